Source: an optimization exercise on an open RTL-to-GDS flow (aim: small area, a short achievable clock period and few clock cycles per item). Production flows keep margins and buffers that such runs may drop.
Where RTL was checked, it was by simulation tests only, not by an equivalence proof against the original.
Runs are listed by start time; runs that overlapped did not see each other's results, and the first one shown may already differ from the original design.
Some runs may be left out. An edit can pass the tests and still lose a function that they never use.
The RTL of runs 5, 6, 8 to 18, 26, 30, 33, 38, 41 to 43, 45 and 46 was laid out without a check of its function.
Power and IR drop assume default switching activity.

==> flow/design.v <==
package wavp_pkg;
    localparam int QueueDepth = 2;
    localparam int PosW = 6;
    localparam logic [PosW-1:0] PosSat = 6'd36;
    localparam logic [3:0] ChunkLimitReset = 4'd10;
    localparam logic [31:0] TagRiff = 32'h5249_4646;
    localparam logic [31:0] TagWave = 32'h5741_5645;
    localparam logic [31:0] TagData = 32'h6461_7461;
    localparam logic [2:0] StHeader      = 3'd0;
    localparam logic [2:0] StPayload     = 3'd1;
    localparam logic [2:0] StDone        = 3'd2;
    localparam logic [2:0] StBadRiff     = 3'd3;
    localparam logic [2:0] StBadWave     = 3'd4;
    localparam logic [2:0] StBadChannels = 3'd5;
    localparam logic [2:0] StNoData      = 3'd6;
    localparam logic [2:0] StTruncated   = 3'd7;
    typedef enum logic [3:0] {
        CAP_NONE,
        CAP_FMT_LO,
        CAP_FMT_HI,
        CAP_CH_LO,
        CAP_CH_HI,
        CAP_RATE_0,
        CAP_RATE_1,
        CAP_RATE_2,
        CAP_RATE_3,
        CAP_BITS_LO,
        CAP_BITS_HI
    } cap_sel_t;
    typedef struct packed {
        cap_sel_t cap;
        logic     riff_chk;
        logic     wave_chk;
        logic     chan_chk;
    } byte_class_t;
    typedef struct packed {
        logic [7:0]  data;
        logic        eof;
        byte_class_t cls;
    } entry_t;
    localparam int EntryW = 16;
    typedef enum logic [3:0] {
        PH_HEADER   = 4'b0001,
        PH_WALK     = 4'b0010,
        PH_PAYLOAD  = 4'b0100,
        PH_FINISHED = 4'b1000
    } phase_t;
endpackage
import wavp_pkg::*;
module wavp_front (
    input  logic             clk,
    input  logic             rst_n,
    input  logic             in_valid,
    output logic             in_stall,
    input  logic [7:0]       byte_value,
    input  logic             end_of_file,
    input  logic             queue_full,
    output logic             push,
    output wavp_pkg::entry_t push_entry
);
    logic [PosW-1:0] pos_reg;
    logic [PosW-1:0] pos_next;
    wavp_pkg::byte_class_t     cls;
    assign in_stall = queue_full;
    assign push     = in_valid && !queue_full;
    always_comb
    begin
        cls          = '0;
        cls.cap      = CAP_NONE;
        cls.riff_chk = (pos_reg == 6'd3);
        cls.wave_chk = (pos_reg == 6'd11);
        cls.chan_chk = (pos_reg == 6'd23);
        case (pos_reg)
            6'd20:   cls.cap = CAP_FMT_LO;
            6'd21:   cls.cap = CAP_FMT_HI;
            6'd22:   cls.cap = CAP_CH_LO;
            6'd23:   cls.cap = CAP_CH_HI;
            6'd24:   cls.cap = CAP_RATE_0;
            6'd25:   cls.cap = CAP_RATE_1;
            6'd26:   cls.cap = CAP_RATE_2;
            6'd27:   cls.cap = CAP_RATE_3;
            6'd34:   cls.cap = CAP_BITS_LO;
            6'd35:   cls.cap = CAP_BITS_HI;
            default: cls.cap = CAP_NONE;
        endcase
    end
    assign push_entry = {byte_value, end_of_file, cls};
    always_comb
    begin
        pos_next = pos_reg;
        if (push)
        begin
            if (end_of_file)
                pos_next = '0;
            else if (pos_reg != PosSat)
                pos_next = pos_reg + 1'b1;
        end
    end
    always_ff @(posedge clk or negedge rst_n)
    begin
        if (!rst_n)
            pos_reg <= '0;
        else
            pos_reg <= pos_next;
    end
endmodule
import wavp_pkg::*;
module wavp_queue #(
    parameter int DEPTH = wavp_pkg::QueueDepth
) (
    input  logic             clk,
    input  logic             rst_n,
    input  logic             push,
    input  wavp_pkg::entry_t push_entry,
    input  logic             pop,
    output logic             full,
    output logic             not_empty,
    output wavp_pkg::entry_t head
);
    localparam int PtrW = (DEPTH > 1) ? $clog2(DEPTH) : 1;
    localparam int CntW = $clog2(DEPTH + 1);
    localparam logic [PtrW-1:0] LastPtr = PtrW'(DEPTH - 1);
    localparam logic [CntW-1:0] FullCnt = CntW'(DEPTH);
    logic [wavp_pkg::EntryW-1:0] slots [DEPTH];
    logic [PtrW-1:0] wr_ptr_reg;
    logic [PtrW-1:0] wr_ptr_next;
    logic [PtrW-1:0] rd_ptr_reg;
    logic [PtrW-1:0] rd_ptr_next;
    logic [CntW-1:0] count_reg;
    logic [CntW-1:0] count_next;
    assign full      = (count_reg == FullCnt);
    assign not_empty = (count_reg != '0);
    assign head      = slots[rd_ptr_reg];
    always_comb
    begin
        wr_ptr_next = wr_ptr_reg;
        rd_ptr_next = rd_ptr_reg;
        count_next  = count_reg;
        if (push)
            wr_ptr_next = (wr_ptr_reg == LastPtr) ? '0 : wr_ptr_reg + 1'b1;
        if (pop)
            rd_ptr_next = (rd_ptr_reg == LastPtr) ? '0 : rd_ptr_reg + 1'b1;
        if (push && !pop)
            count_next = count_reg + 1'b1;
        else if (pop && !push)
            count_next = count_reg - 1'b1;
    end
    always_ff @(posedge clk or negedge rst_n)
    begin
        if (!rst_n)
        begin
            wr_ptr_reg <= '0;
            rd_ptr_reg <= '0;
            count_reg  <= '0;
        end
        else
        begin
            wr_ptr_reg <= wr_ptr_next;
            rd_ptr_reg <= rd_ptr_next;
            count_reg  <= count_next;
        end
    end
    always_ff @(posedge clk)
    begin
        if (push)
            slots[wr_ptr_reg] <= push_entry;
    end
endmodule
import wavp_pkg::*;
module wavp_back (
    input  logic             clk,
    input  logic             rst_n,
    input  logic             not_empty,
    input  wavp_pkg::entry_t head,
    output logic             pop,
    input  logic             cfg_valid,
    output logic             cfg_ready,
    input  logic [3:0]       cfg_data,
    output logic             out_valid,
    input  logic             out_stall,
    output logic             payload_valid,
    output logic [7:0]       payload_byte,
    output logic             payload_last,
    output logic [15:0]      audio_format,
    output logic [15:0]      num_channels,
    output logic [31:0]      sample_freq,
    output logic [15:0]      bits_per_sample,
    output logic [31:0]      payload_size,
    output logic [2:0]       status
);
    logic [3:0]  limit_reg;
    wavp_pkg::phase_t      phase_reg, phase_next, phase_cur;
    logic [63:0] shift_reg, shift_next;
    logic [2:0]  hcount_reg, hcount_next;
    logic [31:0] skip_reg, skip_next;
    logic [3:0]  chunks_reg, chunks_next;
    logic [15:0] fmt_reg, fmt_next;
    logic [15:0] ch_reg, ch_next;
    logic [31:0] rate_reg, rate_next;
    logic [15:0] bits_reg, bits_next;
    logic [31:0] remain_reg, remain_next;
    logic [31:0] psize_reg, psize_next;
    logic [2:0]  status_reg, status_next;
    logic        res_valid, res_last;
    logic [31:0] chunk_size;
    logic [3:0]  chunks_dec;
    logic [31:0] remain_dec;
    logic        ovalid_reg;
    logic        pv_reg, plast_reg;
    logic [7:0]  pbyte_reg;
    logic [15:0] ofmt_reg, och_reg, obits_reg;
    logic [31:0] orate_reg, opsize_reg;
    logic [2:0]  ostatus_reg;
    assign pop       = not_empty && (!ovalid_reg || !out_stall);
    assign cfg_ready = 1'b1;
    assign chunks_dec = chunks_reg - 1'b1;
    assign remain_dec = remain_reg - 1'b1;
    assign chunk_size = {head.data, shift_reg[7:0], shift_reg[15:8], shift_reg[23:16]};
    always_comb
    begin
        phase_next  = phase_reg;
        shift_next  = shift_reg;
        hcount_next = hcount_reg;
        skip_next   = skip_reg;
        chunks_next = chunks_reg;
        fmt_next    = fmt_reg;
        ch_next     = ch_reg;
        rate_next   = rate_reg;
        bits_next   = bits_reg;
        remain_next = remain_reg;
        psize_next  = psize_reg;
        status_next = status_reg;
        res_valid   = 1'b0;
        res_last    = 1'b0;
        phase_cur   = phase_reg;
        if (status_reg < StBadRiff)
        begin
            case (head.cls.cap)
                CAP_FMT_LO:  fmt_next[7:0]    = head.data;
                CAP_FMT_HI:  fmt_next[15:8]   = head.data;
                CAP_CH_LO:   ch_next[7:0]     = head.data;
                CAP_CH_HI:   ch_next[15:8]    = head.data;
                CAP_RATE_0:  rate_next[7:0]   = head.data;
                CAP_RATE_1:  rate_next[15:8]  = head.data;
                CAP_RATE_2:  rate_next[23:16] = head.data;
                CAP_RATE_3:  rate_next[31:24] = head.data;
                CAP_BITS_LO: bits_next[7:0]   = head.data;
                CAP_BITS_HI: bits_next[15:8]  = head.data;
                default:     ;
            endcase
        end
        if (head.cls.chan_chk && status_reg < StBadRiff
            && ch_next != 16'd1 && ch_next != 16'd2)
        begin
            phase_cur   = PH_FINISHED;
            phase_next  = PH_FINISHED;
            status_next = StBadChannels;
        end
        case (phase_cur)
            PH_HEADER:
            begin
                shift_next = {shift_reg[55:0], head.data};
                if (head.cls.riff_chk && shift_next[31:0] != TagRiff)
                begin
                    phase_next  = PH_FINISHED;
                    status_next = StBadRiff;
                end
                else if (head.cls.wave_chk)
                begin
                    if (shift_next[31:0] != TagWave)
                    begin
                        phase_next  = PH_FINISHED;
                        status_next = StBadWave;
                    end
                    else
                    begin
                        phase_next  = PH_WALK;
                        shift_next  = '0;
                        hcount_next = '0;
                        skip_next   = '0;
                        chunks_next = limit_reg;
                    end
                end
            end
            PH_WALK:
            begin
                if (skip_reg != '0)
                    skip_next = skip_reg - 1'b1;
                else
                begin
                    shift_next = {shift_reg[55:0], head.data};
                    if (hcount_reg != 3'd7)
                        hcount_next = hcount_reg + 1'b1;
                    else
                    begin
                        hcount_next = '0;
                        if (chunks_reg == '0)
                        begin
                            phase_next  = PH_FINISHED;
                            status_next = StNoData;
                        end
                        else if (shift_next[63:32] == TagData)
                        begin
                            psize_next = chunk_size;
                            if (chunk_size == '0)
                            begin
                                phase_next  = PH_FINISHED;
                                status_next = StDone;
                            end
                            else
                            begin
                                remain_next = chunk_size;
                                phase_next  = PH_PAYLOAD;
                                status_next = StPayload;
                            end
                        end
                        else
                        begin
                            chunks_next = chunks_dec;
                            if (chunks_dec == '0)
                            begin
                                phase_next  = PH_FINISHED;
                                status_next = StNoData;
                            end
                            else
                                skip_next = chunk_size;
                        end
                    end
                end
            end
            PH_PAYLOAD:
            begin
                res_valid   = 1'b1;
                remain_next = remain_dec;
                if (remain_dec == '0)
                begin
                    res_last    = 1'b1;
                    phase_next  = PH_FINISHED;
                    status_next = StDone;
                end
            end
            default: ;
        endcase
        if (head.eof)
        begin
            if (phase_next == PH_HEADER || phase_next == PH_PAYLOAD)
                status_next = StTruncated;
            else if (phase_next == PH_WALK)
                status_next = StNoData;
        end
    end
    always_ff @(posedge clk or negedge rst_n)
    begin
        if (!rst_n)
            limit_reg <= ChunkLimitReset;
        else if (cfg_valid && cfg_ready)
            limit_reg <= cfg_data;
    end
    always_ff @(posedge clk or negedge rst_n)
    begin
        if (!rst_n)
        begin
            phase_reg  <= PH_HEADER;
            shift_reg  <= '0;
            hcount_reg <= '0;
            skip_reg   <= '0;
            chunks_reg <= '0;
            fmt_reg    <= '0;
            ch_reg     <= '0;
            rate_reg   <= '0;
            bits_reg   <= '0;
            remain_reg <= '0;
            psize_reg  <= '0;
            status_reg <= StHeader;
        end
        else if (pop)
        begin
            if (head.eof)
            begin
                phase_reg  <= PH_HEADER;
                shift_reg  <= '0;
                hcount_reg <= '0;
                skip_reg   <= '0;
                chunks_reg <= '0;
                fmt_reg    <= '0;
                ch_reg     <= '0;
                rate_reg   <= '0;
                bits_reg   <= '0;
                remain_reg <= '0;
                psize_reg  <= '0;
                status_reg <= StHeader;
            end
            else
            begin
                phase_reg  <= phase_next;
                shift_reg  <= shift_next;
                hcount_reg <= hcount_next;
                skip_reg   <= skip_next;
                chunks_reg <= chunks_next;
                fmt_reg    <= fmt_next;
                ch_reg     <= ch_next;
                rate_reg   <= rate_next;
                bits_reg   <= bits_next;
                remain_reg <= remain_next;
                psize_reg  <= psize_next;
                status_reg <= status_next;
            end
        end
    end
    always_ff @(posedge clk or negedge rst_n)
    begin
        if (!rst_n)
            ovalid_reg <= 1'b0;
        else if (pop)
            ovalid_reg <= 1'b1;
        else if (!out_stall)
            ovalid_reg <= 1'b0;
    end
    always_ff @(posedge clk)
    begin
        if (pop)
        begin
            pv_reg      <= res_valid;
            pbyte_reg   <= res_valid ? head.data : 8'd0;
            plast_reg   <= res_last;
            ofmt_reg    <= fmt_next;
            och_reg     <= ch_next;
            orate_reg   <= rate_next;
            obits_reg   <= bits_next;
            opsize_reg  <= psize_next;
            ostatus_reg <= status_next;
        end
    end
    assign out_valid       = ovalid_reg;
    assign payload_valid   = pv_reg;
    assign payload_byte    = pbyte_reg;
    assign payload_last    = plast_reg;
    assign audio_format    = ofmt_reg;
    assign num_channels    = och_reg;
    assign sample_freq     = orate_reg;
    assign bits_per_sample = obits_reg;
    assign payload_size    = opsize_reg;
    assign status          = ostatus_reg;
endmodule
import wavp_pkg::*;
module wav_header_chunk_parser #(
    parameter int QUEUE_DEPTH = wavp_pkg::QueueDepth
) (
    input  logic        clk,
    input  logic        rst_n,
    input  logic        in_valid,
    output logic        in_stall,
    input  logic [7:0]  byte_value,
    input  logic        end_of_file,
    input  logic        cfg_valid,
    output logic        cfg_ready,
    input  logic [3:0]  cfg_data,
    output logic        out_valid,
    input  logic        out_stall,
    output logic        payload_valid,
    output logic [7:0]  payload_byte,
    output logic        payload_last,
    output logic [15:0] audio_format,
    output logic [15:0] num_channels,
    output logic [31:0] sample_freq,
    output logic [15:0] bits_per_sample,
    output logic [31:0] payload_size,
    output logic [2:0]  status
);
    logic   push, pop, queue_full, queue_not_empty;
    wavp_pkg::entry_t push_entry, head;
    wavp_front u_front (
        .clk        (clk),
        .rst_n      (rst_n),
        .in_valid   (in_valid),
        .in_stall   (in_stall),
        .byte_value (byte_value),
        .end_of_file(end_of_file),
        .queue_full (queue_full),
        .push       (push),
        .push_entry (push_entry)
    );
    wavp_queue #(
        .DEPTH(QUEUE_DEPTH)
    ) u_queue (
        .clk       (clk),
        .rst_n     (rst_n),
        .push      (push),
        .push_entry(push_entry),
        .pop       (pop),
        .full      (queue_full),
        .not_empty (queue_not_empty),
        .head      (head)
    );
    wavp_back u_back (
        .clk            (clk),
        .rst_n          (rst_n),
        .not_empty      (queue_not_empty),
        .head           (head),
        .pop            (pop),
        .cfg_valid      (cfg_valid),
        .cfg_ready      (cfg_ready),
        .cfg_data       (cfg_data),
        .out_valid      (out_valid),
        .out_stall      (out_stall),
        .payload_valid  (payload_valid),
        .payload_byte   (payload_byte),
        .payload_last   (payload_last),
        .audio_format   (audio_format),
        .num_channels   (num_channels),
        .sample_freq    (sample_freq),
        .bits_per_sample(bits_per_sample),
        .payload_size   (payload_size),
        .status         (status)
    );
endmodule
==> flow/run.sh <==
#!/bin/bash
# synth_recipe.tcl (not shown) runs the flow's synth.tcl, then flattens the netlist and writes it again
# the make line also repeats each setting of config.mk as NAME=value (left out here)
make -C /OpenROAD-flow-scripts/flow DESIGN_CONFIG=/design/flow/config.mk WORK_HOME=/design/flow/orfs CLKGATE_MAP_FILE= SYNTH_SCRIPT=/design/flow/synth_recipe.tcl finish
==> flow/config.mk <==
export PLATFORM = sky130hd
export DESIGN_NAME = wav_header_chunk_parser
export DESIGN_NICKNAME = wav_header_chunk_parser
export VERILOG_FILES = /design/flow/design.v
export SDC_FILE = /design/flow/constraint.sdc
export NUM_CORES = 4
export LEC_CHECK = 0
export CAP_MARGIN = 20
export CORE_MARGIN = 2
export CORE_UTILIZATION = 40
export SLEW_MARGIN = 20
==> flow/constraint.sdc <==
create_clock -name core_clock -period 5.5 [get_ports {clk}]
set_input_delay 1.1000 -clock core_clock [delete_from_list [all_inputs] [get_ports {clk}]]
set_output_delay 1.1000 -clock core_clock [all_outputs]
set_load 0.01 [all_outputs]
==> results of run 1 <==
==> Yosys cell counts, types with 7 or more instances <==
| cell | number | area (um^2) |
|---|---|---|
| sky130_fd_sc_hd__dfrtp_1 | 258 | 6460 |
| sky130_fd_sc_hd__nand2_1 | 221 | 830 |
| sky130_fd_sc_hd__edfxtp_1 | 157 | 4710 |
| sky130_fd_sc_hd__o21ai_0 | 157 | 786 |
| sky130_fd_sc_hd__a22o_1 | 150 | 1310 |
| sky130_fd_sc_hd__nor2_1 | 148 | 556 |
| sky130_fd_sc_hd__clkbuf_1 | 90 | 338 |
| sky130_fd_sc_hd__a21oi_1 | 87 | 435 |
| sky130_fd_sc_hd__nor3_1 | 57 | 285 |
| sky130_fd_sc_hd__o21ai_1 | 53 | 265 |
| sky130_fd_sc_hd__inv_1 | 29 | 109 |
| sky130_fd_sc_hd__nor4_1 | 28 | 175 |
| sky130_fd_sc_hd__a31oi_1 | 19 | 119 |
| sky130_fd_sc_hd__nand3_1 | 19 | 95.1 |
| sky130_fd_sc_hd__buf_2 | 18 | 90.1 |
| sky130_fd_sc_hd__mux2i_1 | 16 | 160 |
| sky130_fd_sc_hd__nand4_1 | 16 | 100 |
| sky130_fd_sc_hd__o211ai_1 | 15 | 113 |
| sky130_fd_sc_hd__mux2_2 | 14 | 158 |
| sky130_fd_sc_hd__buf_4 | 13 | 97.6 |
| sky130_fd_sc_hd__nand2b_1 | 13 | 81.3 |
| sky130_fd_sc_hd__or3_1 | 13 | 81.3 |
| sky130_fd_sc_hd__ha_1 | 12 | 150 |
| sky130_fd_sc_hd__o31ai_1 | 12 | 90.1 |
| sky130_fd_sc_hd__xnor2_1 | 11 | 96.3 |
| sky130_fd_sc_hd__a22oi_1 | 10 | 75.1 |
| sky130_fd_sc_hd__or4_1 | 10 | 75.1 |
| sky130_fd_sc_hd__and3_1 | 9 | 56.3 |
| sky130_fd_sc_hd__buf_1 | 9 | 33.8 |
| sky130_fd_sc_hd__nor4b_1 | 9 | 78.8 |
| sky130_fd_sc_hd__nor2b_1 | 8 | 50.1 |
| sky130_fd_sc_hd__a21o_1 | 7 | 52.6 |
| sky130_fd_sc_hd__nor3b_1 | 7 | 52.6 |
==> cells by family (layout without fill, tap and decap cells) <==
family / after synthesis / count (layout) / synth area share [%]
AOI/OAI and AO/OA: 570 / 570 / 19.6
other: 1 / 1 / 0.0192
muxes: 34 / 34 / 1.91
buffers and inverters: 168 / 294 / 3.80
DFF: 418 / 418 / 57.7
adders and majority gates: 12 / 12 / 0.770
xor gates and xnor gates: 17 / 17 / 0.840
and+or+nand+nor: 609 / 609 / 15.4
==> cell usage in the layout, fill, tap and decap left out, types with 29 or more instances in the layout <==
cell | Yosys | layout
sky130_fd_sc_hd__o21ai_1 | 53 | 51
sky130_fd_sc_hd__nor2_1 | 148 | 145
sky130_fd_sc_hd__nand2_1 | 221 | 221
sky130_fd_sc_hd__edfxtp_1 | 157 | 157
sky130_fd_sc_hd__a21oi_1 | 87 | 87
sky130_fd_sc_hd__clkdlybuf4s50_1 | 0 | 143
sky130_fd_sc_hd__a22o_1 | 150 | 150
sky130_fd_sc_hd__clkbuf_16 | 0 | 46
sky130_fd_sc_hd__inv_1 | 29 | 29
sky130_fd_sc_hd__o21ai_0 | 157 | 156
sky130_fd_sc_hd__nor3_1 | 57 | 55
sky130_fd_sc_hd__dfrtp_1 | 258 | 258
sky130_fd_sc_hd__buf_4 | 13 | 34
==> path summary, 6_finish.rpt <==
kind	slack (ns)	depth (start not counted)	start	to
max	0.85	9	u_queue.rd_ptr_reg	u_back.opsize_reg[0]
min	0.49	1	rst_n	u_back.shift_reg[11]
max reg2reg	0.85	9	u_queue.rd_ptr_reg	u_back.opsize_reg[0]
min reg2reg	0.49	2	u_back.psize_reg[0]	u_back.psize_reg[0]
max in group asynchronous	3.70	2	rst_n	u_back.rate_reg[30]
min in group core_clock	0.49	2	u_back.psize_reg[0]	u_back.psize_reg[0]
==> layout make-up <==
cell class                      instances  share of cell area (%)
Inverter                               32                   0.544
Tap cell                              615                    3.35
Multi-Input combinational cell       1243                    33.1
Clock buffer                           62                    5.57
Clock inverter                         21                    1.01
Timing Repair Buffer                  179                    7.49
Sequential cell                       418                    48.9
==> per-stage QoR <==
stage          cells  instance area, um^2
6_report        2570                23000
5_1_grt         2570                23000
2_1_floorplan   1829                19500
3_5_place_dp    2487                21500
3_3_place_gp    2487                21500
4_1_cts         2570                23000
==> where the power goes <==
| group | internal (uW) | switching (uW) |
|---|---|---|
| sequential | 4070 | 523 |
| clock | 1830 | 1280 |
| combinational | 1340 | 2150 |
| total | 7230 | 3950 |
==> per-layer routing <==
| metal | vias up | share of wire, % |
|---|---|---|
| li1 | 6963 | - |
| met1 | 7657 | 45 |
| met2 | 530 | 46 |
| met3 | 78 | 6.1 |
| met4 | 0 | 2.2 |
| met5 | - | 0 |
==> flow_summary.html, run 1 <==
<table>
<tr><th>Metric</th><th>Value</th></tr>
<tr><th colspan="2">Status</th></tr>
<tr><td>Outcome</td><td>timing/DRC/antenna clean</td></tr>
<tr><th colspan="2">Critical path</th></tr>
<tr><td>Startpoint types</td><td>flip-flop</td></tr>
<tr><td>Worst Path Required</td><td>5.80 ns</td></tr>
<tr><td>Worst-path maximum fanout</td><td>26</td></tr>
<tr><td>Worst setup path category</td><td>flip-flop to flip-flop</td></tr>
<tr><td>Cell Chain, Critical Path</td><td>mux2i_2 &gt; o2111ai_2 &gt; mux2i_2 &gt; o211ai_2 &gt; o31ai_4 &gt; nand2_1 &gt; or4_2 &gt; nand2_1 &gt; o21ai_1</td></tr>
<tr><td>Critical-path top delay cell</td><td>sky130_fd_sc_hd__or4_2</td></tr>
<tr><td>Combined buffer and inverter count along the critical path</td><td>0</td></tr>
<tr><td>WP data arrival</td><td>4.95 ns</td></tr>
<tr><td>Crit path largest cell delay</td><td>0.97 ns</td></tr>
<tr><td>Worst Setup End Kind</td><td>flip-flop</td></tr>
<tr><td>Top cell family by delay on the critical path</td><td>simple AND/OR/NAND/NOR gates</td></tr>
<tr><th colspan="2">Drt</th></tr>
<tr><td>Final wirelength</td><td>56,000 um</td></tr>
<tr><td>Number of routed nets with antenna violations</td><td>0</td></tr>
<tr><td>Via Count</td><td>15,200</td></tr>
<tr><td>WL per Instance</td><td>21.8 um</td></tr>
<tr><td>Via/cell ratio</td><td>5.93</td></tr>
<tr><td>Iter 0 DRT Violations</td><td>1,591</td></tr>
<tr><td>Detailed-routing iteration count for the pre-antenna-repair pass</td><td>6</td></tr>
<tr><td>Residual DRC count</td><td>0</td></tr>
<tr><th colspan="2">Timing</th></tr>
<tr><td>Unrepaired setup endpoints after global routing</td><td>no</td></tr>
<tr><td>Fmax</td><td>215 MHz</td></tr>
<tr><td>Fin Clk Skew</td><td>0.0163 ns</td></tr>
<tr><td>Worst hold-check slack</td><td>0.486 ns</td></tr>
<tr><td>Count of pins over their slew limit</td><td>0</td></tr>
<tr><td>Final total negative setup slack</td><td>0 ns</td></tr>
<tr><td>Number of failing hold endpoints at the final stage</td><td>0</td></tr>
<tr><td>Final critical-path required period</td><td>4.65 ns</td></tr>
<tr><td>Crit share post-route</td><td>84.6%</td></tr>
<tr><td>Slew HR</td><td>29.9%</td></tr>
<tr><td>Crit path setup slack, layout</td><td>0.846 ns</td></tr>
<tr><td>Slew of the pin with the lowest slew margin</td><td>1.03 ns</td></tr>
<tr><td>Final-report setup violation count</td><td>0</td></tr>
<tr><th colspan="2">Floorplan</th></tr>
<tr><td>Chip Width</td><td>225 um</td></tr>
<tr><td>Starting density of the core</td><td>40.7%</td></tr>
<tr><td>Ports placed on the boundary</td><td>146</td></tr>
<tr><td>Cell Rows</td><td>80</td></tr>
<tr><td>Die area</td><td>50,500 um^2</td></tr>
<tr><td>Vertical extent of the die</td><td>225 um</td></tr>
<tr><td>Core Footprint</td><td>47,900 um^2</td></tr>
<tr><th colspan="2">Power and ir drop</th></tr>
<tr><td>Worst vdd rail ir drop</td><td>0.000273 V</td></tr>
<tr><td>Total leakage power</td><td>0.00938 uW</td></tr>
<tr><td>PwrDens</td><td>486 nW/um^2</td></tr>
<tr><td>Total power of the final layout</td><td>11,200 uW</td></tr>
<tr><th colspan="2">Clock tree</th></tr>
<tr><td>Insertion delay of the later-clocked pin in the worst-skew pair</td><td>0.58 ns</td></tr>
<tr><td>CTS Sinks</td><td>418</td></tr>
<tr><td>Number of cells upsized or downsized after cts</td><td>0</td></tr>
<tr><td>Total clock buffers created by CTS</td><td>45</td></tr>
<tr><td>Buffer cell driving the clock tree root</td><td>sky130_fd_sc_hd__clkbuf_16</td></tr>
<tr><td>CTS tree</td><td>done</td></tr>
<tr><td>H-Tree Level Count</td><td>2</td></tr>
<tr><td>Number of buffers inserted by post-CTS setup repair</td><td>0</td></tr>
<tr><td>Reg clk slew, reported paths</td><td>0.06 ns</td></tr>
<tr><td>Longest Clk Path Bufs</td><td>3</td></tr>
<tr><td>CTS Hold Bufs</td><td>0</td></tr>
<tr><th colspan="2">Yosys</th></tr>
<tr><td>Async set-or-reset flop fraction in the synthesized netlist</td><td>62.4%</td></tr>
<tr><td>Net count after synthesis</td><td>1,859</td></tr>
<tr><td>Proportion of synthesized chip area in sequential cells</td><td>57.7%</td></tr>
<tr><td>Distinct cell type count of the synthesized netlist</td><td>94</td></tr>
<tr><td>Netlist area before placement</td><td>19,500 um^2</td></tr>
<tr><td>Register bit total from synthesis</td><td>418</td></tr>
<tr><td>Post-synth top flop</td><td>sky130_fd_sc_hd__dfrtp_1</td></tr>
<tr><td>Synthesized instance count</td><td>1,829</td></tr>
<tr><td>Post-synth EDFFs</td><td>157</td></tr>
<tr><td>Post-Synthesis Mean Instance Area</td><td>10.7 um^2</td></tr>
<tr><td>Synth warnings</td><td>3</td></tr>
<tr><th colspan="2">GRT</th></tr>
<tr><td>Largest net degree at the start of global routing</td><td>111</td></tr>
<tr><td>Global-route usage over all layers</td><td>22.0%</td></tr>
<tr><td>Grt peak-use layer</td><td>met2</td></tr>
<tr><td>First-pass GRT wire length</td><td>86,700 um</td></tr>
<tr><td>Total overflow reported by the global router</td><td>0</td></tr>
<tr><td>Vias in the first global route</td><td>14,400</td></tr>
<tr><td>Met3 Use GR</td><td>3.32%</td></tr>
<tr><td>Met2 track utilization from global routing</td><td>34.3%</td></tr>
<tr><td>Met1 Use GR</td><td>32.1%</td></tr>
<tr><td>Antenna violations before repair</td><td>0</td></tr>
<tr><th colspan="2">Cells and area</th></tr>
<tr><td>Layout Nets</td><td>1,949</td></tr>
<tr><td>Number of flip-flops under the largest register name</td><td>56</td></tr>
<tr><td>Number of inserted diodes</td><td>0</td></tr>
<tr><td>Proportion of layout cells with a drive suffix above 1</td><td>9.41%</td></tr>
<tr><td>Fill cell instance count of the final layout</td><td>4,304</td></tr>
<tr><td>Post-route core utilization</td><td>47.9%</td></tr>
<tr><td>Area delta synth-&gt;final</td><td>17.9%</td></tr>
<tr><td>Area of the multi-input gates</td><td>7610 um^2</td></tr>
<tr><td>Footprint of the flip-flops and latches</td><td>11,200 um^2</td></tr>
<tr><th colspan="2">Hold path</th></tr>
<tr><td>Worst hold-check path type</td><td>input port to asynchronous set/reset pin</td></tr>
<tr><th colspan="2">Place</th></tr>
<tr><td>Final GP Congestion</td><td>0.902</td></tr>
<tr><td>HPWL after DPL</td><td>36,300 um</td></tr>
<tr><td>Minimum setup slack after placement</td><td>0.805 ns</td></tr>
<tr><td>Number of input and output port buffers inserted</td><td>144</td></tr>
<tr><th colspan="2">Job</th></tr>
<tr><td>MaxCap Viol Count</td><td>0</td></tr>
</table>
Testbench counts, summed over its fixed seeds: cycles 34,680, items 34,664.
==> run 2: changes to the inputs <==
==> flow/design.v (replaced) <==
package wavp_pkg;
    localparam logic [3:0] ChunkLimitReset = 4'd10;
    localparam logic [2:0] StHeader      = 3'd0;
    localparam logic [2:0] StPayload     = 3'd1;
    localparam logic [2:0] StDone        = 3'd2;
    localparam logic [2:0] StBadRiff     = 3'd3;
    localparam logic [2:0] StBadWave     = 3'd4;
    localparam logic [2:0] StBadChannels = 3'd5;
    localparam logic [2:0] StNoData      = 3'd6;
    localparam logic [2:0] StTruncated   = 3'd7;
endpackage
import wavp_pkg::*;
module wav_header_chunk_parser (
    input  logic        clk,
    input  logic        rst_n,
    input  logic        in_valid,
    output logic        in_stall,
    input  logic [7:0]  byte_value,
    input  logic        end_of_file,
    input  logic        cfg_valid,
    output logic        cfg_ready,
    input  logic [3:0]  cfg_data,
    output logic        out_valid,
    input  logic        out_stall,
    output logic        payload_valid,
    output logic [7:0]  payload_byte,
    output logic        payload_last,
    output logic [15:0] audio_format,
    output logic [15:0] num_channels,
    output logic [31:0] sample_freq,
    output logic [15:0] bits_per_sample,
    output logic [31:0] payload_size,
    output logic [2:0]  status
);
    logic [5:0]  pos_q;              
    logic [2:0]  st_q;               
    logic [15:0] fmt_q, ch_q, bits_q;
    logic [31:0] rate_q, psize_q;
    logic [31:0] cnt_q;              
    logic [2:0]  hc_q;               
    logic        skip_q;             
    logic        match_q;            
    logic [3:0]  chunks_q;
    logic [3:0]  limit_q;
    logic        ov_q, pv_q, pl_q;
    logic [7:0]  pb_q;
    logic [5:0]  pos_n;
    logic [2:0]  st_n;
    logic [15:0] fmt_n, ch_n, bits_n;
    logic [31:0] rate_n, psize_n;
    logic [31:0] cnt_n;
    logic [2:0]  hc_n;
    logic        skip_n, match_n;
    logic [3:0]  chunks_n;
    logic        pv_n, pl_n;
    logic        hold, acc;
    logic        first;
    logic [2:0]  st;
    logic        live, chk;
    logic [7:0]  d;
    logic [31:0] size;
    logic [31:0] cnt_dec;
    logic [3:0]  chunks_dec;
    logic [7:0]  hdr_tag, id_tag;
    assign d         = byte_value;
    assign hold      = ov_q & out_stall;
    assign in_stall  = hold;
    assign acc       = in_valid & ~hold;
    assign cfg_ready = 1'b1;
    assign first      = (pos_q == 6'd0);
    assign st         = first ? StHeader : st_q;
    assign live       = (st < StBadRiff);
    assign size       = {d, cnt_q[31:8]};
    assign cnt_dec    = cnt_q - 1'b1;
    assign chunks_dec = chunks_q - 1'b1;
    always_comb
    begin
        case (pos_q[1:0])
            2'd0:    hdr_tag = pos_q[3] ? 8'h57 : 8'h52;
            2'd1:    hdr_tag = pos_q[3] ? 8'h41 : 8'h49;
            2'd2:    hdr_tag = pos_q[3] ? 8'h56 : 8'h46;
            default: hdr_tag = pos_q[3] ? 8'h45 : 8'h46;
        endcase
        case (hc_q[1:0])
            2'd0:    id_tag = 8'h64;
            2'd1:    id_tag = 8'h61;
            2'd2:    id_tag = 8'h74;
            default: id_tag = 8'h61;
        endcase
    end
    always_comb
    begin
        fmt_n    = first ? 16'd0 : fmt_q;
        ch_n     = first ? 16'd0 : ch_q;
        rate_n   = first ? 32'd0 : rate_q;
        bits_n   = first ? 16'd0 : bits_q;
        psize_n  = first ? 32'd0 : psize_q;
        st_n     = st;
        cnt_n    = cnt_q;
        hc_n     = hc_q;
        skip_n   = skip_q;
        match_n  = match_q;
        chunks_n = chunks_q;
        pv_n     = 1'b0;
        pl_n     = 1'b0;
        if (live)
        begin
            case (pos_q)
                6'd20: fmt_n[7:0]    = d;
                6'd21: fmt_n[15:8]   = d;
                6'd22: ch_n[7:0]     = d;
                6'd23: ch_n[15:8]    = d;
                6'd24: rate_n[7:0]   = d;
                6'd25: rate_n[15:8]  = d;
                6'd26: rate_n[23:16] = d;
                6'd27: rate_n[31:24] = d;
                6'd34: bits_n[7:0]   = d;
                6'd35: bits_n[15:8]  = d;
                default: ;
            endcase
        end
        chk = live && (pos_q == 6'd23)
              && !(d == 8'd0 && (ch_q[7:0] == 8'd1 || ch_q[7:0] == 8'd2));
        if (chk)
            st_n = StBadChannels;
        else if (st == StHeader && pos_q < 6'd12)
        begin
            if (pos_q[1:0] == 2'd0)
                match_n = (d == hdr_tag);
            else
                match_n = match_q && (d == hdr_tag);
            if (pos_q == 6'd3 && !match_n)
                st_n = StBadRiff;
            else if (pos_q == 6'd11)
            begin
                if (!match_n)
                    st_n = StBadWave;
                else
                begin
                    hc_n     = 3'd0;
                    skip_n   = 1'b0;
                    chunks_n = limit_q;
                end
            end
        end
        else if (st == StHeader)
        begin
            if (skip_q)
            begin
                cnt_n  = cnt_dec;
                skip_n = (cnt_q != 32'd1);
            end
            else
            begin
                hc_n = hc_q + 1'b1;
                if (!hc_q[2])
                begin
                    if (hc_q[1:0] == 2'd0)
                        match_n = (d == id_tag);
                    else
                        match_n = match_q && (d == id_tag);
                end
                else if (hc_q != 3'd7)
                    cnt_n = size;
                else
                begin
                    if (chunks_q == 4'd0)
                        st_n = StNoData;
                    else if (match_q)
                    begin
                        psize_n = size;
                        cnt_n   = size;
                        st_n    = (size == 32'd0) ? StDone : StPayload;
                    end
                    else
                    begin
                        chunks_n = chunks_dec;
                        cnt_n    = size;
                        skip_n   = (size != 32'd0);
                        if (chunks_dec == 4'd0)
                            st_n = StNoData;
                    end
                end
            end
        end
        else if (st == StPayload)
        begin
            pv_n  = 1'b1;
            cnt_n = cnt_dec;
            if (cnt_q == 32'd1)
            begin
                pl_n = 1'b1;
                st_n = StDone;
            end
        end
        if (end_of_file)
        begin
            if (st_n == StPayload || (st_n == StHeader && pos_q < 6'd11))
                st_n = StTruncated;
            else if (st_n == StHeader)
                st_n = StNoData;
        end
        if (end_of_file)
            pos_n = 6'd0;
        else if (pos_q != 6'd36)
            pos_n = pos_q + 1'b1;
        else
            pos_n = pos_q;
    end
    always_ff @(posedge clk or negedge rst_n)
    begin
        if (!rst_n)
            limit_q <= ChunkLimitReset;
        else if (cfg_valid)
            limit_q <= cfg_data;
    end
    always_ff @(posedge clk or negedge rst_n)
    begin
        if (!rst_n)
        begin
            ov_q  <= 1'b0;
            pos_q <= 6'd0;
        end
        else
        begin
            ov_q <= in_valid | hold;
            if (acc)
                pos_q <= pos_n;
        end
    end
    always_ff @(posedge clk)
    begin
        if (acc)
        begin
            st_q     <= st_n;
            fmt_q    <= fmt_n;
            ch_q     <= ch_n;
            rate_q   <= rate_n;
            bits_q   <= bits_n;
            psize_q  <= psize_n;
            cnt_q    <= cnt_n;
            hc_q     <= hc_n;
            skip_q   <= skip_n;
            match_q  <= match_n;
            chunks_q <= chunks_n;
            pv_q     <= pv_n;
            pl_q     <= pl_n;
            pb_q     <= pv_n ? d : 8'd0;
        end
    end
    assign out_valid       = ov_q;
    assign payload_valid   = pv_q;
    assign payload_byte    = pb_q;
    assign payload_last    = pl_q;
    assign audio_format    = fmt_q;
    assign num_channels    = ch_q;
    assign sample_freq     = rate_q;
    assign bits_per_sample = bits_q;
    assign payload_size    = psize_q;
    assign status          = st_q;
endmodule
==> flow_summary.html, run 2 <==
<table>
<tr><th>Metric</th><th>Value</th></tr>
<tr><th colspan="2">Cells and area</th></tr>
<tr><td>Footprint of the flip-flops and latches</td><td>5260 um^2 (was 11,200 um^2)</td></tr>
<tr><td>Layout Nets</td><td>1,072 (was 1,949)</td></tr>
<tr><td>Most common cell after layout, fill and taps aside</td><td>sky130_fd_sc_hd__nand2_1 (was sky130_fd_sc_hd__dfrtp_1)</td></tr>
<tr><td>Proportion of layout cells with a drive suffix above 1</td><td>7.50% (was 9.41%)</td></tr>
<tr><td>Area delta synth-&gt;final</td><td>24.3% (was 17.9%)</td></tr>
<tr><td>Commonest non-fill, non-tap cells in the layout</td><td>sky130_fd_sc_hd__nand2_1 (267), sky130_fd_sc_hd__edfxtp_1 (166), sky130_fd_sc_hd__clkdlybuf4s50_1 (144) (was sky130_fd_sc_hd__dfrtp_1 (258), sky130_fd_sc_hd__nand2_1 (221), sky130_fd_sc_hd__edfxtp_1 (157))</td></tr>
<tr><td>Number of inserted diodes</td><td>0 (unchanged)</td></tr>
<tr><th colspan="2">Critical path</th></tr>
<tr><td>Cell depth of the worst flop-to-flop path</td><td>8 (was 9)</td></tr>
<tr><td>Startpoint types</td><td>input port (was flip-flop)</td></tr>
<tr><td>Worst Setup End Kind</td><td>flip-flop (unchanged)</td></tr>
<tr><td>End of the worst register-to-register path</td><td>psize_q[27] (was u_back.opsize_reg[0])</td></tr>
<tr><td>Worst reg2reg startpoint</td><td>pos_q[0] (was u_queue.rd_ptr_reg)</td></tr>
<tr><td>WP data arrival</td><td>3.52 ns (was 4.95 ns)</td></tr>
<tr><td>Worst setup path category</td><td>input port to flip-flop (was flip-flop to flip-flop)</td></tr>
<tr><th colspan="2">Timing</th></tr>
<tr><td>Slew of the pin with the lowest slew margin</td><td>0.911 ns (was 1.03 ns)</td></tr>
<tr><td>Crit share post-route</td><td>62.5% (was 84.6%)</td></tr>
<tr><td>Fin Clk Skew</td><td>0.0134 ns (was 0.0163 ns)</td></tr>
<tr><th colspan="2">Yosys</th></tr>
<tr><td>Top-count cell post-synth</td><td>sky130_fd_sc_hd__nand2_1 (was sky130_fd_sc_hd__dfrtp_1)</td></tr>
<tr><td>Post-synth top flop</td><td>sky130_fd_sc_hd__edfxtp_1 (was sky130_fd_sc_hd__dfrtp_1)</td></tr>
<tr><td>Area fraction of the dominant cell type after synthesis</td><td>54.5% (was 33.1%)</td></tr>
<tr><td>Net count after synthesis</td><td>959 (was 1,859)</td></tr>
<tr><td>Proportion of synthesized chip area in sequential cells</td><td>57.6% (was 57.7%)</td></tr>
<tr><td>Post-synth top area cell</td><td>sky130_fd_sc_hd__edfxtp_1 (was sky130_fd_sc_hd__dfrtp_1)</td></tr>
<tr><td>Async set-or-reset flop fraction in the synthesized netlist</td><td>6.21% (was 62.4%)</td></tr>
<tr><td>Cells taking the most area after synthesis</td><td>sky130_fd_sc_hd__edfxtp_1 (55%), sky130_fd_sc_hd__nand2_1 (11%), sky130_fd_sc_hd__o21ai_0 (6.3%), sky130_fd_sc_hd__xnor2_1 (2.7%), sky130_fd_sc_hd__dfrtp_1 (2.5%) (was sky130_fd_sc_hd__dfrtp_1 (33%), sky130_fd_sc_hd__edfxtp_1 (24%), sky130_fd_sc_hd__a22o_1 (6.7%), sky130_fd_sc_hd__nand2_1 (4.3%), sky130_fd_sc_hd__o21ai_0 (4.0%))</td></tr>
<tr><td>Synthesized instance count</td><td>928 (was 1,829)</td></tr>
<tr><td>Post-Synthesis Mean Instance Area</td><td>9.85 um^2 (was 10.7 um^2)</td></tr>
<tr><td>Netlist area before placement</td><td>9140 um^2 (was 19,500 um^2)</td></tr>
<tr><th colspan="2">Place</th></tr>
<tr><td>HPWL after DPL</td><td>15,700 um (was 36,300 um)</td></tr>
<tr><td>Number of input and output port buffers inserted</td><td>144 (unchanged)</td></tr>
<tr><th colspan="2">GRT</th></tr>
<tr><td>Largest net degree at the start of global routing</td><td>107 (was 111)</td></tr>
<tr><td>Vias in the first global route</td><td>6,797 (was 14,400)</td></tr>
<tr><td>Antenna violations before repair</td><td>0 (unchanged)</td></tr>
<tr><th colspan="2">Power and ir drop</th></tr>
<tr><td>PwrDens</td><td>330 nW/um^2 (was 486 nW/um^2)</td></tr>
<tr><td>Total leakage power</td><td>0.00389 uW (was 0.00938 uW)</td></tr>
<tr><th colspan="2">Drt</th></tr>
<tr><td>Detailed-routing iteration count for the pre-antenna-repair pass</td><td>5 (was 6)</td></tr>
<tr><td>Iter 0 DRT Violations</td><td>715 (was 1,591)</td></tr>
<tr><td>Final wirelength</td><td>24,300 um (was 56,000 um)</td></tr>
<tr><td>Residual DRC count</td><td>0 (unchanged)</td></tr>
<tr><td>Number of routed nets with antenna violations</td><td>0 (unchanged)</td></tr>
<tr><th colspan="2">Clock tree</th></tr>
<tr><td>CTS Sinks</td><td>177 (was 418)</td></tr>
<tr><td>Number of cells upsized or downsized after cts</td><td>0 (unchanged)</td></tr>
<tr><td>H-Tree Level Count</td><td>4 (was 2)</td></tr>
<tr><td>Buffer cell driving the clock tree root</td><td>sky130_fd_sc_hd__clkbuf_16 (unchanged)</td></tr>
<tr><th colspan="2">Floorplan</th></tr>
<tr><td>Die area</td><td>24,100 um^2 (was 50,500 um^2)</td></tr>
<tr><td>Cell Rows</td><td>55 (was 80)</td></tr>
<tr><th colspan="2">Hold path</th></tr>
<tr><td>Worst hold-check path type</td><td>flip-flop to flip-flop (was input port to asynchronous set/reset pin)</td></tr>
<tr><td>Worst hold path startpoint</td><td>limit_q[2]</td></tr>
<tr><th colspan="2">Status</th></tr>
<tr><td>Outcome</td><td>timing/DRC/antenna clean (unchanged)</td></tr>
</table>
==> run 2: layout make-up <==
cell class                      instances  share of cell area [%]
Sequential cell                       177                    46.3
Multi-Input combinational cell        673                    31.5
Timing Repair Buffer                  161                    13.8
Clock buffer                           18                    3.78
Tap cell                              285                    3.14
Clock inverter                         14                    1.07
Inverter                               11                   0.363
==> run 2: power by group <==
part | internal [uW] | total, uW | switching, uW | leakage (uW)
clock | 594 | 1160 | 568 | 0.000255
combinational | 342 | 805 | 464 | 0.00190
sequential | 1680 | 1790 | 108 | 0.00174
==> run 2: how the worst min path moves through the flow <==
stage / slack, ns / cells past startpoint / to
floorplan: 0.48 / 1 / limit_q[0]
global placement: 0.50 / 1 / limit_q[2]
detailed placement: 0.50 / 1 / limit_q[2]
CTS: 0.51 / 1 / limit_q[2]
global route: 0.54 / 1 / limit_q[0]
finish: 0.51 / 1 / limit_q[2]
==> run 2: cell families (layout without fill, tap and decap cells) <==
logic type	after synthesis	after routing	synth area share (%)
other cells	1	1	0.0410
simple gates	444	444	22.5
flops	177	177	57.6
buf+inv	78	204	3.65
fa+ha+maj	13	13	1.78
compound gates	175	175	10.5
xor+xnor	35	35	3.35
mux	5	5	0.616
==> run 2: stage by stage <==
step | setup WS, ns | hold WS [ns] | cells | utilization [%] | cell area (um^2)
2_1_floorplan | 0.507 | 0.480 | 928 | - | 9150
3_3_place_gp | 1.64 | 0.495 | 1307 | 48.0 | 10800
3_5_place_dp | 1.62 | 0.497 | 1307 | 48.1 | 10800
4_1_cts | 2.08 | 0.515 | 1339 | 50.5 | 11400
5_1_grt | 1.86 | 0.543 | 1339 | 50.5 | 11400
6_report | 2.06 | 0.507 | 1339 | 50.5 | 11400
==> run 2: worst max-delay path, stage by stage <==
cell,delay [ns]
sky130_fd_sc_hd__clkdlybuf4s50_1,0.69
sky130_fd_sc_hd__nor4_1,0.38
sky130_fd_sc_hd__nand2_1,0.13
sky130_fd_sc_hd__o21a_1,0.33
sky130_fd_sc_hd__nand2b_1,0.24
sky130_fd_sc_hd__nor3_4,0.19
sky130_fd_sc_hd__buf_4,0.42
==> run 2: layer usage <==
layer | GRT usage, % | share of wire, % | wire length, um | vias to the layer above
li1 | - | - | - | 3474
met1 | 28.2 | 46 | 11200 | 3405
met2 | 32.6 | 47 | 11500 | 201
met3 | 3.62 | 4.7 | 1150 | 29
met4 | 5.90 | 1.6 | 399 | 0
met5 | 0 | 0 | 0 | -
Testbench counts for the RTL of run 2, summed over its fixed seeds: cycles 34,672, items 34,664.
==> run 3: changes to the inputs <==
--- a/flow/config.mk
+++ b/flow/config.mk
@@ -5,7 +5,9 @@
 export SDC_FILE = /design/flow/constraint.sdc
 export NUM_CORES = 4
 export LEC_CHECK = 0
+export ABC_AREA = 1
 export CAP_MARGIN = 20
 export CORE_MARGIN = 2
-export CORE_UTILIZATION = 40
+export CORE_UTILIZATION = 70
+export SETUP_SLACK_MARGIN = 3.3
 export SLEW_MARGIN = 20
==> flow_summary.html, run 3 <==
<table>
<tr><th>Metric</th><th>Value</th></tr>
<tr><th colspan="2">Yosys</th></tr>
<tr><td>Top-count cell post-synth</td><td>sky130_fd_sc_hd__nand2_1 (unchanged)</td></tr>
<tr><td>Netlist area before placement</td><td>9190 um^2 (was 9140 um^2)</td></tr>
<tr><td>Arithmetic-cell share of the synthesized area counting full adders, half adders and majority gates</td><td>1.77% (was 1.78%)</td></tr>
<tr><td>Post-synth EDFFs</td><td>166 (unchanged)</td></tr>
<tr><td>Area fraction of the dominant cell type after synthesis</td><td>54.3% (was 54.5%)</td></tr>
<tr><td>Distinct cell type count of the synthesized netlist</td><td>41 (was 68)</td></tr>
<tr><td>Cells taking the most area after synthesis</td><td>sky130_fd_sc_hd__edfxtp_1 (54%), sky130_fd_sc_hd__nand2_1 (8.7%), sky130_fd_sc_hd__o21ai_0 (6.7%), sky130_fd_sc_hd__nand3_1 (6.1%), sky130_fd_sc_hd__inv_1 (4.4%) (was sky130_fd_sc_hd__edfxtp_1 (55%), sky130_fd_sc_hd__nand2_1 (11%), sky130_fd_sc_hd__o21ai_0 (6.3%), sky130_fd_sc_hd__xnor2_1 (2.7%), sky130_fd_sc_hd__dfrtp_1 (2.5%))</td></tr>
<tr><td>Register bit total from synthesis</td><td>177 (unchanged)</td></tr>
<tr><td>Top cell types by occurrence after synthesis</td><td>sky130_fd_sc_hd__nand2_1 (213), sky130_fd_sc_hd__edfxtp_1 (166), sky130_fd_sc_hd__o21ai_0 (123), sky130_fd_sc_hd__nand3_1 (112), sky130_fd_sc_hd__inv_1 (107) (was sky130_fd_sc_hd__nand2_1 (267), sky130_fd_sc_hd__edfxtp_1 (166), sky130_fd_sc_hd__o21ai_0 (115), sky130_fd_sc_hd__clkbuf_1 (57), sky130_fd_sc_hd__nor2_1 (49))</td></tr>
<tr><td>Post-synthesis xor/xnor area fraction</td><td>2.00% (was 3.35%)</td></tr>
<tr><td>Proportion of synthesized chip area in sequential cells</td><td>57.3% (was 57.6%)</td></tr>
<tr><td>Dominant combinational cell family by area after synthesis</td><td>simple AND/OR/NAND/NOR gates (unchanged)</td></tr>
<tr><td>Basic-gate share of the synthesized area counting and, or, nand and nor cells</td><td>21.7% (was 22.5%)</td></tr>
<tr><td>Post-Synthesis Mean Instance Area</td><td>9.11 um^2 (was 9.85 um^2)</td></tr>
<tr><td>Net count after synthesis</td><td>1,039 (was 959)</td></tr>
<tr><td>Post-synth top area cell</td><td>sky130_fd_sc_hd__edfxtp_1 (unchanged)</td></tr>
<tr><td>Compound-gate portion of the synthesized area</td><td>10.1% (was 10.5%)</td></tr>
<tr><td>Proportion of synthesized area in mux cells</td><td>0.245% (was 0.616%)</td></tr>
<tr><td>Synthesized instance count</td><td>1,008 (was 928)</td></tr>
<tr><td>Synth warnings</td><td>1 (unchanged)</td></tr>
<tr><td>Post-synth top flop</td><td>sky130_fd_sc_hd__edfxtp_1 (unchanged)</td></tr>
<tr><td>Async set-or-reset flop fraction in the synthesized netlist</td><td>6.21% (unchanged)</td></tr>
<tr><th colspan="2">Place</th></tr>
<tr><td>HPWL after DPL</td><td>17,600 um (was 15,700 um)</td></tr>
<tr><td>Placement Cell Area</td><td>10,900 um^2 (was 10,800 um^2)</td></tr>
<tr><td>Number of input and output port buffers inserted</td><td>144 (unchanged)</td></tr>
<tr><td>Final GP Congestion</td><td>0.985 (was 0.792)</td></tr>
<tr><th colspan="2">Clock tree</th></tr>
<tr><td>Total clock buffers created by CTS</td><td>17 (unchanged)</td></tr>
<tr><td>Buffer cell driving the clock tree root</td><td>sky130_fd_sc_hd__clkbuf_16 (unchanged)</td></tr>
<tr><td>Number of cells upsized or downsized after cts</td><td>538 (was 0)</td></tr>
<tr><td>CTS Sinks</td><td>177 (unchanged)</td></tr>
<tr><td>H-Tree Level Count</td><td>4 (unchanged)</td></tr>
<tr><td>Number of buffers inserted by post-CTS setup repair</td><td>103 (was 0)</td></tr>
<tr><td>Longest Clk Path Bufs</td><td>2 (unchanged)</td></tr>
<tr><td>CTS Hold Bufs</td><td>0 (unchanged)</td></tr>
<tr><th colspan="2">Floorplan</th></tr>
<tr><td>Vertical extent of the die</td><td>119 um (was 155 um)</td></tr>
<tr><td>Ports placed on the boundary</td><td>146 (unchanged)</td></tr>
<tr><td>Chip Width</td><td>119 um (was 155 um)</td></tr>
<tr><td>Cell Rows</td><td>41 (was 55)</td></tr>
<tr><td>Starting density of the core</td><td>72.2% (was 40.6%)</td></tr>
<tr><th colspan="2">Status</th></tr>
<tr><td>Exit stage</td><td>4_1_cts</td></tr>
<tr><td>Outcome</td><td>did not finish (was timing/DRC/antenna clean)</td></tr>
<tr><td>First Error</td><td>[ERROR DPL-0038] Utilization greater than 100%, impossible to legalize</td></tr>
</table>
## run 3: power by group through the flow
stage	clock network [uW]	registers (uW)	logic, uW
3_5_place_dp	0	1900	1150
2_1_floorplan	0	1930	655
3_3_place_gp	0	1890	1080
## run 3: through the flow
step | utilization [%] | std cells | setup slack, ns | total power [uW] | hold slack, ns
floorplan | - | 1008 | 0.615 | 2580 | 0.488
detailed placement | 85.3 | 1283 | 1.11 | 3050 | 0.538
global placement | 85.3 | 1283 | 1.37 | 2970 | 0.500
## run 3: logic make-up after synthesis
kind of cell | after synthesis
simple gates | 455
compound gates | 180
flops | 177
buf+inv | 159
xor+xnor | 21
fa+ha+maj | 13
mux | 2
other cells | 1
## run 3: worst min path at each step
stage,from,to,depth (start not counted)
2_1_floorplan,limit_q[0],limit_q[0],2
3_3_place_gp,limit_q[2],limit_q[2],2
3_5_place_dp,limit_q[0],limit_q[0],2
==> run 4: changes to the inputs <==
--- a/flow/config.mk
+++ b/flow/config.mk
@@ -5,7 +5,6 @@
 export SDC_FILE = /design/flow/constraint.sdc
 export NUM_CORES = 4
 export LEC_CHECK = 0
-export ABC_AREA = 1
 export CAP_MARGIN = 20
 export CORE_MARGIN = 2
 export CORE_UTILIZATION = 70
==> flow_summary.html, run 4 <==
<table>
<tr><th>Metric</th><th>Value</th></tr>
<tr><th colspan="2">Yosys</th></tr>
<tr><td>Top-count cell post-synth</td><td>sky130_fd_sc_hd__nand2_1 (unchanged)</td></tr>
<tr><td>Post-synth top flop</td><td>sky130_fd_sc_hd__edfxtp_1 (unchanged)</td></tr>
<tr><td>Post-Synthesis Mean Instance Area</td><td>9.85 um^2 (was 9.11 um^2)</td></tr>
<tr><td>Cells taking the most area after synthesis</td><td>sky130_fd_sc_hd__edfxtp_1 (55%), sky130_fd_sc_hd__nand2_1 (11%), sky130_fd_sc_hd__o21ai_0 (6.3%), sky130_fd_sc_hd__xnor2_1 (2.7%), sky130_fd_sc_hd__dfrtp_1 (2.5%) (was sky130_fd_sc_hd__edfxtp_1 (54%), sky130_fd_sc_hd__nand2_1 (8.7%), sky130_fd_sc_hd__o21ai_0 (6.7%), sky130_fd_sc_hd__nand3_1 (6.1%), sky130_fd_sc_hd__inv_1 (4.4%))</td></tr>
<tr><td>Area fraction of the dominant cell type after synthesis</td><td>54.5% (was 54.3%)</td></tr>
<tr><td>Arithmetic-cell share of the synthesized area counting full adders, half adders and majority gates</td><td>1.78% (was 1.77%)</td></tr>
<tr><td>Post-synth EDFFs</td><td>166 (unchanged)</td></tr>
<tr><td>Register bit total from synthesis</td><td>177 (unchanged)</td></tr>
<tr><td>Distinct cell type count of the synthesized netlist</td><td>68 (was 41)</td></tr>
<tr><td>Netlist area before placement</td><td>9140 um^2 (was 9190 um^2)</td></tr>
<tr><td>Post-synth top area cell</td><td>sky130_fd_sc_hd__edfxtp_1 (unchanged)</td></tr>
<tr><td>Async set-or-reset flop fraction in the synthesized netlist</td><td>6.21% (unchanged)</td></tr>
<tr><td>Post-synthesis xor/xnor area fraction</td><td>3.35% (was 2.00%)</td></tr>
<tr><td>Dominant combinational cell family by area after synthesis</td><td>simple AND/OR/NAND/NOR gates (unchanged)</td></tr>
<tr><td>Basic-gate share of the synthesized area counting and, or, nand and nor cells</td><td>22.5% (was 21.7%)</td></tr>
<tr><td>Synthesized instance count</td><td>928 (was 1,008)</td></tr>
<tr><td>Compound-gate portion of the synthesized area</td><td>10.5% (was 10.1%)</td></tr>
<tr><td>Net count after synthesis</td><td>959 (was 1,039)</td></tr>
<tr><td>Proportion of synthesized area in mux cells</td><td>0.616% (was 0.245%)</td></tr>
<tr><td>Top cell types by occurrence after synthesis</td><td>sky130_fd_sc_hd__nand2_1 (267), sky130_fd_sc_hd__edfxtp_1 (166), sky130_fd_sc_hd__o21ai_0 (115), sky130_fd_sc_hd__clkbuf_1 (57), sky130_fd_sc_hd__nor2_1 (49) (was sky130_fd_sc_hd__nand2_1 (213), sky130_fd_sc_hd__edfxtp_1 (166), sky130_fd_sc_hd__o21ai_0 (123), sky130_fd_sc_hd__nand3_1 (112), sky130_fd_sc_hd__inv_1 (107))</td></tr>
<tr><td>Synth warnings</td><td>1 (unchanged)</td></tr>
<tr><td>Proportion of synthesized chip area in sequential cells</td><td>57.6% (was 57.3%)</td></tr>
<tr><th colspan="2">Clock tree</th></tr>
<tr><td>CTS Hold Bufs</td><td>0 (unchanged)</td></tr>
<tr><td>Total clock buffers created by CTS</td><td>17 (unchanged)</td></tr>
<tr><td>H-Tree Level Count</td><td>4 (unchanged)</td></tr>
<tr><td>CTS Sinks</td><td>177 (unchanged)</td></tr>
<tr><td>Longest Clk Path Bufs</td><td>2 (unchanged)</td></tr>
<tr><td>Number of cells upsized or downsized after cts</td><td>516 (was 538)</td></tr>
<tr><td>Number of buffers inserted by post-CTS setup repair</td><td>113 (was 103)</td></tr>
<tr><td>Buffer cell driving the clock tree root</td><td>sky130_fd_sc_hd__clkbuf_16 (unchanged)</td></tr>
<tr><th colspan="2">Status</th></tr>
<tr><td>Exit stage</td><td>4_1_cts (unchanged)</td></tr>
<tr><td>Outcome</td><td>did not finish (unchanged)</td></tr>
<tr><td>First Error</td><td>[ERROR DPL-0038] Utilization greater than 100%, impossible to legalize (unchanged)</td></tr>
<tr><th colspan="2">Place</th></tr>
<tr><td>HPWL after DPL</td><td>15,400 um (was 17,600 um)</td></tr>
<tr><td>Placement Cell Area</td><td>10,700 um^2 (was 10,900 um^2)</td></tr>
<tr><td>Number of input and output port buffers inserted</td><td>144 (unchanged)</td></tr>
<tr><td>Final GP Congestion</td><td>0.885 (was 0.985)</td></tr>
<tr><td>Minimum setup slack after placement</td><td>1.46 ns (was 1.11 ns)</td></tr>
<tr><th colspan="2">Floorplan</th></tr>
<tr><td>Chip Width</td><td>118 um (was 119 um)</td></tr>
<tr><td>Vertical extent of the die</td><td>118 um (was 119 um)</td></tr>
<tr><td>Ports placed on the boundary</td><td>146 (unchanged)</td></tr>
<tr><td>Starting density of the core</td><td>72.1% (was 72.2%)</td></tr>
<tr><td>Cell Rows</td><td>41 (unchanged)</td></tr>
</table>
==> run 4: cell families after synthesis <==
family          count (synthesis)
simple gates                  444
other cells                     1
buf+inv                        78
xor+xnor                       35
flops                         177
fa+ha+maj                      13
compound gates                175
mux                             5
==> run 4: how the worst max path moves through the flow <==
stage	to	slack [ns]	cells past startpoint
2_1_floorplan	cnt_q[0]	2.29	6
3_3_place_gp	psize_q[0]	1.61	7
3_5_place_dp	psize_q[31]	1.46	7
==> run 4: power groups by stage <==
| stage | registers, uW | clock network, uW | logic, uW |
|---|---|---|---|
| after floorplan | 1830 | 0 | 441 |
| after global placement | 1810 | 0 | 764 |
| after detailed placement | 1820 | 0 | 796 |
==> run 4: through the flow <==
step	instances	utilization [%]
2_1_floorplan	928	-
3_3_place_gp	1187	84.3
3_5_place_dp	1187	84.3
==> run 5: changes to the inputs <==
--- a/flow/design.v
+++ b/flow/design.v
@@ -46,9 +46,7 @@
     logic [7:0]  pb_q;
     logic [5:0]  pos_n;
     logic [2:0]  st_n;
-    logic [15:0] fmt_n, ch_n, bits_n;
-    logic [31:0] rate_n, psize_n;
-    logic [31:0] cnt_n;
+    logic        cnt_count, cnt_load, psize_load;
     logic [2:0]  hc_n;
     logic        skip_n, match_n;
     logic [3:0]  chunks_n;
@@ -88,42 +86,30 @@
             default: id_tag = 8'h61;
         endcase
     end
+    logic hdr, walk, pay;
+    logic cnt_one, size_zero;
+    assign hdr       = (st == StHeader) && (pos_q < 6'd12);
+    assign walk      = (st == StHeader) && !(pos_q < 6'd12);
+    assign pay       = (st == StPayload);
+    assign cnt_one   = (cnt_q == 32'd1);
+    assign size_zero = (d == 8'd0) && (cnt_q[31:8] == 24'd0);
+    assign cnt_count  = pay || (walk && skip_q);
+    assign cnt_load   = cnt_count || (walk && hc_q[2]);
+    assign psize_load = walk && !skip_q && (hc_q == 3'd7) && (chunks_q != 4'd0) && match_q;
     always_comb
     begin
-        fmt_n    = first ? 16'd0 : fmt_q;
-        ch_n     = first ? 16'd0 : ch_q;
-        rate_n   = first ? 32'd0 : rate_q;
-        bits_n   = first ? 16'd0 : bits_q;
-        psize_n  = first ? 32'd0 : psize_q;
         st_n     = st;
-        cnt_n    = cnt_q;
         hc_n     = hc_q;
         skip_n   = skip_q;
         match_n  = match_q;
         chunks_n = chunks_q;
         pv_n     = 1'b0;
         pl_n     = 1'b0;
-        if (live)
-        begin
-            case (pos_q)
-                6'd20: fmt_n[7:0]    = d;
-                6'd21: fmt_n[15:8]   = d;
-                6'd22: ch_n[7:0]     = d;
-                6'd23: ch_n[15:8]    = d;
-                6'd24: rate_n[7:0]   = d;
-                6'd25: rate_n[15:8]  = d;
-                6'd26: rate_n[23:16] = d;
-                6'd27: rate_n[31:24] = d;
-                6'd34: bits_n[7:0]   = d;
-                6'd35: bits_n[15:8]  = d;
-                default: ;
-            endcase
-        end
         chk = live && (pos_q == 6'd23)
               && !(d == 8'd0 && (ch_q[7:0] == 8'd1 || ch_q[7:0] == 8'd2));
         if (chk)
             st_n = StBadChannels;
-        else if (st == StHeader && pos_q < 6'd12)
+        else if (hdr)
         begin
             if (pos_q[1:0] == 2'd0)
                 match_n = (d == hdr_tag);
@@ -143,13 +129,10 @@
                 end
             end
         end
-        else if (st == StHeader)
+        else if (walk)
         begin
             if (skip_q)
-            begin
-                cnt_n  = cnt_dec;
-                skip_n = (cnt_q != 32'd1);
-            end
+                skip_n = !cnt_one;
             else
             begin
                 hc_n = hc_q + 1'b1;
@@ -160,34 +143,26 @@
                     else
                         match_n = match_q && (d == id_tag);
                 end
-                else if (hc_q != 3'd7)
-                    cnt_n = size;
-                else
+                else if (hc_q == 3'd7)
                 begin
                     if (chunks_q == 4'd0)
                         st_n = StNoData;
                     else if (match_q)
-                    begin
-                        psize_n = size;
-                        cnt_n   = size;
-                        st_n    = (size == 32'd0) ? StDone : StPayload;
-                    end
+                        st_n = size_zero ? StDone : StPayload;
                     else
                     begin
                         chunks_n = chunks_dec;
-                        cnt_n    = size;
-                        skip_n   = (size != 32'd0);
+                        skip_n   = !size_zero;
                         if (chunks_dec == 4'd0)
                             st_n = StNoData;
                     end
                 end
             end
         end
-        else if (st == StPayload)
-        begin
-            pv_n  = 1'b1;
-            cnt_n = cnt_dec;
-            if (cnt_q == 32'd1)
+        else if (pay)
+        begin
+            pv_n = 1'b1;
+            if (cnt_one)
             begin
                 pl_n = 1'b1;
                 st_n = StDone;
@@ -228,17 +203,51 @@
                 pos_q <= pos_n;
         end
     end
+    logic [7:0]  dcap;
+    logic [9:0]  lane_en;
+    logic        psize_en, cnt_en;
+    assign dcap = first ? 8'd0 : d;
+    always_comb
+    begin
+        lane_en[0] = (pos_q == 6'd20);
+        lane_en[1] = (pos_q == 6'd21);
+        lane_en[2] = (pos_q == 6'd22);
+        lane_en[3] = (pos_q == 6'd23);
+        lane_en[4] = (pos_q == 6'd24);
+        lane_en[5] = (pos_q == 6'd25);
+        lane_en[6] = (pos_q == 6'd26);
+        lane_en[7] = (pos_q == 6'd27);
+        lane_en[8] = (pos_q == 6'd34);
+        lane_en[9] = (pos_q == 6'd35);
+        lane_en    = acc ? (first ? 10'h3ff : (live ? lane_en : 10'd0)) : 10'd0;
+    end
     always_ff @(posedge clk)
     begin
+        if (lane_en[0]) fmt_q[7:0]    <= dcap;
+        if (lane_en[1]) fmt_q[15:8]   <= dcap;
+        if (lane_en[2]) ch_q[7:0]     <= dcap;
+        if (lane_en[3]) ch_q[15:8]    <= dcap;
+        if (lane_en[4]) rate_q[7:0]   <= dcap;
+        if (lane_en[5]) rate_q[15:8]  <= dcap;
+        if (lane_en[6]) rate_q[23:16] <= dcap;
+        if (lane_en[7]) rate_q[31:24] <= dcap;
+        if (lane_en[8]) bits_q[7:0]   <= dcap;
+        if (lane_en[9]) bits_q[15:8]  <= dcap;
+    end
+    assign psize_en = acc && (first || psize_load);
+    assign cnt_en   = acc && cnt_load;
+    always_ff @(posedge clk)
+    begin
+        if (psize_en)
+            psize_q <= first ? 32'd0 : size;
+        if (cnt_en)
+            cnt_q <= cnt_count ? cnt_dec : size;
+    end
+    always_ff @(posedge clk)
+    begin
         if (acc)
         begin
             st_q     <= st_n;
-            fmt_q    <= fmt_n;
-            ch_q     <= ch_n;
-            rate_q   <= rate_n;
-            bits_q   <= bits_n;
-            psize_q  <= psize_n;
-            cnt_q    <= cnt_n;
             hc_q     <= hc_n;
             skip_q   <= skip_n;
             match_q  <= match_n;
--- a/flow/config.mk
+++ b/flow/config.mk
@@ -7,6 +7,5 @@
 export LEC_CHECK = 0
 export CAP_MARGIN = 20
 export CORE_MARGIN = 2
-export CORE_UTILIZATION = 70
-export SETUP_SLACK_MARGIN = 3.3
+export CORE_UTILIZATION = 55
 export SLEW_MARGIN = 20
==> flow_summary.html, run 5 <==
<table>
<tr><th>Metric</th><th>Value</th></tr>
<tr><th colspan="2">Clock tree</th></tr>
<tr><td>Number of buffers inserted by post-CTS setup repair</td><td>0 (was 113)</td></tr>
<tr><td>Longest Clk Path Bufs</td><td>2 (unchanged)</td></tr>
<tr><td>H-Tree Level Count</td><td>4 (unchanged)</td></tr>
<tr><td>Number of cells upsized or downsized after cts</td><td>0 (was 516)</td></tr>
<tr><td>Reg clk slew, reported paths</td><td>0.07 ns</td></tr>
<tr><td>CTS Sinks</td><td>177 (unchanged)</td></tr>
<tr><th colspan="2">Cells and area</th></tr>
<tr><td>Most common cell after layout, fill and taps aside</td><td>sky130_fd_sc_hd__edfxtp_1</td></tr>
<tr><td>Proportion of layout cells with a drive suffix above 1</td><td>6.88%</td></tr>
<tr><td>Commonest non-fill, non-tap cells in the layout</td><td>sky130_fd_sc_hd__edfxtp_1 (166), sky130_fd_sc_hd__clkdlybuf4s50_1 (144), sky130_fd_sc_hd__nor2_1 (78)</td></tr>
<tr><td>Number of inserted diodes</td><td>0</td></tr>
<tr><td>Layout Nets</td><td>788</td></tr>
<tr><td>Area delta synth-&gt;final</td><td>28.5%</td></tr>
<tr><td>Post-layout instance area</td><td>10,100 um^2</td></tr>
<tr><th colspan="2">GRT</th></tr>
<tr><td>Largest net degree at the start of global routing</td><td>66</td></tr>
<tr><th colspan="2">Critical path</th></tr>
<tr><td>Worst Setup End Kind</td><td>flip-flop</td></tr>
<tr><td>WP data arrival</td><td>3.53 ns</td></tr>
<tr><td>Worst Path Required</td><td>5.57 ns</td></tr>
<tr><td>End of the worst register-to-register path</td><td>cnt_q[12]</td></tr>
<tr><td>Startpoint types</td><td>flip-flop</td></tr>
<tr><th colspan="2">Timing</th></tr>
<tr><td>Number of failing hold endpoints at the final stage</td><td>0</td></tr>
<tr><td>Crit share post-route</td><td>62.9%</td></tr>
<tr><td>Unrepaired setup endpoints after global routing</td><td>no</td></tr>
<tr><td>Fin Clk Skew</td><td>0.00885 ns</td></tr>
<tr><td>Worst hold-check slack</td><td>0.510 ns</td></tr>
<tr><td>Final critical-path required period</td><td>3.46 ns</td></tr>
<tr><td>Slew HR</td><td>38.5%</td></tr>
<tr><td>Crit path setup slack, layout</td><td>2.04 ns</td></tr>
<tr><th colspan="2">Yosys</th></tr>
<tr><td>Synth warnings</td><td>1 (unchanged)</td></tr>
<tr><td>Post-Synthesis Mean Instance Area</td><td>12.6 um^2 (was 9.85 um^2)</td></tr>
<tr><td>Area fraction of the dominant cell type after synthesis</td><td>63.7% (was 54.5%)</td></tr>
<tr><td>Cells taking the most area after synthesis</td><td>sky130_fd_sc_hd__edfxtp_1 (64%), sky130_fd_sc_hd__and2_1 (4.0%), sky130_fd_sc_hd__nor2_1 (3.8%), sky130_fd_sc_hd__a21oi_1 (3.3%), sky130_fd_sc_hd__dfrtp_1 (2.9%) (was sky130_fd_sc_hd__edfxtp_1 (55%), sky130_fd_sc_hd__nand2_1 (11%), sky130_fd_sc_hd__o21ai_0 (6.3%), sky130_fd_sc_hd__xnor2_1 (2.7%), sky130_fd_sc_hd__dfrtp_1 (2.5%))</td></tr>
<tr><td>Async set-or-reset flop fraction in the synthesized netlist</td><td>6.21% (unchanged)</td></tr>
<tr><th colspan="2">Power and ir drop</th></tr>
<tr><td>Worst vdd rail ir drop</td><td>0.000264 V</td></tr>
<tr><td>Total power of the final layout</td><td>4090 uW</td></tr>
<tr><th colspan="2">Floorplan</th></tr>
<tr><td>Core Footprint</td><td>13,900 um^2</td></tr>
<tr><td>Starting density of the core</td><td>56.4% (was 72.1%)</td></tr>
<tr><td>Chip Width</td><td>123 um (was 118 um)</td></tr>
<tr><td>Cell Rows</td><td>43 (was 41)</td></tr>
<tr><td>Ports placed on the boundary</td><td>146 (unchanged)</td></tr>
<tr><th colspan="2">Drt</th></tr>
<tr><td>Iter 0 DRT Violations</td><td>737</td></tr>
<tr><td>Number of routed nets with antenna violations</td><td>0</td></tr>
<tr><td>Final wirelength</td><td>18,200 um</td></tr>
<tr><td>WL per Instance</td><td>19.1 um</td></tr>
<tr><th colspan="2">Place</th></tr>
<tr><td>Final GP Congestion</td><td>0.928 (was 0.885)</td></tr>
<tr><td>Number of input and output port buffers inserted</td><td>144 (unchanged)</td></tr>
<tr><td>Placement Cell Area</td><td>9420 um^2 (was 10,700 um^2)</td></tr>
<tr><td>HPWL after DPL</td><td>12,500 um (was 15,400 um)</td></tr>
<tr><th colspan="2">Job</th></tr>
<tr><td>MaxCap Viol Count</td><td>0</td></tr>
<tr><th colspan="2">Status</th></tr>
<tr><td>Outcome</td><td>timing/DRC/antenna clean (was did not finish)</td></tr>
</table>
[run 5: worst max-delay path by stage]
| stage | start | endpoint | slack, ns |
|---|---|---|---|
| floorplan | pos_q[0] | cnt_q[0] | 1.88 |
| global placement | out_stall | chunks_q[0] | 1.71 |
| detailed placement | out_stall | chunks_q[2] | 1.67 |
| CTS | out_stall | chunks_q[0] | 2.10 |
| global route | out_stall | chunks_q[3] | 1.79 |
| finish | pos_q[0] | cnt_q[12] | 2.04 |
[run 5: worst max-delay path, stage by stage, from the launching register on]
cell	delay, ns
sky130_fd_sc_hd__dfrtp_1	0.45
sky130_fd_sc_hd__inv_1	0.13
sky130_fd_sc_hd__ha_1	0.35
sky130_fd_sc_hd__nand2b_1	0.18
sky130_fd_sc_hd__nor2b_1	0.55
sky130_fd_sc_hd__nor2_1	0.17
sky130_fd_sc_hd__nor2_4	0.10
sky130_fd_sc_hd__buf_4	0.50
sky130_fd_sc_hd__a31oi_1	0.10
sky130_fd_sc_hd__nor2_2	0.12
sky130_fd_sc_hd__buf_4	0.41
[run 5: per-stage QoR]
step	cells	utilization, %
final	950	72.5
after global routing	950	72.5
after CTS	949	72.2
after detailed placement	917	67.9
after global placement	917	67.9
after floorplan	620	-
[run 5: layout make-up]
cell class / count / area (um^2)
clock buffer: 17 / 425
sequential: 177 / 5260
clock inverter: 15 / 179
fill: 929 / 3820
multi-input combinational: 398 / 2420
inverter: 14 / 52.6
tap: 180 / 225
timing repair buffer: 149 / 1500
[run 5: report_power, final]
group          internal, uW  leakage (uW)  switching [uW]  total [uW]
combinational           381       0.00144             571         952
sequential             1760       0.00166             138        1900
clock                   721      0.000301             517        1240
[run 5: per-layer routing]
| metal | wire, um | global-route usage (%) | vias to the layer above |
|---|---|---|---|
| li1 | - | - | 2554 |
| met1 | 7970 | 36.2 | 2652 |
| met2 | 8330 | 37.2 | 260 |
| met3 | 1470 | 5.21 | 33 |
| met4 | 392 | 9.02 | 0 |
| met5 | 0 | 0 | - |
[run 5: logic make-up (layout without fill, tap and decap cells)]
group | after synthesis | after routing | synth area share (%)
XOR/XNOR | 33 | 33 | 3.69
buffers and inverters | 45 | 195 | 2.27
flip-flops | 177 | 177 | 67.2
AO/OA/AOI/OAI | 92 | 92 | 7.03
AND/OR/NAND/NOR | 254 | 254 | 17.0
multiplexers | 5 | 5 | 0.703
other | 1 | 1 | 0.0479
adder cells (fa/ha/maj) | 13 | 13 | 2.08
==> run 6: changes to the inputs <==
--- a/flow/config.mk
+++ b/flow/config.mk
@@ -8,4 +8,5 @@
 export CAP_MARGIN = 20
 export CORE_MARGIN = 2
 export CORE_UTILIZATION = 55
+export SETUP_SLACK_MARGIN = 3.0
 export SLEW_MARGIN = 20
==> flow_summary.html, run 6 <==
<table>
<tr><th>Metric</th><th>Value</th></tr>
<tr><th colspan="2">Clock tree</th></tr>
<tr><td>Buffer cell driving the clock tree root</td><td>sky130_fd_sc_hd__clkbuf_16 (unchanged)</td></tr>
<tr><td>CTS tree</td><td>done (unchanged)</td></tr>
<tr><td>Total clock buffers created by CTS</td><td>17 (unchanged)</td></tr>
<tr><td>H-Tree Level Count</td><td>4 (unchanged)</td></tr>
<tr><td>Reg clk slew, reported paths</td><td>0.07 ns (about the same)</td></tr>
<tr><td>Longest Clk Path Bufs</td><td>2 (unchanged)</td></tr>
<tr><th colspan="2">Yosys</th></tr>
<tr><td>Top cell types by occurrence after synthesis</td><td>sky130_fd_sc_hd__edfxtp_1 (166), sky130_fd_sc_hd__nor2_1 (80), sky130_fd_sc_hd__a21oi_1 (52), sky130_fd_sc_hd__and2_1 (50), sky130_fd_sc_hd__nand2_1 (28) (unchanged)</td></tr>
<tr><td>Arithmetic-cell share of the synthesized area counting full adders, half adders and majority gates</td><td>2.08% (unchanged)</td></tr>
<tr><td>Post-synth top flop</td><td>sky130_fd_sc_hd__edfxtp_1 (unchanged)</td></tr>
<tr><td>Register bit total from synthesis</td><td>177 (unchanged)</td></tr>
<tr><td>Dominant combinational cell family by area after synthesis</td><td>simple AND/OR/NAND/NOR gates (unchanged)</td></tr>
<tr><td>Synthesized instance count</td><td>620 (unchanged)</td></tr>
<tr><td>Post-Synthesis Mean Instance Area</td><td>12.6 um^2 (unchanged)</td></tr>
<tr><td>Basic-gate share of the synthesized area counting and, or, nand and nor cells</td><td>17.0% (unchanged)</td></tr>
<tr><td>Proportion of synthesized chip area in sequential cells</td><td>67.2% (unchanged)</td></tr>
<tr><td>Proportion of synthesized area in mux cells</td><td>0.703% (unchanged)</td></tr>
<tr><td>Area fraction of the dominant cell type after synthesis</td><td>63.7% (unchanged)</td></tr>
<tr><td>Netlist area before placement</td><td>7830 um^2 (unchanged)</td></tr>
<tr><th colspan="2">Drt</th></tr>
<tr><td>Iter 0 DRT Violations</td><td>722 (was 737)</td></tr>
<tr><td>WL per Instance</td><td>20.7 um (was 19.1 um)</td></tr>
<tr><td>Residual DRC count</td><td>0 (unchanged)</td></tr>
<tr><td>Via Count</td><td>5,924 (was 5,499)</td></tr>
<tr><td>Via/cell ratio</td><td>5.95 (was 5.79)</td></tr>
<tr><th colspan="2">Critical path</th></tr>
<tr><td>WP data arrival</td><td>2.76 ns (was 3.53 ns)</td></tr>
<tr><td>Worst Path Required</td><td>5.68 ns (was 5.57 ns)</td></tr>
<tr><td>Worst-path maximum fanout</td><td>6 (was 65)</td></tr>
<tr><td>Cell depth of the worst flop-to-flop path</td><td>9 (was 10)</td></tr>
<tr><td>Crit path largest cell delay</td><td>0.47 ns (was 0.55 ns)</td></tr>
<tr><td>Critical-path top delay cell</td><td>sky130_fd_sc_hd__dfrtp_2 (was sky130_fd_sc_hd__nor2b_1)</td></tr>
<tr><th colspan="2">Cells and area</th></tr>
<tr><td>Number of inserted diodes</td><td>0 (unchanged)</td></tr>
<tr><td>Most common cell after layout, fill and taps aside</td><td>sky130_fd_sc_hd__edfxtp_1 (unchanged)</td></tr>
<tr><td>Footprint of the flip-flops and latches</td><td>5270 um^2 (was 5260 um^2)</td></tr>
<tr><th colspan="2">Timing</th></tr>
<tr><td>Slew of the pin with the lowest slew margin</td><td>0.855 ns (was 0.922 ns)</td></tr>
<tr><td>Final total negative setup slack</td><td>0 ns (unchanged)</td></tr>
<tr><td>Count of pins over their slew limit</td><td>0 (unchanged)</td></tr>
<tr><td>Fin Clk Skew</td><td>0.00847 ns (was 0.00885 ns)</td></tr>
<tr><td>Unrepaired setup endpoints after global routing</td><td>yes (was no)</td></tr>
<tr><th colspan="2">Job</th></tr>
<tr><td>MaxCap Viol Count</td><td>0 (unchanged)</td></tr>
<tr><th colspan="2">GRT</th></tr>
<tr><td>Met2 track utilization from global routing</td><td>41.6% (was 37.2%)</td></tr>
<tr><td>Vias in the first global route</td><td>5,304 (was 5,017)</td></tr>
<tr><td>Global-route usage over all layers</td><td>27.2% (was 24.8%)</td></tr>
<tr><th colspan="2">Hold path</th></tr>
<tr><td>Worst hold-check path type</td><td>flip-flop to flip-flop (unchanged)</td></tr>
<tr><th colspan="2">Status</th></tr>
<tr><td>Outcome</td><td>timing/DRC/antenna clean (unchanged)</td></tr>
<tr><th colspan="2">Floorplan</th></tr>
<tr><td>Starting density of the core</td><td>56.4% (unchanged)</td></tr>
<tr><td>Ports placed on the boundary</td><td>146 (unchanged)</td></tr>
<tr><th colspan="2">Power and ir drop</th></tr>
<tr><td>Share of total power in sequential cells</td><td>44.3% (was 46.5%)</td></tr>
<tr><td>Switching power share of the total</td><td>31.8% (was 30.0%)</td></tr>
<tr><td>Design internal power</td><td>2930 uW (was 2860 uW)</td></tr>
<tr><th colspan="2">Place</th></tr>
<tr><td>Number of input and output port buffers inserted</td><td>144 (unchanged)</td></tr>
</table>
## run 6: cell counts after synthesis
No cell type changed its count.
## run 6: cell type report
class                      instances  share of cell area (%)
clock inverter                    13                    1.38
inverter                          14                   0.541
multi-input combinational        400                    26.3
tap                              180                    2.07
timing repair buffer             194                    17.3
sequential                       177                    48.4
clock buffer                      18                    3.95
## run 6: final timing paths
| check | from | end | slack, ns |
|---|---|---|---|
| setup / recovery | pos_q[1] | st_q[0] | 2.92 |
| hold / removal | limit_q[0] | limit_q[0] | 0.53 |
| setup reg to reg | pos_q[1] | st_q[0] | 2.92 |
| hold reg to reg | limit_q[0] | limit_q[0] | 0.53 |
| max in group asynchronous | rst_n | pos_q[3] | 4.08 |
| min in group asynchronous | rst_n | limit_q[0] | 1.01 |
## run 6: critical path, delay by kind of cell, from the launching register on
family	cells	cell delay, ns
simple gates	1	0.31
flops	1	0.47
fa+ha+maj	1	0.20
compound gates	5	1.05
buf+inv	2	0.29
## run 6: cell families after synthesis
family | after synthesis
AOI/OAI and AO/OA | 92
xor gates and xnor gates | 33
adders and majority gates | 13
buffers and inverters | 45
DFF | 177
muxes | 5
other | 1
and+or+nand+nor | 254
## run 6: repair_timing
item | CTS | global route
pin swaps | 16 | 7
setup endpoints to repair | 222 | 164
hold buffers | 0 | 0
resized for setup | 99 | 63
endpoints found under the hold margin | 0 | 0
setup buffers | 36 | 11
cloned | 2 | 0
## run 6: through the flow
stage	util, %	hold WS, ns	setup WS (ns)	cells
finish	78.3	0.529	2.92	996
global route	78.3	0.553	2.86	996
CTS	76.0	0.537	2.98	985
detailed placement	68.3	0.514	1.90	916
global placement	68.3	0.503	1.97	916
floorplan	-	0.481	2.84	620
## run 6: power by group through the flow
stage	clock, uW	combinational [uW]	sequential [uW]
after detailed placement	0	961	1930
after CTS	1200	1100	1900
final	1200	1200	1910
after global placement	0	943	1920
after global routing	1260	1300	1920
after floorplan	0	580	1910
## run 6: metal layers
metal  wire length (um)  vias to the layer above
met1               8640                     2857
li1                   -                     2649
met4                317                        0
met3               2010                       32
met2               9600                      386
met5                  0                        -
==> run 7: changes to the inputs <==
--- a/flow/design.v
+++ b/flow/design.v
@@ -33,6 +33,8 @@
     output logic [2:0]  status
 );
     logic [5:0]  pos_q;              
+    logic        first_q;            
+    logic        ph_h, ph_w, ph_p;   
     logic [2:0]  st_q;               
     logic [15:0] fmt_q, ch_q, bits_q;
     logic [31:0] rate_q, psize_q;
@@ -46,31 +48,36 @@
     logic [7:0]  pb_q;
     logic [5:0]  pos_n;
     logic [2:0]  st_n;
-    logic        cnt_count, cnt_load, psize_load;
+    logic        phh_n, phw_n, php_n;
     logic [2:0]  hc_n;
     logic        skip_n, match_n;
     logic [3:0]  chunks_n;
     logic        pv_n, pl_n;
     logic        hold, acc;
-    logic        first;
-    logic [2:0]  st;
     logic        live, chk;
     logic [7:0]  d;
     logic [31:0] size;
     logic [31:0] cnt_dec;
     logic [3:0]  chunks_dec;
     logic [7:0]  hdr_tag, id_tag;
+    logic        p3, p11, p23;
+    logic        hdr_ok, id_ok;
+    logic        cnt_one, size_zero;
+    logic        cnt_count, cnt_load, psize_load;
     assign d         = byte_value;
     assign hold      = ov_q & out_stall;
     assign in_stall  = hold;
     assign acc       = in_valid & ~hold;
     assign cfg_ready = 1'b1;
-    assign first      = (pos_q == 6'd0);
-    assign st         = first ? StHeader : st_q;
-    assign live       = (st < StBadRiff);
+    assign p3         = (pos_q == 6'd3);
+    assign p11        = (pos_q == 6'd11);
+    assign p23        = (pos_q == 6'd23);
+    assign live       = ph_h || ph_w || ph_p || (st_q == StDone);
     assign size       = {d, cnt_q[31:8]};
     assign cnt_dec    = cnt_q - 1'b1;
     assign chunks_dec = chunks_q - 1'b1;
+    assign cnt_one    = (cnt_q == 32'd1);
+    assign size_zero  = (d == 8'd0) && (cnt_q[31:8] == 24'd0);
     always_comb
     begin
         case (pos_q[1:0])
@@ -86,94 +93,111 @@
             default: id_tag = 8'h61;
         endcase
     end
-    logic hdr, walk, pay;
-    logic cnt_one, size_zero;
-    assign hdr       = (st == StHeader) && (pos_q < 6'd12);
-    assign walk      = (st == StHeader) && !(pos_q < 6'd12);
-    assign pay       = (st == StPayload);
-    assign cnt_one   = (cnt_q == 32'd1);
-    assign size_zero = (d == 8'd0) && (cnt_q[31:8] == 24'd0);
-    assign cnt_count  = pay || (walk && skip_q);
-    assign cnt_load   = cnt_count || (walk && hc_q[2]);
-    assign psize_load = walk && !skip_q && (hc_q == 3'd7) && (chunks_q != 4'd0) && match_q;
+    assign hdr_ok = (d == hdr_tag) && (pos_q[1:0] == 2'd0 || match_q);
+    assign id_ok  = (d == id_tag) && (hc_q[1:0] == 2'd0 || match_q);
+    assign cnt_count  = ph_p || (ph_w && skip_q);
+    assign cnt_load   = cnt_count || (ph_w && hc_q[2]);
+    assign psize_load = ph_w && !skip_q && (hc_q == 3'd7) && (chunks_q != 4'd0) && match_q;
     always_comb
     begin
-        st_n     = st;
+        phh_n    = ph_h;
+        phw_n    = ph_w;
+        php_n    = ph_p;
+        st_n     = st_q;
         hc_n     = hc_q;
         skip_n   = skip_q;
         match_n  = match_q;
         chunks_n = chunks_q;
         pv_n     = 1'b0;
         pl_n     = 1'b0;
-        chk = live && (pos_q == 6'd23)
+        chk = live && p23
               && !(d == 8'd0 && (ch_q[7:0] == 8'd1 || ch_q[7:0] == 8'd2));
         if (chk)
-            st_n = StBadChannels;
-        else if (hdr)
-        begin
-            if (pos_q[1:0] == 2'd0)
-                match_n = (d == hdr_tag);
-            else
-                match_n = match_q && (d == hdr_tag);
-            if (pos_q == 6'd3 && !match_n)
-                st_n = StBadRiff;
-            else if (pos_q == 6'd11)
-            begin
-                if (!match_n)
+        begin
+            phh_n = 1'b0;
+            phw_n = 1'b0;
+            php_n = 1'b0;
+            st_n  = StBadChannels;
+        end
+        else if (ph_h)
+        begin
+            st_n    = StHeader;
+            match_n = hdr_ok;
+            if (p3 && !hdr_ok)
+            begin
+                phh_n = 1'b0;
+                st_n  = StBadRiff;
+            end
+            else if (p11)
+            begin
+                phh_n = 1'b0;
+                if (!hdr_ok)
                     st_n = StBadWave;
                 else
                 begin
+                    phw_n    = 1'b1;
                     hc_n     = 3'd0;
                     skip_n   = 1'b0;
                     chunks_n = limit_q;
                 end
             end
         end
-        else if (walk)
-        begin
+        else if (ph_w)
+        begin
+            st_n = StHeader;
             if (skip_q)
                 skip_n = !cnt_one;
             else
             begin
                 hc_n = hc_q + 1'b1;
                 if (!hc_q[2])
-                begin
-                    if (hc_q[1:0] == 2'd0)
-                        match_n = (d == id_tag);
-                    else
-                        match_n = match_q && (d == id_tag);
-                end
+                    match_n = id_ok;
                 else if (hc_q == 3'd7)
                 begin
                     if (chunks_q == 4'd0)
-                        st_n = StNoData;
+                    begin
+                        phw_n = 1'b0;
+                        st_n  = StNoData;
+                    end
                     else if (match_q)
-                        st_n = size_zero ? StDone : StPayload;
+                    begin
+                        phw_n = 1'b0;
+                        php_n = !size_zero;
+                        st_n  = size_zero ? StDone : StPayload;
+                    end
                     else
                     begin
                         chunks_n = chunks_dec;
                         skip_n   = !size_zero;
                         if (chunks_dec == 4'd0)
-                            st_n = StNoData;
+                        begin
+                            phw_n = 1'b0;
+                            st_n  = StNoData;
+                        end
                     end
                 end
             end
         end
-        else if (pay)
+        else if (ph_p)
         begin
             pv_n = 1'b1;
+            st_n = StPayload;
             if (cnt_one)
             begin
-                pl_n = 1'b1;
-                st_n = StDone;
+                php_n = 1'b0;
+                pl_n  = 1'b1;
+                st_n  = StDone;
             end
         end
         if (end_of_file)
         begin
-            if (st_n == StPayload || (st_n == StHeader && pos_q < 6'd11))
+            if (phh_n || php_n)
                 st_n = StTruncated;
-            else if (st_n == StHeader)
+            else if (phw_n)
                 st_n = StNoData;
+            phh_n = 1'b1;
+            phw_n = 1'b0;
+            php_n = 1'b0;
         end
         if (end_of_file)
             pos_n = 6'd0;
@@ -193,33 +217,44 @@
     begin
         if (!rst_n)
         begin
-            ov_q  <= 1'b0;
-            pos_q <= 6'd0;
+            ov_q    <= 1'b0;
+            pos_q   <= 6'd0;
+            first_q <= 1'b1;
+            ph_h    <= 1'b1;
+            ph_w    <= 1'b0;
+            ph_p    <= 1'b0;
         end
         else
         begin
             ov_q <= in_valid | hold;
             if (acc)
-                pos_q <= pos_n;
+            begin
+                pos_q   <= pos_n;
+                first_q <= end_of_file;
+                ph_h    <= phh_n;
+                ph_w    <= phw_n;
+                ph_p    <= php_n;
+            end
         end
     end
     logic [7:0]  dcap;
+    logic [9:0]  lane;
     logic [9:0]  lane_en;
     logic        psize_en, cnt_en;
-    assign dcap = first ? 8'd0 : d;
+    assign dcap = first_q ? 8'd0 : d;
     always_comb
     begin
-        lane_en[0] = (pos_q == 6'd20);
-        lane_en[1] = (pos_q == 6'd21);
-        lane_en[2] = (pos_q == 6'd22);
-        lane_en[3] = (pos_q == 6'd23);
-        lane_en[4] = (pos_q == 6'd24);
-        lane_en[5] = (pos_q == 6'd25);
-        lane_en[6] = (pos_q == 6'd26);
-        lane_en[7] = (pos_q == 6'd27);
-        lane_en[8] = (pos_q == 6'd34);
-        lane_en[9] = (pos_q == 6'd35);
-        lane_en    = acc ? (first ? 10'h3ff : (live ? lane_en : 10'd0)) : 10'd0;
+        lane[0] = (pos_q == 6'd20);
+        lane[1] = (pos_q == 6'd21);
+        lane[2] = (pos_q == 6'd22);
+        lane[3] = (pos_q == 6'd23);
+        lane[4] = (pos_q == 6'd24);
+        lane[5] = (pos_q == 6'd25);
+        lane[6] = (pos_q == 6'd26);
+        lane[7] = (pos_q == 6'd27);
+        lane[8] = (pos_q == 6'd34);
+        lane[9] = (pos_q == 6'd35);
+        lane_en = acc ? (first_q ? 10'h3ff : (live ? lane : 10'd0)) : 10'd0;
     end
     always_ff @(posedge clk)
     begin
@@ -234,12 +269,12 @@
         if (lane_en[8]) bits_q[7:0]   <= dcap;
         if (lane_en[9]) bits_q[15:8]  <= dcap;
     end
-    assign psize_en = acc && (first || psize_load);
+    assign psize_en = acc && (first_q || psize_load);
     assign cnt_en   = acc && cnt_load;
     always_ff @(posedge clk)
     begin
         if (psize_en)
-            psize_q <= first ? 32'd0 : size;
+            psize_q <= first_q ? 32'd0 : size;
         if (cnt_en)
             cnt_q <= cnt_count ? cnt_dec : size;
     end
==> flow_summary.html, run 7 <==
<table>
<tr><th>Metric</th><th>Value</th></tr>
<tr><th colspan="2">Clock tree</th></tr>
<tr><td>H-Tree Level Count</td><td>4 (unchanged)</td></tr>
<tr><td>CTS tree</td><td>done (unchanged)</td></tr>
<tr><td>Total clock buffers created by CTS</td><td>17 (unchanged)</td></tr>
<tr><td>CTS Sinks</td><td>181 (was 177)</td></tr>
<tr><td>Longest Clk Path Bufs</td><td>2 (unchanged)</td></tr>
<tr><th colspan="2">Yosys</th></tr>
<tr><td>Post-synthesis xor/xnor area fraction</td><td>3.61% (was 3.69%)</td></tr>
<tr><td>Basic-gate share of the synthesized area counting and, or, nand and nor cells</td><td>17.0% (about the same)</td></tr>
<tr><td>Arithmetic-cell share of the synthesized area counting full adders, half adders and majority gates</td><td>1.97% (was 2.08%)</td></tr>
<tr><td>Compound-gate portion of the synthesized area</td><td>9.00% (was 7.03%)</td></tr>
<tr><td>Dominant combinational cell family by area after synthesis</td><td>simple AND/OR/NAND/NOR gates (unchanged)</td></tr>
<tr><td>Top-count cell post-synth</td><td>sky130_fd_sc_hd__edfxtp_1 (unchanged)</td></tr>
<tr><td>Post-synth EDFFs</td><td>166 (unchanged)</td></tr>
<tr><td>Async set-or-reset flop fraction in the synthesized netlist</td><td>8.29% (was 6.21%)</td></tr>
<tr><td>Distinct cell type count of the synthesized netlist</td><td>74 (was 54)</td></tr>
<tr><td>Proportion of synthesized area in mux cells</td><td>0.652% (was 0.703%)</td></tr>
<tr><td>Cells taking the most area after synthesis</td><td>sky130_fd_sc_hd__edfxtp_1 (60%), sky130_fd_sc_hd__dfrtp_1 (3.3%), sky130_fd_sc_hd__nor2b_1 (3.3%), sky130_fd_sc_hd__xnor2_1 (2.9%), sky130_fd_sc_hd__nand2_1 (2.8%) (was sky130_fd_sc_hd__edfxtp_1 (64%), sky130_fd_sc_hd__and2_1 (4.0%), sky130_fd_sc_hd__nor2_1 (3.8%), sky130_fd_sc_hd__a21oi_1 (3.3%), sky130_fd_sc_hd__dfrtp_1 (2.9%))</td></tr>
<tr><td>Post-synth top flop</td><td>sky130_fd_sc_hd__edfxtp_1 (unchanged)</td></tr>
<tr><td>Synthesized instance count</td><td>649 (was 620)</td></tr>
<tr><td>Net count after synthesis</td><td>680 (was 651)</td></tr>
<tr><td>Post-synth top area cell</td><td>sky130_fd_sc_hd__edfxtp_1 (unchanged)</td></tr>
<tr><th colspan="2">Timing</th></tr>
<tr><td>Fin Clk Skew</td><td>0.0117 ns (was 0.00847 ns)</td></tr>
<tr><td>Number of failing hold endpoints at the final stage</td><td>0 (unchanged)</td></tr>
<tr><td>Crit share post-route</td><td>45.5% (was 47.0%)</td></tr>
<tr><td>Final-report setup violation count</td><td>0 (unchanged)</td></tr>
<tr><td>Slew HR</td><td>21.6% (was 43.0%)</td></tr>
<tr><td>Slew of the pin with the lowest slew margin</td><td>1.17 ns (was 0.855 ns)</td></tr>
<tr><th colspan="2">Critical path</th></tr>
<tr><td>Cell depth of the worst flop-to-flop path</td><td>6 (was 9)</td></tr>
<tr><td>WP data arrival</td><td>2.62 ns (was 2.76 ns)</td></tr>
<tr><td>Worst reg2reg startpoint</td><td>st_q[0] (was pos_q[1])</td></tr>
<tr><td>End of the worst register-to-register path</td><td>ch_q[12] (was st_q[0])</td></tr>
<tr><th colspan="2">GRT</th></tr>
<tr><td>Largest net degree at the start of global routing</td><td>64 (was 65)</td></tr>
<tr><td>Global-route usage over all layers</td><td>26.8% (was 27.2%)</td></tr>
<tr><td>First-pass GRT wire length</td><td>32,300 um (was 30,300 um)</td></tr>
<tr><td>Vias in the first global route</td><td>5,647 (was 5,304)</td></tr>
<tr><th colspan="2">Power and ir drop</th></tr>
<tr><td>Total power of the final layout</td><td>3860 uW (was 4300 uW)</td></tr>
<tr><th colspan="2">Cells and area</th></tr>
<tr><td>Footprint of the flip-flops and latches</td><td>5370 um^2 (was 5270 um^2)</td></tr>
<tr><td>Most common cell after layout, fill and taps aside</td><td>sky130_fd_sc_hd__edfxtp_1 (unchanged)</td></tr>
<tr><td>Commonest non-fill, non-tap cells in the layout</td><td>sky130_fd_sc_hd__edfxtp_1 (166), sky130_fd_sc_hd__clkdlybuf4s50_1 (126), sky130_fd_sc_hd__nand2_1 (59) (was sky130_fd_sc_hd__edfxtp_1 (166), sky130_fd_sc_hd__clkdlybuf4s50_1 (124), sky130_fd_sc_hd__nor2_1 (72))</td></tr>
<tr><th colspan="2">Place</th></tr>
<tr><td>Number of input and output port buffers inserted</td><td>144 (unchanged)</td></tr>
<tr><th colspan="2">Status</th></tr>
<tr><td>Outcome</td><td>timing/DRC/antenna clean (unchanged)</td></tr>
<tr><th colspan="2">Floorplan</th></tr>
<tr><td>Core Footprint</td><td>14,600 um^2 (was 13,900 um^2)</td></tr>
<tr><td>Cell Rows</td><td>44 (was 43)</td></tr>
<tr><td>Chip Width</td><td>126 um (was 123 um)</td></tr>
<tr><td>Vertical extent of the die</td><td>126 um (was 123 um)</td></tr>
<tr><th colspan="2">Hold path</th></tr>
<tr><td>Worst hold-check path type</td><td>flip-flop to flip-flop (unchanged)</td></tr>
<tr><th colspan="2">Drt</th></tr>
<tr><td>Detailed-routing iteration count for the pre-antenna-repair pass</td><td>6 (was 5)</td></tr>
<tr><td>Final wirelength</td><td>21,400 um (was 20,600 um)</td></tr>
<tr><td>Number of routed nets with antenna violations</td><td>0 (unchanged)</td></tr>
<tr><td>Via/cell ratio</td><td>5.90 (was 5.95)</td></tr>
</table>
run 7: worst max-delay path, stage by stage:
cell and delay, ns:
sky130_fd_sc_hd__clkdlybuf4s50_1 0.60, sky130_fd_sc_hd__nand2_8 0.25, sky130_fd_sc_hd__clkinv_8 0.21, sky130_fd_sc_hd__nand2_2 0.11, sky130_fd_sc_hd__a211oi_4 0.33
run 7: timing repair:
action	CTS	global route
gates resized for setup	61	65
cloned	2	0
pin swaps	14	22
setup buffers	19	32
setup endpoints to repair	220	163
run 7: final cells by class:
cell class,count,area share (%)
Multi-Input combinational cell,418,27.5
Inverter,20,0.834
Clock inverter,15,1.29
Clock buffer,17,3.78
Sequential cell,181,47.8
Antenna cell,1,0.0222
Tap cell,184,2.05
Timing Repair Buffer,196,16.8
run 7: worst min-delay path by stage:
stage	from	end	slack, ns	depth (start not counted)
detailed placement	limit_q[2]	limit_q[2]	0.50	1
CTS	limit_q[2]	limit_q[2]	0.51	1
finish	limit_q[2]	limit_q[2]	0.51	1
global placement	limit_q[2]	limit_q[2]	0.50	1
floorplan	limit_q[1]	limit_q[1]	0.47	2
global route	limit_q[2]	limit_q[2]	0.53	1
run 7: metal layers:
metal	track usage, %	vias up	wire, um
met3	6.71	33	1760
met4	10.1	0	472
met1	37.8	2990	9120
li1	-	2753	-
met5	0	-	0
met2	40.6	308	10100
run 7: cell families (layout without fill, tap and decap cells):
group	after synthesis	in the layout
flops	181	181
compound gates	114	115
buf+inv	52	248
mux	5	5
xor+xnor	34	34
other cells	1	2
simple gates	249	250
fa+ha+maj	13	13
run 7: where the power goes:
part	switching [uW]	leakage (uW)	total [uW]	internal, uW
registers	146	0.00173	1850	1700
clock network	548	0.000272	1180	634
logic	465	0.00196	832	367
total	1160	0.00396	3860	2710
run 7: stage by stage:
| stage | utilization (%) | cell area (um^2) | hold slack, ns | cells | setup slack (ns) |
|---|---|---|---|---|---|
| detailed placement | 67.5 | 9850 | 0.497 | 946 | 1.89 |
| CTS | 73.9 | 10800 | 0.513 | 999 | 2.83 |
| global route | 77.1 | 11200 | 0.529 | 1032 | 2.94 |
| global placement | 67.5 | 9850 | 0.498 | 946 | 1.92 |
| finish | 77.1 | 11200 | 0.507 | 1032 | 3.00 |
| floorplan | - | 8340 | 0.470 | 649 | 2.88 |
Testbench counts for the RTL of run 7, summed over its fixed seeds: cycles 34,672, items 34,664.
==> run 8: changes to the inputs <==
--- a/flow/design.v
+++ b/flow/design.v
@@ -53,7 +53,9 @@
     logic        skip_n, match_n;
     logic [3:0]  chunks_n;
     logic        pv_n, pl_n;
-    logic        hold, acc;
+    logic        hold, acc, take, src_eof;
+    logic        sk_v, sk_eof;
+    logic [7:0]  sk_d;
     logic        live, chk;
     logic [7:0]  d;
     logic [31:0] size;
@@ -64,10 +66,12 @@
     logic        hdr_ok, id_ok;
     logic        cnt_one, size_zero;
     logic        cnt_count, cnt_load, psize_load;
-    assign d         = byte_value;
     assign hold      = ov_q & out_stall;
-    assign in_stall  = hold;
-    assign acc       = in_valid & ~hold;
+    assign in_stall  = sk_v;
+    assign take      = in_valid & ~sk_v;
+    assign acc       = (sk_v | in_valid) & ~hold;
+    assign d         = sk_v ? sk_d : byte_value;
+    assign src_eof   = sk_v ? sk_eof : end_of_file;
     assign cfg_ready = 1'b1;
     assign p3         = (pos_q == 6'd3);
     assign p11        = (pos_q == 6'd11);
@@ -189,7 +193,7 @@
                 st_n  = StDone;
             end
         end
-        if (end_of_file)
+        if (src_eof)
         begin
             if (phh_n || php_n)
                 st_n = StTruncated;
@@ -199,7 +203,7 @@
             phw_n = 1'b0;
             php_n = 1'b0;
         end
-        if (end_of_file)
+        if (src_eof)
             pos_n = 6'd0;
         else if (pos_q != 6'd36)
             pos_n = pos_q + 1'b1;
@@ -218,6 +222,7 @@
         if (!rst_n)
         begin
             ov_q    <= 1'b0;
+            sk_v    <= 1'b0;
             pos_q   <= 6'd0;
             first_q <= 1'b1;
             ph_h    <= 1'b1;
@@ -226,11 +231,15 @@
         end
         else
         begin
-            ov_q <= in_valid | hold;
+            ov_q <= acc | hold;
+            if (take && hold)
+                sk_v <= 1'b1;
+            else if (!hold)
+                sk_v <= 1'b0;
             if (acc)
             begin
                 pos_q   <= pos_n;
-                first_q <= end_of_file;
+                first_q <= src_eof;
                 ph_h    <= phh_n;
                 ph_w    <= phw_n;
                 ph_p    <= php_n;
@@ -280,6 +289,14 @@
     end
     always_ff @(posedge clk)
     begin
+        if (!sk_v)
+        begin
+            sk_d   <= byte_value;
+            sk_eof <= end_of_file;
+        end
+    end
+    always_ff @(posedge clk)
+    begin
         if (acc)
         begin
             st_q     <= st_n;
==> flow/flow/run.sh (new file) <==
#!/bin/bash
# Standard ORFS layout, except that the port buffers use a small buffer cell
# (buf_1) instead of the delay-buffer cell buffer_ports picks by default;
# repair_design / repair_timing still resize them where needed.
set -euo pipefail
export BUFFER_PORTS_ARGS="-buffer_cell sky130_fd_sc_hd__buf_1"
bash standard.sh > standard.log 2>&1
==> flow/standard.sh (new file) <==
#!/bin/bash
# synth_recipe.tcl (not shown) runs the flow's synth.tcl, then flattens the netlist and writes it again
# the make line also repeats each setting of config.mk as NAME=value (left out here)
make -C /OpenROAD-flow-scripts/flow DESIGN_CONFIG=/design/flow/config.mk WORK_HOME=/design/flow/orfs CLKGATE_MAP_FILE= SYNTH_SCRIPT=/design/flow/synth_recipe.tcl "${@:-finish}"
--- a/flow/config.mk
+++ b/flow/config.mk
@@ -8,5 +8,5 @@
 export CAP_MARGIN = 20
 export CORE_MARGIN = 2
 export CORE_UTILIZATION = 55
-export SETUP_SLACK_MARGIN = 3.0
+export SETUP_SLACK_MARGIN = 3.3
 export SLEW_MARGIN = 20
removed: flow/run.sh
==> flow_summary.html, run 8 <==
<table>
<tr><th>Metric</th><th>Value</th></tr>
<tr><th colspan="2">Status</th></tr>
<tr><td>Outcome</td><td>timing/DRC/antenna clean (unchanged)</td></tr>
<tr><th colspan="2">Drt</th></tr>
<tr><td>Met1 wire length</td><td>9270 um (was 9120 um)</td></tr>
<tr><td>Uppermost metal layer occupied by signal nets</td><td>met4 (unchanged)</td></tr>
<tr><td>WL per Instance</td><td>20.6 um (was 20.8 um)</td></tr>
<tr><td>Via Count</td><td>6,303 (was 6,084)</td></tr>
<tr><td>Iter 0 DRT Violations</td><td>675 (was 596)</td></tr>
<tr><th colspan="2">Floorplan</th></tr>
<tr><td>Core Footprint</td><td>15,000 um^2 (was 14,600 um^2)</td></tr>
<tr><td>Chip Width</td><td>128 um (was 126 um)</td></tr>
<tr><th colspan="2">Clock tree</th></tr>
<tr><td>Buffer cell driving the clock tree root</td><td>sky130_fd_sc_hd__clkbuf_16 (unchanged)</td></tr>
<tr><td>CTS Sinks</td><td>191 (was 181)</td></tr>
<tr><td>H-Tree Level Count</td><td>4 (unchanged)</td></tr>
<tr><td>Longest Clk Path Bufs</td><td>2 (unchanged)</td></tr>
<tr><td>CTS tree</td><td>done (unchanged)</td></tr>
<tr><th colspan="2">Timing</th></tr>
<tr><td>Fin Clk Skew</td><td>0.0192 ns (was 0.0117 ns)</td></tr>
<tr><td>Crit share post-route</td><td>53.0% (was 45.5%)</td></tr>
<tr><td>Final critical-path required period</td><td>2.91 ns (was 2.50 ns)</td></tr>
<tr><td>Slew HR</td><td>37.7% (was 21.6%)</td></tr>
<tr><td>Fmax</td><td>343 MHz (was 400 MHz)</td></tr>
<tr><td>Count of pins over their slew limit</td><td>0 (unchanged)</td></tr>
<tr><td>Slew of the pin with the lowest slew margin</td><td>0.935 ns (was 1.17 ns)</td></tr>
<tr><td>Final total negative setup slack</td><td>0 ns (unchanged)</td></tr>
<tr><th colspan="2">Power and ir drop</th></tr>
<tr><td>Total leakage power</td><td>0.00393 uW (was 0.00396 uW)</td></tr>
<tr><td>Share of total power in sequential cells</td><td>49.8% (was 47.9%)</td></tr>
<tr><td>Fraction of power consumed by combinational cells</td><td>16.3% (was 21.5%)</td></tr>
<tr><td>P_sw</td><td>1090 uW (was 1160 uW)</td></tr>
<tr><td>PwrDens</td><td>338 nW/um^2 (was 343 nW/um^2)</td></tr>
<tr><td>Reported clock group power</td><td>1260 uW (was 1180 uW)</td></tr>
<tr><td>Design internal power</td><td>2640 uW (was 2710 uW)</td></tr>
<tr><td>Worst vdd rail ir drop</td><td>0.000210 V (was 0.000369 V)</td></tr>
<tr><th colspan="2">Cells and area</th></tr>
<tr><td>Area of the multi-input gates</td><td>3290 um^2 (was 3090 um^2)</td></tr>
<tr><td>Post-layout instance area</td><td>11,000 um^2 (was 11,200 um^2)</td></tr>
<tr><td>Most common cell after layout, fill and taps aside</td><td>sky130_fd_sc_hd__edfxtp_1 (unchanged)</td></tr>
<tr><td>Fill cell instance count of the final layout</td><td>1,020 (was 899)</td></tr>
<tr><td>Footprint of the flip-flops and latches</td><td>5590 um^2 (was 5370 um^2)</td></tr>
<tr><th colspan="2">Place</th></tr>
<tr><td>Number of input and output port buffers inserted</td><td>144 (unchanged)</td></tr>
<tr><td>HPWL after DPL</td><td>14,000 um (was 13,700 um)</td></tr>
<tr><th colspan="2">Yosys</th></tr>
<tr><td>Synth warnings</td><td>1 (unchanged)</td></tr>
<tr><td>Synthesized instance count</td><td>672 (was 649)</td></tr>
<tr><td>Post-synth top area cell</td><td>sky130_fd_sc_hd__edfxtp_1 (unchanged)</td></tr>
<tr><td>Proportion of synthesized chip area in sequential cells</td><td>66.3% (was 65.1%)</td></tr>
<tr><th colspan="2">Critical path</th></tr>
<tr><td>Worst Setup End Kind</td><td>flip-flop (unchanged)</td></tr>
<tr><td>Worst Path Required</td><td>5.67 ns (was 5.62 ns)</td></tr>
<tr><th colspan="2">Hold path</th></tr>
<tr><td>Worst hold-check path type</td><td>flip-flop to flip-flop (unchanged)</td></tr>
<tr><th colspan="2">GRT</th></tr>
<tr><td>Met2 track utilization from global routing</td><td>42.2% (was 40.6%)</td></tr>
<tr><td>Grt peak-use layer</td><td>met2 (unchanged)</td></tr>
<tr><td>Met3 Use GR</td><td>5.23% (was 6.71%)</td></tr>
<tr><td>Total overflow reported by the global router</td><td>0 (unchanged)</td></tr>
<tr><td>Antenna violations before repair</td><td>0 (was 1)</td></tr>
<tr><th colspan="2">Job</th></tr>
<tr><td>MaxCap Viol Count</td><td>0 (unchanged)</td></tr>
</table>
[run 8: changes by cell type in the layout (fill, tap and decap cells not counted), sizes merged, moves of 7 or more]
cell | before | now
buf | 56 | 212
clkdlybuf4s50 | 126 | 0
nor2 | 47 | 76
mux2i | 2 | 16
nor2b | 43 | 29
inv | 24 | 34
dfxtp | 0 | 9
dlymetal6s2s | 7 | 0
[run 8: area by class of cell]
cell class              count  area share (%)
multi-input cells         426            29.9
clock buffers              17            3.86
flip-flops and latches    191            50.7
inverters                  28            1.10
well taps                 188            2.13
clock inverters            15            1.73
repair buffers            213            10.6
[run 8: final timing paths]
| check | end | depth (start not counted) | start |
|---|---|---|---|
| worst min-delay path | limit_q[1] | 2 | limit_q[1] |
| max in group asynchronous | sk_v | 1 | rst_n |
| worst min register to register | limit_q[1] | 2 | limit_q[1] |
| min in group asynchronous | pos_q[5] | 1 | rst_n |
| worst max-delay path | st_q[2] | 8 | cnt_q[17] |
| worst max register to register | st_q[2] | 8 | cnt_q[17] |
[run 8: kinds of logic (layout without fill, tap and decap cells)]
group	Yosys count	count (layout)	share of synthesized area, %
AOI/OAI and AO/OA	117	118	8.51
and+or+nand+nor	238	239	14.4
muxes	20	20	2.44
buffers and inverters	57	273	2.71
other	1	1	0.0447
DFF	191	191	66.3
xor gates and xnor gates	36	36	3.75
adders and majority gates	12	12	1.79
[run 8: critical path: stages, from the launching register on]
cell	delay, ns
sky130_fd_sc_hd__edfxtp_1	0.50
sky130_fd_sc_hd__nor4_4	0.40
sky130_fd_sc_hd__nand4_1	0.15
sky130_fd_sc_hd__buf_4	0.18
sky130_fd_sc_hd__nor4_4	0.39
sky130_fd_sc_hd__nor2_2	0.07
sky130_fd_sc_hd__a31o_1	0.19
sky130_fd_sc_hd__o311a_1	0.36
sky130_fd_sc_hd__or4_4	0.41
[run 8: what timing repair did]
| item | CTS | global route |
|---|---|---|
| hold buffers | 0 | 0 |
| setup buffers | 34 | 32 |
| pin swaps | 19 | 26 |
| gates cloned | 2 | 0 |
| endpoints found under the setup margin | 290 | 159 |
| gates resized for setup | 60 | 68 |
[run 8: through the flow]
| step | cells | setup WS (ns) | utilization (%) | power, uW | hold WS, ns |
|---|---|---|---|---|---|
| detailed placement | 978 | 2.03 | 61.7 | 2350 | 0.504 |
| CTS | 1046 | 2.47 | 69.7 | 3680 | 0.517 |
| finish | 1078 | 2.59 | 73.3 | 3720 | 0.508 |
| floorplan | 672 | 2.54 | - | 2160 | 0.470 |
| global route | 1078 | 2.49 | 73.3 | 3850 | 0.553 |
| global placement | 978 | 2.12 | 61.7 | 2330 | 0.497 |
==> run 9: changes to the inputs <==
--- a/flow/config.mk
+++ b/flow/config.mk
@@ -7,6 +7,6 @@
 export LEC_CHECK = 0
 export CAP_MARGIN = 20
 export CORE_MARGIN = 2
-export CORE_UTILIZATION = 55
-export SETUP_SLACK_MARGIN = 3.3
+export CORE_UTILIZATION = 50
+export SETUP_SLACK_MARGIN = 3.6
 export SLEW_MARGIN = 20
==> flow_summary.html, run 9 <==
<table>
<tr><th>Metric</th><th>Value</th></tr>
<tr><th colspan="2">Place</th></tr>
<tr><td>Number of input and output port buffers inserted</td><td>144 (unchanged)</td></tr>
<tr><td>HPWL after DPL</td><td>13,600 um (was 14,000 um)</td></tr>
<tr><td>Number of placed instances, taps included</td><td>1,010 (was 978)</td></tr>
<tr><td>Placement Cell Area</td><td>9400 um^2 (was 9270 um^2)</td></tr>
<tr><th colspan="2">Critical path</th></tr>
<tr><td>Startpoint types</td><td>flip-flop (unchanged)</td></tr>
<tr><td>Start point of the critical path</td><td>pos_q[0] (was cnt_q[17])</td></tr>
<tr><td>Cell depth of the worst flop-to-flop path</td><td>7 (was 8)</td></tr>
<tr><td>Register-to-register setup slack</td><td>2.41 ns (was 2.59 ns)</td></tr>
<tr><td>WP data arrival</td><td>3.27 ns (was 3.08 ns)</td></tr>
<tr><td>Worst reg2reg startpoint</td><td>pos_q[0] (was cnt_q[17])</td></tr>
<tr><th colspan="2">Floorplan</th></tr>
<tr><td>Starting density of the core</td><td>50.8% (was 55.9%)</td></tr>
<tr><td>Cell Rows</td><td>47 (was 45)</td></tr>
<tr><td>Ports placed on the boundary</td><td>146 (unchanged)</td></tr>
<tr><td>Vertical extent of the die</td><td>134 um (was 128 um)</td></tr>
<tr><td>Die area</td><td>17,800 um^2 (was 16,300 um^2)</td></tr>
<tr><th colspan="2">Drt</th></tr>
<tr><td>Detailed-routing iteration count for the pre-antenna-repair pass</td><td>5 (unchanged)</td></tr>
<tr><td>WL per Instance</td><td>20.3 um (was 20.6 um)</td></tr>
<tr><td>Residual DRC count</td><td>0 (unchanged)</td></tr>
<tr><td>Final wirelength</td><td>23,500 um (was 22,200 um)</td></tr>
<tr><td>Iter 0 DRT Violations</td><td>679 (was 675)</td></tr>
<tr><td>Via Count</td><td>6,598 (was 6,303)</td></tr>
<tr><th colspan="2">GRT</th></tr>
<tr><td>Largest net degree at the start of global routing</td><td>59 (unchanged)</td></tr>
<tr><td>Met3 Use GR</td><td>3.23% (was 5.23%)</td></tr>
<tr><td>Global-route usage over all layers</td><td>23.5% (was 26.3%)</td></tr>
<tr><td>First-pass GRT wire length</td><td>32,200 um (was 32,300 um)</td></tr>
<tr><td>Grt peak-use layer</td><td>met2 (unchanged)</td></tr>
<tr><th colspan="2">Cells and area</th></tr>
<tr><td>Fill cell instance count of the final layout</td><td>1,095 (was 1,020)</td></tr>
<tr><td>Area delta synth-&gt;final</td><td>44.4% (was 31.2%)</td></tr>
<tr><th colspan="2">Yosys</th></tr>
<tr><td>Proportion of synthesized chip area in sequential cells</td><td>66.3% (unchanged)</td></tr>
<tr><td>Netlist area before placement</td><td>8400 um^2 (unchanged)</td></tr>
<tr><td>Net count after synthesis</td><td>702 (unchanged)</td></tr>
<tr><td>Post-Synthesis Mean Instance Area</td><td>12.5 um^2 (unchanged)</td></tr>
<tr><td>Post-synth top flop</td><td>sky130_fd_sc_hd__edfxtp_1 (unchanged)</td></tr>
<tr><td>Synthesized instance count</td><td>672 (unchanged)</td></tr>
<tr><td>Post-synth top area cell</td><td>sky130_fd_sc_hd__edfxtp_1 (unchanged)</td></tr>
<tr><th colspan="2">Timing</th></tr>
<tr><td>Unrepaired setup endpoints after global routing</td><td>yes (unchanged)</td></tr>
<tr><td>Count of pins over their slew limit</td><td>0 (unchanged)</td></tr>
<tr><td>Fmax</td><td>324 MHz (was 343 MHz)</td></tr>
<tr><td>Slew HR</td><td>31.3% (was 37.7%)</td></tr>
<tr><th colspan="2">Status</th></tr>
<tr><td>Outcome</td><td>timing/DRC/antenna clean (unchanged)</td></tr>
<tr><th colspan="2">Hold path</th></tr>
<tr><td>Worst hold path startpoint</td><td>limit_q[1] (unchanged)</td></tr>
<tr><td>Worst Hold Depth</td><td>2 (unchanged)</td></tr>
<tr><th colspan="2">Power and ir drop</th></tr>
<tr><td>Relative contribution of the clock network to total power</td><td>32.2% (was 33.9%)</td></tr>
<tr><td>PwrDens</td><td>325 nW/um^2 (was 338 nW/um^2)</td></tr>
<tr><th colspan="2">Clock tree</th></tr>
<tr><td>H-Tree Level Count</td><td>4 (unchanged)</td></tr>
<tr><td>Total clock buffers created by CTS</td><td>17 (unchanged)</td></tr>
<tr><td>Insertion delay of the later-clocked pin in the worst-skew pair</td><td>0.44 ns (about the same)</td></tr>
<tr><td>CTS Sinks</td><td>191 (unchanged)</td></tr>
<tr><td>Longest Clk Path Bufs</td><td>2 (unchanged)</td></tr>
</table>
-- run 9: cell counts after synthesis --
Identical to the previous run, type by type.
-- run 9: how the worst max path moves through the flow --
| stage | to | slack, ns | cells past startpoint |
|---|---|---|---|
| CTS | st_q[2] | 2.40 | 7 |
| detailed placement | chunks_q[2] | 2.11 | 8 |
| finish | st_q[2] | 2.41 | 7 |
| global route | st_q[2] | 2.42 | 8 |
| floorplan | st_q[2] | 2.54 | 8 |
| global placement | chunks_q[1] | 2.18 | 8 |
-- run 9: worst max-delay path: stages, from the launching register on --
cell	delay, ns
sky130_fd_sc_hd__dfrtp_2	0.40
sky130_fd_sc_hd__ha_4	0.18
sky130_fd_sc_hd__or4b_2	0.72
sky130_fd_sc_hd__o21ai_0	0.34
sky130_fd_sc_hd__o31ai_1	0.17
sky130_fd_sc_hd__a31o_2	0.27
sky130_fd_sc_hd__o311a_1	0.32
sky130_fd_sc_hd__or4_4	0.42
-- run 9: logic make-up after synthesis --
logic type	share of synthesized area, %
multiplexers	2.44
adder cells (fa/ha/maj)	1.79
other	0.0447
XOR/XNOR	3.75
AO/OA/AOI/OAI	8.51
AND/OR/NAND/NOR	14.4
flip-flops	66.3
buffers and inverters	2.71
-- run 9: power groups by stage --
stage / Clock [uW] / Sequential (uW) / Combinational, uW
finish: 1270 / 1850 / 826
CTS: 1280 / 1840 / 614
global route: 1330 / 1860 / 872
detailed placement: 0 / 1870 / 480
floorplan: 0 / 1880 / 296
global placement: 0 / 1870 / 475
-- run 9: metrics by stage --
stage / worst slack, ns / utilization (%)
2_1_floorplan: 2.54 / -
6_report: 2.41 / 73.4
4_1_cts: 2.40 / 65.7
5_1_grt: 2.42 / 73.4
3_3_place_gp: 2.18 / 56.9
3_5_place_dp: 2.11 / 56.9
-- run 9: repair_timing --
action | 4_1_cts | 5_1_grt
setup buffers | 45 | 65
endpoints found under the setup margin | 415 | 350
gates resized for setup | 91 | 227
cloned | 4 | 2
hold endpoints to repair | 0 | 0
pin swaps | 28 | 60
-- run 9: final cells by class --
cell class                      count  area share (%)
Inverter                           28            1.08
Multi-Input combinational cell    428            30.1
Timing Repair Buffer              259            15.3
Clock inverter                     14            1.60
Sequential cell                   191            46.1
Clock buffer                       18            3.54
Tap cell                          220            2.27
-- run 9: metal layers --
| layer | vias to the layer above | part of all wire, % |
|---|---|---|
| met5 | - | 0 |
| met4 | 0 | 2.6 |
| met3 | 59 | 5.7 |
| met2 | 304 | 51 |
| met1 | 3244 | 41 |
| li1 | 2991 | - |
==> run 10: changes to the inputs <==
--- a/flow/design.v
+++ b/flow/design.v
@@ -65,6 +65,7 @@
     logic        p3, p11, p23;
     logic        hdr_ok, id_ok;
     logic        cnt_one, size_zero;
+    logic        cnt_one_q, hz_q;
     logic        cnt_count, cnt_load, psize_load;
     assign hold      = ov_q & out_stall;
     assign in_stall  = sk_v;
@@ -80,8 +81,8 @@
     assign size       = {d, cnt_q[31:8]};
     assign cnt_dec    = cnt_q - 1'b1;
     assign chunks_dec = chunks_q - 1'b1;
-    assign cnt_one    = (cnt_q == 32'd1);
-    assign size_zero  = (d == 8'd0) && (cnt_q[31:8] == 24'd0);
+    assign cnt_one    = cnt_one_q;
+    assign size_zero  = (d == 8'd0) && hz_q;
     always_comb
     begin
         case (pos_q[1:0])
@@ -285,7 +286,12 @@
         if (psize_en)
             psize_q <= first_q ? 32'd0 : size;
         if (cnt_en)
-            cnt_q <= cnt_count ? cnt_dec : size;
+        begin
+            cnt_q     <= cnt_count ? cnt_dec : size;
+            cnt_one_q <= cnt_count ? (cnt_q == 32'd2)
+                                   : (d == 8'd0 && cnt_q[31:16] == 16'd0 && cnt_q[15:8] == 8'd1);
+            hz_q      <= (d == 8'd0 && cnt_q[31:16] == 16'd0);
+        end
     end
     always_ff @(posedge clk)
     begin
--- a/flow/config.mk
+++ b/flow/config.mk
@@ -7,6 +7,6 @@
 export LEC_CHECK = 0
 export CAP_MARGIN = 20
 export CORE_MARGIN = 2
-export CORE_UTILIZATION = 50
-export SETUP_SLACK_MARGIN = 3.6
+export CORE_UTILIZATION = 55
+export SETUP_SLACK_MARGIN = 3.3
 export SLEW_MARGIN = 20
==> flow_summary.html, run 10 <==
<table>
<tr><th>Metric</th><th>Value</th></tr>
<tr><th colspan="2">Drt</th></tr>
<tr><td>Met1 wire length</td><td>8980 um (was 9600 um)</td></tr>
<tr><td>Via Count</td><td>6,043 (was 6,598)</td></tr>
<tr><td>Final wirelength</td><td>20,800 um (was 23,500 um)</td></tr>
<tr><td>Total length of routed met2 wires</td><td>10,100 um (was 12,000 um)</td></tr>
<tr><td>WL per Instance</td><td>19.7 um (was 20.3 um)</td></tr>
<tr><td>Number of routed nets with antenna violations</td><td>0 (unchanged)</td></tr>
<tr><td>Iter 0 DRT Violations</td><td>340 (was 679)</td></tr>
<tr><th colspan="2">Status</th></tr>
<tr><td>Outcome</td><td>timing/DRC/antenna clean (unchanged)</td></tr>
<tr><th colspan="2">Power and ir drop</th></tr>
<tr><td>Switching power share of the total</td><td>31.7% (was 29.4%)</td></tr>
<tr><td>Total power of the final layout</td><td>4050 uW (was 3940 uW)</td></tr>
<tr><td>Worst vdd rail ir drop</td><td>0.000247 V (was 0.000236 V)</td></tr>
<tr><td>Total leakage power</td><td>0.00377 uW (was 0.00463 uW)</td></tr>
<tr><td>Share of total power in sequential cells</td><td>49.6% (was 46.9%)</td></tr>
<tr><th colspan="2">Floorplan</th></tr>
<tr><td>Starting density of the core</td><td>56.2% (was 50.8%)</td></tr>
<tr><td>Ports placed on the boundary</td><td>146 (unchanged)</td></tr>
<tr><td>Chip Width</td><td>129 um (was 134 um)</td></tr>
<tr><th colspan="2">GRT</th></tr>
<tr><td>First-pass GRT wire length</td><td>31,400 um (was 32,200 um)</td></tr>
<tr><td>Largest net degree at the start of global routing</td><td>63 (was 59)</td></tr>
<tr><td>Global-route usage over all layers</td><td>25.0% (was 23.5%)</td></tr>
<tr><td>Vias in the first global route</td><td>5,803 (was 5,783)</td></tr>
<tr><th colspan="2">Critical path</th></tr>
<tr><td>Cell Chain, Critical Path</td><td>buf_8 &gt; mux2i_4 &gt; inv_2 &gt; or4_4 &gt; a31oi_4 &gt; o2111ai_4 &gt; o21bai_2 &gt; and3_1 &gt; o21ai_1 (was ha_4 &gt; or4b_2 &gt; o21ai_0 &gt; o31ai_1 &gt; a31o_2 &gt; o311a_1 &gt; or4_4)</td></tr>
<tr><td>Worst setup path category</td><td>input port to flip-flop (was flip-flop to flip-flop)</td></tr>
<tr><td>Critical-path top delay cell</td><td>sky130_fd_sc_hd__or4_4 (was sky130_fd_sc_hd__or4b_2)</td></tr>
<tr><td>Worst-path maximum fanout</td><td>4 (was 5)</td></tr>
<tr><td>Startpoint types</td><td>input port (was flip-flop)</td></tr>
<tr><td>WP data arrival</td><td>2.70 ns (was 3.27 ns)</td></tr>
<tr><td>Crit path largest cell delay</td><td>0.43 ns (was 0.72 ns)</td></tr>
<tr><th colspan="2">Place</th></tr>
<tr><td>Number of placed instances, taps included</td><td>978 (was 1,010)</td></tr>
<tr><td>HPWL after DPL</td><td>13,200 um (was 13,600 um)</td></tr>
<tr><th colspan="2">Yosys</th></tr>
<tr><td>Area fraction of the dominant cell type after synthesis</td><td>59.0% (was 59.4%)</td></tr>
<tr><td>Synthesized instance count</td><td>677 (was 672)</td></tr>
<tr><td>Top-count cell post-synth</td><td>sky130_fd_sc_hd__edfxtp_1 (unchanged)</td></tr>
<tr><td>Async set-or-reset flop fraction in the synthesized netlist</td><td>8.29% (was 8.38%)</td></tr>
<tr><td>Post-synth top area cell</td><td>sky130_fd_sc_hd__edfxtp_1 (unchanged)</td></tr>
<tr><td>Post-synth EDFFs</td><td>168 (was 166)</td></tr>
<tr><td>Cells taking the most area after synthesis</td><td>sky130_fd_sc_hd__edfxtp_1 (59%), sky130_fd_sc_hd__dfrtp_1 (3.5%), sky130_fd_sc_hd__nor2_1 (3.5%), sky130_fd_sc_hd__nand2_1 (2.6%), sky130_fd_sc_hd__o21ai_0 (2.3%) (was sky130_fd_sc_hd__edfxtp_1 (59%), sky130_fd_sc_hd__dfrtp_1 (3.6%), sky130_fd_sc_hd__nor2_1 (3.4%), sky130_fd_sc_hd__o21ai_0 (2.9%), sky130_fd_sc_hd__xnor2_1 (2.7%))</td></tr>
<tr><td>Top cell types by occurrence after synthesis</td><td>sky130_fd_sc_hd__edfxtp_1 (168), sky130_fd_sc_hd__nor2_1 (80), sky130_fd_sc_hd__nand2_1 (59), sky130_fd_sc_hd__o21ai_0 (39), sky130_fd_sc_hd__nor2b_1 (30) (was sky130_fd_sc_hd__edfxtp_1 (166), sky130_fd_sc_hd__nor2_1 (75), sky130_fd_sc_hd__nand2_1 (56), sky130_fd_sc_hd__o21ai_0 (48))</td></tr>
<tr><th colspan="2">Timing</th></tr>
<tr><td>Crit share post-route</td><td>46.0% (was 56.2%)</td></tr>
<tr><td>Number of failing hold endpoints at the final stage</td><td>0 (unchanged)</td></tr>
<tr><td>Worst hold-check slack</td><td>0.519 ns (was 0.510 ns)</td></tr>
<tr><td>Fmax</td><td>395 MHz (was 324 MHz)</td></tr>
<tr><th colspan="2">Hold path</th></tr>
<tr><td>Worst hold-check path type</td><td>flip-flop to flip-flop (unchanged)</td></tr>
<tr><th colspan="2">Cells and area</th></tr>
<tr><td>Post-route core utilization</td><td>71.5% (was 73.4%)</td></tr>
<tr><td>Layout Nets</td><td>888 (was 955)</td></tr>
<tr><td>Most common cell after layout, fill and taps aside</td><td>sky130_fd_sc_hd__edfxtp_1 (unchanged)</td></tr>
<tr><td>Post-route insts no fill</td><td>1,059 (was 1,158)</td></tr>
<tr><th colspan="2">Clock tree</th></tr>
<tr><td>Buffer cell driving the clock tree root</td><td>sky130_fd_sc_hd__clkbuf_16 (unchanged)</td></tr>
<tr><td>Longest Clk Path Bufs</td><td>2 (unchanged)</td></tr>
<tr><td>H-Tree Level Count</td><td>4 (unchanged)</td></tr>
</table>
-- run 10: cell types whose count changed in the layout (fill, tap and decap cells not counted), sizes merged, moves of 4 or more --
cell and delta:
buf +22, clkbuf -91, mux2i -4, nand2b +4, nor2 +6, nor3b +6, nor4 -7, or3 -5
xnor2 -4
-- run 10: cell type report --
class	instances	area (um^2)	share of cell area, %
clock buffers	17	425	3.91
clock inverters	15	181	1.67
well taps	188	235	2.16
flip-flops and latches	193	5650	52.0
repair buffers	191	1040	9.60
multi-input cells	429	3230	29.8
inverters	26	103	0.944
-- run 10: power groups by stage --
stage          clock [uW]  combinational [uW]  sequential [uW]
2_1_floorplan           0                 461             2010
3_3_place_gp            0                 653             2040
3_5_place_dp            0                 664             2040
4_1_cts              1250                 760             2000
5_1_grt              1300                 883             2030
6_report             1230                 806             2010
-- run 10: path summary, 6_finish.rpt --
path	startpoint	end	slack, ns	depth (start not counted)
max reg2reg	sk_v	st_q[0]	3.03	9
min	limit_q[0]	limit_q[0]	0.52	1
max	byte_value[1]	st_q[0]	2.97	9
max in group asynchronous	rst_n	sk_v	3.99	1
min reg2reg	limit_q[0]	limit_q[0]	0.52	1
min in group asynchronous	rst_n	limit_q[2]	0.79	1
-- run 10: per-stage QoR --
step                      setup WS [ns]  area (um^2)
after floorplan                    2.62         8750
after global placement             2.31         9370
after detailed placement           2.16         9370
after CTS                          2.95        10500
after global routing               2.93        10900
final                              2.97        10900
-- run 10: cell families after synthesis --
family                   after synthesis  share of synthesized area, %
XOR/XNOR                              33                          3.38
buffers and inverters                 58                          2.79
flip-flops                           193                          65.8
adder cells (fa/ha/maj)               12                          1.76
other                                  1                        0.0439
multiplexers                          17                          2.18
AND/OR/NAND/NOR                      250                          15.2
AO/OA/AOI/OAI                        113                          8.75
-- run 10: per-layer routing --
metal  up-vias  global-route usage, %
met5         -                      0
met2       236                   41.0
met4         0                   7.93
met1      2962                   33.7
met3        31                   5.41
li1       2814                      -
-- run 10: worst max-delay path, delay by kind of cell --
family / cells / cell delay, ns
buf+inv: 2 / 0.16
compound gates: 4 / 0.68
mux: 1 / 0.16
simple gates: 2 / 0.60
-- run 10: what timing repair did --
| item | CTS | global route |
|---|---|---|
| setup buffers | 33 | 13 |
| gates cloned | 3 | 0 |
| resized for setup | 56 | 52 |
| endpoints found under the setup margin | 295 | 189 |
| pin swaps | 20 | 23 |
==> run 11: changes to the inputs <==
--- a/flow/config.mk
+++ b/flow/config.mk
@@ -8,5 +8,5 @@
 export CAP_MARGIN = 20
 export CORE_MARGIN = 2
 export CORE_UTILIZATION = 55
-export SETUP_SLACK_MARGIN = 3.3
+export SETUP_SLACK_MARGIN = 3.0
 export SLEW_MARGIN = 20
==> flow_summary.html, run 11 <==
<table>
<tr><th>Metric</th><th>Value</th></tr>
<tr><th colspan="2">Clock tree</th></tr>
<tr><td>CTS Hold Bufs</td><td>0 (unchanged)</td></tr>
<tr><td>Reg clk slew, reported paths</td><td>0.07 ns (was 0.08 ns)</td></tr>
<tr><td>Insertion delay of the later-clocked pin in the worst-skew pair</td><td>0.43 ns (was 0.44 ns)</td></tr>
<tr><td>CTS Sinks</td><td>193 (unchanged)</td></tr>
<tr><td>CTS tree</td><td>done (unchanged)</td></tr>
<tr><td>Total clock buffers created by CTS</td><td>17 (unchanged)</td></tr>
<tr><td>Longest Clk Path Bufs</td><td>2 (unchanged)</td></tr>
<tr><td>H-Tree Level Count</td><td>4 (unchanged)</td></tr>
<tr><th colspan="2">Power and ir drop</th></tr>
<tr><td>Total leakage power</td><td>0.00363 uW (was 0.00377 uW)</td></tr>
<tr><td>Worst vdd rail ir drop</td><td>0.000243 V (was 0.000247 V)</td></tr>
<tr><th colspan="2">Yosys</th></tr>
<tr><td>Distinct cell type count of the synthesized netlist</td><td>77 (unchanged)</td></tr>
<tr><td>Net count after synthesis</td><td>707 (unchanged)</td></tr>
<tr><td>Post-synth top area cell</td><td>sky130_fd_sc_hd__edfxtp_1 (unchanged)</td></tr>
<tr><td>Register bit total from synthesis</td><td>193 (unchanged)</td></tr>
<tr><td>Post-Synthesis Mean Instance Area</td><td>12.6 um^2 (unchanged)</td></tr>
<tr><td>Proportion of synthesized chip area in sequential cells</td><td>65.8% (unchanged)</td></tr>
<tr><td>Area fraction of the dominant cell type after synthesis</td><td>59.0% (unchanged)</td></tr>
<tr><td>Top-count cell post-synth</td><td>sky130_fd_sc_hd__edfxtp_1 (unchanged)</td></tr>
<tr><td>Post-synth top flop</td><td>sky130_fd_sc_hd__edfxtp_1 (unchanged)</td></tr>
<tr><td>Post-synth EDFFs</td><td>168 (unchanged)</td></tr>
<tr><th colspan="2">Drt</th></tr>
<tr><td>Residual DRC count</td><td>0 (unchanged)</td></tr>
<tr><td>WL per Instance</td><td>19.2 um (was 19.7 um)</td></tr>
<tr><td>Detailed-routing iteration count for the pre-antenna-repair pass</td><td>4 (was 5)</td></tr>
<tr><td>Routed wire length on met3</td><td>1210 um (was 1440 um)</td></tr>
<tr><td>Met1 wire length</td><td>8590 um (was 8980 um)</td></tr>
<tr><td>Via Count</td><td>5,905 (was 6,043)</td></tr>
<tr><th colspan="2">Floorplan</th></tr>
<tr><td>Core Footprint</td><td>15,200 um^2 (unchanged)</td></tr>
<tr><td>Starting density of the core</td><td>56.2% (unchanged)</td></tr>
<tr><th colspan="2">Timing</th></tr>
<tr><td>Slew of the pin with the lowest slew margin</td><td>0.986 ns (was 0.989 ns)</td></tr>
<tr><td>Final total negative setup slack</td><td>0 ns (unchanged)</td></tr>
<tr><td>Fin Clk Skew</td><td>0.00984 ns (was 0.00958 ns)</td></tr>
<tr><td>Count of pins over their slew limit</td><td>0 (unchanged)</td></tr>
<tr><td>Final-report setup violation count</td><td>0 (unchanged)</td></tr>
<tr><td>Number of failing hold endpoints at the final stage</td><td>0 (unchanged)</td></tr>
<tr><th colspan="2">Status</th></tr>
<tr><td>Outcome</td><td>timing/DRC/antenna clean (unchanged)</td></tr>
<tr><th colspan="2">Cells and area</th></tr>
<tr><td>Most common cell after layout, fill and taps aside</td><td>sky130_fd_sc_hd__edfxtp_1 (unchanged)</td></tr>
<tr><td>Post-route insts no fill</td><td>1,042 (was 1,059)</td></tr>
<tr><td>Number of inserted diodes</td><td>0 (unchanged)</td></tr>
<tr><td>Fill cell instance count of the final layout</td><td>1,126 (was 1,074)</td></tr>
<tr><td>Layout Nets</td><td>871 (was 888)</td></tr>
<tr><th colspan="2">Critical path</th></tr>
<tr><td>Start point of the critical path</td><td>byte_value[0] (was byte_value[1])</td></tr>
<tr><td>Worst Path Required</td><td>5.68 ns (was 5.67 ns)</td></tr>
<tr><td>Critical-path top delay cell</td><td>sky130_fd_sc_hd__nor4b_4 (was sky130_fd_sc_hd__or4_4)</td></tr>
<tr><td>WP data arrival</td><td>2.74 ns (was 2.70 ns)</td></tr>
<tr><td>Startpoint types</td><td>input port (unchanged)</td></tr>
<tr><th colspan="2">GRT</th></tr>
<tr><td>Antenna violations before repair</td><td>0 (unchanged)</td></tr>
<tr><td>First-pass GRT wire length</td><td>30,600 um (was 31,400 um)</td></tr>
<tr><th colspan="2">Job</th></tr>
<tr><td>MaxCap Viol Count</td><td>0 (unchanged)</td></tr>
<tr><th colspan="2">Place</th></tr>
<tr><td>Final GP Congestion</td><td>0.862 (was 0.881)</td></tr>
</table>
==> run 11: changes by cell type in the layout (fill, tap and decap cells not counted), sizes merged <==
| cell | previous run | this run |
|---|---|---|
| a21oi | 29 | 28 |
| buf | 188 | 175 |
| bufinv | 0 | 2 |
| clkbuf | 20 | 18 |
| inv | 32 | 30 |
| o21ai | 48 | 47 |
==> run 11: kinds of logic (layout without fill, tap and decap cells) <==
group,after synthesis,after routing,synth area share (%)
simple gates,250,251,15.2
fa+ha+maj,12,12,1.76
flops,193,193,65.8
mux,17,17,2.18
other cells,1,1,0.0439
compound gates,113,113,8.75
buf+inv,58,234,2.79
xor+xnor,33,33,3.38
==> run 11: path summary, 6_finish.rpt <==
check,end,slack (ns),cells after the start
max,st_q[0],2.93,9
max in group asynchronous,sk_v,4.07,1
min,limit_q[1],0.52,2
min reg2reg,limit_q[1],0.52,2
max reg2reg,st_q[0],3.00,7
min in group asynchronous,pos_q[4],0.78,1
==> run 11: layout make-up <==
type / count / share of cell area (%)
Sequential cell: 193 / 53.8
Multi-Input combinational cell: 427 / 28.5
Timing Repair Buffer: 176 / 8.41
Clock buffer: 17 / 4.06
Tap cell: 188 / 2.24
Clock inverter: 15 / 1.91
Inverter: 26 / 1.05
==> run 11: through the flow <==
step	setup WS, ns	hold slack [ns]	instance area [um^2]	utilization, %
floorplan	2.62	0.470	8620	-
global placement	2.28	0.497	9270	61.0
detailed placement	2.20	0.504	9270	61.0
CTS	2.91	0.521	10300	67.6
global route	2.86	0.547	10500	69.0
finish	2.93	0.519	10500	69.0
==> run 11: power by group <==
part           leakage [uW]  internal [uW]  switching, uW
logic               0.00146            273            474
registers           0.00187           1850            162
clock network      0.000301            696            585
==> run 11: repair_timing <==
action | CTS | global route
gates cloned | 1 | 0
pin swaps | 14 | 15
endpoints found under the setup margin | 207 | 55
resized for setup | 47 | 34
hold endpoints to repair | 0 | 0
setup buffers | 21 | 8
==> run 11: worst min-delay path, delay by kind of cell (launching register included) <==
kind | cells | cell delay [ns]
flops | 1 | 0.36
compound gates | 1 | 0.09
buf+inv | 1 | 0.06
==> run 11: layer usage <==
layer  vias to the layer above  global-route usage (%)
li1                       2775                       -
met1                      2892                    33.5
met2                       209                    39.5
met3                        29                    4.24
met4                         0                    9.08
met5                         -                       0
==> run 12: changes to the inputs <==
--- a/flow/design.v
+++ b/flow/design.v
@@ -54,8 +54,8 @@
     logic [3:0]  chunks_n;
     logic        pv_n, pl_n;
     logic        hold, acc, take, src_eof;
-    logic        sk_v, sk_eof;
-    logic [7:0]  sk_d;
+    logic        a_v, a_eof, b_v, b_eof;
+    logic [7:0]  a_d, b_d;
     logic        live, chk;
     logic [7:0]  d;
     logic [31:0] size;
@@ -68,11 +68,11 @@
     logic        cnt_one_q, hz_q;
     logic        cnt_count, cnt_load, psize_load;
     assign hold      = ov_q & out_stall;
-    assign in_stall  = sk_v;
-    assign take      = in_valid & ~sk_v;
-    assign acc       = (sk_v | in_valid) & ~hold;
-    assign d         = sk_v ? sk_d : byte_value;
-    assign src_eof   = sk_v ? sk_eof : end_of_file;
+    assign in_stall  = b_v;
+    assign take      = in_valid & ~b_v;
+    assign acc       = a_v & ~hold;
+    assign d         = a_d;
+    assign src_eof   = a_eof;
     assign cfg_ready = 1'b1;
     assign p3         = (pos_q == 6'd3);
     assign p11        = (pos_q == 6'd11);
@@ -223,7 +223,8 @@
         if (!rst_n)
         begin
             ov_q    <= 1'b0;
-            sk_v    <= 1'b0;
+            a_v     <= 1'b0;
+            b_v     <= 1'b0;
             pos_q   <= 6'd0;
             first_q <= 1'b1;
             ph_h    <= 1'b1;
@@ -233,10 +234,8 @@
         else
         begin
             ov_q <= acc | hold;
-            if (take && hold)
-                sk_v <= 1'b1;
-            else if (!hold)
-                sk_v <= 1'b0;
+            a_v  <= acc ? (b_v | take) : (a_v | take);
+            b_v  <= b_v ? !acc : (take && a_v && !acc);
             if (acc)
             begin
                 pos_q   <= pos_n;
@@ -295,10 +294,15 @@
     end
     always_ff @(posedge clk)
     begin
-        if (!sk_v)
+        if (acc || !a_v)
         begin
-            sk_d   <= byte_value;
-            sk_eof <= end_of_file;
+            a_d   <= b_v ? b_d : byte_value;
+            a_eof <= b_v ? b_eof : end_of_file;
+        end
+        if (!b_v)
+        begin
+            b_d   <= byte_value;
+            b_eof <= end_of_file;
         end
     end
     always_ff @(posedge clk)
--- a/flow/config.mk
+++ b/flow/config.mk
@@ -5,8 +5,9 @@
 export SDC_FILE = /design/flow/constraint.sdc
 export NUM_CORES = 4
 export LEC_CHECK = 0
+export ABC_CLOCK_PERIOD_IN_PS = 2000
 export CAP_MARGIN = 20
 export CORE_MARGIN = 2
 export CORE_UTILIZATION = 55
-export SETUP_SLACK_MARGIN = 3.0
+export SETUP_SLACK_MARGIN = 3.3
 export SLEW_MARGIN = 20
==> flow_summary.html, run 12 <==
<table>
<tr><th>Metric</th><th>Value</th></tr>
<tr><th colspan="2">Job</th></tr>
<tr><td>MaxCap Viol Count</td><td>0 (unchanged)</td></tr>
<tr><th colspan="2">Yosys</th></tr>
<tr><td>Dominant combinational cell family by area after synthesis</td><td>simple AND/OR/NAND/NOR gates (unchanged)</td></tr>
<tr><td>Area fraction of the dominant cell type after synthesis</td><td>60.0% (was 59.0%)</td></tr>
<tr><td>Proportion of synthesized chip area in sequential cells</td><td>66.9% (was 65.8%)</td></tr>
<tr><td>Top cell types by occurrence after synthesis</td><td>sky130_fd_sc_hd__edfxtp_1 (177), sky130_fd_sc_hd__nand2_1 (54), sky130_fd_sc_hd__nor2b_1 (44), sky130_fd_sc_hd__o21ai_0 (42), sky130_fd_sc_hd__nor2_1 (36) (was sky130_fd_sc_hd__edfxtp_1 (168), sky130_fd_sc_hd__nor2_1 (80), sky130_fd_sc_hd__nand2_1 (59), sky130_fd_sc_hd__o21ai_0 (39), sky130_fd_sc_hd__nor2b_1 (30))</td></tr>
<tr><td>Async set-or-reset flop fraction in the synthesized netlist</td><td>8.37% (was 8.29%)</td></tr>
<tr><td>Synthesized instance count</td><td>679 (was 677)</td></tr>
<tr><th colspan="2">Timing</th></tr>
<tr><td>Crit path setup slack, layout</td><td>2.93 ns (about the same)</td></tr>
<tr><td>Worst hold-check slack</td><td>0.473 ns (was 0.519 ns)</td></tr>
<tr><td>Final-report setup violation count</td><td>0 (unchanged)</td></tr>
<tr><td>Fmax</td><td>389 MHz (was 390 MHz)</td></tr>
<tr><td>Number of failing hold endpoints at the final stage</td><td>0 (unchanged)</td></tr>
<tr><th colspan="2">Drt</th></tr>
<tr><td>Iter 0 DRT Violations</td><td>476 (was 401)</td></tr>
<tr><td>Final wirelength</td><td>21,600 um (was 20,000 um)</td></tr>
<tr><td>Via/cell ratio</td><td>5.65 (was 5.67)</td></tr>
<tr><td>WL per Instance</td><td>19.5 um (was 19.2 um)</td></tr>
<tr><td>Detailed-routing iteration count for the pre-antenna-repair pass</td><td>5 (was 4)</td></tr>
<tr><td>Total length of routed met2 wires</td><td>10,400 um (was 9760 um)</td></tr>
<tr><th colspan="2">Cells and area</th></tr>
<tr><td>Proportion of layout cells with a drive suffix above 1</td><td>25.6% (was 18.0%)</td></tr>
<tr><td>Fill cell instance count of the final layout</td><td>1,115 (was 1,126)</td></tr>
<tr><th colspan="2">Critical path</th></tr>
<tr><td>WP data arrival</td><td>2.80 ns (was 2.74 ns)</td></tr>
<tr><td>Start point of the critical path</td><td>hc_q[1] (was byte_value[0])</td></tr>
<tr><th colspan="2">Status</th></tr>
<tr><td>Outcome</td><td>timing/DRC/antenna clean (unchanged)</td></tr>
<tr><th colspan="2">Place</th></tr>
<tr><td>Number of placed instances, taps included</td><td>1,005 (was 979)</td></tr>
<tr><th colspan="2">Floorplan</th></tr>
<tr><td>Starting density of the core</td><td>55.9% (was 56.2%)</td></tr>
<tr><td>Vertical extent of the die</td><td>131 um (was 129 um)</td></tr>
<tr><td>Core Footprint</td><td>15,800 um^2 (was 15,200 um^2)</td></tr>
<tr><th colspan="2">Clock tree</th></tr>
<tr><td>CTS tree</td><td>done (unchanged)</td></tr>
<tr><td>H-Tree Level Count</td><td>1 (was 4)</td></tr>
<tr><td>Reg clk slew, reported paths</td><td>0.07 ns (about the same)</td></tr>
<tr><th colspan="2">GRT</th></tr>
<tr><td>Antenna violations before repair</td><td>0 (unchanged)</td></tr>
<tr><td>Total overflow reported by the global router</td><td>0 (unchanged)</td></tr>
<tr><th colspan="2">Power and ir drop</th></tr>
<tr><td>Worst vdd rail ir drop</td><td>0.000449 V (was 0.000243 V)</td></tr>
<tr><th colspan="2">Hold path</th></tr>
<tr><td>Worst hold path startpoint</td><td>b_d[7] (was limit_q[1])</td></tr>
</table>
==> run 12: cell types whose count changed in the layout (fill, tap and decap cells not counted), moves of 7 or more <==
| cell | change |
|---|---|
| sky130_fd_sc_hd__buf_4 | +32 |
| sky130_fd_sc_hd__nor2b_1 | +14 |
| sky130_fd_sc_hd__and2_1 | +8 |
| sky130_fd_sc_hd__nand2_1 | -7 |
| sky130_fd_sc_hd__nor3_2 | +8 |
| sky130_fd_sc_hd__nor2_4 | +9 |
| sky130_fd_sc_hd__edfxtp_1 | +9 |
| sky130_fd_sc_hd__nor2_1 | -49 |
| sky130_fd_sc_hd__o21ai_1 | +8 |
| sky130_fd_sc_hd__inv_1 | -12 |
| sky130_fd_sc_hd__mux2_2 | +9 |
==> run 12: path summary, 6_finish.rpt <==
path / cells after the start / slack (ns) / end
setup / recovery: 8 / 2.93 / st_q[2]
min in group asynchronous: 1 / 0.76 / ph_w
setup reg to reg: 8 / 2.93 / st_q[2]
max in group asynchronous: 1 / 4.05 / pos_q[1]
hold / removal: 1 / 0.47 / b_d[7]
hold reg to reg: 1 / 0.47 / b_d[7]
==> run 12: power by group through the flow <==
| stage | clock (uW) | sequential [uW] | combinational [uW] |
|---|---|---|---|
| after floorplan | 0 | 2630 | 831 |
| after global placement | 0 | 2690 | 1230 |
| after detailed placement | 0 | 2700 | 1270 |
| after CTS | 1420 | 2640 | 1460 |
| after global routing | 1480 | 2700 | 1740 |
| final | 1400 | 2650 | 1590 |
==> run 12: layout make-up <==
class | count | area, um^2 | area share [%]
Tap cell | 216 | 270 | 2.37
Sequential cell | 203 | 5940 | 52.1
Timing Repair Buffer | 210 | 1110 | 9.72
Timing Repair inverter | 1 | 7.51 | 0.0658
Multi-Input combinational cell | 424 | 3320 | 29.1
Inverter | 19 | 83.8 | 0.735
Clock inverter | 10 | 129 | 1.13
Clock buffer | 27 | 548 | 4.80
==> run 12: timing repair <==
action | CTS | global route
gates resized for setup | 56 | 55
cloned | 3 | 0
pin swaps | 19 | 30
setup endpoints to repair | 193 | 163
setup buffers | 43 | 22
==> run 12: worst max-delay path: stages, from the launching register on <==
cell	delay, ns
sky130_fd_sc_hd__edfxtp_1	0.35
sky130_fd_sc_hd__ha_1	0.15
sky130_fd_sc_hd__ha_2	0.21
sky130_fd_sc_hd__nand4b_1	0.21
sky130_fd_sc_hd__nor4b_4	0.41
sky130_fd_sc_hd__mux2i_2	0.32
sky130_fd_sc_hd__a211o_1	0.17
sky130_fd_sc_hd__a31oi_1	0.06
sky130_fd_sc_hd__or4_1	0.42
==> run 12: routing by layer <==
layer	vias to the layer above	global-route usage, %
li1	2885	-
met1	3061	34.3
met2	287	40.0
met3	43	4.19
met4	0	7.82
met5	-	0
==> run 13: changes to the inputs <==
--- a/flow/design.v
+++ b/flow/design.v
@@ -62,7 +62,10 @@
     logic [31:0] cnt_dec;
     logic [3:0]  chunks_dec;
     logic [7:0]  hdr_tag, id_tag;
-    logic        p3, p11, p23;
+    logic        p3, p11, p23, w7;
+    logic        p3_q, p11_q, p23_q;    
+    logic        w7_q;                  
+    logic        ch0_q, ch1_q;          
     logic        hdr_ok, id_ok;
     logic        cnt_one, size_zero;
     logic        cnt_one_q, hz_q;
@@ -74,9 +77,10 @@
     assign d         = a_d;
     assign src_eof   = a_eof;
     assign cfg_ready = 1'b1;
-    assign p3         = (pos_q == 6'd3);
-    assign p11        = (pos_q == 6'd11);
-    assign p23        = (pos_q == 6'd23);
+    assign p3         = p3_q;
+    assign p11        = p11_q;
+    assign p23        = p23_q;
+    assign w7         = w7_q && ph_w;
     assign live       = ph_h || ph_w || ph_p || (st_q == StDone);
     assign size       = {d, cnt_q[31:8]};
     assign cnt_dec    = cnt_q - 1'b1;
@@ -102,7 +106,7 @@
     assign id_ok  = (d == id_tag) && (hc_q[1:0] == 2'd0 || match_q);
     assign cnt_count  = ph_p || (ph_w && skip_q);
     assign cnt_load   = cnt_count || (ph_w && hc_q[2]);
-    assign psize_load = ph_w && !skip_q && (hc_q == 3'd7) && (chunks_q != 4'd0) && match_q;
+    assign psize_load = w7 && !ch0_q && match_q;
     always_comb
     begin
         phh_n    = ph_h;
@@ -157,9 +161,9 @@
                 hc_n = hc_q + 1'b1;
                 if (!hc_q[2])
                     match_n = id_ok;
-                else if (hc_q == 3'd7)
+                else if (w7)
                 begin
-                    if (chunks_q == 4'd0)
+                    if (ch0_q)
                     begin
                         phw_n = 1'b0;
                         st_n  = StNoData;
@@ -174,7 +178,7 @@
                     begin
                         chunks_n = chunks_dec;
                         skip_n   = !size_zero;
-                        if (chunks_dec == 4'd0)
+                        if (ch1_q)
                         begin
                             phw_n = 1'b0;
                             st_n  = StNoData;
@@ -227,6 +231,9 @@
             b_v     <= 1'b0;
             pos_q   <= 6'd0;
             first_q <= 1'b1;
+            p3_q    <= 1'b0;
+            p11_q   <= 1'b0;
+            p23_q   <= 1'b0;
             ph_h    <= 1'b1;
             ph_w    <= 1'b0;
             ph_p    <= 1'b0;
@@ -238,6 +245,9 @@
             b_v  <= b_v ? !acc : (take && a_v && !acc);
             if (acc)
             begin
+                p3_q    <= !src_eof && (pos_q == 6'd2);
+                p11_q   <= !src_eof && (pos_q == 6'd10);
+                p23_q   <= !src_eof && (pos_q == 6'd22);
                 pos_q   <= pos_n;
                 first_q <= src_eof;
                 ph_h    <= phh_n;
@@ -314,6 +324,9 @@
             skip_q   <= skip_n;
             match_q  <= match_n;
             chunks_q <= chunks_n;
+            ch0_q    <= (chunks_n == 4'd0);
+            ch1_q    <= (chunks_n == 4'd1);
+            w7_q     <= ph_w && !skip_q && (hc_q == 3'd6);
             pv_q     <= pv_n;
             pl_q     <= pl_n;
             pb_q     <= pv_n ? d : 8'd0;
--- a/flow/config.mk
+++ b/flow/config.mk
@@ -5,7 +5,6 @@
 export SDC_FILE = /design/flow/constraint.sdc
 export NUM_CORES = 4
 export LEC_CHECK = 0
-export ABC_CLOCK_PERIOD_IN_PS = 2000
 export CAP_MARGIN = 20
 export CORE_MARGIN = 2
 export CORE_UTILIZATION = 55
==> flow_summary.html, run 13 <==
<table>
<tr><th>Metric</th><th>Value</th></tr>
<tr><th colspan="2">Status</th></tr>
<tr><td>Outcome</td><td>timing/DRC/antenna clean (unchanged)</td></tr>
<tr><th colspan="2">Cells and area</th></tr>
<tr><td>Most common cell after layout, fill and taps aside</td><td>sky130_fd_sc_hd__edfxtp_1 (unchanged)</td></tr>
<tr><td>Layout Nets</td><td>937 (was 911)</td></tr>
<tr><td>Commonest non-fill, non-tap cells in the layout</td><td>sky130_fd_sc_hd__edfxtp_1 (180), sky130_fd_sc_hd__buf_1 (143), sky130_fd_sc_hd__nand2_1 (61) (was sky130_fd_sc_hd__edfxtp_1 (177), sky130_fd_sc_hd__buf_1 (139), sky130_fd_sc_hd__buf_4 (60))</td></tr>
<tr><th colspan="2">Power and ir drop</th></tr>
<tr><td>Worst vdd rail ir drop</td><td>0.000372 V (was 0.000449 V)</td></tr>
<tr><td>Fraction of power consumed by combinational cells</td><td>29.0% (was 28.2%)</td></tr>
<tr><td>P_sw</td><td>1950 uW (was 1910 uW)</td></tr>
<tr><td>PwrDens</td><td>500 nW/um^2 (was 495 nW/um^2)</td></tr>
<tr><td>Relative contribution of the clock network to total power</td><td>25.7% (was 24.8%)</td></tr>
<tr><th colspan="2">Place</th></tr>
<tr><td>Final GP Congestion</td><td>0.899 (was 0.873)</td></tr>
<tr><td>Placement Cell Area</td><td>9890 um^2 (was 9700 um^2)</td></tr>
<tr><th colspan="2">Job</th></tr>
<tr><td>MaxCap Viol Count</td><td>0 (unchanged)</td></tr>
<tr><th colspan="2">Yosys</th></tr>
<tr><td>Post-Synthesis Mean Instance Area</td><td>12.8 um^2 (was 13.0 um^2)</td></tr>
<tr><td>Synth warnings</td><td>1 (unchanged)</td></tr>
<tr><td>Post-synth EDFFs</td><td>180 (was 177)</td></tr>
<tr><td>Synthesized instance count</td><td>704 (was 679)</td></tr>
<tr><td>Net count after synthesis</td><td>733 (was 710)</td></tr>
<tr><td>Distinct cell type count of the synthesized netlist</td><td>63 (was 68)</td></tr>
<tr><td>Proportion of synthesized chip area in sequential cells</td><td>67.7% (was 66.9%)</td></tr>
<tr><th colspan="2">Clock tree</th></tr>
<tr><td>Total clock buffers created by CTS</td><td>22 (was 21)</td></tr>
<tr><td>CTS tree</td><td>done (unchanged)</td></tr>
<tr><td>Reg clk slew, reported paths</td><td>0.06 ns (was 0.07 ns)</td></tr>
<tr><td>H-Tree Level Count</td><td>1 (unchanged)</td></tr>
<tr><td>Insertion delay of the later-clocked pin in the worst-skew pair</td><td>0.49 ns (about the same)</td></tr>
<tr><th colspan="2">Critical path</th></tr>
<tr><td>Worst Setup End Kind</td><td>flip-flop (unchanged)</td></tr>
<tr><td>Crit path largest cell delay</td><td>0.51 ns (was 0.42 ns)</td></tr>
<tr><td>Top cell family by delay on the critical path</td><td>simple AND/OR/NAND/NOR gates (unchanged)</td></tr>
<tr><td>WP data arrival</td><td>3.02 ns (was 2.80 ns)</td></tr>
<tr><td>Combined buffer and inverter count along the critical path</td><td>0 (unchanged)</td></tr>
<tr><th colspan="2">GRT</th></tr>
<tr><td>Global-route usage over all layers</td><td>24.4% (was 24.6%)</td></tr>
<tr><td>Vias in the first global route</td><td>6,155 (was 5,795)</td></tr>
<tr><td>Antenna violations before repair</td><td>0 (unchanged)</td></tr>
<tr><th colspan="2">Floorplan</th></tr>
<tr><td>Chip Width</td><td>132 um (was 131 um)</td></tr>
<tr><td>Ports placed on the boundary</td><td>146 (unchanged)</td></tr>
<tr><td>Die area</td><td>17,400 um^2 (was 17,100 um^2)</td></tr>
<tr><td>Starting density of the core</td><td>56.4% (was 55.9%)</td></tr>
<tr><th colspan="2">Timing</th></tr>
<tr><td>Final total negative setup slack</td><td>0 ns (unchanged)</td></tr>
<tr><td>Final-report setup violation count</td><td>0 (unchanged)</td></tr>
<tr><td>Fin Clk Skew</td><td>0.0101 ns (was 0.00907 ns)</td></tr>
<tr><td>Count of pins over their slew limit</td><td>0 (unchanged)</td></tr>
<tr><td>Unrepaired setup endpoints after global routing</td><td>yes (unchanged)</td></tr>
<tr><td>Number of failing hold endpoints at the final stage</td><td>0 (unchanged)</td></tr>
<tr><td>Crit share post-route</td><td>48.6% (was 46.7%)</td></tr>
<tr><td>Crit path setup slack, layout</td><td>2.82 ns (was 2.93 ns)</td></tr>
<tr><td>Final critical-path required period</td><td>2.68 ns (was 2.57 ns)</td></tr>
<tr><th colspan="2">Drt</th></tr>
<tr><td>WL per Instance</td><td>19.2 um (was 19.5 um)</td></tr>
<tr><td>Final wirelength</td><td>21,900 um (was 21,600 um)</td></tr>
<tr><td>Iter 0 DRT Violations</td><td>573 (was 476)</td></tr>
<tr><td>Number of routed nets with antenna violations</td><td>0 (unchanged)</td></tr>
</table>
-- run 13: cell count changes in the layout (fill, tap and decap cells not counted), moves of 5 or more --
cell                       previous run  this run
sky130_fd_sc_hd__nor2_1              20        34
sky130_fd_sc_hd__o21ai_1             16         4
sky130_fd_sc_hd__nand2_1             50        61
sky130_fd_sc_hd__o21ai_0             33        42
sky130_fd_sc_hd__a21oi_1             18        25
sky130_fd_sc_hd__a21oi_2              8         2
sky130_fd_sc_hd__inv_1               11        17
sky130_fd_sc_hd__buf_6                1         6
sky130_fd_sc_hd__clkbuf_2             5         0
sky130_fd_sc_hd__nand2b_1             7         2
sky130_fd_sc_hd__nor3_1              11        16
-- run 13: final cells by class --
class	instances	area (um^2)
Sequential cell	209	6100
Tap cell	216	270
Clock buffer	34	658
Timing Repair Buffer	210	1090
Clock inverter	6	85.1
Multi-Input combinational cell	443	3290
Fill cell	1129	4350
Inverter	21	87.6
Timing Repair inverter	1	7.51
-- run 13: path summary, 6_finish.rpt --
kind                       startpoint  cells after the start          to  slack, ns
max                         cnt_q[19]                      6        hz_q       2.82
min                            b_d[5]                      1      b_d[5]       0.47
max reg2reg                 cnt_q[19]                      6        hz_q       2.82
min reg2reg                    b_d[5]                      1      b_d[5]       0.47
max in group asynchronous       rst_n                      2  limit_q[3]       4.63
min in group asynchronous       rst_n                      2         b_v       0.58
-- run 13: power groups by stage --
stage	Clock, uW	Combinational [uW]	Sequential [uW]
floorplan	0	793	2670
CTS	1520	1580	2610
global route	1580	1820	2670
finish	1490	1680	2630
global placement	0	1270	2660
detailed placement	0	1310	2670
-- run 13: worst reg2reg max path, delay by kind of cell, from the launching register on --
kind,cells,cell delay [ns]
DFF,1,0.39
and+or+nand+nor,6,2.15
-- run 13: kinds of logic after synthesis --
group / share of synthesized area (%)
multiplexers: 1.95
AND/OR/NAND/NOR: 15.1
other: 0.0417
buffers and inverters: 2.31
AO/OA/AOI/OAI: 8.21
adder cells (fa/ha/maj): 1.53
flip-flops: 67.7
XOR/XNOR: 3.12
-- run 13: repair_timing --
item | in CTS | in global routing
cloned | 3 | 0
setup buffers | 40 | 23
pin swaps | 15 | 28
resized for setup | 64 | 34
endpoints found under the setup margin | 214 | 136
hold buffers | 0 | 0
-- run 13: through the flow --
stage	instances	util (%)
after global placement	1034	62.0
final	1140	72.7
after CTS	1117	70.6
after floorplan	704	-
after global routing	1140	72.7
after detailed placement	1034	62.0
-- run 13: metal layers --
layer  GRT usage (%)  part of all wire (%)  up-vias
li1                -                     -     3007
met1            32.6                    41     3194
met2            41.9                    51      235
met3            3.31                   5.0       41
met4            7.67                   2.7        0
met5               0                     0        -
==> run 14: changes to the inputs <==
--- a/flow/config.mk
+++ b/flow/config.mk
@@ -8,5 +8,5 @@
 export CAP_MARGIN = 20
 export CORE_MARGIN = 2
 export CORE_UTILIZATION = 55
-export SETUP_SLACK_MARGIN = 3.3
+export SETUP_SLACK_MARGIN = 3.0
 export SLEW_MARGIN = 20
==> flow_summary.html, run 14 <==
<table>
<tr><th>Metric</th><th>Value</th></tr>
<tr><th colspan="2">Power and ir drop</th></tr>
<tr><td>Total power of the final layout</td><td>5850 uW (was 5800 uW)</td></tr>
<tr><td>Total leakage power</td><td>0.00395 uW (was 0.00401 uW)</td></tr>
<tr><td>Worst vdd rail ir drop</td><td>0.000334 V (was 0.000372 V)</td></tr>
<tr><th colspan="2">Timing</th></tr>
<tr><td>Count of pins over their slew limit</td><td>0 (unchanged)</td></tr>
<tr><td>Final total negative setup slack</td><td>0 ns (unchanged)</td></tr>
<tr><td>Final critical-path required period</td><td>2.69 ns (was 2.68 ns)</td></tr>
<tr><td>Fmax</td><td>372 MHz (was 374 MHz)</td></tr>
<tr><td>Crit share post-route</td><td>48.9% (was 48.6%)</td></tr>
<tr><td>Slew of the pin with the lowest slew margin</td><td>0.927 ns (was 0.919 ns)</td></tr>
<tr><th colspan="2">Floorplan</th></tr>
<tr><td>Die area</td><td>17,400 um^2 (unchanged)</td></tr>
<tr><td>Starting density of the core</td><td>56.4% (unchanged)</td></tr>
<tr><td>Core Footprint</td><td>15,900 um^2 (unchanged)</td></tr>
<tr><th colspan="2">Critical path</th></tr>
<tr><td>End of the worst register-to-register path</td><td>cnt_one_q (was hz_q)</td></tr>
<tr><td>Worst setup path category</td><td>flip-flop to flip-flop (unchanged)</td></tr>
<tr><td>Startpoint types</td><td>flip-flop (unchanged)</td></tr>
<tr><td>Worst Path Required</td><td>5.85 ns (about the same)</td></tr>
<tr><th colspan="2">Place</th></tr>
<tr><td>Final GP Congestion</td><td>0.848 (was 0.899)</td></tr>
<tr><td>Placement Cell Area</td><td>9780 um^2 (was 9890 um^2)</td></tr>
<tr><td>HPWL after DPL</td><td>13,700 um (was 13,500 um)</td></tr>
<tr><th colspan="2">Clock tree</th></tr>
<tr><td>Reg clk slew, reported paths</td><td>0.06 ns (about the same)</td></tr>
<tr><td>Buffer cell driving the clock tree root</td><td>sky130_fd_sc_hd__clkbuf_16 (unchanged)</td></tr>
<tr><td>CTS tree</td><td>done (unchanged)</td></tr>
<tr><td>Total clock buffers created by CTS</td><td>22 (unchanged)</td></tr>
<tr><th colspan="2">Cells and area</th></tr>
<tr><td>Layout Nets</td><td>920 (was 937)</td></tr>
<tr><td>Number of inserted diodes</td><td>0 (unchanged)</td></tr>
<tr><td>Post-route insts no fill</td><td>1,123 (was 1,140)</td></tr>
<tr><td>Area delta synth-&gt;final</td><td>26.6% (was 28.8%)</td></tr>
<tr><th colspan="2">Status</th></tr>
<tr><td>Outcome</td><td>timing/DRC/antenna clean (unchanged)</td></tr>
<tr><th colspan="2">Drt</th></tr>
<tr><td>WL per Instance</td><td>19.2 um (about the same)</td></tr>
<tr><td>Via/cell ratio</td><td>5.70 (was 5.68)</td></tr>
<tr><td>Detailed-routing iteration count for the pre-antenna-repair pass</td><td>5 (unchanged)</td></tr>
<tr><td>Number of routed nets with antenna violations</td><td>0 (unchanged)</td></tr>
<tr><td>Final wirelength</td><td>21,500 um (was 21,900 um)</td></tr>
<tr><td>Residual DRC count</td><td>0 (unchanged)</td></tr>
<tr><td>Via Count</td><td>6,402 (was 6,477)</td></tr>
<tr><th colspan="2">Hold path</th></tr>
<tr><td>Worst Hold Depth</td><td>1 (unchanged)</td></tr>
<tr><td>Worst hold-check path type</td><td>flip-flop to flip-flop (unchanged)</td></tr>
<tr><td>Destination of the worst hold path</td><td>b_eof (was b_d[5])</td></tr>
<tr><th colspan="2">Yosys</th></tr>
<tr><td>Post-synth top flop</td><td>sky130_fd_sc_hd__edfxtp_1 (unchanged)</td></tr>
<tr><td>Top cell types by occurrence after synthesis</td><td>sky130_fd_sc_hd__edfxtp_1 (180), sky130_fd_sc_hd__nand2_1 (64), sky130_fd_sc_hd__nor2_1 (49), sky130_fd_sc_hd__o21ai_0 (46), sky130_fd_sc_hd__nor2b_1 (41) (unchanged)</td></tr>
<tr><td>Area fraction of the dominant cell type after synthesis</td><td>60.1% (unchanged)</td></tr>
<tr><td>Synthesized instance count</td><td>704 (unchanged)</td></tr>
<tr><td>Net count after synthesis</td><td>733 (unchanged)</td></tr>
<tr><td>Post-synth EDFFs</td><td>180 (unchanged)</td></tr>
<tr><th colspan="2">GRT</th></tr>
<tr><td>Largest net degree at the start of global routing</td><td>67 (unchanged)</td></tr>
<tr><td>Grt peak-use layer</td><td>met2 (unchanged)</td></tr>
<tr><td>First-pass GRT wire length</td><td>32,500 um (was 33,600 um)</td></tr>
<tr><td>Antenna violations before repair</td><td>0 (unchanged)</td></tr>
<tr><th colspan="2">Job</th></tr>
<tr><td>MaxCap Viol Count</td><td>0 (unchanged)</td></tr>
</table>
==> run 14: changes by cell type in the layout (fill, tap and decap cells not counted), moves of 4 or more <==
cell / change
sky130_fd_sc_hd__nor2_2: +6
sky130_fd_sc_hd__clkbuf_1: -6
sky130_fd_sc_hd__buf_4: -17
sky130_fd_sc_hd__nor3_2: -4
sky130_fd_sc_hd__a21oi_1: +4
sky130_fd_sc_hd__nor2_4: -7
==> run 14: cells by family (layout without fill, tap and decap cells) <==
family,after synthesis,in the layout,share of synthesized area [%]
AO/OA/AOI/OAI,121,122,8.21
XOR/XNOR,32,32,3.12
adder cells (fa/ha/maj),11,11,1.53
buffers and inverters,54,255,2.31
flip-flops,209,209,67.7
multiplexers,16,16,1.95
other,1,1,0.0417
AND/OR/NAND/NOR,260,261,15.1
==> run 14: per-stage QoR <==
step | setup slack (ns) | utilization, % | hold slack, ns
floorplan | 2.91 | - | 0.446
global route | 2.73 | 71.4 | 0.488
CTS | 2.86 | 68.8 | 0.475
finish | 2.81 | 71.4 | 0.474
global placement | 2.49 | 61.3 | 0.451
detailed placement | 2.36 | 61.3 | 0.461
==> run 14: layer usage <==
| layer | routed length [um] | vias up |
|---|---|---|
| met5 | 0 | - |
| met4 | 728 | 0 |
| met3 | 1270 | 54 |
| met2 | 10600 | 258 |
| met1 | 8920 | 3118 |
| li1 | - | 2972 |
==> run 14: area by class of cell <==
cell class | count | area (um^2)
well taps | 216 | 270
multi-input cells | 443 | 3160
clock inverters | 11 | 164
flip-flops and latches | 209 | 6100
inverters | 21 | 83.8
repair buffers | 194 | 946
fillers | 1140 | 4550
clock buffers | 29 | 661
==> run 14: power by group <==
part / leakage [uW] / switching, uW / internal [uW]
clock: 0.000400 / 597 / 1040
sequential: 0.00201 / 339 / 2350
combinational: 0.00154 / 988 / 540
==> run 14: worst max-delay path by stage <==
stage / start / end / slack, ns
after global routing: cnt_q[21] / cnt_one_q / 2.73
after CTS: cnt_q[21] / cnt_one_q / 2.86
final: cnt_q[21] / cnt_one_q / 2.81
after detailed placement: pos_q[0] / ch1_q / 2.36
after floorplan: cnt_q[21] / cnt_one_q / 2.91
after global placement: out_stall / cnt_q[12] / 2.49
==> run 14: worst max-delay path: stages, from the launching register on <==
cell and delay, ns:
sky130_fd_sc_hd__edfxtp_1 0.41, sky130_fd_sc_hd__or3_4 0.41, sky130_fd_sc_hd__or4_4 0.44, sky130_fd_sc_hd__or4_4 0.47, sky130_fd_sc_hd__nor3_4 0.14, sky130_fd_sc_hd__or4b_4 0.52
sky130_fd_sc_hd__nor3_2 0.16
==> run 14: what timing repair did <==
action,CTS,global route
gates resized for setup,34,60
endpoints found under the setup margin,52,144
hold buffers,0,0
setup buffers,25,21
pin swaps,6,24
cloned,1,1
==> run 15: changes to the inputs <==
--- a/flow/design.v
+++ b/flow/design.v
@@ -60,6 +60,8 @@
     logic [7:0]  d;
     logic [31:0] size;
     logic [31:0] cnt_dec;
+    logic [3:0]  cz_q;               
+    logic [3:0]  cz_n, brw;
     logic [3:0]  chunks_dec;
     logic [7:0]  hdr_tag, id_tag;
     logic        p3, p11, p23, w7;
@@ -68,7 +70,7 @@
     logic        ch0_q, ch1_q;          
     logic        hdr_ok, id_ok;
     logic        cnt_one, size_zero;
-    logic        cnt_one_q, hz_q;
+    logic        cnt_one_q;
     logic        cnt_count, cnt_load, psize_load;
     assign hold      = ov_q & out_stall;
     assign in_stall  = b_v;
@@ -83,10 +85,18 @@
     assign w7         = w7_q && ph_w;
     assign live       = ph_h || ph_w || ph_p || (st_q == StDone);
     assign size       = {d, cnt_q[31:8]};
-    assign cnt_dec    = cnt_q - 1'b1;
+    assign brw = {cz_q[2] & cz_q[1] & cz_q[0], cz_q[1] & cz_q[0], cz_q[0], 1'b1};
+    always_comb
+    begin
+        for (int k = 0; k < 4; k++)
+        begin
+            cnt_dec[8*k +: 8] = brw[k] ? cnt_q[8*k +: 8] - 8'd1 : cnt_q[8*k +: 8];
+            cz_n[k]           = brw[k] ? (cnt_q[8*k +: 8] == 8'd1) : cz_q[k];
+        end
+    end
     assign chunks_dec = chunks_q - 1'b1;
     assign cnt_one    = cnt_one_q;
-    assign size_zero  = (d == 8'd0) && hz_q;
+    assign size_zero  = (d == 8'd0) && (cz_q[3:1] == 3'b111);
     always_comb
     begin
         case (pos_q[1:0])
@@ -297,9 +307,9 @@
         if (cnt_en)
         begin
             cnt_q     <= cnt_count ? cnt_dec : size;
-            cnt_one_q <= cnt_count ? (cnt_q == 32'd2)
-                                   : (d == 8'd0 && cnt_q[31:16] == 16'd0 && cnt_q[15:8] == 8'd1);
-            hz_q      <= (d == 8'd0 && cnt_q[31:16] == 16'd0);
+            cz_q      <= cnt_count ? cz_n : {d == 8'd0, cz_q[3:1]};
+            cnt_one_q <= cnt_count ? (cz_q[3:1] == 3'b111 && cnt_q[7:0] == 8'd2)
+                                   : (d == 8'd0 && cz_q[3:2] == 2'b11 && cnt_q[15:8] == 8'd1);
         end
     end
     always_ff @(posedge clk)
--- a/flow/config.mk
+++ b/flow/config.mk
@@ -8,5 +8,5 @@
 export CAP_MARGIN = 20
 export CORE_MARGIN = 2
 export CORE_UTILIZATION = 55
-export SETUP_SLACK_MARGIN = 3.0
+export SETUP_SLACK_MARGIN = 3.3
 export SLEW_MARGIN = 20
==> flow_summary.html, run 15 <==
<table>
<tr><th>Metric</th><th>Value</th></tr>
<tr><th colspan="2">Yosys</th></tr>
<tr><td>Cells taking the most area after synthesis</td><td>sky130_fd_sc_hd__edfxtp_1 (60%), sky130_fd_sc_hd__dfrtp_1 (4.4%), sky130_fd_sc_hd__ha_1 (2.5%), sky130_fd_sc_hd__nor2b_1 (2.5%), sky130_fd_sc_hd__nand2_1 (2.3%) (was sky130_fd_sc_hd__edfxtp_1 (60%), sky130_fd_sc_hd__dfrtp_1 (4.5%), sky130_fd_sc_hd__nor2b_1 (2.9%), sky130_fd_sc_hd__nand2_1 (2.7%), sky130_fd_sc_hd__o21ai_0 (2.6%))</td></tr>
<tr><td>Net count after synthesis</td><td>740 (was 733)</td></tr>
<tr><td>Post-Synthesis Mean Instance Area</td><td>13.0 um^2 (was 12.8 um^2)</td></tr>
<tr><td>Async set-or-reset flop fraction in the synthesized netlist</td><td>9.43% (was 9.57%)</td></tr>
<tr><th colspan="2">Critical path</th></tr>
<tr><td>Cell Chain, Critical Path</td><td>inv_4 &gt; ha_4 &gt; nor2_2 &gt; or4_4 &gt; nor4_4 &gt; nand3_2 &gt; or3_4 &gt; nand4_1 &gt; nor3b_2 (was or3_4 &gt; or4_4 &gt; or4_4 &gt; nor3_4 &gt; or4b_4 &gt; nor3_2)</td></tr>
<tr><td>End of the worst register-to-register path</td><td>ch1_q (was cnt_one_q)</td></tr>
<tr><td>Worst setup path category</td><td>flip-flop to flip-flop (unchanged)</td></tr>
<tr><td>Worst reg2reg startpoint</td><td>pos_q[1] (was cnt_q[21])</td></tr>
<tr><td>Start point of the critical path</td><td>pos_q[1] (was cnt_q[21])</td></tr>
<tr><td>Register-to-register setup slack</td><td>2.94 ns (was 2.81 ns)</td></tr>
<tr><td>Cell depth of the worst flop-to-flop path</td><td>9 (was 6)</td></tr>
<tr><td>Worst Setup End Kind</td><td>flip-flop (unchanged)</td></tr>
<tr><td>Endpoint of the worst setup timing path</td><td>ch1_q (was cnt_one_q)</td></tr>
<tr><th colspan="2">Drt</th></tr>
<tr><td>Via Count</td><td>6,436 (was 6,402)</td></tr>
<tr><td>WL per Instance</td><td>19.6 um (was 19.2 um)</td></tr>
<tr><td>Final wirelength</td><td>22,100 um (was 21,500 um)</td></tr>
<tr><td>Residual DRC count</td><td>0 (unchanged)</td></tr>
<tr><td>Via/cell ratio</td><td>5.70 (about the same)</td></tr>
<tr><td>Iter 0 DRT Violations</td><td>507 (was 536)</td></tr>
<tr><th colspan="2">Power and ir drop</th></tr>
<tr><td>PwrDens</td><td>516 nW/um^2 (was 514 nW/um^2)</td></tr>
<tr><td>Total leakage power</td><td>0.00399 uW (was 0.00395 uW)</td></tr>
<tr><th colspan="2">Timing</th></tr>
<tr><td>Final total negative setup slack</td><td>0 ns (unchanged)</td></tr>
<tr><td>Crit share post-route</td><td>46.5% (was 48.9%)</td></tr>
<tr><td>Number of failing hold endpoints at the final stage</td><td>0 (unchanged)</td></tr>
<tr><td>Slew of the pin with the lowest slew margin</td><td>1.03 ns (was 0.927 ns)</td></tr>
<tr><td>Slew HR</td><td>31.0% (was 38.0%)</td></tr>
<tr><td>Count of pins over their slew limit</td><td>0 (unchanged)</td></tr>
<tr><th colspan="2">Cells and area</th></tr>
<tr><td>Most common cell after layout, fill and taps aside</td><td>sky130_fd_sc_hd__edfxtp_1 (unchanged)</td></tr>
<tr><td>Proportion of layout cells with a drive suffix above 1</td><td>20.9% (was 19.2%)</td></tr>
<tr><td>Number of inserted diodes</td><td>0 (unchanged)</td></tr>
<tr><td>Area delta synth-&gt;final</td><td>26.4% (was 26.6%)</td></tr>
<tr><td>Area of the multi-input gates</td><td>3270 um^2 (was 3160 um^2)</td></tr>
<tr><td>Footprint of the flip-flops and latches</td><td>6200 um^2 (was 6100 um^2)</td></tr>
<tr><td>Commonest non-fill, non-tap cells in the layout</td><td>sky130_fd_sc_hd__edfxtp_1 (183), sky130_fd_sc_hd__buf_1 (143), sky130_fd_sc_hd__nand2_1 (52) (was sky130_fd_sc_hd__edfxtp_1 (180), sky130_fd_sc_hd__buf_1 (144), sky130_fd_sc_hd__nand2_1 (63))</td></tr>
<tr><th colspan="2">GRT</th></tr>
<tr><td>Antenna violations before repair</td><td>0 (unchanged)</td></tr>
<tr><td>Global-route usage over all layers</td><td>24.6% (was 23.5%)</td></tr>
<tr><td>Largest net degree at the start of global routing</td><td>55 (was 67)</td></tr>
<tr><th colspan="2">Clock tree</th></tr>
<tr><td>H-Tree Level Count</td><td>1 (unchanged)</td></tr>
<tr><td>CTS Sinks</td><td>212 (was 209)</td></tr>
<tr><td>Total clock buffers created by CTS</td><td>22 (unchanged)</td></tr>
<tr><th colspan="2">Status</th></tr>
<tr><td>Outcome</td><td>timing/DRC/antenna clean (unchanged)</td></tr>
<tr><th colspan="2">Job</th></tr>
<tr><td>MaxCap Viol Count</td><td>0 (unchanged)</td></tr>
<tr><th colspan="2">Floorplan</th></tr>
<tr><td>Die area</td><td>17,700 um^2 (was 17,400 um^2)</td></tr>
<tr><td>Vertical extent of the die</td><td>133 um (was 132 um)</td></tr>
<tr><td>Ports placed on the boundary</td><td>146 (unchanged)</td></tr>
<tr><td>Starting density of the core</td><td>55.8% (was 56.4%)</td></tr>
<tr><th colspan="2">Place</th></tr>
<tr><td>HPWL after DPL</td><td>14,100 um (was 13,700 um)</td></tr>
<tr><td>Number of placed instances, taps included</td><td>1,037 (was 1,035)</td></tr>
<tr><th colspan="2">Hold path</th></tr>
<tr><td>Worst hold-check path type</td><td>flip-flop to flip-flop (unchanged)</td></tr>
</table>
-- run 15: cell types whose count changed after synthesis, moves of 7 or more --
cell / previous run / this run
sky130_fd_sc_hd__ha_1: 11 / 18
sky130_fd_sc_hd__xnor2_1: 24 / 16
sky130_fd_sc_hd__o21ai_0: 46 / 37
sky130_fd_sc_hd__nand2b_1: 3 / 10
sky130_fd_sc_hd__nand2_1: 64 / 55
sky130_fd_sc_hd__clkbuf_1: 31 / 23
-- run 15: cells by family after synthesis --
logic type	count (synthesis)	share of synthesized area (%)
flip-flops	212	67.5
multiplexers	15	1.82
adder cells (fa/ha/maj)	18	2.46
AO/OA/AOI/OAI	119	8.25
other	1	0.0409
XOR/XNOR	27	2.58
buffers and inverters	61	2.84
AND/OR/NAND/NOR	251	14.5
-- run 15: power breakdown --
group	internal [uW]	switching [uW]
combinational	644	1120
clock	910	586
sequential	2380	330
total	3930	2040
-- run 15: final cells by class --
type | instances | area share (%)
multi-input combinational | 434 | 28.3
clock inverter | 8 | 0.746
clock buffer | 31 | 5.59
timing repair buffer | 197 | 8.53
tap | 220 | 2.38
sequential | 212 | 53.5
inverter | 28 | 0.973
-- run 15: repair_timing --
action | 4_1_cts | 5_1_grt
gates resized for setup | 61 | 36
setup endpoints to repair | 187 | 110
setup buffers | 32 | 18
cloned | 2 | 2
pin swaps | 21 | 18
-- run 15: metal layers --
layer  track usage (%)  part of all wire [%]  vias to the layer above  wire length [um]
met5                 0                     0                        -                 0
li1                  -                     -                     2981                 -
met1              35.5                    43                     3121              9470
met3              3.45                   7.2                       43              1590
met2              39.5                    48                      291             10600
met4              7.29                   2.2                        0               490
-- run 15: through the flow --
step	cell area [um^2]	utilization, %	hold slack, ns	setup slack, ns
6_report	11600	70.6	0.476	2.94
5_1_grt	11600	70.6	0.496	2.83
3_3_place_gp	9980	60.8	0.455	2.53
3_5_place_dp	9990	60.9	0.465	2.46
4_1_cts	11200	68.4	0.479	2.97
2_1_floorplan	9310	-	0.446	2.96
-- run 15: critical path, delay by kind of cell, from the launching register on --
kind	cells	cell delay, ns
AND/OR/NAND/NOR	7	1.54
flip-flops	1	0.45
adder cells (fa/ha/maj)	1	0.19
buffers and inverters	1	0.11
-- run 15: worst min-delay path by stage --
stage,to,from,cells past startpoint
4_1_cts,b_d[7],b_d[7],1
5_1_grt,b_d[2],b_d[2],1
2_1_floorplan,b_eof,b_eof,1
3_3_place_gp,b_eof,b_eof,1
3_5_place_dp,b_d[7],b_d[7],1
6_report,b_d[7],b_d[7],1
==> run 16: changes to the inputs <==
--- a/flow/config.mk
+++ b/flow/config.mk
@@ -8,5 +8,5 @@
 export CAP_MARGIN = 20
 export CORE_MARGIN = 2
 export CORE_UTILIZATION = 55
-export SETUP_SLACK_MARGIN = 3.3
+export SETUP_SLACK_MARGIN = 3.0
 export SLEW_MARGIN = 20
==> flow_summary.html, run 16 <==
<table>
<tr><th>Metric</th><th>Value</th></tr>
<tr><th colspan="2">Floorplan</th></tr>
<tr><td>Chip Width</td><td>133 um (unchanged)</td></tr>
<tr><td>Starting density of the core</td><td>55.8% (unchanged)</td></tr>
<tr><td>Vertical extent of the die</td><td>133 um (unchanged)</td></tr>
<tr><th colspan="2">GRT</th></tr>
<tr><td>Antenna violations before repair</td><td>0 (unchanged)</td></tr>
<tr><td>Vias in the first global route</td><td>6,186 (was 6,275)</td></tr>
<tr><td>Largest net degree at the start of global routing</td><td>55 (unchanged)</td></tr>
<tr><td>Total overflow reported by the global router</td><td>0 (unchanged)</td></tr>
<tr><td>Global-route usage over all layers</td><td>24.0% (was 24.6%)</td></tr>
<tr><td>First-pass GRT wire length</td><td>33,500 um (was 34,200 um)</td></tr>
<tr><th colspan="2">Timing</th></tr>
<tr><td>Fin Clk Skew</td><td>0.0161 ns (was 0.0209 ns)</td></tr>
<tr><td>Number of failing hold endpoints at the final stage</td><td>0 (unchanged)</td></tr>
<tr><td>Final critical-path required period</td><td>2.61 ns (was 2.56 ns)</td></tr>
<tr><td>Final total negative setup slack</td><td>0 ns (unchanged)</td></tr>
<tr><td>Fmax</td><td>383 MHz (was 391 MHz)</td></tr>
<tr><th colspan="2">Status</th></tr>
<tr><td>Outcome</td><td>timing/DRC/antenna clean (unchanged)</td></tr>
<tr><th colspan="2">Power and ir drop</th></tr>
<tr><td>Share of total power in sequential cells</td><td>46.4% (was 45.4%)</td></tr>
<tr><td>Total power of the final layout</td><td>5850 uW (was 5970 uW)</td></tr>
<tr><td>Total leakage power</td><td>0.00383 uW (was 0.00399 uW)</td></tr>
<tr><td>Fraction of power consumed by combinational cells</td><td>26.5% (was 29.5%)</td></tr>
<tr><td>Design internal power</td><td>3910 uW (was 3930 uW)</td></tr>
<tr><td>PwrDens</td><td>522 nW/um^2 (was 516 nW/um^2)</td></tr>
<tr><th colspan="2">Clock tree</th></tr>
<tr><td>CTS Sinks</td><td>212 (unchanged)</td></tr>
<tr><td>CTS tree</td><td>done (unchanged)</td></tr>
<tr><td>Total clock buffers created by CTS</td><td>22 (unchanged)</td></tr>
<tr><td>Longest Clk Path Bufs</td><td>3 (unchanged)</td></tr>
<tr><td>CTS Hold Bufs</td><td>0 (unchanged)</td></tr>
<tr><td>Reg clk slew, reported paths</td><td>0.07 ns (was 0.06 ns)</td></tr>
<tr><td>H-Tree Level Count</td><td>1 (unchanged)</td></tr>
<tr><th colspan="2">Yosys</th></tr>
<tr><td>Area fraction of the dominant cell type after synthesis</td><td>60.0% (unchanged)</td></tr>
<tr><td>Post-synth top flop</td><td>sky130_fd_sc_hd__edfxtp_1 (unchanged)</td></tr>
<tr><td>Synth warnings</td><td>1 (unchanged)</td></tr>
<tr><td>Post-Synthesis Mean Instance Area</td><td>13.0 um^2 (unchanged)</td></tr>
<tr><td>Netlist area before placement</td><td>9160 um^2 (unchanged)</td></tr>
<tr><td>Post-synth top area cell</td><td>sky130_fd_sc_hd__edfxtp_1 (unchanged)</td></tr>
<tr><td>Post-synth EDFFs</td><td>183 (unchanged)</td></tr>
<tr><td>Distinct cell type count of the synthesized netlist</td><td>61 (unchanged)</td></tr>
<tr><th colspan="2">Drt</th></tr>
<tr><td>Final wirelength</td><td>21,300 um (was 22,100 um)</td></tr>
<tr><td>Detailed-routing iteration count for the pre-antenna-repair pass</td><td>5 (unchanged)</td></tr>
<tr><td>Via Count</td><td>6,262 (was 6,436)</td></tr>
<tr><td>Via/cell ratio</td><td>5.67 (was 5.70)</td></tr>
<tr><th colspan="2">Critical path</th></tr>
<tr><td>Cell Chain, Critical Path</td><td>inv_4 &gt; ha_2 &gt; nor3b_2 &gt; xor2_2 &gt; nor4_4 &gt; a311o_2 &gt; o211ai_2 &gt; nand4_1 &gt; nor3b_2 (was inv_4 &gt; ha_4 &gt; nor2_2 &gt; or4_4 &gt; nor4_4 &gt; nand3_2 &gt; or3_4 &gt; nand4_1 &gt; nor3b_2)</td></tr>
<tr><td>Startpoint types</td><td>flip-flop (unchanged)</td></tr>
<tr><td>Critical-path top delay cell</td><td>sky130_fd_sc_hd__dfrtp_2 (was sky130_fd_sc_hd__or4_4)</td></tr>
<tr><td>Top cell family by delay on the critical path</td><td>simple AND/OR/NAND/NOR gates (unchanged)</td></tr>
<tr><td>Crit path top cell by count</td><td>sky130_fd_sc_hd__nor3b_2</td></tr>
<tr><th colspan="2">Job</th></tr>
<tr><td>MaxCap Viol Count</td><td>0 (unchanged)</td></tr>
<tr><th colspan="2">Place</th></tr>
<tr><td>Number of input and output port buffers inserted</td><td>144 (unchanged)</td></tr>
<tr><th colspan="2">Cells and area</th></tr>
<tr><td>Area delta synth-&gt;final</td><td>22.3% (was 26.4%)</td></tr>
<tr><td>Proportion of layout cells with a drive suffix above 1</td><td>16.4% (was 20.9%)</td></tr>
</table>
[run 16: what timing repair did]
item,in CTS,in global routing
pin swaps,7,3
resized for setup,30,27
cloned,1,0
setup buffers,20,6
endpoints found under the setup margin,124,134
endpoints found under the hold margin,0,0
[run 16: cells by family (layout without fill, tap and decap cells)]
| family | count (synthesis) | in the layout | share of synthesized area (%) |
|---|---|---|---|
| compound gates | 119 | 119 | 8.25 |
| mux | 15 | 15 | 1.82 |
| buf+inv | 61 | 240 | 2.84 |
| xor+xnor | 27 | 27 | 2.58 |
| flops | 212 | 212 | 67.5 |
| other cells | 1 | 1 | 0.0409 |
| fa+ha+maj | 18 | 18 | 2.46 |
| simple gates | 251 | 252 | 14.5 |
[run 16: per-stage QoR]
| step | util (%) | area (um^2) | worst slack, ns |
|---|---|---|---|
| 2_1_floorplan | - | 9260 | 2.95 |
| 3_3_place_gp | 60.6 | 9940 | 2.47 |
| 3_5_place_dp | 60.6 | 9950 | 2.39 |
| 4_1_cts | 67.3 | 11000 | 2.87 |
| 5_1_grt | 68.3 | 11200 | 2.77 |
| 6_report | 68.3 | 11200 | 2.89 |
[run 16: power by group through the flow]
stage	sequential, uW	combinational, uW	clock (uW)
4_1_cts	2700	1450	1610
3_5_place_dp	2750	1260	0
3_3_place_gp	2730	1240	0
5_1_grt	2760	1680	1670
6_report	2710	1550	1590
2_1_floorplan	2690	812	0
[run 16: cell type report]
cell class	count	area [um^2]
repair buffers	172	762
flip-flops and latches	212	6190
fillers	1220	5210
well taps	220	275
clock buffers	26	587
multi-input cells	432	3070
inverters	28	115
clock inverters	14	199
[run 16: routing by layer]
metal	wire [um]	track usage [%]	up-vias
li1	-	-	2908
met1	9370	34.0	3052
met2	10000	38.7	266
met3	1430	3.79	36
met4	439	7.05	0
met5	0	0	-
[run 16: path summary, 6_finish.rpt]
path                            end  startpoint  depth (start not counted)
max reg2reg                   ch1_q    pos_q[1]                          9
min                          b_d[5]      b_d[5]                          1
min in group asynchronous  pos_q[2]       rst_n                          2
max                           ch1_q    pos_q[1]                          9
min reg2reg                  b_d[5]      b_d[5]                          1
max in group asynchronous      ph_h       rst_n                          2
==> run 17: changes to the inputs <==
--- a/flow/config.mk
+++ b/flow/config.mk
@@ -8,5 +8,6 @@
 export CAP_MARGIN = 20
 export CORE_MARGIN = 2
 export CORE_UTILIZATION = 55
-export SETUP_SLACK_MARGIN = 3.0
+export CTS_BUF_LIST = sky130_fd_sc_hd__clkbuf_4
+export SETUP_SLACK_MARGIN = 3.3
 export SLEW_MARGIN = 20
==> flow_summary.html, run 17 <==
<table>
<tr><th>Metric</th><th>Value</th></tr>
<tr><th colspan="2">Timing</th></tr>
<tr><td>Slew of the pin with the lowest slew margin</td><td>1.01 ns (was 1.03 ns)</td></tr>
<tr><td>Fin Clk Skew</td><td>0.0298 ns (was 0.0161 ns)</td></tr>
<tr><td>Final-report setup violation count</td><td>0 (unchanged)</td></tr>
<tr><td>Slew HR</td><td>32.8% (was 31.3%)</td></tr>
<tr><td>Final critical-path required period</td><td>2.62 ns (was 2.61 ns)</td></tr>
<tr><td>Count of pins over their slew limit</td><td>0 (unchanged)</td></tr>
<tr><td>Final total negative setup slack</td><td>0 ns (unchanged)</td></tr>
<tr><td>Fmax</td><td>381 MHz (was 383 MHz)</td></tr>
<tr><th colspan="2">Clock tree</th></tr>
<tr><td>Reg clk slew, reported paths</td><td>0.08 ns (was 0.07 ns)</td></tr>
<tr><td>Total clock buffers created by CTS</td><td>52 (was 22)</td></tr>
<tr><td>Longest Clk Path Bufs</td><td>3 (unchanged)</td></tr>
<tr><td>H-Tree Level Count</td><td>2 (was 1)</td></tr>
<tr><td>CTS Hold Bufs</td><td>0 (unchanged)</td></tr>
<tr><td>CTS tree</td><td>done (unchanged)</td></tr>
<tr><th colspan="2">Yosys</th></tr>
<tr><td>Proportion of synthesized chip area in sequential cells</td><td>67.5% (unchanged)</td></tr>
<tr><td>Distinct cell type count of the synthesized netlist</td><td>61 (unchanged)</td></tr>
<tr><td>Top-count cell post-synth</td><td>sky130_fd_sc_hd__edfxtp_1 (unchanged)</td></tr>
<tr><td>Post-synth EDFFs</td><td>183 (unchanged)</td></tr>
<tr><td>Cells taking the most area after synthesis</td><td>sky130_fd_sc_hd__edfxtp_1 (60%), sky130_fd_sc_hd__dfrtp_1 (4.4%), sky130_fd_sc_hd__ha_1 (2.5%), sky130_fd_sc_hd__nor2b_1 (2.5%), sky130_fd_sc_hd__nand2_1 (2.3%) (unchanged)</td></tr>
<tr><td>Top cell types by occurrence after synthesis</td><td>sky130_fd_sc_hd__edfxtp_1 (183), sky130_fd_sc_hd__nand2_1 (55), sky130_fd_sc_hd__nor2_1 (52), sky130_fd_sc_hd__o21ai_0 (37) (unchanged)</td></tr>
<tr><td>Post-Synthesis Mean Instance Area</td><td>13.0 um^2 (unchanged)</td></tr>
<tr><td>Netlist area before placement</td><td>9160 um^2 (unchanged)</td></tr>
<tr><th colspan="2">Power and ir drop</th></tr>
<tr><td>Relative contribution of the clock network to total power</td><td>21.9% (was 27.1%)</td></tr>
<tr><td>Worst vdd rail ir drop</td><td>0.000510 V (was 0.000420 V)</td></tr>
<tr><td>Total power of the final layout</td><td>5790 uW (was 5850 uW)</td></tr>
<tr><td>P_sw</td><td>2050 uW (was 1940 uW)</td></tr>
<tr><td>Design internal power</td><td>3740 uW (was 3910 uW)</td></tr>
<tr><th colspan="2">Drt</th></tr>
<tr><td>Detailed-routing iteration count for the pre-antenna-repair pass</td><td>5 (unchanged)</td></tr>
<tr><td>WL per Instance</td><td>18.8 um (was 19.3 um)</td></tr>
<tr><td>Via Count</td><td>6,688 (was 6,262)</td></tr>
<tr><td>Number of routed nets with antenna violations</td><td>0 (unchanged)</td></tr>
<tr><th colspan="2">Critical path</th></tr>
<tr><td>End of the worst register-to-register path</td><td>ch1_q (unchanged)</td></tr>
<tr><td>Worst-path maximum fanout</td><td>7 (was 5)</td></tr>
<tr><td>Cell depth of the worst flop-to-flop path</td><td>9 (unchanged)</td></tr>
<tr><td>Startpoint types</td><td>flip-flop (unchanged)</td></tr>
<tr><td>Worst reg2reg startpoint</td><td>pos_q[1] (unchanged)</td></tr>
<tr><td>Register-to-register setup slack</td><td>2.88 ns (was 2.89 ns)</td></tr>
<tr><th colspan="2">GRT</th></tr>
<tr><td>Vias in the first global route</td><td>6,548 (was 6,186)</td></tr>
<tr><td>Largest net degree at the start of global routing</td><td>55 (unchanged)</td></tr>
<tr><td>Total overflow reported by the global router</td><td>0 (unchanged)</td></tr>
<tr><td>Met1 Use GR</td><td>35.2% (was 34.0%)</td></tr>
<tr><th colspan="2">Place</th></tr>
<tr><td>Final GP Congestion</td><td>0.818 (was 0.860)</td></tr>
<tr><td>HPWL after DPL</td><td>14,100 um (was 14,300 um)</td></tr>
<tr><th colspan="2">Status</th></tr>
<tr><td>Outcome</td><td>timing/DRC/antenna clean (unchanged)</td></tr>
<tr><th colspan="2">Cells and area</th></tr>
<tr><td>Commonest non-fill, non-tap cells in the layout</td><td>sky130_fd_sc_hd__edfxtp_1 (183), sky130_fd_sc_hd__clkbuf_2 (99), sky130_fd_sc_hd__clkbuf_4 (73) (was sky130_fd_sc_hd__edfxtp_1 (183), sky130_fd_sc_hd__buf_1 (144), sky130_fd_sc_hd__nand2_1 (52))</td></tr>
<tr><td>Post-layout instance area</td><td>11,700 um^2 (was 11,200 um^2)</td></tr>
<tr><th colspan="2">Floorplan</th></tr>
<tr><td>Ports placed on the boundary</td><td>146 (unchanged)</td></tr>
<tr><td>Chip Width</td><td>133 um (unchanged)</td></tr>
<tr><td>Starting density of the core</td><td>55.8% (unchanged)</td></tr>
</table>
[run 17: power groups by stage]
stage / Sequential, uW / Combinational, uW / Clock (uW)
after floorplan: 2700 / 824 / 0
after global placement: 2740 / 1250 / 0
after detailed placement: 2760 / 1270 / 0
after CTS: 2680 / 1600 / 1300
after global routing: 2730 / 1990 / 1380
final: 2690 / 1840 / 1270
[run 17: critical path, cell delays in order (launching register included)]
cell	delay (ns)
sky130_fd_sc_hd__dfrtp_2	0.47
sky130_fd_sc_hd__inv_4	0.11
sky130_fd_sc_hd__ha_4	0.19
sky130_fd_sc_hd__nor2_2	0.04
sky130_fd_sc_hd__or4_4	0.54
sky130_fd_sc_hd__nor4_4	0.20
sky130_fd_sc_hd__nand3_2	0.17
sky130_fd_sc_hd__or3_4	0.40
sky130_fd_sc_hd__nand4_1	0.16
sky130_fd_sc_hd__nor3b_2	0.07
[run 17: cell type report]
class	count	area (um^2)
Multi-Input combinational cell	432	3250
Antenna cell	1	2.50
Fill cell	1193	4690
Timing Repair Buffer	208	1230
Inverter	28	113
Clock buffer	73	548
Sequential cell	212	6200
Clock inverter	17	100
Tap cell	220	275
[run 17: worst max-delay path by stage]
| stage | start | endpoint | slack [ns] | cells past startpoint |
|---|---|---|---|---|
| after floorplan | pos_q[1] | hc_q[0] | 2.96 | 9 |
| after global placement | out_stall | chunks_q[2] | 2.53 | 4 |
| after detailed placement | out_stall | p11_q | 2.46 | 5 |
| after CTS | pos_q[1] | ch1_q | 2.95 | 9 |
| after global routing | pos_q[0] | ch1_q | 2.78 | 9 |
| final | pos_q[1] | ch1_q | 2.88 | 9 |
[run 17: cell families after synthesis]
group	Yosys count	share of synthesized area [%]
AOI/OAI and AO/OA	119	8.25
xor gates and xnor gates	27	2.58
buffers and inverters	61	2.84
adders and majority gates	18	2.46
muxes	15	1.82
other	1	0.0409
DFF	212	67.5
and+or+nand+nor	251	14.5
[run 17: timing repair]
action                                  CTS  global route
gates resized for setup                  71           134
pin swaps                                21            23
endpoints found under the setup margin  311           260
setup buffers                            34            27
gates cloned                              1             1
[run 17: routing by layer]
layer,routed length (um),share of wire (%)
met1,9470,42
met2,10800,48
met3,1630,7.3
met4,473,2.1
met5,0,0
[run 17: through the flow]
stage | util (%) | hold WS, ns | worst slack (ns)
2_1_floorplan | - | 0.446 | 2.96
3_3_place_gp | 60.8 | 0.455 | 2.53
3_5_place_dp | 60.9 | 0.465 | 2.46
4_1_cts | 68.2 | 0.365 | 2.95
5_1_grt | 71.4 | 0.387 | 2.78
6_report | 71.4 | 0.402 | 2.88
==> run 18: changes to the inputs <==
--- a/flow/config.mk
+++ b/flow/config.mk
@@ -8,6 +8,7 @@
 export CAP_MARGIN = 20
 export CORE_MARGIN = 2
 export CORE_UTILIZATION = 55
-export CTS_BUF_LIST = sky130_fd_sc_hd__clkbuf_4
+export CTS_BUF_LIST = sky130_fd_sc_hd__clkbuf_8
+export CTS_CLUSTER_SIZE = 30
 export SETUP_SLACK_MARGIN = 3.3
 export SLEW_MARGIN = 20
==> flow_summary.html, run 18 <==
<table>
<tr><th>Metric</th><th>Value</th></tr>
<tr><th colspan="2">Power and ir drop</th></tr>
<tr><td>PwrDens</td><td>502 nW/um^2 (was 495 nW/um^2)</td></tr>
<tr><td>Worst vdd rail ir drop</td><td>0.000526 V (was 0.000510 V)</td></tr>
<tr><th colspan="2">Floorplan</th></tr>
<tr><td>Vertical extent of the die</td><td>133 um (unchanged)</td></tr>
<tr><td>Starting density of the core</td><td>55.8% (unchanged)</td></tr>
<tr><td>Cell Rows</td><td>47 (unchanged)</td></tr>
<tr><td>Core Footprint</td><td>16,400 um^2 (unchanged)</td></tr>
<tr><th colspan="2">Timing</th></tr>
<tr><td>Fin Clk Skew</td><td>0.0201 ns (was 0.0298 ns)</td></tr>
<tr><td>Count of pins over their slew limit</td><td>0 (unchanged)</td></tr>
<tr><td>Worst hold-check slack</td><td>0.474 ns (was 0.402 ns)</td></tr>
<tr><td>Crit share post-route</td><td>45.9% (was 47.7%)</td></tr>
<tr><td>Fmax</td><td>396 MHz (was 381 MHz)</td></tr>
<tr><td>Final-report setup violation count</td><td>0 (unchanged)</td></tr>
<tr><td>Final critical-path required period</td><td>2.52 ns (was 2.62 ns)</td></tr>
<tr><td>Number of failing hold endpoints at the final stage</td><td>0 (unchanged)</td></tr>
<tr><td>Slew HR</td><td>30.4% (was 32.8%)</td></tr>
<tr><th colspan="2">Yosys</th></tr>
<tr><td>Area fraction of the dominant cell type after synthesis</td><td>60.0% (unchanged)</td></tr>
<tr><td>Post-synth top area cell</td><td>sky130_fd_sc_hd__edfxtp_1 (unchanged)</td></tr>
<tr><td>Post-synth top flop</td><td>sky130_fd_sc_hd__edfxtp_1 (unchanged)</td></tr>
<tr><td>Register bit total from synthesis</td><td>212 (unchanged)</td></tr>
<tr><td>Top cell types by occurrence after synthesis</td><td>sky130_fd_sc_hd__edfxtp_1 (183), sky130_fd_sc_hd__nand2_1 (55), sky130_fd_sc_hd__nor2_1 (52), sky130_fd_sc_hd__o21ai_0 (37) (unchanged)</td></tr>
<tr><td>Top-count cell post-synth</td><td>sky130_fd_sc_hd__edfxtp_1 (unchanged)</td></tr>
<tr><td>Post-Synthesis Mean Instance Area</td><td>13.0 um^2 (unchanged)</td></tr>
<tr><td>Synth warnings</td><td>1 (unchanged)</td></tr>
<tr><td>Post-synth EDFFs</td><td>183 (unchanged)</td></tr>
<tr><th colspan="2">Place</th></tr>
<tr><td>HPWL after DPL</td><td>14,100 um (unchanged)</td></tr>
<tr><td>Number of input and output port buffers inserted</td><td>144 (unchanged)</td></tr>
<tr><th colspan="2">Drt</th></tr>
<tr><td>Number of routed nets with antenna violations</td><td>0 (unchanged)</td></tr>
<tr><td>Via/cell ratio</td><td>5.58 (was 5.62)</td></tr>
<tr><td>Via Count</td><td>6,433 (was 6,688)</td></tr>
<tr><td>Iter 0 DRT Violations</td><td>399 (was 430)</td></tr>
<tr><td>Final wirelength</td><td>21,800 um (was 22,400 um)</td></tr>
<tr><td>Residual DRC count</td><td>0 (unchanged)</td></tr>
<tr><th colspan="2">Critical path</th></tr>
<tr><td>Worst Path Required</td><td>5.77 ns (was 5.89 ns)</td></tr>
<tr><td>Worst setup path category</td><td>flip-flop to flip-flop (unchanged)</td></tr>
<tr><td>WP data arrival</td><td>2.79 ns (was 3.01 ns)</td></tr>
<tr><th colspan="2">Cells and area</th></tr>
<tr><td>Commonest non-fill, non-tap cells in the layout</td><td>sky130_fd_sc_hd__edfxtp_1 (183), sky130_fd_sc_hd__buf_1 (134), sky130_fd_sc_hd__nand2_1 (52) (was sky130_fd_sc_hd__edfxtp_1 (183), sky130_fd_sc_hd__clkbuf_2 (99), sky130_fd_sc_hd__clkbuf_4 (73))</td></tr>
<tr><td>Proportion of layout cells with a drive suffix above 1</td><td>22.6% (was 36.1%)</td></tr>
<tr><td>Number of inserted diodes</td><td>0 (was 1)</td></tr>
<tr><td>Area delta synth-&gt;final</td><td>25.3% (was 27.9%)</td></tr>
<tr><td>Layout Nets</td><td>945 (was 970)</td></tr>
<tr><th colspan="2">GRT</th></tr>
<tr><td>Vias in the first global route</td><td>6,445 (was 6,548)</td></tr>
<tr><td>Largest net degree at the start of global routing</td><td>55 (unchanged)</td></tr>
<tr><td>Global-route usage over all layers</td><td>25.1% (was 25.2%)</td></tr>
<tr><th colspan="2">Clock tree</th></tr>
<tr><td>Longest Clk Path Bufs</td><td>3 (unchanged)</td></tr>
<tr><td>H-Tree Level Count</td><td>2 (unchanged)</td></tr>
<tr><td>Insertion delay of the later-clocked pin in the worst-skew pair</td><td>0.52 ns (was 0.66 ns)</td></tr>
<tr><td>CTS tree</td><td>done (unchanged)</td></tr>
<tr><th colspan="2">Status</th></tr>
<tr><td>Outcome</td><td>timing/DRC/antenna clean (unchanged)</td></tr>
<tr><th colspan="2">Hold path</th></tr>
<tr><td>Worst hold-check path type</td><td>flip-flop to flip-flop (was input port to asynchronous set/reset pin)</td></tr>
</table>
==> run 18: area by class of cell <==
type / instances / share of cell area, %
clock inverter: 26 / 1.67
multi-input combinational: 432 / 27.9
clock buffer: 35 / 4.20
tap: 220 / 2.40
inverter: 28 / 0.981
sequential: 212 / 54.0
timing repair buffer: 200 / 8.90
==> run 18: power breakdown <==
group,internal [uW],switching [uW]
clock,737,603
combinational,632,1100
sequential,2380,313
total,3750,2010
==> run 18: critical path: stages, from the launching register on <==
cell,delay [ns]
sky130_fd_sc_hd__dfrtp_2,0.46
sky130_fd_sc_hd__inv_4,0.10
sky130_fd_sc_hd__ha_4,0.19
sky130_fd_sc_hd__nor2_2,0.05
sky130_fd_sc_hd__or4_4,0.53
sky130_fd_sc_hd__nor4_4,0.19
sky130_fd_sc_hd__nand3_2,0.17
sky130_fd_sc_hd__or3_4,0.36
sky130_fd_sc_hd__nand4_1,0.15
sky130_fd_sc_hd__nor3_1,0.06
==> run 18: through the flow <==
stage	worst slack (ns)	total power, uW	instance area (um^2)	utilization, %	instances
2_1_floorplan	2.96	3520	9310	-	704
3_3_place_gp	2.53	3990	9980	60.8	1037
3_5_place_dp	2.46	4030	9990	60.9	1037
4_1_cts	2.98	5600	11100	67.9	1133
5_1_grt	2.86	6060	11500	69.9	1153
6_report	2.98	5760	11500	69.9	1153
==> run 18: layer usage <==
layer  global-route usage, %  vias up  routed length, um
li1                        -     3003                  -
met1                    35.7     3119               9540
met2                    39.8      276              10400
met3                    4.75       35               1470
met4                    7.17        0                351
met5                       0        -                  0
==> run 18: worst paths after layout <==
path                            startpoint  cells after the start  slack [ns]         end
worst max-delay path              pos_q[1]                      9        2.98       ch0_q
worst min-delay path                b_d[2]                      1        0.47      b_d[2]
worst max register to register    pos_q[1]                      9        2.98       ch0_q
worst min register to register      b_d[2]                      1        0.47      b_d[2]
max in group asynchronous            rst_n                      2        4.68     first_q
min in group asynchronous            rst_n                      2        0.54  limit_q[0]
==> run 18: what timing repair did <==
action | 4_1_cts | 5_1_grt
gates resized for setup | 56 | 42
pin swaps | 21 | 15
hold buffers | 0 | 0
setup buffers | 33 | 20
cloned | 2 | 0
endpoints found under the setup margin | 193 | 152
==> run 18: cell families after synthesis <==
logic type	Yosys count	share of synthesized area [%]
other	1	0.0409
adder cells (fa/ha/maj)	18	2.46
AO/OA/AOI/OAI	119	8.25
AND/OR/NAND/NOR	251	14.5
buffers and inverters	61	2.84
XOR/XNOR	27	2.58
flip-flops	212	67.5
multiplexers	15	1.82
==> run 19: changes to the inputs <==
==> flow/design.v: back to that of run 7 <==
--- a/flow/config.mk
+++ b/flow/config.mk
@@ -8,7 +8,5 @@
 export CAP_MARGIN = 20
 export CORE_MARGIN = 2
 export CORE_UTILIZATION = 55
-export CTS_BUF_LIST = sky130_fd_sc_hd__clkbuf_8
-export CTS_CLUSTER_SIZE = 30
-export SETUP_SLACK_MARGIN = 3.3
+export SETUP_SLACK_MARGIN = 3.0
 export SLEW_MARGIN = 20
==> flow_summary.html, run 19 <==
<table>
<tr><th>Metric</th><th>Value</th></tr>
<tr><th colspan="2">Floorplan</th></tr>
<tr><td>Chip Width</td><td>126 um (was 133 um)</td></tr>
<tr><td>Core Footprint</td><td>14,600 um^2 (was 16,400 um^2)</td></tr>
<tr><td>Ports placed on the boundary</td><td>146 (unchanged)</td></tr>
<tr><td>Cell Rows</td><td>44 (was 47)</td></tr>
<tr><td>Starting density of the core</td><td>56.5% (was 55.8%)</td></tr>
<tr><th colspan="2">Power and ir drop</th></tr>
<tr><td>Design internal power</td><td>2590 uW (was 3750 uW)</td></tr>
<tr><td>Fraction of power consumed by combinational cells</td><td>19.8% (was 30.0%)</td></tr>
<tr><td>P_sw</td><td>1150 uW (was 2010 uW)</td></tr>
<tr><td>Worst vdd rail ir drop</td><td>0.000323 V (was 0.000526 V)</td></tr>
<tr><th colspan="2">Yosys</th></tr>
<tr><td>Post-synth EDFFs</td><td>166 (was 183)</td></tr>
<tr><td>Synthesized instance count</td><td>649 (was 704)</td></tr>
<tr><td>Post-synth top area cell</td><td>sky130_fd_sc_hd__edfxtp_1 (unchanged)</td></tr>
<tr><td>Top-count cell post-synth</td><td>sky130_fd_sc_hd__edfxtp_1 (unchanged)</td></tr>
<tr><td>Distinct cell type count of the synthesized netlist</td><td>74 (was 61)</td></tr>
<tr><th colspan="2">Critical path</th></tr>
<tr><td>Register-to-register setup slack</td><td>2.99 ns (was 2.98 ns)</td></tr>
<tr><td>Startpoint types</td><td>input port (was flip-flop)</td></tr>
<tr><td>Worst reg2reg startpoint</td><td>pos_q[1] (unchanged)</td></tr>
<tr><td>Cell Chain, Critical Path</td><td>buf_1 &gt; nand2_2 &gt; inv_2 &gt; buf_6 (was inv_4 &gt; ha_4 &gt; nor2_2 &gt; or4_4 &gt; nor4_4 &gt; nand3_2 &gt; or3_4 &gt; nand4_1 &gt; nor3_1)</td></tr>
<tr><td>Worst Path Required</td><td>4.40 ns (was 5.77 ns)</td></tr>
<tr><td>Combined buffer and inverter count along the critical path</td><td>3 (was 1)</td></tr>
<tr><td>End of the worst register-to-register path</td><td>st_q[0] (was ch0_q)</td></tr>
<tr><th colspan="2">Place</th></tr>
<tr><td>Final GP Congestion</td><td>0.894 (was 0.818)</td></tr>
<tr><td>HPWL after DPL</td><td>13,600 um (was 14,100 um)</td></tr>
<tr><th colspan="2">Status</th></tr>
<tr><td>Outcome</td><td>timing/DRC/antenna clean (unchanged)</td></tr>
<tr><th colspan="2">Clock tree</th></tr>
<tr><td>Total clock buffers created by CTS</td><td>17 (was 35)</td></tr>
<tr><td>Buffer cell driving the clock tree root</td><td>sky130_fd_sc_hd__clkbuf_16 (was sky130_fd_sc_hd__clkbuf_8)</td></tr>
<tr><td>CTS tree</td><td>done (unchanged)</td></tr>
<tr><td>CTS Hold Bufs</td><td>0 (unchanged)</td></tr>
<tr><td>Reg clk slew, reported paths</td><td>0.07 ns (was 0.06 ns)</td></tr>
<tr><td>Longest Clk Path Bufs</td><td>2 (was 3)</td></tr>
<tr><th colspan="2">Hold path</th></tr>
<tr><td>Worst hold path startpoint</td><td>limit_q[2] (was b_d[2])</td></tr>
<tr><td>Worst Hold Depth</td><td>1 (unchanged)</td></tr>
<tr><th colspan="2">Timing</th></tr>
<tr><td>Worst hold-check slack</td><td>0.514 ns (was 0.474 ns)</td></tr>
<tr><td>Fmax</td><td>395 MHz (was 396 MHz)</td></tr>
<tr><td>Unrepaired setup endpoints after global routing</td><td>yes (unchanged)</td></tr>
<tr><td>Slew HR</td><td>28.2% (was 30.4%)</td></tr>
<tr><td>Final-report setup violation count</td><td>0 (unchanged)</td></tr>
<tr><th colspan="2">GRT</th></tr>
<tr><td>Largest net degree at the start of global routing</td><td>64 (was 55)</td></tr>
<tr><td>Global-route usage over all layers</td><td>25.3% (was 25.1%)</td></tr>
<tr><td>Total overflow reported by the global router</td><td>0 (unchanged)</td></tr>
<tr><td>First-pass GRT wire length</td><td>31,000 um (was 34,600 um)</td></tr>
<tr><th colspan="2">Cells and area</th></tr>
<tr><td>Area delta synth-&gt;final</td><td>24.9% (was 25.3%)</td></tr>
<tr><td>Fill cell instance count of the final layout</td><td>1,022 (was 1,210)</td></tr>
<tr><td>Post-route core utilization</td><td>70.6% (was 69.9%)</td></tr>
<tr><td>Layout Nets</td><td>859 (was 945)</td></tr>
<tr><td>Proportion of layout cells with a drive suffix above 1</td><td>19.9% (was 22.6%)</td></tr>
<tr><th colspan="2">Drt</th></tr>
<tr><td>WL per Instance</td><td>20.1 um (was 18.9 um)</td></tr>
<tr><td>Via Count</td><td>5,915 (was 6,433)</td></tr>
<tr><td>Number of routed nets with antenna violations</td><td>0 (unchanged)</td></tr>
</table>
==> run 19: metal layers <==
| layer | wire length [um] | GRT usage [%] | part of all wire, % | up-vias |
|---|---|---|---|---|
| li1 | - | - | - | 2755 |
| met1 | 9370 | 37.6 | 46 | 2869 |
| met2 | 9410 | 38.2 | 46 | 263 |
| met3 | 1470 | 4.60 | 7.2 | 28 |
| met4 | 339 | 8.40 | 1.6 | 0 |
| met5 | 0 | 0 | 0 | - |
==> run 19: cell type report <==
type | instances | area [um^2] | share of cell area [%]
Antenna cell | 1 | 2.50 | 0.0243
Clock buffer | 17 | 425 | 4.13
Clock inverter | 15 | 144 | 1.40
Inverter | 20 | 86.3 | 0.838
Multi-Input combinational cell | 418 | 3080 | 29.9
Sequential cell | 181 | 5370 | 52.2
Tap cell | 184 | 230 | 2.24
Timing Repair Buffer | 190 | 963 | 9.35
==> run 19: how the worst max path moves through the flow <==
stage	startpoint	endpoint	slack, ns	depth (start not counted)
CTS	chunks_q[0]	psize_q[18]	2.76	6
floorplan	byte_value[3]	chunks_q[0]	2.88	6
global route	out_stall	in_stall	2.94	4
finish	out_stall	in_stall	2.97	4
global placement	out_stall	hc_q[2]	2.31	6
detailed placement	ph_h	rate_q[0]	2.26	5
==> run 19: repair_timing <==
action	in CTS	in global routing
setup endpoints to repair	177	136
pin swaps	13	16
resized for setup	48	38
cloned	1	1
setup buffers	21	24
==> run 19: stage by stage <==
step | power, uW | instance area, um^2 | cells
global placement | 2450 | 8950 | 946
global route | 3910 | 10300 | 1026
floorplan | 2270 | 8340 | 649
CTS | 3690 | 9900 | 1000
detailed placement | 2470 | 8950 | 946
finish | 3750 | 10300 | 1026
==> run 19: cells by family (layout without fill, tap and decap cells) <==
group,after synthesis,in the layout,share of synthesized area (%)
flops,181,181,65.1
fa+ha+maj,13,13,1.97
compound gates,114,115,9.00
mux,5,5,0.652
xor+xnor,34,34,3.61
other cells,1,2,0.0455
buf+inv,52,242,2.67
simple gates,249,250,17.0
==> run 19: power by group through the flow <==
stage	logic (uW)	registers (uW)	clock network (uW)
2_1_floorplan	444	1830	0
3_3_place_gp	574	1870	0
3_5_place_dp	589	1880	0
4_1_cts	669	1850	1170
5_1_grt	817	1870	1230
6_report	743	1850	1150
Testbench counts for the RTL of run 19, summed over its fixed seeds: cycles 34,672, items 34,664.
==> run 20: changes to the inputs <==
--- a/flow/design.v
+++ b/flow/design.v
@@ -53,51 +53,75 @@
     logic        skip_n, match_n;
     logic [3:0]  chunks_n;
     logic        pv_n, pl_n;
-    logic        hold, acc;
+    logic        hold, acc, take, src_eof;
+    logic        a_v, a_eof, b_v, b_eof;
+    logic [7:0]  a_d, b_d;
     logic        live, chk;
     logic [7:0]  d;
     logic [31:0] size;
     logic [31:0] cnt_dec;
+    logic [3:0]  cz_q;               
+    logic [3:0]  cz_n, brw;
     logic [3:0]  chunks_dec;
-    logic [7:0]  hdr_tag, id_tag;
-    logic        p3, p11, p23;
+    logic [7:0]  in_d;
+    logic        in_eof;
+    logic        a_z, a_R, a_I, a_F, a_W, a_A, a_V, a_E, a_dd, a_a, a_t;
+    logic        hdr_eq, id_eq;
+    logic        p3, p11, p23, w7;
+    logic        p3_q, p11_q, p23_q;    
+    logic        w7_q;                  
+    logic        ch0_q, ch1_q;          
     logic        hdr_ok, id_ok;
     logic        cnt_one, size_zero;
+    logic        cnt_one_q;
     logic        cnt_count, cnt_load, psize_load;
-    assign d         = byte_value;
     assign hold      = ov_q & out_stall;
-    assign in_stall  = hold;
-    assign acc       = in_valid & ~hold;
+    assign in_stall  = b_v;
+    assign take      = in_valid & ~b_v;
+    assign acc       = a_v & ~hold;
+    assign d         = a_d;
+    assign in_d      = b_v ? b_d : byte_value;
+    assign in_eof    = b_v ? b_eof : end_of_file;
+    assign src_eof   = a_eof;
     assign cfg_ready = 1'b1;
-    assign p3         = (pos_q == 6'd3);
-    assign p11        = (pos_q == 6'd11);
-    assign p23        = (pos_q == 6'd23);
+    assign p3         = p3_q;
+    assign p11        = p11_q;
+    assign p23        = p23_q;
+    assign w7         = w7_q && ph_w;
     assign live       = ph_h || ph_w || ph_p || (st_q == StDone);
     assign size       = {d, cnt_q[31:8]};
-    assign cnt_dec    = cnt_q - 1'b1;
+    assign brw = {cz_q[2] & cz_q[1] & cz_q[0], cz_q[1] & cz_q[0], cz_q[0], 1'b1};
+    always_comb
+    begin
+        for (int k = 0; k < 4; k++)
+        begin
+            cnt_dec[8*k +: 8] = brw[k] ? cnt_q[8*k +: 8] - 8'd1 : cnt_q[8*k +: 8];
+            cz_n[k]           = brw[k] ? (cnt_q[8*k +: 8] == 8'd1) : cz_q[k];
+        end
+    end
     assign chunks_dec = chunks_q - 1'b1;
-    assign cnt_one    = (cnt_q == 32'd1);
-    assign size_zero  = (d == 8'd0) && (cnt_q[31:8] == 24'd0);
+    assign cnt_one    = cnt_one_q;
+    assign size_zero  = a_z && (cz_q[3:1] == 3'b111);
     always_comb
     begin
         case (pos_q[1:0])
-            2'd0:    hdr_tag = pos_q[3] ? 8'h57 : 8'h52;
-            2'd1:    hdr_tag = pos_q[3] ? 8'h41 : 8'h49;
-            2'd2:    hdr_tag = pos_q[3] ? 8'h56 : 8'h46;
-            default: hdr_tag = pos_q[3] ? 8'h45 : 8'h46;
+            2'd0:    hdr_eq = pos_q[3] ? a_W : a_R;
+            2'd1:    hdr_eq = pos_q[3] ? a_A : a_I;
+            2'd2:    hdr_eq = pos_q[3] ? a_V : a_F;
+            default: hdr_eq = pos_q[3] ? a_E : a_F;
         endcase
         case (hc_q[1:0])
-            2'd0:    id_tag = 8'h64;
-            2'd1:    id_tag = 8'h61;
-            2'd2:    id_tag = 8'h74;
-            default: id_tag = 8'h61;
+            2'd0:    id_eq = a_dd;
+            2'd1:    id_eq = a_a;
+            2'd2:    id_eq = a_t;
+            default: id_eq = a_a;
         endcase
     end
-    assign hdr_ok = (d == hdr_tag) && (pos_q[1:0] == 2'd0 || match_q);
-    assign id_ok  = (d == id_tag) && (hc_q[1:0] == 2'd0 || match_q);
+    assign hdr_ok = hdr_eq && (pos_q[1:0] == 2'd0 || match_q);
+    assign id_ok  = id_eq && (hc_q[1:0] == 2'd0 || match_q);
     assign cnt_count  = ph_p || (ph_w && skip_q);
     assign cnt_load   = cnt_count || (ph_w && hc_q[2]);
-    assign psize_load = ph_w && !skip_q && (hc_q == 3'd7) && (chunks_q != 4'd0) && match_q;
+    assign psize_load = w7 && !ch0_q && match_q;
     always_comb
     begin
         phh_n    = ph_h;
@@ -111,7 +135,7 @@
         pv_n     = 1'b0;
         pl_n     = 1'b0;
         chk = live && p23
-              && !(d == 8'd0 && (ch_q[7:0] == 8'd1 || ch_q[7:0] == 8'd2));
+              && !(a_z && (ch_q[7:0] == 8'd1 || ch_q[7:0] == 8'd2));
         if (chk)
         begin
             phh_n = 1'b0;
@@ -152,9 +176,9 @@
                 hc_n = hc_q + 1'b1;
                 if (!hc_q[2])
                     match_n = id_ok;
-                else if (hc_q == 3'd7)
+                else if (w7)
                 begin
-                    if (chunks_q == 4'd0)
+                    if (ch0_q)
                     begin
                         phw_n = 1'b0;
                         st_n  = StNoData;
@@ -169,7 +193,7 @@
                     begin
                         chunks_n = chunks_dec;
                         skip_n   = !size_zero;
-                        if (chunks_dec == 4'd0)
+                        if (ch1_q)
                         begin
                             phw_n = 1'b0;
                             st_n  = StNoData;
@@ -189,7 +213,7 @@
                 st_n  = StDone;
             end
         end
-        if (end_of_file)
+        if (src_eof)
         begin
             if (phh_n || php_n)
                 st_n = StTruncated;
@@ -199,7 +223,7 @@
             phw_n = 1'b0;
             php_n = 1'b0;
         end
-        if (end_of_file)
+        if (src_eof)
             pos_n = 6'd0;
         else if (pos_q != 6'd36)
             pos_n = pos_q + 1'b1;
@@ -218,19 +242,29 @@
         if (!rst_n)
         begin
             ov_q    <= 1'b0;
+            a_v     <= 1'b0;
+            b_v     <= 1'b0;
             pos_q   <= 6'd0;
             first_q <= 1'b1;
+            p3_q    <= 1'b0;
+            p11_q   <= 1'b0;
+            p23_q   <= 1'b0;
             ph_h    <= 1'b1;
             ph_w    <= 1'b0;
             ph_p    <= 1'b0;
         end
         else
         begin
-            ov_q <= in_valid | hold;
+            ov_q <= acc | hold;
+            a_v  <= acc ? (b_v | take) : (a_v | take);
+            b_v  <= b_v ? !acc : (take && a_v && !acc);
             if (acc)
             begin
+                p3_q    <= !src_eof && (pos_q == 6'd2);
+                p11_q   <= !src_eof && (pos_q == 6'd10);
+                p23_q   <= !src_eof && (pos_q == 6'd22);
                 pos_q   <= pos_n;
-                first_q <= end_of_file;
+                first_q <= src_eof;
                 ph_h    <= phh_n;
                 ph_w    <= phw_n;
                 ph_p    <= php_n;
@@ -276,7 +310,36 @@
         if (psize_en)
             psize_q <= first_q ? 32'd0 : size;
         if (cnt_en)
-            cnt_q <= cnt_count ? cnt_dec : size;
+        begin
+            cnt_q     <= cnt_count ? cnt_dec : size;
+            cz_q      <= cnt_count ? cz_n : {a_z, cz_q[3:1]};
+            cnt_one_q <= cnt_count ? (cz_q[3:1] == 3'b111 && cnt_q[7:0] == 8'd2)
+                                   : (a_z && cz_q[3:2] == 2'b11 && cnt_q[15:8] == 8'd1);
+        end
+    end
+    always_ff @(posedge clk)
+    begin
+        if (acc || !a_v)
+        begin
+            a_d   <= in_d;
+            a_eof <= in_eof;
+            a_z   <= (in_d == 8'h00);
+            a_R   <= (in_d == 8'h52);
+            a_I   <= (in_d == 8'h49);
+            a_F   <= (in_d == 8'h46);
+            a_W   <= (in_d == 8'h57);
+            a_A   <= (in_d == 8'h41);
+            a_V   <= (in_d == 8'h56);
+            a_E   <= (in_d == 8'h45);
+            a_dd  <= (in_d == 8'h64);
+            a_a   <= (in_d == 8'h61);
+            a_t   <= (in_d == 8'h74);
+        end
+        if (!b_v)
+        begin
+            b_d   <= byte_value;
+            b_eof <= end_of_file;
+        end
     end
     always_ff @(posedge clk)
     begin
@@ -287,6 +350,9 @@
             skip_q   <= skip_n;
             match_q  <= match_n;
             chunks_q <= chunks_n;
+            ch0_q    <= (chunks_n == 4'd0);
+            ch1_q    <= (chunks_n == 4'd1);
+            w7_q     <= ph_w && !skip_q && (hc_q == 3'd6);
             pv_q     <= pv_n;
             pl_q     <= pl_n;
             pb_q     <= pv_n ? d : 8'd0;
--- a/flow/config.mk
+++ b/flow/config.mk
@@ -8,5 +8,5 @@
 export CAP_MARGIN = 20
 export CORE_MARGIN = 2
 export CORE_UTILIZATION = 55
-export SETUP_SLACK_MARGIN = 3.0
+export SETUP_SLACK_MARGIN = 3.3
 export SLEW_MARGIN = 20
==> flow_summary.html, run 20 <==
<table>
<tr><th>Metric</th><th>Value</th></tr>
<tr><th colspan="2">Status</th></tr>
<tr><td>Outcome</td><td>timing/DRC/antenna clean (unchanged)</td></tr>
<tr><th colspan="2">Cells and area</th></tr>
<tr><td>Layout Nets</td><td>942 (was 859)</td></tr>
<tr><td>Most common cell after layout, fill and taps aside</td><td>sky130_fd_sc_hd__edfxtp_1 (unchanged)</td></tr>
<tr><td>Fill cell instance count of the final layout</td><td>1,313 (was 1,022)</td></tr>
<tr><td>Area delta synth-&gt;final</td><td>22.6% (was 24.9%)</td></tr>
<tr><td>Post-route insts no fill</td><td>1,148 (was 1,026)</td></tr>
<tr><th colspan="2">GRT</th></tr>
<tr><td>Met3 Use GR</td><td>3.03% (was 4.60%)</td></tr>
<tr><td>Met2 track utilization from global routing</td><td>40.3% (was 38.2%)</td></tr>
<tr><td>Antenna violations before repair</td><td>0 (was 1)</td></tr>
<tr><td>Grt peak-use layer</td><td>met2 (unchanged)</td></tr>
<tr><th colspan="2">Yosys</th></tr>
<tr><td>Netlist area before placement</td><td>9500 um^2 (was 8250 um^2)</td></tr>
<tr><td>Register bit total from synthesis</td><td>223 (was 181)</td></tr>
<tr><td>Distinct cell type count of the synthesized netlist</td><td>68 (was 74)</td></tr>
<tr><td>Post-synth top flop</td><td>sky130_fd_sc_hd__edfxtp_1 (unchanged)</td></tr>
<tr><td>Synth warnings</td><td>1 (unchanged)</td></tr>
<tr><td>Top-count cell post-synth</td><td>sky130_fd_sc_hd__edfxtp_1 (unchanged)</td></tr>
<tr><td>Post-synth EDFFs</td><td>194 (was 166)</td></tr>
<tr><td>Proportion of synthesized chip area in sequential cells</td><td>68.6% (was 65.1%)</td></tr>
<tr><td>Area fraction of the dominant cell type after synthesis</td><td>61.3% (was 60.4%)</td></tr>
<tr><td>Cells taking the most area after synthesis</td><td>sky130_fd_sc_hd__edfxtp_1 (61%), sky130_fd_sc_hd__dfrtp_1 (4.2%), sky130_fd_sc_hd__nor2_1 (2.5%), sky130_fd_sc_hd__nor2b_1 (2.4%), sky130_fd_sc_hd__nand2_1 (2.4%) (was sky130_fd_sc_hd__edfxtp_1 (60%), sky130_fd_sc_hd__dfrtp_1 (3.3%), sky130_fd_sc_hd__nor2b_1 (3.3%), sky130_fd_sc_hd__xnor2_1 (2.9%), sky130_fd_sc_hd__nand2_1 (2.8%))</td></tr>
<tr><td>Post-Synthesis Mean Instance Area</td><td>13.0 um^2 (was 12.7 um^2)</td></tr>
<tr><th colspan="2">Timing</th></tr>
<tr><td>Crit share post-route</td><td>40.8% (was 46.1%)</td></tr>
<tr><td>Unrepaired setup endpoints after global routing</td><td>yes (unchanged)</td></tr>
<tr><td>Fin Clk Skew</td><td>0.0101 ns (was 0.00959 ns)</td></tr>
<tr><td>Count of pins over their slew limit</td><td>0 (unchanged)</td></tr>
<tr><td>Slew of the pin with the lowest slew margin</td><td>1.09 ns (was 1.07 ns)</td></tr>
<tr><td>Number of failing hold endpoints at the final stage</td><td>0 (unchanged)</td></tr>
<tr><th colspan="2">Power and ir drop</th></tr>
<tr><td>Worst vdd rail ir drop</td><td>0.000344 V (was 0.000323 V)</td></tr>
<tr><th colspan="2">Critical path</th></tr>
<tr><td>WP data arrival</td><td>2.50 ns (was 1.43 ns)</td></tr>
<tr><td>Cell Chain, Critical Path</td><td>inv_4 &gt; ha_4 &gt; nor2_1 &gt; a21oi_2 &gt; o211ai_1 &gt; a21o_1 &gt; a211o_1 &gt; a31o_1 (was buf_1 &gt; nand2_2 &gt; inv_2 &gt; buf_6)</td></tr>
<tr><td>Cell depth of the worst flop-to-flop path</td><td>8 (was 10)</td></tr>
<tr><td>Crit path largest cell delay</td><td>0.47 ns (was 0.11 ns)</td></tr>
<tr><td>Top cell family by delay on the critical path</td><td>compound AO/OA/AOI/OAI gates (was buffers and inverters)</td></tr>
<tr><td>Critical-path top delay cell</td><td>sky130_fd_sc_hd__dfrtp_2 (was sky130_fd_sc_hd__buf_6)</td></tr>
<tr><td>Worst Setup End Kind</td><td>flip-flop (was output port)</td></tr>
<tr><th colspan="2">Clock tree</th></tr>
<tr><td>Longest Clk Path Bufs</td><td>3 (was 2)</td></tr>
<tr><td>H-Tree Level Count</td><td>1 (was 4)</td></tr>
<tr><td>Total clock buffers created by CTS</td><td>23 (was 17)</td></tr>
<tr><td>CTS Sinks</td><td>223 (was 181)</td></tr>
<tr><th colspan="2">Place</th></tr>
<tr><td>Number of input and output port buffers inserted</td><td>144 (unchanged)</td></tr>
<tr><td>Final GP Congestion</td><td>0.866 (was 0.894)</td></tr>
<tr><td>HPWL after DPL</td><td>14,600 um (was 13,600 um)</td></tr>
<tr><th colspan="2">Floorplan</th></tr>
<tr><td>Ports placed on the boundary</td><td>146 (unchanged)</td></tr>
<tr><td>Core Footprint</td><td>17,100 um^2 (was 14,600 um^2)</td></tr>
<tr><td>Vertical extent of the die</td><td>135 um (was 126 um)</td></tr>
<tr><th colspan="2">Drt</th></tr>
<tr><td>Uppermost metal layer occupied by signal nets</td><td>met4 (unchanged)</td></tr>
<tr><td>Detailed-routing iteration count for the pre-antenna-repair pass</td><td>5 (unchanged)</td></tr>
<tr><td>Via/cell ratio</td><td>5.61 (was 5.77)</td></tr>
<tr><td>Routed wire length on met3</td><td>1500 um (was 1470 um)</td></tr>
</table>
run 20: cell count changes in the layout (fill, tap and decap cells not counted), moves of 9 or more:
cell	previous run	this run
sky130_fd_sc_hd__dfxtp_1	0	9
sky130_fd_sc_hd__edfxtp_1	166	194
sky130_fd_sc_hd__nor2_1	34	49
sky130_fd_sc_hd__o21ai_1	18	6
sky130_fd_sc_hd__xnor2_1	27	17
run 20: worst reg2reg max path: cells and delay by family, from the launching register on:
kind / cells / cell delay [ns]
AND/OR/NAND/NOR: 1 / 0.09
buffers and inverters: 1 / 0.09
adder cells (fa/ha/maj): 1 / 0.16
flip-flops: 1 / 0.47
AO/OA/AOI/OAI: 5 / 1.19
run 20: kinds of logic after synthesis:
group	count (synthesis)	share of synthesized area, %
flip-flops	223	68.6
AO/OA/AOI/OAI	121	7.90
multiplexers	17	1.94
buffers and inverters	62	2.67
other	1	0.0395
AND/OR/NAND/NOR	261	14.3
XOR/XNOR	26	2.40
adder cells (fa/ha/maj)	17	2.24
run 20: worst paths after layout:
kind,startpoint,endpoint,slack (ns)
worst max-delay path,pos_q[0],chunks_q[2],3.26
worst min-delay path,b_eof,b_eof,0.49
worst max register to register,pos_q[0],chunks_q[2],3.26
worst min register to register,b_eof,b_eof,0.49
max in group asynchronous,rst_n,first_q,4.65
min in group asynchronous,rst_n,limit_q[2],0.56
run 20: layout make-up:
type | count | share of cell area [%]
flip-flops and latches | 223 | 56.1
multi-input cells | 444 | 26.6
repair buffers | 184 | 7.54
clock buffers | 28 | 5.28
well taps | 225 | 2.42
inverters | 31 | 1.13
clock inverters | 13 | 0.967
run 20: stage by stage:
| stage | power [uW] | area, um^2 | hold slack [ns] | setup slack (ns) | util [%] |
|---|---|---|---|---|---|
| 6_report | 6170 | 11600 | 0.490 | 3.26 | 68.0 |
| 5_1_grt | 6470 | 11600 | 0.525 | 3.18 | 68.0 |
| 4_1_cts | 6050 | 11400 | 0.488 | 3.20 | 66.6 |
| 3_5_place_dp | 4390 | 10300 | 0.471 | 2.46 | 60.0 |
| 3_3_place_gp | 4340 | 10300 | 0.469 | 2.52 | 60.0 |
| 2_1_floorplan | 3810 | 9590 | 0.443 | 3.12 | - |
run 20: what timing repair did:
item,4_1_cts,5_1_grt
gates resized for setup,47,36
setup buffers,28,10
pin swaps,15,15
setup endpoints to repair,162,70
hold buffers,0,0
gates cloned,1,0
run 20: power by group:
part	leakage (uW)	internal, uW	switching (uW)	total [uW]
clock network	0.000352	850	638	1490
registers	0.00216	2560	355	2920
logic	0.00156	609	1160	1760
Testbench counts for the RTL of run 20, summed over its fixed seeds: cycles 34,680, items 34,664.
==> run 21: changes to the inputs <==
--- a/flow/config.mk
+++ b/flow/config.mk
@@ -8,5 +8,5 @@
 export CAP_MARGIN = 20
 export CORE_MARGIN = 2
 export CORE_UTILIZATION = 55
-export SETUP_SLACK_MARGIN = 3.3
+export SETUP_SLACK_MARGIN = 3.5
 export SLEW_MARGIN = 20
==> flow_summary.html, run 21 <==
<table>
<tr><th>Metric</th><th>Value</th></tr>
<tr><th colspan="2">Clock tree</th></tr>
<tr><td>Total clock buffers created by CTS</td><td>23 (unchanged)</td></tr>
<tr><td>CTS Sinks</td><td>223 (unchanged)</td></tr>
<tr><td>CTS Hold Bufs</td><td>0 (unchanged)</td></tr>
<tr><td>Insertion delay of the later-clocked pin in the worst-skew pair</td><td>0.50 ns (about the same)</td></tr>
<tr><th colspan="2">Critical path</th></tr>
<tr><td>Cell Chain, Critical Path</td><td>or3_4 &gt; a21oi_4 &gt; nor3_4 &gt; buf_6 &gt; a21o_1 &gt; a221o_1 &gt; nor4_2 (was inv_4 &gt; ha_4 &gt; nor2_1 &gt; a21oi_2 &gt; o211ai_1 &gt; a21o_1 &gt; a211o_1 &gt; a31o_1)</td></tr>
<tr><td>Top cell family by delay on the critical path</td><td>simple AND/OR/NAND/NOR gates (was compound AO/OA/AOI/OAI gates)</td></tr>
<tr><td>Combined buffer and inverter count along the critical path</td><td>1 (unchanged)</td></tr>
<tr><td>Worst-path maximum fanout</td><td>3 (was 4)</td></tr>
<tr><td>Register-to-register setup slack</td><td>3.23 ns (was 3.26 ns)</td></tr>
<tr><td>Worst Path Required</td><td>5.82 ns (was 5.76 ns)</td></tr>
<tr><td>Worst Setup End Kind</td><td>flip-flop (unchanged)</td></tr>
<tr><td>Worst setup path category</td><td>flip-flop to flip-flop (unchanged)</td></tr>
<tr><td>Crit path largest cell delay</td><td>0.49 ns (was 0.47 ns)</td></tr>
<tr><th colspan="2">Yosys</th></tr>
<tr><td>Register bit total from synthesis</td><td>223 (unchanged)</td></tr>
<tr><td>Post-synth top area cell</td><td>sky130_fd_sc_hd__edfxtp_1 (unchanged)</td></tr>
<tr><td>Synth warnings</td><td>1 (unchanged)</td></tr>
<tr><td>Top cell types by occurrence after synthesis</td><td>sky130_fd_sc_hd__edfxtp_1 (194), sky130_fd_sc_hd__nor2_1 (64), sky130_fd_sc_hd__nand2_1 (60), sky130_fd_sc_hd__nor2b_1 (37), sky130_fd_sc_hd__a21oi_1 (36) (unchanged)</td></tr>
<tr><td>Synthesized instance count</td><td>728 (unchanged)</td></tr>
<tr><td>Distinct cell type count of the synthesized netlist</td><td>68 (unchanged)</td></tr>
<tr><td>Top-count cell post-synth</td><td>sky130_fd_sc_hd__edfxtp_1 (unchanged)</td></tr>
<tr><td>Net count after synthesis</td><td>763 (unchanged)</td></tr>
<tr><td>Area fraction of the dominant cell type after synthesis</td><td>61.3% (unchanged)</td></tr>
<tr><th colspan="2">Timing</th></tr>
<tr><td>Fmax</td><td>440 MHz (was 446 MHz)</td></tr>
<tr><td>Final critical-path required period</td><td>2.27 ns (was 2.24 ns)</td></tr>
<tr><td>Count of pins over their slew limit</td><td>0 (unchanged)</td></tr>
<tr><td>Worst hold-check slack</td><td>0.476 ns (was 0.490 ns)</td></tr>
<tr><td>Slew of the pin with the lowest slew margin</td><td>0.959 ns (was 1.09 ns)</td></tr>
<tr><th colspan="2">Floorplan</th></tr>
<tr><td>Die area</td><td>18,300 um^2 (unchanged)</td></tr>
<tr><td>Starting density of the core</td><td>55.5% (unchanged)</td></tr>
<tr><td>Chip Width</td><td>135 um (unchanged)</td></tr>
<tr><td>Core Footprint</td><td>17,100 um^2 (unchanged)</td></tr>
<tr><td>Cell Rows</td><td>48 (unchanged)</td></tr>
<tr><th colspan="2">Power and ir drop</th></tr>
<tr><td>P_sw</td><td>2220 uW (was 2150 uW)</td></tr>
<tr><td>Total leakage power</td><td>0.00469 uW (was 0.00407 uW)</td></tr>
<tr><td>Design internal power</td><td>4390 uW (was 4020 uW)</td></tr>
<tr><td>Relative contribution of the clock network to total power</td><td>23.2% (was 24.1%)</td></tr>
<tr><th colspan="2">GRT</th></tr>
<tr><td>Largest net degree at the start of global routing</td><td>56 (unchanged)</td></tr>
<tr><td>First-pass GRT wire length</td><td>34,000 um (was 33,900 um)</td></tr>
<tr><td>Antenna violations before repair</td><td>0 (unchanged)</td></tr>
<tr><th colspan="2">Place</th></tr>
<tr><td>Number of placed instances, taps included</td><td>1,068 (unchanged)</td></tr>
<tr><td>Final GP Congestion</td><td>0.850 (was 0.866)</td></tr>
<tr><th colspan="2">Cells and area</th></tr>
<tr><td>Post-route insts no fill</td><td>1,189 (was 1,148)</td></tr>
<tr><td>Footprint of the flip-flops and latches</td><td>6530 um^2 (unchanged)</td></tr>
<tr><td>Proportion of layout cells with a drive suffix above 1</td><td>34.4% (was 17.9%)</td></tr>
<tr><td>Layout Nets</td><td>983 (was 942)</td></tr>
<tr><th colspan="2">Status</th></tr>
<tr><td>Outcome</td><td>timing/DRC/antenna clean (unchanged)</td></tr>
<tr><th colspan="2">Drt</th></tr>
<tr><td>Detailed-routing iteration count for the pre-antenna-repair pass</td><td>5 (unchanged)</td></tr>
<tr><td>Iter 0 DRT Violations</td><td>505 (was 485)</td></tr>
<tr><th colspan="2">Job</th></tr>
<tr><td>MaxCap Viol Count</td><td>0 (unchanged)</td></tr>
</table>
-- run 21: cell counts after synthesis --
Identical to the previous run, type by type.
-- run 21: power by group through the flow --
stage                     clock (uW)  combinational, uW  sequential [uW]
after floorplan                    0                935             2900
after global placement             0               1390             2960
after detailed placement           0               1420             2980
after CTS                       1560               1830             2910
after global routing            1630               2340             2950
final                           1540               2170             2900
-- run 21: repair_timing --
item | CTS | global route
endpoints found under the setup margin | 347 | 247
setup buffers | 49 | 28
resized for setup | 87 | 138
pin swaps | 23 | 27
cloned | 1 | 2
-- run 21: metrics by stage --
stage	worst slack (ns)	total power (uW)	area (um^2)
after floorplan	3.12	3840	9650
after global placement	2.52	4360	10300
after detailed placement	2.43	4400	10300
after CTS	3.28	6290	11800
after global routing	3.19	6920	12400
final	3.23	6610	12400
-- run 21: cell type report --
class | instances | share of cell area, %
well taps | 225 | 2.27
multi-input cells | 445 | 26.3
clock inverters | 9 | 0.947
repair buffers | 224 | 11.7
inverters | 31 | 1.09
clock buffers | 32 | 5.07
flip-flops and latches | 223 | 52.6
-- run 21: worst paths after layout --
kind	cells past startpoint	end
worst max-delay path	7	ch0_q
worst min-delay path	1	b_eof
worst max register to register	7	ch0_q
worst min register to register	1	b_eof
max in group asynchronous	2	limit_q[1]
min in group asynchronous	2	limit_q[2]
-- run 21: logic make-up (layout without fill, tap and decap cells) --
logic type / count (synthesis) / in the layout / share of synthesized area (%)
buf+inv: 62 / 296 / 2.67
mux: 17 / 17 / 1.94
flops: 223 / 223 / 68.6
fa+ha+maj: 17 / 17 / 2.24
xor+xnor: 26 / 26 / 2.40
other cells: 1 / 1 / 0.0395
simple gates: 261 / 263 / 14.3
compound gates: 121 / 121 / 7.90
-- run 21: layer usage --
metal	global-route usage (%)	up-vias	share of wire (%)
li1	-	3105	-
met1	33.9	3232	43
met2	39.2	273	49
met3	3.44	43	5.8
met4	8.45	0	2.9
met5	0	-	0
==> run 22: changes to the inputs <==
--- a/flow/config.mk
+++ b/flow/config.mk
@@ -8,5 +8,7 @@
 export CAP_MARGIN = 20
 export CORE_MARGIN = 2
 export CORE_UTILIZATION = 55
-export SETUP_SLACK_MARGIN = 3.5
+export CTS_CLUSTER_DIAMETER = 100
+export CTS_CLUSTER_SIZE = 25
+export SETUP_SLACK_MARGIN = 3.3
 export SLEW_MARGIN = 20
==> flow_summary.html, run 22 <==
<table>
<tr><th>Metric</th><th>Value</th></tr>
<tr><th colspan="2">Critical path</th></tr>
<tr><td>Crit path largest cell delay</td><td>0.47 ns (was 0.49 ns)</td></tr>
<tr><td>Startpoint types</td><td>flip-flop (unchanged)</td></tr>
<tr><td>Register-to-register setup slack</td><td>3.27 ns (was 3.23 ns)</td></tr>
<tr><td>Cell Chain, Critical Path</td><td>mux2i_1 &gt; o21bai_4 &gt; o21ai_1 &gt; o311ai_1 &gt; a211o_1 (was or3_4 &gt; a21oi_4 &gt; nor3_4 &gt; buf_6 &gt; a21o_1 &gt; a221o_1 &gt; nor4_2)</td></tr>
<tr><td>Top cell family by delay on the critical path</td><td>compound AO/OA/AOI/OAI gates (was simple AND/OR/NAND/NOR gates)</td></tr>
<tr><td>Combined buffer and inverter count along the critical path</td><td>0 (was 1)</td></tr>
<tr><th colspan="2">Yosys</th></tr>
<tr><td>Net count after synthesis</td><td>763 (unchanged)</td></tr>
<tr><td>Basic-gate share of the synthesized area counting and, or, nand and nor cells</td><td>14.3% (unchanged)</td></tr>
<tr><td>Synthesized instance count</td><td>728 (unchanged)</td></tr>
<tr><td>Post-synth top flop</td><td>sky130_fd_sc_hd__edfxtp_1 (unchanged)</td></tr>
<tr><td>Arithmetic-cell share of the synthesized area counting full adders, half adders and majority gates</td><td>2.24% (unchanged)</td></tr>
<tr><td>Proportion of synthesized chip area in sequential cells</td><td>68.6% (unchanged)</td></tr>
<tr><td>Top cell types by occurrence after synthesis</td><td>sky130_fd_sc_hd__edfxtp_1 (194), sky130_fd_sc_hd__nor2_1 (64), sky130_fd_sc_hd__nand2_1 (60), sky130_fd_sc_hd__nor2b_1 (37), sky130_fd_sc_hd__a21oi_1 (36) (unchanged)</td></tr>
<tr><td>Proportion of synthesized area in mux cells</td><td>1.94% (unchanged)</td></tr>
<tr><td>Post-synth top area cell</td><td>sky130_fd_sc_hd__edfxtp_1 (unchanged)</td></tr>
<tr><td>Synth warnings</td><td>1 (unchanged)</td></tr>
<tr><td>Top-count cell post-synth</td><td>sky130_fd_sc_hd__edfxtp_1 (unchanged)</td></tr>
<tr><td>Register bit total from synthesis</td><td>223 (unchanged)</td></tr>
<tr><th colspan="2">Floorplan</th></tr>
<tr><td>Cell Rows</td><td>48 (unchanged)</td></tr>
<tr><td>Core Footprint</td><td>17,100 um^2 (unchanged)</td></tr>
<tr><th colspan="2">Status</th></tr>
<tr><td>Outcome</td><td>timing/DRC/antenna clean (unchanged)</td></tr>
<tr><th colspan="2">Timing</th></tr>
<tr><td>Crit share post-route</td><td>40.5% (was 41.3%)</td></tr>
<tr><td>Fmax</td><td>448 MHz (was 440 MHz)</td></tr>
<tr><td>Count of pins over their slew limit</td><td>0 (unchanged)</td></tr>
<tr><td>Final-report setup violation count</td><td>0 (unchanged)</td></tr>
<tr><td>Slew HR</td><td>27.3% (was 36.0%)</td></tr>
<tr><td>Unrepaired setup endpoints after global routing</td><td>yes (unchanged)</td></tr>
<tr><td>Final critical-path required period</td><td>2.23 ns (was 2.27 ns)</td></tr>
<tr><th colspan="2">Cells and area</th></tr>
<tr><td>Layout Nets</td><td>930 (was 983)</td></tr>
<tr><td>Fill cell instance count of the final layout</td><td>1,379 (was 1,198)</td></tr>
<tr><td>Proportion of layout cells with a drive suffix above 1</td><td>14.2% (was 34.4%)</td></tr>
<tr><td>Commonest non-fill, non-tap cells in the layout</td><td>sky130_fd_sc_hd__edfxtp_1 (194), sky130_fd_sc_hd__buf_1 (144), sky130_fd_sc_hd__nand2_1 (58) (was sky130_fd_sc_hd__edfxtp_1 (194), sky130_fd_sc_hd__clkbuf_2 (99), sky130_fd_sc_hd__buf_4 (59))</td></tr>
<tr><td>Most common cell after layout, fill and taps aside</td><td>sky130_fd_sc_hd__edfxtp_1 (unchanged)</td></tr>
<tr><th colspan="2">Place</th></tr>
<tr><td>HPWL after DPL</td><td>14,600 um (was 14,500 um)</td></tr>
<tr><td>Final GP Congestion</td><td>0.866 (was 0.850)</td></tr>
<tr><th colspan="2">Hold path</th></tr>
<tr><td>Worst hold-check path type</td><td>flip-flop to flip-flop (unchanged)</td></tr>
<tr><th colspan="2">Job</th></tr>
<tr><td>MaxCap Viol Count</td><td>0 (unchanged)</td></tr>
<tr><th colspan="2">Drt</th></tr>
<tr><td>Detailed-routing iteration count for the pre-antenna-repair pass</td><td>5 (unchanged)</td></tr>
<tr><td>Final wirelength</td><td>21,500 um (was 23,300 um)</td></tr>
<tr><td>Iter 0 DRT Violations</td><td>567 (was 505)</td></tr>
<tr><td>Via/cell ratio</td><td>5.65 (was 5.60)</td></tr>
<tr><td>Number of routed nets with antenna violations</td><td>0 (unchanged)</td></tr>
<tr><td>Via Count</td><td>6,363 (was 6,653)</td></tr>
<tr><th colspan="2">Clock tree</th></tr>
<tr><td>Reg clk slew, reported paths</td><td>0.10 ns (was 0.07 ns)</td></tr>
<tr><td>Buffer cell driving the clock tree root</td><td>sky130_fd_sc_hd__clkbuf_16 (unchanged)</td></tr>
<tr><td>Longest Clk Path Bufs</td><td>3 (unchanged)</td></tr>
<tr><th colspan="2">GRT</th></tr>
<tr><td>Largest net degree at the start of global routing</td><td>56 (unchanged)</td></tr>
<tr><td>Vias in the first global route</td><td>5,959 (was 6,247)</td></tr>
<tr><th colspan="2">Power and ir drop</th></tr>
<tr><td>Total leakage power</td><td>0.00385 uW (was 0.00469 uW)</td></tr>
</table>
[run 22: cell counts after synthesis]
Identical to the previous run, type by type.
[run 22: final cells by class]
| cell class | instances | area, um^2 | share of cell area [%] |
|---|---|---|---|
| clock buffers | 19 | 348 | 3.11 |
| clock inverters | 1 | 3.75 | 0.0336 |
| inverters | 31 | 134 | 1.20 |
| multi-input cells | 444 | 3030 | 27.1 |
| flip-flops and latches | 223 | 6530 | 58.5 |
| well taps | 225 | 282 | 2.52 |
| repair buffers | 183 | 845 | 7.56 |
[run 22: worst paths after layout]
check                         start          to  cells after the start
max in group asynchronous     rst_n  limit_q[1]                      2
min in group asynchronous     rst_n        ph_p                      2
setup / recovery           pos_q[3]     st_q[0]                      5
setup reg to reg           pos_q[3]     st_q[0]                      5
hold / removal                b_eof       b_eof                      1
hold reg to reg               b_eof       b_eof                      1
[run 22: report_power, final]
group          total (uW)  switching (uW)  internal [uW]
Sequential           2900             342           2560
Clock                 946             505            441
Combinational        1680            1120            557
[run 22: repair_timing]
item                                    CTS  global route
gates cloned                              1             0
hold buffers                              0             0
endpoints found under the setup margin  162           113
pin swaps                                12             4
setup buffers                            26            11
resized for setup                        51            18
[run 22: metrics by stage]
| step | power (uW) | worst slack, ns | hold slack, ns | cell area [um^2] | std cells |
|---|---|---|---|---|---|
| global route | 5820 | 3.20 | 0.533 | 11200 | 1126 |
| global placement | 4340 | 2.52 | 0.469 | 10300 | 1068 |
| finish | 5520 | 3.27 | 0.496 | 11200 | 1126 |
| CTS | 5480 | 3.26 | 0.495 | 11000 | 1115 |
| detailed placement | 4390 | 2.46 | 0.471 | 10300 | 1068 |
| floorplan | 3810 | 3.12 | 0.443 | 9590 | 728 |
[run 22: cells by family after synthesis]
family | after synthesis
fa+ha+maj | 17
compound gates | 121
buf+inv | 62
mux | 17
flops | 223
xor+xnor | 26
simple gates | 261
other cells | 1
[run 22: routing by layer]
layer | GRT usage [%] | vias to the layer above | share of wire, %
li1 | - | 2985 | -
met1 | 33.8 | 3118 | 44
met2 | 38.6 | 228 | 49
met3 | 2.43 | 32 | 5.3
met4 | 6.37 | 0 | 1.8
met5 | 0 | - | 0
==> run 23: changes to the inputs <==
--- a/flow/config.mk
+++ b/flow/config.mk
@@ -8,7 +8,7 @@
 export CAP_MARGIN = 20
 export CORE_MARGIN = 2
 export CORE_UTILIZATION = 55
-export CTS_CLUSTER_DIAMETER = 100
-export CTS_CLUSTER_SIZE = 25
+export CTS_CLUSTER_DIAMETER = 60
+export CTS_CLUSTER_SIZE = 30
 export SETUP_SLACK_MARGIN = 3.3
 export SLEW_MARGIN = 20
==> flow_summary.html, run 23 <==
<table>
<tr><th>Metric</th><th>Value</th></tr>
<tr><th colspan="2">Yosys</th></tr>
<tr><td>Top-count cell post-synth</td><td>sky130_fd_sc_hd__edfxtp_1 (unchanged)</td></tr>
<tr><td>Top cell types by occurrence after synthesis</td><td>sky130_fd_sc_hd__edfxtp_1 (194), sky130_fd_sc_hd__nor2_1 (64), sky130_fd_sc_hd__nand2_1 (60), sky130_fd_sc_hd__nor2b_1 (37), sky130_fd_sc_hd__a21oi_1 (36) (unchanged)</td></tr>
<tr><td>Compound-gate portion of the synthesized area</td><td>7.90% (unchanged)</td></tr>
<tr><td>Register bit total from synthesis</td><td>223 (unchanged)</td></tr>
<tr><td>Dominant combinational cell family by area after synthesis</td><td>simple AND/OR/NAND/NOR gates (unchanged)</td></tr>
<tr><td>Post-synth top flop</td><td>sky130_fd_sc_hd__edfxtp_1 (unchanged)</td></tr>
<tr><td>Post-synth EDFFs</td><td>194 (unchanged)</td></tr>
<tr><td>Area fraction of the dominant cell type after synthesis</td><td>61.3% (unchanged)</td></tr>
<tr><td>Proportion of synthesized chip area in sequential cells</td><td>68.6% (unchanged)</td></tr>
<tr><td>Distinct cell type count of the synthesized netlist</td><td>68 (unchanged)</td></tr>
<tr><td>Net count after synthesis</td><td>763 (unchanged)</td></tr>
<tr><td>Arithmetic-cell share of the synthesized area counting full adders, half adders and majority gates</td><td>2.24% (unchanged)</td></tr>
<tr><td>Proportion of synthesized area in mux cells</td><td>1.94% (unchanged)</td></tr>
<tr><td>Post-synth top area cell</td><td>sky130_fd_sc_hd__edfxtp_1 (unchanged)</td></tr>
<tr><th colspan="2">Clock tree</th></tr>
<tr><td>Buffer cell driving the clock tree root</td><td>sky130_fd_sc_hd__clkbuf_16 (unchanged)</td></tr>
<tr><td>Total clock buffers created by CTS</td><td>15 (was 12)</td></tr>
<tr><td>CTS Hold Bufs</td><td>0 (unchanged)</td></tr>
<tr><td>Insertion delay of the later-clocked pin in the worst-skew pair</td><td>0.49 ns (was 0.47 ns)</td></tr>
<tr><td>Longest Clk Path Bufs</td><td>3 (unchanged)</td></tr>
<tr><th colspan="2">Drt</th></tr>
<tr><td>Residual DRC count</td><td>0 (unchanged)</td></tr>
<tr><td>Via/cell ratio</td><td>5.63 (was 5.65)</td></tr>
<tr><td>Iter 0 DRT Violations</td><td>517 (was 567)</td></tr>
<tr><td>Via Count</td><td>6,312 (was 6,363)</td></tr>
<tr><td>Final wirelength</td><td>21,500 um (about the same)</td></tr>
<tr><th colspan="2">Power and ir drop</th></tr>
<tr><td>Total leakage power</td><td>0.00390 uW (was 0.00385 uW)</td></tr>
<tr><th colspan="2">GRT</th></tr>
<tr><td>Total overflow reported by the global router</td><td>0 (unchanged)</td></tr>
<tr><td>Global-route usage over all layers</td><td>23.5% (was 23.4%)</td></tr>
<tr><td>Antenna violations before repair</td><td>0 (unchanged)</td></tr>
<tr><td>Largest net degree at the start of global routing</td><td>56 (unchanged)</td></tr>
<tr><td>Vias in the first global route</td><td>5,984 (was 5,959)</td></tr>
<tr><th colspan="2">Cells and area</th></tr>
<tr><td>Area delta synth-&gt;final</td><td>18.8% (was 17.6%)</td></tr>
<tr><td>Most common cell after layout, fill and taps aside</td><td>sky130_fd_sc_hd__edfxtp_1 (unchanged)</td></tr>
<tr><td>Proportion of layout cells with a drive suffix above 1</td><td>15.4% (was 14.2%)</td></tr>
<tr><td>Post-route core utilization</td><td>65.9% (was 65.3%)</td></tr>
<tr><th colspan="2">Status</th></tr>
<tr><td>Outcome</td><td>timing/DRC/antenna clean (unchanged)</td></tr>
<tr><th colspan="2">Floorplan</th></tr>
<tr><td>Core Footprint</td><td>17,100 um^2 (unchanged)</td></tr>
<tr><td>Vertical extent of the die</td><td>135 um (unchanged)</td></tr>
<tr><td>Ports placed on the boundary</td><td>146 (unchanged)</td></tr>
<tr><td>Starting density of the core</td><td>55.5% (unchanged)</td></tr>
<tr><td>Die area</td><td>18,300 um^2 (unchanged)</td></tr>
<tr><th colspan="2">Timing</th></tr>
<tr><td>Slew HR</td><td>25.7% (was 27.3%)</td></tr>
<tr><td>Crit share post-route</td><td>40.7% (was 40.5%)</td></tr>
<tr><td>Fmax</td><td>446 MHz (was 448 MHz)</td></tr>
<tr><td>Slew of the pin with the lowest slew margin</td><td>1.11 ns (was 1.09 ns)</td></tr>
<tr><th colspan="2">Critical path</th></tr>
<tr><td>Worst Path Required</td><td>5.81 ns (was 5.73 ns)</td></tr>
<tr><td>Cell Chain, Critical Path</td><td>buf_6 &gt; mux2i_4 &gt; a21oi_2 &gt; o211ai_1 &gt; a21o_1 &gt; a221o_1 &gt; nor4_2 (was mux2i_1 &gt; o21bai_4 &gt; o21ai_1 &gt; o311ai_1 &gt; a211o_1)</td></tr>
<tr><td>Worst setup path category</td><td>flip-flop to flip-flop (unchanged)</td></tr>
<tr><td>Critical-path top delay cell</td><td>sky130_fd_sc_hd__dfrtp_2 (unchanged)</td></tr>
<tr><th colspan="2">Job</th></tr>
<tr><td>MaxCap Viol Count</td><td>0 (unchanged)</td></tr>
</table>
==> run 23: changes by cell type in the layout (fill, tap and decap cells not counted), moves of 2 or more <==
cell / change
sky130_fd_sc_hd__buf_1: -4
sky130_fd_sc_hd__buf_4: -10
sky130_fd_sc_hd__clkbuf_1: -5
sky130_fd_sc_hd__clkbuf_16: +2
sky130_fd_sc_hd__clkbuf_2: +4
sky130_fd_sc_hd__clkinv_4: +2
sky130_fd_sc_hd__inv_8: +2
sky130_fd_sc_hd__mux2i_1: -2
sky130_fd_sc_hd__o21ai_1: -2
sky130_fd_sc_hd__o32ai_1: -2
sky130_fd_sc_hd__o32ai_2: +2
==> run 23: final timing paths <==
check | from | end | slack, ns | depth (start not counted)
min | b_eof | b_eof | 0.49 | 1
max in group asynchronous | rst_n | limit_q[1] | 4.65 | 2
min reg2reg | b_eof | b_eof | 0.49 | 1
max reg2reg | pos_q[3] | ch0_q | 3.26 | 7
max | pos_q[3] | ch0_q | 3.26 | 7
min in group asynchronous | rst_n | p11_q | 0.57 | 2
==> run 23: routing by layer <==
layer	up-vias	part of all wire (%)	global-route usage, %
met5	-	0	0
met4	0	1.6	6.08
met3	28	5.4	2.39
met2	204	49	39.1
met1	3102	44	33.6
li1	2978	-	-
==> run 23: power breakdown <==
group          switching (uW)  total, uW  internal [uW]
logic                    1120       1670            556
registers                 345       2900           2560
clock network             610       1170            557
==> run 23: per-stage QoR <==
stage                     area [um^2]  total power, uW  std cells  hold slack, ns
after floorplan                  9590             3810        728           0.443
final                           11300             5740       1121           0.490
after CTS                       11200             5730       1118           0.492
after global routing            11300             6050       1121           0.530
after detailed placement        10300             4390       1068           0.471
after global placement          10300             4340       1068           0.469
==> run 23: worst max-delay path, delay by kind of cell (launching register included) <==
family,cells,cell delay (ns)
AO/OA/AOI/OAI,4,0.91
buffers and inverters,1,0.16
flip-flops,1,0.51
AND/OR/NAND/NOR,1,0.28
multiplexers,1,0.19
==> run 23: layout make-up <==
cell class / count / area (um^2)
Sequential cell: 223 / 6530
Fill cell: 1382 / 5830
Multi-Input combinational cell: 444 / 3050
Timing Repair Buffer: 173 / 783
Clock buffer: 17 / 393
Tap cell: 225 / 282
Inverter: 31 / 126
Clock inverter: 8 / 119
==> run 23: what timing repair did <==
item	in CTS	in global routing
pin swaps	15	3
endpoints found under the hold margin	0	0
resized for setup	53	20
setup buffers	24	3
endpoints found under the setup margin	162	80
cloned	1	0
==> run 24: changes to the inputs <==
--- a/flow/config.mk
+++ b/flow/config.mk
@@ -5,10 +5,10 @@
 export SDC_FILE = /design/flow/constraint.sdc
 export NUM_CORES = 4
 export LEC_CHECK = 0
-export CAP_MARGIN = 20
+export CAP_MARGIN = 5
 export CORE_MARGIN = 2
 export CORE_UTILIZATION = 55
 export CTS_CLUSTER_DIAMETER = 60
 export CTS_CLUSTER_SIZE = 30
 export SETUP_SLACK_MARGIN = 3.3
-export SLEW_MARGIN = 20
+export SLEW_MARGIN = 5
==> flow_summary.html, run 24 <==
<table>
<tr><th>Metric</th><th>Value</th></tr>
<tr><th colspan="2">Yosys</th></tr>
<tr><td>Area fraction of the dominant cell type after synthesis</td><td>61.3% (unchanged)</td></tr>
<tr><td>Netlist area before placement</td><td>9500 um^2 (unchanged)</td></tr>
<tr><td>Register bit total from synthesis</td><td>223 (unchanged)</td></tr>
<tr><td>Synth warnings</td><td>1 (unchanged)</td></tr>
<tr><td>Top cell types by occurrence after synthesis</td><td>sky130_fd_sc_hd__edfxtp_1 (194), sky130_fd_sc_hd__nor2_1 (64), sky130_fd_sc_hd__nand2_1 (60), sky130_fd_sc_hd__nor2b_1 (37), sky130_fd_sc_hd__a21oi_1 (36) (unchanged)</td></tr>
<tr><td>Top-count cell post-synth</td><td>sky130_fd_sc_hd__edfxtp_1 (unchanged)</td></tr>
<tr><td>Synthesized instance count</td><td>728 (unchanged)</td></tr>
<tr><td>Post-synth top flop</td><td>sky130_fd_sc_hd__edfxtp_1 (unchanged)</td></tr>
<tr><th colspan="2">Timing</th></tr>
<tr><td>Crit share post-route</td><td>40.7% (unchanged)</td></tr>
<tr><td>Number of failing hold endpoints at the final stage</td><td>0 (unchanged)</td></tr>
<tr><td>Slew HR</td><td>25.7% (unchanged)</td></tr>
<tr><th colspan="2">Power and ir drop</th></tr>
<tr><td>Worst vdd rail ir drop</td><td>0.000388 V (unchanged)</td></tr>
<tr><td>Total leakage power</td><td>0.00390 uW (unchanged)</td></tr>
<tr><th colspan="2">Floorplan</th></tr>
<tr><td>Die area</td><td>18,300 um^2 (unchanged)</td></tr>
<tr><td>Cell Rows</td><td>48 (unchanged)</td></tr>
<tr><td>Ports placed on the boundary</td><td>146 (unchanged)</td></tr>
<tr><td>Starting density of the core</td><td>55.5% (unchanged)</td></tr>
<tr><td>Chip Width</td><td>135 um (unchanged)</td></tr>
<tr><th colspan="2">Place</th></tr>
<tr><td>Number of input and output port buffers inserted</td><td>144 (unchanged)</td></tr>
<tr><td>Placement Cell Area</td><td>10,300 um^2 (unchanged)</td></tr>
<tr><th colspan="2">Clock tree</th></tr>
<tr><td>Total clock buffers created by CTS</td><td>15 (unchanged)</td></tr>
<tr><td>Insertion delay of the later-clocked pin in the worst-skew pair</td><td>0.49 ns (about the same)</td></tr>
<tr><td>Buffer cell driving the clock tree root</td><td>sky130_fd_sc_hd__clkbuf_16 (unchanged)</td></tr>
<tr><td>CTS Sinks</td><td>223 (unchanged)</td></tr>
<tr><th colspan="2">Critical path</th></tr>
<tr><td>Worst setup path category</td><td>flip-flop to flip-flop (unchanged)</td></tr>
<tr><td>WP data arrival</td><td>2.55 ns (about the same)</td></tr>
<tr><td>Startpoint types</td><td>flip-flop (unchanged)</td></tr>
<tr><td>Crit path largest cell delay</td><td>0.51 ns (about the same)</td></tr>
<tr><td>Worst Setup End Kind</td><td>flip-flop (unchanged)</td></tr>
<tr><td>Critical-path top delay cell</td><td>sky130_fd_sc_hd__dfrtp_2 (unchanged)</td></tr>
<tr><td>Cell Chain, Critical Path</td><td>buf_6 &gt; mux2i_4 &gt; a21oi_2 &gt; o211ai_1 &gt; a21o_1 &gt; a221o_1 &gt; nor4_2 (unchanged)</td></tr>
<tr><td>Worst-path maximum fanout</td><td>8 (unchanged)</td></tr>
<tr><th colspan="2">GRT</th></tr>
<tr><td>Antenna violations before repair</td><td>0 (unchanged)</td></tr>
<tr><td>Global-route usage over all layers</td><td>23.5% (unchanged)</td></tr>
<tr><td>Largest net degree at the start of global routing</td><td>56 (unchanged)</td></tr>
<tr><th colspan="2">Drt</th></tr>
<tr><td>Met1 wire length</td><td>9430 um (unchanged)</td></tr>
<tr><td>Uppermost metal layer occupied by signal nets</td><td>met4 (unchanged)</td></tr>
<tr><td>Number of routed nets with antenna violations</td><td>0 (unchanged)</td></tr>
<tr><td>Via/cell ratio</td><td>5.63 (unchanged)</td></tr>
<tr><td>Detailed-routing iteration count for the pre-antenna-repair pass</td><td>5 (unchanged)</td></tr>
<tr><td>Final wirelength</td><td>21,500 um (unchanged)</td></tr>
<tr><td>Residual DRC count</td><td>0 (unchanged)</td></tr>
<tr><td>Via Count</td><td>6,312 (unchanged)</td></tr>
<tr><th colspan="2">Job</th></tr>
<tr><td>MaxCap Viol Count</td><td>0 (unchanged)</td></tr>
<tr><th colspan="2">Status</th></tr>
<tr><td>Outcome</td><td>timing/DRC/antenna clean (unchanged)</td></tr>
<tr><th colspan="2">Cells and area</th></tr>
<tr><td>Post-layout instance area</td><td>11,300 um^2 (unchanged)</td></tr>
<tr><td>Most common cell after layout, fill and taps aside</td><td>sky130_fd_sc_hd__edfxtp_1 (unchanged)</td></tr>
<tr><td>Proportion of layout cells with a drive suffix above 1</td><td>15.4% (unchanged)</td></tr>
<tr><th colspan="2">Hold path</th></tr>
<tr><td>Worst hold-check path type</td><td>flip-flop to flip-flop (unchanged)</td></tr>
</table>
## run 24: repair_timing
action	4_1_cts	5_1_grt
gates resized for setup	53	20
pin swaps	15	3
setup endpoints to repair	162	80
gates cloned	1	0
setup buffers	24	3
hold endpoints to repair	0	0
## run 24: path summary, 6_finish.rpt
path,slack [ns],cells past startpoint,startpoint,endpoint
max,3.26,7,pos_q[3],ch0_q
min,0.49,1,b_eof,b_eof
max reg2reg,3.26,7,pos_q[3],ch0_q
min reg2reg,0.49,1,b_eof,b_eof
max in group asynchronous,4.65,2,rst_n,limit_q[1]
min in group asynchronous,0.57,2,rst_n,p11_q
## run 24: logic make-up after synthesis
| family | after synthesis |
|---|---|
| AOI/OAI and AO/OA | 121 |
| xor gates and xnor gates | 26 |
| adders and majority gates | 17 |
| buffers and inverters | 62 |
| DFF | 223 |
| muxes | 17 |
| other | 1 |
| and+or+nand+nor | 261 |
## run 24: report_power, final
part           leakage, uW  total [uW]  switching [uW]  internal (uW)
Sequential         0.00216        2900             345           2560
Combinational      0.00150        1670            1120            556
Clock             0.000243        1170             610            557
## run 24: worst max-delay path, delay by kind of cell, from the launching register on
family                 cells  cell delay [ns]
and+or+nand+nor            1             0.28
DFF                        1             0.51
muxes                      1             0.19
AOI/OAI and AO/OA          4             0.91
buffers and inverters      1             0.16
## run 24: through the flow
step / total power [uW] / instances / worst slack [ns] / utilization (%) / hold slack, ns
6_report: 5740 / 1121 / 3.26 / 65.9 / 0.490
3_3_place_gp: 4340 / 1068 / 2.52 / 60.0 / 0.469
5_1_grt: 6050 / 1121 / 3.18 / 65.9 / 0.530
3_5_place_dp: 4390 / 1068 / 2.46 / 60.0 / 0.471
2_1_floorplan: 3810 / 728 / 3.12 / - / 0.443
4_1_cts: 5730 / 1118 / 3.25 / 65.5 / 0.492
## run 24: routing by layer
metal  vias to the layer above  global-route usage [%]
met5                         -                       0
met3                        28                    2.39
li1                       2978                       -
met1                      3102                    33.6
met2                       204                    39.1
met4                         0                    6.08
## run 24: layout make-up
cell class	count	area [um^2]	area share [%]
Tap cell	225	282	2.49
Inverter	31	126	1.12
Timing Repair Buffer	173	783	6.94
Clock buffer	17	393	3.48
Multi-Input combinational cell	444	3050	27.1
Clock inverter	8	119	1.05
Sequential cell	223	6530	57.9
==> run 25: changes to the inputs <==
--- a/flow/config.mk
+++ b/flow/config.mk
@@ -5,10 +5,10 @@
 export SDC_FILE = /design/flow/constraint.sdc
 export NUM_CORES = 4
 export LEC_CHECK = 0
-export CAP_MARGIN = 5
+export CAP_MARGIN = 20
 export CORE_MARGIN = 2
-export CORE_UTILIZATION = 55
+export CORE_UTILIZATION = 65
 export CTS_CLUSTER_DIAMETER = 60
 export CTS_CLUSTER_SIZE = 30
 export SETUP_SLACK_MARGIN = 3.3
-export SLEW_MARGIN = 5
+export SLEW_MARGIN = 20
==> flow_summary.html, run 25 <==
<table>
<tr><th>Metric</th><th>Value</th></tr>
<tr><th colspan="2">Clock tree</th></tr>
<tr><td>Buffer cell driving the clock tree root</td><td>sky130_fd_sc_hd__clkbuf_16 (unchanged)</td></tr>
<tr><td>Total clock buffers created by CTS</td><td>14 (was 15)</td></tr>
<tr><td>Reg clk slew, reported paths</td><td>0.09 ns (was 0.10 ns)</td></tr>
<tr><td>Insertion delay of the later-clocked pin in the worst-skew pair</td><td>0.48 ns (was 0.49 ns)</td></tr>
<tr><td>Longest Clk Path Bufs</td><td>3 (unchanged)</td></tr>
<tr><th colspan="2">GRT</th></tr>
<tr><td>Vias in the first global route</td><td>6,111 (was 5,984)</td></tr>
<tr><td>Largest net degree at the start of global routing</td><td>56 (unchanged)</td></tr>
<tr><td>First-pass GRT wire length</td><td>33,900 um (was 33,100 um)</td></tr>
<tr><th colspan="2">Timing</th></tr>
<tr><td>Fin Clk Skew</td><td>0.0191 ns (was 0.0268 ns)</td></tr>
<tr><td>Slew of the pin with the lowest slew margin</td><td>0.911 ns (was 1.11 ns)</td></tr>
<tr><td>Final critical-path required period</td><td>2.29 ns (was 2.24 ns)</td></tr>
<tr><td>Worst hold-check slack</td><td>0.483 ns (was 0.490 ns)</td></tr>
<tr><td>Slew HR</td><td>39.1% (was 25.7%)</td></tr>
<tr><td>Unrepaired setup endpoints after global routing</td><td>yes (unchanged)</td></tr>
<tr><th colspan="2">Yosys</th></tr>
<tr><td>Post-Synthesis Mean Instance Area</td><td>13.0 um^2 (unchanged)</td></tr>
<tr><td>Cells taking the most area after synthesis</td><td>sky130_fd_sc_hd__edfxtp_1 (61%), sky130_fd_sc_hd__dfrtp_1 (4.2%), sky130_fd_sc_hd__nor2_1 (2.5%), sky130_fd_sc_hd__nor2b_1 (2.4%), sky130_fd_sc_hd__nand2_1 (2.4%) (unchanged)</td></tr>
<tr><td>Synth warnings</td><td>1 (unchanged)</td></tr>
<tr><td>Top cell types by occurrence after synthesis</td><td>sky130_fd_sc_hd__edfxtp_1 (194), sky130_fd_sc_hd__nor2_1 (64), sky130_fd_sc_hd__nand2_1 (60), sky130_fd_sc_hd__nor2b_1 (37), sky130_fd_sc_hd__a21oi_1 (36) (unchanged)</td></tr>
<tr><td>Area fraction of the dominant cell type after synthesis</td><td>61.3% (unchanged)</td></tr>
<tr><td>Post-synth EDFFs</td><td>194 (unchanged)</td></tr>
<tr><td>Post-synth top flop</td><td>sky130_fd_sc_hd__edfxtp_1 (unchanged)</td></tr>
<tr><td>Net count after synthesis</td><td>763 (unchanged)</td></tr>
<tr><td>Top-count cell post-synth</td><td>sky130_fd_sc_hd__edfxtp_1 (unchanged)</td></tr>
<tr><th colspan="2">Critical path</th></tr>
<tr><td>Worst-path maximum fanout</td><td>8 (unchanged)</td></tr>
<tr><td>Worst Path Required</td><td>5.80 ns (was 5.81 ns)</td></tr>
<tr><td>Startpoint types</td><td>flip-flop (unchanged)</td></tr>
<tr><th colspan="2">Drt</th></tr>
<tr><td>WL per Instance</td><td>20.3 um (was 19.2 um)</td></tr>
<tr><td>Residual DRC count</td><td>0 (unchanged)</td></tr>
<tr><td>Final wirelength</td><td>22,000 um (was 21,500 um)</td></tr>
<tr><td>Number of routed nets with antenna violations</td><td>0 (unchanged)</td></tr>
<tr><th colspan="2">Cells and area</th></tr>
<tr><td>Commonest non-fill, non-tap cells in the layout</td><td>sky130_fd_sc_hd__edfxtp_1 (194), sky130_fd_sc_hd__buf_1 (139), sky130_fd_sc_hd__nand2_1 (58) (was sky130_fd_sc_hd__edfxtp_1 (194), sky130_fd_sc_hd__buf_1 (140), sky130_fd_sc_hd__nand2_1 (58))</td></tr>
<tr><td>Fill cell instance count of the final layout</td><td>880 (was 1,382)</td></tr>
<tr><td>Number of inserted diodes</td><td>0 (unchanged)</td></tr>
<tr><td>Footprint of the flip-flops and latches</td><td>6530 um^2 (about the same)</td></tr>
<tr><td>Post-route insts no fill</td><td>1,081 (was 1,121)</td></tr>
<tr><td>Post-route core utilization</td><td>78.3% (was 65.9%)</td></tr>
<tr><th colspan="2">Job</th></tr>
<tr><td>MaxCap Viol Count</td><td>0 (unchanged)</td></tr>
<tr><th colspan="2">Floorplan</th></tr>
<tr><td>Core Footprint</td><td>14,400 um^2 (was 17,100 um^2)</td></tr>
<tr><td>Chip Width</td><td>125 um (was 135 um)</td></tr>
<tr><td>Die area</td><td>15,600 um^2 (was 18,300 um^2)</td></tr>
<tr><td>Starting density of the core</td><td>65.8% (was 55.5%)</td></tr>
<tr><td>Ports placed on the boundary</td><td>146 (unchanged)</td></tr>
<tr><th colspan="2">Power and ir drop</th></tr>
<tr><td>Relative contribution of the clock network to total power</td><td>21.4% (was 20.3%)</td></tr>
<tr><td>Switching power share of the total</td><td>35.4% (was 36.1%)</td></tr>
<tr><td>Worst vdd rail ir drop</td><td>0.000325 V (was 0.000388 V)</td></tr>
<tr><td>PwrDens</td><td>518 nW/um^2 (was 509 nW/um^2)</td></tr>
<tr><th colspan="2">Place</th></tr>
<tr><td>Final GP Congestion</td><td>0.898 (was 0.866)</td></tr>
<tr><td>Number of input and output port buffers inserted</td><td>144 (unchanged)</td></tr>
<tr><th colspan="2">Status</th></tr>
<tr><td>Outcome</td><td>timing/DRC/antenna clean (unchanged)</td></tr>
</table>
## run 25: cell counts after synthesis
Identical to the previous run, type by type.
## run 25: power by group through the flow
stage | sequential [uW] | combinational (uW) | clock (uW)
detailed placement | 2980 | 1380 | 0
finish | 2930 | 1670 | 1250
floorplan | 2900 | 911 | 0
CTS | 2900 | 1560 | 1260
global route | 2970 | 1820 | 1310
global placement | 2950 | 1350 | 0
## run 25: what timing repair did
action,CTS,global route
hold buffers,0,0
pin swaps,6,6
endpoints found under the hold margin,0,0
endpoints found under the setup margin,153,99
setup buffers,17,12
gates cloned,1,0
resized for setup,33,36
## run 25: logic make-up after synthesis
group           Yosys count  share of synthesized area [%]
compound gates          121                           7.90
xor+xnor                 26                           2.40
fa+ha+maj                17                           2.24
buf+inv                  62                           2.67
flops                   223                           68.6
mux                      17                           1.94
other cells               1                         0.0395
simple gates            261                           14.3
## run 25: critical path, cell delays in order (launching register included)
cell and delay [ns]:
sky130_fd_sc_hd__dfrtp_2 0.57, sky130_fd_sc_hd__mux2i_4 0.35, sky130_fd_sc_hd__o22ai_4 0.11, sky130_fd_sc_hd__o211ai_1 0.34
sky130_fd_sc_hd__nor3_1 0.16, sky130_fd_sc_hd__nor3_4 0.24, sky130_fd_sc_hd__inv_2 0.06, sky130_fd_sc_hd__nor4_2 0.27
## run 25: cell type report
| class | instances | share of cell area [%] |
|---|---|---|
| Tap cell | 184 | 2.04 |
| Timing Repair Buffer | 175 | 7.10 |
| Clock inverter | 8 | 1.37 |
| Inverter | 31 | 1.07 |
| Clock buffer | 16 | 3.54 |
| Sequential cell | 223 | 57.8 |
| Multi-Input combinational cell | 444 | 27.1 |
## run 25: stage by stage
step	area (um^2)	total power [uW]	setup WS, ns
finish	11300	5850	3.21
global route	11300	6110	3.13
CTS	11000	5720	3.22
detailed placement	10200	4360	2.44
global placement	10200	4300	2.59
floorplan	9590	3810	3.12
## run 25: routing by layer
metal | GRT usage (%) | up-vias | part of all wire (%)
li1 | - | 2971 | -
met1 | 39.6 | 3188 | 41
met2 | 45.5 | 306 | 50
met3 | 3.61 | 40 | 6.8
met4 | 6.67 | 0 | 2.5
met5 | 0 | - | 0
## run 25: worst paths after layout
check	from	cells after the start	end	slack, ns
min reg2reg	b_eof	1	b_eof	0.48
max in group asynchronous	rst_n	2	ph_h	4.61
max reg2reg	pos_q[3]	7	ch0_q	3.21
max	pos_q[3]	7	ch0_q	3.21
min in group asynchronous	rst_n	2	limit_q[2]	0.59
min	b_eof	1	b_eof	0.48
==> run 26: changes to the inputs <==
--- a/flow/design.v
+++ b/flow/design.v
@@ -65,8 +65,9 @@
     logic [3:0]  chunks_dec;
     logic [7:0]  in_d;
     logic        in_eof;
-    logic        a_z, a_R, a_I, a_F, a_W, a_A, a_V, a_E, a_dd, a_a, a_t;
+    logic        a_z, a_hdr, a_dd, a_a, a_t;
     logic        hdr_eq, id_eq;
+    logic [7:0]  tag_n, tag_q;
     logic        p3, p11, p23, w7;
     logic        p3_q, p11_q, p23_q;    
     logic        w7_q;                  
@@ -102,14 +103,19 @@
     assign chunks_dec = chunks_q - 1'b1;
     assign cnt_one    = cnt_one_q;
     assign size_zero  = a_z && (cz_q[3:1] == 3'b111);
+    function automatic logic [7:0] hdr_tag(input logic [5:0] pos);
+        case (pos[1:0])
+            2'd0:    hdr_tag = pos[3] ? 8'h57 : 8'h52;
+            2'd1:    hdr_tag = pos[3] ? 8'h41 : 8'h49;
+            2'd2:    hdr_tag = pos[3] ? 8'h56 : 8'h46;
+            default: hdr_tag = pos[3] ? 8'h45 : 8'h46;
+        endcase
+    endfunction
     always_comb
     begin
-        case (pos_q[1:0])
-            2'd0:    hdr_eq = pos_q[3] ? a_W : a_R;
-            2'd1:    hdr_eq = pos_q[3] ? a_A : a_I;
-            2'd2:    hdr_eq = pos_q[3] ? a_V : a_F;
-            default: hdr_eq = pos_q[3] ? a_E : a_F;
-        endcase
+        hdr_eq = a_hdr;
+        tag_n = hdr_tag(pos_n);
+        tag_q = hdr_tag(pos_q);
         case (hc_q[1:0])
             2'd0:    id_eq = a_dd;
             2'd1:    id_eq = a_a;
@@ -324,13 +330,7 @@
             a_d   <= in_d;
             a_eof <= in_eof;
             a_z   <= (in_d == 8'h00);
-            a_R   <= (in_d == 8'h52);
-            a_I   <= (in_d == 8'h49);
-            a_F   <= (in_d == 8'h46);
-            a_W   <= (in_d == 8'h57);
-            a_A   <= (in_d == 8'h41);
-            a_V   <= (in_d == 8'h56);
-            a_E   <= (in_d == 8'h45);
+            a_hdr <= acc ? (in_d == tag_n) : (in_d == tag_q);
             a_dd  <= (in_d == 8'h64);
             a_a   <= (in_d == 8'h61);
             a_t   <= (in_d == 8'h74);
--- a/flow/config.mk
+++ b/flow/config.mk
@@ -7,8 +7,8 @@
 export LEC_CHECK = 0
 export CAP_MARGIN = 20
 export CORE_MARGIN = 2
-export CORE_UTILIZATION = 65
-export CTS_CLUSTER_DIAMETER = 60
-export CTS_CLUSTER_SIZE = 30
+export CORE_UTILIZATION = 55
+export CTS_CLUSTER_DIAMETER = 100
+export CTS_CLUSTER_SIZE = 25
 export SETUP_SLACK_MARGIN = 3.3
 export SLEW_MARGIN = 20
==> flow_summary.html, run 26 <==
<table>
<tr><th>Metric</th><th>Value</th></tr>
<tr><th colspan="2">Timing</th></tr>
<tr><td>Slew HR</td><td>38.5% (was 39.1%)</td></tr>
<tr><td>Final total negative setup slack</td><td>0 ns (unchanged)</td></tr>
<tr><td>Fin Clk Skew</td><td>0.0161 ns (was 0.0191 ns)</td></tr>
<tr><td>Count of pins over their slew limit</td><td>0 (unchanged)</td></tr>
<tr><td>Slew of the pin with the lowest slew margin</td><td>0.921 ns (was 0.911 ns)</td></tr>
<tr><td>Unrepaired setup endpoints after global routing</td><td>yes (unchanged)</td></tr>
<tr><td>Final-report setup violation count</td><td>0 (unchanged)</td></tr>
<tr><th colspan="2">Clock tree</th></tr>
<tr><td>Number of buffers inserted by post-CTS setup repair</td><td>36 (was 17)</td></tr>
<tr><td>Longest Clk Path Bufs</td><td>3 (unchanged)</td></tr>
<tr><td>Reg clk slew, reported paths</td><td>0.10 ns (was 0.09 ns)</td></tr>
<tr><td>Total clock buffers created by CTS</td><td>12 (was 14)</td></tr>
<tr><td>H-Tree Level Count</td><td>1 (unchanged)</td></tr>
<tr><td>CTS Sinks</td><td>217 (was 223)</td></tr>
<tr><th colspan="2">Yosys</th></tr>
<tr><td>Cells taking the most area after synthesis</td><td>sky130_fd_sc_hd__edfxtp_1 (59%), sky130_fd_sc_hd__dfrtp_1 (4.2%), sky130_fd_sc_hd__nor2b_1 (2.6%), sky130_fd_sc_hd__nand2_1 (2.5%), sky130_fd_sc_hd__o21ai_0 (2.4%) (was sky130_fd_sc_hd__edfxtp_1 (61%), sky130_fd_sc_hd__dfrtp_1 (4.2%), sky130_fd_sc_hd__nor2_1 (2.5%), sky130_fd_sc_hd__nor2b_1 (2.4%), sky130_fd_sc_hd__nand2_1 (2.4%))</td></tr>
<tr><td>Synth warnings</td><td>1 (unchanged)</td></tr>
<tr><td>Post-synth top area cell</td><td>sky130_fd_sc_hd__edfxtp_1 (unchanged)</td></tr>
<tr><td>Area fraction of the dominant cell type after synthesis</td><td>59.2% (was 61.3%)</td></tr>
<tr><td>Netlist area before placement</td><td>9530 um^2 (was 9500 um^2)</td></tr>
<tr><td>Register bit total from synthesis</td><td>217 (was 223)</td></tr>
<tr><td>Post-synth EDFFs</td><td>188 (was 194)</td></tr>
<tr><td>Async set-or-reset flop fraction in the synthesized netlist</td><td>9.22% (was 8.97%)</td></tr>
<tr><td>Synthesized instance count</td><td>755 (was 728)</td></tr>
<tr><td>Net count after synthesis</td><td>790 (was 763)</td></tr>
<tr><td>Compound-gate portion of the synthesized area</td><td>9.59% (was 7.90%)</td></tr>
<tr><td>Arithmetic-cell share of the synthesized area counting full adders, half adders and majority gates</td><td>2.23% (was 2.24%)</td></tr>
<tr><th colspan="2">Power and ir drop</th></tr>
<tr><td>Total power of the final layout</td><td>5900 uW (was 5850 uW)</td></tr>
<tr><td>PwrDens</td><td>516 nW/um^2 (was 518 nW/um^2)</td></tr>
<tr><td>Total leakage power</td><td>0.00403 uW (was 0.00393 uW)</td></tr>
<tr><th colspan="2">Job</th></tr>
<tr><td>MaxCap Viol Count</td><td>0 (unchanged)</td></tr>
<tr><th colspan="2">Cells and area</th></tr>
<tr><td>Proportion of layout cells with a drive suffix above 1</td><td>16.1% (was 14.9%)</td></tr>
<tr><td>Number of inserted diodes</td><td>0 (unchanged)</td></tr>
<tr><td>Area delta synth-&gt;final</td><td>20.0% (was 18.9%)</td></tr>
<tr><th colspan="2">Floorplan</th></tr>
<tr><td>Ports placed on the boundary</td><td>146 (unchanged)</td></tr>
<tr><td>Chip Width</td><td>136 um (was 125 um)</td></tr>
<tr><td>Starting density of the core</td><td>55.7% (was 65.8%)</td></tr>
<tr><td>Core Footprint</td><td>17,100 um^2 (was 14,400 um^2)</td></tr>
<tr><td>Die area</td><td>18,400 um^2 (was 15,600 um^2)</td></tr>
<tr><th colspan="2">GRT</th></tr>
<tr><td>Vias in the first global route</td><td>6,273 (was 6,111)</td></tr>
<tr><td>First-pass GRT wire length</td><td>34,500 um (was 33,900 um)</td></tr>
<tr><td>Met3 Use GR</td><td>3.33% (was 3.61%)</td></tr>
<tr><td>Global-route usage over all layers</td><td>24.4% (was 27.5%)</td></tr>
<tr><th colspan="2">Hold path</th></tr>
<tr><td>Worst Hold Depth</td><td>1 (unchanged)</td></tr>
<tr><th colspan="2">Drt</th></tr>
<tr><td>Total length of routed met2 wires</td><td>10,800 um (was 10,900 um)</td></tr>
<tr><td>Number of routed nets with antenna violations</td><td>0 (unchanged)</td></tr>
<tr><td>Residual DRC count</td><td>0 (unchanged)</td></tr>
<tr><th colspan="2">Critical path</th></tr>
<tr><td>Worst Path Required</td><td>5.80 ns (about the same)</td></tr>
<tr><th colspan="2">Status</th></tr>
<tr><td>Outcome</td><td>timing/DRC/antenna clean (unchanged)</td></tr>
<tr><th colspan="2">Place</th></tr>
<tr><td>Minimum setup slack after placement</td><td>1.74 ns (was 2.44 ns)</td></tr>
<tr><td>Final GP Congestion</td><td>0.872 (was 0.898)</td></tr>
</table>
[run 26: changes by cell type in the layout (fill, tap and decap cells not counted), moves of 4 or more]
cell,before,now
sky130_fd_sc_hd__o21ai_0,30,44
sky130_fd_sc_hd__clkbuf_1,0,6
sky130_fd_sc_hd__nor3_1,20,15
sky130_fd_sc_hd__mux2i_1,2,6
sky130_fd_sc_hd__mux2_2,11,7
sky130_fd_sc_hd__buf_12,1,5
sky130_fd_sc_hd__nand2_1,58,63
sky130_fd_sc_hd__buf_4,29,44
sky130_fd_sc_hd__edfxtp_1,194,188
sky130_fd_sc_hd__nand3_1,10,15
sky130_fd_sc_hd__o21ai_1,6,2
[run 26: path summary, 6_finish.rpt]
| check | from | to | slack [ns] |
|---|---|---|---|
| min | b_eof | b_eof | 0.49 |
| min reg2reg | b_eof | b_eof | 0.49 |
| max reg2reg | pos_q[0] | a_hdr | 3.16 |
| max | out_stall | a_hdr | 3.12 |
| min in group asynchronous | rst_n | ov_q | 0.57 |
| max in group asynchronous | rst_n | limit_q[1] | 4.65 |
[run 26: metrics by stage]
| stage | hold slack (ns) | area, um^2 | std cells | utilization [%] |
|---|---|---|---|---|
| 4_1_cts | 0.496 | 11200 | 1149 | 65.7 |
| 3_3_place_gp | 0.470 | 10300 | 1090 | 60.5 |
| 5_1_grt | 0.516 | 11400 | 1161 | 66.8 |
| 2_1_floorplan | 0.446 | 9690 | 755 | - |
| 6_report | 0.493 | 11400 | 1161 | 66.8 |
| 3_5_place_dp | 0.473 | 10300 | 1090 | 60.5 |
[run 26: area by class of cell]
cell class              count  area, um^2  area share [%]
clock buffers              19         348            3.04
repair inverters            1        8.76          0.0765
clock inverters             1        8.76          0.0765
multi-input cells         470        3260            28.5
well taps                 225         282            2.46
inverters                  32         139            1.21
repair buffers            196        1050            9.14
flip-flops and latches    217        6350            55.5
[run 26: report_power, final]
group | internal, uW | total, uW | switching [uW]
clock | 444 | 954 | 510
combinational | 793 | 2080 | 1290
sequential | 2510 | 2870 | 363
total | 3750 | 5900 | 2160
[run 26: critical path, stage by stage]
cell and delay (ns):
sky130_fd_sc_hd__buf_6 0.10, sky130_fd_sc_hd__a21bo_4 0.26, sky130_fd_sc_hd__buf_12 0.15, sky130_fd_sc_hd__nor2_4 0.12, sky130_fd_sc_hd__a31oi_1 0.13, sky130_fd_sc_hd__or3_1 0.32
sky130_fd_sc_hd__a22o_1 0.23, sky130_fd_sc_hd__nor4b_2 0.27
[run 26: cell families (layout without fill, tap and decap cells)]
group / count (synthesis) / after routing
and+or+nand+nor: 263 / 264
muxes: 15 / 15
xor gates and xnor gates: 29 / 29
AOI/OAI and AO/OA: 144 / 144
DFF: 217 / 217
other: 1 / 1
buffers and inverters: 69 / 249
adders and majority gates: 17 / 17
==> run 27: changes to the inputs <==
--- a/flow/design.v
+++ b/flow/design.v
@@ -65,9 +65,8 @@
     logic [3:0]  chunks_dec;
     logic [7:0]  in_d;
     logic        in_eof;
-    logic        a_z, a_hdr, a_dd, a_a, a_t;
+    logic        a_z, a_R, a_I, a_F, a_W, a_A, a_V, a_E, a_dd, a_a, a_t;
     logic        hdr_eq, id_eq;
-    logic [7:0]  tag_n, tag_q;
     logic        p3, p11, p23, w7;
     logic        p3_q, p11_q, p23_q;    
     logic        w7_q;                  
@@ -103,19 +102,14 @@
     assign chunks_dec = chunks_q - 1'b1;
     assign cnt_one    = cnt_one_q;
     assign size_zero  = a_z && (cz_q[3:1] == 3'b111);
-    function automatic logic [7:0] hdr_tag(input logic [5:0] pos);
-        case (pos[1:0])
-            2'd0:    hdr_tag = pos[3] ? 8'h57 : 8'h52;
-            2'd1:    hdr_tag = pos[3] ? 8'h41 : 8'h49;
-            2'd2:    hdr_tag = pos[3] ? 8'h56 : 8'h46;
-            default: hdr_tag = pos[3] ? 8'h45 : 8'h46;
-        endcase
-    endfunction
     always_comb
     begin
-        hdr_eq = a_hdr;
-        tag_n = hdr_tag(pos_n);
-        tag_q = hdr_tag(pos_q);
+        case (pos_q[1:0])
+            2'd0:    hdr_eq = pos_q[3] ? a_W : a_R;
+            2'd1:    hdr_eq = pos_q[3] ? a_A : a_I;
+            2'd2:    hdr_eq = pos_q[3] ? a_V : a_F;
+            default: hdr_eq = pos_q[3] ? a_E : a_F;
+        endcase
         case (hc_q[1:0])
             2'd0:    id_eq = a_dd;
             2'd1:    id_eq = a_a;
@@ -330,7 +324,13 @@
             a_d   <= in_d;
             a_eof <= in_eof;
             a_z   <= (in_d == 8'h00);
-            a_hdr <= acc ? (in_d == tag_n) : (in_d == tag_q);
+            a_R   <= (in_d == 8'h52);
+            a_I   <= (in_d == 8'h49);
+            a_F   <= (in_d == 8'h46);
+            a_W   <= (in_d == 8'h57);
+            a_A   <= (in_d == 8'h41);
+            a_V   <= (in_d == 8'h56);
+            a_E   <= (in_d == 8'h45);
             a_dd  <= (in_d == 8'h64);
             a_a   <= (in_d == 8'h61);
             a_t   <= (in_d == 8'h74);
--- a/flow/config.mk
+++ b/flow/config.mk
@@ -5,10 +5,11 @@
 export SDC_FILE = /design/flow/constraint.sdc
 export NUM_CORES = 4
 export LEC_CHECK = 0
+export ABC_AREA = 1
 export CAP_MARGIN = 20
 export CORE_MARGIN = 2
 export CORE_UTILIZATION = 55
 export CTS_CLUSTER_DIAMETER = 100
 export CTS_CLUSTER_SIZE = 25
-export SETUP_SLACK_MARGIN = 3.3
+export SETUP_SLACK_MARGIN = 3.5
 export SLEW_MARGIN = 20
==> flow_summary.html, run 27 <==
<table>
<tr><th>Metric</th><th>Value</th></tr>
<tr><th colspan="2">Clock tree</th></tr>
<tr><td>CTS Hold Bufs</td><td>0 (unchanged)</td></tr>
<tr><td>Insertion delay of the later-clocked pin in the worst-skew pair</td><td>0.47 ns (was 0.48 ns)</td></tr>
<tr><td>Total clock buffers created by CTS</td><td>12 (unchanged)</td></tr>
<tr><td>Buffer cell driving the clock tree root</td><td>sky130_fd_sc_hd__clkbuf_16 (unchanged)</td></tr>
<tr><th colspan="2">Yosys</th></tr>
<tr><td>Synth warnings</td><td>1 (unchanged)</td></tr>
<tr><td>Post-synth EDFFs</td><td>194 (was 188)</td></tr>
<tr><td>Post-synth top flop</td><td>sky130_fd_sc_hd__edfxtp_1 (unchanged)</td></tr>
<tr><td>Netlist area before placement</td><td>9590 um^2 (was 9530 um^2)</td></tr>
<tr><td>Distinct cell type count of the synthesized netlist</td><td>50 (was 71)</td></tr>
<tr><td>Register bit total from synthesis</td><td>223 (was 217)</td></tr>
<tr><td>Post-synth top area cell</td><td>sky130_fd_sc_hd__edfxtp_1 (unchanged)</td></tr>
<tr><th colspan="2">Timing</th></tr>
<tr><td>Slew HR</td><td>41.9% (was 38.5%)</td></tr>
<tr><td>Fin Clk Skew</td><td>0.0218 ns (was 0.0161 ns)</td></tr>
<tr><td>Slew of the pin with the lowest slew margin</td><td>0.868 ns (was 0.921 ns)</td></tr>
<tr><td>Worst hold-check slack</td><td>0.463 ns (was 0.493 ns)</td></tr>
<tr><td>Crit share post-route</td><td>39.1% (was 43.2%)</td></tr>
<tr><td>Final-report setup violation count</td><td>0 (unchanged)</td></tr>
<tr><td>Count of pins over their slew limit</td><td>0 (unchanged)</td></tr>
<tr><td>Unrepaired setup endpoints after global routing</td><td>yes (unchanged)</td></tr>
<tr><th colspan="2">Floorplan</th></tr>
<tr><td>Starting density of the core</td><td>55.8% (was 55.7%)</td></tr>
<tr><td>Core Footprint</td><td>17,200 um^2 (was 17,100 um^2)</td></tr>
<tr><td>Vertical extent of the die</td><td>136 um (about the same)</td></tr>
<tr><td>Ports placed on the boundary</td><td>146 (unchanged)</td></tr>
<tr><td>Chip Width</td><td>136 um (about the same)</td></tr>
<tr><th colspan="2">GRT</th></tr>
<tr><td>Antenna violations before repair</td><td>0 (unchanged)</td></tr>
<tr><td>Largest net degree at the start of global routing</td><td>45 (was 61)</td></tr>
<tr><td>Global-route usage over all layers</td><td>24.8% (was 24.4%)</td></tr>
<tr><td>Vias in the first global route</td><td>6,334 (was 6,273)</td></tr>
<tr><th colspan="2">Drt</th></tr>
<tr><td>Detailed-routing iteration count for the pre-antenna-repair pass</td><td>8 (was 5)</td></tr>
<tr><td>Via/cell ratio</td><td>5.40 (was 5.74)</td></tr>
<tr><td>WL per Instance</td><td>18.7 um (was 19.6 um)</td></tr>
<tr><td>Residual DRC count</td><td>0 (unchanged)</td></tr>
<tr><th colspan="2">Place</th></tr>
<tr><td>HPWL after DPL</td><td>15,800 um (was 15,000 um)</td></tr>
<tr><td>Number of input and output port buffers inserted</td><td>144 (unchanged)</td></tr>
<tr><th colspan="2">Cells and area</th></tr>
<tr><td>Fill cell instance count of the final layout</td><td>1,271 (was 1,309)</td></tr>
<tr><td>Proportion of layout cells with a drive suffix above 1</td><td>27.7% (was 16.1%)</td></tr>
<tr><td>Commonest non-fill, non-tap cells in the layout</td><td>sky130_fd_sc_hd__edfxtp_1 (194), sky130_fd_sc_hd__nand2_1 (132), sky130_fd_sc_hd__nor2_1 (101) (was sky130_fd_sc_hd__edfxtp_1 (188), sky130_fd_sc_hd__buf_1 (138), sky130_fd_sc_hd__nand2_1 (63))</td></tr>
<tr><th colspan="2">Power and ir drop</th></tr>
<tr><td>Relative contribution of the clock network to total power</td><td>13.8% (was 16.2%)</td></tr>
<tr><td>Fraction of power consumed by combinational cells</td><td>41.2% (was 35.2%)</td></tr>
<tr><td>Share of total power in sequential cells</td><td>45.0% (was 48.6%)</td></tr>
<tr><td>PwrDens</td><td>571 nW/um^2 (was 516 nW/um^2)</td></tr>
<tr><td>Design internal power</td><td>4200 uW (was 3750 uW)</td></tr>
<tr><td>Worst vdd rail ir drop</td><td>0.000357 V (was 0.000292 V)</td></tr>
<tr><th colspan="2">Hold path</th></tr>
<tr><td>Worst hold-check path type</td><td>flip-flop to flip-flop (unchanged)</td></tr>
<tr><th colspan="2">Critical path</th></tr>
<tr><td>Worst Path Required</td><td>4.40 ns (was 5.80 ns)</td></tr>
<tr><td>Cell Chain, Critical Path</td><td>buf_2 (was buf_6 &gt; a21bo_4 &gt; buf_12 &gt; nor2_4 &gt; a31oi_1 &gt; or3_1 &gt; a22o_1 &gt; nor4b_2)</td></tr>
<tr><td>WP data arrival</td><td>1.05 ns (was 2.68 ns)</td></tr>
<tr><td>Crit path largest cell delay</td><td>0.41 ns (was 0.32 ns)</td></tr>
<tr><th colspan="2">Status</th></tr>
<tr><td>Outcome</td><td>timing/DRC/antenna clean (unchanged)</td></tr>
</table>
==> run 27: changes by cell type in the layout (fill, tap and decap cells not counted), sizes merged, moves of 17 or more <==
cell and delta:
nand3 +21, inv +80, nor2 +51, nand2 +87, o21ai +17, a21oi -20
clkbuf +93, nor2b -40, buf -77
==> run 27: repair_timing <==
| action | CTS | global route |
|---|---|---|
| cloned | 4 | 1 |
| pin swaps | 7 | 22 |
| endpoints found under the setup margin | 371 | 254 |
| gates resized for setup | 45 | 149 |
| setup buffers | 27 | 38 |
==> run 27: cell type report <==
cell class	instances	area share, %
flip-flops and latches	223	54.6
multi-input cells	494	25.0
repair buffers	211	11.2
inverters	115	3.83
clock buffers	19	2.91
well taps	225	2.35
repair inverters	1	0.0628
clock inverters	1	0.0314
==> run 27: layer usage <==
metal | up-vias | part of all wire (%) | GRT usage [%] | wire length, um
met5 | - | 0 | 0 | 0
met1 | 3365 | 43 | 34.7 | 10300
met4 | 0 | 3.0 | 8.10 | 718
met3 | 51 | 5.9 | 3.21 | 1420
met2 | 255 | 49 | 40.8 | 11700
li1 | 3292 | - | - | -
==> run 27: final timing paths <==
check | from | end | slack (ns) | cells after the start
setup / recovery | ch_q[0] | num_channels[0] | 3.35 | 1
hold / removal | b_eof | b_eof | 0.46 | 2
hold reg to reg | b_eof | b_eof | 0.46 | 2
max in group asynchronous | rst_n | ph_h | 4.61 | 2
setup reg to reg | st_q[0] | bits_q[1] | 3.47 | 6
min in group asynchronous | rst_n | limit_q[2] | 0.60 | 2
==> run 27: kinds of logic (layout without fill, tap and decap cells) <==
family / Yosys count / in the layout / synth area share, %
flops: 223 / 223 / 67.9
compound gates: 109 / 111 / 6.29
xor+xnor: 22 / 22 / 2.01
simple gates: 340 / 342 / 15.7
other cells: 1 / 1 / 0.0391
fa+ha+maj: 17 / 17 / 2.22
buf+inv: 138 / 347 / 5.73
mux: 1 / 1 / 0.104
==> run 27: metrics by stage <==
stage,setup WS [ns],cell area [um^2],utilization [%],cells
finish,3.35,12000,69.6,1289
CTS,3.36,11300,65.6,1250
floorplan,2.92,9800,-,851
detailed placement,2.04,10500,61.1,1199
global route,3.33,12000,69.6,1289
global placement,2.10,10500,61.1,1199
==> run 27: power by group through the flow <==
stage,registers [uW],logic [uW],clock network [uW]
CTS,3060,2410,959
global placement,3110,2040,0
global route,3130,3070,1010
finish,3080,2810,941
floorplan,3150,1310,0
detailed placement,3130,2080,0
Testbench counts for the RTL of run 27, summed over its fixed seeds: cycles 34,680, items 34,664.
==> run 28: changes to the inputs <==
--- a/flow/config.mk
+++ b/flow/config.mk
@@ -11,5 +11,5 @@
 export CORE_UTILIZATION = 55
 export CTS_CLUSTER_DIAMETER = 100
 export CTS_CLUSTER_SIZE = 25
-export SETUP_SLACK_MARGIN = 3.5
+export SETUP_SLACK_MARGIN = 3.3
 export SLEW_MARGIN = 20
==> flow_summary.html, run 28 <==
<table>
<tr><th>Metric</th><th>Value</th></tr>
<tr><th colspan="2">Floorplan</th></tr>
<tr><td>Die area</td><td>18,500 um^2 (unchanged)</td></tr>
<tr><td>Vertical extent of the die</td><td>136 um (unchanged)</td></tr>
<tr><td>Ports placed on the boundary</td><td>146 (unchanged)</td></tr>
<tr><th colspan="2">Clock tree</th></tr>
<tr><td>CTS tree</td><td>done (unchanged)</td></tr>
<tr><td>Total clock buffers created by CTS</td><td>12 (unchanged)</td></tr>
<tr><td>Reg clk slew, reported paths</td><td>0.09 ns (was 0.10 ns)</td></tr>
<tr><td>Longest Clk Path Bufs</td><td>3 (unchanged)</td></tr>
<tr><td>H-Tree Level Count</td><td>1 (unchanged)</td></tr>
<tr><th colspan="2">Yosys</th></tr>
<tr><td>Post-synth top area cell</td><td>sky130_fd_sc_hd__edfxtp_1 (unchanged)</td></tr>
<tr><td>Synth warnings</td><td>1 (unchanged)</td></tr>
<tr><td>Post-Synthesis Mean Instance Area</td><td>11.3 um^2 (unchanged)</td></tr>
<tr><td>Async set-or-reset flop fraction in the synthesized netlist</td><td>8.97% (unchanged)</td></tr>
<tr><td>Cells taking the most area after synthesis</td><td>sky130_fd_sc_hd__edfxtp_1 (61%), sky130_fd_sc_hd__nand2_1 (5.5%), sky130_fd_sc_hd__dfrtp_1 (4.2%), sky130_fd_sc_hd__nor2_1 (4.1%), sky130_fd_sc_hd__inv_1 (4.0%) (unchanged)</td></tr>
<tr><td>Top cell types by occurrence after synthesis</td><td>sky130_fd_sc_hd__edfxtp_1 (194), sky130_fd_sc_hd__nand2_1 (141), sky130_fd_sc_hd__nor2_1 (106), sky130_fd_sc_hd__inv_1 (103), sky130_fd_sc_hd__o21ai_0 (59) (unchanged)</td></tr>
<tr><td>Post-synth EDFFs</td><td>194 (unchanged)</td></tr>
<tr><td>Proportion of synthesized chip area in sequential cells</td><td>67.9% (unchanged)</td></tr>
<tr><th colspan="2">Cells and area</th></tr>
<tr><td>Post-layout instance area</td><td>11,100 um^2 (was 12,000 um^2)</td></tr>
<tr><td>Commonest non-fill, non-tap cells in the layout</td><td>sky130_fd_sc_hd__edfxtp_1 (194), sky130_fd_sc_hd__buf_1 (142), sky130_fd_sc_hd__nand2_1 (138) (was sky130_fd_sc_hd__edfxtp_1 (194), sky130_fd_sc_hd__nand2_1 (132), sky130_fd_sc_hd__nor2_1 (101))</td></tr>
<tr><td>Number of inserted diodes</td><td>0 (unchanged)</td></tr>
<tr><td>Layout Nets</td><td>1,039 (was 1,093)</td></tr>
<tr><td>Most common cell after layout, fill and taps aside</td><td>sky130_fd_sc_hd__edfxtp_1 (unchanged)</td></tr>
<tr><th colspan="2">Place</th></tr>
<tr><td>Number of input and output port buffers inserted</td><td>144 (unchanged)</td></tr>
<tr><td>HPWL after DPL</td><td>16,000 um (was 15,800 um)</td></tr>
<tr><td>Final GP Congestion</td><td>0.898 (was 0.904)</td></tr>
<tr><th colspan="2">Status</th></tr>
<tr><td>Outcome</td><td>timing/DRC/antenna clean (unchanged)</td></tr>
<tr><th colspan="2">Critical path</th></tr>
<tr><td>Worst-path maximum fanout</td><td>3 (was 2)</td></tr>
<tr><td>Cell Chain, Critical Path</td><td>buf_1 (was buf_2)</td></tr>
<tr><td>Worst Setup End Kind</td><td>output port (unchanged)</td></tr>
<tr><td>WP data arrival</td><td>1.07 ns (was 1.05 ns)</td></tr>
<tr><td>Startpoint types</td><td>flip-flop (unchanged)</td></tr>
<tr><td>Combined buffer and inverter count along the critical path</td><td>1 (unchanged)</td></tr>
<tr><td>Critical-path top delay cell</td><td>sky130_fd_sc_hd__edfxtp_1 (unchanged)</td></tr>
<tr><td>Worst setup path category</td><td>flip-flop to output port (unchanged)</td></tr>
<tr><th colspan="2">Timing</th></tr>
<tr><td>Slew HR</td><td>31.2% (was 41.9%)</td></tr>
<tr><td>Fmax</td><td>461 MHz (was 466 MHz)</td></tr>
<tr><td>Slew of the pin with the lowest slew margin</td><td>1.03 ns (was 0.868 ns)</td></tr>
<tr><td>Count of pins over their slew limit</td><td>0 (unchanged)</td></tr>
<tr><td>Unrepaired setup endpoints after global routing</td><td>yes (unchanged)</td></tr>
<tr><td>Final total negative setup slack</td><td>0 ns (unchanged)</td></tr>
<tr><th colspan="2">Drt</th></tr>
<tr><td>Detailed-routing iteration count for the pre-antenna-repair pass</td><td>5 (was 8)</td></tr>
<tr><td>Via/cell ratio</td><td>5.45 (was 5.40)</td></tr>
<tr><th colspan="2">Power and ir drop</th></tr>
<tr><td>Relative contribution of the clock network to total power</td><td>15.0% (was 13.8%)</td></tr>
<tr><td>Total leakage power</td><td>0.00418 uW (was 0.00484 uW)</td></tr>
<tr><td>Fraction of power consumed by combinational cells</td><td>36.1% (was 41.2%)</td></tr>
<tr><td>Share of total power in sequential cells</td><td>48.9% (was 45.0%)</td></tr>
<tr><td>Switching power share of the total</td><td>39.3% (was 38.5%)</td></tr>
<tr><th colspan="2">GRT</th></tr>
<tr><td>Largest net degree at the start of global routing</td><td>42 (was 45)</td></tr>
<tr><td>First-pass GRT wire length</td><td>34,100 um (was 34,900 um)</td></tr>
<tr><th colspan="2">Job</th></tr>
<tr><td>MaxCap Viol Count</td><td>0 (unchanged)</td></tr>
</table>
## run 28: cell counts after synthesis
Identical to the previous run, type by type.
## run 28: worst paths after layout
check / end / depth (start not counted) / slack, ns
max: status[2] / 1 / 3.33
min: b_eof / 2 / 0.47
max reg2reg: fmt_q[4] / 3 / 3.38
min reg2reg: b_eof / 2 / 0.47
max in group asynchronous: ph_h / 2 / 4.61
min in group asynchronous: limit_q[2] / 2 / 0.60
## run 28: what timing repair did
| item | CTS | global route |
|---|---|---|
| setup buffers | 9 | 4 |
| gates resized for setup | 17 | 23 |
| cloned | 2 | 1 |
| pin swaps | 4 | 2 |
| setup endpoints to repair | 219 | 114 |
| hold buffers | 0 | 0 |
## run 28: logic make-up (layout without fill, tap and decap cells)
family	count (synthesis)	count (layout)	share of synthesized area, %
AO/OA/AOI/OAI	109	110	6.29
XOR/XNOR	22	22	2.01
adder cells (fa/ha/maj)	17	17	2.22
buffers and inverters	138	295	5.73
flip-flops	223	223	67.9
multiplexers	1	1	0.104
other	1	1	0.0391
AND/OR/NAND/NOR	340	341	15.7
## run 28: stage by stage
stage | instances | setup WS (ns) | hold WS [ns] | util [%] | power [uW]
detailed placement | 1199 | 2.14 | 0.458 | 60.6 | 5180
floorplan | 851 | 2.91 | 0.418 | - | 4420
finish | 1235 | 3.33 | 0.472 | 64.6 | 6310
global placement | 1199 | 2.18 | 0.438 | 60.6 | 5110
global route | 1235 | 3.24 | 0.503 | 64.6 | 6680
CTS | 1230 | 3.18 | 0.479 | 63.8 | 6230
## run 28: tightest hold or removal path, stage by stage, from the launching register on
cell and delay, ns:
sky130_fd_sc_hd__dfxtp_1 0.32, sky130_fd_sc_hd__nand2_1 0.05, sky130_fd_sc_hd__nand2_1 0.08
## run 28: power groups by stage
stage	Combinational, uW	Sequential (uW)	Clock [uW]
2_1_floorplan	1260	3150	0
3_3_place_gp	2000	3110	0
3_5_place_dp	2030	3140	0
4_1_cts	2190	3080	957
5_1_grt	2520	3140	1020
6_report	2280	3090	944
## run 28: layer usage
metal / wire length, um / GRT usage (%) / share of wire [%]
met1: 10200 / 35.7 / 45
met5: 0 / 0 / 0
met2: 11100 / 39.3 / 48
met4: 309 / 4.86 / 1.3
met3: 1390 / 2.31 / 6.0
## run 28: layout make-up
cell class	count	area, um^2	share of cell area, %
Sequential cell	223	6520	58.8
Multi-Input combinational cell	492	2790	25.2
Timing Repair Buffer	159	697	6.28
Inverter	115	444	4.00
Clock buffer	19	348	3.13
Tap cell	225	282	2.54
Timing Repair inverter	1	7.51	0.0677
Clock inverter	1	3.75	0.0338
==> run 29: changes to the inputs <==
--- a/flow/config.mk
+++ b/flow/config.mk
@@ -11,5 +11,5 @@
 export CORE_UTILIZATION = 55
 export CTS_CLUSTER_DIAMETER = 100
 export CTS_CLUSTER_SIZE = 25
-export SETUP_SLACK_MARGIN = 3.3
+export SETUP_SLACK_MARGIN = 3.15
 export SLEW_MARGIN = 20
==> flow_summary.html, run 29 <==
<table>
<tr><th>Metric</th><th>Value</th></tr>
<tr><th colspan="2">Floorplan</th></tr>
<tr><td>Core Footprint</td><td>17,200 um^2 (unchanged)</td></tr>
<tr><td>Ports placed on the boundary</td><td>146 (unchanged)</td></tr>
<tr><td>Cell Rows</td><td>48 (unchanged)</td></tr>
<tr><td>Die area</td><td>18,500 um^2 (unchanged)</td></tr>
<tr><td>Vertical extent of the die</td><td>136 um (unchanged)</td></tr>
<tr><th colspan="2">Cells and area</th></tr>
<tr><td>Footprint of the flip-flops and latches</td><td>6520 um^2 (about the same)</td></tr>
<tr><td>Post-route core utilization</td><td>63.7% (was 64.6%)</td></tr>
<tr><td>Post-layout instance area</td><td>10,900 um^2 (was 11,100 um^2)</td></tr>
<tr><td>Layout Nets</td><td>1,029 (was 1,039)</td></tr>
<tr><th colspan="2">Hold path</th></tr>
<tr><td>Worst hold-check path type</td><td>flip-flop to flip-flop (unchanged)</td></tr>
<tr><td>Destination of the worst hold path</td><td>b_eof (unchanged)</td></tr>
<tr><th colspan="2">GRT</th></tr>
<tr><td>Total overflow reported by the global router</td><td>0 (unchanged)</td></tr>
<tr><td>Global-route usage over all layers</td><td>24.1% (about the same)</td></tr>
<tr><td>Largest net degree at the start of global routing</td><td>44 (was 42)</td></tr>
<tr><td>Vias in the first global route</td><td>6,100 (was 6,103)</td></tr>
<tr><th colspan="2">Critical path</th></tr>
<tr><td>Worst Path Required</td><td>5.86 ns (was 4.40 ns)</td></tr>
<tr><td>Worst reg2reg startpoint</td><td>ph_h (was first_q)</td></tr>
<tr><td>Worst-path maximum fanout</td><td>23 (was 3)</td></tr>
<tr><td>Worst Setup End Kind</td><td>flip-flop (was output port)</td></tr>
<tr><td>WP data arrival</td><td>2.60 ns (was 1.07 ns)</td></tr>
<tr><td>Worst setup path category</td><td>input port to flip-flop (was flip-flop to output port)</td></tr>
<tr><th colspan="2">Timing</th></tr>
<tr><td>Fmax</td><td>445 MHz (was 461 MHz)</td></tr>
<tr><td>Final critical-path required period</td><td>2.25 ns (was 2.17 ns)</td></tr>
<tr><td>Number of failing hold endpoints at the final stage</td><td>0 (unchanged)</td></tr>
<tr><td>Fin Clk Skew</td><td>0.0163 ns (was 0.0122 ns)</td></tr>
<tr><td>Slew HR</td><td>39.4% (was 31.2%)</td></tr>
<tr><td>Count of pins over their slew limit</td><td>0 (unchanged)</td></tr>
<tr><th colspan="2">Status</th></tr>
<tr><td>Outcome</td><td>timing/DRC/antenna clean (unchanged)</td></tr>
<tr><th colspan="2">Yosys</th></tr>
<tr><td>Async set-or-reset flop fraction in the synthesized netlist</td><td>8.97% (unchanged)</td></tr>
<tr><td>Synthesized instance count</td><td>851 (unchanged)</td></tr>
<tr><td>Post-Synthesis Mean Instance Area</td><td>11.3 um^2 (unchanged)</td></tr>
<tr><td>Distinct cell type count of the synthesized netlist</td><td>50 (unchanged)</td></tr>
<tr><td>Netlist area before placement</td><td>9590 um^2 (unchanged)</td></tr>
<tr><td>Top-count cell post-synth</td><td>sky130_fd_sc_hd__edfxtp_1 (unchanged)</td></tr>
<tr><td>Synth warnings</td><td>1 (unchanged)</td></tr>
<tr><td>Area fraction of the dominant cell type after synthesis</td><td>60.8% (unchanged)</td></tr>
<tr><td>Post-synth top flop</td><td>sky130_fd_sc_hd__edfxtp_1 (unchanged)</td></tr>
<tr><th colspan="2">Drt</th></tr>
<tr><td>Iter 0 DRT Violations</td><td>525 (was 708)</td></tr>
<tr><td>Final wirelength</td><td>22,500 um (was 23,000 um)</td></tr>
<tr><td>WL per Instance</td><td>18.3 um (was 18.6 um)</td></tr>
<tr><td>Via Count</td><td>6,669 (was 6,732)</td></tr>
<tr><td>Via/cell ratio</td><td>5.44 (was 5.45)</td></tr>
<tr><th colspan="2">Clock tree</th></tr>
<tr><td>Buffer cell driving the clock tree root</td><td>sky130_fd_sc_hd__clkbuf_16 (unchanged)</td></tr>
<tr><td>Longest Clk Path Bufs</td><td>3 (unchanged)</td></tr>
<tr><td>Reg clk slew, reported paths</td><td>0.10 ns (was 0.09 ns)</td></tr>
<tr><th colspan="2">Power and ir drop</th></tr>
<tr><td>Total power of the final layout</td><td>6180 uW (was 6310 uW)</td></tr>
<tr><td>Worst vdd rail ir drop</td><td>0.000331 V (was 0.000341 V)</td></tr>
<tr><th colspan="2">Place</th></tr>
<tr><td>Placement Cell Area</td><td>10,400 um^2 (about the same)</td></tr>
<tr><td>Final GP Congestion</td><td>0.866 (was 0.898)</td></tr>
</table>
## run 29: worst max-delay path by stage
stage                   start         to  slack (ns)  depth (start not counted)
CTS                 out_stall       ph_p        2.98                          5
finish              out_stall   pos_q[4]        3.25                         10
global placement    out_stall  cnt_q[30]        2.19                          8
global route        out_stall   pos_q[5]        3.12                         10
detailed placement  out_stall  cnt_q[30]        2.13                          8
floorplan           out_stall  cnt_q[24]        2.91                          7
## run 29: metrics by stage
step           setup slack (ns)  hold slack, ns  cells
6_report                   3.25           0.473   1225
5_1_grt                    3.12           0.501   1225
4_1_cts                    2.98           0.480   1225
3_5_place_dp               2.13           0.457   1199
3_3_place_gp               2.19           0.441   1199
2_1_floorplan              2.91           0.418    851
## run 29: area by class of cell
class                   count  share of cell area (%)
well taps                 225                    2.57
inverters                 115                    4.04
flip-flops and latches    223                    59.6
multi-input cells         491                    25.1
repair buffers            150                    5.42
clock inverters             1                  0.0343
repair inverters            1                  0.0686
clock buffers              19                    3.18
## run 29: what timing repair did
| item | in CTS | in global routing |
|---|---|---|
| setup buffers | 4 | 0 |
| gates cloned | 2 | 0 |
| gates resized for setup | 8 | 16 |
| pin swaps | 2 | 1 |
| endpoints found under the setup margin | 151 | 149 |
## run 29: cells by family after synthesis
family	share of synthesized area (%)
flip-flops	67.9
multiplexers	0.104
AO/OA/AOI/OAI	6.29
adder cells (fa/ha/maj)	2.22
AND/OR/NAND/NOR	15.7
buffers and inverters	5.73
XOR/XNOR	2.01
other	0.0391
## run 29: power by group
group	internal (uW)	switching [uW]	total, uW
combinational	576	1560	2140
clock	441	493	934
sequential	2750	362	3110
## run 29: per-layer routing
layer  vias up  routed length (um)  global-route usage (%)
met5         -                   0                       0
met4         0                 517                    6.48
met3        37                1470                    3.24
met2       265               10600                    39.5
met1      3197                9930                    34.4
li1       3170                   -                       -
## run 29: critical path, delay by kind of cell
| family | cells | cell delay [ns] |
|---|---|---|
| simple gates | 7 | 0.97 |
| buf+inv | 3 | 0.52 |
==> run 30: changes to the inputs <==
--- a/flow/design.v
+++ b/flow/design.v
@@ -65,7 +65,10 @@
     logic [3:0]  chunks_dec;
     logic [7:0]  in_d;
     logic        in_eof;
-    logic        a_z, a_R, a_I, a_F, a_W, a_A, a_V, a_E, a_dd, a_a, a_t;
+    logic        a_z;
+    logic [3:0]  a_c, in_c;
+    localparam logic [3:0] CNone = 4'd0, CR = 4'd1, CI = 4'd2, CF = 4'd3, CW = 4'd4,
+                           CA = 4'd5, CV = 4'd6, CE = 4'd7, Cd = 4'd8, Ca = 4'd9, Ct = 4'd10;
     logic        hdr_eq, id_eq;
     logic        p3, p11, p23, w7;
     logic        p3_q, p11_q, p23_q;    
@@ -82,6 +85,22 @@
     assign d         = a_d;
     assign in_d      = b_v ? b_d : byte_value;
     assign in_eof    = b_v ? b_eof : end_of_file;
+    always_comb
+    begin
+        case (in_d)
+            8'h52:   in_c = CR;
+            8'h49:   in_c = CI;
+            8'h46:   in_c = CF;
+            8'h57:   in_c = CW;
+            8'h41:   in_c = CA;
+            8'h56:   in_c = CV;
+            8'h45:   in_c = CE;
+            8'h64:   in_c = Cd;
+            8'h61:   in_c = Ca;
+            8'h74:   in_c = Ct;
+            default: in_c = CNone;
+        endcase
+    end
     assign src_eof   = a_eof;
     assign cfg_ready = 1'b1;
     assign p3         = p3_q;
@@ -105,16 +124,16 @@
     always_comb
     begin
         case (pos_q[1:0])
-            2'd0:    hdr_eq = pos_q[3] ? a_W : a_R;
-            2'd1:    hdr_eq = pos_q[3] ? a_A : a_I;
-            2'd2:    hdr_eq = pos_q[3] ? a_V : a_F;
-            default: hdr_eq = pos_q[3] ? a_E : a_F;
+            2'd0:    hdr_eq = (a_c == (pos_q[3] ? CW : CR));
+            2'd1:    hdr_eq = (a_c == (pos_q[3] ? CA : CI));
+            2'd2:    hdr_eq = (a_c == (pos_q[3] ? CV : CF));
+            default: hdr_eq = (a_c == (pos_q[3] ? CE : CF));
         endcase
         case (hc_q[1:0])
-            2'd0:    id_eq = a_dd;
-            2'd1:    id_eq = a_a;
-            2'd2:    id_eq = a_t;
-            default: id_eq = a_a;
+            2'd0:    id_eq = (a_c == Cd);
+            2'd1:    id_eq = (a_c == Ca);
+            2'd2:    id_eq = (a_c == Ct);
+            default: id_eq = (a_c == Ca);
         endcase
     end
     assign hdr_ok = hdr_eq && (pos_q[1:0] == 2'd0 || match_q);
@@ -324,16 +343,7 @@
             a_d   <= in_d;
             a_eof <= in_eof;
             a_z   <= (in_d == 8'h00);
-            a_R   <= (in_d == 8'h52);
-            a_I   <= (in_d == 8'h49);
-            a_F   <= (in_d == 8'h46);
-            a_W   <= (in_d == 8'h57);
-            a_A   <= (in_d == 8'h41);
-            a_V   <= (in_d == 8'h56);
-            a_E   <= (in_d == 8'h45);
-            a_dd  <= (in_d == 8'h64);
-            a_a   <= (in_d == 8'h61);
-            a_t   <= (in_d == 8'h74);
+            a_c   <= in_c;
         end
         if (!b_v)
         begin
--- a/flow/config.mk
+++ b/flow/config.mk
@@ -11,5 +11,5 @@
 export CORE_UTILIZATION = 55
 export CTS_CLUSTER_DIAMETER = 100
 export CTS_CLUSTER_SIZE = 25
-export SETUP_SLACK_MARGIN = 3.15
+export SETUP_SLACK_MARGIN = 3.3
 export SLEW_MARGIN = 20
==> flow_summary.html, run 30 <==
<table>
<tr><th>Metric</th><th>Value</th></tr>
<tr><th colspan="2">Timing</th></tr>
<tr><td>Final critical-path required period</td><td>2.19 ns (was 2.25 ns)</td></tr>
<tr><td>Slew HR</td><td>30.9% (was 39.4%)</td></tr>
<tr><td>Fmax</td><td>457 MHz (was 445 MHz)</td></tr>
<tr><td>Unrepaired setup endpoints after global routing</td><td>yes (unchanged)</td></tr>
<tr><td>Final-report setup violation count</td><td>0 (unchanged)</td></tr>
<tr><td>Crit path setup slack, layout</td><td>3.31 ns (was 3.25 ns)</td></tr>
<tr><td>Count of pins over their slew limit</td><td>0 (unchanged)</td></tr>
<tr><th colspan="2">Critical path</th></tr>
<tr><td>Startpoint types</td><td>flip-flop (was input port)</td></tr>
<tr><td>Worst Setup End Kind</td><td>output port (was flip-flop)</td></tr>
<tr><td>Top cell family by delay on the critical path</td><td>flip-flops (was simple AND/OR/NAND/NOR gates)</td></tr>
<tr><td>WP data arrival</td><td>1.09 ns (was 2.60 ns)</td></tr>
<tr><td>Worst Path Required</td><td>4.40 ns (was 5.86 ns)</td></tr>
<tr><td>Register-to-register setup slack</td><td>3.42 ns (was 3.29 ns)</td></tr>
<tr><th colspan="2">Place</th></tr>
<tr><td>HPWL after DPL</td><td>15,600 um (was 16,100 um)</td></tr>
<tr><td>Final GP Congestion</td><td>0.918 (was 0.866)</td></tr>
<tr><th colspan="2">Clock tree</th></tr>
<tr><td>CTS Sinks</td><td>217 (was 223)</td></tr>
<tr><td>CTS tree</td><td>done (unchanged)</td></tr>
<tr><td>Buffer cell driving the clock tree root</td><td>sky130_fd_sc_hd__clkbuf_16 (unchanged)</td></tr>
<tr><td>H-Tree Level Count</td><td>1 (unchanged)</td></tr>
<tr><th colspan="2">GRT</th></tr>
<tr><td>Vias in the first global route</td><td>6,494 (was 6,100)</td></tr>
<tr><td>Met2 track utilization from global routing</td><td>42.4% (was 39.5%)</td></tr>
<tr><td>Met1 Use GR</td><td>34.1% (was 34.4%)</td></tr>
<tr><td>Met3 Use GR</td><td>3.11% (was 3.24%)</td></tr>
<tr><td>Grt peak-use layer</td><td>met2 (unchanged)</td></tr>
<tr><td>Largest net degree at the start of global routing</td><td>59 (was 44)</td></tr>
<tr><td>First-pass GRT wire length</td><td>34,800 um (was 33,800 um)</td></tr>
<tr><th colspan="2">Yosys</th></tr>
<tr><td>Top-count cell post-synth</td><td>sky130_fd_sc_hd__edfxtp_1 (unchanged)</td></tr>
<tr><td>Proportion of synthesized chip area in sequential cells</td><td>66.8% (was 67.9%)</td></tr>
<tr><td>Cells taking the most area after synthesis</td><td>sky130_fd_sc_hd__edfxtp_1 (60%), sky130_fd_sc_hd__nand2_1 (5.9%), sky130_fd_sc_hd__nor2_1 (4.5%), sky130_fd_sc_hd__inv_1 (4.4%), sky130_fd_sc_hd__dfrtp_1 (4.2%) (was sky130_fd_sc_hd__edfxtp_1 (61%), sky130_fd_sc_hd__nand2_1 (5.5%), sky130_fd_sc_hd__dfrtp_1 (4.2%), sky130_fd_sc_hd__nor2_1 (4.1%), sky130_fd_sc_hd__inv_1 (4.0%))</td></tr>
<tr><td>Post-synth EDFFs</td><td>188 (was 194)</td></tr>
<tr><td>Synth warnings</td><td>1 (unchanged)</td></tr>
<tr><td>Netlist area before placement</td><td>9480 um^2 (was 9590 um^2)</td></tr>
<tr><td>Post-synth top area cell</td><td>sky130_fd_sc_hd__edfxtp_1 (unchanged)</td></tr>
<tr><th colspan="2">Status</th></tr>
<tr><td>Outcome</td><td>timing/DRC/antenna clean (unchanged)</td></tr>
<tr><th colspan="2">Drt</th></tr>
<tr><td>Met1 wire length</td><td>9700 um (was 9930 um)</td></tr>
<tr><td>Total length of routed met2 wires</td><td>11,500 um (was 10,600 um)</td></tr>
<tr><td>Via Count</td><td>6,998 (was 6,669)</td></tr>
<tr><td>Final wirelength</td><td>23,300 um (was 22,500 um)</td></tr>
<tr><td>Routed wire length on met3</td><td>1670 um (was 1470 um)</td></tr>
<tr><td>Uppermost metal layer occupied by signal nets</td><td>met4 (unchanged)</td></tr>
<tr><td>Via/cell ratio</td><td>5.54 (was 5.44)</td></tr>
<tr><td>Iter 0 DRT Violations</td><td>535 (was 525)</td></tr>
<tr><td>Residual DRC count</td><td>0 (unchanged)</td></tr>
<tr><th colspan="2">Cells and area</th></tr>
<tr><td>Footprint of the flip-flops and latches</td><td>6340 um^2 (was 6520 um^2)</td></tr>
<tr><th colspan="2">Floorplan</th></tr>
<tr><td>Ports placed on the boundary</td><td>146 (unchanged)</td></tr>
<tr><td>Die area</td><td>18,300 um^2 (was 18,500 um^2)</td></tr>
<tr><th colspan="2">Power and ir drop</th></tr>
<tr><td>Total leakage power</td><td>0.00428 uW (was 0.00411 uW)</td></tr>
<tr><td>P_sw</td><td>2590 uW (was 2420 uW)</td></tr>
<tr><th colspan="2">Job</th></tr>
<tr><td>MaxCap Viol Count</td><td>0 (unchanged)</td></tr>
</table>
-- run 30: cell count changes in the layout (fill, tap and decap cells not counted), sizes merged, moves of 3 or more --
cell / change
o21ai: -8
nor3: -3
nand2: +7
clkinvlp: +4
nor4: -3
buf: +34
nor2: +7
nand4: +4
inv: -3
edfxtp: -6
o2111ai: +4
nand3: +4
-- run 30: final cells by class --
cell class	instances	share of cell area [%]
clock inverter	2	0.111
multi-input combinational	504	25.8
timing repair buffer	186	8.37
inverter	114	3.97
sequential	217	56.1
tap	220	2.43
timing repair inverter	2	0.111
clock buffer	18	3.04
-- run 30: worst register-to-register path: stages (launching register included) --
cell and delay [ns]:
sky130_fd_sc_hd__dfrtp_2 0.48, sky130_fd_sc_hd__buf_4 0.17, sky130_fd_sc_hd__ha_4 0.17, sky130_fd_sc_hd__nand2_2 0.07, sky130_fd_sc_hd__nand2_1 0.06, sky130_fd_sc_hd__nand2_2 0.07
sky130_fd_sc_hd__nand2_4 0.06, sky130_fd_sc_hd__nor2_8 0.15, sky130_fd_sc_hd__nand3_4 0.15, sky130_fd_sc_hd__buf_4 0.17, sky130_fd_sc_hd__o21ai_2 0.09, sky130_fd_sc_hd__nand2_1 0.07
sky130_fd_sc_hd__nand2_2 0.08, sky130_fd_sc_hd__nand2_1 0.05, sky130_fd_sc_hd__nor2_1 0.11
-- run 30: through the flow --
step | hold WS [ns] | power [uW] | std cells | cell area [um^2] | util [%]
floorplan | 0.418 | 4440 | 857 | 9600 | -
global placement | 0.461 | 5110 | 1199 | 10300 | 61.7
detailed placement | 0.462 | 5180 | 1199 | 10300 | 61.7
CTS | 0.486 | 6300 | 1238 | 10900 | 65.5
global route | 0.503 | 6920 | 1263 | 11300 | 67.7
finish | 0.487 | 6540 | 1263 | 11300 | 67.7
-- run 30: final timing paths --
| check | startpoint | to | depth (start not counted) |
|---|---|---|---|
| max in group asynchronous | rst_n | ph_h | 2 |
| min in group asynchronous | rst_n | p11_q | 2 |
| min | b_eof | b_eof | 2 |
| max reg2reg | pos_q[0] | ch1_q | 14 |
| min reg2reg | b_eof | b_eof | 2 |
| max | st_q[1] | status[1] | 1 |
-- run 30: repair_timing --
item,in CTS,in global routing
setup endpoints to repair,204,125
gates cloned,3,1
hold buffers,0,0
setup buffers,16,24
resized for setup,28,27
pin swaps,4,9
-- run 30: cells by family after synthesis --
| family | share of synthesized area [%] |
|---|---|
| AND/OR/NAND/NOR | 16.3 |
| AO/OA/AOI/OAI | 6.85 |
| flip-flops | 66.8 |
| other | 0.0396 |
| buffers and inverters | 5.82 |
| XOR/XNOR | 1.66 |
| adder cells (fa/ha/maj) | 2.51 |
==> run 31: changes to the inputs <==
==> flow/design.v: back to that of run 20 <==
--- a/flow/config.mk
+++ b/flow/config.mk
@@ -11,5 +11,5 @@
 export CORE_UTILIZATION = 55
 export CTS_CLUSTER_DIAMETER = 100
 export CTS_CLUSTER_SIZE = 25
-export SETUP_SLACK_MARGIN = 3.3
+export SETUP_SLACK_MARGIN = 3.4
 export SLEW_MARGIN = 20
==> flow_summary.html, run 31 <==
<table>
<tr><th>Metric</th><th>Value</th></tr>
<tr><th colspan="2">Hold path</th></tr>
<tr><td>Worst hold-check path type</td><td>flip-flop to flip-flop (unchanged)</td></tr>
<tr><th colspan="2">Timing</th></tr>
<tr><td>Slew HR</td><td>36.4% (was 30.9%)</td></tr>
<tr><td>Final-report setup violation count</td><td>0 (unchanged)</td></tr>
<tr><td>Unrepaired setup endpoints after global routing</td><td>yes (unchanged)</td></tr>
<tr><td>Fin Clk Skew</td><td>0.0179 ns (was 0.0207 ns)</td></tr>
<tr><td>Final critical-path required period</td><td>2.20 ns (was 2.19 ns)</td></tr>
<tr><td>Slew of the pin with the lowest slew margin</td><td>0.951 ns (was 1.03 ns)</td></tr>
<tr><th colspan="2">GRT</th></tr>
<tr><td>Vias in the first global route</td><td>6,354 (was 6,494)</td></tr>
<tr><td>First-pass GRT wire length</td><td>34,500 um (was 34,800 um)</td></tr>
<tr><td>Largest net degree at the start of global routing</td><td>45 (was 59)</td></tr>
<tr><th colspan="2">Drt</th></tr>
<tr><td>Detailed-routing iteration count for the pre-antenna-repair pass</td><td>5 (unchanged)</td></tr>
<tr><td>Total length of routed met2 wires</td><td>11,100 um (was 11,500 um)</td></tr>
<tr><td>Number of routed nets with antenna violations</td><td>0 (unchanged)</td></tr>
<tr><td>Iter 0 DRT Violations</td><td>571 (was 535)</td></tr>
<tr><td>Uppermost metal layer occupied by signal nets</td><td>met4 (unchanged)</td></tr>
<tr><td>Final wirelength</td><td>23,300 um (about the same)</td></tr>
<tr><td>Via/cell ratio</td><td>5.44 (was 5.54)</td></tr>
<tr><th colspan="2">Cells and area</th></tr>
<tr><td>Post-route core utilization</td><td>67.1% (was 67.7%)</td></tr>
<tr><td>Layout Nets</td><td>1,060 (was 1,074)</td></tr>
<tr><td>Commonest non-fill, non-tap cells in the layout</td><td>sky130_fd_sc_hd__edfxtp_1 (194), sky130_fd_sc_hd__nand2_1 (136), sky130_fd_sc_hd__nor2_1 (103) (was sky130_fd_sc_hd__edfxtp_1 (188), sky130_fd_sc_hd__nand2_1 (145), sky130_fd_sc_hd__buf_1 (142))</td></tr>
<tr><td>Number of inserted diodes</td><td>0 (unchanged)</td></tr>
<tr><td>Area delta synth-&gt;final</td><td>20.1% (was 19.3%)</td></tr>
<tr><td>Proportion of layout cells with a drive suffix above 1</td><td>22.8% (was 13.2%)</td></tr>
<tr><td>Most common cell after layout, fill and taps aside</td><td>sky130_fd_sc_hd__edfxtp_1 (unchanged)</td></tr>
<tr><th colspan="2">Yosys</th></tr>
<tr><td>Register bit total from synthesis</td><td>223 (was 217)</td></tr>
<tr><td>Netlist area before placement</td><td>9590 um^2 (was 9480 um^2)</td></tr>
<tr><td>Post-Synthesis Mean Instance Area</td><td>11.3 um^2 (was 11.1 um^2)</td></tr>
<tr><td>Post-synth EDFFs</td><td>194 (was 188)</td></tr>
<tr><td>Async set-or-reset flop fraction in the synthesized netlist</td><td>8.97% (was 9.22%)</td></tr>
<tr><td>Area fraction of the dominant cell type after synthesis</td><td>60.8% (was 59.6%)</td></tr>
<tr><td>Synth warnings</td><td>1 (unchanged)</td></tr>
<tr><td>Arithmetic-cell share of the synthesized area counting full adders, half adders and majority gates</td><td>2.22% (was 2.51%)</td></tr>
<tr><td>Basic-gate share of the synthesized area counting and, or, nand and nor cells</td><td>15.7% (was 16.3%)</td></tr>
<tr><td>Distinct cell type count of the synthesized netlist</td><td>50 (was 51)</td></tr>
<tr><th colspan="2">Place</th></tr>
<tr><td>Final GP Congestion</td><td>0.906 (was 0.918)</td></tr>
<tr><th colspan="2">Critical path</th></tr>
<tr><td>Worst Path Required</td><td>4.40 ns (about the same)</td></tr>
<tr><td>Combined buffer and inverter count along the critical path</td><td>1 (unchanged)</td></tr>
<tr><td>Top cell family by delay on the critical path</td><td>flip-flops (unchanged)</td></tr>
<tr><td>WP data arrival</td><td>1.10 ns (was 1.09 ns)</td></tr>
<tr><td>Cell Chain, Critical Path</td><td>clkbuf_2 (unchanged)</td></tr>
<tr><th colspan="2">Clock tree</th></tr>
<tr><td>Buffer cell driving the clock tree root</td><td>sky130_fd_sc_hd__clkbuf_16 (unchanged)</td></tr>
<tr><td>Total clock buffers created by CTS</td><td>12 (unchanged)</td></tr>
<tr><td>H-Tree Level Count</td><td>1 (unchanged)</td></tr>
<tr><td>CTS Hold Bufs</td><td>0 (unchanged)</td></tr>
<tr><th colspan="2">Power and ir drop</th></tr>
<tr><td>Total leakage power</td><td>0.00461 uW (was 0.00428 uW)</td></tr>
<tr><th colspan="2">Status</th></tr>
<tr><td>Outcome</td><td>timing/DRC/antenna clean (unchanged)</td></tr>
<tr><th colspan="2">Floorplan</th></tr>
<tr><td>Chip Width</td><td>136 um (was 135 um)</td></tr>
<tr><td>Ports placed on the boundary</td><td>146 (unchanged)</td></tr>
<tr><td>Cell Rows</td><td>48 (was 47)</td></tr>
</table>
[run 31: cell types whose count changed after synthesis, sizes merged, moves of 3 or more]
cell	previous run	this run
edfxtp	188	194
nor3	11	14
nand2	156	150
o21ai	55	63
nor2	118	111
o2111ai	4	0
nand4	17	13
nand3	41	37
nor4	3	6
[run 31: area by class of cell]
cell class                      instances  area [um^2]
Timing Repair Buffer                  179         1050
Clock buffer                           19          348
Clock inverter                          1         3.75
Tap cell                              225          282
Fill cell                            1373         5660
Sequential cell                       223         6520
Timing Repair inverter                  1         7.51
Inverter                              115          444
Multi-Input combinational cell        493         2860
[run 31: cell families after synthesis]
kind of cell | count (synthesis)
multiplexers | 1
flip-flops | 223
buffers and inverters | 138
AO/OA/AOI/OAI | 109
other | 1
adder cells (fa/ha/maj) | 17
AND/OR/NAND/NOR | 340
XOR/XNOR | 22
[run 31: through the flow]
step	cell area, um^2	std cells	setup slack, ns	power (uW)
3_3_place_gp	10500	1199	2.11	5150
5_1_grt	11500	1256	3.25	6940
2_1_floorplan	9800	851	2.92	4460
4_1_cts	11200	1245	3.29	6360
6_report	11500	1256	3.30	6560
3_5_place_dp	10500	1199	2.01	5210
[run 31: per-layer routing]
layer / global-route usage [%] / vias to the layer above
met4: 8.62 / 0
met1: 34.3 / 3254
met3: 3.24 / 47
li1: - / 3226
met5: 0 / -
met2: 40.3 / 301
[run 31: worst min-delay path: stages, from the launching register on]
cell                      delay (ns)
sky130_fd_sc_hd__dfxtp_1        0.32
sky130_fd_sc_hd__nand2_1        0.05
sky130_fd_sc_hd__nand2_1        0.07
[run 31: timing repair]
action	CTS	global route
gates resized for setup	37	115
endpoints found under the setup margin	288	236
pin swaps	4	12
hold endpoints to repair	0	0
cloned	4	0
setup buffers	22	11
[run 31: power by group]
group | internal [uW] | total [uW] | switching (uW)
combinational | 844 | 2540 | 1700
sequential | 2740 | 3070 | 323
clock | 442 | 951 | 509
[run 31: final timing paths]
kind / start / to / slack [ns] / depth (start not counted)
worst max-delay path: pb_q[7] / payload_byte[7] / 3.30 / 1
worst min-delay path: b_eof / b_eof / 0.46 / 2
worst max register to register: ph_h / bits_q[2] / 3.43 / 6
worst min register to register: b_eof / b_eof / 0.46 / 2
max in group asynchronous: rst_n / ph_h / 4.62 / 2
min in group asynchronous: rst_n / p11_q / 0.59 / 2
Testbench counts for the RTL of run 31, summed over its fixed seeds: cycles 34,680, items 34,664.
==> run 32: changes to the inputs <==
--- a/flow/config.mk
+++ b/flow/config.mk
@@ -11,5 +11,6 @@
 export CORE_UTILIZATION = 55
 export CTS_CLUSTER_DIAMETER = 100
 export CTS_CLUSTER_SIZE = 25
-export SETUP_SLACK_MARGIN = 3.4
+export PLACE_DENSITY = 0.75
+export SETUP_SLACK_MARGIN = 3.3
 export SLEW_MARGIN = 20
==> flow_summary.html, run 32 <==
<table>
<tr><th>Metric</th><th>Value</th></tr>
<tr><th colspan="2">Critical path</th></tr>
<tr><td>Combined buffer and inverter count along the critical path</td><td>1 (unchanged)</td></tr>
<tr><td>Crit path largest cell delay</td><td>0.46 ns (was 0.47 ns)</td></tr>
<tr><td>Startpoint types</td><td>flip-flop (unchanged)</td></tr>
<tr><td>Worst reg2reg startpoint</td><td>ph_h (unchanged)</td></tr>
<tr><td>Register-to-register setup slack</td><td>3.32 ns (was 3.43 ns)</td></tr>
<tr><td>Worst Setup End Kind</td><td>output port (unchanged)</td></tr>
<tr><td>Top cell family by delay on the critical path</td><td>flip-flops (unchanged)</td></tr>
<tr><td>Cell depth of the worst flop-to-flop path</td><td>7 (was 6)</td></tr>
<tr><td>Cell Chain, Critical Path</td><td>clkbuf_2 (unchanged)</td></tr>
<tr><td>Worst Path Required</td><td>4.40 ns (about the same)</td></tr>
<tr><td>Worst-path maximum fanout</td><td>1 (unchanged)</td></tr>
<tr><th colspan="2">Power and ir drop</th></tr>
<tr><td>Total leakage power</td><td>0.00426 uW (was 0.00461 uW)</td></tr>
<tr><td>Total power of the final layout</td><td>6430 uW (was 6560 uW)</td></tr>
<tr><th colspan="2">Hold path</th></tr>
<tr><td>Worst Hold Depth</td><td>2 (unchanged)</td></tr>
<tr><td>Worst hold path startpoint</td><td>b_eof (unchanged)</td></tr>
<tr><th colspan="2">Cells and area</th></tr>
<tr><td>Most common cell after layout, fill and taps aside</td><td>sky130_fd_sc_hd__edfxtp_1 (unchanged)</td></tr>
<tr><td>Commonest non-fill, non-tap cells in the layout</td><td>sky130_fd_sc_hd__edfxtp_1 (194), sky130_fd_sc_hd__buf_1 (140), sky130_fd_sc_hd__nand2_1 (137) (was sky130_fd_sc_hd__edfxtp_1 (194), sky130_fd_sc_hd__nand2_1 (136), sky130_fd_sc_hd__nor2_1 (103))</td></tr>
<tr><td>Proportion of layout cells with a drive suffix above 1</td><td>11.7% (was 22.8%)</td></tr>
<tr><td>Fill cell instance count of the final layout</td><td>1,279 (was 1,373)</td></tr>
<tr><th colspan="2">Drt</th></tr>
<tr><td>Iter 0 DRT Violations</td><td>693 (was 571)</td></tr>
<tr><td>Number of routed nets with antenna violations</td><td>0 (unchanged)</td></tr>
<tr><td>Residual DRC count</td><td>0 (unchanged)</td></tr>
<tr><td>Final wirelength</td><td>22,800 um (was 23,300 um)</td></tr>
<tr><td>Detailed-routing iteration count for the pre-antenna-repair pass</td><td>5 (unchanged)</td></tr>
<tr><th colspan="2">Place</th></tr>
<tr><td>Number of input and output port buffers inserted</td><td>144 (unchanged)</td></tr>
<tr><td>Final GP Congestion</td><td>0.913 (was 0.906)</td></tr>
<tr><th colspan="2">Timing</th></tr>
<tr><td>Fin Clk Skew</td><td>0.0193 ns (was 0.0179 ns)</td></tr>
<tr><td>Slew HR</td><td>39.7% (was 36.4%)</td></tr>
<tr><td>Final critical-path required period</td><td>2.19 ns (was 2.20 ns)</td></tr>
<tr><td>Crit share post-route</td><td>39.9% (was 40.1%)</td></tr>
<tr><td>Unrepaired setup endpoints after global routing</td><td>yes (unchanged)</td></tr>
<tr><td>Final total negative setup slack</td><td>0 ns (unchanged)</td></tr>
<tr><th colspan="2">Yosys</th></tr>
<tr><td>Top-count cell post-synth</td><td>sky130_fd_sc_hd__edfxtp_1 (unchanged)</td></tr>
<tr><td>Net count after synthesis</td><td>886 (unchanged)</td></tr>
<tr><td>Synth warnings</td><td>1 (unchanged)</td></tr>
<tr><td>Post-synth top flop</td><td>sky130_fd_sc_hd__edfxtp_1 (unchanged)</td></tr>
<tr><td>Top cell types by occurrence after synthesis</td><td>sky130_fd_sc_hd__edfxtp_1 (194), sky130_fd_sc_hd__nand2_1 (141), sky130_fd_sc_hd__nor2_1 (106), sky130_fd_sc_hd__inv_1 (103), sky130_fd_sc_hd__o21ai_0 (59) (unchanged)</td></tr>
<tr><td>Async set-or-reset flop fraction in the synthesized netlist</td><td>8.97% (unchanged)</td></tr>
<tr><td>Netlist area before placement</td><td>9590 um^2 (unchanged)</td></tr>
<tr><th colspan="2">GRT</th></tr>
<tr><td>Vias in the first global route</td><td>6,345 (was 6,354)</td></tr>
<tr><td>Global-route usage over all layers</td><td>24.1% (was 24.7%)</td></tr>
<tr><td>Antenna violations before repair</td><td>0 (unchanged)</td></tr>
<tr><td>Largest net degree at the start of global routing</td><td>45 (unchanged)</td></tr>
<tr><th colspan="2">Status</th></tr>
<tr><td>Outcome</td><td>timing/DRC/antenna clean (unchanged)</td></tr>
<tr><th colspan="2">Floorplan</th></tr>
<tr><td>Core Footprint</td><td>17,200 um^2 (unchanged)</td></tr>
<tr><td>Die area</td><td>18,500 um^2 (unchanged)</td></tr>
<tr><th colspan="2">Clock tree</th></tr>
<tr><td>Total clock buffers created by CTS</td><td>12 (unchanged)</td></tr>
<tr><td>CTS Sinks</td><td>223 (unchanged)</td></tr>
<tr><th colspan="2">Job</th></tr>
<tr><td>MaxCap Viol Count</td><td>0 (unchanged)</td></tr>
</table>
==> run 32: cell count changes in the layout (fill, tap and decap cells not counted), sizes merged <==
cell | before | now
clkbuf | 104 | 24
clkinv | 2 | 1
buf | 94 | 167
o21a | 3 | 2
==> run 32: worst max path at each step <==
stage                    from               to  slack [ns]  depth (start not counted)
finish                pb_q[4]  payload_byte[4]        3.31                          1
global route             ph_h        rate_q[5]        3.23                          8
CTS                 out_stall         pos_q[4]        3.29                         10
detailed placement  out_stall        cnt_q[30]        2.21                          8
global placement    out_stall        cnt_q[30]        2.26                          8
floorplan           out_stall        cnt_q[24]        2.91                          7
==> run 32: logic make-up after synthesis <==
logic type / Yosys count / share of synthesized area, %
AOI/OAI and AO/OA: 109 / 6.29
xor gates and xnor gates: 22 / 2.01
adders and majority gates: 17 / 2.22
buffers and inverters: 138 / 5.73
DFF: 223 / 67.9
muxes: 1 / 0.104
other: 1 / 0.0391
and+or+nand+nor: 340 / 15.7
==> run 32: where the power goes <==
| group | switching (uW) | total [uW] | internal, uW |
|---|---|---|---|
| logic | 1630 | 2370 | 732 |
| clock network | 507 | 962 | 455 |
| registers | 357 | 3100 | 2740 |
==> run 32: layout make-up <==
type | count | area, um^2 | area share, %
timing repair buffer | 171 | 836 | 7.41
sequential | 223 | 6520 | 57.8
timing repair inverter | 1 | 7.51 | 0.0665
multi-input combinational | 492 | 2820 | 25.0
clock buffer | 20 | 362 | 3.20
inverter | 115 | 457 | 4.05
tap | 225 | 282 | 2.50
==> run 32: metal layers <==
| layer | up-vias | track usage (%) | routed length, um |
|---|---|---|---|
| met5 | - | 0 | 0 |
| met4 | 0 | 6.42 | 610 |
| met1 | 3280 | 33.6 | 9430 |
| li1 | 3213 | - | - |
| met3 | 48 | 3.65 | 2000 |
| met2 | 366 | 40.0 | 10800 |
==> run 32: repair_timing <==
action | CTS | global route
cloned | 2 | 1
endpoints found under the setup margin | 229 | 105
setup buffers | 13 | 13
gates resized for setup | 23 | 20
hold buffers | 0 | 0
pin swaps | 5 | 6
==> run 32: stage by stage <==
step	instance area (um^2)	instances	utilization (%)	worst slack, ns	hold WS, ns
after floorplan	9710	851	-	2.91	0.418
after global placement	10400	1198	60.6	2.26	0.441
after detailed placement	10400	1198	60.6	2.21	0.444
after CTS	11100	1233	64.3	3.29	0.467
after global routing	11300	1247	65.7	3.23	0.495
final	11300	1247	65.7	3.31	0.460
==> run 33: changes to the inputs <==
==> flow/design.v: back to that of run 30 <==
--- a/flow/config.mk
+++ b/flow/config.mk
@@ -10,7 +10,6 @@
 export CORE_MARGIN = 2
 export CORE_UTILIZATION = 55
 export CTS_CLUSTER_DIAMETER = 100
-export CTS_CLUSTER_SIZE = 25
-export PLACE_DENSITY = 0.75
+export CTS_CLUSTER_SIZE = 30
 export SETUP_SLACK_MARGIN = 3.3
 export SLEW_MARGIN = 20
==> flow_summary.html, run 33 <==
<table>
<tr><th>Metric</th><th>Value</th></tr>
<tr><th colspan="2">Floorplan</th></tr>
<tr><td>Vertical extent of the die</td><td>135 um (was 136 um)</td></tr>
<tr><td>Core Footprint</td><td>16,700 um^2 (was 17,200 um^2)</td></tr>
<tr><td>Starting density of the core</td><td>56.8% (was 55.8%)</td></tr>
<tr><td>Cell Rows</td><td>47 (was 48)</td></tr>
<tr><th colspan="2">Yosys</th></tr>
<tr><td>Post-Synthesis Mean Instance Area</td><td>11.1 um^2 (was 11.3 um^2)</td></tr>
<tr><td>Top-count cell post-synth</td><td>sky130_fd_sc_hd__edfxtp_1 (unchanged)</td></tr>
<tr><td>Async set-or-reset flop fraction in the synthesized netlist</td><td>9.22% (was 8.97%)</td></tr>
<tr><td>Cells taking the most area after synthesis</td><td>sky130_fd_sc_hd__edfxtp_1 (60%), sky130_fd_sc_hd__nand2_1 (5.9%), sky130_fd_sc_hd__nor2_1 (4.5%), sky130_fd_sc_hd__inv_1 (4.4%), sky130_fd_sc_hd__dfrtp_1 (4.2%) (was sky130_fd_sc_hd__edfxtp_1 (61%), sky130_fd_sc_hd__nand2_1 (5.5%), sky130_fd_sc_hd__dfrtp_1 (4.2%), sky130_fd_sc_hd__nor2_1 (4.1%), sky130_fd_sc_hd__inv_1 (4.0%))</td></tr>
<tr><td>Top cell types by occurrence after synthesis</td><td>sky130_fd_sc_hd__edfxtp_1 (188), sky130_fd_sc_hd__nand2_1 (149), sky130_fd_sc_hd__nor2_1 (113), sky130_fd_sc_hd__inv_1 (110), sky130_fd_sc_hd__o21ai_0 (49) (was sky130_fd_sc_hd__edfxtp_1 (194), sky130_fd_sc_hd__nand2_1 (141), sky130_fd_sc_hd__nor2_1 (106), sky130_fd_sc_hd__inv_1 (103), sky130_fd_sc_hd__o21ai_0 (59))</td></tr>
<tr><td>Post-synth EDFFs</td><td>188 (was 194)</td></tr>
<tr><td>Synthesized instance count</td><td>857 (was 851)</td></tr>
<tr><td>Net count after synthesis</td><td>894 (was 886)</td></tr>
<tr><td>Area fraction of the dominant cell type after synthesis</td><td>59.6% (was 60.8%)</td></tr>
<tr><td>Proportion of synthesized chip area in sequential cells</td><td>66.8% (was 67.9%)</td></tr>
<tr><th colspan="2">Timing</th></tr>
<tr><td>Final critical-path required period</td><td>2.18 ns (was 2.19 ns)</td></tr>
<tr><td>Crit share post-route</td><td>39.6% (was 39.9%)</td></tr>
<tr><td>Number of failing hold endpoints at the final stage</td><td>0 (unchanged)</td></tr>
<tr><td>Final total negative setup slack</td><td>0 ns (unchanged)</td></tr>
<tr><td>Fmax</td><td>459 MHz (was 456 MHz)</td></tr>
<tr><td>Fin Clk Skew</td><td>0.0241 ns (was 0.0193 ns)</td></tr>
<tr><th colspan="2">Place</th></tr>
<tr><td>HPWL after DPL</td><td>15,600 um (was 15,400 um)</td></tr>
<tr><td>Final GP Congestion</td><td>0.918 (was 0.913)</td></tr>
<tr><td>Number of input and output port buffers inserted</td><td>144 (unchanged)</td></tr>
<tr><th colspan="2">Cells and area</th></tr>
<tr><td>Post-route core utilization</td><td>66.7% (was 65.7%)</td></tr>
<tr><td>Commonest non-fill, non-tap cells in the layout</td><td>sky130_fd_sc_hd__edfxtp_1 (188), sky130_fd_sc_hd__nand2_1 (145), sky130_fd_sc_hd__buf_1 (142) (was sky130_fd_sc_hd__edfxtp_1 (194), sky130_fd_sc_hd__buf_1 (140), sky130_fd_sc_hd__nand2_1 (137))</td></tr>
<tr><td>Fill cell instance count of the final layout</td><td>1,326 (was 1,279)</td></tr>
<tr><td>Proportion of layout cells with a drive suffix above 1</td><td>12.3% (was 11.7%)</td></tr>
<tr><td>Area delta synth-&gt;final</td><td>17.5% (was 17.7%)</td></tr>
<tr><th colspan="2">Critical path</th></tr>
<tr><td>Worst-path maximum fanout</td><td>2 (was 1)</td></tr>
<tr><td>Critical-path top delay cell</td><td>sky130_fd_sc_hd__edfxtp_1 (unchanged)</td></tr>
<tr><td>Worst Setup End Kind</td><td>output port (unchanged)</td></tr>
<tr><td>Combined buffer and inverter count along the critical path</td><td>1 (unchanged)</td></tr>
<tr><td>Register-to-register setup slack</td><td>3.37 ns (was 3.32 ns)</td></tr>
<tr><th colspan="2">Clock tree</th></tr>
<tr><td>H-Tree Level Count</td><td>1 (unchanged)</td></tr>
<tr><td>CTS tree</td><td>done (unchanged)</td></tr>
<tr><td>Buffer cell driving the clock tree root</td><td>sky130_fd_sc_hd__clkbuf_16 (unchanged)</td></tr>
<tr><td>CTS Sinks</td><td>217 (was 223)</td></tr>
<tr><td>Reg clk slew, reported paths</td><td>0.11 ns (was 0.10 ns)</td></tr>
<tr><td>Insertion delay of the later-clocked pin in the worst-skew pair</td><td>0.47 ns (about the same)</td></tr>
<tr><td>Longest Clk Path Bufs</td><td>3 (unchanged)</td></tr>
<tr><th colspan="2">Drt</th></tr>
<tr><td>Detailed-routing iteration count for the pre-antenna-repair pass</td><td>5 (unchanged)</td></tr>
<tr><td>Final wirelength</td><td>23,000 um (was 22,800 um)</td></tr>
<tr><td>Via/cell ratio</td><td>5.54 (about the same)</td></tr>
<tr><td>Number of routed nets with antenna violations</td><td>0 (unchanged)</td></tr>
<tr><th colspan="2">Power and ir drop</th></tr>
<tr><td>PwrDens</td><td>573 nW/um^2 (was 570 nW/um^2)</td></tr>
<tr><th colspan="2">GRT</th></tr>
<tr><td>First-pass GRT wire length</td><td>34,900 um (was 34,200 um)</td></tr>
<tr><td>Antenna violations before repair</td><td>0 (unchanged)</td></tr>
<tr><td>Vias in the first global route</td><td>6,445 (was 6,345)</td></tr>
<tr><th colspan="2">Status</th></tr>
<tr><td>Outcome</td><td>timing/DRC/antenna clean (unchanged)</td></tr>
</table>
run 33: final cells by class:
| type | count | area, um^2 | share of cell area, % |
|---|---|---|---|
| Clock inverter | 2 | 27.5 | 0.247 |
| Multi-Input combinational cell | 505 | 2900 | 26.0 |
| Tap cell | 220 | 275 | 2.47 |
| Timing Repair inverter | 2 | 12.5 | 0.112 |
| Sequential cell | 217 | 6340 | 57.0 |
| Clock buffer | 13 | 283 | 2.54 |
| Timing Repair Buffer | 178 | 848 | 7.61 |
| Inverter | 114 | 452 | 4.05 |
run 33: kinds of logic after synthesis:
group | after synthesis | share of synthesized area [%]
and+or+nand+nor | 353 | 16.3
adders and majority gates | 19 | 2.51
xor gates and xnor gates | 18 | 1.66
AOI/OAI and AO/OA | 111 | 6.85
buffers and inverters | 138 | 5.82
other | 1 | 0.0396
DFF | 217 | 66.8
run 33: worst reg2reg max path, delay by kind of cell, from the launching register on:
family / cells / cell delay (ns)
AOI/OAI and AO/OA: 1 / 0.16
buffers and inverters: 1 / 0.16
adders and majority gates: 1 / 0.20
DFF: 1 / 0.48
and+or+nand+nor: 7 / 0.90
run 33: per-layer routing:
| metal | track usage, % | wire length (um) |
|---|---|---|
| met1 | 34.1 | 9500 |
| met2 | 42.3 | 11300 |
| met3 | 3.59 | 1730 |
| met4 | 6.42 | 439 |
| met5 | 0 | 0 |
run 33: final timing paths:
kind,cells past startpoint,end,from
setup reg to reg,10,st_q[0],pos_q[0]
hold / removal,2,b_eof,b_eof
setup / recovery,1,status[1],st_q[1]
min in group asynchronous,2,limit_q[0],rst_n
max in group asynchronous,2,first_q,rst_n
hold reg to reg,2,b_eof,b_eof
run 33: what timing repair did:
| item | 4_1_cts | 5_1_grt |
|---|---|---|
| gates cloned | 4 | 1 |
| pin swaps | 4 | 8 |
| setup endpoints to repair | 204 | 136 |
| gates resized for setup | 27 | 23 |
| setup buffers | 16 | 16 |
| hold buffers | 0 | 0 |
run 33: power by group:
group / switching, uW / internal (uW)
combinational: 1730 / 773
clock: 488 / 380
sequential: 338 / 2680
total: 2550 / 3830
run 33: through the flow:
stage	hold slack [ns]	total power [uW]	cells	area, um^2	setup slack, ns
CTS	0.490	6250	1234	10900	3.26
detailed placement	0.462	5180	1199	10300	2.16
floorplan	0.418	4440	857	9600	2.91
global placement	0.461	5110	1199	10300	2.22
finish	0.497	6390	1251	11100	3.32
global route	0.525	6790	1251	11100	3.26
==> run 34: changes to the inputs <==
==> flow/design.v: back to that of run 20 <==
--- a/flow/config.mk
+++ b/flow/config.mk
@@ -10,6 +10,7 @@
 export CORE_MARGIN = 2
 export CORE_UTILIZATION = 55
 export CTS_CLUSTER_DIAMETER = 100
-export CTS_CLUSTER_SIZE = 30
+export CTS_CLUSTER_SIZE = 25
 export SETUP_SLACK_MARGIN = 3.3
 export SLEW_MARGIN = 20
+export TNS_END_PERCENT = 10
==> flow_summary.html, run 34 <==
<table>
<tr><th>Metric</th><th>Value</th></tr>
<tr><th colspan="2">Place</th></tr>
<tr><td>Final GP Congestion</td><td>0.848 (was 0.918)</td></tr>
<tr><td>HPWL after DPL</td><td>16,000 um (was 15,600 um)</td></tr>
<tr><th colspan="2">Drt</th></tr>
<tr><td>Iter 0 DRT Violations</td><td>628 (was 637)</td></tr>
<tr><td>Detailed-routing iteration count for the pre-antenna-repair pass</td><td>5 (unchanged)</td></tr>
<tr><td>WL per Instance</td><td>18.7 um (was 18.4 um)</td></tr>
<tr><td>Via Count</td><td>6,756 (was 6,931)</td></tr>
<tr><th colspan="2">Cells and area</th></tr>
<tr><td>Proportion of layout cells with a drive suffix above 1</td><td>9.67% (was 12.3%)</td></tr>
<tr><td>Layout Nets</td><td>1,042 (was 1,066)</td></tr>
<tr><td>Fill cell instance count of the final layout</td><td>1,404 (was 1,326)</td></tr>
<tr><td>Number of inserted diodes</td><td>0 (unchanged)</td></tr>
<tr><td>Most common cell after layout, fill and taps aside</td><td>sky130_fd_sc_hd__edfxtp_1 (unchanged)</td></tr>
<tr><th colspan="2">Yosys</th></tr>
<tr><td>Top cell types by occurrence after synthesis</td><td>sky130_fd_sc_hd__edfxtp_1 (194), sky130_fd_sc_hd__nand2_1 (141), sky130_fd_sc_hd__nor2_1 (106), sky130_fd_sc_hd__inv_1 (103), sky130_fd_sc_hd__o21ai_0 (59) (was sky130_fd_sc_hd__edfxtp_1 (188), sky130_fd_sc_hd__nand2_1 (149), sky130_fd_sc_hd__nor2_1 (113), sky130_fd_sc_hd__inv_1 (110), sky130_fd_sc_hd__o21ai_0 (49))</td></tr>
<tr><td>Synthesized instance count</td><td>851 (was 857)</td></tr>
<tr><td>Net count after synthesis</td><td>886 (was 894)</td></tr>
<tr><td>Top-count cell post-synth</td><td>sky130_fd_sc_hd__edfxtp_1 (unchanged)</td></tr>
<tr><td>Synth warnings</td><td>1 (unchanged)</td></tr>
<tr><td>Post-synth EDFFs</td><td>194 (was 188)</td></tr>
<tr><td>Cells taking the most area after synthesis</td><td>sky130_fd_sc_hd__edfxtp_1 (61%), sky130_fd_sc_hd__nand2_1 (5.5%), sky130_fd_sc_hd__dfrtp_1 (4.2%), sky130_fd_sc_hd__nor2_1 (4.1%), sky130_fd_sc_hd__inv_1 (4.0%) (was sky130_fd_sc_hd__edfxtp_1 (60%), sky130_fd_sc_hd__nand2_1 (5.9%), sky130_fd_sc_hd__nor2_1 (4.5%), sky130_fd_sc_hd__inv_1 (4.4%), sky130_fd_sc_hd__dfrtp_1 (4.2%))</td></tr>
<tr><td>Distinct cell type count of the synthesized netlist</td><td>50 (was 51)</td></tr>
<tr><td>Async set-or-reset flop fraction in the synthesized netlist</td><td>8.97% (was 9.22%)</td></tr>
<tr><td>Netlist area before placement</td><td>9590 um^2 (was 9480 um^2)</td></tr>
<tr><td>Post-synth top area cell</td><td>sky130_fd_sc_hd__edfxtp_1 (unchanged)</td></tr>
<tr><th colspan="2">Floorplan</th></tr>
<tr><td>Die area</td><td>18,500 um^2 (was 18,300 um^2)</td></tr>
<tr><td>Starting density of the core</td><td>55.8% (was 56.8%)</td></tr>
<tr><td>Cell Rows</td><td>48 (was 47)</td></tr>
<tr><th colspan="2">Power and ir drop</th></tr>
<tr><td>Total leakage power</td><td>0.00420 uW (was 0.00421 uW)</td></tr>
<tr><td>Relative contribution of the clock network to total power</td><td>15.1% (was 13.6%)</td></tr>
<tr><th colspan="2">Clock tree</th></tr>
<tr><td>CTS Sinks</td><td>223 (was 217)</td></tr>
<tr><td>H-Tree Level Count</td><td>1 (unchanged)</td></tr>
<tr><td>CTS Hold Bufs</td><td>0 (unchanged)</td></tr>
<tr><td>Reg clk slew, reported paths</td><td>0.09 ns (was 0.11 ns)</td></tr>
<tr><td>Longest Clk Path Bufs</td><td>3 (unchanged)</td></tr>
<tr><th colspan="2">Critical path</th></tr>
<tr><td>Crit path largest cell delay</td><td>0.50 ns (was 0.46 ns)</td></tr>
<tr><td>Top cell family by delay on the critical path</td><td>flip-flops (unchanged)</td></tr>
<tr><td>Cell Chain, Critical Path</td><td>buf_1 (was clkbuf_2)</td></tr>
<tr><td>WP data arrival</td><td>1.14 ns (was 1.08 ns)</td></tr>
<tr><td>Worst setup path category</td><td>flip-flop to output port (unchanged)</td></tr>
<tr><th colspan="2">Job</th></tr>
<tr><td>MaxCap Viol Count</td><td>0 (unchanged)</td></tr>
<tr><th colspan="2">Timing</th></tr>
<tr><td>Count of pins over their slew limit</td><td>0 (unchanged)</td></tr>
<tr><td>Slew HR</td><td>41.5% (was 36.0%)</td></tr>
<tr><td>Number of failing hold endpoints at the final stage</td><td>0 (unchanged)</td></tr>
<tr><td>Final total negative setup slack</td><td>0 ns (unchanged)</td></tr>
<tr><td>Slew of the pin with the lowest slew margin</td><td>0.874 ns (was 0.957 ns)</td></tr>
<tr><th colspan="2">Hold path</th></tr>
<tr><td>Worst hold path startpoint</td><td>b_eof (unchanged)</td></tr>
<tr><td>Worst hold-check path type</td><td>flip-flop to flip-flop (unchanged)</td></tr>
<tr><th colspan="2">Status</th></tr>
<tr><td>Outcome</td><td>timing/DRC/antenna clean (unchanged)</td></tr>
<tr><th colspan="2">GRT</th></tr>
<tr><td>Global-route usage over all layers</td><td>24.2% (was 24.9%)</td></tr>
<tr><td>Met2 track utilization from global routing</td><td>40.8% (was 42.3%)</td></tr>
<tr><td>Largest net degree at the start of global routing</td><td>44 (was 59)</td></tr>
</table>
-- run 34: changes by cell type after synthesis, moves of 6 or more --
cell | before | now
sky130_fd_sc_hd__edfxtp_1 | 188 | 194
sky130_fd_sc_hd__inv_1 | 110 | 103
sky130_fd_sc_hd__inv_2 | 4 | 10
sky130_fd_sc_hd__nand2_1 | 149 | 141
sky130_fd_sc_hd__nor2_1 | 113 | 106
sky130_fd_sc_hd__o21ai_0 | 49 | 59
-- run 34: routing by layer --
metal	wire length, um	vias to the layer above
met5	0	-
met1	9840	3273
met3	1550	39
li1	-	3186
met2	11200	258
met4	599	0
-- run 34: per-stage QoR --
step | hold slack [ns] | power [uW] | std cells | util (%) | cell area [um^2]
floorplan | 0.418 | 4390 | 851 | - | 9670
global placement | 0.429 | 5080 | 1199 | 60.4 | 10400
detailed placement | 0.465 | 5150 | 1199 | 60.4 | 10400
CTS | 0.490 | 6230 | 1230 | 63.7 | 10900
global route | 0.504 | 6730 | 1238 | 64.8 | 11100
finish | 0.482 | 6340 | 1238 | 64.8 | 11100
-- run 34: path summary, 6_finish.rpt --
kind / cells past startpoint / end / slack [ns]
max in group asynchronous: 2 / ph_h / 4.63
setup / recovery: 1 / in_stall / 3.26
min in group asynchronous: 2 / p11_q / 0.58
hold reg to reg: 2 / b_eof / 0.48
setup reg to reg: 11 / st_q[0] / 3.32
hold / removal: 2 / b_eof / 0.48
-- run 34: repair_timing --
item | 4_1_cts | 5_1_grt
cloned | 2 | 1
gates resized for setup | 22 | 17
setup buffers | 9 | 7
setup endpoints to repair | 170 | 169
pin swaps | 5 | 5
endpoints found under the hold margin | 0 | 0
-- run 34: tightest hold or removal path: cells and delay by family (launching register included) --
family | cells | cell delay (ns)
DFF | 1 | 0.32
and+or+nand+nor | 2 | 0.13
-- run 34: area by class of cell --
class	count	area [um^2]	area share (%)
Sequential cell	223	6520	58.6
Clock buffer	19	348	3.13
Tap cell	225	282	2.53
Timing Repair Buffer	162	746	6.70
Inverter	115	442	3.97
Timing Repair inverter	1	7.51	0.0675
Clock inverter	1	3.75	0.0337
Multi-Input combinational cell	492	2780	25.0
-- run 34: logic make-up after synthesis --
group | synth area share (%)
adders and majority gates | 2.22
muxes | 0.104
other | 0.0391
xor gates and xnor gates | 2.01
AOI/OAI and AO/OA | 6.29
DFF | 67.9
and+or+nand+nor | 15.7
buffers and inverters | 5.73
-- run 34: power groups by stage --
stage	clock network [uW]	logic [uW]	registers, uW
5_1_grt	1030	2520	3170
3_3_place_gp	0	1960	3120
4_1_cts	971	2140	3110
2_1_floorplan	0	1240	3160
3_5_place_dp	0	2000	3150
6_report	955	2270	3110
Testbench counts for the RTL of run 34, summed over its fixed seeds: cycles 34,680, items 34,664.
==> run 35: changes to the inputs <==
--- a/flow/config.mk
+++ b/flow/config.mk
@@ -11,6 +11,6 @@
 export CORE_UTILIZATION = 55
 export CTS_CLUSTER_DIAMETER = 100
 export CTS_CLUSTER_SIZE = 25
-export SETUP_SLACK_MARGIN = 3.3
+export SETUP_SLACK_MARGIN = 3.4
 export SLEW_MARGIN = 20
 export TNS_END_PERCENT = 10
==> flow_summary.html, run 35 <==
<table>
<tr><th>Metric</th><th>Value</th></tr>
<tr><th colspan="2">Timing</th></tr>
<tr><td>Fin Clk Skew</td><td>0.0207 ns (was 0.0194 ns)</td></tr>
<tr><td>Final critical-path required period</td><td>2.19 ns (was 2.24 ns)</td></tr>
<tr><td>Count of pins over their slew limit</td><td>0 (unchanged)</td></tr>
<tr><td>Final total negative setup slack</td><td>0 ns (unchanged)</td></tr>
<tr><td>Crit path setup slack, layout</td><td>3.31 ns (was 3.26 ns)</td></tr>
<tr><td>Number of failing hold endpoints at the final stage</td><td>0 (unchanged)</td></tr>
<tr><th colspan="2">GRT</th></tr>
<tr><td>Antenna violations before repair</td><td>0 (unchanged)</td></tr>
<tr><td>Met3 Use GR</td><td>3.28% (was 3.17%)</td></tr>
<tr><td>First-pass GRT wire length</td><td>34,200 um (was 34,100 um)</td></tr>
<tr><td>Global-route usage over all layers</td><td>24.3% (was 24.2%)</td></tr>
<tr><td>Largest net degree at the start of global routing</td><td>45 (was 44)</td></tr>
<tr><th colspan="2">Floorplan</th></tr>
<tr><td>Ports placed on the boundary</td><td>146 (unchanged)</td></tr>
<tr><td>Vertical extent of the die</td><td>136 um (unchanged)</td></tr>
<tr><td>Die area</td><td>18,500 um^2 (unchanged)</td></tr>
<tr><th colspan="2">Hold path</th></tr>
<tr><td>Destination of the worst hold path</td><td>b_eof (unchanged)</td></tr>
<tr><td>Worst Hold Depth</td><td>2 (unchanged)</td></tr>
<tr><th colspan="2">Cells and area</th></tr>
<tr><td>Number of inserted diodes</td><td>0 (unchanged)</td></tr>
<tr><td>Area of the multi-input gates</td><td>2820 um^2 (was 2780 um^2)</td></tr>
<tr><td>Fill cell instance count of the final layout</td><td>1,400 (was 1,404)</td></tr>
<tr><td>Layout Nets</td><td>1,047 (was 1,042)</td></tr>
<tr><td>Area delta synth-&gt;final</td><td>16.7% (was 16.1%)</td></tr>
<tr><td>Footprint of the flip-flops and latches</td><td>6520 um^2 (about the same)</td></tr>
<tr><td>Commonest non-fill, non-tap cells in the layout</td><td>sky130_fd_sc_hd__edfxtp_1 (194), sky130_fd_sc_hd__buf_1 (143), sky130_fd_sc_hd__nand2_1 (137) (was sky130_fd_sc_hd__edfxtp_1 (194), sky130_fd_sc_hd__buf_1 (144), sky130_fd_sc_hd__nand2_1 (138))</td></tr>
<tr><th colspan="2">Yosys</th></tr>
<tr><td>Post-synth top flop</td><td>sky130_fd_sc_hd__edfxtp_1 (unchanged)</td></tr>
<tr><td>Post-synth top area cell</td><td>sky130_fd_sc_hd__edfxtp_1 (unchanged)</td></tr>
<tr><td>Proportion of synthesized chip area in sequential cells</td><td>67.9% (unchanged)</td></tr>
<tr><td>Distinct cell type count of the synthesized netlist</td><td>50 (unchanged)</td></tr>
<tr><td>Synthesized instance count</td><td>851 (unchanged)</td></tr>
<tr><td>Synth warnings</td><td>1 (unchanged)</td></tr>
<tr><td>Async set-or-reset flop fraction in the synthesized netlist</td><td>8.97% (unchanged)</td></tr>
<tr><td>Cells taking the most area after synthesis</td><td>sky130_fd_sc_hd__edfxtp_1 (61%), sky130_fd_sc_hd__nand2_1 (5.5%), sky130_fd_sc_hd__dfrtp_1 (4.2%), sky130_fd_sc_hd__nor2_1 (4.1%), sky130_fd_sc_hd__inv_1 (4.0%) (unchanged)</td></tr>
<tr><th colspan="2">Critical path</th></tr>
<tr><td>End of the worst register-to-register path</td><td>psize_q[19] (was st_q[0])</td></tr>
<tr><td>Critical-path top delay cell</td><td>sky130_fd_sc_hd__edfxtp_1 (was sky130_fd_sc_hd__dfrtp_2)</td></tr>
<tr><td>Register-to-register setup slack</td><td>3.36 ns (was 3.32 ns)</td></tr>
<tr><td>WP data arrival</td><td>1.09 ns (was 1.14 ns)</td></tr>
<tr><td>Worst-path maximum fanout</td><td>1 (was 12)</td></tr>
<tr><td>Worst Setup End Kind</td><td>output port (unchanged)</td></tr>
<tr><th colspan="2">Place</th></tr>
<tr><td>HPWL after DPL</td><td>16,000 um (unchanged)</td></tr>
<tr><td>Final GP Congestion</td><td>0.848 (unchanged)</td></tr>
<tr><th colspan="2">Clock tree</th></tr>
<tr><td>Reg clk slew, reported paths</td><td>0.10 ns (was 0.09 ns)</td></tr>
<tr><td>H-Tree Level Count</td><td>1 (unchanged)</td></tr>
<tr><td>CTS Sinks</td><td>223 (unchanged)</td></tr>
<tr><td>Buffer cell driving the clock tree root</td><td>sky130_fd_sc_hd__clkbuf_16 (unchanged)</td></tr>
<tr><td>Total clock buffers created by CTS</td><td>12 (unchanged)</td></tr>
<tr><th colspan="2">Power and ir drop</th></tr>
<tr><td>Worst vdd rail ir drop</td><td>0.000380 V (was 0.000361 V)</td></tr>
<tr><th colspan="2">Status</th></tr>
<tr><td>Outcome</td><td>timing/DRC/antenna clean (unchanged)</td></tr>
<tr><th colspan="2">Drt</th></tr>
<tr><td>Final wirelength</td><td>23,000 um (was 23,200 um)</td></tr>
<tr><td>Via/cell ratio</td><td>5.44 (was 5.46)</td></tr>
<tr><th colspan="2">Job</th></tr>
<tr><td>MaxCap Viol Count</td><td>0 (unchanged)</td></tr>
</table>
[run 35: metal layers]
layer / share of wire, % / vias to the layer above / wire length (um)
met5: 0 / - / 0
met4: 2.7 / 0 / 618
met3: 6.5 / 43 / 1500
met2: 49 / 246 / 11200
met1: 42 / 3268 / 9740
li1: - / 3200 / -
[run 35: where the power goes]
group          total [uW]  leakage (uW)  switching (uW)  internal, uW
clock                 952      0.000169             510           442
combinational        2320       0.00187            1630           694
sequential           3100       0.00219             353          2740
total                6370       0.00422            2490          3880
[run 35: cell families after synthesis]
kind of cell / count (synthesis) / share of synthesized area, %
compound gates: 109 / 6.29
xor+xnor: 22 / 2.01
fa+ha+maj: 17 / 2.22
buf+inv: 138 / 5.73
flops: 223 / 67.9
mux: 1 / 0.104
other cells: 1 / 0.0391
simple gates: 340 / 15.7
[run 35: worst max-delay path by stage]
| stage | start | end | depth (start not counted) |
|---|---|---|---|
| detailed placement | out_stall | cnt_q[30] | 8 |
| floorplan | out_stall | cnt_q[24] | 7 |
| CTS | b_v | in_stall | 1 |
| global placement | out_stall | cnt_q[30] | 8 |
| global route | first_q | psize_q[19] | 3 |
| finish | pb_q[7] | payload_byte[7] | 1 |
[run 35: tightest hold or removal path: cells and delay by family, from the launching register on]
family	cells	cell delay, ns
flops	1	0.32
simple gates	2	0.13
[run 35: cell type report]
cell class                      count  share of cell area (%)
Tap cell                          225                    2.52
Sequential cell                   223                    58.3
Clock buffer                       19                    3.11
Timing Repair Buffer              166                    6.81
Inverter                          115                    3.95
Timing Repair inverter              1                  0.0671
Multi-Input combinational cell    493                    25.2
Clock inverter                      1                  0.0336
[run 35: per-stage QoR]
stage | cell area, um^2 | total power [uW] | hold slack, ns | std cells
2_1_floorplan | 9670 | 4390 | 0.418 | 851
3_3_place_gp | 10400 | 5080 | 0.429 | 1199
3_5_place_dp | 10400 | 5150 | 0.465 | 1199
4_1_cts | 11000 | 6240 | 0.490 | 1233
5_1_grt | 11200 | 6760 | 0.502 | 1243
6_report | 11200 | 6370 | 0.484 | 1243
[run 35: repair_timing]
item,in CTS,in global routing
cloned,3,1
gates resized for setup,24,32
setup endpoints to repair,281,270
setup buffers,11,9
pin swaps,4,4
==> run 36: changes to the inputs <==
--- a/flow/config.mk
+++ b/flow/config.mk
@@ -8,9 +8,8 @@
 export ABC_AREA = 1
 export CAP_MARGIN = 20
 export CORE_MARGIN = 2
-export CORE_UTILIZATION = 55
+export CORE_UTILIZATION = 48
 export CTS_CLUSTER_DIAMETER = 100
 export CTS_CLUSTER_SIZE = 25
-export SETUP_SLACK_MARGIN = 3.4
+export SETUP_SLACK_MARGIN = 3.3
 export SLEW_MARGIN = 20
-export TNS_END_PERCENT = 10
==> flow_summary.html, run 36 <==
<table>
<tr><th>Metric</th><th>Value</th></tr>
<tr><th colspan="2">Clock tree</th></tr>
<tr><td>Longest Clk Path Bufs</td><td>3 (unchanged)</td></tr>
<tr><td>CTS Hold Bufs</td><td>0 (unchanged)</td></tr>
<tr><td>Total clock buffers created by CTS</td><td>12 (unchanged)</td></tr>
<tr><td>Reg clk slew, reported paths</td><td>0.10 ns (about the same)</td></tr>
<tr><td>CTS Sinks</td><td>223 (unchanged)</td></tr>
<tr><td>H-Tree Level Count</td><td>1 (unchanged)</td></tr>
<tr><td>Buffer cell driving the clock tree root</td><td>sky130_fd_sc_hd__clkbuf_16 (unchanged)</td></tr>
<tr><th colspan="2">Timing</th></tr>
<tr><td>Fin Clk Skew</td><td>0.0208 ns (was 0.0207 ns)</td></tr>
<tr><td>Fmax</td><td>458 MHz (was 456 MHz)</td></tr>
<tr><td>Slew of the pin with the lowest slew margin</td><td>0.983 ns (was 0.883 ns)</td></tr>
<tr><td>Count of pins over their slew limit</td><td>0 (unchanged)</td></tr>
<tr><th colspan="2">Cells and area</th></tr>
<tr><td>Commonest non-fill, non-tap cells in the layout</td><td>sky130_fd_sc_hd__edfxtp_1 (194), sky130_fd_sc_hd__buf_1 (141), sky130_fd_sc_hd__nand2_1 (138) (was sky130_fd_sc_hd__edfxtp_1 (194), sky130_fd_sc_hd__buf_1 (143), sky130_fd_sc_hd__nand2_1 (137))</td></tr>
<tr><td>Post-layout instance area</td><td>11,100 um^2 (was 11,200 um^2)</td></tr>
<tr><td>Post-route insts no fill</td><td>1,276 (was 1,243)</td></tr>
<tr><td>Number of inserted diodes</td><td>0 (unchanged)</td></tr>
<tr><td>Post-route core utilization</td><td>57.0% (was 65.1%)</td></tr>
<tr><td>Area delta synth-&gt;final</td><td>16.0% (was 16.7%)</td></tr>
<tr><th colspan="2">Yosys</th></tr>
<tr><td>Proportion of synthesized chip area in sequential cells</td><td>67.9% (unchanged)</td></tr>
<tr><td>Net count after synthesis</td><td>886 (unchanged)</td></tr>
<tr><td>Synthesized instance count</td><td>851 (unchanged)</td></tr>
<tr><td>Area fraction of the dominant cell type after synthesis</td><td>60.8% (unchanged)</td></tr>
<tr><td>Netlist area before placement</td><td>9590 um^2 (unchanged)</td></tr>
<tr><td>Register bit total from synthesis</td><td>223 (unchanged)</td></tr>
<tr><td>Top-count cell post-synth</td><td>sky130_fd_sc_hd__edfxtp_1 (unchanged)</td></tr>
<tr><td>Async set-or-reset flop fraction in the synthesized netlist</td><td>8.97% (unchanged)</td></tr>
<tr><td>Post-synth EDFFs</td><td>194 (unchanged)</td></tr>
<tr><td>Cells taking the most area after synthesis</td><td>sky130_fd_sc_hd__edfxtp_1 (61%), sky130_fd_sc_hd__nand2_1 (5.5%), sky130_fd_sc_hd__dfrtp_1 (4.2%), sky130_fd_sc_hd__nor2_1 (4.1%), sky130_fd_sc_hd__inv_1 (4.0%) (unchanged)</td></tr>
<tr><td>Synth warnings</td><td>1 (unchanged)</td></tr>
<tr><td>Post-synth top flop</td><td>sky130_fd_sc_hd__edfxtp_1 (unchanged)</td></tr>
<tr><th colspan="2">Place</th></tr>
<tr><td>Number of placed instances, taps included</td><td>1,239 (was 1,199)</td></tr>
<tr><td>HPWL after DPL</td><td>15,400 um (was 16,000 um)</td></tr>
<tr><th colspan="2">Critical path</th></tr>
<tr><td>Worst-path maximum fanout</td><td>8 (was 1)</td></tr>
<tr><td>Register-to-register setup slack</td><td>3.32 ns (was 3.36 ns)</td></tr>
<tr><td>Worst Path Required</td><td>5.61 ns (was 4.40 ns)</td></tr>
<tr><td>Worst reg2reg startpoint</td><td>ph_h (was first_q)</td></tr>
<tr><th colspan="2">Drt</th></tr>
<tr><td>Via/cell ratio</td><td>5.18 (was 5.44)</td></tr>
<tr><td>Final wirelength</td><td>22,300 um (was 23,000 um)</td></tr>
<tr><td>Number of routed nets with antenna violations</td><td>0 (unchanged)</td></tr>
<tr><th colspan="2">Floorplan</th></tr>
<tr><td>Starting density of the core</td><td>49.1% (was 55.8%)</td></tr>
<tr><td>Core Footprint</td><td>19,500 um^2 (was 17,200 um^2)</td></tr>
<tr><td>Ports placed on the boundary</td><td>146 (unchanged)</td></tr>
<tr><th colspan="2">GRT</th></tr>
<tr><td>First-pass GRT wire length</td><td>34,600 um (was 34,200 um)</td></tr>
<tr><td>Global-route usage over all layers</td><td>20.8% (was 24.3%)</td></tr>
<tr><th colspan="2">Hold path</th></tr>
<tr><td>Worst Hold Depth</td><td>2 (unchanged)</td></tr>
<tr><td>Destination of the worst hold path</td><td>b_eof (unchanged)</td></tr>
<tr><th colspan="2">Status</th></tr>
<tr><td>Outcome</td><td>timing/DRC/antenna clean (unchanged)</td></tr>
<tr><th colspan="2">Power and ir drop</th></tr>
<tr><td>Switching power share of the total</td><td>38.9% (was 39.1%)</td></tr>
<tr><td>Fraction of power consumed by combinational cells</td><td>36.1% (was 36.4%)</td></tr>
<tr><td>P_sw</td><td>2440 uW (was 2490 uW)</td></tr>
</table>
## run 36: critical path, cell delays in order (launching register included)
cell and delay [ns]:
sky130_fd_sc_hd__dfstp_4 0.64, sky130_fd_sc_hd__nor2_2 0.06, sky130_fd_sc_hd__inv_2 0.12, sky130_fd_sc_hd__nor2_4 0.06, sky130_fd_sc_hd__nand2_2 0.09, sky130_fd_sc_hd__nand2_1 0.09, sky130_fd_sc_hd__nor2_1 0.20, sky130_fd_sc_hd__nand2_1 0.11
sky130_fd_sc_hd__a21oi_2 0.46
## run 36: logic make-up after synthesis
| family | synth area share, % |
|---|---|
| AO/OA/AOI/OAI | 6.29 |
| buffers and inverters | 5.73 |
| AND/OR/NAND/NOR | 15.7 |
| multiplexers | 0.104 |
| other | 0.0391 |
| XOR/XNOR | 2.01 |
| flip-flops | 67.9 |
| adder cells (fa/ha/maj) | 2.22 |
## run 36: metal layers
metal	vias up	GRT usage [%]	wire length [um]	part of all wire, %
li1	3190	-	-	-
met1	3137	31.6	10600	48
met2	261	32.4	9950	45
met3	19	3.20	1430	6.4
met4	0	4.12	278	1.2
met5	-	0	0	0
## run 36: worst max path at each step
stage	from	to	slack [ns]	depth (start not counted)
after global placement	out_stall	cnt_q[30]	2.17	8
after floorplan	out_stall	cnt_q[24]	2.91	7
final	ph_h	ch_q[11]	3.32	8
after detailed placement	out_stall	cnt_q[30]	2.13	8
after CTS	ov_q	out_valid	3.30	1
after global routing	ph_h	ch_q[10]	3.26	8
## run 36: final cells by class
| cell class | count | area, um^2 |
|---|---|---|
| Sequential cell | 223 | 6520 |
| Clock inverter | 1 | 3.75 |
| Multi-Input combinational cell | 492 | 2770 |
| Clock buffer | 17 | 340 |
| Tap cell | 265 | 332 |
| Inverter | 115 | 443 |
| Fill cell | 1720 | 8400 |
| Timing Repair Buffer | 162 | 712 |
| Timing Repair inverter | 1 | 7.51 |
## run 36: metrics by stage
stage	hold WS, ns	setup slack, ns
6_report	0.473	3.32
3_5_place_dp	0.453	2.13
2_1_floorplan	0.418	2.91
3_3_place_gp	0.438	2.17
4_1_cts	0.476	3.30
5_1_grt	0.509	3.26
## run 36: what timing repair did
| item | in CTS | in global routing |
|---|---|---|
| pin swaps | 4 | 2 |
| setup buffers | 11 | 5 |
| resized for setup | 16 | 17 |
| cloned | 2 | 1 |
| endpoints found under the setup margin | 225 | 104 |
## run 36: power groups by stage
stage | registers (uW) | logic (uW) | clock network, uW
detailed placement | 3130 | 2030 | 0
finish | 3070 | 2260 | 935
global placement | 3130 | 2010 | 0
CTS | 3060 | 2180 | 960
global route | 3130 | 2530 | 1020
floorplan | 3150 | 1260 | 0
==> run 37: changes to the inputs <==
--- a/flow/config.mk
+++ b/flow/config.mk
@@ -8,8 +8,9 @@
 export ABC_AREA = 1
 export CAP_MARGIN = 20
 export CORE_MARGIN = 2
-export CORE_UTILIZATION = 48
+export CORE_UTILIZATION = 55
 export CTS_CLUSTER_DIAMETER = 100
 export CTS_CLUSTER_SIZE = 25
+export GPL_TIMING_DRIVEN = 0
 export SETUP_SLACK_MARGIN = 3.3
 export SLEW_MARGIN = 20
==> flow_summary.html, run 37 <==
<table>
<tr><th>Metric</th><th>Value</th></tr>
<tr><th colspan="2">Timing</th></tr>
<tr><td>Slew HR</td><td>34.3% (was 34.2%)</td></tr>
<tr><td>Number of failing hold endpoints at the final stage</td><td>0 (unchanged)</td></tr>
<tr><td>Slew of the pin with the lowest slew margin</td><td>0.982 ns (was 0.983 ns)</td></tr>
<tr><td>Fmax</td><td>447 MHz (was 458 MHz)</td></tr>
<tr><td>Final total negative setup slack</td><td>0 ns (unchanged)</td></tr>
<tr><td>Count of pins over their slew limit</td><td>0 (unchanged)</td></tr>
<tr><td>Fin Clk Skew</td><td>0.0254 ns (was 0.0208 ns)</td></tr>
<tr><td>Final-report setup violation count</td><td>0 (unchanged)</td></tr>
<tr><th colspan="2">Power and ir drop</th></tr>
<tr><td>Worst vdd rail ir drop</td><td>0.000358 V (was 0.000300 V)</td></tr>
<tr><th colspan="2">Critical path</th></tr>
<tr><td>Cell depth of the worst flop-to-flop path</td><td>4 (was 8)</td></tr>
<tr><td>WP data arrival</td><td>2.59 ns (was 2.29 ns)</td></tr>
<tr><td>Worst setup path category</td><td>input port to flip-flop (was flip-flop to flip-flop)</td></tr>
<tr><td>Worst-path maximum fanout</td><td>8 (unchanged)</td></tr>
<tr><td>Register-to-register setup slack</td><td>3.39 ns (was 3.32 ns)</td></tr>
<tr><th colspan="2">Cells and area</th></tr>
<tr><td>Proportion of layout cells with a drive suffix above 1</td><td>10.0% (was 10.6%)</td></tr>
<tr><td>Commonest non-fill, non-tap cells in the layout</td><td>sky130_fd_sc_hd__edfxtp_1 (194), sky130_fd_sc_hd__buf_1 (143), sky130_fd_sc_hd__nand2_1 (138) (was sky130_fd_sc_hd__edfxtp_1 (194), sky130_fd_sc_hd__buf_1 (141), sky130_fd_sc_hd__nand2_1 (138))</td></tr>
<tr><td>Area delta synth-&gt;final</td><td>16.7% (was 16.0%)</td></tr>
<tr><th colspan="2">Floorplan</th></tr>
<tr><td>Core Footprint</td><td>17,200 um^2 (was 19,500 um^2)</td></tr>
<tr><td>Vertical extent of the die</td><td>136 um (was 145 um)</td></tr>
<tr><td>Ports placed on the boundary</td><td>146 (unchanged)</td></tr>
<tr><td>Chip Width</td><td>136 um (was 145 um)</td></tr>
<tr><td>Starting density of the core</td><td>55.8% (was 49.1%)</td></tr>
<tr><td>Die area</td><td>18,500 um^2 (was 21,100 um^2)</td></tr>
<tr><th colspan="2">Clock tree</th></tr>
<tr><td>Total clock buffers created by CTS</td><td>12 (unchanged)</td></tr>
<tr><td>Insertion delay of the later-clocked pin in the worst-skew pair</td><td>0.47 ns (about the same)</td></tr>
<tr><td>Reg clk slew, reported paths</td><td>0.09 ns (was 0.10 ns)</td></tr>
<tr><td>Longest Clk Path Bufs</td><td>3 (unchanged)</td></tr>
<tr><th colspan="2">Place</th></tr>
<tr><td>HPWL after DPL</td><td>16,300 um (was 15,400 um)</td></tr>
<tr><th colspan="2">Drt</th></tr>
<tr><td>Detailed-routing iteration count for the pre-antenna-repair pass</td><td>5 (unchanged)</td></tr>
<tr><td>Number of routed nets with antenna violations</td><td>0 (unchanged)</td></tr>
<tr><td>Via/cell ratio</td><td>5.36 (was 5.18)</td></tr>
<tr><td>Final wirelength</td><td>22,900 um (was 22,300 um)</td></tr>
<tr><th colspan="2">Yosys</th></tr>
<tr><td>Netlist area before placement</td><td>9590 um^2 (unchanged)</td></tr>
<tr><td>Dominant combinational cell family by area after synthesis</td><td>simple AND/OR/NAND/NOR gates (unchanged)</td></tr>
<tr><td>Post-synthesis xor/xnor area fraction</td><td>2.01% (unchanged)</td></tr>
<tr><td>Async set-or-reset flop fraction in the synthesized netlist</td><td>8.97% (unchanged)</td></tr>
<tr><td>Proportion of synthesized area in mux cells</td><td>0.104% (unchanged)</td></tr>
<tr><td>Top cell types by occurrence after synthesis</td><td>sky130_fd_sc_hd__edfxtp_1 (194), sky130_fd_sc_hd__nand2_1 (141), sky130_fd_sc_hd__nor2_1 (106), sky130_fd_sc_hd__inv_1 (103), sky130_fd_sc_hd__o21ai_0 (59) (unchanged)</td></tr>
<tr><td>Top-count cell post-synth</td><td>sky130_fd_sc_hd__edfxtp_1 (unchanged)</td></tr>
<tr><td>Post-synth top area cell</td><td>sky130_fd_sc_hd__edfxtp_1 (unchanged)</td></tr>
<tr><td>Post-synth top flop</td><td>sky130_fd_sc_hd__edfxtp_1 (unchanged)</td></tr>
<tr><td>Synthesized instance count</td><td>851 (unchanged)</td></tr>
<tr><td>Proportion of synthesized chip area in sequential cells</td><td>67.9% (unchanged)</td></tr>
<tr><td>Post-synth EDFFs</td><td>194 (unchanged)</td></tr>
<tr><td>Post-Synthesis Mean Instance Area</td><td>11.3 um^2 (unchanged)</td></tr>
<tr><th colspan="2">GRT</th></tr>
<tr><td>Vias in the first global route</td><td>6,167 (was 6,093)</td></tr>
<tr><td>Total overflow reported by the global router</td><td>0 (unchanged)</td></tr>
<tr><th colspan="2">Status</th></tr>
<tr><td>Outcome</td><td>timing/DRC/antenna clean (unchanged)</td></tr>
<tr><th colspan="2">Hold path</th></tr>
<tr><td>Worst Hold Depth</td><td>2 (unchanged)</td></tr>
</table>
==> run 37: cell types whose count changed in the layout (fill, tap and decap cells not counted), sizes merged <==
cell and delta:
clkbuf +16, buf +3, clkinvlp -1, inv +1, nand2 -1
==> run 37: routing by layer <==
metal	up-vias	global-route usage, %
met2	263	40.6
li1	3220	-
met4	0	6.08
met3	29	3.21
met5	-	0
met1	3206	34.7
==> run 37: logic make-up (layout without fill, tap and decap cells) <==
logic type,after synthesis,after routing
other,1,1
muxes,1,1
xor gates and xnor gates,22,22
AOI/OAI and AO/OA,109,110
buffers and inverters,138,315
DFF,223,223
adders and majority gates,17,17
and+or+nand+nor,340,340
==> run 37: final cells by class <==
class                      instances  area [um^2]
timing repair buffer             156          696
multi-input combinational        491         2780
inverter                         115          438
clock buffer                      19          348
tap                              225          282
clock inverter                     1         3.75
buffer                            23          130
sequential                       223         6510
timing repair inverter             1         5.00
fill                            1419         5990
==> run 37: path summary, 6_finish.rpt <==
check / from / endpoint
setup / recovery: out_stall / p11_q
hold / removal: b_eof / b_eof
setup reg to reg: first_q / fmt_q[4]
hold reg to reg: b_eof / b_eof
max in group asynchronous: rst_n / ov_q
min in group asynchronous: rst_n / pos_q[1]
==> run 37: power breakdown <==
part	switching [uW]	internal, uW	leakage [uW]
registers	271	2730	0.00219
logic	1720	693	0.00187
clock network	499	441	0.000169
==> run 37: critical path, cell delays in order <==
cell and delay (ns):
sky130_fd_sc_hd__buf_1 0.13, sky130_fd_sc_hd__nand2_8 0.08, sky130_fd_sc_hd__nand2_4 0.07, sky130_fd_sc_hd__nor2_1 0.65, sky130_fd_sc_hd__nand3_1 0.23, sky130_fd_sc_hd__o32ai_1 0.31
==> run 37: metrics by stage <==
stage,setup WS (ns),utilization (%),total power (uW),instance area [um^2],instances
detailed placement,2.32,61.3,5240,10500,1220
global placement,2.35,61.3,5180,10500,1220
global route,3.21,65.1,6740,11200,1254
CTS,3.19,63.8,6220,11000,1246
finish,3.26,65.1,6360,11200,1254
floorplan,2.91,-,4420,9710,851
==> run 37: repair_timing <==
item,in CTS,in global routing
cloned,2,0
endpoints found under the hold margin,0,0
pin swaps,1,8
setup buffers,4,8
resized for setup,5,24
endpoints found under the setup margin,103,142
hold buffers,0,0
==> run 38: changes to the inputs <==
--- a/flow/design.v
+++ b/flow/design.v
@@ -65,10 +65,12 @@
     logic [3:0]  chunks_dec;
     logic [7:0]  in_d;
     logic        in_eof;
-    logic        a_z, a_R, a_I, a_F, a_W, a_A, a_V, a_E, a_dd, a_a, a_t;
+    logic        a_z;
+    logic [3:0]  a_c, in_c;
+    localparam logic [3:0] CNone = 4'd0, CR = 4'd1, CI = 4'd2, CF = 4'd3, CW = 4'd4,
+                           CA = 4'd5, CV = 4'd6, CE = 4'd7, Cd = 4'd8, Ca = 4'd9, Ct = 4'd10;
     logic        hdr_eq, id_eq;
     logic        p3, p11, p23, w7;
-    logic        p3_q, p11_q, p23_q;    
     logic        w7_q;                  
     logic        ch0_q, ch1_q;          
     logic        hdr_ok, id_ok;
@@ -82,11 +84,27 @@
     assign d         = a_d;
     assign in_d      = b_v ? b_d : byte_value;
     assign in_eof    = b_v ? b_eof : end_of_file;
+    always_comb
+    begin
+        case (in_d)
+            8'h52:   in_c = CR;
+            8'h49:   in_c = CI;
+            8'h46:   in_c = CF;
+            8'h57:   in_c = CW;
+            8'h41:   in_c = CA;
+            8'h56:   in_c = CV;
+            8'h45:   in_c = CE;
+            8'h64:   in_c = Cd;
+            8'h61:   in_c = Ca;
+            8'h74:   in_c = Ct;
+            default: in_c = CNone;
+        endcase
+    end
     assign src_eof   = a_eof;
     assign cfg_ready = 1'b1;
-    assign p3         = p3_q;
-    assign p11        = p11_q;
-    assign p23        = p23_q;
+    assign p3         = (pos_q == 6'd3);
+    assign p11        = (pos_q == 6'd11);
+    assign p23        = (pos_q == 6'd23);
     assign w7         = w7_q && ph_w;
     assign live       = ph_h || ph_w || ph_p || (st_q == StDone);
     assign size       = {d, cnt_q[31:8]};
@@ -105,16 +123,16 @@
     always_comb
     begin
         case (pos_q[1:0])
-            2'd0:    hdr_eq = pos_q[3] ? a_W : a_R;
-            2'd1:    hdr_eq = pos_q[3] ? a_A : a_I;
-            2'd2:    hdr_eq = pos_q[3] ? a_V : a_F;
-            default: hdr_eq = pos_q[3] ? a_E : a_F;
+            2'd0:    hdr_eq = (a_c == (pos_q[3] ? CW : CR));
+            2'd1:    hdr_eq = (a_c == (pos_q[3] ? CA : CI));
+            2'd2:    hdr_eq = (a_c == (pos_q[3] ? CV : CF));
+            default: hdr_eq = (a_c == (pos_q[3] ? CE : CF));
         endcase
         case (hc_q[1:0])
-            2'd0:    id_eq = a_dd;
-            2'd1:    id_eq = a_a;
-            2'd2:    id_eq = a_t;
-            default: id_eq = a_a;
+            2'd0:    id_eq = (a_c == Cd);
+            2'd1:    id_eq = (a_c == Ca);
+            2'd2:    id_eq = (a_c == Ct);
+            default: id_eq = (a_c == Ca);
         endcase
     end
     assign hdr_ok = hdr_eq && (pos_q[1:0] == 2'd0 || match_q);
@@ -246,9 +264,6 @@
             b_v     <= 1'b0;
             pos_q   <= 6'd0;
             first_q <= 1'b1;
-            p3_q    <= 1'b0;
-            p11_q   <= 1'b0;
-            p23_q   <= 1'b0;
             ph_h    <= 1'b1;
             ph_w    <= 1'b0;
             ph_p    <= 1'b0;
@@ -260,9 +275,6 @@
             b_v  <= b_v ? !acc : (take && a_v && !acc);
             if (acc)
             begin
-                p3_q    <= !src_eof && (pos_q == 6'd2);
-                p11_q   <= !src_eof && (pos_q == 6'd10);
-                p23_q   <= !src_eof && (pos_q == 6'd22);
                 pos_q   <= pos_n;
                 first_q <= src_eof;
                 ph_h    <= phh_n;
@@ -324,16 +336,7 @@
             a_d   <= in_d;
             a_eof <= in_eof;
             a_z   <= (in_d == 8'h00);
-            a_R   <= (in_d == 8'h52);
-            a_I   <= (in_d == 8'h49);
-            a_F   <= (in_d == 8'h46);
-            a_W   <= (in_d == 8'h57);
-            a_A   <= (in_d == 8'h41);
-            a_V   <= (in_d == 8'h56);
-            a_E   <= (in_d == 8'h45);
-            a_dd  <= (in_d == 8'h64);
-            a_a   <= (in_d == 8'h61);
-            a_t   <= (in_d == 8'h74);
+            a_c   <= in_c;
         end
         if (!b_v)
         begin
--- a/flow/config.mk
+++ b/flow/config.mk
@@ -11,6 +11,5 @@
 export CORE_UTILIZATION = 55
 export CTS_CLUSTER_DIAMETER = 100
 export CTS_CLUSTER_SIZE = 25
-export GPL_TIMING_DRIVEN = 0
 export SETUP_SLACK_MARGIN = 3.3
 export SLEW_MARGIN = 20
==> flow_summary.html, run 38 <==
<table>
<tr><th>Metric</th><th>Value</th></tr>
<tr><th colspan="2">Status</th></tr>
<tr><td>Outcome</td><td>timing/DRC/antenna clean (unchanged)</td></tr>
<tr><th colspan="2">Floorplan</th></tr>
<tr><td>Ports placed on the boundary</td><td>146 (unchanged)</td></tr>
<tr><td>Cell Rows</td><td>47 (was 48)</td></tr>
<tr><td>Starting density of the core</td><td>56.5% (was 55.8%)</td></tr>
<tr><td>Vertical extent of the die</td><td>135 um (was 136 um)</td></tr>
<tr><td>Die area</td><td>18,200 um^2 (was 18,500 um^2)</td></tr>
<tr><th colspan="2">Drt</th></tr>
<tr><td>Via/cell ratio</td><td>5.44 (was 5.36)</td></tr>
<tr><td>WL per Instance</td><td>17.4 um (was 18.2 um)</td></tr>
<tr><td>Via Count</td><td>6,678 (was 6,718)</td></tr>
<tr><th colspan="2">GRT</th></tr>
<tr><td>Global-route usage over all layers</td><td>23.6% (was 24.5%)</td></tr>
<tr><td>Antenna violations before repair</td><td>0 (unchanged)</td></tr>
<tr><th colspan="2">Timing</th></tr>
<tr><td>Crit path setup slack, layout</td><td>3.32 ns (was 3.26 ns)</td></tr>
<tr><td>Unrepaired setup endpoints after global routing</td><td>yes (unchanged)</td></tr>
<tr><td>Fin Clk Skew</td><td>0.0214 ns (was 0.0254 ns)</td></tr>
<tr><td>Slew of the pin with the lowest slew margin</td><td>0.868 ns (was 0.982 ns)</td></tr>
<tr><td>Count of pins over their slew limit</td><td>0 (unchanged)</td></tr>
<tr><td>Final critical-path required period</td><td>2.18 ns (was 2.24 ns)</td></tr>
<tr><th colspan="2">Critical path</th></tr>
<tr><td>End of the worst register-to-register path</td><td>skip_q (was fmt_q[4])</td></tr>
<tr><td>Top cell family by delay on the critical path</td><td>buffers and inverters (was simple AND/OR/NAND/NOR gates)</td></tr>
<tr><td>Worst-path maximum fanout</td><td>21 (was 8)</td></tr>
<tr><td>Combined buffer and inverter count along the critical path</td><td>3 (was 1)</td></tr>
<tr><td>Worst Setup End Kind</td><td>flip-flop (unchanged)</td></tr>
<tr><td>Crit path largest cell delay</td><td>0.30 ns (was 0.65 ns)</td></tr>
<tr><td>Critical-path top delay cell</td><td>sky130_fd_sc_hd__a211oi_1 (was sky130_fd_sc_hd__nor2_1)</td></tr>
<tr><td>Worst setup path category</td><td>input port to flip-flop (unchanged)</td></tr>
<tr><td>Startpoint types</td><td>input port (unchanged)</td></tr>
<tr><td>Worst reg2reg startpoint</td><td>pos_q[0] (was first_q)</td></tr>
<tr><td>Worst Path Required</td><td>5.66 ns (was 5.85 ns)</td></tr>
<tr><th colspan="2">Power and ir drop</th></tr>
<tr><td>PwrDens</td><td>557 nW/um^2 (was 568 nW/um^2)</td></tr>
<tr><td>Switching power share of the total</td><td>38.7% (was 39.1%)</td></tr>
<tr><td>Relative contribution of the clock network to total power</td><td>15.2% (was 14.8%)</td></tr>
<tr><td>Design internal power</td><td>3780 uW (was 3870 uW)</td></tr>
<tr><td>Total leakage power</td><td>0.00417 uW (was 0.00423 uW)</td></tr>
<tr><td>Fraction of power consumed by combinational cells</td><td>36.8% (was 37.9%)</td></tr>
<tr><td>Share of total power in sequential cells</td><td>48.0% (was 47.3%)</td></tr>
<tr><th colspan="2">Clock tree</th></tr>
<tr><td>CTS Sinks</td><td>214 (was 223)</td></tr>
<tr><td>Total clock buffers created by CTS</td><td>12 (unchanged)</td></tr>
<tr><td>Insertion delay of the later-clocked pin in the worst-skew pair</td><td>0.47 ns (about the same)</td></tr>
<tr><th colspan="2">Yosys</th></tr>
<tr><td>Dominant combinational cell family by area after synthesis</td><td>simple AND/OR/NAND/NOR gates (unchanged)</td></tr>
<tr><td>Post-synth EDFFs</td><td>188 (was 194)</td></tr>
<tr><td>Register bit total from synthesis</td><td>214 (was 223)</td></tr>
<tr><td>Proportion of synthesized area in mux cells</td><td>0% (was 0.104%)</td></tr>
<tr><td>Top cell types by occurrence after synthesis</td><td>sky130_fd_sc_hd__edfxtp_1 (188), sky130_fd_sc_hd__nand2_1 (142), sky130_fd_sc_hd__nor2_1 (100), sky130_fd_sc_hd__inv_1 (98), sky130_fd_sc_hd__o21ai_0 (48) (was sky130_fd_sc_hd__edfxtp_1 (194), sky130_fd_sc_hd__nand2_1 (141), sky130_fd_sc_hd__nor2_1 (106), sky130_fd_sc_hd__inv_1 (103), sky130_fd_sc_hd__o21ai_0 (59))</td></tr>
<tr><td>Synth warnings</td><td>1 (unchanged)</td></tr>
<tr><th colspan="2">Place</th></tr>
<tr><td>Number of placed instances, taps included</td><td>1,178 (was 1,220)</td></tr>
<tr><td>Number of input and output port buffers inserted</td><td>144 (unchanged)</td></tr>
<tr><th colspan="2">Cells and area</th></tr>
<tr><td>Post-route insts no fill</td><td>1,228 (was 1,254)</td></tr>
<tr><td>Layout Nets</td><td>1,039 (was 1,058)</td></tr>
<tr><td>Proportion of layout cells with a drive suffix above 1</td><td>13.1% (was 10.0%)</td></tr>
</table>
==> run 38: per-stage QoR <==
| stage | hold slack, ns | power (uW) |
|---|---|---|
| after global routing | 0.507 | 6540 |
| final | 0.475 | 6160 |
| after CTS | 0.471 | 6060 |
| after floorplan | 0.418 | 4250 |
| after detailed placement | 0.446 | 4970 |
| after global placement | 0.431 | 4910 |
==> run 38: worst max path at each step <==
stage               startpoint   endpoint  cells after the start
floorplan            out_stall  cnt_q[24]                      7
global placement     out_stall  cnt_q[30]                      8
detailed placement   out_stall  cnt_q[24]                      8
CTS                       ph_w  cnt_q[27]                      6
global route          pos_q[0]     skip_q                      9
finish               out_stall    match_q                      7
==> run 38: power groups by stage <==
stage / logic [uW] / clock network [uW] / registers [uW]
floorplan: 1230 / 0 / 3020
global placement: 1920 / 0 / 2990
detailed placement: 1960 / 0 / 3010
CTS: 2140 / 953 / 2960
global route: 2520 / 1000 / 3010
finish: 2270 / 935 / 2960
==> run 38: final cells by class <==
| cell class | instances | area, um^2 |
|---|---|---|
| Multi-Input combinational cell | 494 | 2900 |
| Clock inverter | 1 | 16.3 |
| Fill cell | 1314 | 5590 |
| Tap cell | 220 | 275 |
| Inverter | 106 | 412 |
| Timing Repair Buffer | 173 | 826 |
| Clock buffer | 19 | 348 |
| Sequential cell | 214 | 6270 |
| Timing Repair inverter | 1 | 7.51 |
==> run 38: metal layers <==
| layer | GRT usage, % | vias up | part of all wire (%) | routed length, um |
|---|---|---|---|---|
| met5 | 0 | - | 0 | 0 |
| met4 | 6.26 | 0 | 2.2 | 466 |
| met3 | 2.06 | 29 | 5.8 | 1250 |
| met2 | 37.8 | 277 | 47 | 10100 |
| met1 | 35.3 | 3202 | 45 | 9560 |
| li1 | - | 3170 | - | - |
==> run 38: cell families after synthesis <==
kind of cell / after synthesis
compound gates: 102
xor+xnor: 24
fa+ha+maj: 19
buf+inv: 128
flops: 214
other cells: 1
simple gates: 347
==> run 38: what timing repair did <==
| action | 4_1_cts | 5_1_grt |
|---|---|---|
| cloned | 2 | 0 |
| setup buffers | 13 | 15 |
| endpoints found under the setup margin | 181 | 126 |
| gates resized for setup | 17 | 27 |
| hold buffers | 0 | 0 |
| pin swaps | 7 | 1 |
==> run 38: worst register-to-register path, cell delays in order (launching register included) <==
cell and delay (ns):
sky130_fd_sc_hd__dfrtp_2 0.47, sky130_fd_sc_hd__buf_4 0.15, sky130_fd_sc_hd__ha_1 0.20, sky130_fd_sc_hd__a21oi_2 0.16, sky130_fd_sc_hd__nand3b_1 0.14, sky130_fd_sc_hd__nand2_4 0.15, sky130_fd_sc_hd__nand3_4 0.14, sky130_fd_sc_hd__nand2_1 0.13
sky130_fd_sc_hd__nand2_1 0.15, sky130_fd_sc_hd__nor3_1 0.18
==> run 39: changes to the inputs <==
--- a/flow/design.v
+++ b/flow/design.v
@@ -65,10 +65,7 @@
     logic [3:0]  chunks_dec;
     logic [7:0]  in_d;
     logic        in_eof;
-    logic        a_z;
-    logic [3:0]  a_c, in_c;
-    localparam logic [3:0] CNone = 4'd0, CR = 4'd1, CI = 4'd2, CF = 4'd3, CW = 4'd4,
-                           CA = 4'd5, CV = 4'd6, CE = 4'd7, Cd = 4'd8, Ca = 4'd9, Ct = 4'd10;
+    logic        a_z, a_R, a_I, a_F, a_W, a_A, a_V, a_E, a_dd, a_a, a_t;
     logic        hdr_eq, id_eq;
     logic        p3, p11, p23, w7;
     logic        w7_q;                  
@@ -84,22 +81,6 @@
     assign d         = a_d;
     assign in_d      = b_v ? b_d : byte_value;
     assign in_eof    = b_v ? b_eof : end_of_file;
-    always_comb
-    begin
-        case (in_d)
-            8'h52:   in_c = CR;
-            8'h49:   in_c = CI;
-            8'h46:   in_c = CF;
-            8'h57:   in_c = CW;
-            8'h41:   in_c = CA;
-            8'h56:   in_c = CV;
-            8'h45:   in_c = CE;
-            8'h64:   in_c = Cd;
-            8'h61:   in_c = Ca;
-            8'h74:   in_c = Ct;
-            default: in_c = CNone;
-        endcase
-    end
     assign src_eof   = a_eof;
     assign cfg_ready = 1'b1;
     assign p3         = (pos_q == 6'd3);
@@ -123,16 +104,16 @@
     always_comb
     begin
         case (pos_q[1:0])
-            2'd0:    hdr_eq = (a_c == (pos_q[3] ? CW : CR));
-            2'd1:    hdr_eq = (a_c == (pos_q[3] ? CA : CI));
-            2'd2:    hdr_eq = (a_c == (pos_q[3] ? CV : CF));
-            default: hdr_eq = (a_c == (pos_q[3] ? CE : CF));
+            2'd0:    hdr_eq = pos_q[3] ? a_W : a_R;
+            2'd1:    hdr_eq = pos_q[3] ? a_A : a_I;
+            2'd2:    hdr_eq = pos_q[3] ? a_V : a_F;
+            default: hdr_eq = pos_q[3] ? a_E : a_F;
         endcase
         case (hc_q[1:0])
-            2'd0:    id_eq = (a_c == Cd);
-            2'd1:    id_eq = (a_c == Ca);
-            2'd2:    id_eq = (a_c == Ct);
-            default: id_eq = (a_c == Ca);
+            2'd0:    id_eq = a_dd;
+            2'd1:    id_eq = a_a;
+            2'd2:    id_eq = a_t;
+            default: id_eq = a_a;
         endcase
     end
     assign hdr_ok = hdr_eq && (pos_q[1:0] == 2'd0 || match_q);
@@ -336,7 +317,16 @@
             a_d   <= in_d;
             a_eof <= in_eof;
             a_z   <= (in_d == 8'h00);
-            a_c   <= in_c;
+            a_R   <= (in_d == 8'h52);
+            a_I   <= (in_d == 8'h49);
+            a_F   <= (in_d == 8'h46);
+            a_W   <= (in_d == 8'h57);
+            a_A   <= (in_d == 8'h41);
+            a_V   <= (in_d == 8'h56);
+            a_E   <= (in_d == 8'h45);
+            a_dd  <= (in_d == 8'h64);
+            a_a   <= (in_d == 8'h61);
+            a_t   <= (in_d == 8'h74);
         end
         if (!b_v)
         begin
==> flow_summary.html, run 39 <==
<table>
<tr><th>Metric</th><th>Value</th></tr>
<tr><th colspan="2">Yosys</th></tr>
<tr><td>Register bit total from synthesis</td><td>220 (was 214)</td></tr>
<tr><td>Post-synth EDFFs</td><td>194 (was 188)</td></tr>
<tr><td>Async set-or-reset flop fraction in the synthesized netlist</td><td>7.73% (was 7.94%)</td></tr>
<tr><td>Top-count cell post-synth</td><td>sky130_fd_sc_hd__edfxtp_1 (unchanged)</td></tr>
<tr><td>Area fraction of the dominant cell type after synthesis</td><td>61.7% (was 60.0%)</td></tr>
<tr><td>Post-synth top area cell</td><td>sky130_fd_sc_hd__edfxtp_1 (unchanged)</td></tr>
<tr><th colspan="2">Critical path</th></tr>
<tr><td>Worst-path maximum fanout</td><td>1 (was 21)</td></tr>
<tr><td>Worst reg2reg startpoint</td><td>ph_h (was pos_q[0])</td></tr>
<tr><td>Register-to-register setup slack</td><td>3.38 ns (was 3.33 ns)</td></tr>
<tr><td>Top cell family by delay on the critical path</td><td>flip-flops (was buffers and inverters)</td></tr>
<tr><td>Cell depth of the worst flop-to-flop path</td><td>8 (was 9)</td></tr>
<tr><td>WP data arrival</td><td>1.06 ns (was 2.34 ns)</td></tr>
<tr><td>Worst Path Required</td><td>4.40 ns (was 5.66 ns)</td></tr>
<tr><td>Crit path largest cell delay</td><td>0.42 ns (was 0.30 ns)</td></tr>
<tr><th colspan="2">Drt</th></tr>
<tr><td>Residual DRC count</td><td>0 (unchanged)</td></tr>
<tr><td>Final wirelength</td><td>21,700 um (was 21,400 um)</td></tr>
<tr><td>WL per Instance</td><td>17.9 um (was 17.4 um)</td></tr>
<tr><th colspan="2">Timing</th></tr>
<tr><td>Count of pins over their slew limit</td><td>0 (unchanged)</td></tr>
<tr><td>Crit share post-route</td><td>39.3% (was 39.6%)</td></tr>
<tr><td>Final critical-path required period</td><td>2.16 ns (was 2.18 ns)</td></tr>
<tr><td>Crit path setup slack, layout</td><td>3.34 ns (was 3.32 ns)</td></tr>
<tr><td>Fmax</td><td>462 MHz (was 459 MHz)</td></tr>
<tr><td>Final total negative setup slack</td><td>0 ns (unchanged)</td></tr>
<tr><th colspan="2">Floorplan</th></tr>
<tr><td>Core Footprint</td><td>16,700 um^2 (was 16,600 um^2)</td></tr>
<tr><td>Die area</td><td>18,200 um^2 (about the same)</td></tr>
<tr><th colspan="2">GRT</th></tr>
<tr><td>Met1 Use GR</td><td>32.8% (was 35.3%)</td></tr>
<tr><td>Antenna violations before repair</td><td>0 (unchanged)</td></tr>
<tr><td>Largest net degree at the start of global routing</td><td>50 (was 45)</td></tr>
<tr><td>Met2 track utilization from global routing</td><td>39.0% (was 37.8%)</td></tr>
<tr><td>Grt peak-use layer</td><td>met2 (unchanged)</td></tr>
<tr><td>First-pass GRT wire length</td><td>32,500 um (was 33,300 um)</td></tr>
<tr><td>Met3 Use GR</td><td>2.97% (was 2.06%)</td></tr>
<tr><td>Total overflow reported by the global router</td><td>0 (unchanged)</td></tr>
<tr><th colspan="2">Cells and area</th></tr>
<tr><td>Commonest non-fill, non-tap cells in the layout</td><td>sky130_fd_sc_hd__edfxtp_1 (194), sky130_fd_sc_hd__buf_1 (143), sky130_fd_sc_hd__nand2_1 (129) (was sky130_fd_sc_hd__edfxtp_1 (188), sky130_fd_sc_hd__buf_1 (143), sky130_fd_sc_hd__nand2_1 (137))</td></tr>
<tr><th colspan="2">Place</th></tr>
<tr><td>Final GP Congestion</td><td>0.898 (was 0.879)</td></tr>
<tr><td>HPWL after DPL</td><td>15,600 um (was 15,400 um)</td></tr>
<tr><td>Minimum setup slack after placement</td><td>2.30 ns (was 2.27 ns)</td></tr>
<tr><th colspan="2">Status</th></tr>
<tr><td>Outcome</td><td>timing/DRC/antenna clean (unchanged)</td></tr>
<tr><th colspan="2">Clock tree</th></tr>
<tr><td>CTS tree</td><td>done (unchanged)</td></tr>
<tr><td>Longest Clk Path Bufs</td><td>3 (unchanged)</td></tr>
<tr><td>Total clock buffers created by CTS</td><td>12 (unchanged)</td></tr>
<tr><td>CTS Sinks</td><td>220 (was 214)</td></tr>
<tr><td>Insertion delay of the later-clocked pin in the worst-skew pair</td><td>0.47 ns (about the same)</td></tr>
<tr><th colspan="2">Power and ir drop</th></tr>
<tr><td>Share of total power in sequential cells</td><td>50.2% (was 48.0%)</td></tr>
<tr><td>P_sw</td><td>2240 uW (was 2380 uW)</td></tr>
<tr><td>Design internal power</td><td>3700 uW (was 3780 uW)</td></tr>
<tr><td>Relative contribution of the clock network to total power</td><td>15.7% (was 15.2%)</td></tr>
<tr><th colspan="2">Hold path</th></tr>
<tr><td>Worst hold path startpoint</td><td>b_eof (unchanged)</td></tr>
<tr><td>Worst hold-check path type</td><td>flip-flop to flip-flop (unchanged)</td></tr>
</table>
-- run 39: logic make-up after synthesis --
| logic type | Yosys count | share of synthesized area [%] |
|---|---|---|
| buf+inv | 130 | 5.50 |
| other cells | 1 | 0.0397 |
| xor+xnor | 21 | 1.95 |
| fa+ha+maj | 18 | 2.38 |
| compound gates | 106 | 6.07 |
| flops | 220 | 68.1 |
| mux | 2 | 0.225 |
| simple gates | 331 | 15.7 |
-- run 39: final cells by class --
type	count	area (um^2)	area share (%)
clock buffers	18	344	3.14
clock inverters	2	8.76	0.0799
inverters	108	417	3.80
multi-input cells	480	2680	24.5
flip-flops and latches	220	6450	58.8
well taps	220	275	2.51
repair buffers	164	769	7.02
repair inverters	2	15.0	0.137
-- run 39: worst max-delay path by stage --
stage,slack (ns),to,cells after the start,from
after floorplan,2.89,cnt_q[24],7,out_stall
after global placement,2.32,cnt_q[24],8,out_stall
after global routing,3.28,status[2],1,st_q[2]
final,3.34,payload_byte[5],1,pb_q[5]
after detailed placement,2.30,cnt_q[24],8,out_stall
after CTS,3.30,rate_q[0],8,ph_h
-- run 39: routing by layer --
metal	vias up	part of all wire, %	wire length (um)
li1	3132	-	-
met1	3162	42	9200
met2	275	48	10500
met3	27	7.4	1600
met4	0	1.8	388
met5	-	0	0
-- run 39: through the flow --
step	hold slack (ns)	utilization (%)	total power, uW	cell area (um^2)	cells
4_1_cts	0.471	64.9	5910	10800	1205
6_report	0.468	65.6	5940	11000	1214
3_3_place_gp	0.446	61.5	4800	10300	1172
3_5_place_dp	0.450	61.6	4850	10300	1173
5_1_grt	0.491	65.6	6280	11000	1214
2_1_floorplan	0.418	-	4160	9560	829
-- run 39: power groups by stage --
stage / sequential [uW] / clock (uW) / combinational [uW]
after detailed placement: 3040 / 0 / 1820
after global routing: 3040 / 1010 / 2240
after global placement: 3010 / 0 / 1790
after floorplan: 3060 / 0 / 1100
final: 2980 / 932 / 2030
after CTS: 2990 / 950 / 1970
-- run 39: repair_timing --
item | CTS | global route
resized for setup | 17 | 12
setup buffers | 9 | 9
pin swaps | 3 | 4
endpoints found under the setup margin | 162 | 124
gates cloned | 3 | 0
hold endpoints to repair | 0 | 0
hold buffers | 0 | 0
Testbench counts for the RTL of run 39, summed over its fixed seeds: cycles 34,680, items 34,664.
==> run 40: changes to the inputs <==
--- a/flow/design.v
+++ b/flow/design.v
@@ -69,7 +69,6 @@
     logic        hdr_eq, id_eq;
     logic        p3, p11, p23, w7;
     logic        w7_q;                  
-    logic        ch0_q, ch1_q;          
     logic        hdr_ok, id_ok;
     logic        cnt_one, size_zero;
     logic        cnt_one_q;
@@ -120,7 +119,7 @@
     assign id_ok  = id_eq && (hc_q[1:0] == 2'd0 || match_q);
     assign cnt_count  = ph_p || (ph_w && skip_q);
     assign cnt_load   = cnt_count || (ph_w && hc_q[2]);
-    assign psize_load = w7 && !ch0_q && match_q;
+    assign psize_load = w7 && (chunks_q != 4'd0) && match_q;
     always_comb
     begin
         phh_n    = ph_h;
@@ -177,7 +176,7 @@
                     match_n = id_ok;
                 else if (w7)
                 begin
-                    if (ch0_q)
+                    if (chunks_q == 4'd0)
                     begin
                         phw_n = 1'b0;
                         st_n  = StNoData;
@@ -192,7 +191,7 @@
                     begin
                         chunks_n = chunks_dec;
                         skip_n   = !size_zero;
-                        if (ch1_q)
+                        if (chunks_q == 4'd1)
                         begin
                             phw_n = 1'b0;
                             st_n  = StNoData;
@@ -343,8 +342,6 @@
             skip_q   <= skip_n;
             match_q  <= match_n;
             chunks_q <= chunks_n;
-            ch0_q    <= (chunks_n == 4'd0);
-            ch1_q    <= (chunks_n == 4'd1);
             w7_q     <= ph_w && !skip_q && (hc_q == 3'd6);
             pv_q     <= pv_n;
             pl_q     <= pl_n;
==> flow_summary.html, run 40 <==
<table>
<tr><th>Metric</th><th>Value</th></tr>
<tr><th colspan="2">Critical path</th></tr>
<tr><td>Top cell family by delay on the critical path</td><td>flip-flops (unchanged)</td></tr>
<tr><td>Critical-path top delay cell</td><td>sky130_fd_sc_hd__edfxtp_1 (unchanged)</td></tr>
<tr><td>WP data arrival</td><td>1.06 ns (about the same)</td></tr>
<tr><th colspan="2">Cells and area</th></tr>
<tr><td>Fill cell instance count of the final layout</td><td>1,340 (was 1,368)</td></tr>
<tr><td>Number of inserted diodes</td><td>0 (unchanged)</td></tr>
<tr><td>Post-layout instance area</td><td>10,800 um^2 (was 11,000 um^2)</td></tr>
<tr><td>Layout Nets</td><td>975 (was 1,024)</td></tr>
<tr><td>Proportion of layout cells with a drive suffix above 1</td><td>12.3% (was 10.7%)</td></tr>
<tr><th colspan="2">GRT</th></tr>
<tr><td>First-pass GRT wire length</td><td>32,500 um (unchanged)</td></tr>
<tr><td>Vias in the first global route</td><td>5,864 (was 6,027)</td></tr>
<tr><td>Global-route usage over all layers</td><td>23.5% (was 23.2%)</td></tr>
<tr><th colspan="2">Timing</th></tr>
<tr><td>Number of failing hold endpoints at the final stage</td><td>0 (unchanged)</td></tr>
<tr><td>Slew of the pin with the lowest slew margin</td><td>0.938 ns (was 0.887 ns)</td></tr>
<tr><td>Crit share post-route</td><td>39.3% (about the same)</td></tr>
<tr><td>Final critical-path required period</td><td>2.16 ns (about the same)</td></tr>
<tr><td>Unrepaired setup endpoints after global routing</td><td>yes (unchanged)</td></tr>
<tr><td>Count of pins over their slew limit</td><td>0 (unchanged)</td></tr>
<tr><th colspan="2">Yosys</th></tr>
<tr><td>Post-synth top area cell</td><td>sky130_fd_sc_hd__edfxtp_1 (unchanged)</td></tr>
<tr><td>Register bit total from synthesis</td><td>218 (was 220)</td></tr>
<tr><td>Post-synth EDFFs</td><td>192 (was 194)</td></tr>
<tr><td>Post-Synthesis Mean Instance Area</td><td>11.9 um^2 (was 11.4 um^2)</td></tr>
<tr><td>Netlist area before placement</td><td>9320 um^2 (was 9450 um^2)</td></tr>
<tr><td>Synth warnings</td><td>1 (unchanged)</td></tr>
<tr><td>Top-count cell post-synth</td><td>sky130_fd_sc_hd__edfxtp_1 (unchanged)</td></tr>
<tr><td>Post-synth top flop</td><td>sky130_fd_sc_hd__edfxtp_1 (unchanged)</td></tr>
<tr><th colspan="2">Power and ir drop</th></tr>
<tr><td>Total power of the final layout</td><td>6010 uW (was 5940 uW)</td></tr>
<tr><td>PwrDens</td><td>558 nW/um^2 (was 542 nW/um^2)</td></tr>
<tr><td>Total leakage power</td><td>0.00397 uW (was 0.00412 uW)</td></tr>
<tr><td>Worst vdd rail ir drop</td><td>0.000338 V (was 0.000333 V)</td></tr>
<tr><th colspan="2">Clock tree</th></tr>
<tr><td>Longest Clk Path Bufs</td><td>3 (unchanged)</td></tr>
<tr><td>Buffer cell driving the clock tree root</td><td>sky130_fd_sc_hd__clkbuf_16 (unchanged)</td></tr>
<tr><td>CTS tree</td><td>done (unchanged)</td></tr>
<tr><td>Insertion delay of the later-clocked pin in the worst-skew pair</td><td>0.47 ns (about the same)</td></tr>
<tr><td>CTS Sinks</td><td>218 (was 220)</td></tr>
<tr><td>Reg clk slew, reported paths</td><td>0.09 ns (was 0.10 ns)</td></tr>
<tr><th colspan="2">Job</th></tr>
<tr><td>MaxCap Viol Count</td><td>0 (unchanged)</td></tr>
<tr><th colspan="2">Drt</th></tr>
<tr><td>Detailed-routing iteration count for the pre-antenna-repair pass</td><td>5 (was 4)</td></tr>
<tr><td>Via/cell ratio</td><td>5.38 (was 5.43)</td></tr>
<tr><td>Iter 0 DRT Violations</td><td>567 (was 543)</td></tr>
<tr><td>Final wirelength</td><td>21,000 um (was 21,700 um)</td></tr>
<tr><td>Residual DRC count</td><td>0 (unchanged)</td></tr>
<tr><td>WL per Instance</td><td>18.0 um (was 17.9 um)</td></tr>
<tr><th colspan="2">Status</th></tr>
<tr><td>Outcome</td><td>timing/DRC/antenna clean (unchanged)</td></tr>
<tr><th colspan="2">Floorplan</th></tr>
<tr><td>Chip Width</td><td>134 um (was 135 um)</td></tr>
<tr><td>Ports placed on the boundary</td><td>146 (unchanged)</td></tr>
<tr><td>Starting density of the core</td><td>56.2% (was 56.6%)</td></tr>
<tr><td>Cell Rows</td><td>47 (unchanged)</td></tr>
<tr><th colspan="2">Place</th></tr>
<tr><td>Final GP Congestion</td><td>0.912 (was 0.898)</td></tr>
<tr><td>Number of input and output port buffers inserted</td><td>144 (unchanged)</td></tr>
</table>
## run 40: changes by cell type after synthesis, sizes merged, moves of 2 or more
cell	change
xnor2	-2
xor2	+2
nand2	-14
a211oi	-2
nand3	-2
edfxtp	-2
a31oi	-3
nor3	-5
nand4	+2
o21ai	-7
mux2	+3
a21oi	+2
o21a	-2
inv	-14
## run 40: metal layers
layer	GRT usage [%]	vias to the layer above	share of wire, %
li1	-	2980	-
met1	34.2	3032	46
met2	37.5	214	46
met3	3.70	31	6.1
met4	6.08	0	2.1
met5	0	-	0
## run 40: path summary, 6_finish.rpt
path / to / slack, ns / cells after the start
max: payload_byte[1] / 3.34 / 1
min: b_eof / 0.47 / 2
max reg2reg: psize_q[23] / 3.42 / 3
min reg2reg: b_eof / 0.47 / 2
max in group asynchronous: b_v / 4.56 / 1
min in group asynchronous: pos_q[1] / 0.58 / 1
## run 40: cell families after synthesis
family	synth area share, %
multiplexers	0.483
flip-flops	68.4
other	0.0402
XOR/XNOR	1.97
AO/OA/AOI/OAI	5.75
AND/OR/NAND/NOR	15.6
adder cells (fa/ha/maj)	2.55
buffers and inverters	5.16
## run 40: layout make-up
type / count / area (um^2) / area share, %
Clock buffer: 19 / 348 / 3.23
Clock inverter: 1 / 8.76 / 0.0813
Inverter: 93 / 367 / 3.40
Multi-Input combinational cell: 453 / 2710 / 25.2
Sequential cell: 218 / 6380 / 59.3
Tap cell: 220 / 275 / 2.56
Timing Repair Buffer: 159 / 671 / 6.23
Timing Repair inverter: 1 / 7.51 / 0.0697
## run 40: where the power goes
part	leakage [uW]	switching, uW	internal [uW]
combinational	0.00168	1500	607
sequential	0.00212	327	2660
clock	0.000172	483	444
## run 40: stage by stage
stage	utilization [%]	std cells
after floorplan	-	785
after global placement	60.9	1128
after detailed placement	60.9	1128
after CTS	64.2	1159
after global routing	65.0	1164
final	65.0	1164
## run 40: what timing repair did
item | in CTS | in global routing
endpoints found under the setup margin | 156 | 134
cloned | 2 | 0
setup buffers | 9 | 5
pin swaps | 1 | 2
gates resized for setup | 20 | 19
endpoints found under the hold margin | 0 | 0
## run 40: worst reg2reg max path, cell delays in order, from the launching register on
cell and delay [ns]:
sky130_fd_sc_hd__dfstp_4 0.86, sky130_fd_sc_hd__clkinvlp_4 0.16, sky130_fd_sc_hd__buf_4 0.24, sky130_fd_sc_hd__a21oi_4 0.46
Testbench counts for the RTL of run 40, summed over its fixed seeds: cycles 34,680, items 34,664.
==> run 41: changes to the inputs <==
--- a/flow/design.v
+++ b/flow/design.v
@@ -68,7 +68,6 @@
     logic        a_z, a_R, a_I, a_F, a_W, a_A, a_V, a_E, a_dd, a_a, a_t;
     logic        hdr_eq, id_eq;
     logic        p3, p11, p23, w7;
-    logic        w7_q;                  
     logic        hdr_ok, id_ok;
     logic        cnt_one, size_zero;
     logic        cnt_one_q;
@@ -85,7 +84,7 @@
     assign p3         = (pos_q == 6'd3);
     assign p11        = (pos_q == 6'd11);
     assign p23        = (pos_q == 6'd23);
-    assign w7         = w7_q && ph_w;
+    assign w7         = ph_w && !skip_q && (hc_q == 3'd7);
     assign live       = ph_h || ph_w || ph_p || (st_q == StDone);
     assign size       = {d, cnt_q[31:8]};
     assign brw = {cz_q[2] & cz_q[1] & cz_q[0], cz_q[1] & cz_q[0], cz_q[0], 1'b1};
@@ -342,7 +341,6 @@
             skip_q   <= skip_n;
             match_q  <= match_n;
             chunks_q <= chunks_n;
-            w7_q     <= ph_w && !skip_q && (hc_q == 3'd6);
             pv_q     <= pv_n;
             pl_q     <= pl_n;
             pb_q     <= pv_n ? d : 8'd0;
==> flow_summary.html, run 41 <==
<table>
<tr><th>Metric</th><th>Value</th></tr>
<tr><th colspan="2">GRT</th></tr>
<tr><td>Antenna violations before repair</td><td>0 (unchanged)</td></tr>
<tr><td>Global-route usage over all layers</td><td>22.9% (was 23.5%)</td></tr>
<tr><td>First-pass GRT wire length</td><td>31,800 um (was 32,500 um)</td></tr>
<tr><td>Largest net degree at the start of global routing</td><td>44 (was 49)</td></tr>
<tr><th colspan="2">Timing</th></tr>
<tr><td>Fmax</td><td>459 MHz (was 463 MHz)</td></tr>
<tr><td>Slew HR</td><td>37.1% (was 37.2%)</td></tr>
<tr><td>Final-report setup violation count</td><td>0 (unchanged)</td></tr>
<tr><td>Final critical-path required period</td><td>2.18 ns (was 2.16 ns)</td></tr>
<tr><td>Number of failing hold endpoints at the final stage</td><td>0 (unchanged)</td></tr>
<tr><td>Final total negative setup slack</td><td>0 ns (unchanged)</td></tr>
<tr><td>Crit path setup slack, layout</td><td>3.32 ns (was 3.34 ns)</td></tr>
<tr><td>Crit share post-route</td><td>39.6% (was 39.3%)</td></tr>
<tr><th colspan="2">Place</th></tr>
<tr><td>Final GP Congestion</td><td>0.925 (was 0.912)</td></tr>
<tr><td>Number of input and output port buffers inserted</td><td>144 (unchanged)</td></tr>
<tr><td>Number of placed instances, taps included</td><td>1,136 (was 1,128)</td></tr>
<tr><th colspan="2">Hold path</th></tr>
<tr><td>Destination of the worst hold path</td><td>b_eof (unchanged)</td></tr>
<tr><th colspan="2">Clock tree</th></tr>
<tr><td>Total clock buffers created by CTS</td><td>12 (unchanged)</td></tr>
<tr><td>CTS tree</td><td>done (unchanged)</td></tr>
<tr><td>Insertion delay of the later-clocked pin in the worst-skew pair</td><td>0.47 ns (about the same)</td></tr>
<tr><th colspan="2">Yosys</th></tr>
<tr><td>Top cell types by occurrence after synthesis</td><td>sky130_fd_sc_hd__edfxtp_1 (191), sky130_fd_sc_hd__nand2_1 (120), sky130_fd_sc_hd__nor2_1 (104), sky130_fd_sc_hd__inv_1 (77), sky130_fd_sc_hd__o21ai_0 (41) (was sky130_fd_sc_hd__edfxtp_1 (192), sky130_fd_sc_hd__nand2_1 (114), sky130_fd_sc_hd__nor2_1 (99), sky130_fd_sc_hd__inv_1 (86), sky130_fd_sc_hd__o21ai_0 (50))</td></tr>
<tr><td>Top-count cell post-synth</td><td>sky130_fd_sc_hd__edfxtp_1 (unchanged)</td></tr>
<tr><td>Post-Synthesis Mean Instance Area</td><td>11.8 um^2 (was 11.9 um^2)</td></tr>
<tr><td>Synthesized instance count</td><td>792 (was 785)</td></tr>
<tr><td>Net count after synthesis</td><td>830 (was 822)</td></tr>
<tr><td>Post-synth EDFFs</td><td>191 (was 192)</td></tr>
<tr><th colspan="2">Drt</th></tr>
<tr><td>Final wirelength</td><td>20,700 um (was 21,000 um)</td></tr>
<tr><td>Iter 0 DRT Violations</td><td>417 (was 567)</td></tr>
<tr><td>Residual DRC count</td><td>0 (unchanged)</td></tr>
<tr><td>WL per Instance</td><td>17.6 um (was 18.0 um)</td></tr>
<tr><td>Via Count</td><td>6,235 (was 6,257)</td></tr>
<tr><th colspan="2">Critical path</th></tr>
<tr><td>Startpoint types</td><td>flip-flop (unchanged)</td></tr>
<tr><td>Critical-path top delay cell</td><td>sky130_fd_sc_hd__edfxtp_1 (unchanged)</td></tr>
<tr><td>Worst setup path category</td><td>flip-flop to output port (unchanged)</td></tr>
<tr><td>WP data arrival</td><td>1.08 ns (was 1.06 ns)</td></tr>
<tr><td>Worst reg2reg startpoint</td><td>pos_q[1] (was first_q)</td></tr>
<tr><td>Cell Chain, Critical Path</td><td>buf_1 (unchanged)</td></tr>
<tr><td>Crit path largest cell delay</td><td>0.45 ns (was 0.44 ns)</td></tr>
<tr><td>Worst Path Required</td><td>4.40 ns (about the same)</td></tr>
<tr><th colspan="2">Floorplan</th></tr>
<tr><td>Core Footprint</td><td>16,600 um^2 (unchanged)</td></tr>
<tr><td>Die area</td><td>18,000 um^2 (about the same)</td></tr>
<tr><td>Ports placed on the boundary</td><td>146 (unchanged)</td></tr>
<tr><th colspan="2">Power and ir drop</th></tr>
<tr><td>Fraction of power consumed by combinational cells</td><td>32.6% (was 35.0%)</td></tr>
<tr><td>PwrDens</td><td>536 nW/um^2 (was 558 nW/um^2)</td></tr>
<tr><td>Worst vdd rail ir drop</td><td>0.000353 V (was 0.000338 V)</td></tr>
<tr><td>Relative contribution of the clock network to total power</td><td>16.2% (was 15.4%)</td></tr>
<tr><td>Total leakage power</td><td>0.00401 uW (was 0.00397 uW)</td></tr>
<tr><th colspan="2">Status</th></tr>
<tr><td>Outcome</td><td>timing/DRC/antenna clean (unchanged)</td></tr>
<tr><th colspan="2">Cells and area</th></tr>
<tr><td>Post-route insts no fill</td><td>1,173 (was 1,164)</td></tr>
<tr><td>Proportion of layout cells with a drive suffix above 1</td><td>12.7% (was 12.3%)</td></tr>
</table>
[run 41: cell count changes after synthesis, sizes merged, moves of 2 or more]
cell    change
a21oi       -3
clkbuf      -2
inv         -2
nand2       +3
nand3       +8
nand4       -2
nor2        +6
nor3        +4
nor4        -4
xor2        +2
[run 41: per-layer routing]
layer	vias up	GRT usage [%]	part of all wire, %
met1	2954	34.5	46
met3	26	2.42	6.2
met2	236	37.0	46
met4	0	4.50	1.8
li1	3019	-	-
met5	-	0	0
[run 41: power by group through the flow]
stage	logic, uW	clock network, uW	registers [uW]
floorplan	1040	0	3010
global placement	1690	0	2990
detailed placement	1710	0	3000
CTS	1800	952	2950
global route	2080	1000	3010
finish	1880	933	2950
[run 41: what timing repair did]
| item | in CTS | in global routing |
|---|---|---|
| endpoints found under the setup margin | 148 | 69 |
| gates resized for setup | 26 | 16 |
| pin swaps | 1 | 3 |
| hold buffers | 0 | 0 |
| setup buffers | 2 | 13 |
| cloned | 1 | 1 |
[run 41: area by class of cell]
type / instances / area (um^2)
Clock buffer: 19 / 348
Fill cell: 1393 / 5820
Timing Repair Buffer: 160 / 701
Tap cell: 220 / 275
Clock inverter: 1 / 8.76
Sequential cell: 217 / 6360
Multi-Input combinational cell: 465 / 2690
Inverter: 91 / 382
[run 41: kinds of logic (layout without fill, tap and decap cells)]
kind of cell | count (synthesis) | count (layout) | synth area share, %
multiplexers | 4 | 4 | 0.484
AND/OR/NAND/NOR | 326 | 328 | 16.4
flip-flops | 217 | 217 | 68.2
buffers and inverters | 112 | 271 | 4.85
other | 1 | 1 | 0.0403
adder cells (fa/ha/maj) | 20 | 20 | 2.69
XOR/XNOR | 22 | 22 | 2.07
AO/OA/AOI/OAI | 90 | 90 | 5.35
[run 41: how the worst max path moves through the flow]
stage	from	to	slack, ns
detailed placement	out_stall	cnt_q[11]	2.73
global placement	out_stall	cnt_q[11]	2.76
floorplan	out_stall	psize_q[0]	3.24
CTS	out_stall	cnt_q[29]	3.29
global route	st_q[1]	status[1]	3.30
finish	st_q[2]	status[2]	3.32
[run 41: stage by stage]
step,power (uW),area (um^2)
2_1_floorplan,4050,9390
3_3_place_gp,4680,10100
3_5_place_dp,4710,10100
4_1_cts,5710,10600
5_1_grt,6090,10800
6_report,5760,10800
[run 41: worst register-to-register path, delay by kind of cell (launching register included)]
family        cells  cell delay [ns]
fa+ha+maj         1             0.25
simple gates      8             0.96
flops             1             0.45
buf+inv           1             0.12
==> run 42: changes to the inputs <==
--- a/flow/design.v
+++ b/flow/design.v
@@ -60,8 +60,7 @@
     logic [7:0]  d;
     logic [31:0] size;
     logic [31:0] cnt_dec;
-    logic [3:0]  cz_q;               
-    logic [3:0]  cz_n, brw;
+    logic        hz_q;               
     logic [3:0]  chunks_dec;
     logic [7:0]  in_d;
     logic        in_eof;
@@ -87,18 +86,10 @@
     assign w7         = ph_w && !skip_q && (hc_q == 3'd7);
     assign live       = ph_h || ph_w || ph_p || (st_q == StDone);
     assign size       = {d, cnt_q[31:8]};
-    assign brw = {cz_q[2] & cz_q[1] & cz_q[0], cz_q[1] & cz_q[0], cz_q[0], 1'b1};
-    always_comb
-    begin
-        for (int k = 0; k < 4; k++)
-        begin
-            cnt_dec[8*k +: 8] = brw[k] ? cnt_q[8*k +: 8] - 8'd1 : cnt_q[8*k +: 8];
-            cz_n[k]           = brw[k] ? (cnt_q[8*k +: 8] == 8'd1) : cz_q[k];
-        end
-    end
+    assign cnt_dec    = cnt_q - 1'b1;
     assign chunks_dec = chunks_q - 1'b1;
     assign cnt_one    = cnt_one_q;
-    assign size_zero  = a_z && (cz_q[3:1] == 3'b111);
+    assign size_zero  = a_z && hz_q;
     always_comb
     begin
         case (pos_q[1:0])
@@ -303,9 +294,9 @@
         if (cnt_en)
         begin
             cnt_q     <= cnt_count ? cnt_dec : size;
-            cz_q      <= cnt_count ? cz_n : {a_z, cz_q[3:1]};
-            cnt_one_q <= cnt_count ? (cz_q[3:1] == 3'b111 && cnt_q[7:0] == 8'd2)
-                                   : (a_z && cz_q[3:2] == 2'b11 && cnt_q[15:8] == 8'd1);
+            cnt_one_q <= cnt_count ? (cnt_q == 32'd2)
+                                   : (a_z && cnt_q[31:16] == 16'd0 && cnt_q[15:8] == 8'd1);
+            hz_q      <= (a_z && cnt_q[31:16] == 16'd0);
         end
     end
     always_ff @(posedge clk)
==> flow_summary.html, run 42 <==
<table>
<tr><th>Metric</th><th>Value</th></tr>
<tr><th colspan="2">Yosys</th></tr>
<tr><td>Netlist area before placement</td><td>9230 um^2 (was 9310 um^2)</td></tr>
<tr><td>Top cell types by occurrence after synthesis</td><td>sky130_fd_sc_hd__edfxtp_1 (188), sky130_fd_sc_hd__nand2_1 (147), sky130_fd_sc_hd__nor2_1 (146), sky130_fd_sc_hd__inv_1 (84), sky130_fd_sc_hd__o21ai_0 (38) (was sky130_fd_sc_hd__edfxtp_1 (191), sky130_fd_sc_hd__nand2_1 (120), sky130_fd_sc_hd__nor2_1 (104), sky130_fd_sc_hd__inv_1 (77), sky130_fd_sc_hd__o21ai_0 (41))</td></tr>
<tr><td>Net count after synthesis</td><td>874 (was 830)</td></tr>
<tr><td>Post-synth top flop</td><td>sky130_fd_sc_hd__edfxtp_1 (unchanged)</td></tr>
<tr><td>Proportion of synthesized chip area in sequential cells</td><td>67.8% (was 68.2%)</td></tr>
<tr><td>Synthesized instance count</td><td>843 (was 792)</td></tr>
<tr><td>Area fraction of the dominant cell type after synthesis</td><td>61.2% (was 61.6%)</td></tr>
<tr><td>Post-Synthesis Mean Instance Area</td><td>10.9 um^2 (was 11.8 um^2)</td></tr>
<tr><td>Post-synth top area cell</td><td>sky130_fd_sc_hd__edfxtp_1 (unchanged)</td></tr>
<tr><td>Top-count cell post-synth</td><td>sky130_fd_sc_hd__edfxtp_1 (unchanged)</td></tr>
<tr><td>Synth warnings</td><td>1 (unchanged)</td></tr>
<tr><td>Post-synth EDFFs</td><td>188 (was 191)</td></tr>
<tr><td>Async set-or-reset flop fraction in the synthesized netlist</td><td>7.94% (was 7.83%)</td></tr>
<tr><th colspan="2">Timing</th></tr>
<tr><td>Slew HR</td><td>32.5% (was 37.1%)</td></tr>
<tr><td>Count of pins over their slew limit</td><td>0 (unchanged)</td></tr>
<tr><td>Final-report setup violation count</td><td>0 (unchanged)</td></tr>
<tr><td>Number of failing hold endpoints at the final stage</td><td>0 (unchanged)</td></tr>
<tr><td>Fmax</td><td>452 MHz (was 459 MHz)</td></tr>
<tr><td>Slew of the pin with the lowest slew margin</td><td>1.01 ns (was 0.941 ns)</td></tr>
<tr><td>Final critical-path required period</td><td>2.21 ns (was 2.18 ns)</td></tr>
<tr><th colspan="2">Cells and area</th></tr>
<tr><td>Fill cell instance count of the final layout</td><td>1,327 (was 1,393)</td></tr>
<tr><td>Commonest non-fill, non-tap cells in the layout</td><td>sky130_fd_sc_hd__edfxtp_1 (188), sky130_fd_sc_hd__buf_1 (143), sky130_fd_sc_hd__nor2_1 (142) (was sky130_fd_sc_hd__edfxtp_1 (191), sky130_fd_sc_hd__buf_1 (142), sky130_fd_sc_hd__nand2_1 (118))</td></tr>
<tr><td>Layout Nets</td><td>1,039 (was 985)</td></tr>
<tr><td>Most common cell after layout, fill and taps aside</td><td>sky130_fd_sc_hd__edfxtp_1 (unchanged)</td></tr>
<tr><td>Area delta synth-&gt;final</td><td>17.3% (was 15.5%)</td></tr>
<tr><th colspan="2">Drt</th></tr>
<tr><td>Via/cell ratio</td><td>5.39 (was 5.32)</td></tr>
<tr><td>Via Count</td><td>6,638 (was 6,235)</td></tr>
<tr><td>Residual DRC count</td><td>0 (unchanged)</td></tr>
<tr><td>Final wirelength</td><td>22,300 um (was 20,700 um)</td></tr>
<tr><td>Detailed-routing iteration count for the pre-antenna-repair pass</td><td>8 (was 5)</td></tr>
<tr><th colspan="2">Place</th></tr>
<tr><td>HPWL after DPL</td><td>15,400 um (was 15,000 um)</td></tr>
<tr><td>Final GP Congestion</td><td>0.928 (was 0.925)</td></tr>
<tr><th colspan="2">Clock tree</th></tr>
<tr><td>Total clock buffers created by CTS</td><td>12 (unchanged)</td></tr>
<tr><td>Reg clk slew, reported paths</td><td>0.09 ns (was 0.10 ns)</td></tr>
<tr><td>Insertion delay of the later-clocked pin in the worst-skew pair</td><td>0.48 ns (was 0.47 ns)</td></tr>
<tr><td>CTS Sinks</td><td>214 (was 217)</td></tr>
<tr><th colspan="2">Critical path</th></tr>
<tr><td>Worst reg2reg startpoint</td><td>ph_w (was pos_q[1])</td></tr>
<tr><td>Worst Setup End Kind</td><td>flip-flop (was output port)</td></tr>
<tr><td>WP data arrival</td><td>2.42 ns (was 1.08 ns)</td></tr>
<tr><td>End of the worst register-to-register path</td><td>chunks_q[1] (was chunks_q[0])</td></tr>
<tr><td>Worst-path maximum fanout</td><td>20 (was 3)</td></tr>
<tr><td>Startpoint types</td><td>input port (was flip-flop)</td></tr>
<tr><th colspan="2">Power and ir drop</th></tr>
<tr><td>PwrDens</td><td>545 nW/um^2 (was 536 nW/um^2)</td></tr>
<tr><td>Worst vdd rail ir drop</td><td>0.000341 V (was 0.000353 V)</td></tr>
<tr><th colspan="2">GRT</th></tr>
<tr><td>Antenna violations before repair</td><td>0 (unchanged)</td></tr>
<tr><td>Largest net degree at the start of global routing</td><td>44 (unchanged)</td></tr>
<tr><td>Total overflow reported by the global router</td><td>0 (unchanged)</td></tr>
<tr><th colspan="2">Floorplan</th></tr>
<tr><td>Core Footprint</td><td>16,500 um^2 (was 16,600 um^2)</td></tr>
<tr><th colspan="2">Status</th></tr>
<tr><td>Outcome</td><td>timing/DRC/antenna clean (unchanged)</td></tr>
</table>
-- run 42: cell count changes after synthesis, sizes merged, moves of 4 or more --
cell   before  now
buf        11    5
nor2      113  153
xnor2       6    2
nand3      46   37
ha         20   13
inv        90   96
nand2     126  148
-- run 42: final cells by class --
| class | count | area (um^2) | area share (%) |
|---|---|---|---|
| Clock buffer | 16 | 337 | 3.11 |
| Clock inverter | 1 | 16.3 | 0.150 |
| Inverter | 97 | 377 | 3.48 |
| Multi-Input combinational cell | 517 | 2770 | 25.6 |
| Sequential cell | 214 | 6270 | 57.9 |
| Tap cell | 220 | 275 | 2.54 |
| Timing Repair Buffer | 165 | 774 | 7.15 |
| Timing Repair inverter | 1 | 7.51 | 0.0693 |
-- run 42: routing by layer --
metal | global-route usage, % | routed length, um
met5 | 0 | 0
met4 | 7.15 | 558
met3 | 3.58 | 1490
met1 | 34.5 | 9260
met2 | 42.9 | 11000
-- run 42: cells by family after synthesis --
group / count (synthesis) / synth area share (%)
fa+ha+maj: 13 / 1.76
other cells: 1 / 0.0406
buf+inv: 115 / 4.83
flops: 214 / 67.8
mux: 4 / 0.488
compound gates: 94 / 5.64
simple gates: 382 / 17.5
xor+xnor: 20 / 1.90
-- run 42: worst max-delay path: stages --
cell	delay, ns
sky130_fd_sc_hd__buf_1	0.13
sky130_fd_sc_hd__nand2_8	0.09
sky130_fd_sc_hd__nand2_8	0.17
sky130_fd_sc_hd__clkinvlp_4	0.15
sky130_fd_sc_hd__buf_4	0.18
sky130_fd_sc_hd__o2111ai_2	0.19
sky130_fd_sc_hd__nor3_2	0.21
sky130_fd_sc_hd__buf_4	0.16
-- run 42: metrics by stage --
step	instance area, um^2	worst slack (ns)	hold slack (ns)	total power, uW	util (%)
floorplan	9320	3.00	0.418	4040	-
global placement	10100	2.24	0.443	4680	61.1
detailed placement	10100	2.16	0.442	4740	61.1
CTS	10600	3.25	0.467	5800	64.6
global route	10800	3.20	0.496	6240	65.8
finish	10800	3.29	0.463	5900	65.8
-- run 42: repair_timing --
item                                    4_1_cts  5_1_grt
pin swaps                                     4        4
cloned                                        4        0
endpoints found under the setup margin      165      177
gates resized for setup                      19       17
hold buffers                                  0        0
setup buffers                                 9       12
hold endpoints to repair                      0        0
-- run 42: report_power, final --
group	switching [uW]	internal [uW]	leakage [uW]
sequential	299	2600	0.00208
clock	492	438	0.000171
combinational	1460	610	0.00179
-- run 42: how the worst min path moves through the flow --
stage	cells past startpoint	end	slack (ns)	startpoint
after global routing	2	b_eof	0.50	b_eof
after detailed placement	2	b_eof	0.44	b_eof
after global placement	2	b_eof	0.44	b_eof
after CTS	2	b_eof	0.47	b_eof
final	2	b_eof	0.46	b_eof
after floorplan	2	b_eof	0.42	b_eof
==> run 43: changes to the inputs <==
--- a/flow/design.v
+++ b/flow/design.v
@@ -60,16 +60,17 @@
     logic [7:0]  d;
     logic [31:0] size;
     logic [31:0] cnt_dec;
-    logic        hz_q;               
+    logic [3:0]  cz_q;               
+    logic [3:0]  cz_n, brw;
     logic [3:0]  chunks_dec;
     logic [7:0]  in_d;
     logic        in_eof;
     logic        a_z, a_R, a_I, a_F, a_W, a_A, a_V, a_E, a_dd, a_a, a_t;
     logic        hdr_eq, id_eq;
     logic        p3, p11, p23, w7;
+    logic        w7_q;                  
     logic        hdr_ok, id_ok;
     logic        cnt_one, size_zero;
-    logic        cnt_one_q;
     logic        cnt_count, cnt_load, psize_load;
     assign hold      = ov_q & out_stall;
     assign in_stall  = b_v;
@@ -83,13 +84,21 @@
     assign p3         = (pos_q == 6'd3);
     assign p11        = (pos_q == 6'd11);
     assign p23        = (pos_q == 6'd23);
-    assign w7         = ph_w && !skip_q && (hc_q == 3'd7);
+    assign w7         = w7_q && ph_w;
     assign live       = ph_h || ph_w || ph_p || (st_q == StDone);
     assign size       = {d, cnt_q[31:8]};
-    assign cnt_dec    = cnt_q - 1'b1;
+    assign brw = {cz_q[2] & cz_q[1] & cz_q[0], cz_q[1] & cz_q[0], cz_q[0], 1'b1};
+    always_comb
+    begin
+        for (int k = 0; k < 4; k++)
+        begin
+            cnt_dec[8*k +: 8] = brw[k] ? cnt_q[8*k +: 8] - 8'd1 : cnt_q[8*k +: 8];
+            cz_n[k]           = brw[k] ? (cnt_q[8*k +: 8] == 8'd1) : cz_q[k];
+        end
+    end
     assign chunks_dec = chunks_q - 1'b1;
-    assign cnt_one    = cnt_one_q;
-    assign size_zero  = a_z && hz_q;
+    assign cnt_one    = (cz_q[3:1] == 3'b111) && (cnt_q[7:0] == 8'd1);
+    assign size_zero  = a_z && (cz_q[3:1] == 3'b111);
     always_comb
     begin
         case (pos_q[1:0])
@@ -294,9 +303,7 @@
         if (cnt_en)
         begin
             cnt_q     <= cnt_count ? cnt_dec : size;
-            cnt_one_q <= cnt_count ? (cnt_q == 32'd2)
-                                   : (a_z && cnt_q[31:16] == 16'd0 && cnt_q[15:8] == 8'd1);
-            hz_q      <= (a_z && cnt_q[31:16] == 16'd0);
+            cz_q      <= cnt_count ? cz_n : {a_z, cz_q[3:1]};
         end
     end
     always_ff @(posedge clk)
@@ -332,6 +339,7 @@
             skip_q   <= skip_n;
             match_q  <= match_n;
             chunks_q <= chunks_n;
+            w7_q     <= ph_w && !skip_q && (hc_q == 3'd6);
             pv_q     <= pv_n;
             pl_q     <= pl_n;
             pb_q     <= pv_n ? d : 8'd0;
==> flow_summary.html, run 43 <==
<table>
<tr><th>Metric</th><th>Value</th></tr>
<tr><th colspan="2">GRT</th></tr>
<tr><td>Met3 Use GR</td><td>3.08% (was 3.58%)</td></tr>
<tr><td>Global-route usage over all layers</td><td>22.9% (was 25.3%)</td></tr>
<tr><th colspan="2">Critical path</th></tr>
<tr><td>End of the worst register-to-register path</td><td>chunks_q[2] (was chunks_q[1])</td></tr>
<tr><td>Combined buffer and inverter count along the critical path</td><td>1 (was 4)</td></tr>
<tr><td>Worst Path Required</td><td>4.40 ns (was 5.71 ns)</td></tr>
<tr><td>Worst Setup End Kind</td><td>output port (was flip-flop)</td></tr>
<tr><td>Startpoint types</td><td>flip-flop (was input port)</td></tr>
<tr><td>Worst reg2reg startpoint</td><td>pos_q[0] (was ph_w)</td></tr>
<tr><td>Cell depth of the worst flop-to-flop path</td><td>13 (was 8)</td></tr>
<tr><td>Critical-path top delay cell</td><td>sky130_fd_sc_hd__edfxtp_1 (was sky130_fd_sc_hd__nor3_2)</td></tr>
<tr><td>Number of gates on the worst path with buffers counted</td><td>1 (was 8)</td></tr>
<tr><td>WP data arrival</td><td>1.07 ns (was 2.42 ns)</td></tr>
<tr><td>Start point of the critical path</td><td>pb_q[4] (was out_stall)</td></tr>
<tr><th colspan="2">Clock tree</th></tr>
<tr><td>Insertion delay of the later-clocked pin in the worst-skew pair</td><td>0.47 ns (was 0.48 ns)</td></tr>
<tr><td>Longest Clk Path Bufs</td><td>3 (unchanged)</td></tr>
<tr><td>Buffer cell driving the clock tree root</td><td>sky130_fd_sc_hd__clkbuf_16 (unchanged)</td></tr>
<tr><th colspan="2">Floorplan</th></tr>
<tr><td>Cell Rows</td><td>47 (unchanged)</td></tr>
<tr><td>Chip Width</td><td>134 um (about the same)</td></tr>
<tr><th colspan="2">Yosys</th></tr>
<tr><td>Arithmetic-cell share of the synthesized area counting full adders, half adders and majority gates</td><td>2.43% (was 1.76%)</td></tr>
<tr><td>Async set-or-reset flop fraction in the synthesized netlist</td><td>7.83% (was 7.94%)</td></tr>
<tr><td>Top-count cell post-synth</td><td>sky130_fd_sc_hd__edfxtp_1 (unchanged)</td></tr>
<tr><td>Compound-gate portion of the synthesized area</td><td>5.50% (was 5.64%)</td></tr>
<tr><td>Basic-gate share of the synthesized area counting and, or, nand and nor cells</td><td>15.7% (was 17.5%)</td></tr>
<tr><td>Post-synthesis xor/xnor area fraction</td><td>2.08% (was 1.90%)</td></tr>
<tr><td>Net count after synthesis</td><td>825 (was 874)</td></tr>
<tr><td>Area fraction of the dominant cell type after synthesis</td><td>62.0% (was 61.2%)</td></tr>
<tr><td>Proportion of synthesized chip area in sequential cells</td><td>68.6% (was 67.8%)</td></tr>
<tr><th colspan="2">Cells and area</th></tr>
<tr><td>Post-route core utilization</td><td>65.1% (was 65.8%)</td></tr>
<tr><td>Layout Nets</td><td>981 (was 1,039)</td></tr>
<tr><td>Proportion of layout cells with a drive suffix above 1</td><td>13.8% (was 11.2%)</td></tr>
<tr><td>Number of inserted diodes</td><td>0 (unchanged)</td></tr>
<tr><td>Most common cell after layout, fill and taps aside</td><td>sky130_fd_sc_hd__edfxtp_1 (unchanged)</td></tr>
<tr><td>Post-route insts no fill</td><td>1,171 (was 1,231)</td></tr>
<tr><th colspan="2">Job</th></tr>
<tr><td>MaxCap Viol Count</td><td>0 (unchanged)</td></tr>
<tr><th colspan="2">Power and ir drop</th></tr>
<tr><td>Worst vdd rail ir drop</td><td>0.000483 V (was 0.000341 V)</td></tr>
<tr><td>Total power of the final layout</td><td>5830 uW (was 5900 uW)</td></tr>
<tr><th colspan="2">Place</th></tr>
<tr><td>Placement Cell Area</td><td>10,000 um^2 (was 10,100 um^2)</td></tr>
<tr><td>Number of placed instances, taps included</td><td>1,132 (was 1,189)</td></tr>
<tr><td>Number of input and output port buffers inserted</td><td>144 (unchanged)</td></tr>
<tr><th colspan="2">Timing</th></tr>
<tr><td>Worst hold-check slack</td><td>0.491 ns (was 0.463 ns)</td></tr>
<tr><td>Slew HR</td><td>34.6% (was 32.5%)</td></tr>
<tr><td>Slew of the pin with the lowest slew margin</td><td>0.977 ns (was 1.01 ns)</td></tr>
<tr><th colspan="2">Status</th></tr>
<tr><td>Outcome</td><td>timing/DRC/antenna clean (unchanged)</td></tr>
<tr><th colspan="2">Drt</th></tr>
<tr><td>Detailed-routing iteration count for the pre-antenna-repair pass</td><td>5 (was 8)</td></tr>
<tr><td>Iter 0 DRT Violations</td><td>530 (was 597)</td></tr>
<tr><td>Routed wire length on met3</td><td>1300 um (was 1490 um)</td></tr>
<tr><td>Total length of routed met2 wires</td><td>9470 um (was 11,000 um)</td></tr>
<tr><td>Via Count</td><td>6,233 (was 6,638)</td></tr>
<tr><td>Final wirelength</td><td>20,500 um (was 22,300 um)</td></tr>
</table>
[run 43: changes by cell type after synthesis, moves of 3 or more]
| cell | previous run | this run |
|---|---|---|
| sky130_fd_sc_hd__o21ai_1 | 16 | 6 |
| sky130_fd_sc_hd__o21ai_0 | 38 | 47 |
| sky130_fd_sc_hd__nor3_1 | 14 | 10 |
| sky130_fd_sc_hd__nor3_2 | 0 | 4 |
| sky130_fd_sc_hd__xnor2_1 | 2 | 7 |
| sky130_fd_sc_hd__nand2_2 | 1 | 7 |
| sky130_fd_sc_hd__xor2_1 | 18 | 15 |
| sky130_fd_sc_hd__nand4_1 | 10 | 7 |
| sky130_fd_sc_hd__nand2_1 | 147 | 122 |
| sky130_fd_sc_hd__ha_1 | 13 | 18 |
| sky130_fd_sc_hd__edfxtp_1 | 188 | 191 |
| sky130_fd_sc_hd__nor2_1 | 146 | 100 |
| sky130_fd_sc_hd__nor4_2 | 0 | 3 |
[run 43: worst reg2reg max path: stages (launching register included)]
cell and delay [ns]:
sky130_fd_sc_hd__dfrtp_2 0.47, sky130_fd_sc_hd__buf_12 0.15, sky130_fd_sc_hd__inv_6 0.05, sky130_fd_sc_hd__ha_4 0.16
sky130_fd_sc_hd__nand2_2 0.05, sky130_fd_sc_hd__nand2_1 0.07, sky130_fd_sc_hd__nand2_1 0.06, sky130_fd_sc_hd__nand2_2 0.10
sky130_fd_sc_hd__o21bai_4 0.07, sky130_fd_sc_hd__nand2_2 0.09, sky130_fd_sc_hd__nand2_2 0.07, sky130_fd_sc_hd__nor2_2 0.13
sky130_fd_sc_hd__nand3_2 0.15, sky130_fd_sc_hd__a21oi_4 0.21
[run 43: worst max path at each step]
stage                            to  slack [ns]
finish              payload_byte[4]        3.33
global route             bits_q[13]        3.22
CTS                          a_d[6]        3.25
detailed placement        cnt_q[29]        2.53
global placement          cnt_q[24]        2.57
floorplan                psize_q[0]        3.03
[run 43: cells by family (layout without fill, tap and decap cells)]
group	Yosys count	count (layout)
mux	4	4
other cells	1	1
compound gates	92	94
buf+inv	118	277
xor+xnor	22	22
simple gates	317	318
flops	217	217
fa+ha+maj	18	18
[run 43: final cells by class]
cell class | count | share of cell area [%]
clock buffers | 19 | 3.23
clock inverters | 1 | 0.0814
inverters | 96 | 3.57
multi-input cells | 457 | 24.7
flip-flops and latches | 217 | 59.1
well taps | 220 | 2.56
repair buffers | 161 | 6.69
[run 43: repair_timing]
item,CTS,global route
hold buffers,0,0
pin swaps,2,7
setup buffers,8,8
endpoints found under the setup margin,140,173
hold endpoints to repair,0,0
cloned,3,0
resized for setup,17,29
[run 43: power by group]
group	switching, uW	internal [uW]
sequential	339	2630
combinational	1340	597
clock	486	444
total	2160	3670
==> run 44: changes to the inputs <==
--- a/flow/design.v
+++ b/flow/design.v
@@ -65,12 +65,16 @@
     logic [3:0]  chunks_dec;
     logic [7:0]  in_d;
     logic        in_eof;
-    logic        a_z, a_R, a_I, a_F, a_W, a_A, a_V, a_E, a_dd, a_a, a_t;
+    logic        a_z;
+    logic [3:0]  a_c, in_c;
+    localparam logic [3:0] CNone = 4'd0, CR = 4'd1, CI = 4'd2, CF = 4'd3, CW = 4'd4,
+                           CA = 4'd5, CV = 4'd6, CE = 4'd7, Cd = 4'd8, Ca = 4'd9, Ct = 4'd10;
     logic        hdr_eq, id_eq;
     logic        p3, p11, p23, w7;
     logic        w7_q;                  
     logic        hdr_ok, id_ok;
     logic        cnt_one, size_zero;
+    logic        cnt_one_q;
     logic        cnt_count, cnt_load, psize_load;
     assign hold      = ov_q & out_stall;
     assign in_stall  = b_v;
@@ -79,6 +83,22 @@
     assign d         = a_d;
     assign in_d      = b_v ? b_d : byte_value;
     assign in_eof    = b_v ? b_eof : end_of_file;
+    always_comb
+    begin
+        case (in_d)
+            8'h52:   in_c = CR;
+            8'h49:   in_c = CI;
+            8'h46:   in_c = CF;
+            8'h57:   in_c = CW;
+            8'h41:   in_c = CA;
+            8'h56:   in_c = CV;
+            8'h45:   in_c = CE;
+            8'h64:   in_c = Cd;
+            8'h61:   in_c = Ca;
+            8'h74:   in_c = Ct;
+            default: in_c = CNone;
+        endcase
+    end
     assign src_eof   = a_eof;
     assign cfg_ready = 1'b1;
     assign p3         = (pos_q == 6'd3);
@@ -97,21 +117,21 @@
         end
     end
     assign chunks_dec = chunks_q - 1'b1;
-    assign cnt_one    = (cz_q[3:1] == 3'b111) && (cnt_q[7:0] == 8'd1);
+    assign cnt_one    = cnt_one_q;
     assign size_zero  = a_z && (cz_q[3:1] == 3'b111);
     always_comb
     begin
         case (pos_q[1:0])
-            2'd0:    hdr_eq = pos_q[3] ? a_W : a_R;
-            2'd1:    hdr_eq = pos_q[3] ? a_A : a_I;
-            2'd2:    hdr_eq = pos_q[3] ? a_V : a_F;
-            default: hdr_eq = pos_q[3] ? a_E : a_F;
+            2'd0:    hdr_eq = (a_c == (pos_q[3] ? CW : CR));
+            2'd1:    hdr_eq = (a_c == (pos_q[3] ? CA : CI));
+            2'd2:    hdr_eq = (a_c == (pos_q[3] ? CV : CF));
+            default: hdr_eq = (a_c == (pos_q[3] ? CE : CF));
         endcase
         case (hc_q[1:0])
-            2'd0:    id_eq = a_dd;
-            2'd1:    id_eq = a_a;
-            2'd2:    id_eq = a_t;
-            default: id_eq = a_a;
+            2'd0:    id_eq = (a_c == Cd);
+            2'd1:    id_eq = (a_c == Ca);
+            2'd2:    id_eq = (a_c == Ct);
+            default: id_eq = (a_c == Ca);
         endcase
     end
     assign hdr_ok = hdr_eq && (pos_q[1:0] == 2'd0 || match_q);
@@ -304,6 +324,8 @@
         begin
             cnt_q     <= cnt_count ? cnt_dec : size;
             cz_q      <= cnt_count ? cz_n : {a_z, cz_q[3:1]};
+            cnt_one_q <= cnt_count ? (cz_q[3:1] == 3'b111 && cnt_q[7:0] == 8'd2)
+                                   : (a_z && cz_q[3:2] == 2'b11 && cnt_q[15:8] == 8'd1);
         end
     end
     always_ff @(posedge clk)
@@ -313,16 +335,7 @@
             a_d   <= in_d;
             a_eof <= in_eof;
             a_z   <= (in_d == 8'h00);
-            a_R   <= (in_d == 8'h52);
-            a_I   <= (in_d == 8'h49);
-            a_F   <= (in_d == 8'h46);
-            a_W   <= (in_d == 8'h57);
-            a_A   <= (in_d == 8'h41);
-            a_V   <= (in_d == 8'h56);
-            a_E   <= (in_d == 8'h45);
-            a_dd  <= (in_d == 8'h64);
-            a_a   <= (in_d == 8'h61);
-            a_t   <= (in_d == 8'h74);
+            a_c   <= in_c;
         end
         if (!b_v)
         begin
==> flow_summary.html, run 44 <==
<table>
<tr><th>Metric</th><th>Value</th></tr>
<tr><th colspan="2">Status</th></tr>
<tr><td>Outcome</td><td>timing/DRC/antenna clean (unchanged)</td></tr>
<tr><th colspan="2">Power and ir drop</th></tr>
<tr><td>PwrDens</td><td>525 nW/um^2 (was 542 nW/um^2)</td></tr>
<tr><td>Worst vdd rail ir drop</td><td>0.000348 V (was 0.000483 V)</td></tr>
<tr><td>Total power of the final layout</td><td>5620 uW (was 5830 uW)</td></tr>
<tr><th colspan="2">Critical path</th></tr>
<tr><td>Top cell family by delay on the critical path</td><td>flip-flops (unchanged)</td></tr>
<tr><td>Cell depth of the worst flop-to-flop path</td><td>5 (was 13)</td></tr>
<tr><td>Critical-path top delay cell</td><td>sky130_fd_sc_hd__edfxtp_1 (unchanged)</td></tr>
<tr><td>WP data arrival</td><td>1.06 ns (was 1.07 ns)</td></tr>
<tr><td>Worst Setup End Kind</td><td>output port (unchanged)</td></tr>
<tr><td>Cell Chain, Critical Path</td><td>buf_1 (unchanged)</td></tr>
<tr><td>Worst reg2reg startpoint</td><td>pos_q[0] (unchanged)</td></tr>
<tr><td>Worst Path Required</td><td>4.40 ns (about the same)</td></tr>
<tr><td>Worst setup path category</td><td>flip-flop to output port (unchanged)</td></tr>
<tr><td>Crit path largest cell delay</td><td>0.44 ns (about the same)</td></tr>
<tr><th colspan="2">Floorplan</th></tr>
<tr><td>Ports placed on the boundary</td><td>146 (unchanged)</td></tr>
<tr><td>Starting density of the core</td><td>55.6% (was 56.0%)</td></tr>
<tr><td>Chip Width</td><td>133 um (was 134 um)</td></tr>
<tr><th colspan="2">Yosys</th></tr>
<tr><td>Netlist area before placement</td><td>9090 um^2 (was 9250 um^2)</td></tr>
<tr><td>Register bit total from synthesis</td><td>212 (was 217)</td></tr>
<tr><td>Synth warnings</td><td>1 (unchanged)</td></tr>
<tr><td>Top cell types by occurrence after synthesis</td><td>sky130_fd_sc_hd__edfxtp_1 (186), sky130_fd_sc_hd__nand2_1 (123), sky130_fd_sc_hd__nor2_1 (108), sky130_fd_sc_hd__inv_1 (90), sky130_fd_sc_hd__o21ai_0 (51) (was sky130_fd_sc_hd__edfxtp_1 (191), sky130_fd_sc_hd__nand2_1 (122), sky130_fd_sc_hd__nor2_1 (100), sky130_fd_sc_hd__inv_1 (82), sky130_fd_sc_hd__o21ai_0 (47))</td></tr>
<tr><td>Cells taking the most area after synthesis</td><td>sky130_fd_sc_hd__edfxtp_1 (61%), sky130_fd_sc_hd__nand2_1 (5.1%), sky130_fd_sc_hd__nor2_1 (4.5%), sky130_fd_sc_hd__inv_1 (3.7%), sky130_fd_sc_hd__dfrtp_1 (3.6%) (was sky130_fd_sc_hd__edfxtp_1 (62%), sky130_fd_sc_hd__nand2_1 (4.9%), sky130_fd_sc_hd__nor2_1 (4.1%), sky130_fd_sc_hd__dfrtp_1 (3.5%), sky130_fd_sc_hd__inv_1 (3.3%))</td></tr>
<tr><td>Post-synth top flop</td><td>sky130_fd_sc_hd__edfxtp_1 (unchanged)</td></tr>
<tr><td>Proportion of synthesized chip area in sequential cells</td><td>68.2% (was 68.6%)</td></tr>
<tr><th colspan="2">Drt</th></tr>
<tr><td>Final wirelength</td><td>20,900 um (was 20,500 um)</td></tr>
<tr><td>Residual DRC count</td><td>0 (unchanged)</td></tr>
<tr><td>Via/cell ratio</td><td>5.33 (was 5.32)</td></tr>
<tr><td>Iter 0 DRT Violations</td><td>477 (was 530)</td></tr>
<tr><td>WL per Instance</td><td>17.7 um (was 17.5 um)</td></tr>
<tr><td>Via Count</td><td>6,303 (was 6,233)</td></tr>
<tr><th colspan="2">Cells and area</th></tr>
<tr><td>Post-route insts no fill</td><td>1,182 (was 1,171)</td></tr>
<tr><td>Number of inserted diodes</td><td>0 (unchanged)</td></tr>
<tr><td>Layout Nets</td><td>994 (was 981)</td></tr>
<tr><th colspan="2">Place</th></tr>
<tr><td>Number of input and output port buffers inserted</td><td>144 (unchanged)</td></tr>
<tr><td>Final GP Congestion</td><td>0.928 (was 0.903)</td></tr>
<tr><td>Number of placed instances, taps included</td><td>1,136 (was 1,132)</td></tr>
<tr><th colspan="2">Hold path</th></tr>
<tr><td>Worst hold-check path type</td><td>flip-flop to flip-flop (unchanged)</td></tr>
<tr><td>Destination of the worst hold path</td><td>b_eof (unchanged)</td></tr>
<tr><th colspan="2">Clock tree</th></tr>
<tr><td>CTS tree</td><td>done (unchanged)</td></tr>
<tr><td>CTS Hold Bufs</td><td>0 (unchanged)</td></tr>
<tr><td>Buffer cell driving the clock tree root</td><td>sky130_fd_sc_hd__clkbuf_16 (unchanged)</td></tr>
<tr><td>CTS Sinks</td><td>212 (was 217)</td></tr>
<tr><th colspan="2">GRT</th></tr>
<tr><td>Largest net degree at the start of global routing</td><td>43 (was 46)</td></tr>
<tr><td>Antenna violations before repair</td><td>0 (unchanged)</td></tr>
<tr><th colspan="2">Job</th></tr>
<tr><td>MaxCap Viol Count</td><td>0 (unchanged)</td></tr>
<tr><th colspan="2">Timing</th></tr>
<tr><td>Number of failing hold endpoints at the final stage</td><td>0 (unchanged)</td></tr>
<tr><td>Final-report setup violation count</td><td>0 (unchanged)</td></tr>
<tr><td>Final total negative setup slack</td><td>0 ns (unchanged)</td></tr>
<tr><td>Slew HR</td><td>34.6% (about the same)</td></tr>
</table>
## run 44: worst max path at each step
stage          startpoint              end
2_1_floorplan   out_stall        cnt_q[24]
3_3_place_gp    out_stall        cnt_q[24]
3_5_place_dp    out_stall        cnt_q[24]
4_1_cts           first_q       rate_q[29]
5_1_grt           ch_q[0]  num_channels[0]
6_report          ch_q[0]  num_channels[0]
## run 44: report_power, final
group / internal, uW / leakage, uW / switching, uW / total, uW
logic: 579 / 0.00180 / 1270 / 1850
registers: 2530 / 0.00205 / 305 / 2840
clock network: 446 / 0.000174 / 485 / 931
## run 44: repair_timing
item	4_1_cts	5_1_grt
gates cloned	3	1
setup endpoints to repair	165	106
resized for setup	19	16
pin swaps	6	4
setup buffers	12	10
endpoints found under the hold margin	0	0
## run 44: stage by stage
step                utilization [%]  hold slack, ns  area (um^2)  worst slack (ns)
CTS                            64.3           0.459        10500              3.23
floorplan                         -           0.418         9210              2.99
global placement               60.7           0.436         9920              2.32
global route                   65.5           0.477        10700              3.29
finish                         65.5           0.459        10700              3.34
detailed placement             60.7           0.435         9920              2.24
## run 44: tightest hold or removal path, cell delays in order (launching register included)
cell and delay [ns]:
sky130_fd_sc_hd__dfxtp_1 0.32, sky130_fd_sc_hd__nand2_1 0.05, sky130_fd_sc_hd__nand2_1 0.07
## run 44: cell families after synthesis
| kind of cell | Yosys count | synth area share, % |
|---|---|---|
| compound gates | 102 | 6.29 |
| xor+xnor | 23 | 2.22 |
| fa+ha+maj | 20 | 2.75 |
| buf+inv | 117 | 5.07 |
| flops | 212 | 68.2 |
| mux | 4 | 0.495 |
| other cells | 1 | 0.0413 |
| simple gates | 313 | 15.0 |
## run 44: metal layers
metal  vias to the layer above  routed length [um]  global-route usage [%]
met5                         -                   0                       0
met4                         0                 496                    6.09
met3                        36                1260                    2.91
met2                       232               10200                    38.9
met1                      3019                8920                    33.3
li1                       3016                   -                       -
## run 44: area by class of cell
class	count	area (um^2)
multi-input cells	465	2660
fillers	1326	5650
flip-flops and latches	212	6210
inverters	96	374
repair buffers	167	806
well taps	220	275
clock inverters	1	16.3
repair inverters	2	12.5
clock buffers	19	348
Testbench counts for the RTL of run 44, summed over its fixed seeds: cycles 34,680, items 34,664.
==> run 45: changes to the inputs <==
--- a/flow/design.v
+++ b/flow/design.v
@@ -71,10 +71,8 @@
                            CA = 4'd5, CV = 4'd6, CE = 4'd7, Cd = 4'd8, Ca = 4'd9, Ct = 4'd10;
     logic        hdr_eq, id_eq;
     logic        p3, p11, p23, w7;
-    logic        w7_q;                  
     logic        hdr_ok, id_ok;
     logic        cnt_one, size_zero;
-    logic        cnt_one_q;
     logic        cnt_count, cnt_load, psize_load;
     assign hold      = ov_q & out_stall;
     assign in_stall  = b_v;
@@ -104,7 +102,7 @@
     assign p3         = (pos_q == 6'd3);
     assign p11        = (pos_q == 6'd11);
     assign p23        = (pos_q == 6'd23);
-    assign w7         = w7_q && ph_w;
+    assign w7         = ph_w && !skip_q && (hc_q == 3'd7);
     assign live       = ph_h || ph_w || ph_p || (st_q == StDone);
     assign size       = {d, cnt_q[31:8]};
     assign brw = {cz_q[2] & cz_q[1] & cz_q[0], cz_q[1] & cz_q[0], cz_q[0], 1'b1};
@@ -117,7 +115,7 @@
         end
     end
     assign chunks_dec = chunks_q - 1'b1;
-    assign cnt_one    = cnt_one_q;
+    assign cnt_one    = (cz_q[3:1] == 3'b111) && (cnt_q[7:0] == 8'd1);
     assign size_zero  = a_z && (cz_q[3:1] == 3'b111);
     always_comb
     begin
@@ -324,8 +322,6 @@
         begin
             cnt_q     <= cnt_count ? cnt_dec : size;
             cz_q      <= cnt_count ? cz_n : {a_z, cz_q[3:1]};
-            cnt_one_q <= cnt_count ? (cz_q[3:1] == 3'b111 && cnt_q[7:0] == 8'd2)
-                                   : (a_z && cz_q[3:2] == 2'b11 && cnt_q[15:8] == 8'd1);
         end
     end
     always_ff @(posedge clk)
@@ -352,7 +348,6 @@
             skip_q   <= skip_n;
             match_q  <= match_n;
             chunks_q <= chunks_n;
-            w7_q     <= ph_w && !skip_q && (hc_q == 3'd6);
             pv_q     <= pv_n;
             pl_q     <= pl_n;
             pb_q     <= pv_n ? d : 8'd0;
==> flow_summary.html, run 45 <==
<table>
<tr><th>Metric</th><th>Value</th></tr>
<tr><th colspan="2">Critical path</th></tr>
<tr><td>Endpoint of the worst setup timing path</td><td>out_valid (was num_channels[0])</td></tr>
<tr><td>Cell Chain, Critical Path</td><td>buf_1 (unchanged)</td></tr>
<tr><td>End of the worst register-to-register path</td><td>bits_q[13] (was bits_q[10])</td></tr>
<tr><td>Worst setup path category</td><td>flip-flop to output port (unchanged)</td></tr>
<tr><td>Crit path largest cell delay</td><td>0.46 ns (was 0.44 ns)</td></tr>
<tr><td>Start point of the critical path</td><td>ov_q (was ch_q[0])</td></tr>
<tr><td>Combined buffer and inverter count along the critical path</td><td>1 (unchanged)</td></tr>
<tr><td>Worst-path maximum fanout</td><td>2 (unchanged)</td></tr>
<tr><td>Register-to-register setup slack</td><td>3.34 ns (was 3.45 ns)</td></tr>
<tr><th colspan="2">Floorplan</th></tr>
<tr><td>Cell Rows</td><td>47 (unchanged)</td></tr>
<tr><td>Core Footprint</td><td>16,400 um^2 (was 16,300 um^2)</td></tr>
<tr><td>Ports placed on the boundary</td><td>146 (unchanged)</td></tr>
<tr><td>Starting density of the core</td><td>55.6% (about the same)</td></tr>
<tr><td>Chip Width</td><td>133 um (about the same)</td></tr>
<tr><th colspan="2">Yosys</th></tr>
<tr><td>Netlist area before placement</td><td>9130 um^2 (was 9090 um^2)</td></tr>
<tr><td>Proportion of synthesized chip area in sequential cells</td><td>67.2% (was 68.2%)</td></tr>
<tr><td>Cells taking the most area after synthesis</td><td>sky130_fd_sc_hd__edfxtp_1 (61%), sky130_fd_sc_hd__nand2_1 (4.8%), sky130_fd_sc_hd__nor2_1 (3.9%), sky130_fd_sc_hd__dfrtp_1 (3.6%), sky130_fd_sc_hd__inv_1 (3.5%) (was sky130_fd_sc_hd__edfxtp_1 (61%), sky130_fd_sc_hd__nand2_1 (5.1%), sky130_fd_sc_hd__nor2_1 (4.5%), sky130_fd_sc_hd__inv_1 (3.7%), sky130_fd_sc_hd__dfrtp_1 (3.6%))</td></tr>
<tr><td>Register bit total from synthesis</td><td>210 (was 212)</td></tr>
<tr><td>Top-count cell post-synth</td><td>sky130_fd_sc_hd__edfxtp_1 (unchanged)</td></tr>
<tr><td>Post-synth top flop</td><td>sky130_fd_sc_hd__edfxtp_1 (unchanged)</td></tr>
<tr><td>Area fraction of the dominant cell type after synthesis</td><td>60.5% (was 61.4%)</td></tr>
<tr><th colspan="2">Place</th></tr>
<tr><td>Final GP Congestion</td><td>0.869 (was 0.928)</td></tr>
<tr><td>Number of placed instances, taps included</td><td>1,126 (was 1,136)</td></tr>
<tr><td>HPWL after DPL</td><td>14,800 um (was 14,700 um)</td></tr>
<tr><th colspan="2">GRT</th></tr>
<tr><td>Largest net degree at the start of global routing</td><td>44 (was 43)</td></tr>
<tr><td>Vias in the first global route</td><td>5,951 (was 5,851)</td></tr>
<tr><td>Antenna violations before repair</td><td>0 (unchanged)</td></tr>
<tr><th colspan="2">Timing</th></tr>
<tr><td>Final critical-path required period</td><td>2.17 ns (was 2.16 ns)</td></tr>
<tr><td>Fmax</td><td>461 MHz (was 462 MHz)</td></tr>
<tr><td>Slew of the pin with the lowest slew margin</td><td>0.920 ns (was 0.978 ns)</td></tr>
<tr><td>Number of failing hold endpoints at the final stage</td><td>0 (unchanged)</td></tr>
<tr><td>Final total negative setup slack</td><td>0 ns (unchanged)</td></tr>
<tr><td>Slew HR</td><td>38.5% (was 34.6%)</td></tr>
<tr><td>Count of pins over their slew limit</td><td>0 (unchanged)</td></tr>
<tr><th colspan="2">Power and ir drop</th></tr>
<tr><td>Fraction of power consumed by combinational cells</td><td>33.1% (was 33.0%)</td></tr>
<tr><td>Share of total power in sequential cells</td><td>50.2% (was 50.5%)</td></tr>
<tr><td>Switching power share of the total</td><td>37.3% (was 36.7%)</td></tr>
<tr><td>Relative contribution of the clock network to total power</td><td>16.7% (was 16.6%)</td></tr>
<tr><td>Worst vdd rail ir drop</td><td>0.000345 V (was 0.000348 V)</td></tr>
<tr><td>P_sw</td><td>2090 uW (was 2060 uW)</td></tr>
<tr><th colspan="2">Drt</th></tr>
<tr><td>Via/cell ratio</td><td>5.37 (was 5.33)</td></tr>
<tr><td>WL per Instance</td><td>18.0 um (was 17.7 um)</td></tr>
<tr><td>Final wirelength</td><td>20,900 um (about the same)</td></tr>
<tr><td>Iter 0 DRT Violations</td><td>490 (was 477)</td></tr>
<tr><th colspan="2">Cells and area</th></tr>
<tr><td>Post-route insts no fill</td><td>1,163 (was 1,182)</td></tr>
<tr><td>Layout Nets</td><td>975 (was 994)</td></tr>
<tr><td>Post-layout instance area</td><td>10,700 um^2 (about the same)</td></tr>
<tr><th colspan="2">Status</th></tr>
<tr><td>Outcome</td><td>timing/DRC/antenna clean (unchanged)</td></tr>
<tr><th colspan="2">Clock tree</th></tr>
<tr><td>Total clock buffers created by CTS</td><td>12 (unchanged)</td></tr>
</table>
-- run 45: repair_timing --
action | in CTS | in global routing
cloned | 3 | 1
hold buffers | 0 | 0
setup buffers | 7 | 6
setup endpoints to repair | 146 | 87
pin swaps | 2 | 2
gates resized for setup | 22 | 11
-- run 45: worst min path at each step --
stage | start | to | slack (ns) | depth (start not counted)
floorplan | b_eof | b_eof | 0.42 | 2
global placement | b_eof | b_eof | 0.44 | 2
detailed placement | b_eof | b_eof | 0.44 | 2
CTS | b_eof | b_eof | 0.46 | 2
global route | b_eof | b_eof | 0.49 | 2
finish | b_eof | b_eof | 0.46 | 2
-- run 45: tightest hold or removal path, delay by kind of cell, from the launching register on --
kind             cells  cell delay (ns)
DFF                  1             0.32
and+or+nand+nor      2             0.12
-- run 45: layer usage --
layer / global-route usage, % / share of wire [%] / up-vias
li1: - / - / 2964
met3: 3.10 / 6.7 / 34
met5: 0 / 0 / -
met2: 38.3 / 47 / 273
met4: 5.32 / 1.8 / 0
met1: 34.5 / 45 / 2979
-- run 45: power groups by stage --
stage          Clock, uW  Combinational [uW]  Sequential [uW]
3_5_place_dp           0                1660             2860
2_1_floorplan          0                 985             2900
4_1_cts              958                1790             2810
5_1_grt             1010                2040             2860
6_report             932                1850             2810
3_3_place_gp           0                1630             2840
-- run 45: through the flow --
stage	setup WS, ns	util (%)
3_5_place_dp	2.59	60.7
3_3_place_gp	2.67	60.7
4_1_cts	3.31	64.4
5_1_grt	3.25	65.0
2_1_floorplan	3.15	-
6_report	3.33	65.0
-- run 45: kinds of logic (layout without fill, tap and decap cells) --
group | after synthesis | after routing | synth area share [%]
buf+inv | 116 | 276 | 5.17
other cells | 1 | 1 | 0.0411
compound gates | 93 | 93 | 5.76
xor+xnor | 27 | 27 | 2.59
fa+ha+maj | 20 | 20 | 2.74
flops | 210 | 210 | 67.2
simple gates | 310 | 312 | 16.0
mux | 4 | 4 | 0.493
-- run 45: layout make-up --
type | count | area [um^2] | share of cell area (%)
Clock buffer | 19 | 348 | 3.26
Sequential cell | 210 | 6150 | 57.6
Clock inverter | 1 | 16.3 | 0.152
Timing Repair Buffer | 160 | 751 | 7.04
Multi-Input combinational cell | 457 | 2750 | 25.8
Inverter | 96 | 375 | 3.52
Tap cell | 220 | 275 | 2.58
==> run 46: changes to the inputs <==
--- a/flow/design.v
+++ b/flow/design.v
@@ -34,6 +34,7 @@
 );
     logic [5:0]  pos_q;              
     logic        first_q;            
+    assign first_q = (pos_q == 6'd0);
     logic        ph_h, ph_w, ph_p;   
     logic [2:0]  st_q;               
     logic [15:0] fmt_q, ch_q, bits_q;
@@ -71,8 +72,10 @@
                            CA = 4'd5, CV = 4'd6, CE = 4'd7, Cd = 4'd8, Ca = 4'd9, Ct = 4'd10;
     logic        hdr_eq, id_eq;
     logic        p3, p11, p23, w7;
+    logic        w7_q;                  
     logic        hdr_ok, id_ok;
     logic        cnt_one, size_zero;
+    logic        cnt_one_q;
     logic        cnt_count, cnt_load, psize_load;
     assign hold      = ov_q & out_stall;
     assign in_stall  = b_v;
@@ -102,7 +105,7 @@
     assign p3         = (pos_q == 6'd3);
     assign p11        = (pos_q == 6'd11);
     assign p23        = (pos_q == 6'd23);
-    assign w7         = ph_w && !skip_q && (hc_q == 3'd7);
+    assign w7         = w7_q && ph_w;
     assign live       = ph_h || ph_w || ph_p || (st_q == StDone);
     assign size       = {d, cnt_q[31:8]};
     assign brw = {cz_q[2] & cz_q[1] & cz_q[0], cz_q[1] & cz_q[0], cz_q[0], 1'b1};
@@ -115,7 +118,7 @@
         end
     end
     assign chunks_dec = chunks_q - 1'b1;
-    assign cnt_one    = (cz_q[3:1] == 3'b111) && (cnt_q[7:0] == 8'd1);
+    assign cnt_one    = cnt_one_q;
     assign size_zero  = a_z && (cz_q[3:1] == 3'b111);
     always_comb
     begin
@@ -260,7 +263,6 @@
             a_v     <= 1'b0;
             b_v     <= 1'b0;
             pos_q   <= 6'd0;
-            first_q <= 1'b1;
             ph_h    <= 1'b1;
             ph_w    <= 1'b0;
             ph_p    <= 1'b0;
@@ -273,7 +275,6 @@
             if (acc)
             begin
                 pos_q   <= pos_n;
-                first_q <= src_eof;
                 ph_h    <= phh_n;
                 ph_w    <= phw_n;
                 ph_p    <= php_n;
@@ -322,6 +323,8 @@
         begin
             cnt_q     <= cnt_count ? cnt_dec : size;
             cz_q      <= cnt_count ? cz_n : {a_z, cz_q[3:1]};
+            cnt_one_q <= cnt_count ? (cz_q[3:1] == 3'b111 && cnt_q[7:0] == 8'd2)
+                                   : (a_z && cz_q[3:2] == 2'b11 && cnt_q[15:8] == 8'd1);
         end
     end
     always_ff @(posedge clk)
@@ -348,6 +351,7 @@
             skip_q   <= skip_n;
             match_q  <= match_n;
             chunks_q <= chunks_n;
+            w7_q     <= ph_w && !skip_q && (hc_q == 3'd6);
             pv_q     <= pv_n;
             pl_q     <= pl_n;
             pb_q     <= pv_n ? d : 8'd0;
==> flow_summary.html, run 46 <==
<table>
<tr><th>Metric</th><th>Value</th></tr>
<tr><th colspan="2">Status</th></tr>
<tr><td>Outcome</td><td>timing/DRC/antenna clean (unchanged)</td></tr>
<tr><th colspan="2">GRT</th></tr>
<tr><td>Met1 Use GR</td><td>33.7% (was 34.5%)</td></tr>
<tr><td>Global-route usage over all layers</td><td>22.6% (was 23.6%)</td></tr>
<tr><td>Largest net degree at the start of global routing</td><td>41 (was 44)</td></tr>
<tr><td>Met3 Use GR</td><td>2.74% (was 3.10%)</td></tr>
<tr><td>Met2 track utilization from global routing</td><td>35.3% (was 38.3%)</td></tr>
<tr><td>First-pass GRT wire length</td><td>31,400 um (was 32,500 um)</td></tr>
<tr><td>Antenna violations before repair</td><td>0 (unchanged)</td></tr>
<tr><td>Grt peak-use layer</td><td>met2 (unchanged)</td></tr>
<tr><td>Total overflow reported by the global router</td><td>0 (unchanged)</td></tr>
<tr><th colspan="2">Timing</th></tr>
<tr><td>Crit path setup slack, layout</td><td>3.33 ns (about the same)</td></tr>
<tr><td>Final-report setup violation count</td><td>0 (unchanged)</td></tr>
<tr><td>Number of failing hold endpoints at the final stage</td><td>0 (unchanged)</td></tr>
<tr><td>Fin Clk Skew</td><td>0.0191 ns (was 0.0178 ns)</td></tr>
<tr><td>Slew HR</td><td>61.6% (was 38.5%)</td></tr>
<tr><th colspan="2">Cells and area</th></tr>
<tr><td>Commonest non-fill, non-tap cells in the layout</td><td>sky130_fd_sc_hd__edfxtp_1 (186), sky130_fd_sc_hd__nand2_1 (144), sky130_fd_sc_hd__buf_1 (144) (was sky130_fd_sc_hd__edfxtp_1 (184), sky130_fd_sc_hd__buf_1 (142), sky130_fd_sc_hd__nand2_1 (113))</td></tr>
<tr><td>Area delta synth-&gt;final</td><td>17.2% (was 16.9%)</td></tr>
<tr><td>Post-layout instance area</td><td>10,800 um^2 (was 10,700 um^2)</td></tr>
<tr><td>Number of inserted diodes</td><td>0 (unchanged)</td></tr>
<tr><td>Most common cell after layout, fill and taps aside</td><td>sky130_fd_sc_hd__edfxtp_1 (unchanged)</td></tr>
<tr><th colspan="2">Clock tree</th></tr>
<tr><td>H-Tree Level Count</td><td>1 (unchanged)</td></tr>
<tr><td>Reg clk slew, reported paths</td><td>0.10 ns (about the same)</td></tr>
<tr><td>Insertion delay of the later-clocked pin in the worst-skew pair</td><td>0.47 ns (about the same)</td></tr>
<tr><td>Buffer cell driving the clock tree root</td><td>sky130_fd_sc_hd__clkbuf_16 (unchanged)</td></tr>
<tr><th colspan="2">Critical path</th></tr>
<tr><td>Critical-path top delay cell</td><td>sky130_fd_sc_hd__edfxtp_1 (was sky130_fd_sc_hd__dfrtp_2)</td></tr>
<tr><td>Cell depth of the worst flop-to-flop path</td><td>9 (was 5)</td></tr>
<tr><td>Worst-path maximum fanout</td><td>1 (was 2)</td></tr>
<tr><td>Cell Chain, Critical Path</td><td>buf_1 (unchanged)</td></tr>
<tr><td>End of the worst register-to-register path</td><td>cnt_q[18] (was bits_q[13])</td></tr>
<tr><td>WP data arrival</td><td>1.07 ns (about the same)</td></tr>
<tr><td>Worst Path Required</td><td>4.40 ns (about the same)</td></tr>
<tr><th colspan="2">Yosys</th></tr>
<tr><td>Post-synth EDFFs</td><td>186 (was 184)</td></tr>
<tr><td>Synth warnings</td><td>1 (unchanged)</td></tr>
<tr><td>Net count after synthesis</td><td>848 (was 819)</td></tr>
<tr><td>Post-Synthesis Mean Instance Area</td><td>11.3 um^2 (was 11.7 um^2)</td></tr>
<tr><td>Synthesized instance count</td><td>810 (was 781)</td></tr>
<tr><td>Post-synth top flop</td><td>sky130_fd_sc_hd__edfxtp_1 (unchanged)</td></tr>
<tr><td>Top cell types by occurrence after synthesis</td><td>sky130_fd_sc_hd__edfxtp_1 (186), sky130_fd_sc_hd__nand2_1 (147), sky130_fd_sc_hd__inv_1 (112), sky130_fd_sc_hd__nor2_1 (67), sky130_fd_sc_hd__o21ai_0 (41) (was sky130_fd_sc_hd__edfxtp_1 (184), sky130_fd_sc_hd__nand2_1 (116), sky130_fd_sc_hd__nor2_1 (94), sky130_fd_sc_hd__inv_1 (85), sky130_fd_sc_hd__o21ai_0 (46))</td></tr>
<tr><td>Distinct cell type count of the synthesized netlist</td><td>48 (was 44)</td></tr>
<tr><td>Netlist area before placement</td><td>9180 um^2 (was 9130 um^2)</td></tr>
<tr><th colspan="2">Place</th></tr>
<tr><td>HPWL after DPL</td><td>14,300 um (was 14,800 um)</td></tr>
<tr><td>Placement Cell Area</td><td>10,000 um^2 (was 9960 um^2)</td></tr>
<tr><td>Final GP Congestion</td><td>0.850 (was 0.869)</td></tr>
<tr><th colspan="2">Drt</th></tr>
<tr><td>Number of routed nets with antenna violations</td><td>0 (unchanged)</td></tr>
<tr><td>Via Count</td><td>6,321 (was 6,250)</td></tr>
<tr><td>Residual DRC count</td><td>0 (unchanged)</td></tr>
<tr><th colspan="2">Power and ir drop</th></tr>
<tr><td>Total leakage power</td><td>0.00420 uW (was 0.00400 uW)</td></tr>
<tr><th colspan="2">Hold path</th></tr>
<tr><td>Worst hold path startpoint</td><td>b_eof (unchanged)</td></tr>
<tr><th colspan="2">Floorplan</th></tr>
<tr><td>Chip Width</td><td>133 um (about the same)</td></tr>
</table>
[run 46: cell types whose count changed after synthesis, sizes merged, moves of 3 or more]
cell / previous run / this run
xnor2: 4 / 10
nor3: 13 / 17
a31oi: 0 / 3
nand2: 128 / 152
buf: 12 / 9
nor2: 105 / 75
inv: 95 / 124
nand3: 34 / 38
o21ai: 60 / 54
xor2: 23 / 13
[run 46: cells by family after synthesis]
family / share of synthesized area, %
and+or+nand+nor: 15.1
DFF: 67.2
buffers and inverters: 6.34
AOI/OAI and AO/OA: 5.94
xor gates and xnor gates: 2.19
adders and majority gates: 2.73
muxes: 0.491
other: 0.0408
[run 46: worst max path at each step]
stage / cells after the start / endpoint
final: 1 / payload_byte[3]
after detailed placement: 8 / cnt_q[27]
after global placement: 8 / cnt_q[27]
after CTS: 6 / rate_q[14]
after floorplan: 4 / psize_q[0]
after global routing: 5 / rate_q[14]
[run 46: cell type report]
class | instances | area share [%]
multi-input combinational | 456 | 25.1
timing repair buffer | 162 | 6.98
clock buffer | 18 | 3.20
inverter | 126 | 4.57
sequential | 211 | 57.4
clock inverter | 2 | 0.198
tap | 220 | 2.56
[run 46: routing by layer]
layer	up-vias	routed length, um
met3	32	1470
li1	3057	-
met2	280	9060
met1	2952	9120
met5	-	0
met4	0	542
[run 46: stage by stage]
stage | util [%] | cells | total power, uW
3_3_place_gp | 60.8 | 1158 | 4500
4_1_cts | 64.1 | 1187 | 5590
5_1_grt | 65.3 | 1195 | 6000
6_report | 65.3 | 1195 | 5660
3_5_place_dp | 60.8 | 1158 | 4540
2_1_floorplan | - | 810 | 3910
[run 46: what timing repair did]
item | 4_1_cts | 5_1_grt
endpoints found under the setup margin | 214 | 142
hold buffers | 0 | 0
pin swaps | 3 | 4
setup buffers | 8 | 5
resized for setup | 29 | 22
gates cloned | 1 | 2
[run 46: power by group]
part / switching, uW / internal (uW)
clock network: 490 / 445
registers: 266 / 2540
logic: 1360 / 567
==> run 47: changes to the inputs <==
--- a/flow/design.v
+++ b/flow/design.v
@@ -34,7 +34,6 @@
 );
     logic [5:0]  pos_q;              
     logic        first_q;            
-    assign first_q = (pos_q == 6'd0);
     logic        ph_h, ph_w, ph_p;   
     logic [2:0]  st_q;               
     logic [15:0] fmt_q, ch_q, bits_q;
@@ -263,6 +262,7 @@
             a_v     <= 1'b0;
             b_v     <= 1'b0;
             pos_q   <= 6'd0;
+            first_q <= 1'b1;
             ph_h    <= 1'b1;
             ph_w    <= 1'b0;
             ph_p    <= 1'b0;
@@ -275,6 +275,7 @@
             if (acc)
             begin
                 pos_q   <= pos_n;
+                first_q <= src_eof;
                 ph_h    <= phh_n;
                 ph_w    <= phw_n;
                 ph_p    <= php_n;
--- a/flow/config.mk
+++ b/flow/config.mk
@@ -11,5 +11,5 @@
 export CORE_UTILIZATION = 55
 export CTS_CLUSTER_DIAMETER = 100
 export CTS_CLUSTER_SIZE = 25
-export SETUP_SLACK_MARGIN = 3.3
+export SETUP_SLACK_MARGIN = 3.35
 export SLEW_MARGIN = 20
==> flow_summary.html, run 47 <==
<table>
<tr><th>Metric</th><th>Value</th></tr>
<tr><th colspan="2">Power and ir drop</th></tr>
<tr><td>Share of total power in sequential cells</td><td>50.0% (was 49.5%)</td></tr>
<tr><td>Total leakage power</td><td>0.00413 uW (was 0.00420 uW)</td></tr>
<tr><td>PwrDens</td><td>524 nW/um^2 (was 526 nW/um^2)</td></tr>
<tr><td>Total power of the final layout</td><td>5660 uW (about the same)</td></tr>
<tr><th colspan="2">GRT</th></tr>
<tr><td>Largest net degree at the start of global routing</td><td>43 (was 41)</td></tr>
<tr><td>Total overflow reported by the global router</td><td>0 (unchanged)</td></tr>
<tr><td>Antenna violations before repair</td><td>0 (unchanged)</td></tr>
<tr><th colspan="2">Drt</th></tr>
<tr><td>Iter 0 DRT Violations</td><td>474 (was 673)</td></tr>
<tr><td>Detailed-routing iteration count for the pre-antenna-repair pass</td><td>4 (was 5)</td></tr>
<tr><td>Number of routed nets with antenna violations</td><td>0 (unchanged)</td></tr>
<tr><td>WL per Instance</td><td>17.5 um (was 16.9 um)</td></tr>
<tr><td>Via Count</td><td>6,365 (was 6,321)</td></tr>
<tr><td>Via/cell ratio</td><td>5.35 (was 5.29)</td></tr>
<tr><th colspan="2">Critical path</th></tr>
<tr><td>Worst setup path category</td><td>flip-flop to output port (unchanged)</td></tr>
<tr><td>Combined buffer and inverter count along the critical path</td><td>1 (unchanged)</td></tr>
<tr><td>WP data arrival</td><td>1.08 ns (was 1.07 ns)</td></tr>
<tr><td>Crit path largest cell delay</td><td>0.46 ns (was 0.44 ns)</td></tr>
<tr><td>Worst-path maximum fanout</td><td>3 (was 1)</td></tr>
<tr><td>Top cell family by delay on the critical path</td><td>flip-flops (unchanged)</td></tr>
<tr><th colspan="2">Yosys</th></tr>
<tr><td>Distinct cell type count of the synthesized netlist</td><td>48 (unchanged)</td></tr>
<tr><td>Proportion of synthesized chip area in sequential cells</td><td>68.2% (was 67.2%)</td></tr>
<tr><td>Top cell types by occurrence after synthesis</td><td>sky130_fd_sc_hd__edfxtp_1 (186), sky130_fd_sc_hd__nand2_1 (123), sky130_fd_sc_hd__nor2_1 (108), sky130_fd_sc_hd__inv_1 (90), sky130_fd_sc_hd__o21ai_0 (51) (was sky130_fd_sc_hd__edfxtp_1 (186), sky130_fd_sc_hd__nand2_1 (147), sky130_fd_sc_hd__inv_1 (112), sky130_fd_sc_hd__nor2_1 (67), sky130_fd_sc_hd__o21ai_0 (41))</td></tr>
<tr><td>Net count after synthesis</td><td>830 (was 848)</td></tr>
<tr><td>Synth warnings</td><td>1 (unchanged)</td></tr>
<tr><td>Top-count cell post-synth</td><td>sky130_fd_sc_hd__edfxtp_1 (unchanged)</td></tr>
<tr><td>Post-synth top area cell</td><td>sky130_fd_sc_hd__edfxtp_1 (unchanged)</td></tr>
<tr><td>Cells taking the most area after synthesis</td><td>sky130_fd_sc_hd__edfxtp_1 (61%), sky130_fd_sc_hd__nand2_1 (5.1%), sky130_fd_sc_hd__nor2_1 (4.5%), sky130_fd_sc_hd__inv_1 (3.7%), sky130_fd_sc_hd__dfrtp_1 (3.6%) (was sky130_fd_sc_hd__edfxtp_1 (61%), sky130_fd_sc_hd__nand2_1 (6.0%), sky130_fd_sc_hd__inv_1 (4.6%), sky130_fd_sc_hd__dfrtp_1 (3.5%), sky130_fd_sc_hd__nor2_1 (2.7%))</td></tr>
<tr><td>Netlist area before placement</td><td>9090 um^2 (was 9180 um^2)</td></tr>
<tr><td>Async set-or-reset flop fraction in the synthesized netlist</td><td>8.02% (was 7.58%)</td></tr>
<tr><th colspan="2">Cells and area</th></tr>
<tr><td>Footprint of the flip-flops and latches</td><td>6210 um^2 (was 6180 um^2)</td></tr>
<tr><td>Area delta synth-&gt;final</td><td>18.8% (was 17.2%)</td></tr>
<tr><th colspan="2">Status</th></tr>
<tr><td>Outcome</td><td>timing/DRC/antenna clean (unchanged)</td></tr>
<tr><th colspan="2">Clock tree</th></tr>
<tr><td>CTS Sinks</td><td>212 (was 211)</td></tr>
<tr><td>H-Tree Level Count</td><td>1 (unchanged)</td></tr>
<tr><td>Total clock buffers created by CTS</td><td>12 (unchanged)</td></tr>
<tr><td>Insertion delay of the later-clocked pin in the worst-skew pair</td><td>0.47 ns (about the same)</td></tr>
<tr><th colspan="2">Floorplan</th></tr>
<tr><td>Cell Rows</td><td>47 (unchanged)</td></tr>
<tr><td>Vertical extent of the die</td><td>133 um (about the same)</td></tr>
<tr><td>Die area</td><td>17,600 um^2 (was 17,700 um^2)</td></tr>
<tr><td>Chip Width</td><td>133 um (about the same)</td></tr>
<tr><td>Ports placed on the boundary</td><td>146 (unchanged)</td></tr>
<tr><th colspan="2">Timing</th></tr>
<tr><td>Final-report setup violation count</td><td>0 (unchanged)</td></tr>
<tr><td>Slew of the pin with the lowest slew margin</td><td>0.915 ns (was 0.575 ns)</td></tr>
<tr><td>Crit share post-route</td><td>39.6% (was 39.5%)</td></tr>
<tr><td>Slew HR</td><td>38.8% (was 61.6%)</td></tr>
<tr><td>Fmax</td><td>460 MHz (was 461 MHz)</td></tr>
<tr><td>Fin Clk Skew</td><td>0.0190 ns (was 0.0191 ns)</td></tr>
<tr><th colspan="2">Hold path</th></tr>
<tr><td>Worst hold-check path type</td><td>flip-flop to flip-flop (unchanged)</td></tr>
<tr><th colspan="2">Place</th></tr>
<tr><td>Final GP Congestion</td><td>0.971 (was 0.850)</td></tr>
</table>
## run 47: changes by cell type in the layout (fill, tap and decap cells not counted), moves of 10 or more
cell                       delta
sky130_fd_sc_hd__clkbuf_2    +19
sky130_fd_sc_hd__o21ai_0     +11
sky130_fd_sc_hd__buf_4       +10
sky130_fd_sc_hd__nor2_1      +39
sky130_fd_sc_hd__buf_1       -19
sky130_fd_sc_hd__nand2_1     -24
sky130_fd_sc_hd__inv_1       -24
## run 47: timing repair
action                                 CTS  global route
setup endpoints to repair              181           129
gates resized for setup                 17            33
setup buffers                           19            10
gates cloned                             5             0
pin swaps                                7             4
endpoints found under the hold margin    0             0
## run 47: per-layer routing
layer | part of all wire (%) | GRT usage [%]
met1 | 42 | 31.7
met2 | 49 | 40.8
met3 | 6.1 | 3.30
met4 | 2.4 | 5.97
met5 | 0 | 0
## run 47: cells by family (layout without fill, tap and decap cells)
family | after synthesis | count (layout) | share of synthesized area (%)
buffers and inverters | 117 | 292 | 5.07
adders and majority gates | 20 | 20 | 2.75
other | 1 | 1 | 0.0413
DFF | 212 | 212 | 68.2
muxes | 4 | 4 | 0.495
xor gates and xnor gates | 23 | 23 | 2.22
AOI/OAI and AO/OA | 102 | 104 | 6.29
and+or+nand+nor | 313 | 314 | 15.0
## run 47: layout make-up
cell class / count / share of cell area (%)
Sequential cell: 212 / 57.5
Multi-Input combinational cell: 466 / 24.8
Timing Repair Buffer: 174 / 8.16
Inverter: 96 / 3.47
Clock buffer: 19 / 3.22
Tap cell: 220 / 2.55
Clock inverter: 1 / 0.151
Timing Repair inverter: 2 / 0.116
## run 47: worst paths after layout
check	start	endpoint	slack [ns]	depth (start not counted)
worst max-delay path	st_q[0]	status[0]	3.32	1
worst min-delay path	b_eof	b_eof	0.47	2
worst max register to register	first_q	rate_q[31]	3.46	4
worst min register to register	b_eof	b_eof	0.47	2
max in group asynchronous	rst_n	ov_q	4.56	1
min in group asynchronous	rst_n	limit_q[2]	0.58	1
## run 47: power by group through the flow
stage	logic, uW	clock network [uW]	registers, uW
after CTS	1780	951	2830
after detailed placement	1600	0	2880
final	1900	931	2830
after global routing	2080	1010	2890
after global placement	1570	0	2860
after floorplan	939	0	2920
## run 47: stage by stage
| step | instances | setup WS (ns) | utilization (%) | hold slack, ns | cell area [um^2] |
|---|---|---|---|---|---|
| 3_5_place_dp | 1136 | 2.24 | 60.8 | 0.442 | 9940 |
| 5_1_grt | 1190 | 3.30 | 66.0 | 0.480 | 10800 |
| 6_report | 1190 | 3.32 | 66.0 | 0.466 | 10800 |
| 4_1_cts | 1180 | 3.26 | 64.8 | 0.466 | 10600 |
| 3_3_place_gp | 1136 | 2.31 | 60.8 | 0.439 | 9940 |
| 2_1_floorplan | 792 | 2.99 | - | 0.418 | 9240 |
Testbench counts for the RTL of run 47, summed over its fixed seeds: cycles 34,680, items 34,664.

==> what the ideal ports hide <==
The flow's constraints put no driver on any port. The routed layouts listed below were extracted and timed again, unchanged, in two steps. Step 1 assumes that a clkbuf_16 drives the clock port and a buf_2 every other input. Step 2 adds t to the input delays and takes it off the output delays; t is the mean of the earliest and latest rising clock arrival at the registers after step 1. Input paths then give back, and output paths get back, about the clock's delay inside the block. a / b / c = no drivers / after step 1 / after step 2; a / b = the first two.
run | t, ns | setup WS [ns] | worst register clock-pin slew, ns | worst slew at a driven data input, ns
run 1 | 0.625 | 0.846 / 0.846 / 0.846 | 0.06 / 0.06 | 0.08
run 2 | 0.474 | 2.062 / 2.084 / 1.610 | 0.08 / 0.08 | 0.04
run 5 | 0.463 | 2.041 / 2.041 / 1.594 | 0.07 / 0.07 | 0.05
run 6 | 0.469 | 2.917 / 2.917 / 2.482 | 0.07 / 0.07 | 0.05
run 7 | 0.477 | 2.998 / 2.959 / 2.542 | 0.07 / 0.07 | 0.08
run 8 | 0.469 | 2.585 / 2.585 / 2.218 | 0.08 / 0.08 | 0.07
run 9 | 0.476 | 2.411 / 2.411 / 2.265 | 0.08 / 0.08 | 0.07
run 10 | 0.472 | 2.971 / 2.973 / 2.501 | 0.08 / 0.08 | 0.06
run 11 | 0.469 | 2.934 / 2.932 / 2.463 | 0.08 / 0.08 | 0.07
run 12 | 0.528 | 2.930 / 2.930 / 2.825 | 0.07 / 0.07 | 0.04
run 13 | 0.526 | 2.824 / 2.824 / 2.822 | 0.06 / 0.06 | 0.03
run 14 | 0.539 | 2.809 / 2.809 / 2.545 | 0.07 / 0.07 | 0.03
run 15 | 0.540 | 2.941 / 2.941 / 2.828 | 0.06 / 0.06 | 0.04
run 16 | 0.530 | 2.891 / 2.891 / 2.640 | 0.07 / 0.07 | 0.03
run 17 | 0.683 | 2.876 / 2.876 / 2.776 | 0.08 / 0.08 | 0.04
run 18 | 0.555 | 2.977 / 2.977 / 2.807 | 0.06 / 0.06 | 0.04
run 19 | 0.464 | 2.967 / 2.944 / 2.617 | 0.07 / 0.07 | 0.06
run 20 | 0.537 | 3.257 / 3.235 / 2.916 | 0.07 / 0.07 | 0.04
run 21 | 0.534 | 3.227 / 3.227 / 2.895 | 0.07 / 0.07 | 0.04
run 22 | 0.504 | 3.270 / 3.261 / 2.901 | 0.10 / 0.10 | 0.03
run 23 | 0.520 | 3.260 / 3.250 / 2.931 | 0.10 / 0.10 | 0.03
run 24 | 0.520 | 3.260 / 3.250 / 2.931 | 0.10 / 0.10 | 0.03
run 25 | 0.512 | 3.214 / 3.214 / 2.830 | 0.10 / 0.10 | 0.03
run 26 | 0.516 | 3.123 / 3.138 / 2.622 | 0.10 / 0.10 | 0.05
run 27 | 0.510 | 3.352 / 3.305 / 3.085 | 0.10 / 0.10 | 0.04
run 28 | 0.506 | 3.329 / 3.284 / 2.888 | 0.10 / 0.10 | 0.04
run 29 | 0.508 | 3.255 / 3.225 / 2.773 | 0.10 / 0.10 | 0.04
run 30 | 0.510 | 3.313 / 3.272 / 2.861 | 0.10 / 0.10 | 0.04
run 31 | 0.511 | 3.295 / 3.249 / 2.951 | 0.10 / 0.10 | 0.04
run 32 | 0.507 | 3.306 / 3.262 / 2.960 | 0.10 / 0.10 | 0.03
run 33 | 0.506 | 3.322 / 3.276 / 2.939 | 0.11 / 0.11 | 0.04
run 34 | 0.511 | 3.258 / 3.212 / 2.803 | 0.10 / 0.10 | 0.03
run 35 | 0.511 | 3.305 / 3.259 / 2.985 | 0.10 / 0.10 | 0.03
run 36 | 0.508 | 3.315 / 3.282 / 2.916 | 0.10 / 0.10 | 0.03
run 37 | 0.509 | 3.261 / 3.280 / 2.778 | 0.10 / 0.10 | 0.04
run 38 | 0.498 | 3.321 / 3.302 / 2.840 | 0.10 / 0.10 | 0.03
run 39 | 0.505 | 3.336 / 3.292 / 2.862 | 0.10 / 0.10 | 0.03
run 40 | 0.508 | 3.341 / 3.296 / 2.877 | 0.10 / 0.10 | 0.03
run 41 | 0.505 | 3.323 / 3.279 / 2.987 | 0.10 / 0.10 | 0.03
run 42 | 0.508 | 3.290 / 3.288 / 2.800 | 0.10 / 0.10 | 0.03
run 43 | 0.504 | 3.328 / 3.285 / 2.930 | 0.10 / 0.10 | 0.04
run 44 | 0.498 | 3.337 / 3.294 / 2.876 | 0.10 / 0.10 | 0.03
run 45 | 0.504 | 3.330 / 3.287 / 2.927 | 0.10 / 0.10 | 0.03
run 46 | 0.506 | 3.330 / 3.286 / 2.927 | 0.10 / 0.10 | 0.03
run 47 | 0.500 | 3.325 / 3.282 / 2.925 | 0.10 / 0.10 | 0.03
After both steps setup and hold are still met in every run listed. For run 26, which loses most, drivers alone change the setup slack by +0.015 ns; drivers and shift together by -0.501 ns.
